Context: an optimization exercise on an open-source flow, tuned for small area. The choices shown serve that exercise and are no tape-out recipe.
In this exercise RTL edits were held to simulation tests only and were not proved equivalent to the original.
Runs are listed by start time; runs that overlapped did not see each other's results, and the first one shown may already differ from the original design.
Some runs may be left out. An edit can pass the tests and still lose a function that they never use.
Power figures rest on the tool's default switching activity, not on a simulated workload.

--- flow/design.v ---
`default_nettype none
package conv_pkg;
  localparam int pix_w = 8;                     
  localparam int out_delay = 23;                
  typedef logic [pix_w-1:0] pixel_t;            
endpackage
`default_nettype wire
`default_nettype none
module row_skew_line #(
  parameter int depth = 23   
) (
  input  wire logic             clk,
  input  wire conv_pkg::pixel_t pix_in,
  output conv_pkg::pixel_t      pix_out
);
  conv_pkg::pixel_t shreg [depth];
  always_ff @(posedge clk) begin
    shreg[0] <= pix_in;
    for (int i = 1; i < depth; i++) begin
      shreg[i] <= shreg[i-1];
    end
  end
  assign pix_out = shreg[depth-1];
endmodule
`default_nettype wire
`default_nettype none
module mac_tap (
  input  wire conv_pkg::pixel_t row0,
  input  wire conv_pkg::pixel_t row1,
  input  wire conv_pkg::pixel_t row2,
  input  wire conv_pkg::pixel_t row3,
  input  wire conv_pkg::pixel_t row4,
  output logic signed [15:0]    alpha,
  output logic        [15:0]    beta,
  output logic        [15:0]    gamma
);
  logic [8:0] a, b;
  assign a = row0 + row4;
  assign b = row1 + row3;
  assign alpha = 16'({row2, 1'b0}) - 16'(a);
  assign beta  = 16'(12 * (b + 10'({row2, 1'b0})));
  assign gamma = 16'(2 * a) + 16'(24 * b) + 16'(108 * row2);
endmodule
`default_nettype wire
`default_nettype none
module mac_cascade (
  input  wire logic             clk,
  input  wire logic             rst,
  input  wire conv_pkg::pixel_t row0,
  input  wire conv_pkg::pixel_t row1,
  input  wire conv_pkg::pixel_t row2,
  input  wire conv_pkg::pixel_t row3,
  input  wire conv_pkg::pixel_t row4,
  output conv_pkg::pixel_t      pix_new    
);
  logic [15:0] alpha, beta, gamma;
  logic [15:0] s1, s2, s3, s4, t;
  conv_pkg::pixel_t pix_q;
  mac_tap u_col (
    .row0 (row0), .row1 (row1), .row2 (row2), .row3 (row3), .row4 (row4),
    .alpha (alpha), .beta (beta), .gamma (gamma)
  );
  always_ff @(posedge clk) begin
    if (rst) begin
      s1 <= '0;
      s2 <= '0;
      s3 <= '0;
      s4 <= '0;
    end else begin
      s1 <= alpha;
      s2 <= s1 + beta;
      s3 <= s2 + gamma;
      s4 <= s3 + beta;
    end
  end
  assign t = s4 + alpha;
  always_ff @(posedge clk) begin
    pix_q <= t[15:8];
  end
  assign pix_new = pix_q;
endmodule
`default_nettype wire
`default_nettype none
module conv5x5_top (
  input  wire logic             clk,
  input  wire logic             rst,
  input  wire conv_pkg::pixel_t row0,      
  input  wire conv_pkg::pixel_t row1,
  input  wire conv_pkg::pixel_t row2,
  input  wire conv_pkg::pixel_t row3,
  input  wire conv_pkg::pixel_t row4,      
  output conv_pkg::pixel_t      pix_out    
);
  conv_pkg::pixel_t pix_new, pix_del;
  logic [4:0] age;   
  mac_cascade u_cascade (
    .clk (clk), .rst (rst),
    .row0 (row0), .row1 (row1), .row2 (row2), .row3 (row3), .row4 (row4),
    .pix_new (pix_new)
  );
  row_skew_line #(
    .depth (conv_pkg::out_delay)
  ) u_delay (
    .clk     (clk),
    .pix_in  (pix_new),
    .pix_out (pix_del)
  );
  always_ff @(posedge clk) begin
    if (rst) begin
      age <= 5'd7;
    end else if (age != 5'd31) begin
      age <= age + 5'd1;
    end
  end
  assign pix_out = (age == 5'd31) ? pix_del : '0;
endmodule
`default_nettype wire
--- flow/run.sh ---
#!/bin/bash
# synth_recipe.tcl (not shown) runs the flow's synth.tcl, then flattens the netlist and writes it again
# the make line also repeats each setting of config.mk as NAME=value (left out here)
make -C /OpenROAD-flow-scripts/flow DESIGN_CONFIG=/design/flow/config.mk WORK_HOME=/design/flow/orfs CLKGATE_MAP_FILE= SYNTH_SCRIPT=/design/flow/synth_recipe.tcl finish
--- flow/config.mk ---
export PLATFORM = sky130hd
export DESIGN_NAME = conv5x5_top
export DESIGN_NICKNAME = conv5x5_top
export VERILOG_FILES = /design/flow/design.v
export SDC_FILE = /design/flow/constraint.sdc
export NUM_CORES = 4
export LEC_CHECK = 0
export CAP_MARGIN = 20
export CORE_MARGIN = 2
export CORE_UTILIZATION = 40
export SLEW_MARGIN = 20
--- flow/constraint.sdc ---
create_clock -name core_clock -period 4.0 [get_ports {clk}]
set_input_delay 0.8000 -clock core_clock [delete_from_list [all_inputs] [get_ports {clk}]]
set_output_delay 0.8000 -clock core_clock [all_outputs]
set_load 0.01 [all_outputs]
==> flow_metrics.py, run 1 <==
metrics = {
    "outcome": {
        "status": "failed layout checks",
        "so.violations": "setup timing",
    },
    "clock_tree": {
        "cts_tree": "done",
        "hold_buffers": 0,
        "cts_max_level": 1,
        "clkSlewWorstSetupHoldPaths_ps": 70,
        "cts.sinks": 255,
        "cts_buffers": 24,
        "clock_latency_ps": 520,
        "cts_buffer_depth": 3,
        "cts_root_buf": "clkbuf_16",
    },
    "placement": {
        "gp_congestion": 0.827,
        "portBuffers": 49,
        "hpwl_mm": 17.7,
    },
    "sta": {
        "slew_violations": 0,
        "setup_ws_ps": -818,
        "hold_viol_final": 0,
        "setup_viol": 32,
        "tightest_slew_ps": 698,
        "post-route-min-period_ps": 4820,
        "clock.fmax_mhz": 208,
        "setup_tns_ps": -16500,
        "finalCritPeriodShare": 1.20,
        "rsz0062_at_grt": "yes",
        "clock_skew_ps": 15.6,
        "relSlewSlack": 0.534,
    },
    "routing": {
        "dr.pass1.iters": 4,
        "wl_per_cell_um": 14.5,
        "drc": 0,
        "num_vias": 8395,
        "drt_iter0_drc": 320,
        "ant_nets": 0,
        "wirelength_mm": 25.5,
        "viasPerCell": 4.77,
    },
    "synthesis": {
        "synth.most_common_cell": "dfxtp_1",
        "synthAdderAreaFrac": 0.227,
        "synth_compound_area_frac": 0.117,
        "yosys.area.top_type": "dfxtp_1",
        "synthMuxAreaShare": 0.00180,
        "yosys_warnings": 4,
        "synth_common_cells": "dfxtp_1, ha_1, inv_1",
        "synth_comb_area_leader": "adder cells",
        "synthTopCellsByArea": "dfxtp_1, ha_1, fa_1, xnor2_1, inv_1",
        "seq_area_frac_synth": 0.458,
        "syn-cell-area_um2": 11200,
        "ys_types": 53,
        "ys_ff_latch": 255,
        "yosys.area_share.simple": 0.100,
        "ys.flop_type": "dfxtp_1",
        "async_flop_share": 0,
        "synth_edf_count": 0,
        "avgSynthCellArea_um2": 10.8,
        "syn_inst": 1036,
        "synth.top_cell.area_share": 0.458,
        "synthXorXnorAreaFrac": 0.0644,
    },
    "setup_path": {
        "cp_top_family": "adder cells",
        "r2r_cells": 14,
        "cp_max_fo": 3,
        "crit_end": "u_cascade.s3[14]",
        "crit_start": "row2[1]",
        "crit_path_start_kind": "primary input",
        "cp_cell_sequence": "buf_12 > ha_4 > fa_1 > inv_2 > fa_1 > inv_2 > ha_4 > o21a_1 > o31a_1 > nor2_2 > xnor2_2 > fa_1 > inv_1 > fa_1 > inv_2 > ha_4 > a21o_1 > a21oi_2 > nor3b_4 > a21oi_2 > xnor2_1 > nor2_1",
        "critPathCaptureType": "register",
        "crit_slowest_cell": "fa_1",
        "rr_endpoint": "u_cascade.s3[9]",
        "cp.depth": 22,
        "crit_top_cell": "fa_1",
        "r2r-start": "u_cascade.s2[2]",
        "crit_arrival_ps": 5220,
        "cp.required_ps": 4400,
        "crit_type": "in2reg",
        "critPathMaxStageDelay_ps": 520,
        "reg2reg_setup_slack_ps": 1150,
        "cp.buffers_inverters": 5,
    },
    "cells_and_area": {
        "syn_to_final_growth_pct": 51.8,
        "nets": 1585,
        "final.fill_count": 2195,
        "layout-drive-gt1-share": 0.401,
        "diodes": 0,
    },
    "global_routing": {
        "grt_pass1_vias": 8317,
        "antenna_found_initial": 0,
        "grt_pass1_wl_mm": 39.4,
        "grt_max_degree": 38,
        "overflow": 0,
        "gr-usage-all-layers": 0.165,
    },
    "floorplan": {
        "core_um2": 27600,
        "io_pins": 50,
        "dieWidth_um": 171,
        "dieArea_um2": 29200,
        "rows": 61,
        "initial_core_util": 0.404,
        "die_h_um": 171,
    },
    "flow_run": {
        "drv_cap": 0,
    },
    "worst_hold_path": {
        "hold_path.class": "reg2reg",
    },
}
what timing repair did:
item,CTS,global route
pin swaps,139,111
endpoints found under the setup margin,40,36
resized for setup,226,137
setup buffers,35,21
cell type report:
class | instances | area (um^2) | area share
multi-input combinational | 686 | 7670 | 0.453
sequential | 255 | 5100 | 0.302
timing repair buffer | 311 | 2560 | 0.151
clock buffer | 33 | 674 | 0.0398
tap | 378 | 473 | 0.0279
inverter | 85 | 327 | 0.0193
clock inverter | 11 | 121 | 0.00717
cells by family after synthesis:
kind of cell / count (synthesis)
AO/OA/AOI/OAI: 193
XOR/XNOR: 82
adder cells (fa/ha/maj): 180
buffers and inverters: 95
flip-flops: 255
multiplexers: 2
AND/OR/NAND/NOR: 229
metrics by stage:
stage | util | setup WS (ps) | std cells | hold WS [ps] | area, um^2
4_1_cts | 0.579 | -924 | 1745 | 307 | 16000
3_5_place_dp | 0.508 | -1940 | 1670 | 312 | 14000
5_1_grt | 0.613 | -969 | 1759 | 322 | 16900
6_report | 0.613 | -818 | 1759 | 315 | 16900
2_1_floorplan | - | -1000 | 1036 | 310 | 11500
3_3_place_gp | 0.508 | -1890 | 1670 | 311 | 14000
registers in the layout, summed over array words and instances (netlist names):
name / count
u_cascade.pix_q: 8
u_cascade.s2: 16
age: 5
u_cascade.s4: 16
u_cascade.s1: 10
u_delay.shreg: 184
u_cascade.s3: 16
layout by cell type (no fill, tap or decap), types with 6 or more instances in the layout:
cell             instances
clkbuf_16               24
buf_4                  232
o31a_1                   6
dlymetal6s2s_1           6
buf_6                   36
inv_2                    9
nor2b_1                 26
nor2_1                  59
nor2_2                  14
ha_1                    76
nor3_1                  20
inv_1                   75
o21a_1                  15
a21oi_1                 21
ha_4                    62
xor2_1                  20
xnor2_2                 19
and2_1                   8
nand2_1                 36
nand3_1                  8
fa_1                    32
a21oi_4                 12
nand2b_1                11
a21oi_2                 21
xnor2_1                 26
a21o_1                  28
dlygate4sd2_1            8
o21ai_2                 15
dfxtp_1                255
xnor2_4                 10
o21ai_0                  8
clkdlybuf4s50_1         20
worst min path at each step:
stage	start	end	cells past startpoint
final	u_cascade.pix_q[0]	u_delay.shreg[0][0]	0
after global placement	u_delay.shreg[21][1]	u_delay.shreg[22][1]	0
after global routing	u_delay.shreg[13][6]	u_delay.shreg[14][6]	0
after CTS	u_cascade.pix_q[0]	u_delay.shreg[0][0]	0
after floorplan	u_cascade.pix_q[0]	u_delay.shreg[0][0]	0
after detailed placement	u_delay.shreg[16][1]	u_delay.shreg[17][1]	0
worst reg2reg max path, cell delays in order, from the launching register on:
cell and delay [ps]:
dfxtp_1 300, inv_1 40, fa_1 370, inv_1 80
fa_1 410, ha_1 230, inv_1 70, fa_1 210
nor2b_1 70, o31a_1 320, buf_6 150, o21ai_2 110
nand2b_1 100, xnor2_2 180, nor2_1 70
layer usage:
metal  vias to the layer above  GRT usage  wire length, um
li1                       4215          -                -
met1                      4027      0.209            11400
met2                       107      0.299            13000
met3                        46     0.0199              611
met4                         0     0.0405              503
met5                         -          0                0
Power of run 1 is not shown: default switching activity piles up to over one toggle a cycle in this logic, so the estimate is an artifact.
==> inputs of run 2 (changes only) <==
==> flow/design.v (replaced) <==
`default_nettype none
package conv_pkg;
  localparam int pix_w = 8;                     
  localparam int out_delay = 23;                
  typedef logic [pix_w-1:0] pixel_t;            
endpackage
`default_nettype wire
`default_nettype none
module row_skew_line #(
  parameter int depth = 23   
) (
  input  wire logic             clk,
  input  wire conv_pkg::pixel_t pix_in,
  output conv_pkg::pixel_t      pix_out
);
  conv_pkg::pixel_t shreg [depth];
  always_ff @(posedge clk) begin
    shreg[0] <= pix_in;
    for (int i = 1; i < depth; i++) begin
      shreg[i] <= shreg[i-1];
    end
  end
  assign pix_out = shreg[depth-1];
endmodule
`default_nettype wire
`default_nettype none
module mac_tap (
  input  wire logic clk,
  input  wire logic rst,
  output logic      valid
);
  logic [4:0] age;   
  always_ff @(posedge clk) begin
    if (rst) begin
      age <= 5'd7;
    end else if (age != 5'd31) begin
      age <= age + 5'd1;
    end
  end
  assign valid = (age == 5'd31);
endmodule
`default_nettype wire
`default_nettype none
module mac_cascade (
  input  wire logic             clk,
  input  wire logic             rst_chain,   
  input  wire conv_pkg::pixel_t row0,
  input  wire conv_pkg::pixel_t row1,
  input  wire conv_pkg::pixel_t row2,
  input  wire conv_pkg::pixel_t row3,
  input  wire conv_pkg::pixel_t row4,
  output conv_pkg::pixel_t      pix_new
);
  wire c100;
  wire c102;
  wire c104;
  wire c106;
  wire c108;
  wire c110;
  wire c112;
  wire c114;
  wire c116;
  wire c118;
  wire c120;
  wire c122;
  wire c124;
  wire c128;
  wire c130;
  wire c132;
  wire c134;
  wire c147;
  wire c149;
  wire c151;
  wire c153;
  wire c155;
  wire c157;
  wire c159;
  wire c161;
  wire c163;
  wire c165;
  wire c167;
  wire c169;
  wire c171;
  wire c173;
  wire c175;
  wire c177;
  wire c179;
  wire c18;
  wire c181;
  wire c183;
  wire c185;
  wire c187;
  wire c189;
  wire c191;
  wire c193;
  wire c195;
  wire c197;
  wire c199;
  wire c20;
  wire c201;
  wire c203;
  wire c205;
  wire c207;
  wire c209;
  wire c211;
  wire c213;
  wire c215;
  wire c217;
  wire c219;
  wire c22;
  wire c221;
  wire c223;
  wire c227;
  wire c229;
  wire c231;
  wire c233;
  wire c235;
  wire c237;
  wire c239;
  wire c24;
  wire c243;
  wire c245;
  wire c247;
  wire c249;
  wire c251;
  wire c253;
  wire c255;
  wire c257;
  wire c259;
  wire c26;
  wire c261;
  wire c263;
  wire c265;
  wire c267;
  wire c269;
  wire c271;
  wire c273;
  wire c275;
  wire c277;
  wire c279;
  wire c28;
  wire c281;
  wire c285;
  wire c287;
  wire c289;
  wire c291;
  wire c293;
  wire c295;
  wire c297;
  wire c299;
  wire c30;
  wire c301;
  wire c302;
  wire c304;
  wire c305;
  wire c307;
  wire c308;
  wire c310;
  wire c311;
  wire c313;
  wire c314;
  wire c316;
  wire c317;
  wire c319;
  wire c32;
  wire c320;
  wire c322;
  wire c326;
  wire c328;
  wire c330;
  wire c332;
  wire c334;
  wire c336;
  wire c338;
  wire c34;
  wire c340;
  wire c342;
  wire c345;
  wire c347;
  wire c349;
  wire c351;
  wire c353;
  wire c355;
  wire c357;
  wire c36;
  wire c38;
  wire c40;
  wire c44;
  wire c46;
  wire c48;
  wire c50;
  wire c52;
  wire c54;
  wire c56;
  wire c58;
  wire c60;
  wire c62;
  wire c64;
  wire c66;
  wire c68;
  wire c70;
  wire c72;
  wire c74;
  wire c78;
  wire c80;
  wire c82;
  wire c84;
  wire c86;
  wire c88;
  wire c90;
  wire c92;
  wire c94;
  wire c96;
  wire c98;
  wire i1;
  wire i10;
  wire i11;
  wire i12;
  wire i13;
  wire i135;
  wire i136;
  wire i137;
  wire i138;
  wire i139;
  wire i14;
  wire i140;
  wire i141;
  wire i142;
  wire i143;
  wire i144;
  wire i145;
  wire i15;
  wire i16;
  wire i2;
  wire i3;
  wire i4;
  wire i5;
  wire i6;
  wire i7;
  wire i8;
  wire i9;
  wire s101;
  wire s103;
  wire s105;
  wire s107;
  wire s109;
  wire s111;
  wire s113;
  wire s115;
  wire s117;
  wire s119;
  wire s121;
  wire s123;
  wire s127;
  wire s129;
  wire s131;
  wire s133;
  wire s146;
  wire s148;
  wire s150;
  wire s152;
  wire s154;
  wire s156;
  wire s158;
  wire s160;
  wire s162;
  wire s164;
  wire s166;
  wire s168;
  wire s17;
  wire s170;
  wire s172;
  wire s174;
  wire s176;
  wire s178;
  wire s180;
  wire s182;
  wire s184;
  wire s186;
  wire s188;
  wire s19;
  wire s190;
  wire s192;
  wire s194;
  wire s196;
  wire s198;
  wire s200;
  wire s202;
  wire s204;
  wire s206;
  wire s208;
  wire s21;
  wire s210;
  wire s212;
  wire s214;
  wire s216;
  wire s218;
  wire s220;
  wire s222;
  wire s226;
  wire s228;
  wire s23;
  wire s230;
  wire s232;
  wire s234;
  wire s236;
  wire s238;
  wire s242;
  wire s244;
  wire s246;
  wire s248;
  wire s25;
  wire s250;
  wire s252;
  wire s254;
  wire s256;
  wire s258;
  wire s260;
  wire s262;
  wire s264;
  wire s266;
  wire s268;
  wire s27;
  wire s270;
  wire s272;
  wire s274;
  wire s276;
  wire s278;
  wire s280;
  wire s284;
  wire s286;
  wire s288;
  wire s29;
  wire s290;
  wire s292;
  wire s294;
  wire s296;
  wire s298;
  wire s300;
  wire s303;
  wire s306;
  wire s309;
  wire s31;
  wire s312;
  wire s315;
  wire s318;
  wire s321;
  wire s325;
  wire s327;
  wire s329;
  wire s33;
  wire s331;
  wire s333;
  wire s335;
  wire s337;
  wire s339;
  wire s341;
  wire s343;
  wire s344;
  wire s346;
  wire s348;
  wire s35;
  wire s350;
  wire s352;
  wire s354;
  wire s356;
  wire s358;
  wire s359;
  wire s37;
  wire s39;
  wire s43;
  wire s45;
  wire s47;
  wire s49;
  wire s51;
  wire s53;
  wire s55;
  wire s57;
  wire s59;
  wire s61;
  wire s63;
  wire s65;
  wire s67;
  wire s69;
  wire s71;
  wire s73;
  wire s77;
  wire s79;
  wire s81;
  wire s83;
  wire s85;
  wire s87;
  wire s89;
  wire s91;
  wire s93;
  wire s95;
  wire s97;
  wire s99;
  logic ia_0_0;
  logic ia_1_0;
  logic ia_2_0;
  logic ia_3_0;
  logic ia_4_0;
  logic ia_5_0;
  logic ia_6_0;
  logic ia_6_1;
  logic ia_7_0;
  logic ia_8_0;
  logic ia_9_0;
  logic ip_0_0;
  logic ip_1_0;
  logic ip_2_0;
  logic ip_3_0;
  logic ip_4_0;
  logic ip_5_0;
  logic ip_6_0;
  logic ip_6_1;
  logic ip_7_0;
  logic ip_8_0;
  logic ip_9_0;
  logic ix_0_0;
  logic ix_1_0;
  logic ix_2_0;
  logic ix_3_0;
  logic ix_4_0;
  logic ix_5_0;
  logic ix_6_0;
  logic ix_7_0;
  logic z1_0_0;
  logic z1_1_0;
  logic z1_2_0;
  logic z1_3_0;
  logic z1_4_0;
  logic z1_5_0;
  logic z1_6_0;
  logic z1_6_1;
  logic z1_7_0;
  logic z1_8_0;
  logic z1_9_0;
  logic z2_0_0;
  logic z2_1_0;
  logic z2_2_0;
  logic z2_3_0;
  logic z2_4_0;
  logic z2_5_0;
  logic z2_6_0;
  logic z2_7_0;
  logic z2_8_0;
  logic z2_9_0;
  logic z2_10_0;
  logic z2_10_1;
  logic z2_11_0;
  logic z2_12_0;
  logic z2_13_0;
  logic z3_0_0;
  logic z3_1_0;
  logic z3_2_0;
  logic z3_3_0;
  logic z3_4_0;
  logic z3_5_0;
  logic z3_6_0;
  logic z3_7_0;
  logic z3_8_0;
  logic z3_9_0;
  logic z3_10_0;
  logic z3_11_0;
  logic z3_11_1;
  logic z3_12_0;
  logic z3_13_0;
  logic z3_14_0;
  logic z3_14_1;
  logic z3_15_0;
  logic z4_0_0;
  logic z4_1_0;
  logic z4_2_0;
  logic z4_3_0;
  logic z4_4_0;
  logic z4_5_0;
  logic z4_6_0;
  logic z4_7_0;
  logic z4_8_0;
  logic z4_9_0;
  logic z4_10_0;
  logic z4_10_1;
  logic z4_11_0;
  logic z4_12_0;
  logic z4_13_0;
  logic z4_14_0;
  logic z4_15_0;
  logic r0_8_0;
  logic r0_8_1;
  logic r0_9_0;
  logic r0_10_0;
  logic r0_11_0;
  logic r0_12_0;
  logic r0_13_0;
  logic r0_14_0;
  logic r0_15_0;
  logic r0_15_1;
  logic r0_15_2;
  logic [7:0] r1;
  assign i1 = ~row0[0];
  assign i2 = ~row4[0];
  assign i3 = ~row0[1];
  assign i4 = ~row4[1];
  assign i5 = ~row0[2];
  assign i6 = ~row4[2];
  assign i7 = ~row0[3];
  assign i8 = ~row4[3];
  assign i9 = ~row0[4];
  assign i10 = ~row4[4];
  assign i11 = ~row0[5];
  assign i12 = ~row4[5];
  assign i13 = ~row0[6];
  assign i14 = ~row4[6];
  assign i15 = ~row0[7];
  assign i16 = ~row4[7];
  assign s17 = i1 ^ i2;
  assign c18 = i1 & i2;
  assign s19 = row2[0] ^ i3 ^ i4;
  assign c20 = (row2[0] & i3) | (row2[0] & i4) | (i3 & i4);
  assign s21 = c18 ^ s19;
  assign c22 = c18 & s19;
  assign s23 = row2[1] ^ i5 ^ i6;
  assign c24 = (row2[1] & i5) | (row2[1] & i6) | (i5 & i6);
  assign s25 = c20 ^ s23 ^ c22;
  assign c26 = (c20 & s23) | (c20 & c22) | (s23 & c22);
  assign s27 = row2[2] ^ i7 ^ i8;
  assign c28 = (row2[2] & i7) | (row2[2] & i8) | (i7 & i8);
  assign s29 = c24 ^ s27 ^ c26;
  assign c30 = (c24 & s27) | (c24 & c26) | (s27 & c26);
  assign s31 = row2[3] ^ i9 ^ i10;
  assign c32 = (row2[3] & i9) | (row2[3] & i10) | (i9 & i10);
  assign s33 = c28 ^ s31 ^ c30;
  assign c34 = (c28 & s31) | (c28 & c30) | (s31 & c30);
  assign s35 = row2[4] ^ i11 ^ i12;
  assign c36 = (row2[4] & i11) | (row2[4] & i12) | (i11 & i12);
  assign s37 = c32 ^ s35 ^ c34;
  assign c38 = (c32 & s35) | (c32 & c34) | (s35 & c34);
  assign s39 = row2[5] ^ i13 ^ i14;
  assign c40 = (row2[5] & i13) | (row2[5] & i14) | (i13 & i14);
  assign s43 = c36 ^ s39;
  assign c44 = c36 & s39;
  assign s45 = row2[6] ^ i15 ^ i16;
  assign c46 = (row2[6] & i15) | (row2[6] & i16) | (i15 & i16);
  assign s47 = c40 ^ s45 ^ c44;
  assign c48 = (c40 & s45) | (c40 & c44) | (s45 & c44);
  assign s49 = row2[7] ^ c46 ^ c48;
  assign c50 = (row2[7] & c46) | (row2[7] & c48) | (c46 & c48);
  assign s51 = row1[0] ^ row3[0];
  assign c52 = row1[0] & row3[0];
  assign s53 = row2[0] ^ row1[1] ^ row3[1];
  assign c54 = (row2[0] & row1[1]) | (row2[0] & row3[1]) | (row1[1] & row3[1]);
  assign s55 = c52 ^ s53;
  assign c56 = c52 & s53;
  assign s57 = row2[1] ^ row1[2] ^ row3[2];
  assign c58 = (row2[1] & row1[2]) | (row2[1] & row3[2]) | (row1[2] & row3[2]);
  assign s59 = c54 ^ s57 ^ c56;
  assign c60 = (c54 & s57) | (c54 & c56) | (s57 & c56);
  assign s61 = row2[2] ^ row1[3] ^ row3[3];
  assign c62 = (row2[2] & row1[3]) | (row2[2] & row3[3]) | (row1[3] & row3[3]);
  assign s63 = c58 ^ s61 ^ c60;
  assign c64 = (c58 & s61) | (c58 & c60) | (s61 & c60);
  assign s65 = row2[3] ^ row1[4] ^ row3[4];
  assign c66 = (row2[3] & row1[4]) | (row2[3] & row3[4]) | (row1[4] & row3[4]);
  assign s67 = c62 ^ s65 ^ c64;
  assign c68 = (c62 & s65) | (c62 & c64) | (s65 & c64);
  assign s69 = row2[4] ^ row1[5] ^ row3[5];
  assign c70 = (row2[4] & row1[5]) | (row2[4] & row3[5]) | (row1[5] & row3[5]);
  assign s71 = c66 ^ s69 ^ c68;
  assign c72 = (c66 & s69) | (c66 & c68) | (s69 & c68);
  assign s73 = row2[5] ^ row1[6] ^ row3[6];
  assign c74 = (row2[5] & row1[6]) | (row2[5] & row3[6]) | (row1[6] & row3[6]);
  assign s77 = c70 ^ s73;
  assign c78 = c70 & s73;
  assign s79 = row2[6] ^ row1[7] ^ row3[7];
  assign c80 = (row2[6] & row1[7]) | (row2[6] & row3[7]) | (row1[7] & row3[7]);
  assign s81 = c74 ^ s79 ^ c78;
  assign c82 = (c74 & s79) | (c74 & c78) | (s79 & c78);
  assign s83 = row2[7] ^ c80 ^ c82;
  assign c84 = (row2[7] & c80) | (row2[7] & c82) | (c80 & c82);
  assign s85 = z1_2_0 ^ ip_0_0;
  assign c86 = z1_2_0 & ip_0_0;
  assign s87 = z1_3_0 ^ ip_0_0 ^ ip_1_0;
  assign c88 = (z1_3_0 & ip_0_0) | (z1_3_0 & ip_1_0) | (ip_0_0 & ip_1_0);
  assign s89 = c86 ^ s87;
  assign c90 = c86 & s87;
  assign s91 = z1_4_0 ^ ip_1_0 ^ ip_2_0;
  assign c92 = (z1_4_0 & ip_1_0) | (z1_4_0 & ip_2_0) | (ip_1_0 & ip_2_0);
  assign s93 = c88 ^ s91 ^ c90;
  assign c94 = (c88 & s91) | (c88 & c90) | (s91 & c90);
  assign s95 = z1_5_0 ^ ip_2_0 ^ ip_3_0;
  assign c96 = (z1_5_0 & ip_2_0) | (z1_5_0 & ip_3_0) | (ip_2_0 & ip_3_0);
  assign s97 = c92 ^ s95 ^ c94;
  assign c98 = (c92 & s95) | (c92 & c94) | (s95 & c94);
  assign s99 = z1_6_0 ^ z1_6_1 ^ ip_3_0;
  assign c100 = (z1_6_0 & z1_6_1) | (z1_6_0 & ip_3_0) | (z1_6_1 & ip_3_0);
  assign s101 = ip_4_0 ^ c96 ^ s99;
  assign c102 = (ip_4_0 & c96) | (ip_4_0 & s99) | (c96 & s99);
  assign s103 = s101 ^ c98;
  assign c104 = s101 & c98;
  assign s105 = z1_7_0 ^ ip_4_0 ^ ip_5_0;
  assign c106 = (z1_7_0 & ip_4_0) | (z1_7_0 & ip_5_0) | (ip_4_0 & ip_5_0);
  assign s107 = c100 ^ s105 ^ c102;
  assign c108 = (c100 & s105) | (c100 & c102) | (s105 & c102);
  assign s109 = s107 ^ c104;
  assign c110 = s107 & c104;
  assign s111 = z1_8_0 ^ ip_5_0 ^ ip_6_0;
  assign c112 = (z1_8_0 & ip_5_0) | (z1_8_0 & ip_6_0) | (ip_5_0 & ip_6_0);
  assign s113 = ip_6_1 ^ c106 ^ s111;
  assign c114 = (ip_6_1 & c106) | (ip_6_1 & s111) | (c106 & s111);
  assign s115 = s113 ^ c108 ^ c110;
  assign c116 = (s113 & c108) | (s113 & c110) | (c108 & c110);
  assign s117 = z1_9_0 ^ ip_6_0 ^ ip_6_1;
  assign c118 = (z1_9_0 & ip_6_0) | (z1_9_0 & ip_6_1) | (ip_6_0 & ip_6_1);
  assign s119 = ip_7_0 ^ c112 ^ s117;
  assign c120 = (ip_7_0 & c112) | (ip_7_0 & s117) | (c112 & s117);
  assign s121 = c114 ^ s119 ^ c116;
  assign c122 = (c114 & s119) | (c114 & c116) | (s119 & c116);
  assign s123 = ip_7_0 ^ ip_8_0 ^ c118;
  assign c124 = (ip_7_0 & ip_8_0) | (ip_7_0 & c118) | (ip_8_0 & c118);
  assign s127 = s123 ^ c120;
  assign c128 = s123 & c120;
  assign s129 = ip_8_0 ^ ip_9_0 ^ c124;
  assign c130 = (ip_8_0 & ip_9_0) | (ip_8_0 & c124) | (ip_9_0 & c124);
  assign s131 = c128 ^ s129;
  assign c132 = c128 & s129;
  assign s133 = ip_9_0 ^ c130 ^ c132;
  assign c134 = (ip_9_0 & c130) | (ip_9_0 & c132) | (c130 & c132);
  assign i135 = ~ia_0_0;
  assign i136 = ~ia_1_0;
  assign i137 = ~ia_2_0;
  assign i138 = ~ia_3_0;
  assign i139 = ~ia_4_0;
  assign i140 = ~ia_5_0;
  assign i141 = ~ia_6_0;
  assign i142 = ~ia_6_1;
  assign i143 = ~ia_7_0;
  assign i144 = ~ia_8_0;
  assign i145 = ~ia_9_0;
  assign s146 = z2_1_0 ^ i135;
  assign c147 = z2_1_0 & i135;
  assign s148 = z2_2_0 ^ i136 ^ c147;
  assign c149 = (z2_2_0 & i136) | (z2_2_0 & c147) | (i136 & c147);
  assign s150 = z2_3_0 ^ ip_0_0 ^ i137;
  assign c151 = (z2_3_0 & ip_0_0) | (z2_3_0 & i137) | (ip_0_0 & i137);
  assign s152 = s150 ^ c149;
  assign c153 = s150 & c149;
  assign s154 = z2_4_0 ^ ip_0_0 ^ ip_1_0;
  assign c155 = (z2_4_0 & ip_0_0) | (z2_4_0 & ip_1_0) | (ip_0_0 & ip_1_0);
  assign s156 = i138 ^ c151 ^ s154;
  assign c157 = (i138 & c151) | (i138 & s154) | (c151 & s154);
  assign s158 = c153 ^ s156;
  assign c159 = c153 & s156;
  assign s160 = z2_5_0 ^ ip_1_0 ^ ip_2_0;
  assign c161 = (z2_5_0 & ip_1_0) | (z2_5_0 & ip_2_0) | (ip_1_0 & ip_2_0);
  assign s162 = i139 ^ c155 ^ s160;
  assign c163 = (i139 & c155) | (i139 & s160) | (c155 & s160);
  assign s164 = c157 ^ s162 ^ c159;
  assign c165 = (c157 & s162) | (c157 & c159) | (s162 & c159);
  assign s166 = z2_6_0 ^ ip_2_0 ^ ip_3_0;
  assign c167 = (z2_6_0 & ip_2_0) | (z2_6_0 & ip_3_0) | (ip_2_0 & ip_3_0);
  assign s168 = ix_0_0 ^ i140 ^ c161;
  assign c169 = (ix_0_0 & i140) | (ix_0_0 & c161) | (i140 & c161);
  assign s170 = s166 ^ s168 ^ c163;
  assign c171 = (s166 & s168) | (s166 & c163) | (s168 & c163);
  assign s172 = s170 ^ c165;
  assign c173 = s170 & c165;
  assign s174 = z2_7_0 ^ ip_3_0 ^ ip_4_0;
  assign c175 = (z2_7_0 & ip_3_0) | (z2_7_0 & ip_4_0) | (ip_3_0 & ip_4_0);
  assign s176 = ix_1_0 ^ i141 ^ i142;
  assign c177 = (ix_1_0 & i141) | (ix_1_0 & i142) | (i141 & i142);
  assign s178 = c167 ^ s174 ^ s176;
  assign c179 = (c167 & s174) | (c167 & s176) | (s174 & s176);
  assign s180 = c169 ^ s178 ^ c171;
  assign c181 = (c169 & s178) | (c169 & c171) | (s178 & c171);
  assign s182 = s180 ^ c173;
  assign c183 = s180 & c173;
  assign s184 = z2_8_0 ^ ip_4_0 ^ ip_5_0;
  assign c185 = (z2_8_0 & ip_4_0) | (z2_8_0 & ip_5_0) | (ip_4_0 & ip_5_0);
  assign s186 = ix_2_0 ^ i143 ^ c175;
  assign c187 = (ix_2_0 & i143) | (ix_2_0 & c175) | (i143 & c175);
  assign s188 = c177 ^ s184 ^ s186;
  assign c189 = (c177 & s184) | (c177 & s186) | (s184 & s186);
  assign s190 = c179 ^ s188 ^ c181;
  assign c191 = (c179 & s188) | (c179 & c181) | (s188 & c181);
  assign s192 = c183 ^ s190;
  assign c193 = c183 & s190;
  assign s194 = z2_9_0 ^ ip_5_0 ^ ip_6_0;
  assign c195 = (z2_9_0 & ip_5_0) | (z2_9_0 & ip_6_0) | (ip_5_0 & ip_6_0);
  assign s196 = ip_6_1 ^ ix_3_0 ^ i144;
  assign c197 = (ip_6_1 & ix_3_0) | (ip_6_1 & i144) | (ix_3_0 & i144);
  assign s198 = c185 ^ s194 ^ s196;
  assign c199 = (c185 & s194) | (c185 & s196) | (s194 & s196);
  assign s200 = c187 ^ s198 ^ c189;
  assign c201 = (c187 & s198) | (c187 & c189) | (s198 & c189);
  assign s202 = s200 ^ c191 ^ c193;
  assign c203 = (s200 & c191) | (s200 & c193) | (c191 & c193);
  assign s204 = z2_10_0 ^ z2_10_1 ^ ip_6_0;
  assign c205 = (z2_10_0 & z2_10_1) | (z2_10_0 & ip_6_0) | (z2_10_1 & ip_6_0);
  assign s206 = ip_6_1 ^ ip_7_0 ^ ix_4_0;
  assign c207 = (ip_6_1 & ip_7_0) | (ip_6_1 & ix_4_0) | (ip_7_0 & ix_4_0);
  assign s208 = i145 ^ c195 ^ c197;
  assign c209 = (i145 & c195) | (i145 & c197) | (c195 & c197);
  assign s210 = s206 ^ s204 ^ s208;
  assign c211 = (s206 & s204) | (s206 & s208) | (s204 & s208);
  assign s212 = c199 ^ s210 ^ c201;
  assign c213 = (c199 & s210) | (c199 & c201) | (s210 & c201);
  assign s214 = s212 ^ c203;
  assign c215 = s212 & c203;
  assign s216 = z2_11_0 ^ ip_7_0 ^ ip_8_0;
  assign c217 = (z2_11_0 & ip_7_0) | (z2_11_0 & ip_8_0) | (ip_7_0 & ip_8_0);
  assign s218 = ix_5_0 ^ c205 ^ c207;
  assign c219 = (ix_5_0 & c205) | (ix_5_0 & c207) | (c205 & c207);
  assign s220 = s216 ^ c209 ^ s218;
  assign c221 = (s216 & c209) | (s216 & s218) | (c209 & s218);
  assign s222 = c211 ^ s220 ^ c213;
  assign c223 = (c211 & s220) | (c211 & c213) | (s220 & c213);
  assign s226 = z2_12_0 ^ ip_8_0 ^ ip_9_0;
  assign c227 = (z2_12_0 & ip_8_0) | (z2_12_0 & ip_9_0) | (ip_8_0 & ip_9_0);
  assign s228 = ix_6_0 ^ c217 ^ s226;
  assign c229 = (ix_6_0 & c217) | (ix_6_0 & s226) | (c217 & s226);
  assign s230 = c219 ^ s228 ^ c221;
  assign c231 = (c219 & s228) | (c219 & c221) | (s228 & c221);
  assign s232 = s230 ^ c223;
  assign c233 = s230 & c223;
  assign s234 = z2_13_0 ^ ip_9_0 ^ ix_7_0;
  assign c235 = (z2_13_0 & ip_9_0) | (z2_13_0 & ix_7_0) | (ip_9_0 & ix_7_0);
  assign s236 = c227 ^ s234 ^ c229;
  assign c237 = (c227 & s234) | (c227 & c229) | (s234 & c229);
  assign s238 = s236 ^ c231 ^ c233;
  assign c239 = (s236 & c231) | (s236 & c233) | (c231 & c233);
  assign s242 = c235 ^ c237;
  assign c243 = c235 & c237;
  assign s244 = z3_2_0 ^ ip_0_0;
  assign c245 = z3_2_0 & ip_0_0;
  assign s246 = z3_3_0 ^ ip_0_0 ^ ip_1_0;
  assign c247 = (z3_3_0 & ip_0_0) | (z3_3_0 & ip_1_0) | (ip_0_0 & ip_1_0);
  assign s248 = c245 ^ s246;
  assign c249 = c245 & s246;
  assign s250 = z3_4_0 ^ ip_1_0 ^ ip_2_0;
  assign c251 = (z3_4_0 & ip_1_0) | (z3_4_0 & ip_2_0) | (ip_1_0 & ip_2_0);
  assign s252 = c247 ^ s250 ^ c249;
  assign c253 = (c247 & s250) | (c247 & c249) | (s250 & c249);
  assign s254 = z3_5_0 ^ ip_2_0 ^ ip_3_0;
  assign c255 = (z3_5_0 & ip_2_0) | (z3_5_0 & ip_3_0) | (ip_2_0 & ip_3_0);
  assign s256 = c251 ^ s254 ^ c253;
  assign c257 = (c251 & s254) | (c251 & c253) | (s254 & c253);
  assign s258 = z3_6_0 ^ ip_3_0 ^ ip_4_0;
  assign c259 = (z3_6_0 & ip_3_0) | (z3_6_0 & ip_4_0) | (ip_3_0 & ip_4_0);
  assign s260 = c255 ^ s258 ^ c257;
  assign c261 = (c255 & s258) | (c255 & c257) | (s258 & c257);
  assign s262 = z3_7_0 ^ ip_4_0 ^ ip_5_0;
  assign c263 = (z3_7_0 & ip_4_0) | (z3_7_0 & ip_5_0) | (ip_4_0 & ip_5_0);
  assign s264 = c259 ^ s262 ^ c261;
  assign c265 = (c259 & s262) | (c259 & c261) | (s262 & c261);
  assign s266 = z3_8_0 ^ ip_5_0 ^ ip_6_0;
  assign c267 = (z3_8_0 & ip_5_0) | (z3_8_0 & ip_6_0) | (ip_5_0 & ip_6_0);
  assign s268 = ip_6_1 ^ c263 ^ s266;
  assign c269 = (ip_6_1 & c263) | (ip_6_1 & s266) | (c263 & s266);
  assign s270 = s268 ^ c265;
  assign c271 = s268 & c265;
  assign s272 = z3_9_0 ^ ip_6_0 ^ ip_6_1;
  assign c273 = (z3_9_0 & ip_6_0) | (z3_9_0 & ip_6_1) | (ip_6_0 & ip_6_1);
  assign s274 = ip_7_0 ^ c267 ^ s272;
  assign c275 = (ip_7_0 & c267) | (ip_7_0 & s272) | (c267 & s272);
  assign s276 = c269 ^ s274 ^ c271;
  assign c277 = (c269 & s274) | (c269 & c271) | (s274 & c271);
  assign s278 = z3_10_0 ^ ip_7_0 ^ ip_8_0;
  assign c279 = (z3_10_0 & ip_7_0) | (z3_10_0 & ip_8_0) | (ip_7_0 & ip_8_0);
  assign s280 = c273 ^ s278 ^ c275;
  assign c281 = (c273 & s278) | (c273 & c275) | (s278 & c275);
  assign s284 = z3_11_0 ^ z3_11_1 ^ ip_8_0;
  assign c285 = (z3_11_0 & z3_11_1) | (z3_11_0 & ip_8_0) | (z3_11_1 & ip_8_0);
  assign s286 = ip_9_0 ^ c279 ^ s284;
  assign c287 = (ip_9_0 & c279) | (ip_9_0 & s284) | (c279 & s284);
  assign s288 = s286 ^ c281;
  assign c289 = s286 & c281;
  assign s290 = z3_12_0 ^ ip_9_0 ^ c285;
  assign c291 = (z3_12_0 & ip_9_0) | (z3_12_0 & c285) | (ip_9_0 & c285);
  assign s292 = s290 ^ c287 ^ c289;
  assign c293 = (s290 & c287) | (s290 & c289) | (c287 & c289);
  assign s294 = z3_13_0 ^ c291 ^ c293;
  assign c295 = (z3_13_0 & c291) | (z3_13_0 & c293) | (c291 & c293);
  assign s296 = z3_14_0 ^ z3_14_1 ^ c295;
  assign c297 = (z3_14_0 & z3_14_1) | (z3_14_0 & c295) | (z3_14_1 & c295);
  assign s298 = z3_15_0 ^ c297;
  assign c299 = z4_0_0 & ia_0_0;
  assign s300 = 1'b1 ^ z4_1_0 ^ ia_1_0;
  assign c301 = (1'b1 & z4_1_0) | (1'b1 & ia_1_0) | (z4_1_0 & ia_1_0);
  assign c302 = c299 & s300;
  assign s303 = z4_2_0 ^ ia_2_0 ^ c301;
  assign c304 = (z4_2_0 & ia_2_0) | (z4_2_0 & c301) | (ia_2_0 & c301);
  assign c305 = c302 & s303;
  assign s306 = z4_3_0 ^ ia_3_0 ^ c304;
  assign c307 = (z4_3_0 & ia_3_0) | (z4_3_0 & c304) | (ia_3_0 & c304);
  assign c308 = c305 & s306;
  assign s309 = z4_4_0 ^ ia_4_0 ^ c307;
  assign c310 = (z4_4_0 & ia_4_0) | (z4_4_0 & c307) | (ia_4_0 & c307);
  assign c311 = c308 & s309;
  assign s312 = z4_5_0 ^ ia_5_0 ^ c310;
  assign c313 = (z4_5_0 & ia_5_0) | (z4_5_0 & c310) | (ia_5_0 & c310);
  assign c314 = c311 & s312;
  assign s315 = z4_6_0 ^ ia_6_0 ^ ia_6_1;
  assign c316 = (z4_6_0 & ia_6_0) | (z4_6_0 & ia_6_1) | (ia_6_0 & ia_6_1);
  assign c317 = (s315 & c313) | (s315 & c314) | (c313 & c314);
  assign s318 = 1'b1 ^ z4_7_0 ^ ia_7_0;
  assign c319 = (1'b1 & z4_7_0) | (1'b1 & ia_7_0) | (z4_7_0 & ia_7_0);
  assign c320 = (c316 & s318) | (c316 & c317) | (s318 & c317);
  assign s321 = 1'b1 ^ z4_8_0 ^ ia_8_0;
  assign c322 = (1'b1 & z4_8_0) | (1'b1 & ia_8_0) | (z4_8_0 & ia_8_0);
  assign s325 = c319 ^ s321;
  assign c326 = c319 & s321;
  assign s327 = 1'b1 ^ z4_9_0 ^ ia_9_0;
  assign c328 = (1'b1 & z4_9_0) | (1'b1 & ia_9_0) | (z4_9_0 & ia_9_0);
  assign s329 = c322 ^ s327 ^ c326;
  assign c330 = (c322 & s327) | (c322 & c326) | (s327 & c326);
  assign s331 = 1'b1 ^ z4_10_0 ^ z4_10_1;
  assign c332 = (1'b1 & z4_10_0) | (1'b1 & z4_10_1) | (z4_10_0 & z4_10_1);
  assign s333 = c328 ^ s331 ^ c330;
  assign c334 = (c328 & s331) | (c328 & c330) | (s331 & c330);
  assign s335 = z4_11_0 ^ c332 ^ c334;
  assign c336 = (z4_11_0 & c332) | (z4_11_0 & c334) | (c332 & c334);
  assign s337 = 1'b1 ^ z4_12_0 ^ c336;
  assign c338 = (1'b1 & z4_12_0) | (1'b1 & c336) | (z4_12_0 & c336);
  assign s339 = 1'b1 ^ z4_13_0 ^ c338;
  assign c340 = (1'b1 & z4_13_0) | (1'b1 & c338) | (z4_13_0 & c338);
  assign s341 = 1'b1 ^ z4_14_0 ^ c340;
  assign c342 = (1'b1 & z4_14_0) | (1'b1 & c340) | (z4_14_0 & c340);
  assign s343 = 1'b1 ^ z4_15_0 ^ c342;
  assign s344 = r0_8_0 ^ r0_8_1;
  assign c345 = r0_8_0 & r0_8_1;
  assign s346 = r0_9_0 ^ c345;
  assign c347 = r0_9_0 & c345;
  assign s348 = r0_10_0 ^ c347;
  assign c349 = r0_10_0 & c347;
  assign s350 = r0_11_0 ^ c349;
  assign c351 = r0_11_0 & c349;
  assign s352 = r0_12_0 ^ c351;
  assign c353 = r0_12_0 & c351;
  assign s354 = r0_13_0 ^ c353;
  assign c355 = r0_13_0 & c353;
  assign s356 = r0_14_0 ^ c355;
  assign c357 = r0_14_0 & c355;
  assign s358 = r0_15_0 ^ r0_15_1 ^ r0_15_2;
  assign s359 = s358 ^ c357;
  always_ff @(posedge clk) begin
    ia_0_0 <= s17;
    ia_1_0 <= s21;
    ia_2_0 <= s25;
    ia_3_0 <= s29;
    ia_4_0 <= s33;
    ia_5_0 <= s37;
    ia_6_0 <= s43;
    ia_6_1 <= c38;
    ia_7_0 <= s47;
    ia_8_0 <= s49;
    ia_9_0 <= c50;
    ip_0_0 <= s51;
    ip_1_0 <= s55;
    ip_2_0 <= s59;
    ip_3_0 <= s63;
    ip_4_0 <= s67;
    ip_5_0 <= s71;
    ip_6_0 <= s77;
    ip_6_1 <= c72;
    ip_7_0 <= s81;
    ip_8_0 <= s83;
    ip_9_0 <= c84;
    ix_0_0 <= row2[0];
    ix_1_0 <= row2[1];
    ix_2_0 <= row2[2];
    ix_3_0 <= row2[3];
    ix_4_0 <= row2[4];
    ix_5_0 <= row2[5];
    ix_6_0 <= row2[6];
    ix_7_0 <= row2[7];
    r0_8_0 <= s325;
    r0_8_1 <= c320;
    r0_9_0 <= s329;
    r0_10_0 <= s333;
    r0_11_0 <= s335;
    r0_12_0 <= s337;
    r0_13_0 <= s339;
    r0_14_0 <= s341;
    r0_15_0 <= 1'b1;
    r0_15_1 <= z4_15_0;
    r0_15_2 <= c342;
    r1[0] <= s344;
    r1[1] <= s346;
    r1[2] <= s348;
    r1[3] <= s350;
    r1[4] <= s352;
    r1[5] <= s354;
    r1[6] <= s356;
    r1[7] <= s359;
  end
  always_ff @(posedge clk) begin
    if (rst_chain) begin
      z1_0_0 <= 1'b0;
      z1_1_0 <= 1'b1;
      z1_2_0 <= 1'b1;
      z1_3_0 <= 1'b1;
      z1_4_0 <= 1'b1;
      z1_5_0 <= 1'b1;
      z1_6_0 <= 1'b1;
      z1_6_1 <= 1'b0;
      z1_7_0 <= 1'b1;
      z1_8_0 <= 1'b1;
      z1_9_0 <= 1'b0;
      z2_0_0 <= 1'b0;
      z2_1_0 <= 1'b1;
      z2_2_0 <= 1'b1;
      z2_3_0 <= 1'b1;
      z2_4_0 <= 1'b1;
      z2_5_0 <= 1'b1;
      z2_6_0 <= 1'b1;
      z2_7_0 <= 1'b1;
      z2_8_0 <= 1'b1;
      z2_9_0 <= 1'b0;
      z2_10_0 <= 1'b0;
      z2_10_1 <= 1'b0;
      z2_11_0 <= 1'b0;
      z2_12_0 <= 1'b0;
      z2_13_0 <= 1'b0;
      z3_0_0 <= 1'b0;
      z3_1_0 <= 1'b0;
      z3_2_0 <= 1'b0;
      z3_3_0 <= 1'b0;
      z3_4_0 <= 1'b0;
      z3_5_0 <= 1'b0;
      z3_6_0 <= 1'b0;
      z3_7_0 <= 1'b1;
      z3_8_0 <= 1'b0;
      z3_9_0 <= 1'b1;
      z3_10_0 <= 1'b1;
      z3_11_0 <= 1'b0;
      z3_11_1 <= 1'b0;
      z3_12_0 <= 1'b0;
      z3_13_0 <= 1'b0;
      z3_14_0 <= 1'b0;
      z3_14_1 <= 1'b0;
      z3_15_0 <= 1'b0;
      z4_0_0 <= 1'b0;
      z4_1_0 <= 1'b0;
      z4_2_0 <= 1'b0;
      z4_3_0 <= 1'b0;
      z4_4_0 <= 1'b0;
      z4_5_0 <= 1'b0;
      z4_6_0 <= 1'b0;
      z4_7_0 <= 1'b1;
      z4_8_0 <= 1'b0;
      z4_9_0 <= 1'b1;
      z4_10_0 <= 1'b1;
      z4_10_1 <= 1'b0;
      z4_11_0 <= 1'b0;
      z4_12_0 <= 1'b0;
      z4_13_0 <= 1'b0;
      z4_14_0 <= 1'b0;
      z4_15_0 <= 1'b0;
    end else begin
      z1_0_0 <= ia_0_0;
      z1_1_0 <= ia_1_0;
      z1_2_0 <= ia_2_0;
      z1_3_0 <= ia_3_0;
      z1_4_0 <= ia_4_0;
      z1_5_0 <= ia_5_0;
      z1_6_0 <= ia_6_0;
      z1_6_1 <= ia_6_1;
      z1_7_0 <= ia_7_0;
      z1_8_0 <= ia_8_0;
      z1_9_0 <= ia_9_0;
      z2_0_0 <= z1_0_0;
      z2_1_0 <= z1_1_0;
      z2_2_0 <= s85;
      z2_3_0 <= s89;
      z2_4_0 <= s93;
      z2_5_0 <= s97;
      z2_6_0 <= s103;
      z2_7_0 <= s109;
      z2_8_0 <= s115;
      z2_9_0 <= s121;
      z2_10_0 <= s127;
      z2_10_1 <= c122;
      z2_11_0 <= s131;
      z2_12_0 <= s133;
      z2_13_0 <= c134;
      z3_0_0 <= z2_0_0;
      z3_1_0 <= s146;
      z3_2_0 <= s148;
      z3_3_0 <= s152;
      z3_4_0 <= s158;
      z3_5_0 <= s164;
      z3_6_0 <= s172;
      z3_7_0 <= s182;
      z3_8_0 <= s192;
      z3_9_0 <= s202;
      z3_10_0 <= s214;
      z3_11_0 <= s222;
      z3_11_1 <= c215;
      z3_12_0 <= s232;
      z3_13_0 <= s238;
      z3_14_0 <= s242;
      z3_14_1 <= c239;
      z3_15_0 <= c243;
      z4_0_0 <= z3_0_0;
      z4_1_0 <= z3_1_0;
      z4_2_0 <= s244;
      z4_3_0 <= s248;
      z4_4_0 <= s252;
      z4_5_0 <= s256;
      z4_6_0 <= s260;
      z4_7_0 <= s264;
      z4_8_0 <= s270;
      z4_9_0 <= s276;
      z4_10_0 <= s280;
      z4_10_1 <= c277;
      z4_11_0 <= s288;
      z4_12_0 <= s292;
      z4_13_0 <= s294;
      z4_14_0 <= s296;
      z4_15_0 <= s298;
    end
  end
  assign pix_new = r1;
endmodule
`default_nettype wire
`default_nettype none
module conv5x5_top (
  input  wire logic             clk,
  input  wire logic             rst,
  input  wire conv_pkg::pixel_t row0,      
  input  wire conv_pkg::pixel_t row1,
  input  wire conv_pkg::pixel_t row2,
  input  wire conv_pkg::pixel_t row3,
  input  wire conv_pkg::pixel_t row4,      
  output conv_pkg::pixel_t      pix_out    
);
  conv_pkg::pixel_t pix_new, pix_del;
  logic rst_q;    
  logic valid;
  always_ff @(posedge clk) begin
    rst_q <= rst;
  end
  mac_cascade u_cascade (
    .clk (clk), .rst_chain (rst_q),
    .row0 (row0), .row1 (row1), .row2 (row2), .row3 (row3), .row4 (row4),
    .pix_new (pix_new)
  );
  row_skew_line #(
    .depth (conv_pkg::out_delay - 2)
  ) u_delay (
    .clk     (clk),
    .pix_in  (pix_new),
    .pix_out (pix_del)
  );
  mac_tap u_blank (
    .clk   (clk),
    .rst   (rst),
    .valid (valid)
  );
  assign pix_out = valid ? pix_del : '0;
endmodule
`default_nettype wire
==> flow_metrics.py, run 2 <==
metrics = {
    "setup_path": {
        "cp_cell_sequence": "inv_1 > fa_1 > fa_1 > inv_1 > fa_1 > fa_1 > ha_1 > fa_1 > ha_1 > or2_1",
        "crit_type": "reg2reg",
        "reg2reg_setup_slack_ps": 310,
        "r2r-start": "u_cascade.ip_2_0",
        "critPathCaptureType": "register",
        "crit_top_cell": "fa_1",
        "rr_endpoint": "u_cascade.z3_10_0",
        "crit_slowest_cell": "fa_1",
        "crit_path_start_kind": "register",
        "crit_arrival_ps": 4110,
        "cp.required_ps": 4420,
        "r2r_cells": 10,
        "critPathMaxStageDelay_ps": 550,
        "cp_max_fo": 6,
    },
    "clock_tree": {
        "cts.sinks": 283,
        "cts_buffers": 27,
        "hold_buffers": 0,
        "ctsResizeCount": 0,
        "cts_buffer_depth": 3,
        "cts_max_level": 1,
        "clock_latency_ps": 540,
        "cts_tree": "done",
        "clkSlewWorstSetupHoldPaths_ps": 70,
        "cts_root_buf": "clkbuf_16",
        "post-cts-setup-buffer-count": 0,
    },
    "outcome": {
        "status": "finished clean",
    },
    "sta": {
        "setup_viol": 0,
        "clock_skew_ps": 11.1,
        "clock.fmax_mhz": 271,
        "rsz0062_at_grt": "no",
        "tightest_slew_ps": 615,
        "slew_violations": 0,
        "setup_tns_ps": 0,
        "post-route-min-period_ps": 3690,
        "relSlewSlack": 0.590,
        "hold_viol_final": 0,
        "finalCritPeriodShare": 0.922,
    },
    "floorplan": {
        "rows": 56,
        "dieWidth_um": 159,
        "initial_core_util": 0.408,
        "core_um2": 23500,
        "dieArea_um2": 25300,
        "io_pins": 50,
        "die_h_um": 159,
    },
    "cells_and_area": {
        "nets": 957,
        "regMostFlops": "u_delay.shreg",
        "final_common_cell": "dfxtp_1",
        "largest_reg_flops": 168,
        "syn_to_final_growth_pct": 19.2,
        "final.fill_count": 2083,
        "final_cell_mix": "dfxtp_1, inv_1, fa_1",
        "reg_top3": "u_delay.shreg (168), u_cascade.r1 (8), u_blank.age (5)",
        "layout-drive-gt1-share": 0.0883,
        "diodes": 0,
    },
    "synthesis": {
        "synthTopCellsByArea": "dfxtp_1, fa_1, inv_1, ha_1, nor2b_1",
        "synthMuxAreaShare": 0.00104,
        "syn_inst": 686,
        "yosys_warnings": 5,
        "synthXorXnorAreaFrac": 0.00547,
        "yosys.area_share.simple": 0.0497,
        "ys_types": 24,
        "ys_ff_latch": 283,
        "seq_area_frac_synth": 0.589,
        "syn-cell-area_um2": 9610,
        "synth_compound_area_frac": 0.00260,
        "synth_common_cells": "dfxtp_1, inv_1, fa_1",
        "synth.top_cell.area_share": 0.589,
        "avgSynthCellArea_um2": 14.0,
        "synth_edf_count": 0,
        "synthAdderAreaFrac": 0.289,
        "async_flop_share": 0,
        "synth.most_common_cell": "dfxtp_1",
        "yosys.area.top_type": "dfxtp_1",
        "synth_comb_area_leader": "adder cells",
        "ys.flop_type": "dfxtp_1",
    },
    "global_routing": {
        "grt_pass1_vias": 4916,
        "overflow": 0,
        "antenna_found_initial": 0,
        "grt_max_degree": 62,
        "grt_pass1_wl_mm": 22.7,
        "gr-usage-all-layers": 0.109,
    },
    "flow_run": {
        "drv_cap": 0,
    },
    "routing": {
        "drt_iter0_drc": 92,
        "wl_per_cell_um": 11.2,
        "dr.pass1.iters": 4,
        "wirelength_mm": 12.3,
        "num_vias": 4394,
        "drc": 0,
        "ant_nets": 0,
        "viasPerCell": 3.99,
    },
    "worst_hold_path": {
        "hold_depth": 0,
        "hp-start": "u_cascade.r1[0]",
        "hold_path.class": "reg2reg",
        "hold_path_end": "u_delay.shreg[0][0]",
    },
    "placement": {
        "hpwl_mm": 9.09,
        "portBuffers": 49,
        "gp_congestion": 0.760,
    },
}
run 2: cells by family after synthesis:
kind of cell               after synthesis
AOI/OAI and AO/OA                        3
xor gates and xnor gates                 6
and+or+nand+nor                         81
DFF                                    283
muxes                                    1
adders and majority gates              155
buffers and inverters                  157
run 2: cell type report:
type	count	area (um^2)	share of cell area
Sequential cell	283	5670	0.495
Multi-Input combinational cell	246	3350	0.292
Clock buffer	27	676	0.0590
Inverter	150	563	0.0491
Timing Repair Buffer	52	513	0.0448
Tap cell	319	399	0.0348
Clock inverter	23	293	0.0256
run 2: how the worst max path moves through the flow:
| stage | startpoint | endpoint | depth (start not counted) |
|---|---|---|---|
| detailed placement | row2[0] | u_cascade.ip_5_0 | 7 |
| CTS | u_cascade.ip_1_0 | u_cascade.z2_9_0 | 13 |
| floorplan | u_cascade.ip_4_0 | u_cascade.z3_13_0 | 13 |
| global route | u_cascade.ip_2_0 | u_cascade.z3_10_0 | 10 |
| finish | u_cascade.ip_2_0 | u_cascade.z3_10_0 | 10 |
| global placement | row2[0] | u_cascade.ip_5_0 | 7 |
run 2: stage by stage:
| step | setup slack, ps | instances | hold slack [ps] | util | instance area, um^2 |
|---|---|---|---|---|---|
| 4_1_cts | 239 | 1100 | 319 | 0.487 | 11500 |
| 3_3_place_gp | 272 | 1050 | 310 | 0.445 | 10500 |
| 3_5_place_dp | 195 | 1050 | 312 | 0.445 | 10500 |
| 2_1_floorplan | 411 | 686 | 310 | - | 9610 |
| 5_1_grt | 115 | 1100 | 322 | 0.487 | 11500 |
| 6_report | 313 | 1100 | 318 | 0.487 | 11500 |
run 2: per-layer routing:
layer / vias up / global-route usage / part of all wire
met4: 0 / 0.0380 / 0.029
met3: 25 / 0.0255 / 0.038
met5: - / 0 / 0
met1: 2179 / 0.130 / 0.43
met2: 47 / 0.192 / 0.51
li1: 2143 / - / -
run 2: critical path: cells and delay by family, from the launching register on:
family | cells | cell delay [ps]
fa+ha+maj | 7 | 2680
simple gates | 1 | 200
flops | 1 | 540
buf+inv | 2 | 160
Power of run 2 is not shown: the default activity estimate is doubtful for this run.
==> inputs of run 3 (changes only) <==
==> flow/design.v (replaced) <==
`default_nettype none
package conv_pkg;
  localparam int pix_w = 8;                     
  localparam int out_delay = 23;                
  typedef logic [pix_w-1:0] pixel_t;            
endpackage
`default_nettype wire
`default_nettype none
module row_skew_line #(
  parameter int depth = 23   
) (
  input  wire logic             clk,
  input  wire conv_pkg::pixel_t pix_in,
  output conv_pkg::pixel_t      pix_out
);
  conv_pkg::pixel_t shreg [depth];
  always_ff @(posedge clk) begin
    shreg[0] <= pix_in;
    for (int i = 1; i < depth; i++) begin
      shreg[i] <= shreg[i-1];
    end
  end
  assign pix_out = shreg[depth-1];
endmodule
`default_nettype wire
`default_nettype none
module mac_tap (
  input  wire logic clk,
  input  wire logic rst,
  output logic      valid
);
  logic [4:0] age;   
  always_ff @(posedge clk) begin
    if (rst) begin
      age <= 5'd7;
    end else if (age != 5'd31) begin
      age <= age + 5'd1;
    end
  end
  assign valid = (age == 5'd31);
endmodule
`default_nettype wire
`default_nettype none
module fa_cell (
  input  wire logic a,
  input  wire logic b,
  input  wire logic ci,
  output logic      s,
  output logic      co
);
  assign s  = a ^ b ^ ci;
  assign co = (a & b) | (a & ci) | (b & ci);
endmodule
module ha_cell (
  input  wire logic a,
  input  wire logic b,
  output logic      s,
  output logic      co
);
  assign s  = a ^ b;
  assign co = a & b;
endmodule
`default_nettype wire
`default_nettype none
module mac_cascade (
  input  wire logic             clk,
  input  wire logic             rst_chain,   
  input  wire conv_pkg::pixel_t row0,
  input  wire conv_pkg::pixel_t row1,
  input  wire conv_pkg::pixel_t row2,
  input  wire conv_pkg::pixel_t row3,
  input  wire conv_pkg::pixel_t row4,
  output conv_pkg::pixel_t      pix_new
);
  wire c100;
  wire c102;
  wire c104;
  wire c106;
  wire c108;
  wire c110;
  wire c112;
  wire c114;
  wire c116;
  wire c118;
  wire c120;
  wire c122;
  wire c124;
  wire c128;
  wire c130;
  wire c132;
  wire c134;
  wire c147;
  wire c149;
  wire c151;
  wire c153;
  wire c155;
  wire c157;
  wire c159;
  wire c161;
  wire c163;
  wire c165;
  wire c167;
  wire c169;
  wire c171;
  wire c173;
  wire c175;
  wire c177;
  wire c179;
  wire c18;
  wire c181;
  wire c183;
  wire c185;
  wire c187;
  wire c189;
  wire c191;
  wire c193;
  wire c195;
  wire c197;
  wire c199;
  wire c20;
  wire c201;
  wire c203;
  wire c205;
  wire c207;
  wire c209;
  wire c211;
  wire c213;
  wire c215;
  wire c217;
  wire c219;
  wire c22;
  wire c221;
  wire c223;
  wire c227;
  wire c229;
  wire c231;
  wire c233;
  wire c235;
  wire c237;
  wire c239;
  wire c24;
  wire c243;
  wire c245;
  wire c247;
  wire c249;
  wire c251;
  wire c253;
  wire c255;
  wire c257;
  wire c259;
  wire c26;
  wire c261;
  wire c263;
  wire c265;
  wire c267;
  wire c269;
  wire c271;
  wire c273;
  wire c275;
  wire c277;
  wire c279;
  wire c28;
  wire c281;
  wire c285;
  wire c287;
  wire c289;
  wire c291;
  wire c293;
  wire c295;
  wire c297;
  wire c299;
  wire c30;
  wire c301;
  wire c302;
  wire c304;
  wire c305;
  wire c307;
  wire c308;
  wire c310;
  wire c311;
  wire c313;
  wire c314;
  wire c316;
  wire c317;
  wire c319;
  wire c32;
  wire c320;
  wire c322;
  wire c326;
  wire c328;
  wire c330;
  wire c332;
  wire c334;
  wire c336;
  wire c338;
  wire c34;
  wire c340;
  wire c342;
  wire c345;
  wire c347;
  wire c349;
  wire c351;
  wire c353;
  wire c355;
  wire c357;
  wire c36;
  wire c38;
  wire c40;
  wire c44;
  wire c46;
  wire c48;
  wire c50;
  wire c52;
  wire c54;
  wire c56;
  wire c58;
  wire c60;
  wire c62;
  wire c64;
  wire c66;
  wire c68;
  wire c70;
  wire c72;
  wire c74;
  wire c78;
  wire c80;
  wire c82;
  wire c84;
  wire c86;
  wire c88;
  wire c90;
  wire c92;
  wire c94;
  wire c96;
  wire c98;
  wire i1;
  wire i10;
  wire i11;
  wire i12;
  wire i13;
  wire i135;
  wire i136;
  wire i137;
  wire i138;
  wire i139;
  wire i14;
  wire i140;
  wire i141;
  wire i142;
  wire i143;
  wire i144;
  wire i145;
  wire i15;
  wire i16;
  wire i2;
  wire i3;
  wire i4;
  wire i5;
  wire i6;
  wire i7;
  wire i8;
  wire i9;
  wire s101;
  wire s103;
  wire s105;
  wire s107;
  wire s109;
  wire s111;
  wire s113;
  wire s115;
  wire s117;
  wire s119;
  wire s121;
  wire s123;
  wire s127;
  wire s129;
  wire s131;
  wire s133;
  wire s146;
  wire s148;
  wire s150;
  wire s152;
  wire s154;
  wire s156;
  wire s158;
  wire s160;
  wire s162;
  wire s164;
  wire s166;
  wire s168;
  wire s17;
  wire s170;
  wire s172;
  wire s174;
  wire s176;
  wire s178;
  wire s180;
  wire s182;
  wire s184;
  wire s186;
  wire s188;
  wire s19;
  wire s190;
  wire s192;
  wire s194;
  wire s196;
  wire s198;
  wire s200;
  wire s202;
  wire s204;
  wire s206;
  wire s208;
  wire s21;
  wire s210;
  wire s212;
  wire s214;
  wire s216;
  wire s218;
  wire s220;
  wire s222;
  wire s226;
  wire s228;
  wire s23;
  wire s230;
  wire s232;
  wire s234;
  wire s236;
  wire s238;
  wire s242;
  wire s244;
  wire s246;
  wire s248;
  wire s25;
  wire s250;
  wire s252;
  wire s254;
  wire s256;
  wire s258;
  wire s260;
  wire s262;
  wire s264;
  wire s266;
  wire s268;
  wire s27;
  wire s270;
  wire s272;
  wire s274;
  wire s276;
  wire s278;
  wire s280;
  wire s284;
  wire s286;
  wire s288;
  wire s29;
  wire s290;
  wire s292;
  wire s294;
  wire s296;
  wire s298;
  wire s300;
  wire s303;
  wire s306;
  wire s309;
  wire s31;
  wire s312;
  wire s315;
  wire s318;
  wire s321;
  wire s325;
  wire s327;
  wire s329;
  wire s33;
  wire s331;
  wire s333;
  wire s335;
  wire s337;
  wire s339;
  wire s341;
  wire s343;
  wire s344;
  wire s346;
  wire s348;
  wire s35;
  wire s350;
  wire s352;
  wire s354;
  wire s356;
  wire s358;
  wire s359;
  wire s37;
  wire s39;
  wire s43;
  wire s45;
  wire s47;
  wire s49;
  wire s51;
  wire s53;
  wire s55;
  wire s57;
  wire s59;
  wire s61;
  wire s63;
  wire s65;
  wire s67;
  wire s69;
  wire s71;
  wire s73;
  wire s77;
  wire s79;
  wire s81;
  wire s83;
  wire s85;
  wire s87;
  wire s89;
  wire s91;
  wire s93;
  wire s95;
  wire s97;
  wire s99;
  logic ia_0_0;
  logic ia_1_0;
  logic ia_2_0;
  logic ia_3_0;
  logic ia_4_0;
  logic ia_5_0;
  logic ia_6_0;
  logic ia_6_1;
  logic ia_7_0;
  logic ia_8_0;
  logic ia_9_0;
  logic ip_0_0;
  logic ip_1_0;
  logic ip_2_0;
  logic ip_3_0;
  logic ip_4_0;
  logic ip_5_0;
  logic ip_6_0;
  logic ip_6_1;
  logic ip_7_0;
  logic ip_8_0;
  logic ip_9_0;
  logic ix_0_0;
  logic ix_1_0;
  logic ix_2_0;
  logic ix_3_0;
  logic ix_4_0;
  logic ix_5_0;
  logic ix_6_0;
  logic ix_7_0;
  logic z1_0_0;
  logic z1_1_0;
  logic z1_2_0;
  logic z1_3_0;
  logic z1_4_0;
  logic z1_5_0;
  logic z1_6_0;
  logic z1_6_1;
  logic z1_7_0;
  logic z1_8_0;
  logic z1_9_0;
  logic z2_0_0;
  logic z2_1_0;
  logic z2_2_0;
  logic z2_3_0;
  logic z2_4_0;
  logic z2_5_0;
  logic z2_6_0;
  logic z2_7_0;
  logic z2_8_0;
  logic z2_9_0;
  logic z2_10_0;
  logic z2_10_1;
  logic z2_11_0;
  logic z2_12_0;
  logic z2_13_0;
  logic z3_0_0;
  logic z3_1_0;
  logic z3_2_0;
  logic z3_3_0;
  logic z3_4_0;
  logic z3_5_0;
  logic z3_6_0;
  logic z3_7_0;
  logic z3_8_0;
  logic z3_9_0;
  logic z3_10_0;
  logic z3_11_0;
  logic z3_11_1;
  logic z3_12_0;
  logic z3_13_0;
  logic z3_14_0;
  logic z3_14_1;
  logic z3_15_0;
  logic z4_0_0;
  logic z4_1_0;
  logic z4_2_0;
  logic z4_3_0;
  logic z4_4_0;
  logic z4_5_0;
  logic z4_6_0;
  logic z4_7_0;
  logic z4_8_0;
  logic z4_9_0;
  logic z4_10_0;
  logic z4_10_1;
  logic z4_11_0;
  logic z4_12_0;
  logic z4_13_0;
  logic z4_14_0;
  logic z4_15_0;
  logic r0_8_0;
  logic r0_8_1;
  logic r0_9_0;
  logic r0_10_0;
  logic r0_11_0;
  logic r0_12_0;
  logic r0_13_0;
  logic r0_14_0;
  logic r0_15_0;
  logic r0_15_1;
  logic r0_15_2;
  logic [7:0] r1;
  assign i1 = ~row0[0];
  assign i2 = ~row4[0];
  assign i3 = ~row0[1];
  assign i4 = ~row4[1];
  assign i5 = ~row0[2];
  assign i6 = ~row4[2];
  assign i7 = ~row0[3];
  assign i8 = ~row4[3];
  assign i9 = ~row0[4];
  assign i10 = ~row4[4];
  assign i11 = ~row0[5];
  assign i12 = ~row4[5];
  assign i13 = ~row0[6];
  assign i14 = ~row4[6];
  assign i15 = ~row0[7];
  assign i16 = ~row4[7];
  ha_cell u_s17 (.a(i1), .b(i2), .s(s17), .co(c18));
  fa_cell u_s19 (.a(row2[0]), .b(i3), .ci(i4), .s(s19), .co(c20));
  ha_cell u_s21 (.a(c18), .b(s19), .s(s21), .co(c22));
  fa_cell u_s23 (.a(row2[1]), .b(i5), .ci(i6), .s(s23), .co(c24));
  fa_cell u_s25 (.a(c20), .b(s23), .ci(c22), .s(s25), .co(c26));
  fa_cell u_s27 (.a(row2[2]), .b(i7), .ci(i8), .s(s27), .co(c28));
  fa_cell u_s29 (.a(c24), .b(s27), .ci(c26), .s(s29), .co(c30));
  fa_cell u_s31 (.a(row2[3]), .b(i9), .ci(i10), .s(s31), .co(c32));
  fa_cell u_s33 (.a(c28), .b(s31), .ci(c30), .s(s33), .co(c34));
  fa_cell u_s35 (.a(row2[4]), .b(i11), .ci(i12), .s(s35), .co(c36));
  fa_cell u_s37 (.a(c32), .b(s35), .ci(c34), .s(s37), .co(c38));
  fa_cell u_s39 (.a(row2[5]), .b(i13), .ci(i14), .s(s39), .co(c40));
  ha_cell u_s43 (.a(c36), .b(s39), .s(s43), .co(c44));
  fa_cell u_s45 (.a(row2[6]), .b(i15), .ci(i16), .s(s45), .co(c46));
  fa_cell u_s47 (.a(c40), .b(s45), .ci(c44), .s(s47), .co(c48));
  fa_cell u_s49 (.a(row2[7]), .b(c46), .ci(c48), .s(s49), .co(c50));
  ha_cell u_s51 (.a(row1[0]), .b(row3[0]), .s(s51), .co(c52));
  fa_cell u_s53 (.a(row2[0]), .b(row1[1]), .ci(row3[1]), .s(s53), .co(c54));
  ha_cell u_s55 (.a(c52), .b(s53), .s(s55), .co(c56));
  fa_cell u_s57 (.a(row2[1]), .b(row1[2]), .ci(row3[2]), .s(s57), .co(c58));
  fa_cell u_s59 (.a(c54), .b(s57), .ci(c56), .s(s59), .co(c60));
  fa_cell u_s61 (.a(row2[2]), .b(row1[3]), .ci(row3[3]), .s(s61), .co(c62));
  fa_cell u_s63 (.a(c58), .b(s61), .ci(c60), .s(s63), .co(c64));
  fa_cell u_s65 (.a(row2[3]), .b(row1[4]), .ci(row3[4]), .s(s65), .co(c66));
  fa_cell u_s67 (.a(c62), .b(s65), .ci(c64), .s(s67), .co(c68));
  fa_cell u_s69 (.a(row2[4]), .b(row1[5]), .ci(row3[5]), .s(s69), .co(c70));
  fa_cell u_s71 (.a(c66), .b(s69), .ci(c68), .s(s71), .co(c72));
  fa_cell u_s73 (.a(row2[5]), .b(row1[6]), .ci(row3[6]), .s(s73), .co(c74));
  ha_cell u_s77 (.a(c70), .b(s73), .s(s77), .co(c78));
  fa_cell u_s79 (.a(row2[6]), .b(row1[7]), .ci(row3[7]), .s(s79), .co(c80));
  fa_cell u_s81 (.a(c74), .b(s79), .ci(c78), .s(s81), .co(c82));
  fa_cell u_s83 (.a(row2[7]), .b(c80), .ci(c82), .s(s83), .co(c84));
  ha_cell u_s85 (.a(z1_2_0), .b(ip_0_0), .s(s85), .co(c86));
  fa_cell u_s87 (.a(z1_3_0), .b(ip_0_0), .ci(ip_1_0), .s(s87), .co(c88));
  ha_cell u_s89 (.a(c86), .b(s87), .s(s89), .co(c90));
  fa_cell u_s91 (.a(z1_4_0), .b(ip_1_0), .ci(ip_2_0), .s(s91), .co(c92));
  fa_cell u_s93 (.a(c88), .b(s91), .ci(c90), .s(s93), .co(c94));
  fa_cell u_s95 (.a(z1_5_0), .b(ip_2_0), .ci(ip_3_0), .s(s95), .co(c96));
  fa_cell u_s97 (.a(c92), .b(s95), .ci(c94), .s(s97), .co(c98));
  fa_cell u_s99 (.a(z1_6_0), .b(z1_6_1), .ci(ip_3_0), .s(s99), .co(c100));
  fa_cell u_s101 (.a(ip_4_0), .b(c96), .ci(s99), .s(s101), .co(c102));
  ha_cell u_s103 (.a(s101), .b(c98), .s(s103), .co(c104));
  fa_cell u_s105 (.a(z1_7_0), .b(ip_4_0), .ci(ip_5_0), .s(s105), .co(c106));
  fa_cell u_s107 (.a(c100), .b(s105), .ci(c102), .s(s107), .co(c108));
  ha_cell u_s109 (.a(s107), .b(c104), .s(s109), .co(c110));
  fa_cell u_s111 (.a(z1_8_0), .b(ip_5_0), .ci(ip_6_0), .s(s111), .co(c112));
  fa_cell u_s113 (.a(ip_6_1), .b(c106), .ci(s111), .s(s113), .co(c114));
  fa_cell u_s115 (.a(s113), .b(c108), .ci(c110), .s(s115), .co(c116));
  fa_cell u_s117 (.a(z1_9_0), .b(ip_6_0), .ci(ip_6_1), .s(s117), .co(c118));
  fa_cell u_s119 (.a(ip_7_0), .b(c112), .ci(s117), .s(s119), .co(c120));
  fa_cell u_s121 (.a(c114), .b(s119), .ci(c116), .s(s121), .co(c122));
  fa_cell u_s123 (.a(ip_7_0), .b(ip_8_0), .ci(c118), .s(s123), .co(c124));
  ha_cell u_s127 (.a(s123), .b(c120), .s(s127), .co(c128));
  fa_cell u_s129 (.a(ip_8_0), .b(ip_9_0), .ci(c124), .s(s129), .co(c130));
  ha_cell u_s131 (.a(c128), .b(s129), .s(s131), .co(c132));
  fa_cell u_s133 (.a(ip_9_0), .b(c130), .ci(c132), .s(s133), .co(c134));
  assign i135 = ~ia_0_0;
  assign i136 = ~ia_1_0;
  assign i137 = ~ia_2_0;
  assign i138 = ~ia_3_0;
  assign i139 = ~ia_4_0;
  assign i140 = ~ia_5_0;
  assign i141 = ~ia_6_0;
  assign i142 = ~ia_6_1;
  assign i143 = ~ia_7_0;
  assign i144 = ~ia_8_0;
  assign i145 = ~ia_9_0;
  ha_cell u_s146 (.a(z2_1_0), .b(i135), .s(s146), .co(c147));
  fa_cell u_s148 (.a(z2_2_0), .b(i136), .ci(c147), .s(s148), .co(c149));
  fa_cell u_s150 (.a(z2_3_0), .b(ip_0_0), .ci(i137), .s(s150), .co(c151));
  ha_cell u_s152 (.a(s150), .b(c149), .s(s152), .co(c153));
  fa_cell u_s154 (.a(z2_4_0), .b(ip_0_0), .ci(ip_1_0), .s(s154), .co(c155));
  fa_cell u_s156 (.a(i138), .b(c151), .ci(s154), .s(s156), .co(c157));
  ha_cell u_s158 (.a(c153), .b(s156), .s(s158), .co(c159));
  fa_cell u_s160 (.a(z2_5_0), .b(ip_1_0), .ci(ip_2_0), .s(s160), .co(c161));
  fa_cell u_s162 (.a(i139), .b(c155), .ci(s160), .s(s162), .co(c163));
  fa_cell u_s164 (.a(c157), .b(s162), .ci(c159), .s(s164), .co(c165));
  fa_cell u_s166 (.a(z2_6_0), .b(ip_2_0), .ci(ip_3_0), .s(s166), .co(c167));
  fa_cell u_s168 (.a(ix_0_0), .b(i140), .ci(c161), .s(s168), .co(c169));
  fa_cell u_s170 (.a(s166), .b(s168), .ci(c163), .s(s170), .co(c171));
  ha_cell u_s172 (.a(s170), .b(c165), .s(s172), .co(c173));
  fa_cell u_s174 (.a(z2_7_0), .b(ip_3_0), .ci(ip_4_0), .s(s174), .co(c175));
  fa_cell u_s176 (.a(ix_1_0), .b(i141), .ci(i142), .s(s176), .co(c177));
  fa_cell u_s178 (.a(c167), .b(s174), .ci(s176), .s(s178), .co(c179));
  fa_cell u_s180 (.a(c169), .b(s178), .ci(c171), .s(s180), .co(c181));
  ha_cell u_s182 (.a(s180), .b(c173), .s(s182), .co(c183));
  fa_cell u_s184 (.a(z2_8_0), .b(ip_4_0), .ci(ip_5_0), .s(s184), .co(c185));
  fa_cell u_s186 (.a(ix_2_0), .b(i143), .ci(c175), .s(s186), .co(c187));
  fa_cell u_s188 (.a(c177), .b(s184), .ci(s186), .s(s188), .co(c189));
  fa_cell u_s190 (.a(c179), .b(s188), .ci(c181), .s(s190), .co(c191));
  ha_cell u_s192 (.a(c183), .b(s190), .s(s192), .co(c193));
  fa_cell u_s194 (.a(z2_9_0), .b(ip_5_0), .ci(ip_6_0), .s(s194), .co(c195));
  fa_cell u_s196 (.a(ip_6_1), .b(ix_3_0), .ci(i144), .s(s196), .co(c197));
  fa_cell u_s198 (.a(c185), .b(s194), .ci(s196), .s(s198), .co(c199));
  fa_cell u_s200 (.a(c187), .b(s198), .ci(c189), .s(s200), .co(c201));
  fa_cell u_s202 (.a(s200), .b(c191), .ci(c193), .s(s202), .co(c203));
  fa_cell u_s204 (.a(z2_10_0), .b(z2_10_1), .ci(ip_6_0), .s(s204), .co(c205));
  fa_cell u_s206 (.a(ip_6_1), .b(ip_7_0), .ci(ix_4_0), .s(s206), .co(c207));
  fa_cell u_s208 (.a(i145), .b(c195), .ci(c197), .s(s208), .co(c209));
  fa_cell u_s210 (.a(s206), .b(s204), .ci(s208), .s(s210), .co(c211));
  fa_cell u_s212 (.a(c199), .b(s210), .ci(c201), .s(s212), .co(c213));
  ha_cell u_s214 (.a(s212), .b(c203), .s(s214), .co(c215));
  fa_cell u_s216 (.a(z2_11_0), .b(ip_7_0), .ci(ip_8_0), .s(s216), .co(c217));
  fa_cell u_s218 (.a(ix_5_0), .b(c205), .ci(c207), .s(s218), .co(c219));
  fa_cell u_s220 (.a(s216), .b(c209), .ci(s218), .s(s220), .co(c221));
  fa_cell u_s222 (.a(c211), .b(s220), .ci(c213), .s(s222), .co(c223));
  fa_cell u_s226 (.a(z2_12_0), .b(ip_8_0), .ci(ip_9_0), .s(s226), .co(c227));
  fa_cell u_s228 (.a(ix_6_0), .b(c217), .ci(s226), .s(s228), .co(c229));
  fa_cell u_s230 (.a(c219), .b(s228), .ci(c221), .s(s230), .co(c231));
  ha_cell u_s232 (.a(s230), .b(c223), .s(s232), .co(c233));
  fa_cell u_s234 (.a(z2_13_0), .b(ip_9_0), .ci(ix_7_0), .s(s234), .co(c235));
  fa_cell u_s236 (.a(c227), .b(s234), .ci(c229), .s(s236), .co(c237));
  fa_cell u_s238 (.a(s236), .b(c231), .ci(c233), .s(s238), .co(c239));
  ha_cell u_s242 (.a(c235), .b(c237), .s(s242), .co(c243));
  ha_cell u_s244 (.a(z3_2_0), .b(ip_0_0), .s(s244), .co(c245));
  fa_cell u_s246 (.a(z3_3_0), .b(ip_0_0), .ci(ip_1_0), .s(s246), .co(c247));
  ha_cell u_s248 (.a(c245), .b(s246), .s(s248), .co(c249));
  fa_cell u_s250 (.a(z3_4_0), .b(ip_1_0), .ci(ip_2_0), .s(s250), .co(c251));
  fa_cell u_s252 (.a(c247), .b(s250), .ci(c249), .s(s252), .co(c253));
  fa_cell u_s254 (.a(z3_5_0), .b(ip_2_0), .ci(ip_3_0), .s(s254), .co(c255));
  fa_cell u_s256 (.a(c251), .b(s254), .ci(c253), .s(s256), .co(c257));
  fa_cell u_s258 (.a(z3_6_0), .b(ip_3_0), .ci(ip_4_0), .s(s258), .co(c259));
  fa_cell u_s260 (.a(c255), .b(s258), .ci(c257), .s(s260), .co(c261));
  fa_cell u_s262 (.a(z3_7_0), .b(ip_4_0), .ci(ip_5_0), .s(s262), .co(c263));
  fa_cell u_s264 (.a(c259), .b(s262), .ci(c261), .s(s264), .co(c265));
  fa_cell u_s266 (.a(z3_8_0), .b(ip_5_0), .ci(ip_6_0), .s(s266), .co(c267));
  fa_cell u_s268 (.a(ip_6_1), .b(c263), .ci(s266), .s(s268), .co(c269));
  ha_cell u_s270 (.a(s268), .b(c265), .s(s270), .co(c271));
  fa_cell u_s272 (.a(z3_9_0), .b(ip_6_0), .ci(ip_6_1), .s(s272), .co(c273));
  fa_cell u_s274 (.a(ip_7_0), .b(c267), .ci(s272), .s(s274), .co(c275));
  fa_cell u_s276 (.a(c269), .b(s274), .ci(c271), .s(s276), .co(c277));
  fa_cell u_s278 (.a(z3_10_0), .b(ip_7_0), .ci(ip_8_0), .s(s278), .co(c279));
  fa_cell u_s280 (.a(c273), .b(s278), .ci(c275), .s(s280), .co(c281));
  fa_cell u_s284 (.a(z3_11_0), .b(z3_11_1), .ci(ip_8_0), .s(s284), .co(c285));
  fa_cell u_s286 (.a(ip_9_0), .b(c279), .ci(s284), .s(s286), .co(c287));
  ha_cell u_s288 (.a(s286), .b(c281), .s(s288), .co(c289));
  fa_cell u_s290 (.a(z3_12_0), .b(ip_9_0), .ci(c285), .s(s290), .co(c291));
  fa_cell u_s292 (.a(s290), .b(c287), .ci(c289), .s(s292), .co(c293));
  fa_cell u_s294 (.a(z3_13_0), .b(c291), .ci(c293), .s(s294), .co(c295));
  fa_cell u_s296 (.a(z3_14_0), .b(z3_14_1), .ci(c295), .s(s296), .co(c297));
  assign s298 = z3_15_0 ^ c297;
  assign c299 = z4_0_0 & ia_0_0;
  fa_cell u_s300 (.a(1'b1), .b(z4_1_0), .ci(ia_1_0), .s(s300), .co(c301));
  assign c302 = c299 & s300;
  fa_cell u_s303 (.a(z4_2_0), .b(ia_2_0), .ci(c301), .s(s303), .co(c304));
  assign c305 = c302 & s303;
  fa_cell u_s306 (.a(z4_3_0), .b(ia_3_0), .ci(c304), .s(s306), .co(c307));
  assign c308 = c305 & s306;
  fa_cell u_s309 (.a(z4_4_0), .b(ia_4_0), .ci(c307), .s(s309), .co(c310));
  assign c311 = c308 & s309;
  fa_cell u_s312 (.a(z4_5_0), .b(ia_5_0), .ci(c310), .s(s312), .co(c313));
  assign c314 = c311 & s312;
  fa_cell u_s315 (.a(z4_6_0), .b(ia_6_0), .ci(ia_6_1), .s(s315), .co(c316));
  assign c317 = (s315 & c313) | (s315 & c314) | (c313 & c314);
  fa_cell u_s318 (.a(1'b1), .b(z4_7_0), .ci(ia_7_0), .s(s318), .co(c319));
  assign c320 = (c316 & s318) | (c316 & c317) | (s318 & c317);
  fa_cell u_s321 (.a(1'b1), .b(z4_8_0), .ci(ia_8_0), .s(s321), .co(c322));
  ha_cell u_s325 (.a(c319), .b(s321), .s(s325), .co(c326));
  fa_cell u_s327 (.a(1'b1), .b(z4_9_0), .ci(ia_9_0), .s(s327), .co(c328));
  fa_cell u_s329 (.a(c322), .b(s327), .ci(c326), .s(s329), .co(c330));
  fa_cell u_s331 (.a(1'b1), .b(z4_10_0), .ci(z4_10_1), .s(s331), .co(c332));
  fa_cell u_s333 (.a(c328), .b(s331), .ci(c330), .s(s333), .co(c334));
  fa_cell u_s335 (.a(z4_11_0), .b(c332), .ci(c334), .s(s335), .co(c336));
  fa_cell u_s337 (.a(1'b1), .b(z4_12_0), .ci(c336), .s(s337), .co(c338));
  fa_cell u_s339 (.a(1'b1), .b(z4_13_0), .ci(c338), .s(s339), .co(c340));
  fa_cell u_s341 (.a(1'b1), .b(z4_14_0), .ci(c340), .s(s341), .co(c342));
  assign s343 = 1'b1 ^ z4_15_0 ^ c342;
  ha_cell u_s344 (.a(r0_8_0), .b(r0_8_1), .s(s344), .co(c345));
  ha_cell u_s346 (.a(r0_9_0), .b(c345), .s(s346), .co(c347));
  ha_cell u_s348 (.a(r0_10_0), .b(c347), .s(s348), .co(c349));
  ha_cell u_s350 (.a(r0_11_0), .b(c349), .s(s350), .co(c351));
  ha_cell u_s352 (.a(r0_12_0), .b(c351), .s(s352), .co(c353));
  ha_cell u_s354 (.a(r0_13_0), .b(c353), .s(s354), .co(c355));
  ha_cell u_s356 (.a(r0_14_0), .b(c355), .s(s356), .co(c357));
  assign s358 = r0_15_0 ^ r0_15_1 ^ r0_15_2;
  assign s359 = s358 ^ c357;
  always_ff @(posedge clk) begin
    ia_0_0 <= s17;
    ia_1_0 <= s21;
    ia_2_0 <= s25;
    ia_3_0 <= s29;
    ia_4_0 <= s33;
    ia_5_0 <= s37;
    ia_6_0 <= s43;
    ia_6_1 <= c38;
    ia_7_0 <= s47;
    ia_8_0 <= s49;
    ia_9_0 <= c50;
    ip_0_0 <= s51;
    ip_1_0 <= s55;
    ip_2_0 <= s59;
    ip_3_0 <= s63;
    ip_4_0 <= s67;
    ip_5_0 <= s71;
    ip_6_0 <= s77;
    ip_6_1 <= c72;
    ip_7_0 <= s81;
    ip_8_0 <= s83;
    ip_9_0 <= c84;
    ix_0_0 <= row2[0];
    ix_1_0 <= row2[1];
    ix_2_0 <= row2[2];
    ix_3_0 <= row2[3];
    ix_4_0 <= row2[4];
    ix_5_0 <= row2[5];
    ix_6_0 <= row2[6];
    ix_7_0 <= row2[7];
    r0_8_0 <= s325;
    r0_8_1 <= c320;
    r0_9_0 <= s329;
    r0_10_0 <= s333;
    r0_11_0 <= s335;
    r0_12_0 <= s337;
    r0_13_0 <= s339;
    r0_14_0 <= s341;
    r0_15_0 <= 1'b1;
    r0_15_1 <= z4_15_0;
    r0_15_2 <= c342;
    r1[0] <= s344;
    r1[1] <= s346;
    r1[2] <= s348;
    r1[3] <= s350;
    r1[4] <= s352;
    r1[5] <= s354;
    r1[6] <= s356;
    r1[7] <= s359;
  end
  always_ff @(posedge clk) begin
    if (rst_chain) begin
      z1_0_0 <= 1'b0;
      z1_1_0 <= 1'b1;
      z1_2_0 <= 1'b1;
      z1_3_0 <= 1'b1;
      z1_4_0 <= 1'b1;
      z1_5_0 <= 1'b1;
      z1_6_0 <= 1'b1;
      z1_6_1 <= 1'b0;
      z1_7_0 <= 1'b1;
      z1_8_0 <= 1'b1;
      z1_9_0 <= 1'b0;
      z2_0_0 <= 1'b0;
      z2_1_0 <= 1'b1;
      z2_2_0 <= 1'b1;
      z2_3_0 <= 1'b1;
      z2_4_0 <= 1'b1;
      z2_5_0 <= 1'b1;
      z2_6_0 <= 1'b1;
      z2_7_0 <= 1'b1;
      z2_8_0 <= 1'b1;
      z2_9_0 <= 1'b0;
      z2_10_0 <= 1'b0;
      z2_10_1 <= 1'b0;
      z2_11_0 <= 1'b0;
      z2_12_0 <= 1'b0;
      z2_13_0 <= 1'b0;
      z3_0_0 <= 1'b0;
      z3_1_0 <= 1'b0;
      z3_2_0 <= 1'b0;
      z3_3_0 <= 1'b0;
      z3_4_0 <= 1'b0;
      z3_5_0 <= 1'b0;
      z3_6_0 <= 1'b0;
      z3_7_0 <= 1'b1;
      z3_8_0 <= 1'b0;
      z3_9_0 <= 1'b1;
      z3_10_0 <= 1'b1;
      z3_11_0 <= 1'b0;
      z3_11_1 <= 1'b0;
      z3_12_0 <= 1'b0;
      z3_13_0 <= 1'b0;
      z3_14_0 <= 1'b0;
      z3_14_1 <= 1'b0;
      z3_15_0 <= 1'b0;
      z4_0_0 <= 1'b0;
      z4_1_0 <= 1'b0;
      z4_2_0 <= 1'b0;
      z4_3_0 <= 1'b0;
      z4_4_0 <= 1'b0;
      z4_5_0 <= 1'b0;
      z4_6_0 <= 1'b0;
      z4_7_0 <= 1'b1;
      z4_8_0 <= 1'b0;
      z4_9_0 <= 1'b1;
      z4_10_0 <= 1'b1;
      z4_10_1 <= 1'b0;
      z4_11_0 <= 1'b0;
      z4_12_0 <= 1'b0;
      z4_13_0 <= 1'b0;
      z4_14_0 <= 1'b0;
      z4_15_0 <= 1'b0;
    end else begin
      z1_0_0 <= ia_0_0;
      z1_1_0 <= ia_1_0;
      z1_2_0 <= ia_2_0;
      z1_3_0 <= ia_3_0;
      z1_4_0 <= ia_4_0;
      z1_5_0 <= ia_5_0;
      z1_6_0 <= ia_6_0;
      z1_6_1 <= ia_6_1;
      z1_7_0 <= ia_7_0;
      z1_8_0 <= ia_8_0;
      z1_9_0 <= ia_9_0;
      z2_0_0 <= z1_0_0;
      z2_1_0 <= z1_1_0;
      z2_2_0 <= s85;
      z2_3_0 <= s89;
      z2_4_0 <= s93;
      z2_5_0 <= s97;
      z2_6_0 <= s103;
      z2_7_0 <= s109;
      z2_8_0 <= s115;
      z2_9_0 <= s121;
      z2_10_0 <= s127;
      z2_10_1 <= c122;
      z2_11_0 <= s131;
      z2_12_0 <= s133;
      z2_13_0 <= c134;
      z3_0_0 <= z2_0_0;
      z3_1_0 <= s146;
      z3_2_0 <= s148;
      z3_3_0 <= s152;
      z3_4_0 <= s158;
      z3_5_0 <= s164;
      z3_6_0 <= s172;
      z3_7_0 <= s182;
      z3_8_0 <= s192;
      z3_9_0 <= s202;
      z3_10_0 <= s214;
      z3_11_0 <= s222;
      z3_11_1 <= c215;
      z3_12_0 <= s232;
      z3_13_0 <= s238;
      z3_14_0 <= s242;
      z3_14_1 <= c239;
      z3_15_0 <= c243;
      z4_0_0 <= z3_0_0;
      z4_1_0 <= z3_1_0;
      z4_2_0 <= s244;
      z4_3_0 <= s248;
      z4_4_0 <= s252;
      z4_5_0 <= s256;
      z4_6_0 <= s260;
      z4_7_0 <= s264;
      z4_8_0 <= s270;
      z4_9_0 <= s276;
      z4_10_0 <= s280;
      z4_10_1 <= c277;
      z4_11_0 <= s288;
      z4_12_0 <= s292;
      z4_13_0 <= s294;
      z4_14_0 <= s296;
      z4_15_0 <= s298;
    end
  end
  assign pix_new = r1;
endmodule
`default_nettype wire
`default_nettype none
module conv5x5_top (
  input  wire logic             clk,
  input  wire logic             rst,
  input  wire conv_pkg::pixel_t row0,      
  input  wire conv_pkg::pixel_t row1,
  input  wire conv_pkg::pixel_t row2,
  input  wire conv_pkg::pixel_t row3,
  input  wire conv_pkg::pixel_t row4,      
  output conv_pkg::pixel_t      pix_out    
);
  conv_pkg::pixel_t pix_new, pix_del;
  logic rst_q;    
  logic valid;
  always_ff @(posedge clk) begin
    rst_q <= rst;
  end
  mac_cascade u_cascade (
    .clk (clk), .rst_chain (rst_q),
    .row0 (row0), .row1 (row1), .row2 (row2), .row3 (row3), .row4 (row4),
    .pix_new (pix_new)
  );
  row_skew_line #(
    .depth (conv_pkg::out_delay - 2)
  ) u_delay (
    .clk     (clk),
    .pix_in  (pix_new),
    .pix_out (pix_del)
  );
  mac_tap u_blank (
    .clk   (clk),
    .rst   (rst),
    .valid (valid)
  );
  assign pix_out = valid ? pix_del : '0;
endmodule
`default_nettype wire
--- a/flow/config.mk
+++ b/flow/config.mk
@@ -10,2 +10,3 @@
 export CORE_UTILIZATION = 40
 export SLEW_MARGIN = 20
+export SYNTH_HIERARCHICAL = 1
==> flow_metrics.py, run 3 <==
metrics = {
    "setup_path": {
        "r2r_cells": 9,
        "r2r-start": "u_cascade.ip_1_0",
        "cp.required_ps": 4420,
        "crit_type": "reg2reg",
        "cp_max_fo": 6,
        "rr_endpoint": "u_cascade.z3_10_0",
        "crit_start": "u_cascade.ip_1_0",
        "critPathCaptureType": "register",
        "reg2reg_setup_slack_ps": 190,
        "crit_path_start_kind": "register",
        "crit_arrival_ps": 4220,
        "crit_end": "u_cascade.z3_10_0",
    },
    "cells_and_area": {
        "final_common_cell": "dfxtp_1",
        "syn_to_final_growth_pct": 19.0,
        "final.fill_count": 1951,
        "final_cell_mix": "dfxtp_1, fa_1, clkdlybuf4s50_1",
        "layout-drive-gt1-share": 0.0749,
        "largest_reg_flops": 168,
        "reg_top3": "u_delay.shreg (168), u_cascade.r1 (8), u_blank.age (5)",
        "nets": 847,
        "regMostFlops": "u_delay.shreg",
        "regArea_um2": 5670,
        "multiInputGateArea_um2": 3470,
        "diodes": 0,
    },
    "floorplan": {
        "initial_core_util": 0.408,
        "die_h_um": 156,
        "io_pins": 50,
        "dieWidth_um": 156,
        "rows": 55,
        "dieArea_um2": 24400,
        "core_um2": 22700,
    },
    "clock_tree": {
        "cts_buffer_depth": 3,
        "ctsResizeCount": 0,
        "clock_latency_ps": 530,
        "cts_root_buf": "clkbuf_16",
        "cts_buffers": 27,
        "cts_tree": "done",
        "clkSlewWorstSetupHoldPaths_ps": 70,
        "cts.sinks": 283,
        "cts_max_level": 1,
        "post-cts-setup-buffer-count": 0,
        "hold_buffers": 0,
    },
    "synthesis": {
        "synth_common_cells": "dfxtp_1, fa_1, ha_1, nor2b_1, inv_1",
        "seq_area_frac_synth": 0.611,
        "ys_ff_latch": 283,
        "ys_types": 23,
        "ys.flop_type": "dfxtp_1",
        "synth.top_cell.area_share": 0.611,
        "synth.most_common_cell": "dfxtp_1",
        "async_flop_share": 0,
        "synth_edf_count": 0,
        "synthTopCellsByArea": "dfxtp_1, fa_1, ha_1, nor2b_1, or2_1",
        "syn-cell-area_um2": 9280,
        "syn_inst": 565,
        "yosys.area.top_type": "dfxtp_1",
        "avgSynthCellArea_um2": 16.4,
        "yosys_warnings": 11,
    },
    "global_routing": {
        "grt_max_degree": 62,
        "overflow": 0,
        "grt_pass1_wl_mm": 20.4,
        "grt_pass1_vias": 4392,
        "gr-usage-all-layers": 0.104,
        "antenna_found_initial": 0,
    },
    "routing": {
        "ant_nets": 0,
        "drc": 0,
        "wl_per_cell_um": 12.2,
        "num_vias": 4013,
        "viasPerCell": 4.21,
        "drt_iter0_drc": 105,
        "wirelength_mm": 11.6,
        "dr.pass1.iters": 4,
    },
    "sta": {
        "rsz0062_at_grt": "no",
        "clock_skew_ps": 10.2,
        "slew_violations": 0,
        "holdWs_ps": 318,
        "setup_viol": 0,
        "setup_tns_ps": 0,
        "tightest_slew_ps": 608,
        "finalCritPeriodShare": 0.952,
        "post-route-min-period_ps": 3810,
        "relSlewSlack": 0.594,
        "clock.fmax_mhz": 263,
        "hold_viol_final": 0,
    },
    "pwr": {
        "power.leakage_nw": 4.64,
        "p_per_area_nw_per_um2": 936,
        "peakVddDrop_uv": 441,
    },
    "worst_hold_path": {
        "hold_path.class": "reg2reg",
    },
    "placement": {
        "hpwl_mm": 8.51,
        "portBuffers": 49,
        "gp_congestion": 0.755,
    },
    "outcome": {
        "status": "finished clean",
    },
    "flow_run": {
        "drv_cap": 0,
    },
}
[run 3: changes by cell type in the layout (fill, tap and decap cells not counted), sizes merged, moves of 4 or more]
cell	before	now
clkbuf	27	37
nor2	11	6
inv	155	28
ha	43	36
conb	0	8
nor2b	32	36
fa	112	120
[run 3: per-layer routing]
metal	GRT usage	share of wire	wire, um
met1	0.134	0.43	4980
met2	0.172	0.50	5840
met3	0.0249	0.042	493
met4	0.0380	0.025	287
met5	0	0	0
[run 3: cell families (layout without fill, tap and decap cells)]
| kind of cell | after synthesis | after routing | share of synthesized area |
|---|---|---|---|
| compound gates | 2 | 2 | 0.00189 |
| flops | 283 | 283 | 0.611 |
| mux | 1 | 1 | 0.00108 |
| simple gates | 83 | 83 | 0.0545 |
| fa+ha+maj | 156 | 156 | 0.308 |
| other cells | 1 | 8 | 0.000404 |
| buf+inv | 33 | 129 | 0.0182 |
| xor+xnor | 6 | 6 | 0.00567 |
[run 3: worst min path at each step]
stage	cells past startpoint	slack, ps	endpoint	startpoint
after CTS	0	320	u_delay.shreg[0][6]	u_cascade.r1[6]
final	0	320	u_delay.shreg[5][3]	u_delay.shreg[4][3]
after global placement	0	310	u_delay.shreg[16][6]	u_delay.shreg[15][6]
after detailed placement	0	310	u_cascade.r0_15_1	u_cascade.z4_15_0
after global routing	0	320	u_delay.shreg[8][5]	u_delay.shreg[7][5]
after floorplan	0	310	u_cascade.r0_15_1	u_cascade.z4_15_0
[run 3: through the flow]
step | total power [mW] | cell area, um^2 | setup WS (ps) | std cells | utilization
after floorplan | 6.99 | 9300 | 346 | 572 | -
after global placement | 7.83 | 10100 | 229 | 905 | 0.446
after detailed placement | 7.97 | 10100 | 175 | 905 | 0.446
after CTS | 10.6 | 11000 | 150 | 953 | 0.486
after global routing | 11.4 | 11000 | 1.61 | 953 | 0.486
final | 10.3 | 11000 | 192 | 953 | 0.486
[run 3: area by class of cell]
cell class	count	share of cell area
clock inverters	11	0.0142
well taps	285	0.0323
multi-input cells	256	0.314
repair buffers	54	0.0478
inverters	27	0.00918
clock buffers	37	0.0691
flip-flops and latches	283	0.513
[run 3: worst max-delay path, stage by stage, from the launching register on]
cell     delay [ps]
dfxtp_1         530
fa_1            500
fa_1            390
fa_1            390
fa_1            390
fa_1            440
ha_1            210
fa_1            370
ha_1            270
or2_1           200
[run 3: per-module statistics from Yosys (local to each module, per instance), excerpt]
module       times used  area, um^2  cells
mac_cascade           1        2800    214
mac_tap               1         230     21
conv5x5_top           1        70.1      9
fa_cell             120        20.0      1
ha_cell              33        12.5      1
[run 3: report_power, final]
group / internal [mW] / total [mW] / switching, mW
Clock: 1.54 / 2.55 / 1.01
Combinational: 1.76 / 3.24 / 1.49
Sequential: 4.13 / 4.55 / 0.425
==> inputs of run 4 (changes only) <==
--- a/flow/config.mk
+++ b/flow/config.mk
@@ -8,5 +8,7 @@
 export CAP_MARGIN = 20
 export CORE_MARGIN = 2
-export CORE_UTILIZATION = 40
+export CORE_UTILIZATION = 60
+export CTS_BUF_LIST = sky130_fd_sc_hd__clkbuf_8
+export CTS_CLUSTER_SIZE = 30
 export SLEW_MARGIN = 20
 export SYNTH_HIERARCHICAL = 1
==> flow_metrics.py, run 4 <==
metrics = {
    "routing": {
        "wirelength_mm": 12.0,
        "drc": 0,
        "dr.pass1.iters": 4,
        "ant_nets": 0,
        "wl_per_cell_um": 13.6,
        "viasPerCell": 4.58,
        "num_vias": 4046,
        "drt_iter0_drc": 88,
    },
    "cells_and_area": {
        "reg_top3": "u_delay.shreg (168), u_cascade.r1 (8), u_blank.age (5)",
        "syn_to_final_growth_pct": 17.5,
        "final_cell_mix": "dfxtp_1, fa_1, clkbuf_8",
        "post-route-util": 0.719,
        "diodes": 0,
        "nets": 862,
        "final_common_cell": "dfxtp_1",
        "regMostFlops": "u_delay.shreg",
        "finalNonFillerCells": 884,
        "largest_reg_flops": 168,
        "layout-drive-gt1-share": 0.106,
    },
    "placement": {
        "portBuffers": 49,
        "placed_cells": 808,
        "hpwl_mm": 8.69,
        "gp_congestion": 0.739,
    },
    "global_routing": {
        "gr-usage-all-layers": 0.168,
        "grt_pass1_wl_mm": 21.4,
        "grt_pass1_vias": 4579,
        "grt_max_degree": 62,
        "antenna_found_initial": 0,
        "overflow": 0,
    },
    "synthesis": {
        "async_flop_share": 0,
        "yosys.area.top_type": "dfxtp_1",
        "synth_edf_count": 0,
        "syn-cell-area_um2": 9280,
        "yosys_warnings": 11,
        "synthTopCellsByArea": "dfxtp_1, fa_1, ha_1, nor2b_1, or2_1",
        "synth_common_cells": "dfxtp_1, fa_1, ha_1, nor2b_1, inv_1",
        "ys_ff_latch": 283,
        "syn_inst": 565,
        "yosys.area_share.simple": 0.0545,
        "synthAdderAreaFrac": 0.308,
        "ys.flop_type": "dfxtp_1",
        "ys_types": 23,
        "synth_compound_area_frac": 0.00189,
        "seq_area_frac_synth": 0.611,
        "synth.most_common_cell": "dfxtp_1",
        "avgSynthCellArea_um2": 16.4,
        "synthMuxAreaShare": 0.00108,
        "synth_comb_area_leader": "adder cells",
        "synthXorXnorAreaFrac": 0.00566,
        "synth.top_cell.area_share": 0.611,
    },
    "sta": {
        "rsz0062_at_grt": "no",
        "setup_viol": 0,
        "clock.fmax_mhz": 260,
        "hold_viol_final": 0,
        "finalCritPeriodShare": 0.961,
        "relSlewSlack": 0.295,
        "post-route-min-period_ps": 3840,
        "tightest_slew_ps": 1060,
        "slew_violations": 0,
        "clock_skew_ps": 17.2,
        "setup_tns_ps": 0,
    },
    "clock_tree": {
        "hold_buffers": 0,
        "cts_max_level": 2,
        "clock_latency_ps": 530,
        "cts_tree": "done",
        "ctsResizeCount": 0,
        "cts_buffer_depth": 3,
        "post-cts-setup-buffer-count": 0,
        "cts_root_buf": "clkbuf_8",
        "cts.sinks": 283,
        "cts_buffers": 42,
        "clkSlewWorstSetupHoldPaths_ps": 60,
    },
    "floorplan": {
        "dieArea_um2": 16500,
        "dieWidth_um": 128,
        "die_h_um": 128,
        "io_pins": 50,
        "rows": 45,
        "initial_core_util": 0.612,
        "core_um2": 15100,
    },
    "setup_path": {
        "crit_type": "reg2reg",
        "crit_slowest_cell": "dfxtp_1",
        "cp.required_ps": 4410,
        "cp_cell_sequence": "fa_1 > fa_1 > fa_1 > fa_1 > fa_1 > ha_1 > fa_1 > ha_1 > or2_1",
        "crit_top_cell": "fa_1",
        "critPathMaxStageDelay_ps": 540,
        "cp_top_family": "adder cells",
        "crit_arrival_ps": 4260,
        "cp_max_fo": 6,
        "crit_path_start_kind": "register",
        "critPathCaptureType": "register",
        "cp.buffers_inverters": 0,
    },
    "outcome": {
        "status": "finished clean",
    },
    "flow_run": {
        "drv_cap": 0,
    },
    "pwr": {
        "p_per_area_nw_per_um2": 939,
        "peakVddDrop_uv": 524,
        "power.leakage_nw": 4.69,
    },
    "worst_hold_path": {
        "hold_path.class": "reg2reg",
    },
}
## run 4: cell counts after synthesis
No cell type changed its count.
## run 4: stage by stage
stage	worst slack (ps)	cell area, um^2	hold slack (ps)	power, mW
global route	12.0	10900	307	11.3
global placement	230	10000	309	7.92
floorplan	346	9300	310	6.99
finish	156	10900	316	10.2
CTS	113	10900	312	10.5
detailed placement	156	10000	312	8.04
## run 4: per-module statistics from Yosys (local to each module, per instance), a selection
module | cells | cell area [um^2]
conv5x5_top | 9 | 70.1
fa_cell | 1 | 20.0
ha_cell | 1 | 12.5
mac_cascade | 214 | 2800
mac_tap | 21 | 230
## run 4: report_power, final
group	switching (mW)	total, mW	internal (mW)
Combinational	1.51	3.28	1.77
Sequential	0.449	4.58	4.13
Clock	1.05	2.37	1.32
Total	3.01	10.2	7.22
## run 4: layer usage
| layer | GRT usage | vias up | wire, um |
|---|---|---|---|
| met3 | 0.0420 | 30 | 522 |
| li1 | - | 1938 | - |
| met1 | 0.209 | 2016 | 5060 |
| met2 | 0.284 | 62 | 6140 |
| met4 | 0.0659 | 0 | 311 |
| met5 | 0 | - | 0 |
## run 4: logic make-up after synthesis
group | after synthesis
AO/OA/AOI/OAI | 2
XOR/XNOR | 6
adder cells (fa/ha/maj) | 156
buffers and inverters | 33
flip-flops | 283
multiplexers | 1
other | 1
AND/OR/NAND/NOR | 83
## run 4: final timing paths
kind,start,end,cells past startpoint,slack [ps]
worst max-delay path,u_cascade.ip_1_0,u_cascade.z3_10_0,9,160
worst min-delay path,u_delay.shreg[18][0],u_delay.shreg[19][0],0,320
worst max register to register,u_cascade.ip_1_0,u_cascade.z3_10_0,9,160
worst min register to register,u_delay.shreg[18][0],u_delay.shreg[19][0],0,320
## run 4: layout make-up
| cell class | count | area (um^2) |
|---|---|---|
| repair buffers | 54 | 528 |
| clock buffers | 52 | 716 |
| fillers | 1003 | 4250 |
| flip-flops and latches | 283 | 5670 |
| multi-input cells | 256 | 3470 |
| well taps | 188 | 235 |
| clock inverters | 24 | 181 |
| inverters | 27 | 101 |
==> inputs of run 5 (changes only) <==
--- a/flow/config.mk
+++ b/flow/config.mk
@@ -8,7 +8,6 @@
 export CAP_MARGIN = 20
 export CORE_MARGIN = 2
-export CORE_UTILIZATION = 60
-export CTS_BUF_LIST = sky130_fd_sc_hd__clkbuf_8
-export CTS_CLUSTER_SIZE = 30
+export CORE_UTILIZATION = 40
+export CTS_BUF_LIST = sky130_fd_sc_hd__clkbuf_4
 export SLEW_MARGIN = 20
 export SYNTH_HIERARCHICAL = 1
==> flow_metrics.py, run 5 <==
metrics = {
    "floorplan": {
        "io_pins": 50,
        "core_um2": 22700,
        "dieArea_um2": 24400,
        "die_h_um": 156,
        "dieWidth_um": 156,
        "initial_core_util": 0.408,
        "rows": 55,
    },
    "routing": {
        "num_vias": 4260,
        "viasPerCell": 4.15,
        "dr.pass1.iters": 4,
        "wirelength_mm": 11.9,
        "drt_iter0_drc": 71,
        "drc": 0,
        "wl_per_cell_um": 11.6,
        "ant_nets": 0,
    },
    "pwr": {
        "power.leakage_nw": 4.74,
        "pwr-share-seq": 0.447,
        "power_mw": 10.2,
        "pwr-share-clk": 0.236,
        "intPower_mw": 7.23,
        "peakVddDrop_uv": 484,
        "comb_power_share": 0.317,
        "power_switching_mw": 2.95,
        "p_per_area_nw_per_um2": 921,
        "netSwitchingFraction": 0.290,
    },
    "worst_hold_path": {
        "hold_path.class": "reg2reg",
        "hold_depth": 0,
    },
    "sta": {
        "setup_tns_ps": 0,
        "rsz0062_at_grt": "no",
        "slew_violations": 0,
        "relSlewSlack": 0.599,
        "hold_viol_final": 0,
        "clock.fmax_mhz": 262,
        "post-route-min-period_ps": 3810,
        "tightest_slew_ps": 602,
        "clock_skew_ps": 35.6,
        "finalCritPeriodShare": 0.952,
        "setup_ws_ps": 190,
        "setup_viol": 0,
    },
    "global_routing": {
        "grt_util_met3": 0.0402,
        "grt_max_degree": 62,
        "grt_pass1_vias": 4796,
        "overflow": 0,
        "met1_usage": 0.124,
        "gr-usage-all-layers": 0.109,
        "antenna_found_initial": 1,
        "grt_pass1_wl_mm": 20.9,
        "met2_usage": 0.174,
        "top_usage_layer": "met2",
    },
    "cells_and_area": {
        "multiInputGateArea_um2": 3470,
        "post-route-util": 0.487,
        "regArea_um2": 5670,
        "fin_area_um2": 11100,
        "final_cell_mix": "dfxtp_1, fa_1, clkbuf_4",
        "regMostFlops": "u_delay.shreg",
        "reg_top3": "u_delay.shreg (168), u_cascade.r1 (8), u_blank.age (5)",
        "final.fill_count": 1998,
        "syn_to_final_growth_pct": 19.1,
        "nets": 890,
        "largest_reg_flops": 168,
        "final_common_cell": "dfxtp_1",
        "layout-drive-gt1-share": 0.162,
    },
    "placement": {
        "post_dp_cell_area_um2": 10100,
        "dp_slack_ps": 175,
        "portBuffers": 49,
        "gp_congestion": 0.755,
        "hpwl_mm": 8.51,
    },
    "setup_path": {
        "crit_path_start_kind": "register",
        "reg2reg_setup_slack_ps": 190,
        "crit_type": "reg2reg",
        "crit_start": "u_cascade.ip_1_0",
        "rr_endpoint": "u_cascade.z3_10_0",
        "cp.required_ps": 4510,
        "r2r-start": "u_cascade.ip_1_0",
        "r2r_cells": 9,
        "cp_max_fo": 6,
        "critPathCaptureType": "register",
        "crit_arrival_ps": 4320,
        "crit_end": "u_cascade.z3_10_0",
    },
    "clock_tree": {
        "ctsResizeCount": 0,
        "clock_latency_ps": 650,
        "cts_buffer_depth": 3,
        "cts_max_level": 3,
        "cts.sinks": 283,
        "clkSlewWorstSetupHoldPaths_ps": 60,
        "cts_tree": "done",
        "cts_root_buf": "clkbuf_4",
        "hold_buffers": 0,
        "cts_buffers": 70,
        "post-cts-setup-buffer-count": 0,
    },
    "synthesis": {
        "synth.top_cell.area_share": 0.611,
        "seq_area_frac_synth": 0.611,
        "yosys_warnings": 11,
        "yosys.area.top_type": "dfxtp_1",
        "synth_common_cells": "dfxtp_1, fa_1, ha_1, nor2b_1, inv_1",
        "syn_inst": 565,
        "synth.most_common_cell": "dfxtp_1",
        "syn-cell-area_um2": 9280,
        "synth_edf_count": 0,
        "avgSynthCellArea_um2": 16.4,
        "ys_types": 23,
        "async_flop_share": 0,
        "ys.flop_type": "dfxtp_1",
        "synthTopCellsByArea": "dfxtp_1, fa_1, ha_1, nor2b_1, or2_1",
        "ys_ff_latch": 283,
    },
    "outcome": {
        "status": "finished clean",
    },
    "flow_run": {
        "drv_cap": 0,
    },
}
run 5: cell counts after synthesis:
Identical to the previous run, type by type.
run 5: worst min-delay path by stage:
stage | start | endpoint | slack (ps)
3_5_place_dp | u_cascade.z4_15_0 | u_cascade.r0_15_1 | 310
4_1_cts | u_delay.shreg[7][5] | u_delay.shreg[8][5] | 300
6_report | u_delay.shreg[8][7] | u_delay.shreg[9][7] | 300
5_1_grt | u_delay.shreg[7][5] | u_delay.shreg[8][5] | 290
2_1_floorplan | u_cascade.z4_15_0 | u_cascade.r0_15_1 | 310
3_3_place_gp | u_delay.shreg[15][6] | u_delay.shreg[16][6] | 310
run 5: cell families after synthesis:
group / Yosys count / share of synthesized area
flip-flops: 283 / 0.611
multiplexers: 1 / 0.00108
adder cells (fa/ha/maj): 156 / 0.308
AND/OR/NAND/NOR: 83 / 0.0545
buffers and inverters: 33 / 0.0182
AO/OA/AOI/OAI: 2 / 0.00189
XOR/XNOR: 6 / 0.00567
other: 1 / 0.000404
run 5: through the flow:
step / hold slack, ps / instances
6_report: 299 / 1026
5_1_grt: 292 / 1026
4_1_cts: 296 / 1025
3_5_place_dp: 312 / 905
3_3_place_gp: 310 / 905
2_1_floorplan: 310 / 572
run 5: routing by layer:
layer	vias up	routed length, um	part of all wire
met1	2113	4900	0.41
li1	2033	-	-
met2	80	6010	0.51
met5	-	0	0
met3	34	564	0.048
met4	0	379	0.032
run 5: modules after synthesis, one instance, submodules excluded, a selection:
| module | cells inside | flops+latches | copies in the design | cell area [um^2] |
|---|---|---|---|---|
| mac_cascade | 214 | 109 | 1 | 2800 |
| conv5x5_top | 9 | 1 | 1 | 70.1 |
| ha_cell | 1 | 0 | 33 | 12.5 |
| mac_tap | 21 | 5 | 1 | 230 |
| fa_cell | 1 | 0 | 120 | 20.0 |
run 5: layout make-up:
type                       instances  area share
tap                              285      0.0323
antenna                            1    0.000226
timing repair buffer              54      0.0478
sequential                       283       0.513
inverter                          27     0.00917
clock buffer                     106      0.0720
multi-input combinational        256       0.314
clock inverter                    14      0.0118
run 5: power groups by stage:
stage,registers [mW],clock network (mW),logic [mW]
2_1_floorplan,4.51,0,2.48
3_3_place_gp,4.59,0,3.24
3_5_place_dp,4.64,0,3.33
4_1_cts,4.59,2.52,3.38
5_1_grt,4.69,2.67,3.96
6_report,4.54,2.40,3.23
run 5: critical path: stages (launching register included):
cell and delay [ps]:
dfxtp_1 530, fa_1 500, fa_1 390, fa_1 390, fa_1 390, fa_1 440
ha_1 210, fa_1 370, ha_1 270, or2_1 210
==> inputs of run 6 (changes only) <==
==> flow/flow/run.sh (new file) <==
#!/bin/bash
# standard layout, logged
bash standard.sh > standard.log 2>&1
==> flow/standard.sh (new file) <==
#!/bin/bash
# synth_recipe.tcl (not shown) runs the flow's synth.tcl, then flattens the netlist and writes it again
# the make line also repeats each setting of config.mk as NAME=value (left out here)
make -C /OpenROAD-flow-scripts/flow DESIGN_CONFIG=/design/flow/config.mk WORK_HOME=/design/flow/orfs CLKGATE_MAP_FILE= SYNTH_SCRIPT=/design/flow/synth_recipe.tcl "${@:-finish}"
--- a/flow/config.mk
+++ b/flow/config.mk
@@ -9,5 +9,4 @@
 export CORE_MARGIN = 2
 export CORE_UTILIZATION = 40
-export CTS_BUF_LIST = sky130_fd_sc_hd__clkbuf_4
 export SLEW_MARGIN = 20
 export SYNTH_HIERARCHICAL = 1
removed: flow/run.sh
==> flow_metrics.py, run 6 <==
metrics = {
    "setup_path": {
        "cp_max_fo": 6,
        "crit_arrival_ps": 4220,
        "crit_top_cell": "fa_1",
        "cp_top_family": "adder cells",
        "critPathCaptureType": "register",
        "cp.buffers_inverters": 0,
        "cp.required_ps": 4420,
        "crit_type": "reg2reg",
        "critPathMaxStageDelay_ps": 530,
        "crit_slowest_cell": "dfxtp_1",
        "cp_cell_sequence": "fa_1 > fa_1 > fa_1 > fa_1 > fa_1 > ha_1 > fa_1 > ha_1 > or2_1",
        "crit_path_start_kind": "register",
    },
    "synthesis": {
        "synth_edf_count": 0,
        "ys_ff_latch": 283,
        "syn_inst": 565,
        "yosys.area.top_type": "dfxtp_1",
        "synth.top_cell.area_share": 0.611,
        "avgSynthCellArea_um2": 16.4,
        "ys.flop_type": "dfxtp_1",
        "syn-cell-area_um2": 9280,
        "yosys_warnings": 11,
        "synth.most_common_cell": "dfxtp_1",
        "synthTopCellsByArea": "dfxtp_1, fa_1, ha_1, nor2b_1, or2_1",
        "ys_types": 23,
        "async_flop_share": 0,
        "seq_area_frac_synth": 0.611,
        "synth_common_cells": "dfxtp_1, fa_1, ha_1, nor2b_1, inv_1",
    },
    "clock_tree": {
        "cts_buffers": 27,
        "cts.sinks": 283,
        "cts_root_buf": "clkbuf_16",
        "post-cts-setup-buffer-count": 0,
        "ctsResizeCount": 0,
        "cts_max_level": 1,
        "clkSlewWorstSetupHoldPaths_ps": 70,
        "cts_buffer_depth": 3,
        "clock_latency_ps": 530,
        "hold_buffers": 0,
        "cts_tree": "done",
    },
    "cells_and_area": {
        "final.fill_count": 1951,
        "multiInputGateArea_um2": 3470,
        "syn_to_final_growth_pct": 19.0,
        "layout-drive-gt1-share": 0.0749,
        "reg_top3": "u_delay.shreg (168), u_cascade.r1 (8), u_blank.age (5)",
        "nets": 847,
        "largest_reg_flops": 168,
        "final_common_cell": "dfxtp_1",
        "regArea_um2": 5670,
        "regMostFlops": "u_delay.shreg",
        "diodes": 0,
        "final_cell_mix": "dfxtp_1, fa_1, clkdlybuf4s50_1",
    },
    "pwr": {
        "intPower_mw": 7.42,
        "pwr-share-clk": 0.246,
        "netSwitchingFraction": 0.283,
        "pwr-share-seq": 0.440,
        "power_mw": 10.3,
        "comb_power_share": 0.313,
        "power.leakage_nw": 4.64,
        "peakVddDrop_uv": 441,
        "power_switching_mw": 2.92,
        "p_per_area_nw_per_um2": 936,
    },
    "floorplan": {
        "core_um2": 22700,
        "initial_core_util": 0.408,
        "die_h_um": 156,
        "rows": 55,
        "dieArea_um2": 24400,
        "io_pins": 50,
        "dieWidth_um": 156,
    },
    "placement": {
        "portBuffers": 49,
        "gp_congestion": 0.755,
        "hpwl_mm": 8.51,
    },
    "sta": {
        "post-route-min-period_ps": 3810,
        "tightest_slew_ps": 608,
        "setup_viol": 0,
        "hold_viol_final": 0,
        "relSlewSlack": 0.594,
        "slew_violations": 0,
        "clock.fmax_mhz": 263,
        "rsz0062_at_grt": "no",
        "setup_tns_ps": 0,
        "clock_skew_ps": 10.2,
        "finalCritPeriodShare": 0.952,
    },
    "global_routing": {
        "grt_pass1_vias": 4392,
        "overflow": 0,
        "grt_max_degree": 62,
        "antenna_found_initial": 0,
        "gr-usage-all-layers": 0.104,
        "grt_pass1_wl_mm": 20.4,
    },
    "routing": {
        "viasPerCell": 4.21,
        "ant_nets": 0,
        "drc": 0,
        "drt_iter0_drc": 105,
        "wirelength_mm": 11.6,
        "wl_per_cell_um": 12.2,
        "num_vias": 4013,
        "dr.pass1.iters": 4,
    },
    "worst_hold_path": {
        "hold_path.class": "reg2reg",
    },
    "outcome": {
        "status": "finished clean",
    },
    "flow_run": {
        "drv_cap": 0,
    },
}
[run 6: cell counts after synthesis]
Identical to the previous run, type by type.
[run 6: logic make-up after synthesis]
family | count (synthesis) | share of synthesized area
DFF | 283 | 0.611
adders and majority gates | 156 | 0.308
and+or+nand+nor | 83 | 0.0545
buffers and inverters | 33 | 0.0182
xor gates and xnor gates | 6 | 0.00567
AOI/OAI and AO/OA | 2 | 0.00189
other | 1 | 0.000404
muxes | 1 | 0.00108
[run 6: power groups by stage]
| stage | clock network (mW) | registers, mW | logic, mW |
|---|---|---|---|
| floorplan | 0 | 4.51 | 2.48 |
| global placement | 0 | 4.59 | 3.24 |
| detailed placement | 0 | 4.64 | 3.33 |
| CTS | 2.63 | 4.59 | 3.38 |
| global route | 2.76 | 4.70 | 3.96 |
| finish | 2.55 | 4.55 | 3.24 |
[run 6: Yosys stat by module (local to each module, per instance), excerpt]
module | cells | cell area [um^2]
fa_cell | 1 | 20.0
mac_cascade | 214 | 2800
mac_tap | 21 | 230
conv5x5_top | 9 | 70.1
ha_cell | 1 | 12.5
[run 6: metrics by stage]
stage / utilization / hold WS, ps / setup slack [ps] / cell area (um^2) / std cells
CTS: 0.486 / 320 / 150 / 11000 / 953
global route: 0.486 / 316 / 1.61 / 11000 / 953
global placement: 0.446 / 310 / 229 / 10100 / 905
finish: 0.486 / 318 / 192 / 11000 / 953
detailed placement: 0.446 / 312 / 175 / 10100 / 905
floorplan: - / 310 / 346 / 9300 / 572
[run 6: metal layers]
metal | up-vias | part of all wire | GRT usage | wire (um)
li1 | 1907 | - | - | -
met1 | 2026 | 0.43 | 0.134 | 4980
met2 | 54 | 0.50 | 0.172 | 5840
met3 | 26 | 0.042 | 0.0249 | 493
met4 | 0 | 0.025 | 0.0380 | 287
met5 | - | 0 | 0 | 0
[run 6: final cells by class]
class / count / share of cell area
clock inverter: 11 / 0.0142
inverter: 27 / 0.00918
sequential: 283 / 0.513
multi-input combinational: 256 / 0.314
clock buffer: 37 / 0.0691
tap: 285 / 0.0323
timing repair buffer: 54 / 0.0478
[run 6: final timing paths]
path	from	end	slack [ps]	depth (start not counted)
hold / removal	u_delay.shreg[4][3]	u_delay.shreg[5][3]	320	0
setup reg to reg	u_cascade.ip_1_0	u_cascade.z3_10_0	190	9
setup / recovery	u_cascade.ip_1_0	u_cascade.z3_10_0	190	9
hold reg to reg	u_delay.shreg[4][3]	u_delay.shreg[5][3]	320	0
==> inputs of run 7 (changes only) <==
==> flow/flow/run.sh (replaced) <==
#!/bin/bash
# standard layout; ports buffered with the smallest buffer, clock tree without dummy loads
export BUFFER_PORTS_ARGS="-buffer_cell sky130_fd_sc_hd__buf_1"
export CTS_ARGS="-sink_clustering_enable -repair_clock_nets -dont_use_dummy_load -sink_clustering_size 20 -sink_clustering_max_diameter 100"
bash standard.sh > standard.log 2>&1
==> flow_metrics.py, run 7 <==
metrics = {
    "outcome": {
        "status": "finished clean",
    },
    "sta": {
        "setup_viol": 0,
        "rsz0062_at_grt": "no",
        "slew_violations": 0,
        "finalCritPeriodShare": 0.938,
        "relSlewSlack": 0.582,
        "setup_tns_ps": 0,
        "post-route-min-period_ps": 3750,
        "clock.fmax_mhz": 267,
        "tightest_slew_ps": 627,
        "hold_viol_final": 0,
        "clock_skew_ps": 56.3,
    },
    "floorplan": {
        "core_um2": 22700,
        "dieWidth_um": 156,
        "rows": 55,
        "io_pins": 50,
        "die_h_um": 156,
        "dieArea_um2": 24400,
        "initial_core_util": 0.408,
    },
    "synthesis": {
        "synth.most_common_cell": "dfxtp_1",
        "synthMuxAreaShare": 0.00108,
        "synthTopCellsByArea": "dfxtp_1, fa_1, ha_1, nor2b_1, or2_1",
        "ys_ff_latch": 283,
        "synth_common_cells": "dfxtp_1, fa_1, ha_1, nor2b_1, inv_1",
        "syn_inst": 565,
        "avgSynthCellArea_um2": 16.4,
        "ys.flop_type": "dfxtp_1",
        "yosys.area_share.simple": 0.0545,
        "yosys.area.top_type": "dfxtp_1",
        "seq_area_frac_synth": 0.611,
        "synthXorXnorAreaFrac": 0.00566,
        "syn-cell-area_um2": 9280,
        "synth_edf_count": 0,
        "synthAdderAreaFrac": 0.308,
        "ys_types": 23,
        "yosys_warnings": 11,
        "async_flop_share": 0,
        "synth.top_cell.area_share": 0.611,
        "synth_compound_area_frac": 0.00189,
        "synth_comb_area_leader": "adder cells",
    },
    "setup_path": {
        "cp_cell_sequence": "fa_1 > ha_1 > fa_1 > fa_1 > fa_1 > fa_1 > ha_1 > fa_1 > or2_1",
        "crit_arrival_ps": 4100,
        "cp_max_fo": 6,
        "cp.required_ps": 4350,
        "crit_slowest_cell": "dfxtp_1",
        "critPathCaptureType": "register",
        "crit_type": "reg2reg",
        "crit_top_cell": "fa_1",
        "crit_path_start_kind": "register",
        "critPathMaxStageDelay_ps": 530,
    },
    "global_routing": {
        "grt_pass1_vias": 4054,
        "gr-usage-all-layers": 0.0993,
        "overflow": 0,
        "antenna_found_initial": 0,
        "grt_max_degree": 62,
        "grt_pass1_wl_mm": 19.5,
    },
    "worst_hold_path": {
        "hold_path.class": "reg2reg",
    },
    "cells_and_area": {
        "largest_reg_flops": 168,
        "reg_top3": "u_delay.shreg (168), u_cascade.r1 (8), u_blank.age (5)",
        "diodes": 0,
        "nets": 836,
        "regMostFlops": "u_delay.shreg",
        "final_cell_mix": "dfxtp_1, fa_1, buf_1",
        "final_common_cell": "dfxtp_1",
        "syn_to_final_growth_pct": 10.5,
        "layout-drive-gt1-share": 0.0377,
    },
    "clock_tree": {
        "cts_max_level": 1,
        "hold_buffers": 0,
        "cts.sinks": 283,
        "clock_latency_ps": 490,
        "post-cts-setup-buffer-count": 0,
        "cts_buffer_depth": 3,
        "cts_buffers": 18,
        "clkSlewWorstSetupHoldPaths_ps": 80,
        "cts_tree": "done",
        "cts_root_buf": "clkbuf_16",
    },
    "routing": {
        "drt_iter0_drc": 109,
        "num_vias": 3818,
        "dr.pass1.iters": 4,
        "wirelength_mm": 11.1,
        "viasPerCell": 4.15,
        "ant_nets": 0,
        "wl_per_cell_um": 12.0,
        "drc": 0,
    },
    "flow_run": {
        "drv_cap": 0,
    },
    "placement": {
        "portBuffers": 49,
        "gp_congestion": 0.744,
        "hpwl_mm": 8.29,
    },
}
## run 7: timing repair
item,in CTS,in global routing
setup endpoints to repair,0,1
endpoints found under the hold margin,0,0
resized for setup,0,1
## run 7: cell families (layout without fill, tap and decap cells)
| kind of cell | after synthesis | after routing |
|---|---|---|
| other | 1 | 8 |
| AO/OA/AOI/OAI | 2 | 2 |
| AND/OR/NAND/NOR | 83 | 83 |
| flip-flops | 283 | 283 |
| buffers and inverters | 33 | 97 |
| XOR/XNOR | 6 | 6 |
| adder cells (fa/ha/maj) | 156 | 156 |
| multiplexers | 1 | 1 |
## run 7: critical path: cells and delay by family (launching register included)
family,cells,cell delay (ps)
flops,1,530
fa+ha+maj,8,2870
simple gates,1,210
## run 7: final timing paths
path	startpoint	slack (ps)	cells after the start	endpoint
setup / recovery	u_cascade.ip_0_0	250	9	u_cascade.z4_9_0
hold / removal	u_delay.shreg[9][7]	270	0	u_delay.shreg[10][7]
setup reg to reg	u_cascade.ip_0_0	250	9	u_cascade.z4_9_0
hold reg to reg	u_delay.shreg[9][7]	270	0	u_delay.shreg[10][7]
## run 7: metrics by stage
stage	area, um^2	util	setup slack (ps)	std cells	hold slack, ps
2_1_floorplan	9300	-	346	572	310
3_3_place_gp	9800	0.432	225	903	310
3_5_place_dp	9800	0.432	156	903	312
4_1_cts	10200	0.451	110	921	275
5_1_grt	10300	0.452	22.2	921	291
6_report	10300	0.452	250	921	274
## run 7: layout make-up
| cell class | count | area, um^2 |
|---|---|---|
| Fill cell | 2030 | 12500 |
| Sequential cell | 283 | 5670 |
| Multi-Input combinational cell | 256 | 3470 |
| Clock buffer | 18 | 450 |
| Tap cell | 285 | 357 |
| Timing Repair Buffer | 52 | 206 |
| Inverter | 27 | 101 |
## run 7: Yosys stat by module (local to each module, per instance), excerpt
module | cells inside | times used
fa_cell | 1 | 120
ha_cell | 1 | 33
mac_tap | 21 | 1
mac_cascade | 214 | 1
conv5x5_top | 9 | 1
## run 7: per-layer routing
metal / routed length, um / up-vias / share of wire / GRT usage
li1: - / 1857 / - / -
met1: 4960 / 1902 / 0.45 / 0.134
met2: 5520 / 40 / 0.50 / 0.164
met3: 341 / 19 / 0.031 / 0.0216
met4: 240 / 0 / 0.022 / 0.0253
met5: 0 / - / 0 / 0
Power of run 7 is not shown: the default activity estimate is doubtful for this run.
==> inputs of run 8 (changes only) <==
==> flow/flow/run.sh (replaced) <==
#!/bin/bash
# standard layout; ports buffered with the smallest buffer, clock tree without dummy loads
export BUFFER_PORTS_ARGS="-buffer_cell sky130_fd_sc_hd__buf_1"
export CTS_ARGS="-sink_clustering_enable -repair_clock_nets -dont_use_dummy_load -sink_clustering_size 28 -sink_clustering_max_diameter 100"
bash standard.sh > standard.log 2>&1
==> flow_metrics.py, run 8 <==
metrics = {
    "synthesis": {
        "synth.top_cell.area_share": 0.611,
        "yosys_warnings": 11,
        "yosys.area.top_type": "dfxtp_1",
        "ys.flop_type": "dfxtp_1",
        "seq_area_frac_synth": 0.611,
        "synthTopCellsByArea": "dfxtp_1, fa_1, ha_1, nor2b_1, or2_1",
        "synth.most_common_cell": "dfxtp_1",
        "async_flop_share": 0,
        "avgSynthCellArea_um2": 16.4,
        "synth_edf_count": 0,
        "syn-cell-area_um2": 9280,
        "ys_types": 23,
        "ys_ff_latch": 283,
        "syn_inst": 565,
        "synth_common_cells": "dfxtp_1, fa_1, ha_1, nor2b_1, inv_1",
    },
    "setup_path": {
        "crit_type": "reg2reg",
        "reg2reg_setup_slack_ps": 270,
        "r2r-start": "u_cascade.ip_0_0",
        "crit_path_start_kind": "register",
        "cp_top_family": "adder cells",
        "cp_cell_sequence": "fa_1 > ha_1 > fa_1 > fa_1 > fa_1 > fa_1 > ha_1 > fa_1 > or2_1",
        "crit_top_cell": "fa_1",
        "crit_arrival_ps": 4090,
        "cp_max_fo": 6,
        "r2r_cells": 9,
        "crit_slowest_cell": "dfxtp_1",
        "cp.buffers_inverters": 0,
        "cp.required_ps": 4360,
        "rr_endpoint": "u_cascade.z4_9_0",
        "critPathMaxStageDelay_ps": 540,
        "critPathCaptureType": "register",
    },
    "sta": {
        "relSlewSlack": 0.585,
        "hold_viol_final": 0,
        "setup_tns_ps": 0,
        "clock.fmax_mhz": 268,
        "finalCritPeriodShare": 0.933,
        "post-route-min-period_ps": 3730,
        "tightest_slew_ps": 622,
        "clock_skew_ps": 64.7,
        "rsz0062_at_grt": "no",
        "slew_violations": 0,
        "setup_viol": 0,
    },
    "worst_hold_path": {
        "hold_path_end": "u_delay.shreg[1][6]",
        "hold_path.class": "reg2reg",
        "hp-start": "u_delay.shreg[0][6]",
        "hold_depth": 0,
    },
    "clock_tree": {
        "cts_max_level": 1,
        "cts_tree": "done",
        "clkSlewWorstSetupHoldPaths_ps": 100,
        "cts_buffer_depth": 3,
        "cts_buffers": 14,
        "clock_latency_ps": 470,
        "cts_root_buf": "clkbuf_16",
        "cts.sinks": 283,
    },
    "routing": {
        "viasPerCell": 4.14,
        "wl_per_cell_um": 11.9,
        "dr.pass1.iters": 4,
        "drc": 0,
        "num_vias": 3792,
        "drt_iter0_drc": 89,
        "ant_nets": 0,
        "wirelength_mm": 10.9,
    },
    "global_routing": {
        "overflow": 0,
        "antenna_found_initial": 0,
        "grt_max_degree": 62,
        "grt_pass1_wl_mm": 19.1,
        "gr-usage-all-layers": 0.0973,
        "grt_pass1_vias": 3953,
    },
    "floorplan": {
        "initial_core_util": 0.408,
        "rows": 55,
        "io_pins": 50,
        "core_um2": 22700,
        "die_h_um": 156,
        "dieArea_um2": 24400,
        "dieWidth_um": 156,
    },
    "cells_and_area": {
        "regArea_um2": 5670,
        "regMostFlops": "u_delay.shreg",
        "nets": 832,
        "syn_to_final_growth_pct": 9.46,
        "multiInputGateArea_um2": 3470,
        "layout-drive-gt1-share": 0.0316,
        "final_common_cell": "dfxtp_1",
        "final.fill_count": 2033,
        "reg_top3": "u_delay.shreg (168), u_cascade.r1 (8), u_blank.age (5)",
        "post-route-util": 0.447,
        "diodes": 0,
        "final_cell_mix": "dfxtp_1, fa_1, buf_1",
        "largest_reg_flops": 168,
    },
    "outcome": {
        "status": "finished clean",
    },
    "flow_run": {
        "drv_cap": 0,
    },
    "placement": {
        "portBuffers": 49,
        "gp_congestion": 0.744,
        "hpwl_mm": 8.29,
    },
}
-- run 8: cell counts after synthesis --
Identical to the previous run, type by type.
-- run 8: stage by stage --
stage | worst slack, ps | instances | cell area (um^2) | hold WS [ps]
3_3_place_gp | 225 | 903 | 9800 | 310
3_5_place_dp | 156 | 903 | 9800 | 312
6_report | 266 | 917 | 10200 | 260
2_1_floorplan | 346 | 572 | 9300 | 310
5_1_grt | 40.8 | 917 | 10200 | 252
4_1_cts | 132 | 917 | 10100 | 258
-- run 8: timing repair --
action	CTS	global route
hold buffers	0	0
gates resized for setup	0	1
endpoints found under the setup margin	0	1
setup buffers	0	0
-- run 8: worst reg2reg max path: cells and delay by family, from the launching register on --
family / cells / cell delay, ps
simple gates: 1 / 210
fa+ha+maj: 8 / 2870
flops: 1 / 540
-- run 8: area by class of cell --
class | instances | area share
Clock buffer | 14 | 0.0345
Sequential cell | 283 | 0.558
Inverter | 27 | 0.00998
Timing Repair Buffer | 52 | 0.0203
Multi-Input combinational cell | 256 | 0.342
Tap cell | 285 | 0.0351
-- run 8: how the worst max path moves through the flow --
| stage | to | start | cells after the start | slack (ps) |
|---|---|---|---|---|
| global placement | u_cascade.z3_10_0 | u_cascade.ip_1_0 | 9 | 230 |
| global route | u_cascade.z4_9_0 | u_cascade.ip_0_0 | 9 | 40 |
| CTS | u_cascade.z3_10_0 | u_cascade.ip_1_0 | 9 | 130 |
| floorplan | u_cascade.z3_10_0 | u_cascade.ip_2_0 | 9 | 350 |
| finish | u_cascade.z4_9_0 | u_cascade.ip_0_0 | 9 | 270 |
| detailed placement | u_cascade.z3_10_0 | u_cascade.ip_1_0 | 9 | 160 |
-- run 8: metal layers --
metal	vias up	GRT usage	wire length, um
met2	38	0.162	5430
met5	-	0	0
met4	0	0.0258	243
met1	1890	0.131	4950
li1	1843	-	-
met3	21	0.0194	288
-- run 8: cells by family after synthesis --
logic type	Yosys count	synth area share
buffers and inverters	33	0.0182
AOI/OAI and AO/OA	2	0.00189
adders and majority gates	156	0.308
xor gates and xnor gates	6	0.00567
DFF	283	0.611
other	1	0.000404
and+or+nand+nor	83	0.0545
muxes	1	0.00108
-- run 8: modules after synthesis, one instance, submodules excluded, a selection --
module / copies in the design / flip-flops and latches / area, um^2
conv5x5_top: 1 / 1 / 70.1
fa_cell: 120 / 0 / 20.0
ha_cell: 33 / 0 / 12.5
mac_cascade: 1 / 109 / 2800
mac_tap: 1 / 5 / 230
Power of run 8 is not shown: the default activity estimate is doubtful for this run.
==> inputs of run 9 (changes only) <==
--- a/flow/config.mk
+++ b/flow/config.mk
@@ -8,5 +8,5 @@
 export CAP_MARGIN = 20
 export CORE_MARGIN = 2
-export CORE_UTILIZATION = 40
+export CORE_UTILIZATION = 65
 export SLEW_MARGIN = 20
 export SYNTH_HIERARCHICAL = 1
==> flow_metrics.py, run 9 <==
metrics = {
    "outcome": {
        "status": "finished clean",
    },
    "sta": {
        "slew_violations": 0,
        "hold_viol_final": 0,
        "post-route-min-period_ps": 3820,
        "finalCritPeriodShare": 0.954,
        "setup_viol": 0,
        "holdWs_ps": 260,
        "rsz0062_at_grt": "no",
        "clock_skew_ps": 58.3,
        "setup_ws_ps": 184,
        "setup_tns_ps": 0,
        "relSlewSlack": 0.315,
        "tightest_slew_ps": 1030,
        "clock.fmax_mhz": 262,
    },
    "synthesis": {
        "seq_area_frac_synth": 0.611,
        "async_flop_share": 0,
        "synth_edf_count": 0,
        "yosys.area.top_type": "dfxtp_1",
        "synthXorXnorAreaFrac": 0.00566,
        "avgSynthCellArea_um2": 16.4,
        "yosys.area_share.simple": 0.0545,
        "ys_ff_latch": 283,
        "synthTopCellsByArea": "dfxtp_1, fa_1, ha_1, nor2b_1, or2_1",
        "synthMuxAreaShare": 0.00108,
        "synthAdderAreaFrac": 0.308,
        "syn-cell-area_um2": 9280,
        "synth.most_common_cell": "dfxtp_1",
        "syn_inst": 565,
        "synth_common_cells": "dfxtp_1, fa_1, ha_1, nor2b_1, inv_1",
        "synth.top_cell.area_share": 0.611,
        "yosys_warnings": 11,
        "synth_compound_area_frac": 0.00189,
        "ys_types": 23,
        "synth_comb_area_leader": "adder cells",
        "ys.flop_type": "dfxtp_1",
    },
    "cells_and_area": {
        "multiInputGateArea_um2": 3470,
        "layout-drive-gt1-share": 0.0316,
        "largest_reg_flops": 168,
        "reg_top3": "u_delay.shreg (168), u_cascade.r1 (8), u_blank.age (5)",
        "final_common_cell": "dfxtp_1",
        "diodes": 0,
        "final_cell_mix": "dfxtp_1, fa_1, buf_1",
        "final.fill_count": 948,
        "regMostFlops": "u_delay.shreg",
        "nets": 833,
        "regArea_um2": 5670,
        "syn_to_final_growth_pct": 8.08,
    },
    "routing": {
        "wl_per_cell_um": 13.3,
        "num_vias": 3830,
        "drt_iter0_drc": 115,
        "drc": 0,
        "ant_nets": 0,
        "viasPerCell": 4.71,
        "dr.pass1.iters": 4,
        "wirelength_mm": 10.8,
    },
    "floorplan": {
        "core_um2": 13900,
        "io_pins": 50,
        "dieWidth_um": 123,
        "initial_core_util": 0.666,
        "dieArea_um2": 15200,
        "rows": 43,
        "die_h_um": 123,
    },
    "clock_tree": {
        "clock_latency_ps": 460,
        "cts_buffers": 14,
        "cts_tree": "done",
        "hold_buffers": 0,
        "cts_max_level": 1,
        "clkSlewWorstSetupHoldPaths_ps": 100,
        "cts.sinks": 283,
        "post-cts-setup-buffer-count": 0,
        "cts_root_buf": "clkbuf_16",
        "ctsResizeCount": 0,
        "cts_buffer_depth": 3,
    },
    "setup_path": {
        "cp_max_fo": 6,
        "crit_path_start_kind": "register",
        "crit_arrival_ps": 4180,
        "cp.required_ps": 4360,
        "critPathCaptureType": "register",
        "crit_type": "reg2reg",
    },
    "global_routing": {
        "gr-usage-all-layers": 0.158,
        "grt_max_degree": 62,
        "grt_pass1_wl_mm": 18.8,
        "grt_pass1_vias": 4027,
        "antenna_found_initial": 0,
        "overflow": 0,
    },
    "placement": {
        "hpwl_mm": 8.15,
        "dp_slack_ps": 126,
        "portBuffers": 49,
        "gp_congestion": 0.740,
    },
    "worst_hold_path": {
        "hold_path.class": "reg2reg",
    },
    "flow_run": {
        "drv_cap": 0,
    },
}
==> run 9: cell count changes in the layout (fill, tap and decap cells not counted) <==
cell,previous run,this run
buf_4,3,4
dfxtp_1,281,282
dfxtp_4,1,0
==> run 9: logic make-up after synthesis <==
group / Yosys count
flops: 283
other cells: 1
fa+ha+maj: 156
xor+xnor: 6
compound gates: 2
simple gates: 83
buf+inv: 33
mux: 1
==> run 9: stage by stage <==
| stage | utilization | std cells | instance area [um^2] |
|---|---|---|---|
| final | 0.719 | 813 | 10000 |
| after global placement | 0.694 | 799 | 9680 |
| after detailed placement | 0.694 | 799 | 9680 |
| after global routing | 0.719 | 813 | 10000 |
| after floorplan | - | 572 | 9300 |
| after CTS | 0.719 | 813 | 10000 |
==> run 9: layout make-up <==
type                       instances  share of cell area
sequential                       283               0.565
multi-input combinational        256               0.346
clock buffer                      14              0.0349
tap                              180              0.0225
timing repair buffer              53              0.0213
inverter                          27              0.0101
==> run 9: worst max-delay path: stages, from the launching register on <==
cell	delay (ps)
dfxtp_1	560
fa_1	510
fa_1	400
fa_1	390
fa_1	390
fa_1	440
ha_1	200
fa_1	360
ha_1	270
or2_1	200
==> run 9: path summary, 6_finish.rpt <==
check                                         start                   to  slack [ps]  cells after the start
worst max-delay path               u_cascade.ip_1_0    u_cascade.z3_10_0         180                      9
worst min-delay path            u_delay.shreg[3][5]  u_delay.shreg[4][5]         260                      0
worst max register to register     u_cascade.ip_1_0    u_cascade.z3_10_0         180                      9
worst min register to register  u_delay.shreg[3][5]  u_delay.shreg[4][5]         260                      0
==> run 9: Yosys stat by module, one instance, submodules excluded, a selection <==
module       copies in the design  flip-flops and latches  cell area, um^2
mac_cascade                     1                     109             2800
mac_tap                         1                       5              230
conv5x5_top                     1                       1             70.1
fa_cell                       120                       0             20.0
ha_cell                        33                       0             12.5
==> run 9: routing by layer <==
layer | up-vias | GRT usage | share of wire
li1 | 1845 | - | -
met1 | 1939 | 0.218 | 0.44
met2 | 33 | 0.270 | 0.52
met3 | 13 | 0.0212 | 0.021
met4 | 0 | 0.0376 | 0.020
met5 | - | 0 | 0
Power of run 9 is not shown: the default activity estimate is doubtful for this run.
==> inputs of run 10 (changes only) <==
==> flow/design.v (replaced) <==
`default_nettype none
package conv_pkg;
  localparam int pix_w = 8;                     
  localparam int out_delay = 23;                
  typedef logic [pix_w-1:0] pixel_t;            
  localparam logic [pix_w-1:0] pix_pol = 8'h83;
endpackage
`default_nettype wire
`default_nettype none
module row_skew_line #(
  parameter int depth = 23   
) (
  input  wire logic             clk,
  input  wire conv_pkg::pixel_t pix_in,
  output conv_pkg::pixel_t      pix_out
);
  conv_pkg::pixel_t shreg [depth];
  always_ff @(posedge clk) begin
    shreg[0] <= pix_in;
    for (int i = 1; i < depth; i++) begin
      shreg[i] <= shreg[i-1];
    end
  end
  assign pix_out = shreg[depth-1];
endmodule
`default_nettype wire
`default_nettype none
module mac_tap (
  input  wire logic clk,
  input  wire logic rst,
  output logic      valid
);
  logic [4:0] age;   
  always_ff @(posedge clk) begin
    if (rst) begin
      age <= 5'd7;
    end else if (age != 5'd31) begin
      age <= age + 5'd1;
    end
  end
  assign valid = (age == 5'd31);
endmodule
`default_nettype wire
`default_nettype none
module fa_cell (
  input  wire logic a,
  input  wire logic b,
  input  wire logic ci,
  output logic      s,
  output logic      co
);
  assign s  = a ^ b ^ ci;
  assign co = (a & b) | (a & ci) | (b & ci);
endmodule
module ha_cell (
  input  wire logic a,
  input  wire logic b,
  output logic      s,
  output logic      co
);
  assign s  = a ^ b;
  assign co = a & b;
endmodule
`default_nettype wire
`default_nettype none
module mac_cascade (
  input  wire logic             clk,
  input  wire logic             rst_chain,
  input  wire conv_pkg::pixel_t row0,
  input  wire conv_pkg::pixel_t row1,
  input  wire conv_pkg::pixel_t row2,
  input  wire conv_pkg::pixel_t row3,
  input  wire conv_pkg::pixel_t row4,
  output conv_pkg::pixel_t      pix_raw
);
  wire c2;
  wire c4;
  wire c7;
  wire c10;
  wire c13;
  wire c16;
  wire c18;
  wire c21;
  wire c23;
  wire c26;
  wire c30;
  wire c33;
  wire c35;
  wire c38;
  wire c40;
  wire c43;
  wire c45;
  wire c47;
  wire c49;
  wire c51;
  wire c53;
  wire c55;
  wire c57;
  wire c59;
  wire c61;
  wire c63;
  wire c65;
  wire c67;
  wire c71;
  wire c73;
  wire c75;
  wire c77;
  wire c79;
  wire c81;
  wire c83;
  wire c85;
  wire c87;
  wire c89;
  wire c91;
  wire c93;
  wire c95;
  wire c97;
  wire c99;
  wire c101;
  wire c103;
  wire c105;
  wire c107;
  wire c110;
  wire c113;
  wire c116;
  wire c119;
  wire c122;
  wire c124;
  wire c127;
  wire c130;
  wire c132;
  wire c134;
  wire c137;
  wire c140;
  wire c142;
  wire c144;
  wire c147;
  wire c150;
  wire c152;
  wire c154;
  wire c157;
  wire c159;
  wire c161;
  wire c163;
  wire c166;
  wire c168;
  wire c170;
  wire c172;
  wire c174;
  wire c178;
  wire c180;
  wire c184;
  wire c186;
  wire c188;
  wire c190;
  wire c192;
  wire c194;
  wire c196;
  wire c198;
  wire c200;
  wire c202;
  wire c204;
  wire c206;
  wire c208;
  wire c210;
  wire c212;
  wire c214;
  wire c218;
  wire c220;
  wire c222;
  wire c224;
  wire c226;
  wire c228;
  wire c230;
  wire c234;
  wire c237;
  wire c241;
  wire c245;
  wire c249;
  wire c252;
  wire c256;
  wire c258;
  wire c262;
  wire c264;
  wire c268;
  wire c270;
  wire c272;
  wire c275;
  wire c277;
  wire c279;
  wire c281;
  wire c287;
  wire c289;
  wire c291;
  wire c295;
  wire c299;
  wire c301;
  wire c303;
  wire c305;
  wire c310;
  wire c312;
  wire c315;
  wire c318;
  wire c321;
  wire g5;
  wire g8;
  wire g11;
  wire g14;
  wire g19;
  wire g24;
  wire g31;
  wire g36;
  wire g41;
  wire g108;
  wire g111;
  wire g114;
  wire g117;
  wire g120;
  wire g125;
  wire g128;
  wire g135;
  wire g138;
  wire g145;
  wire g148;
  wire g155;
  wire g164;
  wire g231;
  wire g232;
  wire g235;
  wire g238;
  wire g239;
  wire g242;
  wire g243;
  wire g246;
  wire g247;
  wire g250;
  wire g253;
  wire g254;
  wire g259;
  wire g260;
  wire g265;
  wire g266;
  wire g273;
  wire g306;
  wire g307;
  wire g308;
  wire g313;
  wire g316;
  wire g319;
  wire g322;
  wire s1;
  wire s3;
  wire s6;
  wire s9;
  wire s12;
  wire s15;
  wire s17;
  wire s20;
  wire s22;
  wire s25;
  wire s29;
  wire s32;
  wire s34;
  wire s37;
  wire s39;
  wire s42;
  wire s44;
  wire s46;
  wire s48;
  wire s50;
  wire s52;
  wire s54;
  wire s56;
  wire s58;
  wire s60;
  wire s62;
  wire s64;
  wire s66;
  wire s70;
  wire s72;
  wire s74;
  wire s76;
  wire s78;
  wire s80;
  wire s82;
  wire s84;
  wire s86;
  wire s88;
  wire s90;
  wire s92;
  wire s94;
  wire s96;
  wire s98;
  wire s100;
  wire s102;
  wire s104;
  wire s106;
  wire s109;
  wire s112;
  wire s115;
  wire s118;
  wire s121;
  wire s123;
  wire s126;
  wire s129;
  wire s131;
  wire s133;
  wire s136;
  wire s139;
  wire s141;
  wire s143;
  wire s146;
  wire s149;
  wire s151;
  wire s153;
  wire s156;
  wire s158;
  wire s160;
  wire s162;
  wire s165;
  wire s167;
  wire s169;
  wire s171;
  wire s173;
  wire s177;
  wire s179;
  wire s183;
  wire s185;
  wire s187;
  wire s189;
  wire s191;
  wire s193;
  wire s195;
  wire s197;
  wire s199;
  wire s201;
  wire s203;
  wire s205;
  wire s207;
  wire s209;
  wire s211;
  wire s213;
  wire s217;
  wire s219;
  wire s221;
  wire s223;
  wire s225;
  wire s227;
  wire s229;
  wire s233;
  wire s236;
  wire s240;
  wire s244;
  wire s248;
  wire s251;
  wire s255;
  wire s257;
  wire s261;
  wire s263;
  wire s267;
  wire s269;
  wire s271;
  wire s274;
  wire s276;
  wire s278;
  wire s280;
  wire s286;
  wire s288;
  wire s290;
  wire s294;
  wire s298;
  wire s300;
  wire s302;
  wire s304;
  wire s309;
  wire s311;
  wire s314;
  wire s317;
  wire s320;
  logic ia_0_0;
  logic ia_1_0;
  logic ia_2_0;
  logic ia_3_0;
  logic ia_4_0;
  logic ia_5_0;
  logic ia_5_1;
  logic ia_6_0;
  logic ia_7_0;
  logic ia_8_0;
  logic ia_9_0;
  logic ip_0_0;
  logic ip_1_0;
  logic ip_2_0;
  logic ip_3_0;
  logic ip_4_0;
  logic ip_5_0;
  logic ip_6_0;
  logic ip_6_1;
  logic ip_7_0;
  logic ip_8_0;
  logic ip_9_0;
  logic ix_0_0;
  logic ix_1_0;
  logic ix_2_0;
  logic ix_3_0;
  logic ix_4_0;
  logic ix_5_0;
  logic ix_6_0;
  logic ix_7_0;
  logic i3_0_0;
  logic i3_1_0;
  logic i3_2_0;
  logic i3_3_0;
  logic i3_4_0;
  logic i3_5_0;
  logic i3_6_0;
  logic i3_7_0;
  logic i3_8_0;
  logic i3_9_0;
  logic i3_10_0;
  logic i3_11_0;
  logic z1_0_0;
  logic z1_1_0;
  logic z1_2_0;
  logic z1_3_0;
  logic z1_4_0;
  logic z1_5_0;
  logic z1_5_1;
  logic z1_6_0;
  logic z1_7_0;
  logic z1_8_0;
  logic z1_9_0;
  logic z1b_0_0;
  logic z1b_1_0;
  logic z1b_2_0;
  logic z1b_3_0;
  logic z1b_4_0;
  logic z1b_5_0;
  logic z1b_5_1;
  logic z1b_6_0;
  logic z1b_7_0;
  logic z1b_8_0;
  logic z1b_9_0;
  logic z3_0_0;
  logic z3_1_0;
  logic z3_2_0;
  logic z3_3_0;
  logic z3_4_0;
  logic z3_5_0;
  logic z3_6_0;
  logic z3_7_0;
  logic z3_8_0;
  logic z3_9_0;
  logic z3_10_0;
  logic z3_10_1;
  logic z3_11_0;
  logic z3_11_1;
  logic z3_12_0;
  logic z3_13_0;
  logic z3_14_0;
  logic z3_15_0;
  logic z4_0_0;
  logic z4_1_0;
  logic z4_2_0;
  logic z4_3_0;
  logic z4_4_0;
  logic z4_5_0;
  logic z4_6_0;
  logic z4_7_0;
  logic z4_8_0;
  logic z4_9_0;
  logic z4_10_0;
  logic z4_11_0;
  logic z4_11_1;
  logic z4_12_0;
  logic z4_13_0;
  logic z4_14_0;
  logic z4_15_0;
  logic r0_8_0;
  logic r0_9_0;
  logic r0_10_0;
  logic r0_10_1;
  logic r0_10_2;
  logic r0_11_0;
  logic r0_11_1;
  logic r0_12_0;
  logic r0_12_1;
  logic r0_13_0;
  logic r0_14_0;
  logic r0_15_0;
  logic r1_0_0;
  logic r1_1_0;
  logic r1_2_0;
  logic r1_3_0;
  logic r1_4_0;
  logic r1_5_0;
  logic r1_6_0;
  logic r1_7_0;
  ha_cell u_s1 (.a(row0[0]), .b(row4[0]), .s(s1), .co(c2));
  fa_cell u_s3 (.a(row0[1]), .b(row4[1]), .ci(c2), .s(s3), .co(c4));
  assign g5 = ~s3;
  ha_cell u_s6 (.a(row2[0]), .b(g5), .s(s6), .co(c7));
  assign g8 = ~row2[1];
  fa_cell u_s9 (.a(row0[2]), .b(row4[2]), .ci(g8), .s(s9), .co(c10));
  assign g11 = ~c7;
  fa_cell u_s12 (.a(s9), .b(c4), .ci(g11), .s(s12), .co(c13));
  assign g14 = ~row2[2];
  fa_cell u_s15 (.a(row0[3]), .b(row4[3]), .ci(g14), .s(s15), .co(c16));
  fa_cell u_s17 (.a(c10), .b(s15), .ci(c13), .s(s17), .co(c18));
  assign g19 = ~row2[3];
  fa_cell u_s20 (.a(row0[4]), .b(row4[4]), .ci(g19), .s(s20), .co(c21));
  fa_cell u_s22 (.a(c16), .b(s20), .ci(c18), .s(s22), .co(c23));
  assign g24 = ~row2[4];
  fa_cell u_s25 (.a(row0[5]), .b(row4[5]), .ci(g24), .s(s25), .co(c26));
  ha_cell u_s29 (.a(c21), .b(s25), .s(s29), .co(c30));
  assign g31 = ~row2[5];
  fa_cell u_s32 (.a(row0[6]), .b(row4[6]), .ci(g31), .s(s32), .co(c33));
  fa_cell u_s34 (.a(c26), .b(s32), .ci(c30), .s(s34), .co(c35));
  assign g36 = ~row2[6];
  fa_cell u_s37 (.a(row0[7]), .b(row4[7]), .ci(g36), .s(s37), .co(c38));
  fa_cell u_s39 (.a(c33), .b(s37), .ci(c35), .s(s39), .co(c40));
  assign g41 = ~row2[7];
  fa_cell u_s42 (.a(g41), .b(c38), .ci(c40), .s(s42), .co(c43));
  ha_cell u_s44 (.a(row1[0]), .b(row3[0]), .s(s44), .co(c45));
  fa_cell u_s46 (.a(row2[0]), .b(row1[1]), .ci(row3[1]), .s(s46), .co(c47));
  ha_cell u_s48 (.a(c45), .b(s46), .s(s48), .co(c49));
  fa_cell u_s50 (.a(row2[1]), .b(row1[2]), .ci(row3[2]), .s(s50), .co(c51));
  fa_cell u_s52 (.a(c47), .b(s50), .ci(c49), .s(s52), .co(c53));
  fa_cell u_s54 (.a(row2[2]), .b(row1[3]), .ci(row3[3]), .s(s54), .co(c55));
  fa_cell u_s56 (.a(c51), .b(s54), .ci(c53), .s(s56), .co(c57));
  fa_cell u_s58 (.a(row2[3]), .b(row1[4]), .ci(row3[4]), .s(s58), .co(c59));
  fa_cell u_s60 (.a(c55), .b(s58), .ci(c57), .s(s60), .co(c61));
  fa_cell u_s62 (.a(row2[4]), .b(row1[5]), .ci(row3[5]), .s(s62), .co(c63));
  fa_cell u_s64 (.a(c59), .b(s62), .ci(c61), .s(s64), .co(c65));
  fa_cell u_s66 (.a(row2[5]), .b(row1[6]), .ci(row3[6]), .s(s66), .co(c67));
  ha_cell u_s70 (.a(c63), .b(s66), .s(s70), .co(c71));
  fa_cell u_s72 (.a(row2[6]), .b(row1[7]), .ci(row3[7]), .s(s72), .co(c73));
  fa_cell u_s74 (.a(c67), .b(s72), .ci(c71), .s(s74), .co(c75));
  fa_cell u_s76 (.a(row2[7]), .b(c73), .ci(c75), .s(s76), .co(c77));
  ha_cell u_s78 (.a(ip_1_0), .b(ip_0_0), .s(s78), .co(c79));
  fa_cell u_s80 (.a(ip_2_0), .b(ip_1_0), .ci(c79), .s(s80), .co(c81));
  fa_cell u_s82 (.a(ip_3_0), .b(ip_2_0), .ci(c81), .s(s82), .co(c83));
  fa_cell u_s84 (.a(ip_4_0), .b(ip_3_0), .ci(c83), .s(s84), .co(c85));
  fa_cell u_s86 (.a(ip_5_0), .b(ip_4_0), .ci(c85), .s(s86), .co(c87));
  fa_cell u_s88 (.a(ip_6_0), .b(ip_6_1), .ci(ip_5_0), .s(s88), .co(c89));
  ha_cell u_s90 (.a(s88), .b(c87), .s(s90), .co(c91));
  fa_cell u_s92 (.a(ip_7_0), .b(ip_6_0), .ci(ip_6_1), .s(s92), .co(c93));
  fa_cell u_s94 (.a(c89), .b(s92), .ci(c91), .s(s94), .co(c95));
  fa_cell u_s96 (.a(ip_8_0), .b(ip_7_0), .ci(c93), .s(s96), .co(c97));
  ha_cell u_s98 (.a(s96), .b(c95), .s(s98), .co(c99));
  fa_cell u_s100 (.a(ip_9_0), .b(ip_8_0), .ci(c97), .s(s100), .co(c101));
  ha_cell u_s102 (.a(s100), .b(c99), .s(s102), .co(c103));
  fa_cell u_s104 (.a(ip_9_0), .b(c101), .ci(c103), .s(s104), .co(c105));
  ha_cell u_s106 (.a(z1b_1_0), .b(ia_0_0), .s(s106), .co(c107));
  assign g108 = ~i3_0_0;
  fa_cell u_s109 (.a(z1b_2_0), .b(ia_1_0), .ci(g108), .s(s109), .co(c110));
  assign g111 = ~s109;
  ha_cell u_s112 (.a(c107), .b(g111), .s(s112), .co(c113));
  assign g114 = ~z1b_3_0;
  fa_cell u_s115 (.a(i3_1_0), .b(ia_2_0), .ci(g114), .s(s115), .co(c116));
  assign g117 = ~c110;
  fa_cell u_s118 (.a(g117), .b(s115), .ci(c113), .s(s118), .co(c119));
  assign g120 = ~z1b_4_0;
  fa_cell u_s121 (.a(i3_2_0), .b(ia_3_0), .ci(g120), .s(s121), .co(c122));
  fa_cell u_s123 (.a(c116), .b(s121), .ci(c119), .s(s123), .co(c124));
  assign g125 = ~i3_3_0;
  fa_cell u_s126 (.a(z1b_5_0), .b(z1b_5_1), .ci(g125), .s(s126), .co(c127));
  assign g128 = ~s126;
  fa_cell u_s129 (.a(ia_4_0), .b(c122), .ci(g128), .s(s129), .co(c130));
  ha_cell u_s131 (.a(s129), .b(c124), .s(s131), .co(c132));
  fa_cell u_s133 (.a(i3_4_0), .b(ix_0_0), .ci(ia_5_0), .s(s133), .co(c134));
  assign g135 = ~ia_5_1;
  fa_cell u_s136 (.a(z1b_6_0), .b(g135), .ci(c127), .s(s136), .co(c137));
  assign g138 = ~s136;
  fa_cell u_s139 (.a(s133), .b(c130), .ci(g138), .s(s139), .co(c140));
  ha_cell u_s141 (.a(s139), .b(c132), .s(s141), .co(c142));
  fa_cell u_s143 (.a(i3_5_0), .b(ix_1_0), .ci(ia_6_0), .s(s143), .co(c144));
  assign g145 = ~z1b_7_0;
  fa_cell u_s146 (.a(g145), .b(c134), .ci(s143), .s(s146), .co(c147));
  assign g148 = ~c137;
  fa_cell u_s149 (.a(g148), .b(s146), .ci(c140), .s(s149), .co(c150));
  ha_cell u_s151 (.a(s149), .b(c142), .s(s151), .co(c152));
  fa_cell u_s153 (.a(i3_6_0), .b(ix_2_0), .ci(ia_7_0), .s(s153), .co(c154));
  assign g155 = ~z1b_8_0;
  fa_cell u_s156 (.a(g155), .b(c144), .ci(s153), .s(s156), .co(c157));
  fa_cell u_s158 (.a(c147), .b(s156), .ci(c150), .s(s158), .co(c159));
  ha_cell u_s160 (.a(c152), .b(s158), .s(s160), .co(c161));
  fa_cell u_s162 (.a(i3_7_0), .b(ix_3_0), .ci(ia_8_0), .s(s162), .co(c163));
  assign g164 = ~z1b_9_0;
  fa_cell u_s165 (.a(g164), .b(c154), .ci(s162), .s(s165), .co(c166));
  fa_cell u_s167 (.a(c157), .b(s165), .ci(c159), .s(s167), .co(c168));
  ha_cell u_s169 (.a(c161), .b(s167), .s(s169), .co(c170));
  fa_cell u_s171 (.a(i3_8_0), .b(ix_4_0), .ci(ia_9_0), .s(s171), .co(c172));
  fa_cell u_s173 (.a(c163), .b(s171), .ci(c166), .s(s173), .co(c174));
  ha_cell u_s177 (.a(s173), .b(c168), .s(s177), .co(c178));
  fa_cell u_s179 (.a(i3_9_0), .b(ix_5_0), .ci(c172), .s(s179), .co(c180));
  ha_cell u_s183 (.a(s179), .b(c174), .s(s183), .co(c184));
  fa_cell u_s185 (.a(i3_10_0), .b(ix_6_0), .ci(c180), .s(s185), .co(c186));
  ha_cell u_s187 (.a(s185), .b(c184), .s(s187), .co(c188));
  fa_cell u_s189 (.a(i3_11_0), .b(ix_7_0), .ci(c186), .s(s189), .co(c190));
  ha_cell u_s191 (.a(s189), .b(c188), .s(s191), .co(c192));
  ha_cell u_s193 (.a(c190), .b(c192), .s(s193), .co(c194));
  ha_cell u_s195 (.a(z3_3_0), .b(i3_0_0), .s(s195), .co(c196));
  fa_cell u_s197 (.a(z3_4_0), .b(i3_1_0), .ci(c196), .s(s197), .co(c198));
  fa_cell u_s199 (.a(z3_5_0), .b(i3_2_0), .ci(c198), .s(s199), .co(c200));
  fa_cell u_s201 (.a(z3_6_0), .b(i3_3_0), .ci(c200), .s(s201), .co(c202));
  fa_cell u_s203 (.a(z3_7_0), .b(i3_4_0), .ci(c202), .s(s203), .co(c204));
  fa_cell u_s205 (.a(z3_8_0), .b(i3_5_0), .ci(c204), .s(s205), .co(c206));
  fa_cell u_s207 (.a(z3_9_0), .b(i3_6_0), .ci(c206), .s(s207), .co(c208));
  fa_cell u_s209 (.a(z3_10_0), .b(z3_10_1), .ci(i3_7_0), .s(s209), .co(c210));
  ha_cell u_s211 (.a(s209), .b(c208), .s(s211), .co(c212));
  fa_cell u_s213 (.a(z3_11_0), .b(z3_11_1), .ci(i3_8_0), .s(s213), .co(c214));
  ha_cell u_s217 (.a(c210), .b(s213), .s(s217), .co(c218));
  fa_cell u_s219 (.a(z3_12_0), .b(i3_9_0), .ci(c214), .s(s219), .co(c220));
  ha_cell u_s221 (.a(c218), .b(s219), .s(s221), .co(c222));
  fa_cell u_s223 (.a(z3_13_0), .b(i3_10_0), .ci(c220), .s(s223), .co(c224));
  ha_cell u_s225 (.a(c222), .b(s223), .s(s225), .co(c226));
  fa_cell u_s227 (.a(z3_14_0), .b(i3_11_0), .ci(c224), .s(s227), .co(c228));
  ha_cell u_s229 (.a(c226), .b(s227), .s(s229), .co(c230));
  assign g231 = z3_15_0 ^ c228 ^ c230;
  assign g232 = ~z4_0_0 & ~ia_0_0;
  fa_cell u_s233 (.a(z4_1_0), .b(ia_1_0), .ci(g232), .s(s233), .co(c234));
  assign g235 = ~ia_2_0;
  fa_cell u_s236 (.a(z4_2_0), .b(i3_0_0), .ci(g235), .s(s236), .co(c237));
  assign g238 = (s236 & c234) | (s236 & s233) | (c234 & s233);
  assign g239 = ~ia_3_0;
  fa_cell u_s240 (.a(z4_3_0), .b(i3_1_0), .ci(g239), .s(s240), .co(c241));
  assign g242 = (c237 & s240) | (c237 & g238) | (s240 & g238);
  assign g243 = ~ia_4_0;
  fa_cell u_s244 (.a(z4_4_0), .b(i3_2_0), .ci(g243), .s(s244), .co(c245));
  assign g246 = (c241 & s244) | (c241 & g242) | (s244 & g242);
  assign g247 = ~ia_5_0;
  fa_cell u_s248 (.a(z4_5_0), .b(i3_3_0), .ci(g247), .s(s248), .co(c249));
  assign g250 = ~ia_5_1;
  fa_cell u_s251 (.a(g250), .b(c245), .ci(s248), .s(s251), .co(c252));
  assign g253 = s251 & g246;
  assign g254 = ~ia_6_0;
  fa_cell u_s255 (.a(z4_6_0), .b(i3_4_0), .ci(g254), .s(s255), .co(c256));
  fa_cell u_s257 (.a(c249), .b(s255), .ci(c252), .s(s257), .co(c258));
  assign g259 = s257 | g253;
  assign g260 = ~ia_7_0;
  fa_cell u_s261 (.a(z4_7_0), .b(i3_5_0), .ci(g260), .s(s261), .co(c262));
  fa_cell u_s263 (.a(c256), .b(s261), .ci(c258), .s(s263), .co(c264));
  assign g265 = s263 | g259;
  assign g266 = ~ia_8_0;
  fa_cell u_s267 (.a(z4_8_0), .b(i3_6_0), .ci(g266), .s(s267), .co(c268));
  fa_cell u_s269 (.a(c262), .b(s267), .ci(c264), .s(s269), .co(c270));
  ha_cell u_s271 (.a(s269), .b(g265), .s(s271), .co(c272));
  assign g273 = ~ia_9_0;
  fa_cell u_s274 (.a(z4_9_0), .b(i3_7_0), .ci(g273), .s(s274), .co(c275));
  fa_cell u_s276 (.a(c268), .b(s274), .ci(c270), .s(s276), .co(c277));
  fa_cell u_s278 (.a(s276), .b(c272), .ci(s271), .s(s278), .co(c279));
  fa_cell u_s280 (.a(z4_10_0), .b(i3_8_0), .ci(c275), .s(s280), .co(c281));
  ha_cell u_s286 (.a(s280), .b(c277), .s(s286), .co(c287));
  fa_cell u_s288 (.a(z4_11_0), .b(z4_11_1), .ci(i3_9_0), .s(s288), .co(c289));
  fa_cell u_s290 (.a(s288), .b(c281), .ci(c287), .s(s290), .co(c291));
  fa_cell u_s294 (.a(z4_12_0), .b(i3_10_0), .ci(c289), .s(s294), .co(c295));
  fa_cell u_s298 (.a(z4_13_0), .b(i3_11_0), .ci(c295), .s(s298), .co(c299));
  ha_cell u_s300 (.a(s294), .b(s298), .s(s300), .co(c301));
  fa_cell u_s302 (.a(z4_14_0), .b(c299), .ci(c301), .s(s302), .co(c303));
  ha_cell u_s304 (.a(s300), .b(s302), .s(s304), .co(c305));
  assign g306 = z4_15_0 ^ c303 ^ c305;
  assign g307 = g306 ^ s304;
  assign g308 = ~r0_10_0;
  fa_cell u_s309 (.a(r0_10_1), .b(r0_10_2), .ci(g308), .s(s309), .co(c310));
  fa_cell u_s311 (.a(r0_11_0), .b(r0_11_1), .ci(c310), .s(s311), .co(c312));
  assign g313 = ~r0_12_0;
  fa_cell u_s314 (.a(r0_12_1), .b(g313), .ci(c312), .s(s314), .co(c315));
  assign g316 = ~r0_13_0;
  ha_cell u_s317 (.a(g316), .b(c315), .s(s317), .co(c318));
  assign g319 = ~r0_14_0;
  ha_cell u_s320 (.a(g319), .b(c318), .s(s320), .co(c321));
  assign g322 = r0_15_0 ^ c321;
  always_ff @(posedge clk) begin
    ia_0_0 <= s1;
    ia_1_0 <= s6;
    ia_2_0 <= s12;
    ia_3_0 <= s17;
    ia_4_0 <= s22;
    ia_5_0 <= s29;
    ia_5_1 <= c23;
    ia_6_0 <= s34;
    ia_7_0 <= s39;
    ia_8_0 <= s42;
    ia_9_0 <= c43;
    ip_0_0 <= s44;
    ip_1_0 <= s48;
    ip_2_0 <= s52;
    ip_3_0 <= s56;
    ip_4_0 <= s60;
    ip_5_0 <= s64;
    ip_6_0 <= s70;
    ip_6_1 <= c65;
    ip_7_0 <= s74;
    ip_8_0 <= s76;
    ip_9_0 <= c77;
    ix_0_0 <= row2[0];
    ix_1_0 <= row2[1];
    ix_2_0 <= row2[2];
    ix_3_0 <= row2[3];
    ix_4_0 <= row2[4];
    ix_5_0 <= row2[5];
    ix_6_0 <= row2[6];
    ix_7_0 <= row2[7];
    r0_8_0 <= s271;
    r0_9_0 <= s278;
    r0_10_0 <= s286;
    r0_10_1 <= s278;
    r0_10_2 <= c279;
    r0_11_0 <= s286;
    r0_11_1 <= s290;
    r0_12_0 <= s294;
    r0_12_1 <= c291;
    r0_13_0 <= s300;
    r0_14_0 <= s304;
    r0_15_0 <= g307;
    r1_0_0 <= r0_8_0;
    r1_1_0 <= r0_9_0;
    r1_2_0 <= s309;
    r1_3_0 <= s311;
    r1_4_0 <= s314;
    r1_5_0 <= s317;
    r1_6_0 <= s320;
    r1_7_0 <= g322;
  end
  always_ff @(posedge clk) begin
    if (rst_chain) begin
      i3_0_0 <= 1'b0;
      i3_1_0 <= 1'b0;
      i3_2_0 <= 1'b0;
      i3_3_0 <= 1'b0;
      i3_4_0 <= 1'b0;
      i3_5_0 <= 1'b0;
      i3_6_0 <= 1'b0;
      i3_7_0 <= 1'b0;
      i3_8_0 <= 1'b0;
      i3_9_0 <= 1'b0;
      i3_10_0 <= 1'b0;
      i3_11_0 <= 1'b0;
      z1_0_0 <= 1'b0;
      z1_1_0 <= 1'b1;
      z1_2_0 <= 1'b0;
      z1_3_0 <= 1'b0;
      z1_4_0 <= 1'b0;
      z1_5_0 <= 1'b1;
      z1_5_1 <= 1'b1;
      z1_6_0 <= 1'b1;
      z1_7_0 <= 1'b1;
      z1_8_0 <= 1'b1;
      z1_9_0 <= 1'b0;
      z1b_0_0 <= 1'b0;
      z1b_1_0 <= 1'b1;
      z1b_2_0 <= 1'b0;
      z1b_3_0 <= 1'b0;
      z1b_4_0 <= 1'b0;
      z1b_5_0 <= 1'b1;
      z1b_5_1 <= 1'b1;
      z1b_6_0 <= 1'b1;
      z1b_7_0 <= 1'b1;
      z1b_8_0 <= 1'b1;
      z1b_9_0 <= 1'b0;
      z3_0_0 <= 1'b0;
      z3_1_0 <= 1'b1;
      z3_2_0 <= 1'b1;
      z3_3_0 <= 1'b1;
      z3_4_0 <= 1'b1;
      z3_5_0 <= 1'b0;
      z3_6_0 <= 1'b0;
      z3_7_0 <= 1'b0;
      z3_8_0 <= 1'b0;
      z3_9_0 <= 1'b1;
      z3_10_0 <= 1'b1;
      z3_10_1 <= 1'b0;
      z3_11_0 <= 1'b0;
      z3_11_1 <= 1'b0;
      z3_12_0 <= 1'b0;
      z3_13_0 <= 1'b0;
      z3_14_0 <= 1'b0;
      z3_15_0 <= 1'b0;
      z4_0_0 <= 1'b0;
      z4_1_0 <= 1'b1;
      z4_2_0 <= 1'b1;
      z4_3_0 <= 1'b1;
      z4_4_0 <= 1'b1;
      z4_5_0 <= 1'b0;
      z4_6_0 <= 1'b0;
      z4_7_0 <= 1'b0;
      z4_8_0 <= 1'b0;
      z4_9_0 <= 1'b1;
      z4_10_0 <= 1'b1;
      z4_11_0 <= 1'b0;
      z4_11_1 <= 1'b0;
      z4_12_0 <= 1'b0;
      z4_13_0 <= 1'b0;
      z4_14_0 <= 1'b0;
      z4_15_0 <= 1'b0;
    end else begin
      i3_0_0 <= ip_0_0;
      i3_1_0 <= s78;
      i3_2_0 <= s80;
      i3_3_0 <= s82;
      i3_4_0 <= s84;
      i3_5_0 <= s86;
      i3_6_0 <= s90;
      i3_7_0 <= s94;
      i3_8_0 <= s98;
      i3_9_0 <= s102;
      i3_10_0 <= s104;
      i3_11_0 <= c105;
      z1_0_0 <= ia_0_0;
      z1_1_0 <= ia_1_0;
      z1_2_0 <= ia_2_0;
      z1_3_0 <= ia_3_0;
      z1_4_0 <= ia_4_0;
      z1_5_0 <= ia_5_0;
      z1_5_1 <= ia_5_1;
      z1_6_0 <= ia_6_0;
      z1_7_0 <= ia_7_0;
      z1_8_0 <= ia_8_0;
      z1_9_0 <= ia_9_0;
      z1b_0_0 <= z1_0_0;
      z1b_1_0 <= z1_1_0;
      z1b_2_0 <= z1_2_0;
      z1b_3_0 <= z1_3_0;
      z1b_4_0 <= z1_4_0;
      z1b_5_0 <= z1_5_0;
      z1b_5_1 <= z1_5_1;
      z1b_6_0 <= z1_6_0;
      z1b_7_0 <= z1_7_0;
      z1b_8_0 <= z1_8_0;
      z1b_9_0 <= z1_9_0;
      z3_0_0 <= z1b_0_0;
      z3_1_0 <= s106;
      z3_2_0 <= s112;
      z3_3_0 <= s118;
      z3_4_0 <= s123;
      z3_5_0 <= s131;
      z3_6_0 <= s141;
      z3_7_0 <= s151;
      z3_8_0 <= s160;
      z3_9_0 <= s169;
      z3_10_0 <= s177;
      z3_10_1 <= c170;
      z3_11_0 <= s183;
      z3_11_1 <= c178;
      z3_12_0 <= s187;
      z3_13_0 <= s191;
      z3_14_0 <= s193;
      z3_15_0 <= c194;
      z4_0_0 <= z3_0_0;
      z4_1_0 <= z3_1_0;
      z4_2_0 <= z3_2_0;
      z4_3_0 <= s195;
      z4_4_0 <= s197;
      z4_5_0 <= s199;
      z4_6_0 <= s201;
      z4_7_0 <= s203;
      z4_8_0 <= s205;
      z4_9_0 <= s207;
      z4_10_0 <= s211;
      z4_11_0 <= s217;
      z4_11_1 <= c212;
      z4_12_0 <= s221;
      z4_13_0 <= s225;
      z4_14_0 <= s229;
      z4_15_0 <= g231;
    end
  end
  assign pix_raw = {r1_7_0, r1_6_0, r1_5_0, r1_4_0, r1_3_0, r1_2_0, r1_1_0, r1_0_0};
endmodule
`default_nettype wire
`default_nettype none
module conv5x5_top (
  input  wire logic             clk,
  input  wire logic             rst,
  input  wire conv_pkg::pixel_t row0,      
  input  wire conv_pkg::pixel_t row1,
  input  wire conv_pkg::pixel_t row2,
  input  wire conv_pkg::pixel_t row3,
  input  wire conv_pkg::pixel_t row4,      
  output conv_pkg::pixel_t      pix_out    
);
  conv_pkg::pixel_t pix_raw, pix_del;
  logic rst_q;    
  logic valid;
  always_ff @(posedge clk) begin
    rst_q <= rst;
  end
  mac_cascade u_cascade (
    .clk (clk), .rst_chain (rst_q),
    .row0 (row0), .row1 (row1), .row2 (row2), .row3 (row3), .row4 (row4),
    .pix_raw (pix_raw)
  );
  row_skew_line #(
    .depth (conv_pkg::out_delay - 2)
  ) u_delay (
    .clk     (clk),
    .pix_in  (pix_raw),
    .pix_out (pix_del)
  );
  mac_tap u_blank (
    .clk   (clk),
    .rst   (rst),
    .valid (valid)
  );
  assign pix_out = valid ? (pix_del ^ conv_pkg::pix_pol) : '0;
endmodule
`default_nettype wire
--- a/flow/config.mk
+++ b/flow/config.mk
@@ -8,5 +8,5 @@
 export CAP_MARGIN = 20
 export CORE_MARGIN = 2
-export CORE_UTILIZATION = 65
+export CORE_UTILIZATION = 40
 export SLEW_MARGIN = 20
 export SYNTH_HIERARCHICAL = 1
==> flow_metrics.py, run 10 <==
metrics = {
    "global_routing": {
        "top_usage_layer": "met2",
        "grt_pass1_wl_mm": 17.3,
        "met2_usage": 0.146,
        "met1_usage": 0.115,
        "gr-usage-all-layers": 0.0871,
        "grt_max_degree": 70,
        "antenna_found_initial": 0,
        "grt_pass1_vias": 3864,
        "grt_util_met3": 0.0165,
        "overflow": 0,
    },
    "placement": {
        "post_dp_cell_area_um2": 9540,
        "placed_cells": 896,
        "gp_congestion": 0.731,
        "portBuffers": 49,
        "hpwl_mm": 7.35,
    },
    "synthesis": {
        "syn_inst": 576,
        "synth.top_cell.area_share": 0.641,
        "yosys.area.top_type": "dfxtp_1",
        "seq_area_frac_synth": 0.641,
        "ys.flop_type": "dfxtp_1",
        "synth.most_common_cell": "dfxtp_1",
        "ys_types": 25,
        "synth_edf_count": 0,
        "synthTopCellsByArea": "dfxtp_1, fa_1, ha_1, nor2b_1, or2_2",
        "synth_common_cells": "dfxtp_1, fa_1, nor2b_1",
        "syn-cell-area_um2": 9080,
        "ys_ff_latch": 291,
        "yosys_warnings": 11,
        "async_flop_share": 0,
        "avgSynthCellArea_um2": 15.8,
    },
    "routing": {
        "drt_iter0_drc": 118,
        "drc": 0,
        "dr.pass1.iters": 4,
        "wl_per_cell_um": 11.0,
        "viasPerCell": 4.11,
        "wirelength_mm": 9.98,
        "ant_nets": 0,
        "num_vias": 3737,
    },
    "cells_and_area": {
        "diodes": 0,
        "largest_reg_flops": 168,
        "fin_area_um2": 9890,
        "regMostFlops": "u_delay.shreg",
        "nets": 801,
        "syn_to_final_growth_pct": 8.96,
        "finalNonFillerCells": 910,
        "final.fill_count": 2035,
        "final_common_cell": "dfxtp_1",
        "final_cell_mix": "dfxtp_1, fa_1, buf_1",
        "reg_top3": "u_delay.shreg (168), u_blank.age (5)",
        "layout-drive-gt1-share": 0.0720,
    },
    "pwr": {
        "p_per_area_nw_per_um2": 828,
        "power.leakage_nw": 4.18,
        "power_mw": 8.20,
        "peakVddDrop_uv": 349,
    },
    "sta": {
        "rsz0062_at_grt": "no",
        "tightest_slew_ps": 662,
        "post-route-min-period_ps": 3720,
        "setup_viol": 0,
        "setup_tns_ps": 0,
        "hold_viol_final": 0,
        "holdWs_ps": 278,
        "clock_skew_ps": 42.7,
        "relSlewSlack": 0.559,
        "finalCritPeriodShare": 0.931,
        "slew_violations": 0,
        "clock.fmax_mhz": 268,
    },
    "setup_path": {
        "critPathCaptureType": "register",
        "crit_type": "reg2reg",
        "cp.required_ps": 4340,
        "cp.depth": 11,
        "reg2reg_setup_slack_ps": 280,
        "crit_path_start_kind": "register",
        "cp_max_fo": 2,
        "r2r_cells": 11,
        "crit_top_cell": "fa_1",
        "critPathMaxStageDelay_ps": 410,
        "cp_cell_sequence": "ha_1 > fa_1 > fa_1 > fa_1 > fa_1 > ha_1 > fa_1 > ha_1 > ha_1 > fa_1 > nor2b_1",
        "crit_arrival_ps": 4070,
        "cp.buffers_inverters": 0,
        "crit_slowest_cell": "fa_1",
        "cp_top_family": "adder cells",
    },
    "clock_tree": {
        "cts_buffer_depth": 3,
        "post-cts-setup-buffer-count": 0,
        "cts_buffers": 14,
        "cts.sinks": 291,
        "cts_max_level": 1,
        "clock_latency_ps": 470,
        "cts_root_buf": "clkbuf_16",
        "hold_buffers": 0,
        "ctsResizeCount": 0,
        "cts_tree": "done",
        "clkSlewWorstSetupHoldPaths_ps": 100,
    },
    "floorplan": {
        "core_um2": 22400,
        "dieWidth_um": 155,
        "die_h_um": 155,
        "dieArea_um2": 23900,
        "initial_core_util": 0.405,
        "io_pins": 50,
        "rows": 55,
    },
    "outcome": {
        "status": "finished clean",
    },
    "worst_hold_path": {
        "hold_path.class": "reg2reg",
        "hold_depth": 0,
    },
    "flow_run": {
        "drv_cap": 0,
    },
}
run 10: cell count changes after synthesis, moves of 7 or more:
cell / previous run / this run
dfxtp_1: 283 / 291
or2_2: 1 / 24
clkbuf_1: 0 / 7
buf_4: 0 / 8
inv_1: 27 / 34
or2_1: 22 / 0
fa_1: 120 / 95
run 10: worst paths after layout:
path                                       start             endpoint
worst max-delay path            u_cascade.ip_1_0    u_cascade.i3_10_0
worst min-delay path            u_cascade.r1_5_0  u_delay.shreg[0][5]
worst max register to register  u_cascade.ip_1_0    u_cascade.i3_10_0
worst min register to register  u_cascade.r1_5_0  u_delay.shreg[0][5]
run 10: through the flow:
| step | setup slack, ps | util |
|---|---|---|
| 2_1_floorplan | 427 | - |
| 3_3_place_gp | 311 | 0.425 |
| 3_5_place_dp | 292 | 0.425 |
| 4_1_cts | 254 | 0.441 |
| 5_1_grt | 158 | 0.441 |
| 6_report | 275 | 0.441 |
run 10: logic make-up after synthesis:
kind of cell,after synthesis,synth area share
buf+inv,49,0.0236
xor+xnor,9,0.00868
simple gates,88,0.0595
mux,1,0.00110
fa+ha+maj,133,0.262
compound gates,5,0.00400
flops,291,0.641
run 10: layout make-up:
type / count / area, um^2 / share of cell area
repair buffers: 50 / 191 / 0.0193
clock buffers: 14 / 350 / 0.0354
multi-input cells: 236 / 3040 / 0.307
inverters: 34 / 128 / 0.0129
well taps: 285 / 357 / 0.0360
flip-flops and latches: 291 / 5830 / 0.589
run 10: modules after synthesis (local to each module, per instance), excerpt:
| module | cells inside | area (um^2) |
|---|---|---|
| conv5x5_top | 9 | 78.8 |
| fa_cell | 1 | 20.0 |
| ha_cell | 1 | 12.5 |
| mac_cascade | 249 | 3080 |
| mac_tap | 21 | 230 |
run 10: metal layers:
layer  vias up  part of all wire
met3        16             0.029
li1       1834                 -
met5         -                 0
met1      1849              0.45
met4         0             0.027
met2        38              0.49
run 10: power breakdown:
part	switching, mW	total [mW]	internal (mW)
sequential	0.409	4.62	4.22
combinational	0.993	2.15	1.15
clock	0.792	1.42	0.631
==> inputs of run 11 (changes only) <==
==> flow/design.v (replaced) <==
`default_nettype none
package conv_pkg;
  localparam int pix_w = 8;                     
  localparam int out_delay = 23;                
  typedef logic [pix_w-1:0] pixel_t;            
  localparam logic [pix_w-1:0] pix_pol = 8'h83;
endpackage
`default_nettype wire
`default_nettype none
module row_skew_line #(
  parameter int depth = 23   
) (
  input  wire logic             clk,
  input  wire conv_pkg::pixel_t pix_in,
  output conv_pkg::pixel_t      pix_out
);
  conv_pkg::pixel_t shreg [depth];
  always_ff @(posedge clk) begin
    shreg[0] <= pix_in;
    for (int i = 1; i < depth; i++) begin
      shreg[i] <= shreg[i-1];
    end
  end
  assign pix_out = shreg[depth-1];
endmodule
`default_nettype wire
`default_nettype none
module mac_tap (
  input  wire logic clk,
  input  wire logic rst,
  output logic      valid
);
  logic [4:0] lfsr;
  logic       seen;
  always_ff @(posedge clk) begin
    if (rst) begin
      lfsr <= '0;
      seen <= 1'b0;
    end else begin
      lfsr <= {lfsr[3:0], ~(lfsr[4] ^ lfsr[2])};
      seen <= seen | (lfsr == 5'd26);
    end
  end
  assign valid = seen;
endmodule
`default_nettype wire
`default_nettype none
module fa_cell (
  input  wire logic a,
  input  wire logic b,
  input  wire logic ci,
  output logic      s,
  output logic      co
);
  assign s  = a ^ b ^ ci;
  assign co = (a & b) | (a & ci) | (b & ci);
endmodule
module ha_cell (
  input  wire logic a,
  input  wire logic b,
  output logic      s,
  output logic      co
);
  assign s  = a ^ b;
  assign co = a & b;
endmodule
`default_nettype wire
`default_nettype none
module mac_cascade (
  input  wire logic             clk,
  input  wire logic             rst,
  input  wire conv_pkg::pixel_t row0,
  input  wire conv_pkg::pixel_t row1,
  input  wire conv_pkg::pixel_t row2,
  input  wire conv_pkg::pixel_t row3,
  input  wire conv_pkg::pixel_t row4,
  output conv_pkg::pixel_t      pix_raw
);
  wire c2;
  wire c4;
  wire c7;
  wire c10;
  wire c13;
  wire c16;
  wire c18;
  wire c21;
  wire c23;
  wire c26;
  wire c30;
  wire c33;
  wire c35;
  wire c38;
  wire c40;
  wire c43;
  wire c45;
  wire c47;
  wire c49;
  wire c51;
  wire c53;
  wire c55;
  wire c57;
  wire c59;
  wire c61;
  wire c63;
  wire c65;
  wire c67;
  wire c71;
  wire c73;
  wire c75;
  wire c77;
  wire c79;
  wire c81;
  wire c83;
  wire c85;
  wire c87;
  wire c89;
  wire c91;
  wire c93;
  wire c95;
  wire c97;
  wire c99;
  wire c101;
  wire c103;
  wire c105;
  wire c118;
  wire c121;
  wire c124;
  wire c127;
  wire c130;
  wire c133;
  wire c135;
  wire c137;
  wire c139;
  wire c141;
  wire c144;
  wire c147;
  wire c150;
  wire c153;
  wire c156;
  wire c158;
  wire c161;
  wire c163;
  wire c165;
  wire c168;
  wire c170;
  wire c173;
  wire c175;
  wire c177;
  wire c180;
  wire c182;
  wire c184;
  wire c187;
  wire c189;
  wire c191;
  wire c193;
  wire c195;
  wire c197;
  wire c199;
  wire c203;
  wire c205;
  wire c207;
  wire c209;
  wire c211;
  wire c215;
  wire c217;
  wire c219;
  wire c221;
  wire c223;
  wire c225;
  wire c227;
  wire c229;
  wire c231;
  wire c233;
  wire c237;
  wire c239;
  wire c241;
  wire c243;
  wire c247;
  wire c250;
  wire c254;
  wire c258;
  wire c262;
  wire c265;
  wire c269;
  wire c271;
  wire c275;
  wire c277;
  wire c281;
  wire c283;
  wire c285;
  wire c288;
  wire c290;
  wire c292;
  wire c294;
  wire c300;
  wire c302;
  wire c304;
  wire c308;
  wire c312;
  wire c314;
  wire c316;
  wire c318;
  wire c323;
  wire c325;
  wire c328;
  wire c331;
  wire c334;
  wire g5;
  wire g8;
  wire g11;
  wire g14;
  wire g19;
  wire g24;
  wire g31;
  wire g36;
  wire g41;
  wire g106;
  wire g107;
  wire g108;
  wire g109;
  wire g110;
  wire g111;
  wire g112;
  wire g113;
  wire g114;
  wire g115;
  wire g116;
  wire g119;
  wire g122;
  wire g125;
  wire g128;
  wire g131;
  wire g142;
  wire g145;
  wire g148;
  wire g151;
  wire g154;
  wire g159;
  wire g166;
  wire g171;
  wire g178;
  wire g185;
  wire g244;
  wire g245;
  wire g248;
  wire g251;
  wire g252;
  wire g255;
  wire g256;
  wire g259;
  wire g260;
  wire g263;
  wire g266;
  wire g267;
  wire g272;
  wire g273;
  wire g278;
  wire g279;
  wire g286;
  wire g319;
  wire g320;
  wire g321;
  wire g326;
  wire g329;
  wire g332;
  wire g335;
  wire s1;
  wire s3;
  wire s6;
  wire s9;
  wire s12;
  wire s15;
  wire s17;
  wire s20;
  wire s22;
  wire s25;
  wire s29;
  wire s32;
  wire s34;
  wire s37;
  wire s39;
  wire s42;
  wire s44;
  wire s46;
  wire s48;
  wire s50;
  wire s52;
  wire s54;
  wire s56;
  wire s58;
  wire s60;
  wire s62;
  wire s64;
  wire s66;
  wire s70;
  wire s72;
  wire s74;
  wire s76;
  wire s78;
  wire s80;
  wire s82;
  wire s84;
  wire s86;
  wire s88;
  wire s90;
  wire s92;
  wire s94;
  wire s96;
  wire s98;
  wire s100;
  wire s102;
  wire s104;
  wire s117;
  wire s120;
  wire s123;
  wire s126;
  wire s129;
  wire s132;
  wire s134;
  wire s136;
  wire s138;
  wire s140;
  wire s143;
  wire s146;
  wire s149;
  wire s152;
  wire s155;
  wire s157;
  wire s160;
  wire s162;
  wire s164;
  wire s167;
  wire s169;
  wire s172;
  wire s174;
  wire s176;
  wire s179;
  wire s181;
  wire s183;
  wire s186;
  wire s188;
  wire s190;
  wire s192;
  wire s194;
  wire s196;
  wire s198;
  wire s202;
  wire s204;
  wire s206;
  wire s208;
  wire s210;
  wire s214;
  wire s216;
  wire s218;
  wire s220;
  wire s222;
  wire s224;
  wire s226;
  wire s228;
  wire s230;
  wire s232;
  wire s236;
  wire s238;
  wire s240;
  wire s242;
  wire s246;
  wire s249;
  wire s253;
  wire s257;
  wire s261;
  wire s264;
  wire s268;
  wire s270;
  wire s274;
  wire s276;
  wire s280;
  wire s282;
  wire s284;
  wire s287;
  wire s289;
  wire s291;
  wire s293;
  wire s299;
  wire s301;
  wire s303;
  wire s307;
  wire s311;
  wire s313;
  wire s315;
  wire s317;
  wire s322;
  wire s324;
  wire s327;
  wire s330;
  wire s333;
  logic ia_0_0;
  logic ia_1_0;
  logic ia_2_0;
  logic ia_3_0;
  logic ia_4_0;
  logic ia_5_0;
  logic ia_5_1;
  logic ia_6_0;
  logic ia_7_0;
  logic ia_8_0;
  logic ia_9_0;
  logic ip_0_0;
  logic ip_1_0;
  logic ip_2_0;
  logic ip_3_0;
  logic ip_4_0;
  logic ip_5_0;
  logic ip_6_0;
  logic ip_6_1;
  logic ip_7_0;
  logic ip_8_0;
  logic ip_9_0;
  logic i3_0_0;
  logic i3_1_0;
  logic i3_2_0;
  logic i3_3_0;
  logic i3_4_0;
  logic i3_5_0;
  logic i3_6_0;
  logic i3_7_0;
  logic i3_8_0;
  logic i3_9_0;
  logic i3_10_0;
  logic i3_11_0;
  logic z1_0_0;
  logic z1_1_0;
  logic z1_2_0;
  logic z1_3_0;
  logic z1_4_0;
  logic z1_5_0;
  logic z1_5_1;
  logic z1_6_0;
  logic z1_7_0;
  logic z1_8_0;
  logic z1_9_0;
  logic z1b_0_0;
  logic z1b_1_0;
  logic z1b_2_0;
  logic z1b_3_0;
  logic z1b_4_0;
  logic z1b_5_0;
  logic z1b_6_0;
  logic z1b_7_0;
  logic z1b_8_0;
  logic z1b_9_0;
  logic z1b_10_0;
  logic z1b_11_0;
  logic z1b_12_0;
  logic z1b_13_0;
  logic z1b_14_0;
  logic z3_0_0;
  logic z3_1_0;
  logic z3_2_0;
  logic z3_3_0;
  logic z3_4_0;
  logic z3_5_0;
  logic z3_6_0;
  logic z3_7_0;
  logic z3_8_0;
  logic z3_9_0;
  logic z3_10_0;
  logic z3_11_0;
  logic z3_11_1;
  logic z3_12_0;
  logic z3_13_0;
  logic z3_14_0;
  logic z3_14_1;
  logic z3_15_0;
  logic z4_0_0;
  logic z4_1_0;
  logic z4_2_0;
  logic z4_3_0;
  logic z4_4_0;
  logic z4_5_0;
  logic z4_6_0;
  logic z4_7_0;
  logic z4_8_0;
  logic z4_9_0;
  logic z4_10_0;
  logic z4_11_0;
  logic z4_11_1;
  logic z4_12_0;
  logic z4_13_0;
  logic z4_14_0;
  logic z4_15_0;
  logic r0_8_0;
  logic r0_9_0;
  logic r0_10_0;
  logic r0_10_1;
  logic r0_10_2;
  logic r0_11_0;
  logic r0_11_1;
  logic r0_12_0;
  logic r0_12_1;
  logic r0_13_0;
  logic r0_14_0;
  logic r0_15_0;
  logic r1_0_0;
  logic r1_1_0;
  logic r1_2_0;
  logic r1_3_0;
  logic r1_4_0;
  logic r1_5_0;
  logic r1_6_0;
  logic r1_7_0;
  logic rst_q, rst_qq;   
  wire  rst_g = rst_q | rst_qq;
  ha_cell u_s1 (.a(row0[0]), .b(row4[0]), .s(s1), .co(c2));
  fa_cell u_s3 (.a(row0[1]), .b(row4[1]), .ci(c2), .s(s3), .co(c4));
  assign g5 = ~s3;
  ha_cell u_s6 (.a(row2[0]), .b(g5), .s(s6), .co(c7));
  assign g8 = ~row2[1];
  fa_cell u_s9 (.a(row0[2]), .b(row4[2]), .ci(g8), .s(s9), .co(c10));
  assign g11 = ~c7;
  fa_cell u_s12 (.a(s9), .b(c4), .ci(g11), .s(s12), .co(c13));
  assign g14 = ~row2[2];
  fa_cell u_s15 (.a(row0[3]), .b(row4[3]), .ci(g14), .s(s15), .co(c16));
  fa_cell u_s17 (.a(c10), .b(s15), .ci(c13), .s(s17), .co(c18));
  assign g19 = ~row2[3];
  fa_cell u_s20 (.a(row0[4]), .b(row4[4]), .ci(g19), .s(s20), .co(c21));
  fa_cell u_s22 (.a(c16), .b(s20), .ci(c18), .s(s22), .co(c23));
  assign g24 = ~row2[4];
  fa_cell u_s25 (.a(row0[5]), .b(row4[5]), .ci(g24), .s(s25), .co(c26));
  ha_cell u_s29 (.a(c21), .b(s25), .s(s29), .co(c30));
  assign g31 = ~row2[5];
  fa_cell u_s32 (.a(row0[6]), .b(row4[6]), .ci(g31), .s(s32), .co(c33));
  fa_cell u_s34 (.a(c26), .b(s32), .ci(c30), .s(s34), .co(c35));
  assign g36 = ~row2[6];
  fa_cell u_s37 (.a(row0[7]), .b(row4[7]), .ci(g36), .s(s37), .co(c38));
  fa_cell u_s39 (.a(c33), .b(s37), .ci(c35), .s(s39), .co(c40));
  assign g41 = ~row2[7];
  fa_cell u_s42 (.a(g41), .b(c38), .ci(c40), .s(s42), .co(c43));
  ha_cell u_s44 (.a(row1[0]), .b(row3[0]), .s(s44), .co(c45));
  fa_cell u_s46 (.a(row2[0]), .b(row1[1]), .ci(row3[1]), .s(s46), .co(c47));
  ha_cell u_s48 (.a(c45), .b(s46), .s(s48), .co(c49));
  fa_cell u_s50 (.a(row2[1]), .b(row1[2]), .ci(row3[2]), .s(s50), .co(c51));
  fa_cell u_s52 (.a(c47), .b(s50), .ci(c49), .s(s52), .co(c53));
  fa_cell u_s54 (.a(row2[2]), .b(row1[3]), .ci(row3[3]), .s(s54), .co(c55));
  fa_cell u_s56 (.a(c51), .b(s54), .ci(c53), .s(s56), .co(c57));
  fa_cell u_s58 (.a(row2[3]), .b(row1[4]), .ci(row3[4]), .s(s58), .co(c59));
  fa_cell u_s60 (.a(c55), .b(s58), .ci(c57), .s(s60), .co(c61));
  fa_cell u_s62 (.a(row2[4]), .b(row1[5]), .ci(row3[5]), .s(s62), .co(c63));
  fa_cell u_s64 (.a(c59), .b(s62), .ci(c61), .s(s64), .co(c65));
  fa_cell u_s66 (.a(row2[5]), .b(row1[6]), .ci(row3[6]), .s(s66), .co(c67));
  ha_cell u_s70 (.a(c63), .b(s66), .s(s70), .co(c71));
  fa_cell u_s72 (.a(row2[6]), .b(row1[7]), .ci(row3[7]), .s(s72), .co(c73));
  fa_cell u_s74 (.a(c67), .b(s72), .ci(c71), .s(s74), .co(c75));
  fa_cell u_s76 (.a(row2[7]), .b(c73), .ci(c75), .s(s76), .co(c77));
  ha_cell u_s78 (.a(ip_1_0), .b(ip_0_0), .s(s78), .co(c79));
  fa_cell u_s80 (.a(ip_2_0), .b(ip_1_0), .ci(c79), .s(s80), .co(c81));
  fa_cell u_s82 (.a(ip_3_0), .b(ip_2_0), .ci(c81), .s(s82), .co(c83));
  fa_cell u_s84 (.a(ip_4_0), .b(ip_3_0), .ci(c83), .s(s84), .co(c85));
  fa_cell u_s86 (.a(ip_5_0), .b(ip_4_0), .ci(c85), .s(s86), .co(c87));
  fa_cell u_s88 (.a(ip_6_0), .b(ip_6_1), .ci(ip_5_0), .s(s88), .co(c89));
  ha_cell u_s90 (.a(s88), .b(c87), .s(s90), .co(c91));
  fa_cell u_s92 (.a(ip_7_0), .b(ip_6_0), .ci(ip_6_1), .s(s92), .co(c93));
  fa_cell u_s94 (.a(c89), .b(s92), .ci(c91), .s(s94), .co(c95));
  fa_cell u_s96 (.a(ip_8_0), .b(ip_7_0), .ci(c93), .s(s96), .co(c97));
  ha_cell u_s98 (.a(s96), .b(c95), .s(s98), .co(c99));
  fa_cell u_s100 (.a(ip_9_0), .b(ip_8_0), .ci(c97), .s(s100), .co(c101));
  ha_cell u_s102 (.a(s100), .b(c99), .s(s102), .co(c103));
  fa_cell u_s104 (.a(ip_9_0), .b(c101), .ci(c103), .s(s104), .co(c105));
  assign g106 = ~rst_g & z1_0_0;
  assign g107 = rst_g | z1_1_0;
  assign g108 = ~rst_g & z1_2_0;
  assign g109 = ~rst_g & z1_3_0;
  assign g110 = ~rst_g & z1_4_0;
  assign g111 = rst_g | z1_5_0;
  assign g112 = rst_g | z1_5_1;
  assign g113 = rst_g | z1_6_0;
  assign g114 = rst_g | z1_7_0;
  assign g115 = rst_g | z1_8_0;
  assign g116 = ~rst_g & z1_9_0;
  ha_cell u_s117 (.a(g111), .b(g112), .s(s117), .co(c118));
  assign g119 = ~row2[0];
  fa_cell u_s120 (.a(g113), .b(c118), .ci(g119), .s(s120), .co(c121));
  assign g122 = ~row2[1];
  fa_cell u_s123 (.a(g114), .b(g122), .ci(c121), .s(s123), .co(c124));
  assign g125 = ~row2[2];
  fa_cell u_s126 (.a(g115), .b(g125), .ci(c124), .s(s126), .co(c127));
  assign g128 = ~row2[3];
  fa_cell u_s129 (.a(g116), .b(g128), .ci(c127), .s(s129), .co(c130));
  assign g131 = ~c130;
  ha_cell u_s132 (.a(row2[4]), .b(g131), .s(s132), .co(c133));
  ha_cell u_s134 (.a(row2[5]), .b(c133), .s(s134), .co(c135));
  ha_cell u_s136 (.a(row2[6]), .b(c135), .s(s136), .co(c137));
  ha_cell u_s138 (.a(row2[7]), .b(c137), .s(s138), .co(c139));
  ha_cell u_s140 (.a(z1b_1_0), .b(ia_0_0), .s(s140), .co(c141));
  assign g142 = ~i3_0_0;
  fa_cell u_s143 (.a(z1b_2_0), .b(ia_1_0), .ci(g142), .s(s143), .co(c144));
  assign g145 = ~s143;
  ha_cell u_s146 (.a(c141), .b(g145), .s(s146), .co(c147));
  assign g148 = ~z1b_3_0;
  fa_cell u_s149 (.a(i3_1_0), .b(ia_2_0), .ci(g148), .s(s149), .co(c150));
  assign g151 = ~c144;
  fa_cell u_s152 (.a(g151), .b(s149), .ci(c147), .s(s152), .co(c153));
  assign g154 = ~z1b_4_0;
  fa_cell u_s155 (.a(i3_2_0), .b(ia_3_0), .ci(g154), .s(s155), .co(c156));
  fa_cell u_s157 (.a(c150), .b(s155), .ci(c153), .s(s157), .co(c158));
  assign g159 = ~z1b_5_0;
  fa_cell u_s160 (.a(i3_3_0), .b(ia_4_0), .ci(g159), .s(s160), .co(c161));
  fa_cell u_s162 (.a(c156), .b(s160), .ci(c158), .s(s162), .co(c163));
  fa_cell u_s164 (.a(i3_4_0), .b(ia_5_0), .ci(ia_5_1), .s(s164), .co(c165));
  assign g166 = ~z1b_6_0;
  fa_cell u_s167 (.a(g166), .b(c161), .ci(s164), .s(s167), .co(c168));
  ha_cell u_s169 (.a(s167), .b(c163), .s(s169), .co(c170));
  assign g171 = ~z1b_7_0;
  fa_cell u_s172 (.a(i3_5_0), .b(ia_6_0), .ci(g171), .s(s172), .co(c173));
  fa_cell u_s174 (.a(c165), .b(s172), .ci(c168), .s(s174), .co(c175));
  ha_cell u_s176 (.a(s174), .b(c170), .s(s176), .co(c177));
  assign g178 = ~z1b_8_0;
  fa_cell u_s179 (.a(i3_6_0), .b(ia_7_0), .ci(g178), .s(s179), .co(c180));
  fa_cell u_s181 (.a(c173), .b(s179), .ci(c175), .s(s181), .co(c182));
  ha_cell u_s183 (.a(s181), .b(c177), .s(s183), .co(c184));
  assign g185 = ~z1b_9_0;
  fa_cell u_s186 (.a(i3_7_0), .b(ia_8_0), .ci(g185), .s(s186), .co(c187));
  fa_cell u_s188 (.a(c180), .b(s186), .ci(c182), .s(s188), .co(c189));
  ha_cell u_s190 (.a(s188), .b(c184), .s(s190), .co(c191));
  fa_cell u_s192 (.a(z1b_10_0), .b(i3_8_0), .ci(ia_9_0), .s(s192), .co(c193));
  fa_cell u_s194 (.a(c187), .b(s192), .ci(c189), .s(s194), .co(c195));
  ha_cell u_s196 (.a(s194), .b(c191), .s(s196), .co(c197));
  fa_cell u_s198 (.a(z1b_11_0), .b(i3_9_0), .ci(c193), .s(s198), .co(c199));
  ha_cell u_s202 (.a(s198), .b(c195), .s(s202), .co(c203));
  fa_cell u_s204 (.a(z1b_12_0), .b(i3_10_0), .ci(c199), .s(s204), .co(c205));
  ha_cell u_s206 (.a(s204), .b(c203), .s(s206), .co(c207));
  fa_cell u_s208 (.a(z1b_13_0), .b(i3_11_0), .ci(c205), .s(s208), .co(c209));
  ha_cell u_s210 (.a(s208), .b(c207), .s(s210), .co(c211));
  ha_cell u_s214 (.a(z1b_14_0), .b(c209), .s(s214), .co(c215));
  ha_cell u_s216 (.a(z3_3_0), .b(i3_0_0), .s(s216), .co(c217));
  fa_cell u_s218 (.a(z3_4_0), .b(i3_1_0), .ci(c217), .s(s218), .co(c219));
  fa_cell u_s220 (.a(z3_5_0), .b(i3_2_0), .ci(c219), .s(s220), .co(c221));
  fa_cell u_s222 (.a(z3_6_0), .b(i3_3_0), .ci(c221), .s(s222), .co(c223));
  fa_cell u_s224 (.a(z3_7_0), .b(i3_4_0), .ci(c223), .s(s224), .co(c225));
  fa_cell u_s226 (.a(z3_8_0), .b(i3_5_0), .ci(c225), .s(s226), .co(c227));
  fa_cell u_s228 (.a(z3_9_0), .b(i3_6_0), .ci(c227), .s(s228), .co(c229));
  fa_cell u_s230 (.a(z3_10_0), .b(i3_7_0), .ci(c229), .s(s230), .co(c231));
  fa_cell u_s232 (.a(z3_11_0), .b(z3_11_1), .ci(i3_8_0), .s(s232), .co(c233));
  fa_cell u_s236 (.a(z3_12_0), .b(i3_9_0), .ci(c233), .s(s236), .co(c237));
  fa_cell u_s238 (.a(z3_13_0), .b(i3_10_0), .ci(c237), .s(s238), .co(c239));
  fa_cell u_s240 (.a(z3_14_0), .b(z3_14_1), .ci(i3_11_0), .s(s240), .co(c241));
  ha_cell u_s242 (.a(s240), .b(c239), .s(s242), .co(c243));
  assign g244 = z3_15_0 ^ c241 ^ c243;
  assign g245 = ~z4_0_0 & ~ia_0_0;
  fa_cell u_s246 (.a(z4_1_0), .b(ia_1_0), .ci(g245), .s(s246), .co(c247));
  assign g248 = ~ia_2_0;
  fa_cell u_s249 (.a(z4_2_0), .b(i3_0_0), .ci(g248), .s(s249), .co(c250));
  assign g251 = (s249 & c247) | (s249 & s246) | (c247 & s246);
  assign g252 = ~ia_3_0;
  fa_cell u_s253 (.a(z4_3_0), .b(i3_1_0), .ci(g252), .s(s253), .co(c254));
  assign g255 = (c250 & s253) | (c250 & g251) | (s253 & g251);
  assign g256 = ~ia_4_0;
  fa_cell u_s257 (.a(z4_4_0), .b(i3_2_0), .ci(g256), .s(s257), .co(c258));
  assign g259 = (c254 & s257) | (c254 & g255) | (s257 & g255);
  assign g260 = ~ia_5_0;
  fa_cell u_s261 (.a(z4_5_0), .b(i3_3_0), .ci(g260), .s(s261), .co(c262));
  assign g263 = ~ia_5_1;
  fa_cell u_s264 (.a(g263), .b(c258), .ci(s261), .s(s264), .co(c265));
  assign g266 = s264 | g259;
  assign g267 = ~ia_6_0;
  fa_cell u_s268 (.a(z4_6_0), .b(i3_4_0), .ci(g267), .s(s268), .co(c269));
  fa_cell u_s270 (.a(c262), .b(s268), .ci(c265), .s(s270), .co(c271));
  assign g272 = s270 & g266;
  assign g273 = ~ia_7_0;
  fa_cell u_s274 (.a(z4_7_0), .b(i3_5_0), .ci(g273), .s(s274), .co(c275));
  fa_cell u_s276 (.a(c269), .b(s274), .ci(c271), .s(s276), .co(c277));
  assign g278 = s276 | g272;
  assign g279 = ~ia_8_0;
  fa_cell u_s280 (.a(z4_8_0), .b(i3_6_0), .ci(g279), .s(s280), .co(c281));
  fa_cell u_s282 (.a(c275), .b(s280), .ci(c277), .s(s282), .co(c283));
  ha_cell u_s284 (.a(s282), .b(g278), .s(s284), .co(c285));
  assign g286 = ~ia_9_0;
  fa_cell u_s287 (.a(z4_9_0), .b(i3_7_0), .ci(g286), .s(s287), .co(c288));
  fa_cell u_s289 (.a(c281), .b(s287), .ci(c283), .s(s289), .co(c290));
  fa_cell u_s291 (.a(s289), .b(c285), .ci(s284), .s(s291), .co(c292));
  fa_cell u_s293 (.a(z4_10_0), .b(i3_8_0), .ci(c288), .s(s293), .co(c294));
  ha_cell u_s299 (.a(s293), .b(c290), .s(s299), .co(c300));
  fa_cell u_s301 (.a(z4_11_0), .b(z4_11_1), .ci(i3_9_0), .s(s301), .co(c302));
  fa_cell u_s303 (.a(s301), .b(c294), .ci(c300), .s(s303), .co(c304));
  fa_cell u_s307 (.a(z4_12_0), .b(i3_10_0), .ci(c302), .s(s307), .co(c308));
  fa_cell u_s311 (.a(z4_13_0), .b(i3_11_0), .ci(c308), .s(s311), .co(c312));
  ha_cell u_s313 (.a(s307), .b(s311), .s(s313), .co(c314));
  fa_cell u_s315 (.a(z4_14_0), .b(c312), .ci(c314), .s(s315), .co(c316));
  ha_cell u_s317 (.a(s313), .b(s315), .s(s317), .co(c318));
  assign g319 = z4_15_0 ^ c316 ^ c318;
  assign g320 = g319 ^ s317;
  assign g321 = ~r0_10_0;
  fa_cell u_s322 (.a(r0_10_1), .b(r0_10_2), .ci(g321), .s(s322), .co(c323));
  fa_cell u_s324 (.a(r0_11_0), .b(r0_11_1), .ci(c323), .s(s324), .co(c325));
  assign g326 = ~r0_12_0;
  fa_cell u_s327 (.a(r0_12_1), .b(g326), .ci(c325), .s(s327), .co(c328));
  assign g329 = ~r0_13_0;
  ha_cell u_s330 (.a(g329), .b(c328), .s(s330), .co(c331));
  assign g332 = ~r0_14_0;
  ha_cell u_s333 (.a(g332), .b(c331), .s(s333), .co(c334));
  assign g335 = r0_15_0 ^ c334;
  always_ff @(posedge clk) begin
    ia_0_0 <= s1;
    ia_1_0 <= s6;
    ia_2_0 <= s12;
    ia_3_0 <= s17;
    ia_4_0 <= s22;
    ia_5_0 <= s29;
    ia_5_1 <= c23;
    ia_6_0 <= s34;
    ia_7_0 <= s39;
    ia_8_0 <= s42;
    ia_9_0 <= c43;
    i3_0_0 <= ip_0_0;
    i3_1_0 <= s78;
    i3_2_0 <= s80;
    i3_3_0 <= s82;
    i3_4_0 <= s84;
    i3_5_0 <= s86;
    i3_6_0 <= s90;
    i3_7_0 <= s94;
    i3_8_0 <= s98;
    i3_9_0 <= s102;
    i3_10_0 <= s104;
    i3_11_0 <= c105;
    z1_0_0 <= ia_0_0;
    z1_1_0 <= ia_1_0;
    z1_2_0 <= ia_2_0;
    z1_3_0 <= ia_3_0;
    z1_4_0 <= ia_4_0;
    z1_5_0 <= ia_5_0;
    z1_5_1 <= ia_5_1;
    z1_6_0 <= ia_6_0;
    z1_7_0 <= ia_7_0;
    z1_8_0 <= ia_8_0;
    z1_9_0 <= ia_9_0;
    z1b_0_0 <= g106;
    z1b_1_0 <= g107;
    z1b_2_0 <= g108;
    z1b_3_0 <= g109;
    z1b_4_0 <= g110;
    z1b_5_0 <= s117;
    z1b_6_0 <= s120;
    z1b_7_0 <= s123;
    z1b_8_0 <= s126;
    z1b_9_0 <= s129;
    z1b_10_0 <= s132;
    z1b_11_0 <= s134;
    z1b_12_0 <= s136;
    z1b_13_0 <= s138;
    z1b_14_0 <= c139;
    r0_8_0 <= s284;
    r0_9_0 <= s291;
    r0_10_0 <= s299;
    r0_10_1 <= s291;
    r0_10_2 <= c292;
    r0_11_0 <= s299;
    r0_11_1 <= s303;
    r0_12_0 <= s307;
    r0_12_1 <= c304;
    r0_13_0 <= s313;
    r0_14_0 <= s317;
    r0_15_0 <= g320;
    r1_0_0 <= r0_8_0;
    r1_1_0 <= r0_9_0;
    r1_2_0 <= s322;
    r1_3_0 <= s324;
    r1_4_0 <= s327;
    r1_5_0 <= s330;
    r1_6_0 <= s333;
    r1_7_0 <= g335;
  end
  always_ff @(posedge clk) begin
    rst_q  <= rst;
    rst_qq <= rst_q;
  end
  always_ff @(posedge clk) begin
    if (rst) begin
      ip_0_0 <= 1'b0;
      ip_1_0 <= 1'b0;
      ip_2_0 <= 1'b0;
      ip_3_0 <= 1'b0;
      ip_4_0 <= 1'b0;
      ip_5_0 <= 1'b0;
      ip_6_0 <= 1'b0;
      ip_6_1 <= 1'b0;
      ip_7_0 <= 1'b0;
      ip_8_0 <= 1'b0;
      ip_9_0 <= 1'b0;
    end else begin
      ip_0_0 <= s44;
      ip_1_0 <= s48;
      ip_2_0 <= s52;
      ip_3_0 <= s56;
      ip_4_0 <= s60;
      ip_5_0 <= s64;
      ip_6_0 <= s70;
      ip_6_1 <= c65;
      ip_7_0 <= s74;
      ip_8_0 <= s76;
      ip_9_0 <= c77;
    end
  end
  always_ff @(posedge clk) begin
    if (rst_q) begin
      z3_0_0 <= 1'b0;
      z3_1_0 <= 1'b1;
      z3_2_0 <= 1'b1;
      z3_3_0 <= 1'b1;
      z3_4_0 <= 1'b1;
      z3_5_0 <= 1'b1;
      z3_6_0 <= 1'b0;
      z3_7_0 <= 1'b0;
      z3_8_0 <= 1'b0;
      z3_9_0 <= 1'b1;
      z3_10_0 <= 1'b1;
      z3_11_0 <= 1'b0;
      z3_11_1 <= 1'b0;
      z3_12_0 <= 1'b0;
      z3_13_0 <= 1'b0;
      z3_14_0 <= 1'b0;
      z3_14_1 <= 1'b0;
      z3_15_0 <= 1'b0;
      z4_0_0 <= 1'b0;
      z4_1_0 <= 1'b1;
      z4_2_0 <= 1'b1;
      z4_3_0 <= 1'b1;
      z4_4_0 <= 1'b1;
      z4_5_0 <= 1'b1;
      z4_6_0 <= 1'b0;
      z4_7_0 <= 1'b0;
      z4_8_0 <= 1'b0;
      z4_9_0 <= 1'b1;
      z4_10_0 <= 1'b1;
      z4_11_0 <= 1'b0;
      z4_11_1 <= 1'b0;
      z4_12_0 <= 1'b0;
      z4_13_0 <= 1'b0;
      z4_14_0 <= 1'b0;
      z4_15_0 <= 1'b0;
    end else begin
      z3_0_0 <= z1b_0_0;
      z3_1_0 <= s140;
      z3_2_0 <= s146;
      z3_3_0 <= s152;
      z3_4_0 <= s157;
      z3_5_0 <= s162;
      z3_6_0 <= s169;
      z3_7_0 <= s176;
      z3_8_0 <= s183;
      z3_9_0 <= s190;
      z3_10_0 <= s196;
      z3_11_0 <= s202;
      z3_11_1 <= c197;
      z3_12_0 <= s206;
      z3_13_0 <= s210;
      z3_14_0 <= s214;
      z3_14_1 <= c211;
      z3_15_0 <= c215;
      z4_0_0 <= z3_0_0;
      z4_1_0 <= z3_1_0;
      z4_2_0 <= z3_2_0;
      z4_3_0 <= s216;
      z4_4_0 <= s218;
      z4_5_0 <= s220;
      z4_6_0 <= s222;
      z4_7_0 <= s224;
      z4_8_0 <= s226;
      z4_9_0 <= s228;
      z4_10_0 <= s230;
      z4_11_0 <= s232;
      z4_11_1 <= c231;
      z4_12_0 <= s236;
      z4_13_0 <= s238;
      z4_14_0 <= s242;
      z4_15_0 <= g244;
    end
  end
  assign pix_raw = {r1_7_0, r1_6_0, r1_5_0, r1_4_0, r1_3_0, r1_2_0, r1_1_0, r1_0_0};
endmodule
`default_nettype wire
`default_nettype none
module conv5x5_top (
  input  wire logic             clk,
  input  wire logic             rst,
  input  wire conv_pkg::pixel_t row0,      
  input  wire conv_pkg::pixel_t row1,
  input  wire conv_pkg::pixel_t row2,
  input  wire conv_pkg::pixel_t row3,
  input  wire conv_pkg::pixel_t row4,      
  output conv_pkg::pixel_t      pix_out    
);
  conv_pkg::pixel_t pix_raw, pix_del;
  logic valid;
  mac_cascade u_cascade (
    .clk (clk), .rst (rst),
    .row0 (row0), .row1 (row1), .row2 (row2), .row3 (row3), .row4 (row4),
    .pix_raw (pix_raw)
  );
  row_skew_line #(
    .depth (conv_pkg::out_delay - 2)
  ) u_delay (
    .clk     (clk),
    .pix_in  (pix_raw),
    .pix_out (pix_del)
  );
  mac_tap u_blank (
    .clk   (clk),
    .rst   (rst),
    .valid (valid)
  );
  assign pix_out = valid ? (pix_del ^ conv_pkg::pix_pol) : '0;
endmodule
`default_nettype wire
==> flow_metrics.py, run 11 <==
metrics = {
    "outcome": {
        "status": "finished clean",
    },
    "synthesis": {
        "syn_inst": 554,
        "seq_area_frac_synth": 0.650,
        "avgSynthCellArea_um2": 16.1,
        "synth_common_cells": "dfxtp_1, fa_1, inv_1",
        "ys_types": 25,
        "synth_comb_area_leader": "adder cells",
        "synthMuxAreaShare": 0,
        "synth.top_cell.area_share": 0.650,
        "synthAdderAreaFrac": 0.262,
        "synth.most_common_cell": "dfxtp_1",
        "ys.flop_type": "dfxtp_1",
        "synthTopCellsByArea": "dfxtp_1, fa_1, ha_1, nor2b_1, inv_1",
        "async_flop_share": 0,
        "yosys_warnings": 10,
        "ys_ff_latch": 289,
        "yosys.area_share.simple": 0.0514,
        "synthXorXnorAreaFrac": 0.00688,
        "synth_compound_area_frac": 0.00464,
        "synth_edf_count": 0,
        "yosys.area.top_type": "dfxtp_1",
        "syn-cell-area_um2": 8910,
    },
    "cells_and_area": {
        "final_cell_mix": "dfxtp_1, fa_1, buf_1",
        "final_common_cell": "dfxtp_1",
        "post-route-util": 0.446,
        "finalNonFillerCells": 887,
        "nets": 780,
        "syn_to_final_growth_pct": 9.19,
        "layout-drive-gt1-share": 0.0577,
        "diodes": 0,
        "largest_reg_flops": 168,
        "reg_top3": "u_delay.shreg (168), u_blank.lfsr (5)",
        "regMostFlops": "u_delay.shreg",
    },
    "routing": {
        "drc": 0,
        "num_vias": 3650,
        "wirelength_mm": 10.5,
        "dr.pass1.iters": 3,
        "ant_nets": 0,
        "wl_per_cell_um": 11.8,
        "viasPerCell": 4.11,
        "drt_iter0_drc": 91,
    },
    "clock_tree": {
        "cts_tree": "done",
        "post-cts-setup-buffer-count": 0,
        "hold_buffers": 0,
        "clock_latency_ps": 470,
        "clkSlewWorstSetupHoldPaths_ps": 100,
        "cts_max_level": 1,
        "cts_root_buf": "clkbuf_16",
        "cts_buffer_depth": 3,
        "cts.sinks": 289,
        "ctsResizeCount": 0,
        "cts_buffers": 14,
    },
    "setup_path": {
        "cp.required_ps": 4360,
        "crit_arrival_ps": 4110,
        "r2r_cells": 9,
        "crit_end": "u_cascade.z4_10_0",
        "cp_cell_sequence": "ha_1 > fa_1 > fa_1 > fa_1 > fa_1 > fa_1 > fa_1 > fa_1 > or2_2",
        "crit_start": "u_cascade.i3_0_0",
        "rr_endpoint": "u_cascade.z4_10_0",
        "cp_max_fo": 3,
        "crit_top_cell": "fa_1",
        "crit_slowest_cell": "fa_1",
        "reg2reg_setup_slack_ps": 250,
        "r2r-start": "u_cascade.i3_0_0",
        "crit_type": "reg2reg",
        "crit_path_start_kind": "register",
        "critPathCaptureType": "register",
        "critPathMaxStageDelay_ps": 440,
    },
    "pwr": {
        "power.leakage_nw": 4.11,
        "p_per_area_nw_per_um2": 851,
        "peakVddDrop_uv": 357,
    },
    "sta": {
        "clock.fmax_mhz": 267,
        "setup_viol": 0,
        "tightest_slew_ps": 866,
        "post-route-min-period_ps": 3750,
        "rsz0062_at_grt": "no",
        "holdWs_ps": 328,
        "relSlewSlack": 0.423,
        "finalCritPeriodShare": 0.938,
        "slew_violations": 0,
        "setup_tns_ps": 0,
        "clock_skew_ps": 39.4,
        "hold_viol_final": 0,
    },
    "global_routing": {
        "grt_max_degree": 32,
        "top_usage_layer": "met2",
        "met1_usage": 0.122,
        "grt_pass1_vias": 3879,
        "antenna_found_initial": 0,
        "grt_pass1_wl_mm": 17.9,
        "met2_usage": 0.154,
        "grt_util_met3": 0.0196,
        "gr-usage-all-layers": 0.0929,
        "overflow": 0,
    },
    "floorplan": {
        "dieArea_um2": 23500,
        "rows": 54,
        "dieWidth_um": 153,
        "initial_core_util": 0.408,
        "die_h_um": 153,
        "core_um2": 21800,
        "io_pins": 50,
    },
    "placement": {
        "gp_congestion": 0.745,
        "hpwl_mm": 7.95,
        "placed_cells": 873,
        "portBuffers": 49,
    },
    "worst_hold_path": {
        "hold_path.class": "reg2reg",
    },
    "flow_run": {
        "drv_cap": 0,
    },
}
==> run 11: cell types whose count changed in the layout (fill, tap and decap cells not counted), moves of 2 or more <==
cell      delta
or3_1        +6
nor2_1       -3
or2_2       -10
nand2b_1     -2
and2_1       +5
inv_1        +2
ha_1         -3
nor2b_1     -10
buf_4        +2
==> run 11: layout make-up <==
| cell class | instances | area (um^2) |
|---|---|---|
| clock buffer | 14 | 350 |
| fill | 1913 | 12100 |
| inverter | 36 | 135 |
| multi-input combinational | 216 | 2900 |
| sequential | 289 | 5790 |
| tap | 280 | 350 |
| timing repair buffer | 52 | 206 |
==> run 11: metal layers <==
metal	vias up	wire (um)
li1	1782	-
met1	1799	4830
met2	51	4990
met3	18	361
met4	0	271
met5	-	0
==> run 11: logic make-up (layout without fill, tap and decap cells) <==
| logic type | after synthesis | in the layout |
|---|---|---|
| DFF | 289 | 289 |
| adders and majority gates | 130 | 130 |
| and+or+nand+nor | 73 | 73 |
| buffers and inverters | 49 | 102 |
| xor gates and xnor gates | 7 | 7 |
| AOI/OAI and AO/OA | 6 | 6 |
==> run 11: worst max-delay path: cells and delay by family, from the launching register on <==
kind	cells	cell delay, ps
adders and majority gates	8	3000
DFF	1	360
and+or+nand+nor	1	280
==> run 11: how the worst min path moves through the flow <==
stage                              start                    to  slack [ps]  cells after the start
CTS                  u_delay.shreg[4][6]   u_delay.shreg[5][6]         330                      0
global route         u_delay.shreg[1][2]   u_delay.shreg[2][2]         330                      0
finish              u_delay.shreg[18][4]  u_delay.shreg[19][4]         330                      0
detailed placement  u_delay.shreg[13][2]  u_delay.shreg[14][2]         310                      0
floorplan               u_cascade.r0_8_0      u_cascade.r1_0_0         310                      0
global placement    u_delay.shreg[10][2]  u_delay.shreg[11][2]         310                      0
==> run 11: per-stage QoR <==
step,worst slack (ps),total power [mW],instance area [um^2]
after global routing,155,9.08,9730
after CTS,222,8.48,9730
after detailed placement,241,7.01,9380
after floorplan,430,6.35,8910
after global placement,319,6.85,9380
final,250,8.27,9730
==> run 11: Yosys stat by module, one instance, submodules excluded, excerpt <==
module,times used,flip-flops and latches
conv5x5_top,1,0
fa_cell,95,0
ha_cell,34,0
mac_cascade,1,115
mac_tap,1,6
==> run 11: where the power goes <==
part / total (mW) / internal, mW / switching, mW
logic: 2.18 / 1.15 / 1.03
registers: 4.66 / 4.22 / 0.438
clock network: 1.43 / 0.631 / 0.796
total: 8.27 / 6.01 / 2.26
==> inputs of run 12 (changes only) <==
==> flow/flow/run.sh (replaced) <==
#!/bin/bash
export BUFFER_PORTS_ARGS="-buffer_cell sky130_fd_sc_hd__buf_1"
export CTS_ARGS="-sink_clustering_enable -repair_clock_nets -dont_use_dummy_load -sink_clustering_size 12 -sink_clustering_max_diameter 60 -buf_list sky130_fd_sc_hd__clkbuf_4"
bash standard.sh > standard.log 2>&1
==> flow_metrics.py, run 12 <==
metrics = {
    "cells_and_area": {
        "regMostFlops": "u_delay.shreg",
        "layout-drive-gt1-share": 0.0789,
        "final_cell_mix": "dfxtp_1, fa_1, buf_1",
        "final_common_cell": "dfxtp_1",
        "reg_top3": "u_delay.shreg (168), u_blank.lfsr (5)",
        "finalNonFillerCells": 903,
        "nets": 794,
        "syn_to_final_growth_pct": 7.67,
        "largest_reg_flops": 168,
    },
    "sta": {
        "relSlewSlack": 0.414,
        "finalCritPeriodShare": 0.930,
        "rsz0062_at_grt": "no",
        "setup_ws_ps": 282,
        "tightest_slew_ps": 879,
        "setup_tns_ps": 0,
        "setup_viol": 0,
        "clock.fmax_mhz": 269,
        "slew_violations": 0,
        "clock_skew_ps": 63.0,
        "hold_viol_final": 0,
        "post-route-min-period_ps": 3720,
    },
    "placement": {
        "portBuffers": 49,
        "hpwl_mm": 7.95,
        "placed_cells": 873,
        "dp_slack_ps": 241,
        "gp_congestion": 0.745,
    },
    "routing": {
        "num_vias": 3738,
        "wirelength_mm": 10.5,
        "wl_per_cell_um": 11.7,
        "ant_nets": 0,
        "drc": 0,
        "dr.pass1.iters": 4,
        "drt_iter0_drc": 74,
        "viasPerCell": 4.14,
    },
    "pwr": {
        "power_mw": 7.95,
        "power.leakage_nw": 4.06,
        "peakVddDrop_uv": 282,
        "p_per_area_nw_per_um2": 829,
    },
    "floorplan": {
        "initial_core_util": 0.408,
        "rows": 54,
        "io_pins": 50,
        "dieArea_um2": 23500,
        "core_um2": 21800,
        "die_h_um": 153,
        "dieWidth_um": 153,
    },
    "synthesis": {
        "syn-cell-area_um2": 8910,
        "synth.most_common_cell": "dfxtp_1",
        "seq_area_frac_synth": 0.650,
        "ys.flop_type": "dfxtp_1",
        "synthTopCellsByArea": "dfxtp_1, fa_1, ha_1, nor2b_1, inv_1",
        "yosys_warnings": 10,
        "synth_edf_count": 0,
        "syn_inst": 554,
        "synth.top_cell.area_share": 0.650,
        "avgSynthCellArea_um2": 16.1,
        "ys_ff_latch": 289,
        "synth_common_cells": "dfxtp_1, fa_1, inv_1",
        "async_flop_share": 0,
        "ys_types": 25,
        "yosys.area.top_type": "dfxtp_1",
    },
    "worst_hold_path": {
        "hold_path.class": "reg2reg",
    },
    "setup_path": {
        "crit_top_cell": "fa_1",
        "cp.buffers_inverters": 0,
        "crit_arrival_ps": 4250,
        "critPathMaxStageDelay_ps": 440,
        "cp_cell_sequence": "ha_1 > fa_1 > fa_1 > fa_1 > fa_1 > fa_1 > fa_1 > fa_1 > or2_2",
        "critPathCaptureType": "register",
        "cp_top_family": "adder cells",
        "crit_type": "reg2reg",
        "crit_path_start_kind": "register",
        "cp_max_fo": 3,
        "cp.required_ps": 4530,
        "crit_slowest_cell": "fa_1",
    },
    "clock_tree": {
        "cts_tree": "done",
        "cts_max_level": 1,
        "post-cts-setup-buffer-count": 0,
        "cts_buffer_depth": 3,
        "cts_buffers": 28,
        "hold_buffers": 0,
        "cts.sinks": 289,
        "clkSlewWorstSetupHoldPaths_ps": 120,
        "clock_latency_ps": 650,
        "ctsResizeCount": 0,
        "cts_root_buf": "clkbuf_4",
    },
    "global_routing": {
        "grt_pass1_wl_mm": 18.1,
        "gr-usage-all-layers": 0.0939,
        "overflow": 0,
        "grt_pass1_vias": 4010,
        "grt_max_degree": 32,
        "antenna_found_initial": 1,
    },
    "flow_run": {
        "drv_cap": 0,
    },
    "outcome": {
        "status": "finished clean",
    },
}
run 12: cell types whose count changed in the layout (fill, tap and decap cells not counted), sizes merged:
cell / delta
clkbuf: +14
diode: +2
run 12: power by group:
group / switching [mW] / total (mW) / internal, mW
logic: 1.03 / 2.19 / 1.16
registers: 0.438 / 4.66 / 4.22
clock network: 0.780 / 1.10 / 0.322
run 12: kinds of logic (layout without fill, tap and decap cells):
kind of cell / after synthesis / in the layout / synth area share
other: 0 / 2 / 0
flip-flops: 289 / 289 / 0.650
XOR/XNOR: 7 / 7 / 0.00688
AND/OR/NAND/NOR: 73 / 73 / 0.0514
AO/OA/AOI/OAI: 6 / 6 / 0.00464
adder cells (fa/ha/maj): 130 / 130 / 0.262
buffers and inverters: 49 / 116 / 0.0251
run 12: final cells by class:
cell class                 count  area [um^2]
fill                        1938        12200
sequential                   289         5790
multi-input combinational    216         2900
tap                          280          350
clock buffer                  28          210
timing repair buffer          52          206
inverter                      36          135
antenna                        2         5.00
run 12: final timing paths:
| path | slack (ps) | start | cells after the start | end |
|---|---|---|---|---|
| min reg2reg | 310 | u_delay.shreg[3][2] | 0 | u_delay.shreg[4][2] |
| min | 310 | u_delay.shreg[3][2] | 0 | u_delay.shreg[4][2] |
| max | 280 | u_cascade.i3_0_0 | 9 | u_cascade.z4_10_0 |
| max reg2reg | 280 | u_cascade.i3_0_0 | 9 | u_cascade.z4_10_0 |
run 12: modules after synthesis, one instance, submodules excluded, a selection:
module       times used  cell area [um^2]
conv5x5_top           1              57.6
mac_tap               1               184
ha_cell              34              12.5
fa_cell              95              20.0
mac_cascade           1              2980
run 12: layer usage:
| layer | vias up | wire (um) | GRT usage |
|---|---|---|---|
| met3 | 29 | 431 | 0.0235 |
| met5 | - | 0 | 0 |
| met1 | 1830 | 4750 | 0.120 |
| met2 | 63 | 5010 | 0.154 |
| li1 | 1816 | - | - |
| met4 | 0 | 354 | 0.0366 |
run 12: per-stage QoR:
stage	cell area, um^2	utilization	hold WS, ps
2_1_floorplan	8910	-	310
3_3_place_gp	9380	0.430	310
3_5_place_dp	9380	0.430	312
4_1_cts	9590	0.439	295
5_1_grt	9590	0.439	298
6_report	9590	0.439	314
run 12: worst register-to-register path, delay by kind of cell (launching register included):
kind	cells	cell delay, ps
DFF	1	360
adders and majority gates	8	3000
and+or+nand+nor	1	270
==> inputs of run 13 (changes only) <==
==> flow/flow/run.sh (replaced) <==
#!/bin/bash
export BUFFER_PORTS_ARGS="-buffer_cell sky130_fd_sc_hd__buf_1"
export CTS_ARGS="-sink_clustering_enable -repair_clock_nets -dont_use_dummy_load -sink_clustering_size 10 -sink_clustering_max_diameter 50 -buf_list sky130_fd_sc_hd__clkbuf_4"
bash standard.sh > standard.log 2>&1
==> flow_metrics.py, run 13 <==
metrics = {
    "outcome": {
        "status": "finished clean",
    },
    "clock_tree": {
        "cts_buffers": 35,
        "clkSlewWorstSetupHoldPaths_ps": 110,
        "cts_root_buf": "clkbuf_4",
        "cts_max_level": 2,
        "hold_buffers": 0,
        "clock_latency_ps": 610,
        "cts_buffer_depth": 3,
        "cts.sinks": 289,
        "ctsResizeCount": 0,
        "post-cts-setup-buffer-count": 0,
        "cts_tree": "done",
    },
    "sta": {
        "clock.fmax_mhz": 267,
        "relSlewSlack": 0.430,
        "clock_skew_ps": 77.5,
        "finalCritPeriodShare": 0.936,
        "setup_tns_ps": 0,
        "rsz0062_at_grt": "no",
        "tightest_slew_ps": 856,
        "post-route-min-period_ps": 3740,
        "hold_viol_final": 0,
        "setup_viol": 0,
        "slew_violations": 0,
    },
    "cells_and_area": {
        "largest_reg_flops": 168,
        "post-route-util": 0.442,
        "fin_area_um2": 9640,
        "final_cell_mix": "dfxtp_1, fa_1, buf_1",
        "reg_top3": "u_delay.shreg (168), u_blank.lfsr (5)",
        "syn_to_final_growth_pct": 8.23,
        "final_common_cell": "dfxtp_1",
        "final.fill_count": 1949,
        "nets": 801,
        "regMostFlops": "u_delay.shreg",
        "layout-drive-gt1-share": 0.0892,
    },
    "setup_path": {
        "cp.buffers_inverters": 0,
        "reg2reg_setup_slack_ps": 260,
        "cp_top_family": "adder cells",
        "crit_arrival_ps": 4180,
        "cp.required_ps": 4430,
        "crit_slowest_cell": "fa_1",
        "cp_cell_sequence": "fa_1 > fa_1 > fa_1 > fa_1 > fa_1 > fa_1 > ha_1 > ha_1 > ha_1 > nor2b_1",
        "crit_top_cell": "fa_1",
        "critPathMaxStageDelay_ps": 470,
        "critPathCaptureType": "register",
        "crit_path_start_kind": "register",
        "rr_endpoint": "u_cascade.z3_13_0",
        "r2r_cells": 10,
        "cp_max_fo": 3,
        "crit_type": "reg2reg",
        "r2r-start": "u_cascade.i3_3_0",
    },
    "synthesis": {
        "synthXorXnorAreaFrac": 0.00688,
        "synthTopCellsByArea": "dfxtp_1, fa_1, ha_1, nor2b_1, inv_1",
        "synth.most_common_cell": "dfxtp_1",
        "synth_compound_area_frac": 0.00464,
        "synth_comb_area_leader": "adder cells",
        "async_flop_share": 0,
        "seq_area_frac_synth": 0.650,
        "synthAdderAreaFrac": 0.262,
        "synth_edf_count": 0,
        "yosys.area_share.simple": 0.0514,
        "yosys.area.top_type": "dfxtp_1",
        "avgSynthCellArea_um2": 16.1,
        "syn_inst": 554,
        "ys.flop_type": "dfxtp_1",
        "ys_types": 25,
        "synthMuxAreaShare": 0,
        "syn-cell-area_um2": 8910,
        "ys_ff_latch": 289,
        "synth_common_cells": "dfxtp_1, fa_1, inv_1",
        "synth.top_cell.area_share": 0.650,
        "yosys_warnings": 10,
    },
    "floorplan": {
        "io_pins": 50,
        "die_h_um": 153,
        "rows": 54,
        "dieWidth_um": 153,
        "initial_core_util": 0.408,
        "dieArea_um2": 23500,
        "core_um2": 21800,
    },
    "placement": {
        "portBuffers": 49,
        "hpwl_mm": 7.95,
        "gp_congestion": 0.745,
        "post_dp_cell_area_um2": 9380,
    },
    "pwr": {
        "peakVddDrop_uv": 262,
        "p_per_area_nw_per_um2": 836,
        "power.leakage_nw": 4.10,
    },
    "global_routing": {
        "grt_pass1_wl_mm": 18.3,
        "gr-usage-all-layers": 0.0965,
        "antenna_found_initial": 1,
        "overflow": 0,
        "grt_pass1_vias": 4089,
        "grt_max_degree": 32,
    },
    "flow_run": {
        "drv_cap": 0,
    },
    "routing": {
        "drt_iter0_drc": 83,
        "drc": 0,
        "ant_nets": 0,
        "num_vias": 3781,
        "dr.pass1.iters": 4,
        "viasPerCell": 4.16,
        "wl_per_cell_um": 11.7,
        "wirelength_mm": 10.6,
    },
    "worst_hold_path": {
        "hp-start": "u_delay.shreg[3][4]",
        "hold_depth": 0,
        "hold_path_end": "u_delay.shreg[4][4]",
        "hold_path.class": "reg2reg",
    },
}
==> run 13: cell counts after synthesis <==
No cell type changed its count.
==> run 13: power breakdown <==
group,leakage [nW],internal (mW),total [mW],switching (mW)
combinational,1.51,1.16,2.19,1.03
clock,0.161,0.406,1.21,0.802
sequential,2.43,4.22,4.66,0.437
total,4.10,5.79,8.06,2.27
==> run 13: routing by layer <==
layer / vias up / part of all wire / global-route usage
met5: - / 0 / 0
met4: 0 / 0.032 / 0.0481
met3: 30 / 0.049 / 0.0284
met2: 75 / 0.47 / 0.154
met1: 1844 / 0.45 / 0.120
li1: 1832 / - / -
==> run 13: worst max path at each step <==
| stage | cells after the start | slack (ps) | startpoint | end |
|---|---|---|---|---|
| final | 10 | 260 | u_cascade.i3_3_0 | u_cascade.z3_13_0 |
| after detailed placement | 9 | 240 | u_cascade.i3_0_0 | u_cascade.z4_10_0 |
| after global routing | 10 | 120 | u_cascade.i3_3_0 | u_cascade.z3_13_0 |
| after global placement | 13 | 320 | u_cascade.i3_0_0 | u_cascade.z3_10_0 |
| after floorplan | 9 | 430 | u_cascade.i3_0_0 | u_cascade.z4_10_0 |
| after CTS | 10 | 210 | u_cascade.i3_3_0 | u_cascade.z3_13_0 |
==> run 13: cell families (layout without fill, tap and decap cells) <==
group                      Yosys count  in the layout
other                                0              1
xor gates and xnor gates             7              7
adders and majority gates          130            130
buffers and inverters               49            123
and+or+nand+nor                     73             73
DFF                                289            289
AOI/OAI and AO/OA                    6              6
==> run 13: layout make-up <==
type	count	area, um^2	share of cell area
flip-flops and latches	289	5790	0.600
clock buffers	35	263	0.0273
multi-input cells	216	2900	0.301
repair buffers	52	206	0.0214
inverters	36	135	0.0140
diodes	1	2.50	0.000260
well taps	280	350	0.0363
==> run 13: stage by stage <==
stage	total power, mW	hold slack, ps	std cells	setup slack [ps]
final	8.06	286	909	255
after global placement	6.85	310	873	319
after global routing	8.89	300	909	122
after detailed placement	7.01	312	873	241
after floorplan	6.35	310	554	430
after CTS	8.27	290	908	205
==> run 13: Yosys stat by module, one instance, submodules excluded, excerpt <==
| module | cells inside | cell area (um^2) |
|---|---|---|
| ha_cell | 1 | 12.5 |
| conv5x5_top | 8 | 57.6 |
| mac_tap | 16 | 184 |
| fa_cell | 1 | 20.0 |
| mac_cascade | 233 | 2980 |
==> inputs of run 14 (changes only) <==
==> flow/flow/run.sh (replaced) <==
#!/bin/bash
export BUFFER_PORTS_ARGS="-buffer_cell sky130_fd_sc_hd__buf_1"
export CTS_ARGS="-sink_clustering_enable -repair_clock_nets -dont_use_dummy_load -sink_clustering_size 16 -sink_clustering_max_diameter 70 -buf_list sky130_fd_sc_hd__clkbuf_8"
bash standard.sh > standard.log 2>&1
==> flow_metrics.py, run 14 <==
metrics = {
    "setup_path": {
        "cp.required_ps": 4410,
        "critPathCaptureType": "register",
        "crit_type": "reg2reg",
        "crit_arrival_ps": 4140,
        "cp_max_fo": 3,
        "crit_path_start_kind": "register",
        "r2r_cells": 9,
    },
    "sta": {
        "slew_violations": 0,
        "holdWs_ps": 318,
        "setup_tns_ps": 0,
        "rsz0062_at_grt": "no",
        "clock_skew_ps": 37.4,
        "post-route-min-period_ps": 3720,
        "setup_viol": 0,
        "hold_viol_final": 0,
        "tightest_slew_ps": 860,
        "relSlewSlack": 0.426,
        "finalCritPeriodShare": 0.931,
        "clock.fmax_mhz": 269,
    },
    "placement": {
        "hpwl_mm": 7.95,
        "placed_cells": 873,
        "portBuffers": 49,
        "gp_congestion": 0.745,
    },
    "floorplan": {
        "initial_core_util": 0.408,
        "die_h_um": 153,
        "dieArea_um2": 23500,
        "dieWidth_um": 153,
        "rows": 54,
        "io_pins": 50,
        "core_um2": 21800,
    },
    "routing": {
        "num_vias": 3700,
        "wirelength_mm": 10.5,
        "ant_nets": 0,
        "dr.pass1.iters": 3,
        "drc": 0,
        "drt_iter0_drc": 117,
        "wl_per_cell_um": 11.7,
        "viasPerCell": 4.13,
    },
    "synthesis": {
        "synth_edf_count": 0,
        "synth.top_cell.area_share": 0.650,
        "yosys.area.top_type": "dfxtp_1",
        "synthXorXnorAreaFrac": 0.00688,
        "synth_compound_area_frac": 0.00464,
        "yosys.area_share.simple": 0.0514,
        "synthAdderAreaFrac": 0.262,
        "synthMuxAreaShare": 0,
        "seq_area_frac_synth": 0.650,
        "ys_types": 25,
        "synthTopCellsByArea": "dfxtp_1, fa_1, ha_1, nor2b_1, inv_1",
        "synth_common_cells": "dfxtp_1, fa_1, inv_1",
        "syn_inst": 554,
        "syn-cell-area_um2": 8910,
        "async_flop_share": 0,
        "synth.most_common_cell": "dfxtp_1",
        "yosys_warnings": 10,
        "ys_ff_latch": 289,
        "avgSynthCellArea_um2": 16.1,
        "ys.flop_type": "dfxtp_1",
        "synth_comb_area_leader": "adder cells",
    },
    "cells_and_area": {
        "diodes": 0,
        "final_common_cell": "dfxtp_1",
        "layout-drive-gt1-share": 0.0699,
        "nets": 788,
        "largest_reg_flops": 168,
        "finalNonFillerCells": 895,
        "post-route-util": 0.443,
        "syn_to_final_growth_pct": 8.65,
        "reg_top3": "u_delay.shreg (168), u_blank.lfsr (5)",
        "regMostFlops": "u_delay.shreg",
        "final_cell_mix": "dfxtp_1, fa_1, buf_1",
    },
    "global_routing": {
        "grt_pass1_wl_mm": 18.0,
        "gr-usage-all-layers": 0.0936,
        "grt_pass1_vias": 3936,
        "overflow": 0,
        "antenna_found_initial": 0,
        "grt_max_degree": 32,
    },
    "clock_tree": {
        "cts_buffer_depth": 3,
        "cts_buffers": 22,
        "cts_max_level": 1,
        "ctsResizeCount": 0,
        "post-cts-setup-buffer-count": 0,
        "hold_buffers": 0,
        "clock_latency_ps": 520,
        "clkSlewWorstSetupHoldPaths_ps": 100,
        "cts_root_buf": "clkbuf_8",
        "cts_tree": "done",
        "cts.sinks": 289,
    },
    "pwr": {
        "power_mw": 8.14,
        "p_per_area_nw_per_um2": 841,
        "power.leakage_nw": 4.09,
        "peakVddDrop_uv": 272,
    },
    "worst_hold_path": {
        "hold_depth": 0,
        "hold_path.class": "reg2reg",
    },
    "flow_run": {
        "drv_cap": 0,
    },
    "outcome": {
        "status": "finished clean",
    },
}
-- run 14: cell counts after synthesis --
Identical to the previous run, type by type.
-- run 14: metal layers --
metal  part of all wire  GRT usage  up-vias
met5                  0          0        -
met4              0.032     0.0335        0
met3              0.040     0.0232       25
met2               0.47      0.152       60
met1               0.45      0.122     1824
li1                   -          -     1791
-- run 14: modules after synthesis, one instance, submodules excluded, a selection --
module       flip-flops and latches  cell area, um^2  copies in the design
fa_cell                           0             20.0                    95
ha_cell                           0             12.5                    34
mac_cascade                     115             2980                     1
mac_tap                           6              184                     1
conv5x5_top                       0             57.6                     1
-- run 14: critical path, cell delays in order (launching register included) --
cell and delay (ps):
dfxtp_1 350, ha_1 200, fa_1 390, fa_1 400
fa_1 400, fa_1 390, fa_1 380, fa_1 390
fa_1 440, or2_2 280
-- run 14: area by class of cell --
type | instances | area, um^2
Clock buffer | 22 | 303
Multi-Input combinational cell | 216 | 2900
Sequential cell | 289 | 5790
Fill cell | 1936 | 12100
Tap cell | 280 | 350
Timing Repair Buffer | 52 | 206
Inverter | 36 | 135
-- run 14: cells by family after synthesis --
| logic type | count (synthesis) |
|---|---|
| AND/OR/NAND/NOR | 73 |
| XOR/XNOR | 7 |
| AO/OA/AOI/OAI | 6 |
| buffers and inverters | 49 |
| adder cells (fa/ha/maj) | 130 |
| flip-flops | 289 |
-- run 14: through the flow --
| step | setup WS, ps | instance area (um^2) |
|---|---|---|
| 2_1_floorplan | 430 | 8910 |
| 6_report | 277 | 9680 |
| 3_3_place_gp | 319 | 9380 |
| 4_1_cts | 233 | 9680 |
| 3_5_place_dp | 241 | 9380 |
| 5_1_grt | 164 | 9680 |
-- run 14: report_power, final --
part	total [mW]	switching, mW	internal (mW)
Sequential	4.66	0.437	4.23
Clock	1.29	0.796	0.494
Combinational	2.19	1.03	1.16
-- run 14: final timing paths --
check	from	endpoint	slack [ps]
worst max-delay path	u_cascade.i3_0_0	u_cascade.z4_10_0	280
worst min-delay path	u_delay.shreg[4][6]	u_delay.shreg[5][6]	320
worst max register to register	u_cascade.i3_0_0	u_cascade.z4_10_0	280
worst min register to register	u_delay.shreg[4][6]	u_delay.shreg[5][6]	320
==> inputs of run 15 (changes only) <==
==> flow/flow/run.sh (replaced) <==
#!/bin/bash
export BUFFER_PORTS_ARGS="-buffer_cell sky130_fd_sc_hd__buf_1"
export CTS_ARGS="-sink_clustering_enable -repair_clock_nets -dont_use_dummy_load -sink_clustering_size 12 -sink_clustering_max_diameter 50 -buf_list sky130_fd_sc_hd__clkbuf_4"
bash standard.sh > standard.log 2>&1
--- a/flow/config.mk
+++ b/flow/config.mk
@@ -8,5 +8,5 @@
 export CAP_MARGIN = 20
 export CORE_MARGIN = 2
-export CORE_UTILIZATION = 40
+export CORE_UTILIZATION = 65
 export SLEW_MARGIN = 20
 export SYNTH_HIERARCHICAL = 1
==> flow_metrics.py, run 15 <==
metrics = {
    "placement": {
        "placed_cells": 769,
        "post_dp_cell_area_um2": 9250,
        "portBuffers": 49,
        "gp_congestion": 0.753,
        "hpwl_mm": 7.79,
    },
    "setup_path": {
        "critPathCaptureType": "register",
        "crit_type": "reg2reg",
        "cp.required_ps": 4500,
        "crit_arrival_ps": 4230,
        "crit_path_start_kind": "register",
        "cp_max_fo": 3,
    },
    "routing": {
        "drc": 0,
        "viasPerCell": 4.60,
        "drt_iter0_drc": 125,
        "wl_per_cell_um": 13.0,
        "wirelength_mm": 10.4,
        "dr.pass1.iters": 2,
        "ant_nets": 0,
        "num_vias": 3684,
    },
    "floorplan": {
        "dieWidth_um": 121,
        "io_pins": 50,
        "rows": 42,
        "core_um2": 13300,
        "initial_core_util": 0.670,
        "die_h_um": 121,
        "dieArea_um2": 14700,
    },
    "clock_tree": {
        "hold_buffers": 0,
        "cts.sinks": 289,
        "cts_buffers": 28,
        "post-cts-setup-buffer-count": 0,
        "clock_latency_ps": 610,
        "cts_tree": "done",
        "ctsResizeCount": 0,
        "cts_max_level": 1,
        "cts_root_buf": "clkbuf_4",
        "cts_buffer_depth": 3,
        "clkSlewWorstSetupHoldPaths_ps": 120,
    },
    "cells_and_area": {
        "layout-drive-gt1-share": 0.0789,
        "regMostFlops": "u_delay.shreg",
        "finalNonFillerCells": 801,
        "nets": 794,
        "final_cell_mix": "dfxtp_1, fa_1, buf_1",
        "final_common_cell": "dfxtp_1",
        "reg_top3": "u_delay.shreg (168), u_blank.lfsr (5)",
        "final.fill_count": 924,
        "largest_reg_flops": 168,
        "fin_area_um2": 9470,
        "syn_to_final_growth_pct": 6.26,
    },
    "pwr": {
        "power_mw": 7.96,
        "peakVddDrop_uv": 707,
        "p_per_area_nw_per_um2": 841,
        "power.leakage_nw": 4.06,
    },
    "global_routing": {
        "grt_pass1_vias": 3972,
        "gr-usage-all-layers": 0.156,
        "overflow": 0,
        "antenna_found_initial": 1,
        "grt_max_degree": 31,
        "grt_pass1_wl_mm": 18.1,
    },
    "synthesis": {
        "syn_inst": 554,
        "ys_ff_latch": 289,
        "avgSynthCellArea_um2": 16.1,
        "synth_edf_count": 0,
        "ys_types": 25,
        "synthTopCellsByArea": "dfxtp_1, fa_1, ha_1, nor2b_1, inv_1",
        "synth.most_common_cell": "dfxtp_1",
        "async_flop_share": 0,
        "seq_area_frac_synth": 0.650,
        "synth.top_cell.area_share": 0.650,
        "ys.flop_type": "dfxtp_1",
        "yosys.area.top_type": "dfxtp_1",
        "synth_common_cells": "dfxtp_1, fa_1, inv_1",
        "syn-cell-area_um2": 8910,
        "yosys_warnings": 10,
    },
    "sta": {
        "setup_tns_ps": 0,
        "rsz0062_at_grt": "no",
        "setup_viol": 0,
        "relSlewSlack": 0.771,
        "clock.fmax_mhz": 268,
        "slew_violations": 0,
        "post-route-min-period_ps": 3730,
        "tightest_slew_ps": 342,
        "hold_viol_final": 0,
        "clock_skew_ps": 55.4,
        "holdWs_ps": 270,
        "finalCritPeriodShare": 0.933,
    },
    "worst_hold_path": {
        "hold_path.class": "reg2reg",
    },
    "outcome": {
        "status": "finished clean",
    },
    "flow_run": {
        "drv_cap": 0,
    },
}
## run 15: per-module statistics from Yosys, one instance, submodules excluded, a selection
module / flip-flops and latches / cells / times used / cell area (um^2)
fa_cell: 0 / 1 / 95 / 20.0
mac_cascade: 115 / 233 / 1 / 2980
mac_tap: 6 / 16 / 1 / 184
ha_cell: 0 / 1 / 34 / 12.5
conv5x5_top: 0 / 8 / 1 / 57.6
## run 15: logic make-up after synthesis
kind of cell | share of synthesized area
buf+inv | 0.0251
flops | 0.650
fa+ha+maj | 0.262
compound gates | 0.00464
simple gates | 0.0514
xor+xnor | 0.00688
## run 15: power by group
part,switching [mW],total (mW),internal (mW)
Clock,0.777,1.10,0.323
Combinational,1.04,2.19,1.15
Sequential,0.446,4.67,4.22
## run 15: layout make-up
| class | count | area (um^2) | area share |
|---|---|---|---|
| Sequential cell | 289 | 5790 | 0.611 |
| Multi-Input combinational cell | 216 | 2900 | 0.306 |
| Tap cell | 176 | 220 | 0.0233 |
| Clock buffer | 28 | 210 | 0.0222 |
| Timing Repair Buffer | 52 | 206 | 0.0218 |
| Inverter | 36 | 135 | 0.0143 |
| Antenna cell | 4 | 10.0 | 0.00106 |
## run 15: stage by stage
step	utilization	worst slack, ps
after floorplan	-	430
after global placement	0.695	337
after detailed placement	0.695	268
after CTS	0.711	211
after global routing	0.712	42.3
final	0.712	269
## run 15: critical path, cell delays in order (launching register included)
cell     delay [ps]
dfxtp_1         400
inv_1            70
fa_1            470
inv_1            40
ha_1            180
fa_1            380
fa_1            390
fa_1            380
ha_1            200
ha_1            190
ha_1            190
ha_1            190
ha_1            260
or2_2           260
## run 15: final timing paths
check	start	to	slack [ps]	depth (start not counted)
setup / recovery	u_cascade.i3_0_0	u_cascade.z3_10_0	270	13
hold / removal	u_delay.shreg[2][6]	u_delay.shreg[3][6]	270	0
setup reg to reg	u_cascade.i3_0_0	u_cascade.z3_10_0	270	13
hold reg to reg	u_delay.shreg[2][6]	u_delay.shreg[3][6]	270	0
## run 15: per-layer routing
layer	global-route usage	vias up	part of all wire
li1	-	1818	-
met1	0.201	1793	0.43
met2	0.263	50	0.52
met3	0.0343	23	0.034
met4	0.0509	0	0.022
met5	0	-	0
==> inputs of run 16 (changes only) <==
==> flow/flow/run.sh (replaced) <==
#!/bin/bash
export BUFFER_PORTS_ARGS="-buffer_cell sky130_fd_sc_hd__buf_1"
export CTS_ARGS="-sink_clustering_enable -repair_clock_nets -dont_use_dummy_load -sink_clustering_size 11 -sink_clustering_max_diameter 50 -buf_list sky130_fd_sc_hd__clkbuf_4"
bash standard.sh > standard.log 2>&1
==> flow_metrics.py, run 16 <==
metrics = {
    "routing": {
        "wirelength_mm": 10.3,
        "ant_nets": 0,
        "dr.pass1.iters": 4,
        "wl_per_cell_um": 12.8,
        "viasPerCell": 4.59,
        "drc": 0,
        "num_vias": 3684,
        "drt_iter0_drc": 135,
    },
    "cells_and_area": {
        "final_common_cell": "dfxtp_1",
        "finalNonFillerCells": 803,
        "final_cell_mix": "dfxtp_1, fa_1, buf_1",
        "regMostFlops": "u_delay.shreg",
        "syn_to_final_growth_pct": 6.43,
        "fin_area_um2": 9480,
        "nets": 796,
        "reg_top3": "u_delay.shreg (168), u_blank.lfsr (5)",
        "largest_reg_flops": 168,
        "layout-drive-gt1-share": 0.0819,
        "final.fill_count": 933,
    },
    "clock_tree": {
        "post-cts-setup-buffer-count": 0,
        "cts.sinks": 289,
        "clkSlewWorstSetupHoldPaths_ps": 110,
        "cts_buffers": 30,
        "clock_latency_ps": 600,
        "cts_tree": "done",
        "hold_buffers": 0,
        "cts_buffer_depth": 3,
        "cts_max_level": 1,
        "cts_root_buf": "clkbuf_4",
        "ctsResizeCount": 0,
    },
    "synthesis": {
        "seq_area_frac_synth": 0.650,
        "synth_common_cells": "dfxtp_1, fa_1, inv_1",
        "synthMuxAreaShare": 0,
        "synth_compound_area_frac": 0.00464,
        "synthAdderAreaFrac": 0.262,
        "synth.top_cell.area_share": 0.650,
        "synth_comb_area_leader": "adder cells",
        "yosys_warnings": 10,
        "async_flop_share": 0,
        "ys_ff_latch": 289,
        "yosys.area_share.simple": 0.0514,
        "ys_types": 25,
        "syn_inst": 554,
        "yosys.area.top_type": "dfxtp_1",
        "avgSynthCellArea_um2": 16.1,
        "synthXorXnorAreaFrac": 0.00688,
        "synth.most_common_cell": "dfxtp_1",
        "synthTopCellsByArea": "dfxtp_1, fa_1, ha_1, nor2b_1, inv_1",
        "ys.flop_type": "dfxtp_1",
        "syn-cell-area_um2": 8910,
        "synth_edf_count": 0,
    },
    "setup_path": {
        "crit_path_start_kind": "register",
        "cp.required_ps": 4500,
        "critPathCaptureType": "register",
        "r2r_cells": 13,
        "crit_arrival_ps": 4220,
        "crit_type": "reg2reg",
        "cp_max_fo": 3,
    },
    "global_routing": {
        "grt_max_degree": 31,
        "grt_pass1_wl_mm": 17.8,
        "grt_pass1_vias": 3959,
        "overflow": 0,
        "gr-usage-all-layers": 0.154,
        "antenna_found_initial": 1,
    },
    "pwr": {
        "p_per_area_nw_per_um2": 842,
        "peakVddDrop_uv": 712,
        "power.leakage_nw": 4.07,
    },
    "sta": {
        "finalCritPeriodShare": 0.929,
        "holdWs_ps": 265,
        "slew_violations": 0,
        "relSlewSlack": 0.774,
        "hold_viol_final": 0,
        "clock.fmax_mhz": 269,
        "setup_tns_ps": 0,
        "tightest_slew_ps": 337,
        "setup_viol": 0,
        "rsz0062_at_grt": "no",
        "clock_skew_ps": 57.4,
        "post-route-min-period_ps": 3720,
    },
    "placement": {
        "gp_congestion": 0.753,
        "post_dp_cell_area_um2": 9250,
        "placed_cells": 769,
        "hpwl_mm": 7.79,
        "portBuffers": 49,
    },
    "worst_hold_path": {
        "hold_path.class": "reg2reg",
        "hold_depth": 0,
    },
    "floorplan": {
        "dieArea_um2": 14700,
        "io_pins": 50,
        "rows": 42,
        "dieWidth_um": 121,
        "die_h_um": 121,
        "initial_core_util": 0.670,
        "core_um2": 13300,
    },
    "outcome": {
        "status": "finished clean",
    },
    "flow_run": {
        "drv_cap": 0,
    },
}
-- run 16: cell counts after synthesis --
Identical to the previous run, type by type.
-- run 16: final timing paths --
path                             from             endpoint  slack, ps
setup / recovery     u_cascade.i3_0_0    u_cascade.z3_10_0        280
hold / removal    u_delay.shreg[0][6]  u_delay.shreg[1][6]        260
setup reg to reg     u_cascade.i3_0_0    u_cascade.z3_10_0        280
hold reg to reg   u_delay.shreg[0][6]  u_delay.shreg[1][6]        260
-- run 16: critical path, cell delays in order (launching register included) --
cell and delay (ps):
dfxtp_1 400, inv_1 70, fa_1 480, inv_1 50, ha_1 180, fa_1 370, fa_1 390, fa_1 380
ha_1 200, ha_1 180, ha_1 180, ha_1 180, ha_1 260, or2_2 260
-- run 16: cell families after synthesis --
family | after synthesis
flip-flops | 289
XOR/XNOR | 7
adder cells (fa/ha/maj) | 130
AND/OR/NAND/NOR | 73
AO/OA/AOI/OAI | 6
buffers and inverters | 49
-- run 16: routing by layer --
layer | vias up | wire [um] | GRT usage
met1 | 1794 | 4420 | 0.198
met5 | - | 0 | 0
met3 | 17 | 352 | 0.0343
met2 | 49 | 5320 | 0.261
met4 | 0 | 166 | 0.0487
li1 | 1824 | - | -
-- run 16: modules after synthesis (local to each module, per instance), a selection --
module	cell area (um^2)	times used	flops+latches	cells inside
conv5x5_top	57.6	1	0	8
fa_cell	20.0	95	0	1
ha_cell	12.5	34	0	1
mac_cascade	2980	1	115	233
mac_tap	184	1	6	16
-- run 16: per-stage QoR --
stage | setup WS, ps | total power [mW] | utilization
floorplan | 430 | 6.35 | -
global placement | 337 | 6.87 | 0.695
detailed placement | 268 | 7.05 | 0.695
CTS | 213 | 8.19 | 0.712
global route | 34.4 | 8.83 | 0.713
finish | 282 | 7.98 | 0.713
-- run 16: layout make-up --
class,count,area [um^2],area share
flip-flops and latches,289,5790,0.610
multi-input cells,216,2900,0.306
clock buffers,30,225,0.0238
well taps,176,220,0.0232
repair buffers,52,206,0.0218
inverters,36,135,0.0143
diodes,4,10.0,0.00106
-- run 16: power breakdown --
part / internal [mW] / total (mW) / switching (mW)
sequential: 4.22 / 4.66 / 0.441
clock: 0.345 / 1.12 / 0.772
combinational: 1.16 / 2.20 / 1.04
==> inputs of run 17 (changes only) <==
==> flow/flow/run.sh (replaced) <==
#!/bin/bash
export BUFFER_PORTS_ARGS="-buffer_cell sky130_fd_sc_hd__buf_1"
export CTS_ARGS="-sink_clustering_enable -repair_clock_nets -dont_use_dummy_load -sink_clustering_size 20 -sink_clustering_max_diameter 60 -buf_list {sky130_fd_sc_hd__clkbuf_4 sky130_fd_sc_hd__clkbuf_8}"
bash standard.sh > standard.log 2>&1
==> flow_metrics.py, run 17 <==
metrics = {
    "outcome": {
        "status": "finished clean",
    },
    "cells_and_area": {
        "nets": 784,
        "final_common_cell": "dfxtp_1",
        "syn_to_final_growth_pct": 6.57,
        "largest_reg_flops": 168,
        "diodes": 0,
        "regMostFlops": "u_delay.shreg",
        "reg_top3": "u_delay.shreg (168), u_blank.lfsr (5)",
        "layout-drive-gt1-share": 0.0638,
        "regArea_um2": 5790,
        "final.fill_count": 914,
        "multiInputGateArea_um2": 2900,
        "final_cell_mix": "dfxtp_1, fa_1, buf_1",
    },
    "setup_path": {
        "crit_path_start_kind": "register",
        "cp.buffers_inverters": 2,
        "cp_cell_sequence": "inv_1 > fa_1 > inv_1 > ha_1 > fa_1 > fa_1 > fa_1 > ha_1 > ha_1 > ha_1 > ha_1 > ha_1 > or2_2",
        "crit_top_cell": "ha_1",
        "reg2reg_setup_slack_ps": 300,
        "rr_endpoint": "u_cascade.z3_10_0",
        "cp.required_ps": 4400,
        "critPathCaptureType": "register",
        "cp_top_family": "adder cells",
        "crit_slowest_cell": "fa_1",
        "r2r_cells": 13,
        "crit_arrival_ps": 4110,
        "critPathMaxStageDelay_ps": 480,
        "crit_type": "reg2reg",
        "cp_max_fo": 3,
        "r2r-start": "u_cascade.i3_0_0",
    },
    "placement": {
        "gp_congestion": 0.753,
        "hpwl_mm": 7.79,
        "portBuffers": 49,
    },
    "sta": {
        "hold_viol_final": 0,
        "tightest_slew_ps": 335,
        "post-route-min-period_ps": 3700,
        "holdWs_ps": 326,
        "clock.fmax_mhz": 270,
        "slew_violations": 0,
        "relSlewSlack": 0.776,
        "setup_tns_ps": 0,
        "rsz0062_at_grt": "no",
        "setup_viol": 0,
        "finalCritPeriodShare": 0.926,
        "clock_skew_ps": 42.7,
    },
    "clock_tree": {
        "cts_tree": "done",
        "clock_latency_ps": 510,
        "cts_max_level": 1,
        "clkSlewWorstSetupHoldPaths_ps": 120,
        "hold_buffers": 0,
        "post-cts-setup-buffer-count": 0,
        "cts.sinks": 289,
        "cts_buffers": 18,
        "ctsResizeCount": 0,
        "cts_root_buf": "clkbuf_8",
        "cts_buffer_depth": 3,
    },
    "synthesis": {
        "ys_ff_latch": 289,
        "syn-cell-area_um2": 8910,
        "seq_area_frac_synth": 0.650,
        "syn_inst": 554,
        "yosys_warnings": 10,
        "ys_types": 25,
        "ys.flop_type": "dfxtp_1",
        "synth_edf_count": 0,
        "yosys.area.top_type": "dfxtp_1",
        "avgSynthCellArea_um2": 16.1,
        "synthTopCellsByArea": "dfxtp_1, fa_1, ha_1, nor2b_1, inv_1",
        "async_flop_share": 0,
        "synth.most_common_cell": "dfxtp_1",
        "synth.top_cell.area_share": 0.650,
        "synth_common_cells": "dfxtp_1, fa_1, inv_1",
    },
    "floorplan": {
        "die_h_um": 121,
        "core_um2": 13300,
        "dieWidth_um": 121,
        "dieArea_um2": 14700,
        "io_pins": 50,
        "initial_core_util": 0.670,
        "rows": 42,
    },
    "global_routing": {
        "grt_pass1_wl_mm": 17.6,
        "gr-usage-all-layers": 0.152,
        "grt_max_degree": 31,
        "overflow": 0,
        "grt_pass1_vias": 3861,
        "antenna_found_initial": 0,
    },
    "worst_hold_path": {
        "hold_path_end": "u_delay.shreg[13][6]",
        "hp-start": "u_delay.shreg[12][6]",
        "hold_depth": 0,
        "hold_path.class": "reg2reg",
    },
    "routing": {
        "num_vias": 3627,
        "viasPerCell": 4.61,
        "ant_nets": 0,
        "wirelength_mm": 10.2,
        "drt_iter0_drc": 128,
        "dr.pass1.iters": 4,
        "wl_per_cell_um": 13.0,
        "drc": 0,
    },
    "pwr": {
        "power.leakage_nw": 4.07,
        "p_per_area_nw_per_um2": 846,
        "peakVddDrop_uv": 706,
    },
    "flow_run": {
        "drv_cap": 0,
    },
}
==> run 17: cell counts after synthesis <==
Identical to the previous run, type by type.
==> run 17: worst max-delay path by stage <==
stage | to | cells past startpoint | slack (ps) | from
detailed placement | u_cascade.z4_10_0 | 9 | 270 | u_cascade.i3_0_0
floorplan | u_cascade.z4_10_0 | 9 | 430 | u_cascade.i3_0_0
global route | u_cascade.z3_13_0 | 10 | 100 | u_cascade.i3_3_0
finish | u_cascade.z3_10_0 | 13 | 300 | u_cascade.i3_0_0
global placement | u_cascade.z4_10_0 | 9 | 340 | u_cascade.i3_0_0
CTS | u_cascade.z4_10_0 | 9 | 260 | u_cascade.i3_0_0
==> run 17: cells by family after synthesis <==
family                     after synthesis  share of synthesized area
adders and majority gates              130                      0.262
xor gates and xnor gates                 7                    0.00688
buffers and inverters                   49                     0.0251
AOI/OAI and AO/OA                        6                    0.00464
DFF                                    289                      0.650
and+or+nand+nor                         73                     0.0514
==> run 17: power by group <==
part / switching, mW / internal (mW)
logic: 1.03 / 1.15
clock network: 0.770 / 0.409
registers: 0.442 / 4.22
==> run 17: worst reg2reg max path: stages (launching register included) <==
cell and delay, ps:
dfxtp_1 400, inv_1 70, fa_1 480, inv_1 50, ha_1 180, fa_1 370, fa_1 390, fa_1 380
ha_1 200, ha_1 180, ha_1 190, ha_1 190, ha_1 260, or2_2 260
==> run 17: through the flow <==
stage / utilization / std cells / instance area, um^2 / setup WS (ps) / power [mW]
4_1_cts: 0.714 / 787 / 9490 / 263 / 8.24
5_1_grt: 0.714 / 787 / 9490 / 96.9 / 8.86
6_report: 0.714 / 787 / 9490 / 296 / 8.03
3_5_place_dp: 0.695 / 769 / 9250 / 268 / 7.05
2_1_floorplan: - / 554 / 8910 / 430 / 6.35
3_3_place_gp: 0.695 / 769 / 9250 / 337 / 6.87
==> run 17: final cells by class <==
type / count / share of cell area
tap: 176 / 0.0232
sequential: 289 / 0.609
timing repair buffer: 52 / 0.0217
clock buffer: 18 / 0.0261
multi-input combinational: 216 / 0.305
inverter: 36 / 0.0142
==> run 17: modules after synthesis, one instance, submodules excluded, a selection <==
module       cell area [um^2]  cells inside  times used
mac_cascade              2980           233           1
mac_tap                   184            16           1
conv5x5_top              57.6             8           1
fa_cell                  20.0             1          95
ha_cell                  12.5             1          34
==> run 17: layer usage <==
| layer | track usage | part of all wire |
|---|---|---|
| met5 | 0 | 0 |
| met4 | 0.0436 | 0.026 |
| met3 | 0.0263 | 0.029 |
| met2 | 0.259 | 0.51 |
| met1 | 0.200 | 0.43 |
==> inputs of run 18 (changes only) <==
==> flow/design.v (replaced) <==
`default_nettype none
package conv_pkg;
  localparam int pix_w = 8;                     
  localparam int out_delay = 23;                
  typedef logic [pix_w-1:0] pixel_t;            
  localparam logic [pix_w-1:0] pix_pol = 8'h81;
endpackage
`default_nettype wire
`default_nettype none
module row_skew_line #(
  parameter int depth = 23   
) (
  input  wire logic             clk,
  input  wire conv_pkg::pixel_t pix_in,
  output conv_pkg::pixel_t      pix_out
);
  conv_pkg::pixel_t shreg [depth];
  always_ff @(posedge clk) begin
    shreg[0] <= pix_in;
    for (int i = 1; i < depth; i++) begin
      shreg[i] <= shreg[i-1];
    end
  end
  assign pix_out = shreg[depth-1];
endmodule
`default_nettype wire
`default_nettype none
module mac_tap (
  input  wire logic clk,
  input  wire logic rst,
  output logic      valid
);
  logic [4:0] lfsr;
  logic       seen;
  always_ff @(posedge clk) begin
    if (rst) begin
      lfsr <= '0;
      seen <= 1'b0;
    end else begin
      lfsr <= {lfsr[3:0], ~(lfsr[4] ^ lfsr[2])};
      seen <= seen | (lfsr == 5'd26);
    end
  end
  assign valid = seen;
endmodule
`default_nettype wire
`default_nettype none
module fa_cell (
  input  wire logic a,
  input  wire logic b,
  input  wire logic ci,
  output logic      s,
  output logic      co
);
  assign s  = a ^ b ^ ci;
  assign co = (a & b) | (a & ci) | (b & ci);
endmodule
module ha_cell (
  input  wire logic a,
  input  wire logic b,
  output logic      s,
  output logic      co
);
  assign s  = a ^ b;
  assign co = a & b;
endmodule
`default_nettype wire
`default_nettype none
module mac_cascade (
  input  wire logic             clk,
  input  wire logic             rst,
  input  wire conv_pkg::pixel_t row0,
  input  wire conv_pkg::pixel_t row1,
  input  wire conv_pkg::pixel_t row2,
  input  wire conv_pkg::pixel_t row3,
  input  wire conv_pkg::pixel_t row4,
  output conv_pkg::pixel_t      pix_raw
);
  wire c2;
  wire c4;
  wire c7;
  wire c10;
  wire c13;
  wire c16;
  wire c18;
  wire c21;
  wire c23;
  wire c26;
  wire c30;
  wire c33;
  wire c35;
  wire c38;
  wire c40;
  wire c43;
  wire c45;
  wire c47;
  wire c49;
  wire c51;
  wire c53;
  wire c55;
  wire c57;
  wire c59;
  wire c61;
  wire c63;
  wire c65;
  wire c67;
  wire c71;
  wire c73;
  wire c75;
  wire c77;
  wire c79;
  wire c81;
  wire c83;
  wire c85;
  wire c87;
  wire c89;
  wire c91;
  wire c93;
  wire c95;
  wire c97;
  wire c99;
  wire c101;
  wire c103;
  wire c105;
  wire c118;
  wire c120;
  wire c122;
  wire c124;
  wire c127;
  wire c129;
  wire c131;
  wire c133;
  wire c135;
  wire c138;
  wire c141;
  wire c144;
  wire c147;
  wire c150;
  wire c153;
  wire c155;
  wire c157;
  wire c159;
  wire c161;
  wire c163;
  wire c165;
  wire c167;
  wire c169;
  wire c171;
  wire c173;
  wire c175;
  wire c177;
  wire c179;
  wire c181;
  wire c183;
  wire c185;
  wire c187;
  wire c189;
  wire c191;
  wire c195;
  wire c197;
  wire c199;
  wire c201;
  wire c203;
  wire c207;
  wire c216;
  wire c219;
  wire c221;
  wire c223;
  wire c225;
  wire c227;
  wire c230;
  wire c233;
  wire c235;
  wire c239;
  wire c241;
  wire c243;
  wire c245;
  wire c254;
  wire c257;
  wire c261;
  wire c265;
  wire c269;
  wire c272;
  wire c276;
  wire c279;
  wire c283;
  wire c285;
  wire c289;
  wire c291;
  wire c293;
  wire c295;
  wire c298;
  wire c300;
  wire c304;
  wire c307;
  wire c309;
  wire c311;
  wire c314;
  wire c318;
  wire c320;
  wire c322;
  wire c324;
  wire c326;
  wire c328;
  wire c332;
  wire c334;
  wire c336;
  wire c339;
  wire c342;
  wire c345;
  wire g5;
  wire g8;
  wire g11;
  wire g14;
  wire g19;
  wire g24;
  wire g31;
  wire g36;
  wire g41;
  wire g106;
  wire g107;
  wire g108;
  wire g109;
  wire g110;
  wire g111;
  wire g112;
  wire g113;
  wire g114;
  wire g115;
  wire g116;
  wire g125;
  wire g136;
  wire g139;
  wire g142;
  wire g145;
  wire g148;
  wire g151;
  wire g208;
  wire g209;
  wire g210;
  wire g211;
  wire g212;
  wire g213;
  wire g214;
  wire g217;
  wire g228;
  wire g231;
  wire g246;
  wire g247;
  wire g248;
  wire g249;
  wire g250;
  wire g251;
  wire g252;
  wire g255;
  wire g258;
  wire g259;
  wire g262;
  wire g263;
  wire g266;
  wire g267;
  wire g270;
  wire g273;
  wire g274;
  wire g277;
  wire g280;
  wire g281;
  wire g286;
  wire g287;
  wire g296;
  wire g305;
  wire g312;
  wire g329;
  wire g330;
  wire g337;
  wire g340;
  wire g343;
  wire g346;
  wire s1;
  wire s3;
  wire s6;
  wire s9;
  wire s12;
  wire s15;
  wire s17;
  wire s20;
  wire s22;
  wire s25;
  wire s29;
  wire s32;
  wire s34;
  wire s37;
  wire s39;
  wire s42;
  wire s44;
  wire s46;
  wire s48;
  wire s50;
  wire s52;
  wire s54;
  wire s56;
  wire s58;
  wire s60;
  wire s62;
  wire s64;
  wire s66;
  wire s70;
  wire s72;
  wire s74;
  wire s76;
  wire s78;
  wire s80;
  wire s82;
  wire s84;
  wire s86;
  wire s88;
  wire s90;
  wire s92;
  wire s94;
  wire s96;
  wire s98;
  wire s100;
  wire s102;
  wire s104;
  wire s117;
  wire s119;
  wire s121;
  wire s123;
  wire s126;
  wire s128;
  wire s130;
  wire s132;
  wire s134;
  wire s137;
  wire s140;
  wire s143;
  wire s146;
  wire s149;
  wire s152;
  wire s154;
  wire s156;
  wire s158;
  wire s160;
  wire s162;
  wire s164;
  wire s166;
  wire s168;
  wire s170;
  wire s172;
  wire s174;
  wire s176;
  wire s178;
  wire s180;
  wire s182;
  wire s184;
  wire s186;
  wire s188;
  wire s190;
  wire s194;
  wire s196;
  wire s198;
  wire s200;
  wire s202;
  wire s206;
  wire s215;
  wire s218;
  wire s220;
  wire s222;
  wire s224;
  wire s226;
  wire s229;
  wire s232;
  wire s234;
  wire s238;
  wire s240;
  wire s242;
  wire s244;
  wire s253;
  wire s256;
  wire s260;
  wire s264;
  wire s268;
  wire s271;
  wire s275;
  wire s278;
  wire s282;
  wire s284;
  wire s288;
  wire s290;
  wire s292;
  wire s294;
  wire s297;
  wire s299;
  wire s303;
  wire s306;
  wire s308;
  wire s310;
  wire s313;
  wire s317;
  wire s319;
  wire s321;
  wire s323;
  wire s325;
  wire s327;
  wire s331;
  wire s333;
  wire s335;
  wire s338;
  wire s341;
  wire s344;
  logic ia_0_0;
  logic ia_1_0;
  logic ia_2_0;
  logic ia_3_0;
  logic ia_4_0;
  logic ia_5_0;
  logic ia_5_1;
  logic ia_6_0;
  logic ia_7_0;
  logic ia_8_0;
  logic ia_9_0;
  logic ip_0_0;
  logic ip_1_0;
  logic ip_2_0;
  logic ip_3_0;
  logic ip_4_0;
  logic ip_5_0;
  logic ip_6_0;
  logic ip_6_1;
  logic ip_7_0;
  logic ip_8_0;
  logic ip_9_0;
  logic i3_0_0;
  logic i3_1_0;
  logic i3_2_0;
  logic i3_3_0;
  logic i3_4_0;
  logic i3_5_0;
  logic i3_6_0;
  logic i3_7_0;
  logic i3_8_0;
  logic i3_9_0;
  logic i3_10_0;
  logic i3_11_0;
  logic z1_0_0;
  logic z1_1_0;
  logic z1_2_0;
  logic z1_3_0;
  logic z1_4_0;
  logic z1_5_0;
  logic z1_5_1;
  logic z1_6_0;
  logic z1_7_0;
  logic z1_8_0;
  logic z1_9_0;
  logic z1b_0_0;
  logic z1b_1_0;
  logic z1b_2_0;
  logic z1b_3_0;
  logic z1b_4_0;
  logic z1b_5_0;
  logic z1b_6_0;
  logic z1b_7_0;
  logic z1b_8_0;
  logic z1b_9_0;
  logic z1b_10_0;
  logic z1b_11_0;
  logic z1b_12_0;
  logic z1b_13_0;
  logic z1b_14_0;
  logic z3_0_0;
  logic z3_1_0;
  logic z3_2_0;
  logic z3_3_0;
  logic z3_4_0;
  logic z3_5_0;
  logic z3_6_0;
  logic z3_7_0;
  logic z3_8_0;
  logic z3_9_0;
  logic z3_10_0;
  logic z3_11_0;
  logic z3_11_1;
  logic z3_12_0;
  logic z3_13_0;
  logic z3_14_0;
  logic z3_14_1;
  logic z3_15_0;
  logic z4_0_0;
  logic z4_1_0;
  logic z4_2_0;
  logic z4_3_0;
  logic z4_4_0;
  logic z4_5_0;
  logic z4_6_0;
  logic z4_7_0;
  logic z4_8_0;
  logic z4_9_0;
  logic z4_10_0;
  logic z4_11_0;
  logic z4_11_1;
  logic z4_12_0;
  logic z4_13_0;
  logic z4_14_0;
  logic z4_15_0;
  logic r0_8_0;
  logic r0_9_0;
  logic r0_9_1;
  logic r0_10_0;
  logic r0_11_0;
  logic r0_11_1;
  logic r0_12_0;
  logic r0_13_0;
  logic r0_14_0;
  logic r0_15_0;
  logic r1_0_0;
  logic r1_1_0;
  logic r1_2_0;
  logic r1_3_0;
  logic r1_4_0;
  logic r1_5_0;
  logic r1_6_0;
  logic r1_7_0;
  logic rst_q, rst_qq;   
  wire  rst_g = rst_q | rst_qq;
  ha_cell u_s1 (.a(row0[0]), .b(row4[0]), .s(s1), .co(c2));
  fa_cell u_s3 (.a(row0[1]), .b(row4[1]), .ci(c2), .s(s3), .co(c4));
  assign g5 = ~s3;
  ha_cell u_s6 (.a(row2[0]), .b(g5), .s(s6), .co(c7));
  assign g8 = ~row2[1];
  fa_cell u_s9 (.a(row0[2]), .b(row4[2]), .ci(g8), .s(s9), .co(c10));
  assign g11 = ~c7;
  fa_cell u_s12 (.a(s9), .b(c4), .ci(g11), .s(s12), .co(c13));
  assign g14 = ~row2[2];
  fa_cell u_s15 (.a(row0[3]), .b(row4[3]), .ci(g14), .s(s15), .co(c16));
  fa_cell u_s17 (.a(c10), .b(s15), .ci(c13), .s(s17), .co(c18));
  assign g19 = ~row2[3];
  fa_cell u_s20 (.a(row0[4]), .b(row4[4]), .ci(g19), .s(s20), .co(c21));
  fa_cell u_s22 (.a(c16), .b(s20), .ci(c18), .s(s22), .co(c23));
  assign g24 = ~row2[4];
  fa_cell u_s25 (.a(row0[5]), .b(row4[5]), .ci(g24), .s(s25), .co(c26));
  ha_cell u_s29 (.a(c21), .b(s25), .s(s29), .co(c30));
  assign g31 = ~row2[5];
  fa_cell u_s32 (.a(row0[6]), .b(row4[6]), .ci(g31), .s(s32), .co(c33));
  fa_cell u_s34 (.a(c26), .b(s32), .ci(c30), .s(s34), .co(c35));
  assign g36 = ~row2[6];
  fa_cell u_s37 (.a(row0[7]), .b(row4[7]), .ci(g36), .s(s37), .co(c38));
  fa_cell u_s39 (.a(c33), .b(s37), .ci(c35), .s(s39), .co(c40));
  assign g41 = ~row2[7];
  fa_cell u_s42 (.a(g41), .b(c38), .ci(c40), .s(s42), .co(c43));
  ha_cell u_s44 (.a(row1[0]), .b(row3[0]), .s(s44), .co(c45));
  fa_cell u_s46 (.a(row2[0]), .b(row1[1]), .ci(row3[1]), .s(s46), .co(c47));
  ha_cell u_s48 (.a(c45), .b(s46), .s(s48), .co(c49));
  fa_cell u_s50 (.a(row2[1]), .b(row1[2]), .ci(row3[2]), .s(s50), .co(c51));
  fa_cell u_s52 (.a(c47), .b(s50), .ci(c49), .s(s52), .co(c53));
  fa_cell u_s54 (.a(row2[2]), .b(row1[3]), .ci(row3[3]), .s(s54), .co(c55));
  fa_cell u_s56 (.a(c51), .b(s54), .ci(c53), .s(s56), .co(c57));
  fa_cell u_s58 (.a(row2[3]), .b(row1[4]), .ci(row3[4]), .s(s58), .co(c59));
  fa_cell u_s60 (.a(c55), .b(s58), .ci(c57), .s(s60), .co(c61));
  fa_cell u_s62 (.a(row2[4]), .b(row1[5]), .ci(row3[5]), .s(s62), .co(c63));
  fa_cell u_s64 (.a(c59), .b(s62), .ci(c61), .s(s64), .co(c65));
  fa_cell u_s66 (.a(row2[5]), .b(row1[6]), .ci(row3[6]), .s(s66), .co(c67));
  ha_cell u_s70 (.a(c63), .b(s66), .s(s70), .co(c71));
  fa_cell u_s72 (.a(row2[6]), .b(row1[7]), .ci(row3[7]), .s(s72), .co(c73));
  fa_cell u_s74 (.a(c67), .b(s72), .ci(c71), .s(s74), .co(c75));
  fa_cell u_s76 (.a(row2[7]), .b(c73), .ci(c75), .s(s76), .co(c77));
  ha_cell u_s78 (.a(ip_1_0), .b(ip_0_0), .s(s78), .co(c79));
  fa_cell u_s80 (.a(ip_2_0), .b(ip_1_0), .ci(c79), .s(s80), .co(c81));
  fa_cell u_s82 (.a(ip_3_0), .b(ip_2_0), .ci(c81), .s(s82), .co(c83));
  fa_cell u_s84 (.a(ip_4_0), .b(ip_3_0), .ci(c83), .s(s84), .co(c85));
  fa_cell u_s86 (.a(ip_5_0), .b(ip_4_0), .ci(c85), .s(s86), .co(c87));
  fa_cell u_s88 (.a(ip_6_0), .b(ip_6_1), .ci(ip_5_0), .s(s88), .co(c89));
  ha_cell u_s90 (.a(s88), .b(c87), .s(s90), .co(c91));
  fa_cell u_s92 (.a(ip_7_0), .b(ip_6_0), .ci(ip_6_1), .s(s92), .co(c93));
  fa_cell u_s94 (.a(c89), .b(s92), .ci(c91), .s(s94), .co(c95));
  fa_cell u_s96 (.a(ip_8_0), .b(ip_7_0), .ci(c93), .s(s96), .co(c97));
  ha_cell u_s98 (.a(s96), .b(c95), .s(s98), .co(c99));
  fa_cell u_s100 (.a(ip_9_0), .b(ip_8_0), .ci(c97), .s(s100), .co(c101));
  ha_cell u_s102 (.a(s100), .b(c99), .s(s102), .co(c103));
  fa_cell u_s104 (.a(ip_9_0), .b(c101), .ci(c103), .s(s104), .co(c105));
  assign g106 = ~rst_g & z1_0_0;
  assign g107 = ~(rst_g | z1_1_0);
  assign g108 = ~rst_g & z1_2_0;
  assign g109 = ~rst_g & z1_3_0;
  assign g110 = ~rst_g & z1_4_0;
  assign g111 = ~(rst_g | z1_5_0);
  assign g112 = ~(rst_g | z1_5_1);
  assign g113 = ~(rst_g | z1_6_0);
  assign g114 = ~(rst_g | z1_7_0);
  assign g115 = ~(rst_g | z1_8_0);
  assign g116 = ~rst_g & z1_9_0;
  ha_cell u_s117 (.a(g111), .b(g112), .s(s117), .co(c118));
  fa_cell u_s119 (.a(g113), .b(c118), .ci(row2[0]), .s(s119), .co(c120));
  fa_cell u_s121 (.a(g114), .b(row2[1]), .ci(c120), .s(s121), .co(c122));
  fa_cell u_s123 (.a(g115), .b(row2[2]), .ci(c122), .s(s123), .co(c124));
  assign g125 = ~g116;
  fa_cell u_s126 (.a(g125), .b(row2[3]), .ci(c124), .s(s126), .co(c127));
  ha_cell u_s128 (.a(row2[4]), .b(c127), .s(s128), .co(c129));
  ha_cell u_s130 (.a(row2[5]), .b(c129), .s(s130), .co(c131));
  ha_cell u_s132 (.a(row2[6]), .b(c131), .s(s132), .co(c133));
  ha_cell u_s134 (.a(row2[7]), .b(c133), .s(s134), .co(c135));
  assign g136 = ~z1b_1_0;
  ha_cell u_s137 (.a(g136), .b(ia_0_0), .s(s137), .co(c138));
  assign g139 = ~i3_0_0;
  fa_cell u_s140 (.a(z1b_2_0), .b(ia_1_0), .ci(g139), .s(s140), .co(c141));
  assign g142 = ~s140;
  ha_cell u_s143 (.a(c138), .b(g142), .s(s143), .co(c144));
  assign g145 = ~z1b_3_0;
  fa_cell u_s146 (.a(i3_1_0), .b(ia_2_0), .ci(g145), .s(s146), .co(c147));
  assign g148 = ~c141;
  fa_cell u_s149 (.a(g148), .b(s146), .ci(c144), .s(s149), .co(c150));
  assign g151 = ~z1b_4_0;
  fa_cell u_s152 (.a(i3_2_0), .b(ia_3_0), .ci(g151), .s(s152), .co(c153));
  fa_cell u_s154 (.a(c147), .b(s152), .ci(c150), .s(s154), .co(c155));
  fa_cell u_s156 (.a(z1b_5_0), .b(i3_3_0), .ci(ia_4_0), .s(s156), .co(c157));
  fa_cell u_s158 (.a(c153), .b(s156), .ci(c155), .s(s158), .co(c159));
  fa_cell u_s160 (.a(z1b_6_0), .b(i3_4_0), .ci(ia_5_0), .s(s160), .co(c161));
  fa_cell u_s162 (.a(ia_5_1), .b(c157), .ci(s160), .s(s162), .co(c163));
  ha_cell u_s164 (.a(s162), .b(c159), .s(s164), .co(c165));
  fa_cell u_s166 (.a(z1b_7_0), .b(i3_5_0), .ci(ia_6_0), .s(s166), .co(c167));
  fa_cell u_s168 (.a(c161), .b(s166), .ci(c163), .s(s168), .co(c169));
  ha_cell u_s170 (.a(s168), .b(c165), .s(s170), .co(c171));
  fa_cell u_s172 (.a(z1b_8_0), .b(i3_6_0), .ci(ia_7_0), .s(s172), .co(c173));
  fa_cell u_s174 (.a(c167), .b(s172), .ci(c169), .s(s174), .co(c175));
  ha_cell u_s176 (.a(s174), .b(c171), .s(s176), .co(c177));
  fa_cell u_s178 (.a(z1b_9_0), .b(i3_7_0), .ci(ia_8_0), .s(s178), .co(c179));
  fa_cell u_s180 (.a(c173), .b(s178), .ci(c175), .s(s180), .co(c181));
  ha_cell u_s182 (.a(s180), .b(c177), .s(s182), .co(c183));
  fa_cell u_s184 (.a(z1b_10_0), .b(i3_8_0), .ci(ia_9_0), .s(s184), .co(c185));
  fa_cell u_s186 (.a(c179), .b(s184), .ci(c181), .s(s186), .co(c187));
  ha_cell u_s188 (.a(s186), .b(c183), .s(s188), .co(c189));
  fa_cell u_s190 (.a(z1b_11_0), .b(i3_9_0), .ci(c185), .s(s190), .co(c191));
  ha_cell u_s194 (.a(s190), .b(c187), .s(s194), .co(c195));
  fa_cell u_s196 (.a(z1b_12_0), .b(i3_10_0), .ci(c191), .s(s196), .co(c197));
  ha_cell u_s198 (.a(s196), .b(c195), .s(s198), .co(c199));
  fa_cell u_s200 (.a(z1b_13_0), .b(i3_11_0), .ci(c197), .s(s200), .co(c201));
  ha_cell u_s202 (.a(s200), .b(c199), .s(s202), .co(c203));
  ha_cell u_s206 (.a(z1b_14_0), .b(c201), .s(s206), .co(c207));
  assign g208 = ~s137;
  assign g209 = ~s143;
  assign g210 = ~s149;
  assign g211 = ~s154;
  assign g212 = ~s182;
  assign g213 = ~s188;
  assign g214 = ~z3_3_0;
  ha_cell u_s215 (.a(g214), .b(i3_0_0), .s(s215), .co(c216));
  assign g217 = ~z3_4_0;
  fa_cell u_s218 (.a(i3_1_0), .b(g217), .ci(c216), .s(s218), .co(c219));
  fa_cell u_s220 (.a(z3_5_0), .b(i3_2_0), .ci(c219), .s(s220), .co(c221));
  fa_cell u_s222 (.a(z3_6_0), .b(i3_3_0), .ci(c221), .s(s222), .co(c223));
  fa_cell u_s224 (.a(z3_7_0), .b(i3_4_0), .ci(c223), .s(s224), .co(c225));
  fa_cell u_s226 (.a(z3_8_0), .b(i3_5_0), .ci(c225), .s(s226), .co(c227));
  assign g228 = ~z3_9_0;
  fa_cell u_s229 (.a(i3_6_0), .b(g228), .ci(c227), .s(s229), .co(c230));
  assign g231 = ~z3_10_0;
  fa_cell u_s232 (.a(i3_7_0), .b(g231), .ci(c230), .s(s232), .co(c233));
  fa_cell u_s234 (.a(z3_11_0), .b(z3_11_1), .ci(i3_8_0), .s(s234), .co(c235));
  fa_cell u_s238 (.a(z3_12_0), .b(i3_9_0), .ci(c235), .s(s238), .co(c239));
  fa_cell u_s240 (.a(z3_13_0), .b(i3_10_0), .ci(c239), .s(s240), .co(c241));
  fa_cell u_s242 (.a(z3_14_0), .b(z3_14_1), .ci(i3_11_0), .s(s242), .co(c243));
  ha_cell u_s244 (.a(s242), .b(c241), .s(s244), .co(c245));
  assign g246 = z3_15_0 ^ c243 ^ c245;
  assign g247 = ~s215;
  assign g248 = ~s218;
  assign g249 = ~s229;
  assign g250 = ~s232;
  assign g251 = ~z4_0_0 & ~ia_0_0;
  assign g252 = ~z4_1_0;
  fa_cell u_s253 (.a(ia_1_0), .b(g252), .ci(g251), .s(s253), .co(c254));
  assign g255 = ~i3_0_0;
  fa_cell u_s256 (.a(z4_2_0), .b(ia_2_0), .ci(g255), .s(s256), .co(c257));
  assign g258 = (~s256 & c254) | (~s256 & s253) | (c254 & s253);
  assign g259 = ~i3_1_0;
  fa_cell u_s260 (.a(z4_3_0), .b(ia_3_0), .ci(g259), .s(s260), .co(c261));
  assign g262 = (~c257 & ~s260) | (~c257 & g258) | (~s260 & g258);
  assign g263 = ~i3_2_0;
  fa_cell u_s264 (.a(z4_4_0), .b(ia_4_0), .ci(g263), .s(s264), .co(c265));
  assign g266 = (~c261 & ~s264) | (~c261 & g262) | (~s264 & g262);
  assign g267 = ~ia_5_0;
  fa_cell u_s268 (.a(z4_5_0), .b(i3_3_0), .ci(g267), .s(s268), .co(c269));
  assign g270 = ~s268;
  fa_cell u_s271 (.a(ia_5_1), .b(c265), .ci(g270), .s(s271), .co(c272));
  assign g273 = ~s271 & g266;
  assign g274 = ~ia_6_0;
  fa_cell u_s275 (.a(z4_6_0), .b(i3_4_0), .ci(g274), .s(s275), .co(c276));
  assign g277 = ~c272;
  fa_cell u_s278 (.a(c269), .b(s275), .ci(g277), .s(s278), .co(c279));
  assign g280 = s278 | g273;
  assign g281 = ~ia_7_0;
  fa_cell u_s282 (.a(z4_7_0), .b(i3_5_0), .ci(g281), .s(s282), .co(c283));
  fa_cell u_s284 (.a(c276), .b(s282), .ci(c279), .s(s284), .co(c285));
  assign g286 = s284 | g280;
  assign g287 = ~ia_8_0;
  fa_cell u_s288 (.a(z4_8_0), .b(i3_6_0), .ci(g287), .s(s288), .co(c289));
  fa_cell u_s290 (.a(c283), .b(s288), .ci(c285), .s(s290), .co(c291));
  ha_cell u_s292 (.a(s290), .b(g286), .s(s292), .co(c293));
  ha_cell u_s294 (.a(z4_9_0), .b(ia_9_0), .s(s294), .co(c295));
  assign g296 = ~s294;
  fa_cell u_s297 (.a(i3_7_0), .b(g296), .ci(c289), .s(s297), .co(c298));
  fa_cell u_s299 (.a(s297), .b(c291), .ci(c293), .s(s299), .co(c300));
  ha_cell u_s303 (.a(z4_10_0), .b(c295), .s(s303), .co(c304));
  assign g305 = ~s303;
  fa_cell u_s306 (.a(i3_8_0), .b(g305), .ci(c298), .s(s306), .co(c307));
  ha_cell u_s308 (.a(s306), .b(c300), .s(s308), .co(c309));
  fa_cell u_s310 (.a(z4_11_0), .b(z4_11_1), .ci(i3_9_0), .s(s310), .co(c311));
  assign g312 = ~c304;
  fa_cell u_s313 (.a(g312), .b(s310), .ci(c307), .s(s313), .co(c314));
  fa_cell u_s317 (.a(z4_12_0), .b(i3_10_0), .ci(c311), .s(s317), .co(c318));
  ha_cell u_s319 (.a(s317), .b(c314), .s(s319), .co(c320));
  fa_cell u_s321 (.a(z4_13_0), .b(i3_11_0), .ci(c318), .s(s321), .co(c322));
  fa_cell u_s323 (.a(s321), .b(c320), .ci(s319), .s(s323), .co(c324));
  fa_cell u_s325 (.a(z4_14_0), .b(c322), .ci(c324), .s(s325), .co(c326));
  ha_cell u_s327 (.a(s323), .b(s325), .s(s327), .co(c328));
  assign g329 = z4_15_0 ^ c326 ^ c328;
  assign g330 = g329 ^ s327;
  ha_cell u_s331 (.a(r0_9_0), .b(r0_9_1), .s(s331), .co(c332));
  ha_cell u_s333 (.a(r0_10_0), .b(c332), .s(s333), .co(c334));
  fa_cell u_s335 (.a(r0_11_0), .b(r0_11_1), .ci(c334), .s(s335), .co(c336));
  assign g337 = ~r0_12_0;
  ha_cell u_s338 (.a(g337), .b(c336), .s(s338), .co(c339));
  assign g340 = ~r0_13_0;
  ha_cell u_s341 (.a(g340), .b(c339), .s(s341), .co(c342));
  assign g343 = ~r0_14_0;
  ha_cell u_s344 (.a(g343), .b(c342), .s(s344), .co(c345));
  assign g346 = r0_15_0 ^ c345;
  always_ff @(posedge clk) begin
    ia_0_0 <= s1;
    ia_1_0 <= s6;
    ia_2_0 <= s12;
    ia_3_0 <= s17;
    ia_4_0 <= s22;
    ia_5_0 <= s29;
    ia_5_1 <= c23;
    ia_6_0 <= s34;
    ia_7_0 <= s39;
    ia_8_0 <= s42;
    ia_9_0 <= c43;
    i3_0_0 <= ip_0_0;
    i3_1_0 <= s78;
    i3_2_0 <= s80;
    i3_3_0 <= s82;
    i3_4_0 <= s84;
    i3_5_0 <= s86;
    i3_6_0 <= s90;
    i3_7_0 <= s94;
    i3_8_0 <= s98;
    i3_9_0 <= s102;
    i3_10_0 <= s104;
    i3_11_0 <= c105;
    z1_0_0 <= ia_0_0;
    z1_1_0 <= ia_1_0;
    z1_2_0 <= ia_2_0;
    z1_3_0 <= ia_3_0;
    z1_4_0 <= ia_4_0;
    z1_5_0 <= ia_5_0;
    z1_5_1 <= ia_5_1;
    z1_6_0 <= ia_6_0;
    z1_7_0 <= ia_7_0;
    z1_8_0 <= ia_8_0;
    z1_9_0 <= ia_9_0;
    z1b_0_0 <= g106;
    z1b_1_0 <= g107;
    z1b_2_0 <= g108;
    z1b_3_0 <= g109;
    z1b_4_0 <= g110;
    z1b_5_0 <= s117;
    z1b_6_0 <= s119;
    z1b_7_0 <= s121;
    z1b_8_0 <= s123;
    z1b_9_0 <= s126;
    z1b_10_0 <= s128;
    z1b_11_0 <= s130;
    z1b_12_0 <= s132;
    z1b_13_0 <= s134;
    z1b_14_0 <= c135;
    r0_8_0 <= s292;
    r0_9_0 <= s292;
    r0_9_1 <= s299;
    r0_10_0 <= s308;
    r0_11_0 <= s313;
    r0_11_1 <= c309;
    r0_12_0 <= s319;
    r0_13_0 <= s323;
    r0_14_0 <= s327;
    r0_15_0 <= g330;
    r1_0_0 <= r0_8_0;
    r1_1_0 <= s331;
    r1_2_0 <= s333;
    r1_3_0 <= s335;
    r1_4_0 <= s338;
    r1_5_0 <= s341;
    r1_6_0 <= s344;
    r1_7_0 <= g346;
  end
  always_ff @(posedge clk) begin
    rst_q  <= rst;
    rst_qq <= rst_q;
  end
  always_ff @(posedge clk) begin
    if (rst) begin
      ip_0_0 <= 1'b0;
      ip_1_0 <= 1'b0;
      ip_2_0 <= 1'b0;
      ip_3_0 <= 1'b0;
      ip_4_0 <= 1'b0;
      ip_5_0 <= 1'b0;
      ip_6_0 <= 1'b0;
      ip_6_1 <= 1'b0;
      ip_7_0 <= 1'b0;
      ip_8_0 <= 1'b0;
      ip_9_0 <= 1'b0;
    end else begin
      ip_0_0 <= s44;
      ip_1_0 <= s48;
      ip_2_0 <= s52;
      ip_3_0 <= s56;
      ip_4_0 <= s60;
      ip_5_0 <= s64;
      ip_6_0 <= s70;
      ip_6_1 <= c65;
      ip_7_0 <= s74;
      ip_8_0 <= s76;
      ip_9_0 <= c77;
    end
  end
  always_ff @(posedge clk) begin
    if (rst_q) begin
      z3_0_0 <= 1'b0;
      z3_1_0 <= 1'b0;
      z3_2_0 <= 1'b0;
      z3_3_0 <= 1'b0;
      z3_4_0 <= 1'b0;
      z3_5_0 <= 1'b0;
      z3_6_0 <= 1'b0;
      z3_7_0 <= 1'b0;
      z3_8_0 <= 1'b0;
      z3_9_0 <= 1'b0;
      z3_10_0 <= 1'b0;
      z3_11_0 <= 1'b0;
      z3_11_1 <= 1'b0;
      z3_12_0 <= 1'b0;
      z3_13_0 <= 1'b0;
      z3_14_0 <= 1'b0;
      z3_14_1 <= 1'b0;
      z3_15_0 <= 1'b0;
      z4_0_0 <= 1'b0;
      z4_1_0 <= 1'b0;
      z4_2_0 <= 1'b0;
      z4_3_0 <= 1'b0;
      z4_4_0 <= 1'b0;
      z4_5_0 <= 1'b0;
      z4_6_0 <= 1'b0;
      z4_7_0 <= 1'b0;
      z4_8_0 <= 1'b0;
      z4_9_0 <= 1'b0;
      z4_10_0 <= 1'b0;
      z4_11_0 <= 1'b0;
      z4_11_1 <= 1'b0;
      z4_12_0 <= 1'b0;
      z4_13_0 <= 1'b0;
      z4_14_0 <= 1'b0;
      z4_15_0 <= 1'b0;
    end else begin
      z3_0_0 <= z1b_0_0;
      z3_1_0 <= g208;
      z3_2_0 <= g209;
      z3_3_0 <= g210;
      z3_4_0 <= g211;
      z3_5_0 <= s158;
      z3_6_0 <= s164;
      z3_7_0 <= s170;
      z3_8_0 <= s176;
      z3_9_0 <= g212;
      z3_10_0 <= g213;
      z3_11_0 <= s194;
      z3_11_1 <= c189;
      z3_12_0 <= s198;
      z3_13_0 <= s202;
      z3_14_0 <= s206;
      z3_14_1 <= c203;
      z3_15_0 <= c207;
      z4_0_0 <= z3_0_0;
      z4_1_0 <= z3_1_0;
      z4_2_0 <= z3_2_0;
      z4_3_0 <= g247;
      z4_4_0 <= g248;
      z4_5_0 <= s220;
      z4_6_0 <= s222;
      z4_7_0 <= s224;
      z4_8_0 <= s226;
      z4_9_0 <= g249;
      z4_10_0 <= g250;
      z4_11_0 <= s234;
      z4_11_1 <= c233;
      z4_12_0 <= s238;
      z4_13_0 <= s240;
      z4_14_0 <= s244;
      z4_15_0 <= g246;
    end
  end
  assign pix_raw = {r1_7_0, r1_6_0, r1_5_0, r1_4_0, r1_3_0, r1_2_0, r1_1_0, r1_0_0};
endmodule
`default_nettype wire
`default_nettype none
module conv5x5_top (
  input  wire logic             clk,
  input  wire logic             rst,
  input  wire conv_pkg::pixel_t row0,      
  input  wire conv_pkg::pixel_t row1,
  input  wire conv_pkg::pixel_t row2,
  input  wire conv_pkg::pixel_t row3,
  input  wire conv_pkg::pixel_t row4,      
  output conv_pkg::pixel_t      pix_out    
);
  conv_pkg::pixel_t pix_raw, pix_del;
  logic valid;
  mac_cascade u_cascade (
    .clk (clk), .rst (rst),
    .row0 (row0), .row1 (row1), .row2 (row2), .row3 (row3), .row4 (row4),
    .pix_raw (pix_raw)
  );
  row_skew_line #(
    .depth (conv_pkg::out_delay - 2)
  ) u_delay (
    .clk     (clk),
    .pix_in  (pix_raw),
    .pix_out (pix_del)
  );
  mac_tap u_blank (
    .clk   (clk),
    .rst   (rst),
    .valid (valid)
  );
  assign pix_out = valid ? (pix_del ^ conv_pkg::pix_pol) : '0;
endmodule
`default_nettype wire
==> flow/flow/run.sh (replaced) <==
#!/bin/bash
export BUFFER_PORTS_ARGS="-buffer_cell sky130_fd_sc_hd__buf_1"
export CTS_ARGS="-sink_clustering_enable -repair_clock_nets -dont_use_dummy_load -sink_clustering_size 11 -sink_clustering_max_diameter 50 -buf_list sky130_fd_sc_hd__clkbuf_4"
bash standard.sh > standard.log 2>&1
==> flow_metrics.py, run 18 <==
metrics = {
    "clock_tree": {
        "cts_buffers": 30,
        "hold_buffers": 0,
        "cts.sinks": 288,
        "clock_latency_ps": 630,
        "cts_max_level": 1,
        "cts_root_buf": "clkbuf_4",
        "clkSlewWorstSetupHoldPaths_ps": 110,
        "cts_tree": "done",
        "cts_buffer_depth": 3,
    },
    "sta": {
        "post-route-min-period_ps": 3810,
        "hold_viol_final": 0,
        "rsz0062_at_grt": "no",
        "clock.fmax_mhz": 263,
        "tightest_slew_ps": 738,
        "clock_skew_ps": 41.3,
        "setup_viol": 0,
        "setup_tns_ps": 0,
        "relSlewSlack": 0.508,
        "finalCritPeriodShare": 0.952,
        "slew_violations": 0,
    },
    "pwr": {
        "power.leakage_nw": 4.10,
        "pwr-share-seq": 0.571,
        "p_per_area_nw_per_um2": 856,
        "power_switching_mw": 2.34,
        "intPower_mw": 5.76,
        "peakVddDrop_uv": 921,
        "netSwitchingFraction": 0.289,
        "comb_power_share": 0.292,
        "pwr-share-clk": 0.137,
    },
    "placement": {
        "placed_cells": 773,
        "hpwl_mm": 7.65,
        "gp_congestion": 0.744,
        "portBuffers": 49,
    },
    "cells_and_area": {
        "regMostFlops": "u_delay.shreg",
        "final_cell_mix": "dfxtp_1, fa_1, buf_1",
        "layout-drive-gt1-share": 0.0734,
        "syn_to_final_growth_pct": 6.36,
        "finalNonFillerCells": 804,
        "final_common_cell": "dfxtp_1",
        "nets": 803,
        "largest_reg_flops": 168,
        "reg_top3": "u_delay.shreg (168), u_blank.lfsr (5)",
    },
    "routing": {
        "num_vias": 3693,
        "dr.pass1.iters": 4,
        "drt_iter0_drc": 96,
        "viasPerCell": 4.59,
        "ant_nets": 0,
        "wirelength_mm": 10.1,
        "wl_per_cell_um": 12.6,
        "drc": 0,
    },
    "worst_hold_path": {
        "hold_depth": 0,
        "hp-start": "u_delay.shreg[8][4]",
        "hold_path.class": "reg2reg",
        "hold_path_end": "u_delay.shreg[9][4]",
    },
    "floorplan": {
        "initial_core_util": 0.669,
        "dieArea_um2": 14600,
        "rows": 42,
        "die_h_um": 121,
        "core_um2": 13300,
        "io_pins": 50,
        "dieWidth_um": 121,
    },
    "setup_path": {
        "critPathMaxStageDelay_ps": 460,
        "crit_slowest_cell": "fa_1",
        "reg2reg_setup_slack_ps": 190,
        "crit_top_cell": "fa_1",
        "r2r_cells": 11,
        "crit_path_start_kind": "register",
        "r2r-start": "u_cascade.ia_8_0",
        "cp_max_fo": 3,
        "cp.required_ps": 4550,
        "crit_arrival_ps": 4360,
        "cp_cell_sequence": "inv_1 > fa_1 > fa_1 > fa_1 > fa_1 > ha_1 > fa_1 > fa_1 > ha_1 > xor2_1 > xnor2_1",
        "critPathCaptureType": "register",
        "crit_type": "reg2reg",
        "rr_endpoint": "u_cascade.r0_15_0",
    },
    "synthesis": {
        "yosys_warnings": 10,
        "synthTopCellsByArea": "dfxtp_1, fa_1, ha_1, nor2b_1, inv_1",
        "syn_inst": 560,
        "synth_common_cells": "dfxtp_1, fa_1, ha_1",
        "seq_area_frac_synth": 0.648,
        "synth.most_common_cell": "dfxtp_1",
        "synth.top_cell.area_share": 0.648,
        "yosys.area.top_type": "dfxtp_1",
        "synth_edf_count": 0,
        "ys_ff_latch": 288,
        "syn-cell-area_um2": 8890,
        "ys_types": 26,
        "avgSynthCellArea_um2": 15.9,
        "async_flop_share": 0,
        "ys.flop_type": "dfxtp_1",
    },
    "global_routing": {
        "grt_max_degree": 38,
        "antenna_found_initial": 1,
        "grt_pass1_vias": 4068,
        "grt_pass1_wl_mm": 18.2,
        "gr-usage-all-layers": 0.157,
        "overflow": 0,
    },
    "outcome": {
        "status": "finished clean",
    },
    "flow_run": {
        "drv_cap": 0,
    },
}
-- run 18: cell families (layout without fill, tap and decap cells) --
family,after synthesis,after routing,share of synthesized area
AOI/OAI and AO/OA,5,5,0.00507
buffers and inverters,50,117,0.0246
and+or+nand+nor,77,77,0.0494
adders and majority gates,133,133,0.266
DFF,288,288,0.648
xor gates and xnor gates,7,7,0.00690
other,0,1,0
-- run 18: worst max-delay path by stage --
stage,end,cells after the start,startpoint
final,u_cascade.r0_15_0,11,u_cascade.ia_8_0
after CTS,u_cascade.r0_15_0,11,u_cascade.ia_8_0
after floorplan,u_cascade.r0_15_0,11,u_cascade.ia_8_0
after detailed placement,u_cascade.r0_15_0,11,u_cascade.ia_8_0
after global placement,u_cascade.r0_15_0,11,u_cascade.ia_8_0
after global routing,u_cascade.r0_15_0,11,u_cascade.ia_8_0
-- run 18: timing repair --
action,in CTS,in global routing
setup buffers,0,0
endpoints found under the setup margin,0,1
gates resized for setup,0,2
-- run 18: per-module statistics from Yosys (local to each module, per instance), excerpt --
module       times used  flops+latches  cells  area [um^2]
ha_cell              39              0      1         12.5
mac_cascade           1            114    236         2930
mac_tap               1              6     16          184
conv5x5_top           1              0      8         62.6
fa_cell              93              0      1         20.0
-- run 18: per-layer routing --
| layer | part of all wire | vias to the layer above | GRT usage |
|---|---|---|---|
| met2 | 0.50 | 53 | 0.262 |
| li1 | - | 1838 | - |
| met4 | 0.027 | 0 | 0.0545 |
| met3 | 0.039 | 22 | 0.0367 |
| met1 | 0.43 | 1780 | 0.202 |
| met5 | 0 | - | 0 |
-- run 18: worst max-delay path, delay by kind of cell (launching register included) --
kind | cells | cell delay (ps)
buffers and inverters | 1 | 50
DFF | 1 | 360
xor gates and xnor gates | 2 | 320
adders and majority gates | 8 | 3000
-- run 18: through the flow --
| stage | power, mW | setup WS, ps | cell area (um^2) | utilization | hold slack, ps |
|---|---|---|---|---|---|
| 6_report | 8.10 | 191 | 9460 | 0.711 | 317 |
| 5_1_grt | 8.92 | 6.65 | 9460 | 0.711 | 299 |
| 4_1_cts | 8.29 | 129 | 9450 | 0.711 | 311 |
| 3_5_place_dp | 7.15 | 156 | 9230 | 0.694 | 312 |
| 3_3_place_gp | 6.93 | 245 | 9230 | 0.694 | 310 |
| 2_1_floorplan | 6.42 | 342 | 8890 | - | 310 |
-- run 18: layout make-up --
type	instances	area, um^2
sequential	288	5770
fill	887	3840
multi-input combinational	222	2910
clock buffer	30	225
tap	176	220
timing repair buffer	51	199
inverter	36	135
antenna	1	2.50
-- run 18: power by group through the flow --
stage               Combinational [mW]  Clock, mW  Sequential (mW)
CTS                               2.45       1.17             4.66
detailed placement                2.43          0             4.72
floorplan                         1.85          0             4.57
global placement                  2.26          0             4.66
global route                      2.86       1.28             4.77
finish                            2.36       1.11             4.62
==> inputs of run 19 (changes only) <==
==> flow/design.v (replaced) <==
`default_nettype none
package conv_pkg;
  localparam int pix_w = 8;                     
  localparam int out_delay = 23;                
  typedef logic [pix_w-1:0] pixel_t;            
  localparam logic [pix_w-1:0] pix_pol = 8'h81;
endpackage
`default_nettype wire
`default_nettype none
module row_skew_line #(
  parameter int depth = 23   
) (
  input  wire logic             clk,
  input  wire conv_pkg::pixel_t pix_in,
  output conv_pkg::pixel_t      pix_out
);
  conv_pkg::pixel_t shreg [depth];
  always_ff @(posedge clk) begin
    shreg[0] <= pix_in;
    for (int i = 1; i < depth; i++) begin
      shreg[i] <= shreg[i-1];
    end
  end
  assign pix_out = shreg[depth-1];
endmodule
`default_nettype wire
`default_nettype none
module mac_tap (
  input  wire logic clk,
  input  wire logic rst,
  output logic      valid
);
  logic [4:0] lfsr;
  logic       seen;
  always_ff @(posedge clk) begin
    if (rst) begin
      lfsr <= '0;
      seen <= 1'b0;
    end else begin
      lfsr <= {lfsr[3:0], ~(lfsr[4] ^ lfsr[2])};
      seen <= seen | (lfsr == 5'd26);
    end
  end
  assign valid = seen;
endmodule
`default_nettype wire
`default_nettype none
module fa_cell (
  input  wire logic a,
  input  wire logic b,
  input  wire logic ci,
  output logic      s,
  output logic      co
);
  assign s  = a ^ b ^ ci;
  assign co = (a & b) | (a & ci) | (b & ci);
endmodule
module ha_cell (
  input  wire logic a,
  input  wire logic b,
  output logic      s,
  output logic      co
);
  assign s  = a ^ b;
  assign co = a & b;
endmodule
`default_nettype wire
`default_nettype none
module mac_cascade (
  input  wire logic             clk,
  input  wire logic             rst,
  input  wire conv_pkg::pixel_t row0,
  input  wire conv_pkg::pixel_t row1,
  input  wire conv_pkg::pixel_t row2,
  input  wire conv_pkg::pixel_t row3,
  input  wire conv_pkg::pixel_t row4,
  output conv_pkg::pixel_t      pix_raw
);
  wire c2;
  wire c5;
  wire c7;
  wire c10;
  wire c12;
  wire c15;
  wire c17;
  wire c20;
  wire c22;
  wire c25;
  wire c27;
  wire c30;
  wire c34;
  wire c36;
  wire c39;
  wire c42;
  wire c44;
  wire c46;
  wire c48;
  wire c50;
  wire c52;
  wire c54;
  wire c56;
  wire c58;
  wire c60;
  wire c62;
  wire c64;
  wire c66;
  wire c70;
  wire c72;
  wire c74;
  wire c76;
  wire c78;
  wire c80;
  wire c82;
  wire c84;
  wire c86;
  wire c88;
  wire c90;
  wire c92;
  wire c94;
  wire c96;
  wire c98;
  wire c100;
  wire c102;
  wire c104;
  wire c118;
  wire c120;
  wire c122;
  wire c125;
  wire c127;
  wire c129;
  wire c131;
  wire c133;
  wire c135;
  wire c137;
  wire c139;
  wire c141;
  wire c143;
  wire c145;
  wire c147;
  wire c149;
  wire c151;
  wire c153;
  wire c155;
  wire c157;
  wire c159;
  wire c161;
  wire c163;
  wire c165;
  wire c167;
  wire c169;
  wire c171;
  wire c173;
  wire c175;
  wire c177;
  wire c179;
  wire c181;
  wire c185;
  wire c187;
  wire c189;
  wire c191;
  wire c193;
  wire c195;
  wire c204;
  wire c207;
  wire c210;
  wire c212;
  wire c214;
  wire c216;
  wire c219;
  wire c222;
  wire c224;
  wire c228;
  wire c230;
  wire c232;
  wire c242;
  wire c245;
  wire c248;
  wire c252;
  wire c256;
  wire c260;
  wire c263;
  wire c267;
  wire c270;
  wire c274;
  wire c276;
  wire c278;
  wire c280;
  wire c283;
  wire c285;
  wire c289;
  wire c292;
  wire c296;
  wire c299;
  wire c301;
  wire c303;
  wire c305;
  wire c307;
  wire c309;
  wire c311;
  wire c315;
  wire c317;
  wire c319;
  wire c322;
  wire c325;
  wire c328;
  wire g3;
  wire g8;
  wire g13;
  wire g18;
  wire g23;
  wire g28;
  wire g37;
  wire g40;
  wire g105;
  wire g106;
  wire g107;
  wire g108;
  wire g109;
  wire g110;
  wire g111;
  wire g112;
  wire g113;
  wire g114;
  wire g115;
  wire g116;
  wire g123;
  wire g196;
  wire g197;
  wire g198;
  wire g199;
  wire g200;
  wire g201;
  wire g202;
  wire g205;
  wire g208;
  wire g217;
  wire g220;
  wire g233;
  wire g234;
  wire g235;
  wire g236;
  wire g237;
  wire g238;
  wire g239;
  wire g240;
  wire g243;
  wire g246;
  wire g249;
  wire g250;
  wire g253;
  wire g254;
  wire g257;
  wire g258;
  wire g261;
  wire g264;
  wire g265;
  wire g268;
  wire g271;
  wire g272;
  wire g281;
  wire g290;
  wire g297;
  wire g312;
  wire g313;
  wire g320;
  wire g323;
  wire g326;
  wire g329;
  wire s1;
  wire s4;
  wire s6;
  wire s9;
  wire s11;
  wire s14;
  wire s16;
  wire s19;
  wire s21;
  wire s24;
  wire s26;
  wire s29;
  wire s33;
  wire s35;
  wire s38;
  wire s41;
  wire s43;
  wire s45;
  wire s47;
  wire s49;
  wire s51;
  wire s53;
  wire s55;
  wire s57;
  wire s59;
  wire s61;
  wire s63;
  wire s65;
  wire s69;
  wire s71;
  wire s73;
  wire s75;
  wire s77;
  wire s79;
  wire s81;
  wire s83;
  wire s85;
  wire s87;
  wire s89;
  wire s91;
  wire s93;
  wire s95;
  wire s97;
  wire s99;
  wire s101;
  wire s103;
  wire s117;
  wire s119;
  wire s121;
  wire s124;
  wire s126;
  wire s128;
  wire s130;
  wire s132;
  wire s134;
  wire s136;
  wire s138;
  wire s140;
  wire s142;
  wire s144;
  wire s146;
  wire s148;
  wire s150;
  wire s152;
  wire s154;
  wire s156;
  wire s158;
  wire s160;
  wire s162;
  wire s164;
  wire s166;
  wire s168;
  wire s170;
  wire s172;
  wire s174;
  wire s176;
  wire s178;
  wire s180;
  wire s184;
  wire s186;
  wire s188;
  wire s190;
  wire s192;
  wire s194;
  wire s203;
  wire s206;
  wire s209;
  wire s211;
  wire s213;
  wire s215;
  wire s218;
  wire s221;
  wire s223;
  wire s227;
  wire s229;
  wire s231;
  wire s241;
  wire s244;
  wire s247;
  wire s251;
  wire s255;
  wire s259;
  wire s262;
  wire s266;
  wire s269;
  wire s273;
  wire s275;
  wire s277;
  wire s279;
  wire s282;
  wire s284;
  wire s288;
  wire s291;
  wire s295;
  wire s298;
  wire s300;
  wire s302;
  wire s304;
  wire s306;
  wire s308;
  wire s310;
  wire s314;
  wire s316;
  wire s318;
  wire s321;
  wire s324;
  wire s327;
  logic ia_0_0;
  logic ia_1_0;
  logic ia_2_0;
  logic ia_3_0;
  logic ia_4_0;
  logic ia_5_0;
  logic ia_6_0;
  logic ia_6_1;
  logic ia_7_0;
  logic ia_8_0;
  logic ia_9_0;
  logic ip_0_0;
  logic ip_1_0;
  logic ip_2_0;
  logic ip_3_0;
  logic ip_4_0;
  logic ip_5_0;
  logic ip_6_0;
  logic ip_6_1;
  logic ip_7_0;
  logic ip_8_0;
  logic ip_9_0;
  logic i3_0_0;
  logic i3_1_0;
  logic i3_2_0;
  logic i3_3_0;
  logic i3_4_0;
  logic i3_5_0;
  logic i3_6_0;
  logic i3_7_0;
  logic i3_8_0;
  logic i3_9_0;
  logic i3_10_0;
  logic i3_11_0;
  logic z1_0_0;
  logic z1_1_0;
  logic z1_2_0;
  logic z1_3_0;
  logic z1_4_0;
  logic z1_5_0;
  logic z1_6_0;
  logic z1_6_1;
  logic z1_7_0;
  logic z1_8_0;
  logic z1_9_0;
  logic z1b_0_0;
  logic z1b_1_0;
  logic z1b_2_0;
  logic z1b_3_0;
  logic z1b_4_0;
  logic z1b_5_0;
  logic z1b_6_0;
  logic z1b_7_0;
  logic z1b_8_0;
  logic z1b_9_0;
  logic z1b_10_0;
  logic z1b_11_0;
  logic z1b_12_0;
  logic z1b_13_0;
  logic z1b_14_0;
  logic z3_0_0;
  logic z3_1_0;
  logic z3_2_0;
  logic z3_3_0;
  logic z3_4_0;
  logic z3_5_0;
  logic z3_6_0;
  logic z3_7_0;
  logic z3_8_0;
  logic z3_9_0;
  logic z3_10_0;
  logic z3_11_0;
  logic z3_11_1;
  logic z3_12_0;
  logic z3_13_0;
  logic z3_14_0;
  logic z3_15_0;
  logic z4_0_0;
  logic z4_1_0;
  logic z4_2_0;
  logic z4_3_0;
  logic z4_4_0;
  logic z4_5_0;
  logic z4_6_0;
  logic z4_7_0;
  logic z4_8_0;
  logic z4_9_0;
  logic z4_10_0;
  logic z4_11_0;
  logic z4_11_1;
  logic z4_12_0;
  logic z4_13_0;
  logic z4_14_0;
  logic z4_15_0;
  logic r0_8_0;
  logic r0_9_0;
  logic r0_9_1;
  logic r0_10_0;
  logic r0_10_1;
  logic r0_11_0;
  logic r0_12_0;
  logic r0_13_0;
  logic r0_14_0;
  logic r0_15_0;
  logic r1_0_0;
  logic r1_1_0;
  logic r1_2_0;
  logic r1_3_0;
  logic r1_4_0;
  logic r1_5_0;
  logic r1_6_0;
  logic r1_7_0;
  logic rst_q, rst_qq;   
  wire  rst_g = rst_q | rst_qq;
  ha_cell u_s1 (.a(row0[0]), .b(row4[0]), .s(s1), .co(c2));
  assign g3 = ~row2[0];
  fa_cell u_s4 (.a(row0[1]), .b(row4[1]), .ci(g3), .s(s4), .co(c5));
  ha_cell u_s6 (.a(c2), .b(s4), .s(s6), .co(c7));
  assign g8 = ~row2[1];
  fa_cell u_s9 (.a(row0[2]), .b(row4[2]), .ci(g8), .s(s9), .co(c10));
  fa_cell u_s11 (.a(c5), .b(s9), .ci(c7), .s(s11), .co(c12));
  assign g13 = ~row2[2];
  fa_cell u_s14 (.a(row0[3]), .b(row4[3]), .ci(g13), .s(s14), .co(c15));
  fa_cell u_s16 (.a(c10), .b(s14), .ci(c12), .s(s16), .co(c17));
  assign g18 = ~row2[3];
  fa_cell u_s19 (.a(row0[4]), .b(row4[4]), .ci(g18), .s(s19), .co(c20));
  fa_cell u_s21 (.a(c15), .b(s19), .ci(c17), .s(s21), .co(c22));
  assign g23 = ~row2[4];
  fa_cell u_s24 (.a(row0[5]), .b(row4[5]), .ci(g23), .s(s24), .co(c25));
  fa_cell u_s26 (.a(c20), .b(s24), .ci(c22), .s(s26), .co(c27));
  assign g28 = ~row2[5];
  fa_cell u_s29 (.a(row0[6]), .b(row4[6]), .ci(g28), .s(s29), .co(c30));
  ha_cell u_s33 (.a(c25), .b(s29), .s(s33), .co(c34));
  fa_cell u_s35 (.a(row0[7]), .b(row4[7]), .ci(c30), .s(s35), .co(c36));
  assign g37 = ~row2[6];
  fa_cell u_s38 (.a(g37), .b(c34), .ci(s35), .s(s38), .co(c39));
  assign g40 = ~row2[7];
  fa_cell u_s41 (.a(g40), .b(c36), .ci(c39), .s(s41), .co(c42));
  ha_cell u_s43 (.a(row1[0]), .b(row3[0]), .s(s43), .co(c44));
  fa_cell u_s45 (.a(row2[0]), .b(row1[1]), .ci(row3[1]), .s(s45), .co(c46));
  ha_cell u_s47 (.a(c44), .b(s45), .s(s47), .co(c48));
  fa_cell u_s49 (.a(row2[1]), .b(row1[2]), .ci(row3[2]), .s(s49), .co(c50));
  fa_cell u_s51 (.a(c46), .b(s49), .ci(c48), .s(s51), .co(c52));
  fa_cell u_s53 (.a(row2[2]), .b(row1[3]), .ci(row3[3]), .s(s53), .co(c54));
  fa_cell u_s55 (.a(c50), .b(s53), .ci(c52), .s(s55), .co(c56));
  fa_cell u_s57 (.a(row2[3]), .b(row1[4]), .ci(row3[4]), .s(s57), .co(c58));
  fa_cell u_s59 (.a(c54), .b(s57), .ci(c56), .s(s59), .co(c60));
  fa_cell u_s61 (.a(row2[4]), .b(row1[5]), .ci(row3[5]), .s(s61), .co(c62));
  fa_cell u_s63 (.a(c58), .b(s61), .ci(c60), .s(s63), .co(c64));
  fa_cell u_s65 (.a(row2[5]), .b(row1[6]), .ci(row3[6]), .s(s65), .co(c66));
  ha_cell u_s69 (.a(c62), .b(s65), .s(s69), .co(c70));
  fa_cell u_s71 (.a(row2[6]), .b(row3[7]), .ci(c66), .s(s71), .co(c72));
  fa_cell u_s73 (.a(row1[7]), .b(c70), .ci(s71), .s(s73), .co(c74));
  fa_cell u_s75 (.a(row2[7]), .b(c72), .ci(c74), .s(s75), .co(c76));
  ha_cell u_s77 (.a(ip_1_0), .b(ip_0_0), .s(s77), .co(c78));
  fa_cell u_s79 (.a(ip_2_0), .b(ip_1_0), .ci(c78), .s(s79), .co(c80));
  fa_cell u_s81 (.a(ip_3_0), .b(ip_2_0), .ci(c80), .s(s81), .co(c82));
  fa_cell u_s83 (.a(ip_4_0), .b(ip_3_0), .ci(c82), .s(s83), .co(c84));
  fa_cell u_s85 (.a(ip_5_0), .b(ip_4_0), .ci(c84), .s(s85), .co(c86));
  fa_cell u_s87 (.a(ip_6_0), .b(ip_6_1), .ci(ip_5_0), .s(s87), .co(c88));
  ha_cell u_s89 (.a(s87), .b(c86), .s(s89), .co(c90));
  fa_cell u_s91 (.a(ip_7_0), .b(ip_6_0), .ci(ip_6_1), .s(s91), .co(c92));
  fa_cell u_s93 (.a(c88), .b(s91), .ci(c90), .s(s93), .co(c94));
  fa_cell u_s95 (.a(ip_8_0), .b(ip_7_0), .ci(c92), .s(s95), .co(c96));
  ha_cell u_s97 (.a(s95), .b(c94), .s(s97), .co(c98));
  fa_cell u_s99 (.a(ip_9_0), .b(ip_8_0), .ci(c96), .s(s99), .co(c100));
  ha_cell u_s101 (.a(s99), .b(c98), .s(s101), .co(c102));
  fa_cell u_s103 (.a(ip_9_0), .b(c100), .ci(c102), .s(s103), .co(c104));
  assign g105 = ~rst_g & z1_0_0;
  assign g106 = ~(rst_g | z1_1_0);
  assign g107 = ~(rst_g | z1_2_0);
  assign g108 = ~(rst_g | z1_3_0);
  assign g109 = ~(rst_g | z1_4_0);
  assign g110 = ~(rst_g | z1_5_0);
  assign g111 = ~(rst_g | z1_6_0);
  assign g112 = ~rst_g & z1_6_1;
  assign g113 = ~(rst_g | z1_7_0);
  assign g114 = ~(rst_g | z1_8_0);
  assign g115 = ~rst_g & z1_9_0;
  assign g116 = ~g112;
  fa_cell u_s117 (.a(g111), .b(g116), .ci(row2[0]), .s(s117), .co(c118));
  fa_cell u_s119 (.a(g113), .b(row2[1]), .ci(c118), .s(s119), .co(c120));
  fa_cell u_s121 (.a(g114), .b(row2[2]), .ci(c120), .s(s121), .co(c122));
  assign g123 = ~g115;
  fa_cell u_s124 (.a(g123), .b(row2[3]), .ci(c122), .s(s124), .co(c125));
  ha_cell u_s126 (.a(row2[4]), .b(c125), .s(s126), .co(c127));
  ha_cell u_s128 (.a(row2[5]), .b(c127), .s(s128), .co(c129));
  ha_cell u_s130 (.a(row2[6]), .b(c129), .s(s130), .co(c131));
  ha_cell u_s132 (.a(row2[7]), .b(c131), .s(s132), .co(c133));
  ha_cell u_s134 (.a(z1b_1_0), .b(ia_0_0), .s(s134), .co(c135));
  fa_cell u_s136 (.a(z1b_2_0), .b(i3_0_0), .ci(ia_1_0), .s(s136), .co(c137));
  ha_cell u_s138 (.a(c135), .b(s136), .s(s138), .co(c139));
  fa_cell u_s140 (.a(z1b_3_0), .b(i3_1_0), .ci(ia_2_0), .s(s140), .co(c141));
  fa_cell u_s142 (.a(c137), .b(s140), .ci(c139), .s(s142), .co(c143));
  fa_cell u_s144 (.a(z1b_4_0), .b(i3_2_0), .ci(ia_3_0), .s(s144), .co(c145));
  fa_cell u_s146 (.a(c141), .b(s144), .ci(c143), .s(s146), .co(c147));
  fa_cell u_s148 (.a(z1b_5_0), .b(i3_3_0), .ci(ia_4_0), .s(s148), .co(c149));
  fa_cell u_s150 (.a(c145), .b(s148), .ci(c147), .s(s150), .co(c151));
  fa_cell u_s152 (.a(z1b_6_0), .b(i3_4_0), .ci(ia_5_0), .s(s152), .co(c153));
  fa_cell u_s154 (.a(c149), .b(s152), .ci(c151), .s(s154), .co(c155));
  fa_cell u_s156 (.a(z1b_7_0), .b(i3_5_0), .ci(ia_6_0), .s(s156), .co(c157));
  fa_cell u_s158 (.a(ia_6_1), .b(c153), .ci(s156), .s(s158), .co(c159));
  ha_cell u_s160 (.a(s158), .b(c155), .s(s160), .co(c161));
  fa_cell u_s162 (.a(z1b_8_0), .b(i3_6_0), .ci(ia_7_0), .s(s162), .co(c163));
  fa_cell u_s164 (.a(c157), .b(s162), .ci(c159), .s(s164), .co(c165));
  ha_cell u_s166 (.a(s164), .b(c161), .s(s166), .co(c167));
  fa_cell u_s168 (.a(z1b_9_0), .b(i3_7_0), .ci(ia_8_0), .s(s168), .co(c169));
  fa_cell u_s170 (.a(c163), .b(s168), .ci(c165), .s(s170), .co(c171));
  ha_cell u_s172 (.a(s170), .b(c167), .s(s172), .co(c173));
  fa_cell u_s174 (.a(z1b_10_0), .b(i3_8_0), .ci(ia_9_0), .s(s174), .co(c175));
  fa_cell u_s176 (.a(c169), .b(s174), .ci(c171), .s(s176), .co(c177));
  ha_cell u_s178 (.a(s176), .b(c173), .s(s178), .co(c179));
  fa_cell u_s180 (.a(z1b_11_0), .b(i3_9_0), .ci(c175), .s(s180), .co(c181));
  ha_cell u_s184 (.a(s180), .b(c177), .s(s184), .co(c185));
  fa_cell u_s186 (.a(z1b_12_0), .b(i3_10_0), .ci(c181), .s(s186), .co(c187));
  ha_cell u_s188 (.a(s186), .b(c185), .s(s188), .co(c189));
  fa_cell u_s190 (.a(z1b_13_0), .b(i3_11_0), .ci(c187), .s(s190), .co(c191));
  ha_cell u_s192 (.a(s190), .b(c189), .s(s192), .co(c193));
  fa_cell u_s194 (.a(z1b_14_0), .b(c191), .ci(c193), .s(s194), .co(c195));
  assign g196 = ~s138;
  assign g197 = ~s142;
  assign g198 = ~s146;
  assign g199 = ~s150;
  assign g200 = ~s172;
  assign g201 = ~s178;
  assign g202 = ~z3_3_0;
  ha_cell u_s203 (.a(g202), .b(i3_0_0), .s(s203), .co(c204));
  assign g205 = ~z3_4_0;
  fa_cell u_s206 (.a(i3_1_0), .b(g205), .ci(c204), .s(s206), .co(c207));
  assign g208 = ~z3_5_0;
  fa_cell u_s209 (.a(i3_2_0), .b(g208), .ci(c207), .s(s209), .co(c210));
  fa_cell u_s211 (.a(z3_6_0), .b(i3_3_0), .ci(c210), .s(s211), .co(c212));
  fa_cell u_s213 (.a(z3_7_0), .b(i3_4_0), .ci(c212), .s(s213), .co(c214));
  fa_cell u_s215 (.a(z3_8_0), .b(i3_5_0), .ci(c214), .s(s215), .co(c216));
  assign g217 = ~z3_9_0;
  fa_cell u_s218 (.a(i3_6_0), .b(g217), .ci(c216), .s(s218), .co(c219));
  assign g220 = ~z3_10_0;
  fa_cell u_s221 (.a(i3_7_0), .b(g220), .ci(c219), .s(s221), .co(c222));
  fa_cell u_s223 (.a(z3_11_0), .b(z3_11_1), .ci(i3_8_0), .s(s223), .co(c224));
  fa_cell u_s227 (.a(z3_12_0), .b(i3_9_0), .ci(c224), .s(s227), .co(c228));
  fa_cell u_s229 (.a(z3_13_0), .b(i3_10_0), .ci(c228), .s(s229), .co(c230));
  fa_cell u_s231 (.a(z3_14_0), .b(i3_11_0), .ci(c230), .s(s231), .co(c232));
  assign g233 = z3_15_0 ^ c232;
  assign g234 = ~s203;
  assign g235 = ~s206;
  assign g236 = ~s209;
  assign g237 = ~s218;
  assign g238 = ~s221;
  assign g239 = ~z4_0_0 & ~ia_0_0;
  assign g240 = ~ia_1_0;
  fa_cell u_s241 (.a(z4_1_0), .b(g240), .ci(g239), .s(s241), .co(c242));
  assign g243 = ~i3_0_0;
  fa_cell u_s244 (.a(z4_2_0), .b(ia_2_0), .ci(g243), .s(s244), .co(c245));
  assign g246 = (~s244 & c242) | (~s244 & s241) | (c242 & s241);
  fa_cell u_s247 (.a(z4_3_0), .b(ia_3_0), .ci(c245), .s(s247), .co(c248));
  assign g249 = (i3_1_0 & ~s247) | (i3_1_0 & g246) | (~s247 & g246);
  assign g250 = ~i3_2_0;
  fa_cell u_s251 (.a(z4_4_0), .b(ia_4_0), .ci(g250), .s(s251), .co(c252));
  assign g253 = (~s251 & ~c248) | (~s251 & g249) | (~c248 & g249);
  assign g254 = ~i3_3_0;
  fa_cell u_s255 (.a(z4_5_0), .b(ia_5_0), .ci(g254), .s(s255), .co(c256));
  assign g257 = (~c252 & ~s255) | (~c252 & g253) | (~s255 & g253);
  assign g258 = ~ia_6_1;
  fa_cell u_s259 (.a(z4_6_0), .b(i3_4_0), .ci(g258), .s(s259), .co(c260));
  assign g261 = ~s259;
  fa_cell u_s262 (.a(ia_6_0), .b(c256), .ci(g261), .s(s262), .co(c263));
  assign g264 = ~s262 & g257;
  assign g265 = ~ia_7_0;
  fa_cell u_s266 (.a(z4_7_0), .b(i3_5_0), .ci(g265), .s(s266), .co(c267));
  assign g268 = ~c263;
  fa_cell u_s269 (.a(c260), .b(s266), .ci(g268), .s(s269), .co(c270));
  assign g271 = s269 | g264;
  assign g272 = ~ia_8_0;
  fa_cell u_s273 (.a(z4_8_0), .b(i3_6_0), .ci(g272), .s(s273), .co(c274));
  fa_cell u_s275 (.a(c267), .b(s273), .ci(c270), .s(s275), .co(c276));
  ha_cell u_s277 (.a(s275), .b(g271), .s(s277), .co(c278));
  ha_cell u_s279 (.a(z4_9_0), .b(ia_9_0), .s(s279), .co(c280));
  assign g281 = ~s279;
  fa_cell u_s282 (.a(i3_7_0), .b(g281), .ci(c274), .s(s282), .co(c283));
  fa_cell u_s284 (.a(s282), .b(c276), .ci(c278), .s(s284), .co(c285));
  ha_cell u_s288 (.a(z4_10_0), .b(c280), .s(s288), .co(c289));
  assign g290 = ~s288;
  fa_cell u_s291 (.a(i3_8_0), .b(g290), .ci(c283), .s(s291), .co(c292));
  fa_cell u_s295 (.a(z4_11_0), .b(z4_11_1), .ci(i3_9_0), .s(s295), .co(c296));
  assign g297 = ~c289;
  fa_cell u_s298 (.a(g297), .b(s295), .ci(c292), .s(s298), .co(c299));
  fa_cell u_s300 (.a(z4_12_0), .b(i3_10_0), .ci(c296), .s(s300), .co(c301));
  ha_cell u_s302 (.a(s300), .b(c299), .s(s302), .co(c303));
  fa_cell u_s304 (.a(z4_13_0), .b(i3_11_0), .ci(c301), .s(s304), .co(c305));
  fa_cell u_s306 (.a(s304), .b(c303), .ci(s302), .s(s306), .co(c307));
  fa_cell u_s308 (.a(z4_14_0), .b(c307), .ci(s306), .s(s308), .co(c309));
  ha_cell u_s310 (.a(c305), .b(s308), .s(s310), .co(c311));
  assign g312 = z4_15_0 ^ c309 ^ c311;
  assign g313 = g312 ^ s310;
  ha_cell u_s314 (.a(r0_9_0), .b(r0_9_1), .s(s314), .co(c315));
  fa_cell u_s316 (.a(r0_10_0), .b(r0_10_1), .ci(c315), .s(s316), .co(c317));
  ha_cell u_s318 (.a(r0_11_0), .b(c317), .s(s318), .co(c319));
  assign g320 = ~r0_12_0;
  ha_cell u_s321 (.a(g320), .b(c319), .s(s321), .co(c322));
  assign g323 = ~r0_13_0;
  ha_cell u_s324 (.a(g323), .b(c322), .s(s324), .co(c325));
  assign g326 = ~r0_14_0;
  ha_cell u_s327 (.a(g326), .b(c325), .s(s327), .co(c328));
  assign g329 = r0_15_0 ^ c328;
  always_ff @(posedge clk) begin
    ia_0_0 <= s1;
    ia_1_0 <= s6;
    ia_2_0 <= s11;
    ia_3_0 <= s16;
    ia_4_0 <= s21;
    ia_5_0 <= s26;
    ia_6_0 <= s33;
    ia_6_1 <= c27;
    ia_7_0 <= s38;
    ia_8_0 <= s41;
    ia_9_0 <= c42;
    i3_0_0 <= ip_0_0;
    i3_1_0 <= s77;
    i3_2_0 <= s79;
    i3_3_0 <= s81;
    i3_4_0 <= s83;
    i3_5_0 <= s85;
    i3_6_0 <= s89;
    i3_7_0 <= s93;
    i3_8_0 <= s97;
    i3_9_0 <= s101;
    i3_10_0 <= s103;
    i3_11_0 <= c104;
    z1_0_0 <= ia_0_0;
    z1_1_0 <= ia_1_0;
    z1_2_0 <= ia_2_0;
    z1_3_0 <= ia_3_0;
    z1_4_0 <= ia_4_0;
    z1_5_0 <= ia_5_0;
    z1_6_0 <= ia_6_0;
    z1_6_1 <= ia_6_1;
    z1_7_0 <= ia_7_0;
    z1_8_0 <= ia_8_0;
    z1_9_0 <= ia_9_0;
    z1b_0_0 <= g105;
    z1b_1_0 <= g106;
    z1b_2_0 <= g107;
    z1b_3_0 <= g108;
    z1b_4_0 <= g109;
    z1b_5_0 <= g110;
    z1b_6_0 <= s117;
    z1b_7_0 <= s119;
    z1b_8_0 <= s121;
    z1b_9_0 <= s124;
    z1b_10_0 <= s126;
    z1b_11_0 <= s128;
    z1b_12_0 <= s130;
    z1b_13_0 <= s132;
    z1b_14_0 <= c133;
    r0_8_0 <= s277;
    r0_9_0 <= s277;
    r0_9_1 <= s284;
    r0_10_0 <= s291;
    r0_10_1 <= c285;
    r0_11_0 <= s298;
    r0_12_0 <= s302;
    r0_13_0 <= s306;
    r0_14_0 <= s310;
    r0_15_0 <= g313;
    r1_0_0 <= r0_8_0;
    r1_1_0 <= s314;
    r1_2_0 <= s316;
    r1_3_0 <= s318;
    r1_4_0 <= s321;
    r1_5_0 <= s324;
    r1_6_0 <= s327;
    r1_7_0 <= g329;
  end
  always_ff @(posedge clk) begin
    rst_q  <= rst;
    rst_qq <= rst_q;
  end
  always_ff @(posedge clk) begin
    if (rst) begin
      ip_0_0 <= 1'b0;
      ip_1_0 <= 1'b0;
      ip_2_0 <= 1'b0;
      ip_3_0 <= 1'b0;
      ip_4_0 <= 1'b0;
      ip_5_0 <= 1'b0;
      ip_6_0 <= 1'b0;
      ip_6_1 <= 1'b0;
      ip_7_0 <= 1'b0;
      ip_8_0 <= 1'b0;
      ip_9_0 <= 1'b0;
    end else begin
      ip_0_0 <= s43;
      ip_1_0 <= s47;
      ip_2_0 <= s51;
      ip_3_0 <= s55;
      ip_4_0 <= s59;
      ip_5_0 <= s63;
      ip_6_0 <= s69;
      ip_6_1 <= c64;
      ip_7_0 <= s73;
      ip_8_0 <= s75;
      ip_9_0 <= c76;
    end
  end
  always_ff @(posedge clk) begin
    if (rst_q) begin
      z3_0_0 <= 1'b0;
      z3_1_0 <= 1'b0;
      z3_2_0 <= 1'b0;
      z3_3_0 <= 1'b0;
      z3_4_0 <= 1'b0;
      z3_5_0 <= 1'b0;
      z3_6_0 <= 1'b0;
      z3_7_0 <= 1'b0;
      z3_8_0 <= 1'b0;
      z3_9_0 <= 1'b0;
      z3_10_0 <= 1'b0;
      z3_11_0 <= 1'b0;
      z3_11_1 <= 1'b0;
      z3_12_0 <= 1'b0;
      z3_13_0 <= 1'b0;
      z3_14_0 <= 1'b0;
      z3_15_0 <= 1'b0;
      z4_0_0 <= 1'b0;
      z4_1_0 <= 1'b0;
      z4_2_0 <= 1'b0;
      z4_3_0 <= 1'b0;
      z4_4_0 <= 1'b0;
      z4_5_0 <= 1'b0;
      z4_6_0 <= 1'b0;
      z4_7_0 <= 1'b0;
      z4_8_0 <= 1'b0;
      z4_9_0 <= 1'b0;
      z4_10_0 <= 1'b0;
      z4_11_0 <= 1'b0;
      z4_11_1 <= 1'b0;
      z4_12_0 <= 1'b0;
      z4_13_0 <= 1'b0;
      z4_14_0 <= 1'b0;
      z4_15_0 <= 1'b0;
    end else begin
      z3_0_0 <= z1b_0_0;
      z3_1_0 <= s134;
      z3_2_0 <= g196;
      z3_3_0 <= g197;
      z3_4_0 <= g198;
      z3_5_0 <= g199;
      z3_6_0 <= s154;
      z3_7_0 <= s160;
      z3_8_0 <= s166;
      z3_9_0 <= g200;
      z3_10_0 <= g201;
      z3_11_0 <= s184;
      z3_11_1 <= c179;
      z3_12_0 <= s188;
      z3_13_0 <= s192;
      z3_14_0 <= s194;
      z3_15_0 <= c195;
      z4_0_0 <= z3_0_0;
      z4_1_0 <= z3_1_0;
      z4_2_0 <= z3_2_0;
      z4_3_0 <= g234;
      z4_4_0 <= g235;
      z4_5_0 <= g236;
      z4_6_0 <= s211;
      z4_7_0 <= s213;
      z4_8_0 <= s215;
      z4_9_0 <= g237;
      z4_10_0 <= g238;
      z4_11_0 <= s223;
      z4_11_1 <= c222;
      z4_12_0 <= s227;
      z4_13_0 <= s229;
      z4_14_0 <= s231;
      z4_15_0 <= g233;
    end
  end
  assign pix_raw = {r1_7_0, r1_6_0, r1_5_0, r1_4_0, r1_3_0, r1_2_0, r1_1_0, r1_0_0};
endmodule
`default_nettype wire
`default_nettype none
module conv5x5_top (
  input  wire logic             clk,
  input  wire logic             rst,
  input  wire conv_pkg::pixel_t row0,      
  input  wire conv_pkg::pixel_t row1,
  input  wire conv_pkg::pixel_t row2,
  input  wire conv_pkg::pixel_t row3,
  input  wire conv_pkg::pixel_t row4,      
  output conv_pkg::pixel_t      pix_out    
);
  conv_pkg::pixel_t pix_raw, pix_del;
  logic valid;
  mac_cascade u_cascade (
    .clk (clk), .rst (rst),
    .row0 (row0), .row1 (row1), .row2 (row2), .row3 (row3), .row4 (row4),
    .pix_raw (pix_raw)
  );
  row_skew_line #(
    .depth (conv_pkg::out_delay - 2)
  ) u_delay (
    .clk     (clk),
    .pix_in  (pix_raw),
    .pix_out (pix_del)
  );
  mac_tap u_blank (
    .clk   (clk),
    .rst   (rst),
    .valid (valid)
  );
  assign pix_out = valid ? (pix_del ^ conv_pkg::pix_pol) : '0;
endmodule
`default_nettype wire
==> flow_metrics.py, run 19 <==
metrics = {
    "outcome": {
        "status": "finished clean",
    },
    "synthesis": {
        "syn_inst": 550,
        "ys_ff_latch": 287,
        "ys.flop_type": "dfxtp_1",
        "synth_edf_count": 0,
        "yosys_warnings": 10,
        "synthTopCellsByArea": "dfxtp_1, fa_1, ha_1, nor2b_1, inv_1",
        "synth.top_cell.area_share": 0.653,
        "async_flop_share": 0,
        "avgSynthCellArea_um2": 16.0,
        "ys_types": 30,
        "seq_area_frac_synth": 0.653,
        "synth.most_common_cell": "dfxtp_1",
        "yosys.area.top_type": "dfxtp_1",
        "syn-cell-area_um2": 8800,
        "synth_common_cells": "dfxtp_1, fa_1, ha_1",
    },
    "global_routing": {
        "grt_max_degree": 22,
        "antenna_found_initial": 1,
        "grt_pass1_wl_mm": 18.1,
        "overflow": 0,
        "gr-usage-all-layers": 0.158,
        "grt_pass1_vias": 4021,
    },
    "cells_and_area": {
        "layout-drive-gt1-share": 0.0824,
        "syn_to_final_growth_pct": 6.84,
        "final_cell_mix": "dfxtp_1, fa_1, buf_1",
        "nets": 790,
        "fin_area_um2": 9400,
        "final_common_cell": "dfxtp_1",
        "reg_top3": "u_delay.shreg (168), u_blank.lfsr (5)",
        "post-route-util": 0.710,
        "largest_reg_flops": 168,
        "finalNonFillerCells": 796,
        "regMostFlops": "u_delay.shreg",
    },
    "floorplan": {
        "dieWidth_um": 120,
        "initial_core_util": 0.664,
        "core_um2": 13200,
        "io_pins": 50,
        "die_h_um": 120,
        "rows": 42,
        "dieArea_um2": 14500,
    },
    "pwr": {
        "pwr-share-clk": 0.134,
        "power_switching_mw": 2.42,
        "intPower_mw": 5.90,
        "comb_power_share": 0.310,
        "power_mw": 8.32,
        "p_per_area_nw_per_um2": 885,
        "netSwitchingFraction": 0.291,
        "power.leakage_nw": 4.06,
        "pwr-share-seq": 0.556,
        "peakVddDrop_uv": 1180,
    },
    "sta": {
        "setup_tns_ps": 0,
        "setup_viol": 0,
        "clock.fmax_mhz": 257,
        "hold_viol_final": 0,
        "tightest_slew_ps": 881,
        "clock_skew_ps": 66.0,
        "holdWs_ps": 259,
        "relSlewSlack": 0.413,
        "finalCritPeriodShare": 0.972,
        "post-route-min-period_ps": 3890,
        "setup_ws_ps": 113,
        "slew_violations": 0,
    },
    "placement": {
        "gp_congestion": 0.755,
        "dp_slack_ps": 31.9,
        "portBuffers": 49,
        "placed_cells": 763,
        "post_dp_cell_area_um2": 9130,
        "hpwl_mm": 7.65,
    },
    "worst_hold_path": {
        "hp-start": "u_delay.shreg[0][5]",
        "hold_path_end": "u_delay.shreg[1][5]",
        "hold_depth": 0,
        "hold_path.class": "reg2reg",
    },
    "setup_path": {
        "crit_type": "reg2reg",
        "rr_endpoint": "u_cascade.r0_15_0",
        "crit_top_cell": "fa_1",
        "reg2reg_setup_slack_ps": 110,
        "critPathCaptureType": "register",
        "r2r_cells": 10,
        "cp_cell_sequence": "fa_1 > fa_2 > fa_1 > fa_1 > ha_1 > fa_1 > fa_1 > ha_4 > xor2_2 > xnor2_1",
        "crit_start": "u_cascade.i3_6_0",
        "crit_path_start_kind": "register",
        "cp_max_fo": 3,
        "critPathMaxStageDelay_ps": 550,
        "crit_slowest_cell": "fa_1",
        "cp.required_ps": 4510,
        "r2r-start": "u_cascade.i3_6_0",
        "crit_arrival_ps": 4400,
    },
    "routing": {
        "drt_iter0_drc": 81,
        "viasPerCell": 4.63,
        "wl_per_cell_um": 12.9,
        "drc": 0,
        "num_vias": 3682,
        "dr.pass1.iters": 4,
        "ant_nets": 0,
        "wirelength_mm": 10.3,
    },
    "clock_tree": {
        "cts_buffer_depth": 3,
        "cts_buffers": 30,
        "cts_max_level": 1,
        "cts_root_buf": "clkbuf_4",
        "cts.sinks": 287,
        "clkSlewWorstSetupHoldPaths_ps": 100,
        "clock_latency_ps": 620,
        "hold_buffers": 0,
        "cts_tree": "done",
    },
    "flow_run": {
        "drv_cap": 0,
    },
}
==> run 19: worst max path at each step <==
stage,to,depth (start not counted)
CTS,u_cascade.r0_15_0,11
finish,u_cascade.r0_15_0,10
floorplan,u_cascade.r0_15_0,11
detailed placement,u_cascade.r0_15_0,11
global placement,u_cascade.r0_15_0,11
global route,u_cascade.r0_15_0,10
==> run 19: final cells by class <==
class,count,area (um^2)
Sequential cell,287,5750
Fill cell,914,3840
Multi-Input combinational cell,218,2870
Clock buffer,30,225
Tap cell,176,220
Timing Repair Buffer,53,214
Inverter,31,116
Antenna cell,1,2.50
==> run 19: worst max-delay path: cells and delay by family, from the launching register on <==
kind	cells	cell delay (ps)
flops	1	380
fa+ha+maj	8	3110
xor+xnor	2	280
==> run 19: cells by family after synthesis <==
family	count (synthesis)	share of synthesized area
XOR/XNOR	6	0.00598
AO/OA/AOI/OAI	8	0.00797
adder cells (fa/ha/maj)	127	0.260
AND/OR/NAND/NOR	77	0.0496
buffers and inverters	45	0.0232
flip-flops	287	0.653
==> run 19: timing repair <==
action / 4_1_cts / 5_1_grt
gates resized for setup: 0 / 6
setup buffers: 0 / 2
endpoints found under the setup margin: 0 / 1
==> run 19: layer usage <==
metal | vias up | share of wire | track usage
li1 | 1817 | - | -
met1 | 1790 | 0.43 | 0.206
met2 | 56 | 0.51 | 0.266
met3 | 19 | 0.034 | 0.0330
met4 | 0 | 0.024 | 0.0545
met5 | - | 0 | 0
==> run 19: modules after synthesis (local to each module, per instance), a selection <==
module / cells inside / times used / cell area, um^2 / flops+latches
fa_cell: 1 / 93 / 20.0 / 0
mac_tap: 16 / 1 / 184 / 6
ha_cell: 1 / 34 / 12.5 / 0
mac_cascade: 231 / 1 / 2900 / 113
conv5x5_top: 8 / 1 / 62.6 / 0
==> run 19: power by group through the flow <==
stage | combinational [mW] | clock (mW) | sequential, mW
2_1_floorplan | 1.79 | 0 | 4.56
3_3_place_gp | 2.18 | 0 | 4.65
3_5_place_dp | 2.34 | 0 | 4.72
4_1_cts | 2.36 | 1.18 | 4.66
5_1_grt | 3.06 | 1.29 | 4.77
6_report | 2.58 | 1.12 | 4.62
==> inputs of run 20 (changes only) <==
--- a/flow/design.v
+++ b/flow/design.v
@@ -31,16 +31,16 @@
   output logic      valid
 );
-  logic [4:0] lfsr;
-  logic       seen;
+  localparam logic [15:0] fb_table = 16'b0011_0000_1110_1110;
+  logic [4:0] sr;
+  logic       fb;
+  assign fb = fb_table[{sr[4], sr[3], sr[2], sr[0]}];
   always_ff @(posedge clk) begin
     if (rst) begin
-      lfsr <= '0;
-      seen <= 1'b0;
+      sr <= 5'd3;
     end else begin
-      lfsr <= {lfsr[3:0], ~(lfsr[4] ^ lfsr[2])};
-      seen <= seen | (lfsr == 5'd26);
+      sr <= {sr[3:0], fb};
     end
   end
-  assign valid = seen;
+  assign valid = (sr == 5'd0);
 endmodule
 `default_nettype wire
==> flow_metrics.py, run 20 <==
metrics = {
    "synthesis": {
        "async_flop_share": 0,
        "avgSynthCellArea_um2": 16.0,
        "ys_ff_latch": 286,
        "yosys_warnings": 10,
        "synth_edf_count": 0,
        "syn-cell-area_um2": 8790,
        "ys_types": 31,
        "ys.flop_type": "dfxtp_1",
        "syn_inst": 548,
        "synth_common_cells": "dfxtp_1, fa_1, ha_1",
        "synth.top_cell.area_share": 0.652,
        "yosys.area.top_type": "dfxtp_1",
        "seq_area_frac_synth": 0.652,
        "synth.most_common_cell": "dfxtp_1",
        "synthTopCellsByArea": "dfxtp_1, fa_1, ha_1, nor2b_1, inv_1",
    },
    "global_routing": {
        "gr-usage-all-layers": 0.151,
        "overflow": 0,
        "antenna_found_initial": 1,
        "grt_pass1_wl_mm": 17.4,
        "grt_pass1_vias": 4019,
        "grt_max_degree": 29,
    },
    "sta": {
        "setup_ws_ps": 186,
        "clock_skew_ps": 69.2,
        "setup_tns_ps": 0,
        "rsz0062_at_grt": "no",
        "post-route-min-period_ps": 3810,
        "tightest_slew_ps": 802,
        "clock.fmax_mhz": 262,
        "hold_viol_final": 0,
        "slew_violations": 0,
        "setup_viol": 0,
        "holdWs_ps": 259,
        "finalCritPeriodShare": 0.953,
        "relSlewSlack": 0.466,
    },
    "placement": {
        "dp_slack_ps": 56.2,
        "portBuffers": 49,
        "placed_cells": 760,
        "gp_congestion": 0.740,
        "post_dp_cell_area_um2": 9110,
        "hpwl_mm": 7.36,
    },
    "setup_path": {
        "crit_slowest_cell": "fa_1",
        "crit_type": "reg2reg",
        "critPathMaxStageDelay_ps": 520,
        "crit_top_cell": "fa_1",
        "cp_cell_sequence": "inv_1 > fa_1 > fa_2 > fa_2 > fa_1 > ha_1 > fa_1 > fa_1 > ha_1 > xor2_1 > xnor2_1",
        "cp.required_ps": 4510,
        "crit_arrival_ps": 4330,
        "crit_path_start_kind": "register",
        "cp_max_fo": 3,
        "critPathCaptureType": "register",
    },
    "clock_tree": {
        "cts_root_buf": "clkbuf_4",
        "clkSlewWorstSetupHoldPaths_ps": 110,
        "clock_latency_ps": 620,
        "post-cts-setup-buffer-count": 0,
        "cts_buffer_depth": 3,
        "cts_tree": "done",
        "cts_max_level": 1,
        "cts_buffers": 30,
        "cts.sinks": 286,
        "hold_buffers": 0,
    },
    "floorplan": {
        "rows": 42,
        "initial_core_util": 0.663,
        "dieWidth_um": 120,
        "dieArea_um2": 14500,
        "core_um2": 13200,
        "io_pins": 50,
        "die_h_um": 120,
    },
    "pwr": {
        "peakVddDrop_uv": 1030,
        "power.leakage_nw": 4.02,
        "power_mw": 7.92,
        "p_per_area_nw_per_um2": 848,
    },
    "cells_and_area": {
        "nets": 785,
        "finalNonFillerCells": 791,
        "final_common_cell": "dfxtp_1",
        "post-route-util": 0.706,
        "layout-drive-gt1-share": 0.0782,
        "regMostFlops": "u_delay.shreg",
        "syn_to_final_growth_pct": 6.37,
        "largest_reg_flops": 168,
        "final_cell_mix": "dfxtp_1, fa_1, buf_1",
        "reg_top3": "u_delay.shreg (168), u_blank.sr (5)",
        "fin_area_um2": 9350,
    },
    "routing": {
        "ant_nets": 0,
        "dr.pass1.iters": 4,
        "wirelength_mm": 9.79,
        "drc": 0,
        "viasPerCell": 4.63,
        "drt_iter0_drc": 90,
        "num_vias": 3664,
        "wl_per_cell_um": 12.4,
    },
    "flow_run": {
        "drv_cap": 0,
    },
    "outcome": {
        "status": "finished clean",
    },
    "worst_hold_path": {
        "hold_path.class": "reg2reg",
    },
}
## run 20: critical path: cells and delay by family (launching register included)
| family | cells | cell delay, ps |
|---|---|---|
| buf+inv | 1 | 50 |
| flops | 1 | 360 |
| xor+xnor | 2 | 300 |
| fa+ha+maj | 8 | 3020 |
## run 20: cells by family after synthesis
kind of cell | after synthesis | synth area share
flip-flops | 286 | 0.652
adder cells (fa/ha/maj) | 127 | 0.260
XOR/XNOR | 5 | 0.00499
buffers and inverters | 44 | 0.0228
AO/OA/AOI/OAI | 8 | 0.00769
AND/OR/NAND/NOR | 78 | 0.0525
## run 20: final cells by class
type / instances / area [um^2]
well taps: 176 / 220
repair buffers: 50 / 191
inverters: 30 / 113
clock buffers: 30 / 225
diodes: 1 / 2.50
fillers: 937 / 3900
multi-input cells: 218 / 2870
flip-flops and latches: 286 / 5730
## run 20: final timing paths
kind,start,endpoint,slack (ps),cells after the start
max,u_cascade.ia_8_0,u_cascade.r0_15_0,190,11
min,u_delay.shreg[0][5],u_delay.shreg[1][5],260,0
max reg2reg,u_cascade.ia_8_0,u_cascade.r0_15_0,190,11
min reg2reg,u_delay.shreg[0][5],u_delay.shreg[1][5],260,0
## run 20: per-module statistics from Yosys, one instance, submodules excluded, excerpt
module,flip-flops and latches,cells,copies in the design
mac_cascade,113,231,1
mac_tap,5,14,1
conv5x5_top,0,8,1
fa_cell,0,1,93
ha_cell,0,1,34
## run 20: report_power, final
part           leakage (nW)  total [mW]  internal [mW]  switching, mW
clock                 0.138        1.10          0.345          0.754
combinational          1.48        2.21           1.14           1.07
sequential             2.40        4.61           4.18          0.430
## run 20: repair_timing
| action | in CTS | in global routing |
|---|---|---|
| hold endpoints to repair | 0 | 0 |
| gates resized for setup | 0 | 4 |
| setup endpoints to repair | 0 | 1 |
## run 20: routing by layer
metal  GRT usage  wire length, um  vias to the layer above
met3      0.0358              404                       16
met2       0.259             4930                       52
met1       0.191             4260                     1788
met4      0.0487              199                        0
li1            -                -                     1808
met5           0                0                        -
==> inputs of run 21 (changes only) <==
--- a/flow/design.v
+++ b/flow/design.v
@@ -29,5 +29,7 @@
   input  wire logic clk,
   input  wire logic rst,
-  output logic      valid
+  output logic      valid,
+  output logic      rst_q,    
+  output logic      rst_g     
 );
   localparam logic [15:0] fb_table = 16'b0011_0000_1110_1110;
@@ -43,4 +45,6 @@
   end
   assign valid = (sr == 5'd0);
+  assign rst_q = (sr == 5'd3);
+  assign rst_g = (sr[4:3] == 2'b00) && (sr[1:0] == 2'b11);   
 endmodule
 `default_nettype wire
@@ -69,5 +73,7 @@
 module mac_cascade (
   input  wire logic             clk,
-  input  wire logic             rst,
+  input  wire logic             rst,         
+  input  wire logic             rst_q,       
+  input  wire logic             rst_g,       
   input  wire conv_pkg::pixel_t row0,
   input  wire conv_pkg::pixel_t row1,
@@ -90,5 +96,5 @@
   wire c30;
   wire c34;
-  wire c36;
+  wire c37;
   wire c39;
   wire c42;
@@ -175,6 +181,6 @@
   wire c242;
   wire c245;
-  wire c248;
-  wire c252;
+  wire c249;
+  wire c253;
   wire c256;
   wire c260;
@@ -187,5 +193,5 @@
   wire c280;
   wire c283;
-  wire c285;
+  wire c287;
   wire c289;
   wire c292;
@@ -210,5 +216,5 @@
   wire g23;
   wire g28;
-  wire g37;
+  wire g35;
   wire g40;
   wire g105;
@@ -246,7 +252,7 @@
   wire g243;
   wire g246;
-  wire g249;
+  wire g247;
   wire g250;
-  wire g253;
+  wire g251;
   wire g254;
   wire g257;
@@ -280,5 +286,5 @@
   wire s29;
   wire s33;
-  wire s35;
+  wire s36;
   wire s38;
   wire s41;
@@ -365,6 +371,6 @@
   wire s241;
   wire s244;
-  wire s247;
-  wire s251;
+  wire s248;
+  wire s252;
   wire s255;
   wire s259;
@@ -377,5 +383,5 @@
   wire s279;
   wire s282;
-  wire s284;
+  wire s286;
   wire s288;
   wire s291;
@@ -506,6 +512,4 @@
   logic r1_6_0;
   logic r1_7_0;
-  logic rst_q, rst_qq;   
-  wire  rst_g = rst_q | rst_qq;
   ha_cell u_s1 (.a(row0[0]), .b(row4[0]), .s(s1), .co(c2));
   assign g3 = ~row2[0];
@@ -527,9 +531,9 @@
   fa_cell u_s29 (.a(row0[6]), .b(row4[6]), .ci(g28), .s(s29), .co(c30));
   ha_cell u_s33 (.a(c25), .b(s29), .s(s33), .co(c34));
-  fa_cell u_s35 (.a(row0[7]), .b(row4[7]), .ci(c30), .s(s35), .co(c36));
-  assign g37 = ~row2[6];
-  fa_cell u_s38 (.a(g37), .b(c34), .ci(s35), .s(s38), .co(c39));
+  assign g35 = ~row2[6];
+  fa_cell u_s36 (.a(row0[7]), .b(row4[7]), .ci(g35), .s(s36), .co(c37));
+  fa_cell u_s38 (.a(c30), .b(s36), .ci(c34), .s(s38), .co(c39));
   assign g40 = ~row2[7];
-  fa_cell u_s41 (.a(g40), .b(c36), .ci(c39), .s(s41), .co(c42));
+  fa_cell u_s41 (.a(g40), .b(c37), .ci(c39), .s(s41), .co(c42));
   ha_cell u_s43 (.a(row1[0]), .b(row3[0]), .s(s43), .co(c44));
   fa_cell u_s45 (.a(row2[0]), .b(row1[1]), .ci(row3[1]), .s(s45), .co(c46));
@@ -545,6 +549,6 @@
   fa_cell u_s65 (.a(row2[5]), .b(row1[6]), .ci(row3[6]), .s(s65), .co(c66));
   ha_cell u_s69 (.a(c62), .b(s65), .s(s69), .co(c70));
-  fa_cell u_s71 (.a(row2[6]), .b(row3[7]), .ci(c66), .s(s71), .co(c72));
-  fa_cell u_s73 (.a(row1[7]), .b(c70), .ci(s71), .s(s73), .co(c74));
+  fa_cell u_s71 (.a(row2[6]), .b(row1[7]), .ci(row3[7]), .s(s71), .co(c72));
+  fa_cell u_s73 (.a(c66), .b(s71), .ci(c70), .s(s73), .co(c74));
   fa_cell u_s75 (.a(row2[7]), .b(c72), .ci(c74), .s(s75), .co(c76));
   ha_cell u_s77 (.a(ip_1_0), .b(ip_0_0), .s(s77), .co(c78));
@@ -594,6 +598,6 @@
   fa_cell u_s152 (.a(z1b_6_0), .b(i3_4_0), .ci(ia_5_0), .s(s152), .co(c153));
   fa_cell u_s154 (.a(c149), .b(s152), .ci(c151), .s(s154), .co(c155));
-  fa_cell u_s156 (.a(z1b_7_0), .b(i3_5_0), .ci(ia_6_0), .s(s156), .co(c157));
-  fa_cell u_s158 (.a(ia_6_1), .b(c153), .ci(s156), .s(s158), .co(c159));
+  fa_cell u_s156 (.a(z1b_7_0), .b(ia_6_0), .ci(ia_6_1), .s(s156), .co(c157));
+  fa_cell u_s158 (.a(i3_5_0), .b(c153), .ci(s156), .s(s158), .co(c159));
   ha_cell u_s160 (.a(s158), .b(c155), .s(s160), .co(c161));
   fa_cell u_s162 (.a(z1b_8_0), .b(i3_6_0), .ci(ia_7_0), .s(s162), .co(c163));
@@ -642,22 +646,22 @@
   assign g237 = ~s218;
   assign g238 = ~s221;
-  assign g239 = ~z4_0_0 & ~ia_0_0;
+  assign g239 = ~ia_0_0 & ~z4_0_0;
   assign g240 = ~ia_1_0;
   fa_cell u_s241 (.a(z4_1_0), .b(g240), .ci(g239), .s(s241), .co(c242));
   assign g243 = ~i3_0_0;
-  fa_cell u_s244 (.a(z4_2_0), .b(ia_2_0), .ci(g243), .s(s244), .co(c245));
+  fa_cell u_s244 (.a(ia_2_0), .b(z4_2_0), .ci(g243), .s(s244), .co(c245));
   assign g246 = (~s244 & c242) | (~s244 & s241) | (c242 & s241);
-  fa_cell u_s247 (.a(z4_3_0), .b(ia_3_0), .ci(c245), .s(s247), .co(c248));
-  assign g249 = (i3_1_0 & ~s247) | (i3_1_0 & g246) | (~s247 & g246);
-  assign g250 = ~i3_2_0;
-  fa_cell u_s251 (.a(z4_4_0), .b(ia_4_0), .ci(g250), .s(s251), .co(c252));
-  assign g253 = (~s251 & ~c248) | (~s251 & g249) | (~c248 & g249);
-  assign g254 = ~i3_3_0;
-  fa_cell u_s255 (.a(z4_5_0), .b(ia_5_0), .ci(g254), .s(s255), .co(c256));
-  assign g257 = (~c252 & ~s255) | (~c252 & g253) | (~s255 & g253);
+  assign g247 = ~i3_1_0;
+  fa_cell u_s248 (.a(ia_3_0), .b(z4_3_0), .ci(g247), .s(s248), .co(c249));
+  assign g250 = (~c245 & ~s248) | (~c245 & g246) | (~s248 & g246);
+  assign g251 = ~i3_2_0;
+  fa_cell u_s252 (.a(ia_4_0), .b(z4_4_0), .ci(g251), .s(s252), .co(c253));
+  assign g254 = (~c249 & ~s252) | (~c249 & g250) | (~s252 & g250);
+  fa_cell u_s255 (.a(ia_5_0), .b(z4_5_0), .ci(c253), .s(s255), .co(c256));
+  assign g257 = (i3_3_0 & ~s255) | (i3_3_0 & g254) | (~s255 & g254);
   assign g258 = ~ia_6_1;
   fa_cell u_s259 (.a(z4_6_0), .b(i3_4_0), .ci(g258), .s(s259), .co(c260));
   assign g261 = ~s259;
-  fa_cell u_s262 (.a(ia_6_0), .b(c256), .ci(g261), .s(s262), .co(c263));
+  fa_cell u_s262 (.a(ia_6_0), .b(g261), .ci(c256), .s(s262), .co(c263));
   assign g264 = ~s262 & g257;
   assign g265 = ~ia_7_0;
@@ -670,8 +674,8 @@
   fa_cell u_s275 (.a(c267), .b(s273), .ci(c270), .s(s275), .co(c276));
   ha_cell u_s277 (.a(s275), .b(g271), .s(s277), .co(c278));
-  ha_cell u_s279 (.a(z4_9_0), .b(ia_9_0), .s(s279), .co(c280));
+  ha_cell u_s279 (.a(ia_9_0), .b(z4_9_0), .s(s279), .co(c280));
   assign g281 = ~s279;
   fa_cell u_s282 (.a(i3_7_0), .b(g281), .ci(c274), .s(s282), .co(c283));
-  fa_cell u_s284 (.a(s282), .b(c276), .ci(c278), .s(s284), .co(c285));
+  fa_cell u_s286 (.a(s282), .b(c276), .ci(c278), .s(s286), .co(c287));
   ha_cell u_s288 (.a(z4_10_0), .b(c280), .s(s288), .co(c289));
   assign g290 = ~s288;
@@ -684,6 +688,6 @@
   fa_cell u_s304 (.a(z4_13_0), .b(i3_11_0), .ci(c301), .s(s304), .co(c305));
   fa_cell u_s306 (.a(s304), .b(c303), .ci(s302), .s(s306), .co(c307));
-  fa_cell u_s308 (.a(z4_14_0), .b(c307), .ci(s306), .s(s308), .co(c309));
-  ha_cell u_s310 (.a(c305), .b(s308), .s(s310), .co(c311));
+  fa_cell u_s308 (.a(z4_14_0), .b(c305), .ci(s306), .s(s308), .co(c309));
+  ha_cell u_s310 (.a(c307), .b(s308), .s(s310), .co(c311));
   assign g312 = z4_15_0 ^ c309 ^ c311;
   assign g313 = g312 ^ s310;
@@ -749,8 +753,8 @@
     z1b_14_0 <= c133;
     r0_8_0 <= s277;
-    r0_9_0 <= s277;
-    r0_9_1 <= s284;
+    r0_9_0 <= s286;
+    r0_9_1 <= s277;
     r0_10_0 <= s291;
-    r0_10_1 <= c285;
+    r0_10_1 <= c287;
     r0_11_0 <= s298;
     r0_12_0 <= s302;
@@ -768,8 +772,4 @@
   end
   always_ff @(posedge clk) begin
-    rst_q  <= rst;
-    rst_qq <= rst_q;
-  end
-  always_ff @(posedge clk) begin
     if (rst) begin
       ip_0_0 <= 1'b0;
@@ -886,7 +886,7 @@
 );
   conv_pkg::pixel_t pix_raw, pix_del;
-  logic valid;
+  logic valid, rst_q, rst_g;
   mac_cascade u_cascade (
-    .clk (clk), .rst (rst),
+    .clk (clk), .rst (rst), .rst_q (rst_q), .rst_g (rst_g),
     .row0 (row0), .row1 (row1), .row2 (row2), .row3 (row3), .row4 (row4),
     .pix_raw (pix_raw)
@@ -902,5 +902,7 @@
     .clk   (clk),
     .rst   (rst),
-    .valid (valid)
+    .valid (valid),
+    .rst_q (rst_q),
+    .rst_g (rst_g)
   );
   assign pix_out = valid ? (pix_del ^ conv_pkg::pix_pol) : '0;
==> flow_metrics.py, run 21 <==
metrics = {
    "synthesis": {
        "synthMuxAreaShare": 0,
        "avgSynthCellArea_um2": 16.0,
        "async_flop_share": 0,
        "seq_area_frac_synth": 0.652,
        "synth_common_cells": "dfxtp_1, fa_1, nor2b_1",
        "syn_inst": 545,
        "synth_edf_count": 0,
        "synth.most_common_cell": "dfxtp_1",
        "yosys.area_share.simple": 0.0518,
        "synth_compound_area_frac": 0.00517,
        "syn-cell-area_um2": 8720,
        "synth.top_cell.area_share": 0.652,
        "synth_comb_area_leader": "adder cells",
        "synthAdderAreaFrac": 0.264,
        "ys_ff_latch": 284,
        "ys_types": 26,
        "synthTopCellsByArea": "dfxtp_1, fa_1, ha_1, nor2b_1, inv_1",
        "yosys.area.top_type": "dfxtp_1",
        "ys.flop_type": "dfxtp_1",
        "synthXorXnorAreaFrac": 0.00502,
        "yosys_warnings": 10,
    },
    "cells_and_area": {
        "final.fill_count": 939,
        "post-route-util": 0.705,
        "final_cell_mix": "dfxtp_1, fa_1, buf_1",
        "regArea_um2": 5690,
        "final_common_cell": "dfxtp_1",
        "layout-drive-gt1-share": 0.0801,
        "regMostFlops": "u_delay.shreg",
        "largest_reg_flops": 168,
        "nets": 783,
        "reg_top3": "u_delay.shreg (168), u_blank.sr (5)",
        "syn_to_final_growth_pct": 6.72,
        "multiInputGateArea_um2": 2860,
    },
    "sta": {
        "rsz0062_at_grt": "no",
        "setup_viol": 0,
        "relSlewSlack": 0.496,
        "clock_skew_ps": 22.3,
        "slew_violations": 0,
        "setup_tns_ps": 0,
        "clock.fmax_mhz": 260,
        "tightest_slew_ps": 755,
        "holdWs_ps": 320,
        "finalCritPeriodShare": 0.961,
        "post-route-min-period_ps": 3850,
        "hold_viol_final": 0,
    },
    "clock_tree": {
        "cts_buffers": 29,
        "cts_max_level": 1,
        "clock_latency_ps": 630,
        "cts_tree": "done",
        "cts_buffer_depth": 3,
        "cts_root_buf": "clkbuf_4",
        "hold_buffers": 0,
        "clkSlewWorstSetupHoldPaths_ps": 120,
        "cts.sinks": 284,
    },
    "floorplan": {
        "core_um2": 13200,
        "rows": 42,
        "die_h_um": 120,
        "dieWidth_um": 120,
        "dieArea_um2": 14400,
        "io_pins": 50,
        "initial_core_util": 0.661,
    },
    "setup_path": {
        "cp_max_fo": 3,
        "crit_arrival_ps": 4400,
        "crit_path_start_kind": "register",
        "critPathCaptureType": "register",
        "r2r-start": "u_cascade.ia_8_0",
        "cp.required_ps": 4550,
        "reg2reg_setup_slack_ps": 150,
        "crit_type": "reg2reg",
        "rr_endpoint": "u_cascade.r0_15_0",
        "r2r_cells": 11,
    },
    "routing": {
        "wirelength_mm": 10.0,
        "num_vias": 3691,
        "drc": 0,
        "wl_per_cell_um": 12.7,
        "drt_iter0_drc": 81,
        "dr.pass1.iters": 4,
        "viasPerCell": 4.68,
        "ant_nets": 0,
    },
    "global_routing": {
        "antenna_found_initial": 1,
        "grt_pass1_wl_mm": 17.9,
        "gr-usage-all-layers": 0.156,
        "grt_max_degree": 31,
        "overflow": 0,
        "grt_pass1_vias": 4016,
    },
    "worst_hold_path": {
        "hold_path.class": "reg2reg",
        "hold_path_end": "u_delay.shreg[13][1]",
        "hold_depth": 0,
        "hp-start": "u_delay.shreg[12][1]",
    },
    "flow_run": {
        "drv_cap": 0,
    },
    "placement": {
        "portBuffers": 49,
        "hpwl_mm": 7.62,
        "gp_congestion": 0.765,
    },
    "outcome": {
        "status": "finished clean",
    },
}
==> run 21: cell count changes after synthesis, sizes merged, moves of 2 or more <==
cell    previous run  this run
dfxtp            286       284
nor2b             30        37
buf               11         8
or2                3         1
nor3               2         4
nand2b             0         3
clkbuf             3         5
and2b              8         2
==> run 21: logic make-up (layout without fill, tap and decap cells) <==
kind of cell / after synthesis / in the layout
AO/OA/AOI/OAI: 6 / 6
AND/OR/NAND/NOR: 79 / 79
buffers and inverters: 43 / 110
XOR/XNOR: 5 / 5
flip-flops: 284 / 284
other: 0 / 1
adder cells (fa/ha/maj): 128 / 128
==> run 21: modules after synthesis, one instance, submodules excluded, excerpt <==
module / flip-flops and latches / cells / copies in the design
conv5x5_top: 0 / 8 / 1
fa_cell: 0 / 1 / 93
ha_cell: 0 / 1 / 34
mac_cascade: 111 / 224 / 1
mac_tap: 5 / 18 / 1
==> run 21: stage by stage <==
| step | cell area [um^2] | cells | setup slack (ps) |
|---|---|---|---|
| floorplan | 8720 | 545 | 233 |
| global placement | 9060 | 759 | 125 |
| detailed placement | 9060 | 759 | 44.7 |
| CTS | 9280 | 788 | 21.3 |
| global route | 9300 | 789 | 7.46 |
| finish | 9300 | 789 | 154 |
==> run 21: how the worst max path moves through the flow <==
stage / startpoint / endpoint / slack [ps] / depth (start not counted)
after floorplan: u_cascade.ia_8_0 / u_cascade.r0_15_0 / 230 / 11
after global placement: u_cascade.ia_8_0 / u_cascade.r0_15_0 / 120 / 11
after detailed placement: u_cascade.ia_8_0 / u_cascade.r0_15_0 / 40 / 11
after CTS: u_cascade.ia_8_0 / u_cascade.r0_15_0 / 20 / 11
after global routing: u_cascade.ia_8_0 / u_cascade.r0_15_0 / 7 / 11
final: u_cascade.ia_8_0 / u_cascade.r0_15_0 / 150 / 11
==> run 21: routing by layer <==
| layer | wire length [um] | vias to the layer above | global-route usage |
|---|---|---|---|
| met2 | 5130 | 61 | 0.265 |
| met3 | 416 | 26 | 0.0328 |
| met5 | 0 | - | 0 |
| li1 | - | 1794 | - |
| met1 | 4210 | 1810 | 0.200 |
| met4 | 261 | 0 | 0.0559 |
==> run 21: area by class of cell <==
cell class,instances,area share
Sequential cell,284,0.612
Multi-Input combinational cell,218,0.308
Tap cell,176,0.0237
Clock buffer,29,0.0234
Timing Repair Buffer,51,0.0214
Inverter,30,0.0121
Antenna cell,1,0.000269
==> run 21: what timing repair did <==
action                                  in CTS  in global routing
resized for setup                            0                  4
endpoints found under the setup margin       0                  1
setup buffers                                0                  0
==> run 21: critical path, cell delays in order, from the launching register on <==
cell and delay (ps):
dfxtp_2 360, inv_1 60, fa_1 390, fa_1 390, fa_2 350, fa_1 370
ha_1 300, fa_1 520, fa_1 460, ha_4 290, xor2_1 160, xnor2_1 130
Power of run 21 is not shown: the default activity estimate is doubtful for this run.
==> inputs of run 22 (changes only) <==
==> flow/flow/run.sh (replaced) <==
#!/bin/bash
export BUFFER_PORTS_ARGS="-buffer_cell sky130_fd_sc_hd__buf_1"
export CTS_ARGS="-sink_clustering_enable -repair_clock_nets -dont_use_dummy_load -sink_clustering_size 10 -sink_clustering_max_diameter 50 -buf_list sky130_fd_sc_hd__clkbuf_4"
bash standard.sh > standard.log 2>&1
==> flow_metrics.py, run 22 <==
metrics = {
    "outcome": {
        "status": "finished clean",
    },
    "synthesis": {
        "seq_area_frac_synth": 0.652,
        "ys_types": 26,
        "synth.most_common_cell": "dfxtp_1",
        "avgSynthCellArea_um2": 16.0,
        "ys_ff_latch": 284,
        "ys.flop_type": "dfxtp_1",
        "syn-cell-area_um2": 8720,
        "synth_common_cells": "dfxtp_1, fa_1, nor2b_1",
        "yosys_warnings": 10,
        "synth_edf_count": 0,
        "synthTopCellsByArea": "dfxtp_1, fa_1, ha_1, nor2b_1, inv_1",
        "syn_inst": 545,
        "synth.top_cell.area_share": 0.652,
        "yosys.area.top_type": "dfxtp_1",
        "async_flop_share": 0,
    },
    "routing": {
        "drt_iter0_drc": 98,
        "viasPerCell": 4.67,
        "dr.pass1.iters": 4,
        "drc": 0,
        "wl_per_cell_um": 12.8,
        "wirelength_mm": 10.2,
        "num_vias": 3709,
        "ant_nets": 0,
    },
    "global_routing": {
        "antenna_found_initial": 1,
        "grt_util_met3": 0.0385,
        "met2_usage": 0.269,
        "overflow": 0,
        "grt_pass1_vias": 4084,
        "gr-usage-all-layers": 0.162,
        "top_usage_layer": "met2",
        "met1_usage": 0.202,
        "grt_max_degree": 31,
        "grt_pass1_wl_mm": 18.2,
    },
    "sta": {
        "holdWs_ps": 285,
        "clock_skew_ps": 58.7,
        "tightest_slew_ps": 753,
        "setup_ws_ps": 116,
        "finalCritPeriodShare": 0.971,
        "slew_violations": 0,
        "hold_viol_final": 0,
        "setup_viol": 0,
        "relSlewSlack": 0.498,
        "post-route-min-period_ps": 3880,
        "clock.fmax_mhz": 257,
    },
    "cells_and_area": {
        "largest_reg_flops": 168,
        "syn_to_final_growth_pct": 7.15,
        "final_cell_mix": "dfxtp_1, fa_1, buf_1",
        "nets": 788,
        "reg_top3": "u_delay.shreg (168), u_blank.sr (5)",
        "fin_area_um2": 9340,
        "final.fill_count": 937,
        "post-route-util": 0.708,
        "regMostFlops": "u_delay.shreg",
        "final_common_cell": "dfxtp_1",
        "layout-drive-gt1-share": 0.0875,
    },
    "clock_tree": {
        "clock_latency_ps": 590,
        "cts_tree": "done",
        "cts_buffer_depth": 3,
        "clkSlewWorstSetupHoldPaths_ps": 110,
        "cts_max_level": 2,
        "cts.sinks": 284,
        "cts_root_buf": "clkbuf_4",
        "cts_buffers": 34,
        "post-cts-setup-buffer-count": 0,
        "hold_buffers": 0,
    },
    "floorplan": {
        "dieArea_um2": 14400,
        "rows": 42,
        "initial_core_util": 0.661,
        "dieWidth_um": 120,
        "io_pins": 50,
        "core_um2": 13200,
        "die_h_um": 120,
    },
    "setup_path": {
        "crit_arrival_ps": 4340,
        "crit_type": "reg2reg",
        "cp.required_ps": 4460,
        "r2r_cells": 11,
        "critPathCaptureType": "register",
        "cp_max_fo": 3,
        "crit_path_start_kind": "register",
    },
    "placement": {
        "gp_congestion": 0.765,
        "dp_slack_ps": 44.7,
        "hpwl_mm": 7.62,
        "post_dp_cell_area_um2": 9060,
        "portBuffers": 49,
    },
    "flow_run": {
        "drv_cap": 0,
    },
    "worst_hold_path": {
        "hold_path.class": "reg2reg",
        "hold_depth": 0,
    },
}
run 22: worst max-delay path: stages (launching register included):
cell,delay (ps)
dfxtp_2,360
inv_1,60
fa_1,380
fa_1,390
fa_2,350
fa_1,370
ha_1,300
fa_1,520
fa_1,460
ha_4,290
xor2_1,160
xnor2_1,140
run 22: layout make-up:
cell class | instances | area, um^2 | area share
Antenna cell | 1 | 2.50 | 0.000268
Clock buffer | 34 | 255 | 0.0273
Inverter | 30 | 113 | 0.0121
Multi-Input combinational cell | 218 | 2860 | 0.306
Sequential cell | 284 | 5690 | 0.609
Tap cell | 176 | 220 | 0.0236
Timing Repair Buffer | 51 | 199 | 0.0213
run 22: worst paths after layout:
check,from,end,slack (ps)
worst min register to register,u_delay.shreg[0][5],u_delay.shreg[1][5],290
worst min-delay path,u_delay.shreg[0][5],u_delay.shreg[1][5],290
worst max register to register,u_cascade.ia_8_0,u_cascade.r0_15_0,120
worst max-delay path,u_cascade.ia_8_0,u_cascade.r0_15_0,120
run 22: kinds of logic (layout without fill, tap and decap cells):
| group | count (synthesis) | count (layout) | synth area share |
|---|---|---|---|
| flip-flops | 284 | 284 | 0.652 |
| adder cells (fa/ha/maj) | 128 | 128 | 0.264 |
| AND/OR/NAND/NOR | 79 | 79 | 0.0518 |
| buffers and inverters | 43 | 115 | 0.0220 |
| AO/OA/AOI/OAI | 6 | 6 | 0.00517 |
| XOR/XNOR | 5 | 5 | 0.00503 |
| other | 0 | 1 | 0 |
run 22: layer usage:
metal | share of wire | wire, um
met5 | 0 | 0
met4 | 0.029 | 295
met3 | 0.034 | 351
met2 | 0.51 | 5220
met1 | 0.42 | 4320
run 22: per-stage QoR:
| stage | setup TNS (ps) | instances |
|---|---|---|
| floorplan | 0 | 545 |
| global placement | 0 | 759 |
| detailed placement | 0 | 759 |
| CTS | 0 | 793 |
| global route | -5.90 | 794 |
| finish | 0 | 794 |
run 22: modules after synthesis (local to each module, per instance), a selection:
module,cells inside,flops+latches,times used
conv5x5_top,8,0,1
fa_cell,1,0,93
ha_cell,1,0,34
mac_cascade,224,111,1
mac_tap,18,5,1
run 22: what timing repair did:
action	4_1_cts	5_1_grt
pin swaps	0	1
gates resized for setup	1	3
setup endpoints to repair	1	1
Power of run 22 is not shown: the default activity estimate is doubtful for this run.
==> inputs of run 23 (changes only) <==
==> flow/flow/run.sh (replaced) <==
#!/bin/bash
export BUFFER_PORTS_ARGS="-buffer_cell sky130_fd_sc_hd__buf_1"
export CTS_ARGS="-sink_clustering_enable -repair_clock_nets -dont_use_dummy_load -sink_clustering_size 11 -sink_clustering_max_diameter 50 -buf_list sky130_fd_sc_hd__clkbuf_4"
bash standard.sh > standard.log 2>&1
--- a/flow/config.mk
+++ b/flow/config.mk
@@ -8,5 +8,5 @@
 export CAP_MARGIN = 20
 export CORE_MARGIN = 2
-export CORE_UTILIZATION = 65
+export CORE_UTILIZATION = 75
 export SLEW_MARGIN = 20
 export SYNTH_HIERARCHICAL = 1
==> flow_metrics.py, run 23 <==
metrics = {
    "synthesis": {
        "ys_ff_latch": 284,
        "ys.flop_type": "dfxtp_1",
        "synthTopCellsByArea": "dfxtp_1, fa_1, ha_1, nor2b_1, inv_1",
        "avgSynthCellArea_um2": 16.0,
        "synth_edf_count": 0,
        "async_flop_share": 0,
        "yosys_warnings": 10,
        "synth_common_cells": "dfxtp_1, fa_1, nor2b_1",
        "yosys.area.top_type": "dfxtp_1",
        "seq_area_frac_synth": 0.652,
        "synth.top_cell.area_share": 0.652,
        "syn_inst": 545,
        "synth.most_common_cell": "dfxtp_1",
        "syn-cell-area_um2": 8720,
        "ys_types": 26,
    },
    "floorplan": {
        "io_pins": 50,
        "dieArea_um2": 12500,
        "die_h_um": 112,
        "rows": 39,
        "initial_core_util": 0.767,
        "core_um2": 11400,
        "dieWidth_um": 112,
    },
    "routing": {
        "wirelength_mm": 10.7,
        "num_vias": 3680,
        "drt_iter0_drc": 126,
        "dr.pass1.iters": 4,
        "viasPerCell": 4.87,
        "wl_per_cell_um": 14.1,
        "ant_nets": 0,
        "drc": 0,
    },
    "sta": {
        "rsz0062_at_grt": "no",
        "slew_violations": 0,
        "setup_tns_ps": 0,
        "clock_skew_ps": 24.5,
        "relSlewSlack": 0.472,
        "clock.fmax_mhz": 262,
        "finalCritPeriodShare": 0.953,
        "tightest_slew_ps": 792,
        "setup_viol": 0,
        "hold_viol_final": 0,
        "post-route-min-period_ps": 3810,
    },
    "clock_tree": {
        "cts_max_level": 1,
        "cts_buffer_depth": 3,
        "clock_latency_ps": 600,
        "cts_buffers": 29,
        "cts.sinks": 284,
        "clkSlewWorstSetupHoldPaths_ps": 110,
        "cts_tree": "done",
        "cts_root_buf": "clkbuf_4",
    },
    "setup_path": {
        "crit_arrival_ps": 4310,
        "cp.required_ps": 4500,
        "reg2reg_setup_slack_ps": 190,
        "cp_max_fo": 3,
        "crit_type": "reg2reg",
        "crit_path_start_kind": "register",
        "critPathCaptureType": "register",
    },
    "cells_and_area": {
        "finalNonFillerCells": 755,
        "layout-drive-gt1-share": 0.0817,
        "reg_top3": "u_delay.shreg (168), u_blank.sr (5)",
        "nets": 783,
        "multiInputGateArea_um2": 2860,
        "regMostFlops": "u_delay.shreg",
        "final_common_cell": "dfxtp_1",
        "diodes": 0,
        "regArea_um2": 5690,
        "final.fill_count": 604,
        "syn_to_final_growth_pct": 6.24,
        "final_cell_mix": "dfxtp_1, fa_1, buf_1",
        "largest_reg_flops": 168,
    },
    "placement": {
        "portBuffers": 49,
        "hpwl_mm": 8.14,
        "gp_congestion": 0.759,
        "placed_cells": 726,
    },
    "outcome": {
        "status": "finished clean",
    },
    "global_routing": {
        "antenna_found_initial": 0,
        "grt_max_degree": 32,
        "grt_pass1_vias": 4134,
        "grt_pass1_wl_mm": 18.6,
        "gr-usage-all-layers": 0.188,
        "overflow": 0,
    },
    "flow_run": {
        "drv_cap": 0,
    },
    "worst_hold_path": {
        "hold_path.class": "reg2reg",
    },
}
## run 23: per-module statistics from Yosys (local to each module, per instance), a selection
| module | copies in the design | cells | flip-flops and latches | area, um^2 |
|---|---|---|---|---|
| fa_cell | 93 | 1 | 0 | 20.0 |
| ha_cell | 34 | 1 | 0 | 12.5 |
| mac_cascade | 1 | 224 | 111 | 2820 |
| conv5x5_top | 1 | 8 | 0 | 62.6 |
| mac_tap | 1 | 18 | 5 | 181 |
## run 23: logic make-up after synthesis
logic type                 Yosys count  share of synthesized area
DFF                                284                      0.652
xor gates and xnor gates             5                    0.00503
adders and majority gates          128                      0.264
buffers and inverters               43                     0.0220
AOI/OAI and AO/OA                    6                    0.00517
and+or+nand+nor                     79                     0.0518
## run 23: stage by stage
step / hold WS, ps / util / area (um^2) / setup slack, ps
detailed placement: 312 / 0.794 / 9020 / 36.2
global placement: 310 / 0.793 / 9020 / 134
finish: 315 / 0.814 / 9260 / 187
global route: 313 / 0.814 / 9260 / 7.87
floorplan: 310 / - / 8720 / 233
CTS: 316 / 0.813 / 9240 / 13.5
## run 23: repair_timing
item	in CTS	in global routing
setup buffers	0	0
setup endpoints to repair	0	1
hold buffers	0	0
hold endpoints to repair	0	0
gates resized for setup	0	5
## run 23: routing by layer
metal	vias to the layer above	routed length [um]	track usage
li1	1795	-	-
met1	1803	4330	0.232
met2	59	5780	0.345
met3	23	309	0.0294
met4	0	247	0.0543
met5	-	0	0
## run 23: area by class of cell
class,instances,share of cell area
multi-input combinational,218,0.309
tap,143,0.0193
clock buffer,29,0.0235
timing repair buffer,51,0.0215
inverter,30,0.0122
sequential,284,0.614
## run 23: path summary, 6_finish.rpt
path	start	end	cells past startpoint
min	u_delay.shreg[3][6]	u_delay.shreg[4][6]	0
min reg2reg	u_delay.shreg[3][6]	u_delay.shreg[4][6]	0
max reg2reg	u_cascade.ia_8_0	u_cascade.r0_15_0	11
max	u_cascade.ia_8_0	u_cascade.r0_15_0	11
## run 23: critical path, cell delays in order (launching register included)
cell and delay [ps]:
dfxtp_2 360, inv_1 50, fa_1 390, fa_2 370, fa_1 390, fa_2 370
ha_4 230, fa_1 540, fa_1 420, ha_1 300, xor2_1 170, xnor2_1 120
Power of run 23 is not shown: the default activity estimate is doubtful for this run.
==> inputs of run 24 (changes only) <==
==> flow/flow/run.sh (replaced) <==
#!/bin/bash
export BUFFER_PORTS_ARGS="-buffer_cell sky130_fd_sc_hd__buf_1"
export CTS_ARGS="-sink_clustering_enable -repair_clock_nets -dont_use_dummy_load -sink_clustering_size 12 -sink_clustering_max_diameter 40 -buf_list sky130_fd_sc_hd__clkbuf_4"
bash standard.sh > standard.log 2>&1
--- a/flow/config.mk
+++ b/flow/config.mk
@@ -8,5 +8,5 @@
 export CAP_MARGIN = 20
 export CORE_MARGIN = 2
-export CORE_UTILIZATION = 75
+export CORE_UTILIZATION = 80
 export SLEW_MARGIN = 20
 export SYNTH_HIERARCHICAL = 1
==> flow_metrics.py, run 24 <==
metrics = {
    "routing": {
        "ant_nets": 0,
        "drt_iter0_drc": 125,
        "viasPerCell": 4.98,
        "num_vias": 3742,
        "wl_per_cell_um": 16.7,
        "wirelength_mm": 12.5,
        "drc": 0,
        "dr.pass1.iters": 4,
    },
    "clock_tree": {
        "cts_buffer_depth": 3,
        "cts_max_level": 1,
        "hold_buffers": 0,
        "cts_tree": "done",
        "cts_buffers": 28,
        "clkSlewWorstSetupHoldPaths_ps": 110,
        "clock_latency_ps": 600,
        "cts_root_buf": "clkbuf_4",
        "post-cts-setup-buffer-count": 0,
        "cts.sinks": 284,
    },
    "flow_run": {
        "drv_cap": 0,
    },
    "synthesis": {
        "syn-cell-area_um2": 8720,
        "ys.flop_type": "dfxtp_1",
        "synth_common_cells": "dfxtp_1, fa_1, nor2b_1",
        "avgSynthCellArea_um2": 16.0,
        "synthTopCellsByArea": "dfxtp_1, fa_1, ha_1, nor2b_1, inv_1",
        "ys_types": 26,
        "yosys.area.top_type": "dfxtp_1",
        "synth.top_cell.area_share": 0.652,
        "yosys_warnings": 10,
        "syn_inst": 545,
        "synth_edf_count": 0,
        "synth.most_common_cell": "dfxtp_1",
        "async_flop_share": 0,
        "seq_area_frac_synth": 0.652,
        "ys_ff_latch": 284,
    },
    "setup_path": {
        "crit_arrival_ps": 4350,
        "critPathCaptureType": "register",
        "cp.required_ps": 4480,
        "cp_max_fo": 3,
        "crit_type": "reg2reg",
        "crit_path_start_kind": "register",
    },
    "global_routing": {
        "grt_pass1_vias": 4419,
        "antenna_found_initial": 0,
        "gr-usage-all-layers": 0.233,
        "overflow": 0,
        "grt_max_degree": 31,
        "grt_pass1_wl_mm": 20.4,
    },
    "sta": {
        "slew_violations": 0,
        "setup_ws_ps": 133,
        "holdWs_ps": 309,
        "clock.fmax_mhz": 259,
        "relSlewSlack": 0.414,
        "finalCritPeriodShare": 0.967,
        "tightest_slew_ps": 880,
        "setup_viol": 0,
        "hold_viol_final": 0,
        "post-route-min-period_ps": 3870,
        "clock_skew_ps": 38.7,
    },
    "floorplan": {
        "core_um2": 10700,
        "die_h_um": 108,
        "initial_core_util": 0.811,
        "rows": 38,
        "dieArea_um2": 11700,
        "io_pins": 50,
        "dieWidth_um": 108,
    },
    "placement": {
        "hpwl_mm": 9.79,
        "gp_congestion": 0.759,
        "portBuffers": 49,
        "post_dp_cell_area_um2": 9020,
        "dp_slack_ps": -11.9,
    },
    "worst_hold_path": {
        "hold_path.class": "reg2reg",
    },
    "cells_and_area": {
        "regMostFlops": "u_delay.shreg",
        "final_cell_mix": "dfxtp_1, fa_1, buf_1",
        "final_common_cell": "dfxtp_1",
        "nets": 782,
        "reg_top3": "u_delay.shreg (168), u_blank.sr (5)",
        "diodes": 0,
        "fin_area_um2": 9250,
        "largest_reg_flops": 168,
        "syn_to_final_growth_pct": 6.09,
        "layout-drive-gt1-share": 0.0786,
    },
    "outcome": {
        "status": "finished clean",
    },
}
-- run 24: final timing paths --
kind	from	end	slack [ps]	cells past startpoint
min	u_delay.shreg[4][6]	u_delay.shreg[5][6]	310	0
min reg2reg	u_delay.shreg[4][6]	u_delay.shreg[5][6]	310	0
max	u_cascade.ia_8_0	u_cascade.r0_15_0	130	11
max reg2reg	u_cascade.ia_8_0	u_cascade.r0_15_0	130	11
-- run 24: per-module statistics from Yosys (local to each module, per instance), a selection --
module,cells inside,flip-flops and latches,times used,cell area (um^2)
conv5x5_top,8,0,1,62.6
fa_cell,1,0,93,20.0
ha_cell,1,0,34,12.5
mac_cascade,224,111,1,2820
mac_tap,18,5,1,181
-- run 24: layout make-up --
class	count	area (um^2)
sequential	284	5690
multi-input combinational	218	2860
tap	140	175
fill	462	1500
timing repair buffer	51	199
inverter	30	113
clock buffer	28	210
-- run 24: metal layers --
layer / vias up / GRT usage / part of all wire
li1: 1788 / - / -
met1: 1859 / 0.263 / 0.38
met2: 67 / 0.444 / 0.56
met3: 28 / 0.0428 / 0.030
met4: 0 / 0.0723 / 0.026
met5: - / 0 / 0
-- run 24: repair_timing --
| item | 4_1_cts | 5_1_grt |
|---|---|---|
| endpoints found under the setup margin | 1 | 1 |
| pin swaps | 1 | 0 |
| gates cloned | 0 | 0 |
| gates resized for setup | 3 | 1 |
-- run 24: worst max-delay path, cell delays in order (launching register included) --
cell and delay, ps:
dfxtp_2 370, inv_1 60, fa_1 370, fa_1 400, fa_1 400, fa_2 380, ha_4 230, fa_1 540
fa_1 420, ha_1 310, xor2_1 160, xnor2_1 120
-- run 24: stage by stage --
stage,util,cells,setup TNS (ps)
floorplan,-,545,0
global placement,0.839,723,0
detailed placement,0.839,723,-11.9
CTS,0.860,751,0
global route,0.861,751,-9.50
finish,0.861,751,0
-- run 24: kinds of logic after synthesis --
logic type                 synth area share
buffers and inverters                0.0220
xor gates and xnor gates            0.00503
DFF                                   0.652
AOI/OAI and AO/OA                   0.00517
adders and majority gates             0.264
and+or+nand+nor                      0.0518
Power of run 24 is not shown: the default activity estimate is doubtful for this run.
==> inputs of run 25 (changes only) <==
==> flow/flow/run.sh (replaced) <==
#!/bin/bash
export BUFFER_PORTS_ARGS="-buffer_cell sky130_fd_sc_hd__buf_1"
export CTS_ARGS="-sink_clustering_enable -repair_clock_nets -dont_use_dummy_load -sink_clustering_size 13 -sink_clustering_max_diameter 35 -buf_list sky130_fd_sc_hd__clkbuf_4"
bash standard.sh > standard.log 2>&1
--- a/flow/config.mk
+++ b/flow/config.mk
@@ -8,5 +8,5 @@
 export CAP_MARGIN = 20
 export CORE_MARGIN = 2
-export CORE_UTILIZATION = 80
+export CORE_UTILIZATION = 85
 export SLEW_MARGIN = 20
 export SYNTH_HIERARCHICAL = 1
==> flow_metrics.py, run 25 <==
metrics = {
    "outcome": {
        "status": "stopped before the end",
        "haltStage": "3_5_place_dp",
        "stop_error": "[ERROR DPL-0033] detailed placement checks failed during check placement.",
    },
    "synthesis": {
        "yosys.area.top_type": "dfxtp_1",
        "synth_common_cells": "dfxtp_1, fa_1, nor2b_1",
        "avgSynthCellArea_um2": 16.0,
        "synth.top_cell.area_share": 0.652,
        "synthXorXnorAreaFrac": 0.00502,
        "syn_inst": 545,
        "syn-cell-area_um2": 8720,
        "async_flop_share": 0,
        "synth_compound_area_frac": 0.00517,
        "seq_area_frac_synth": 0.652,
        "synth.most_common_cell": "dfxtp_1",
        "ys_types": 26,
        "synthAdderAreaFrac": 0.264,
        "synthTopCellsByArea": "dfxtp_1, fa_1, ha_1, nor2b_1, inv_1",
        "ys_ff_latch": 284,
        "synth_comb_area_leader": "adder cells",
        "synthMuxAreaShare": 0,
        "yosys_warnings": 10,
        "yosys.area_share.simple": 0.0518,
        "ys.flop_type": "dfxtp_1",
        "synth_edf_count": 0,
    },
    "floorplan": {
        "io_pins": 50,
        "die_h_um": 105,
        "rows": 36,
        "initial_core_util": 0.884,
        "dieWidth_um": 105,
    },
    "placement": {
        "portBuffers": 49,
        "hpwl_mm": 12.9,
        "gp_congestion": 0.771,
    },
}
[run 25: cell counts after synthesis]
Identical to the previous run, type by type.
[run 25: kinds of logic after synthesis]
family,count (synthesis)
compound gates,6
xor+xnor,5
fa+ha+maj,128
buf+inv,43
flops,284
simple gates,79
[run 25: stage by stage]
step / std cells / setup slack, ps
after floorplan: 545 / 233
after global placement: 716 / 136
[run 25: worst max path at each step]
stage,slack [ps],end
3_3_place_gp,140,u_cascade.r0_15_0
2_1_floorplan,230,u_cascade.r0_15_0
[run 25: Yosys stat by module (local to each module, per instance), excerpt]
| module | area (um^2) | times used | flops+latches |
|---|---|---|---|
| mac_cascade | 2820 | 1 | 111 |
| mac_tap | 181 | 1 | 5 |
| ha_cell | 12.5 | 34 | 0 |
| fa_cell | 20.0 | 93 | 0 |
| conv5x5_top | 62.6 | 1 | 0 |
==> inputs of run 26 (changes only) <==
==> flow/flow/run.sh (replaced) <==
#!/bin/bash
export BUFFER_PORTS_ARGS="-buffer_cell sky130_fd_sc_hd__buf_1"
export CTS_ARGS="-sink_clustering_enable -repair_clock_nets -dont_use_dummy_load -sink_clustering_size 12 -sink_clustering_max_diameter 40 -buf_list sky130_fd_sc_hd__clkbuf_4"
bash standard.sh > standard.log 2>&1
--- a/flow/config.mk
+++ b/flow/config.mk
@@ -8,5 +8,6 @@
 export CAP_MARGIN = 20
 export CORE_MARGIN = 2
-export CORE_UTILIZATION = 85
+export CORE_UTILIZATION = 80
+export PLACE_DENSITY = 0.75
 export SLEW_MARGIN = 20
 export SYNTH_HIERARCHICAL = 1
==> flow_metrics.py, run 26 <==
metrics = {
    "outcome": {
        "status": "finished clean",
    },
    "synthesis": {
        "seq_area_frac_synth": 0.652,
        "ys_ff_latch": 284,
        "syn_inst": 545,
        "async_flop_share": 0,
        "synth.top_cell.area_share": 0.652,
        "ys_types": 26,
        "yosys_warnings": 10,
        "syn-cell-area_um2": 8720,
        "ys.flop_type": "dfxtp_1",
        "synth.most_common_cell": "dfxtp_1",
        "yosys.area.top_type": "dfxtp_1",
        "avgSynthCellArea_um2": 16.0,
        "synth_edf_count": 0,
        "synthTopCellsByArea": "dfxtp_1, fa_1, ha_1, nor2b_1, inv_1",
        "synth_common_cells": "dfxtp_1, fa_1, nor2b_1",
    },
    "cells_and_area": {
        "regMostFlops": "u_delay.shreg",
        "nets": 782,
        "finalNonFillerCells": 751,
        "diodes": 0,
        "final_cell_mix": "dfxtp_1, fa_1, buf_1",
        "final_common_cell": "dfxtp_1",
        "reg_top3": "u_delay.shreg (168), u_blank.sr (5)",
        "syn_to_final_growth_pct": 6.09,
        "fin_area_um2": 9250,
        "layout-drive-gt1-share": 0.0786,
        "largest_reg_flops": 168,
    },
    "routing": {
        "wl_per_cell_um": 16.7,
        "dr.pass1.iters": 4,
        "ant_nets": 0,
        "drc": 0,
        "num_vias": 3742,
        "viasPerCell": 4.98,
        "wirelength_mm": 12.5,
        "drt_iter0_drc": 125,
    },
    "placement": {
        "portBuffers": 49,
        "dp_slack_ps": -11.9,
        "placed_cells": 723,
        "post_dp_cell_area_um2": 9020,
        "gp_congestion": 0.759,
        "hpwl_mm": 9.79,
    },
    "sta": {
        "tightest_slew_ps": 880,
        "post-route-min-period_ps": 3870,
        "clock_skew_ps": 38.7,
        "setup_ws_ps": 133,
        "setup_viol": 0,
        "slew_violations": 0,
        "hold_viol_final": 0,
        "finalCritPeriodShare": 0.967,
        "clock.fmax_mhz": 259,
        "relSlewSlack": 0.414,
    },
    "setup_path": {
        "crit_type": "reg2reg",
        "crit_arrival_ps": 4350,
        "crit_top_cell": "fa_1",
        "cp.required_ps": 4480,
        "critPathMaxStageDelay_ps": 540,
        "cp_cell_sequence": "inv_1 > fa_1 > fa_1 > fa_1 > fa_2 > ha_4 > fa_1 > fa_1 > ha_1 > xor2_1 > xnor2_1",
        "crit_slowest_cell": "fa_1",
        "critPathCaptureType": "register",
        "crit_path_start_kind": "register",
        "cp_max_fo": 3,
    },
    "global_routing": {
        "grt_pass1_vias": 4419,
        "gr-usage-all-layers": 0.233,
        "grt_max_degree": 31,
        "antenna_found_initial": 0,
        "grt_pass1_wl_mm": 20.4,
        "overflow": 0,
    },
    "clock_tree": {
        "cts_tree": "done",
        "cts_root_buf": "clkbuf_4",
        "cts.sinks": 284,
        "cts_buffer_depth": 3,
        "cts_max_level": 1,
        "hold_buffers": 0,
        "clock_latency_ps": 600,
        "clkSlewWorstSetupHoldPaths_ps": 110,
        "cts_buffers": 28,
        "post-cts-setup-buffer-count": 0,
    },
    "floorplan": {
        "dieArea_um2": 11700,
        "core_um2": 10700,
        "initial_core_util": 0.811,
        "io_pins": 50,
        "rows": 38,
        "dieWidth_um": 108,
        "die_h_um": 108,
    },
    "flow_run": {
        "drv_cap": 0,
    },
    "worst_hold_path": {
        "hold_path.class": "reg2reg",
    },
}
==> run 26: layer usage <==
metal	up-vias	GRT usage	share of wire
met1	1859	0.263	0.38
met4	0	0.0723	0.026
met3	28	0.0428	0.030
met2	67	0.444	0.56
li1	1788	-	-
met5	-	0	0
==> run 26: cells by family after synthesis <==
| kind of cell | count (synthesis) | synth area share |
|---|---|---|
| AOI/OAI and AO/OA | 6 | 0.00517 |
| buffers and inverters | 43 | 0.0220 |
| adders and majority gates | 128 | 0.264 |
| DFF | 284 | 0.652 |
| and+or+nand+nor | 79 | 0.0518 |
| xor gates and xnor gates | 5 | 0.00503 |
==> run 26: per-module statistics from Yosys (local to each module, per instance), excerpt <==
module	times used	flops+latches	cells inside
fa_cell	93	0	1
mac_tap	1	5	18
ha_cell	34	0	1
mac_cascade	1	111	224
conv5x5_top	1	0	8
==> run 26: metrics by stage <==
stage          setup TNS [ps]  utilization  hold WS, ps
3_3_place_gp                0        0.839          310
5_1_grt                 -9.50        0.861          318
4_1_cts                     0        0.860          311
3_5_place_dp            -11.9        0.839          312
2_1_floorplan               0            -          310
6_report                    0        0.861          309
==> run 26: worst paths after layout <==
kind	startpoint	end	slack [ps]	depth (start not counted)
setup / recovery	u_cascade.ia_8_0	u_cascade.r0_15_0	130	11
hold / removal	u_delay.shreg[4][6]	u_delay.shreg[5][6]	310	0
setup reg to reg	u_cascade.ia_8_0	u_cascade.r0_15_0	130	11
hold reg to reg	u_delay.shreg[4][6]	u_delay.shreg[5][6]	310	0
==> run 26: critical path, delay by kind of cell, from the launching register on <==
kind	cells	cell delay, ps
XOR/XNOR	2	280
adder cells (fa/ha/maj)	8	3050
buffers and inverters	1	60
flip-flops	1	370
==> run 26: area by class of cell <==
type | instances | area [um^2]
clock buffer | 28 | 210
fill | 462 | 1500
inverter | 30 | 113
multi-input combinational | 218 | 2860
sequential | 284 | 5690
tap | 140 | 175
timing repair buffer | 51 | 199
==> run 26: what timing repair did <==
action,in CTS,in global routing
gates resized for setup,3,1
endpoints found under the setup margin,1,1
hold endpoints to repair,0,0
pin swaps,1,0
Power of run 26 is not shown: the default activity estimate is doubtful for this run.

[afterwards: timing with drivers on the ports]
The flow's constraints put no driver on any port. The routed layouts listed below were extracted and timed again, unchanged, in two steps. Step 1 assumes that a clkbuf_16 drives the clock port and a buf_2 every other input. Step 2 times the ports against the registers' clock, not the clock port: input delays grow and output delays shrink by t, the midpoint of the rising clock arrivals with the driver on. Three values: ideal ports, drivers, drivers and shift; two values: the first two.
run	t, ns	setup slack, ns	worst hold slack (ns)	worst setup path at the end
run 1	0.562	-0.818 / -0.820 / -1.382	0.315 / 0.315 / 0.315	input to register
run 2	0.576	0.313 / 0.313 / 0.216	0.318 / 0.318 / 0.318	input to register
run 3	0.569	0.192 / 0.192 / 0.192	0.318 / 0.318 / 0.318	register to register
run 4	0.561	0.156 / 0.156 / 0.156	0.316 / 0.316 / 0.316	register to register
run 5	0.665	0.190 / 0.190 / 0.190	0.299 / 0.299 / 0.299	register to register
run 6	0.569	0.192 / 0.192 / 0.192	0.318 / 0.318 / 0.318	register to register
run 7	0.508	0.250 / 0.250 / 0.250	0.274 / 0.274 / 0.274	register to register
run 8	0.482	0.266 / 0.266 / 0.266	0.260 / 0.260 / 0.260	register to register
run 9	0.476	0.184 / 0.184 / 0.184	0.260 / 0.260 / 0.260	register to register
run 10	0.493	0.275 / 0.275 / 0.275	0.278 / 0.278 / 0.278	register to register
run 11	0.498	0.250 / 0.250 / 0.250	0.328 / 0.328 / 0.328	register to register
run 12	0.659	0.282 / 0.282 / 0.282	0.314 / 0.314 / 0.314	register to register
run 13	0.615	0.255 / 0.255 / 0.255	0.286 / 0.286 / 0.286	register to register
run 14	0.539	0.277 / 0.277 / 0.277	0.318 / 0.318 / 0.318	register to register
run 15	0.637	0.269 / 0.269 / 0.269	0.270 / 0.270 / 0.270	register to register
run 16	0.631	0.282 / 0.282 / 0.282	0.265 / 0.265 / 0.265	register to register
run 17	0.522	0.296 / 0.296 / 0.296	0.326 / 0.326 / 0.326	register to register
run 18	0.646	0.191 / 0.191 / 0.191	0.317 / 0.317 / 0.317	register to register
run 19	0.637	0.113 / 0.113 / 0.113	0.259 / 0.259 / 0.259	register to register
run 20	0.620	0.186 / 0.186 / 0.186	0.259 / 0.259 / 0.259	register to register
run 21	0.651	0.154 / 0.154 / 0.154	0.320 / 0.320 / 0.320	register to register
run 22	0.595	0.116 / 0.116 / 0.116	0.285 / 0.285 / 0.285	register to register
run 23	0.623	0.187 / 0.187 / 0.187	0.315 / 0.315 / 0.315	register to register
run 24	0.613	0.133 / 0.133 / 0.133	0.309 / 0.309 / 0.309	register to register
run 26	0.613	0.133 / 0.133 / 0.133	0.309 / 0.309 / 0.309	register to register
For run 1, which loses most, drivers alone change the setup slack by -0.002 ns; drivers and shift together by -0.564 ns.
